Source: an optimization exercise on an open RTL-to-GDS flow (aim: small area and a short achievable clock period). Production flows keep margins and buffers that such runs may drop. At most, simulation tests tie the RTL to the original design; equivalence was not proved. Order is by start time. A run may have started before the one above it ended, and the first run may already hold edits. Some runs may be left out. An edit can pass the tests and still lose a function that they never use. No functional check of the RTL was part of runs 2 to 4, 6 and 8.

File: design/flow/config.mk
export PLATFORM = sky130hd
export DESIGN_NAME = coef_dot_product
export DESIGN_NICKNAME = coef_dot_product
export VERILOG_FILES = /design/flow/design.v
export SDC_FILE = /design/flow/constraint.sdc
export NUM_CORES = 4
export LEC_CHECK = 0
export CAP_MARGIN = 20
export CORE_MARGIN = 2
export CORE_UTILIZATION = 40
export PLACE_DENSITY = 0.6
export SLEW_MARGIN = 20
File: design/flow/constraint.sdc
create_clock -name core_clock -period 9.0 [get_ports {i_clk}]
set_input_delay 1.8000 -clock core_clock [delete_from_list [all_inputs] [get_ports {i_clk}]]
set_output_delay 1.8000 -clock core_clock [all_outputs]
set_load 0.01 [all_outputs]
File: design/flow/design.v
`default_nettype none
package coef_pkg;
    localparam int COEF_COUNT = 4;
    localparam int COEF_IDX_W = 2;
    localparam int MAX_ADDR_W = 32;
    localparam int MAX_DATA_W = 64;
    typedef enum logic [1:0] {
        RESP_OKAY   = 2'b00,
        RESP_SLVERR = 2'b10
    } axil_resp_e;
    typedef enum logic [1:0] {
        WR_IDLE,
        WR_ACCEPT,
        WR_RESP
    } wr_state_e;
    typedef enum logic [1:0] {
        RD_IDLE,
        RD_ACCEPT,
        RD_DATA
    } rd_state_e;
    typedef struct packed {
        logic                    awvalid;
        logic [MAX_ADDR_W-1:0]   awaddr;
        logic                    wvalid;
        logic [MAX_DATA_W-1:0]   wdata;
        logic [MAX_DATA_W/8-1:0] wstrb;
        logic                    bready;
    } axil_wr_req_t;
    typedef struct packed {
        logic       awready;
        logic       wready;
        logic       bvalid;
        axil_resp_e bresp;
    } axil_wr_rsp_t;
    typedef struct packed {
        logic                  arvalid;
        logic [MAX_ADDR_W-1:0] araddr;
        logic                  rready;
    } axil_rd_req_t;
    typedef struct packed {
        logic                  arready;
        logic                  rvalid;
        logic [MAX_DATA_W-1:0] rdata;
        axil_resp_e            rresp;
    } axil_rd_rsp_t;
    typedef struct packed {
        logic                    en;
        logic [COEF_IDX_W-1:0]   idx;
        logic [MAX_DATA_W-1:0]   data;
        logic [MAX_DATA_W/8-1:0] strb;
    } coef_wr_t;
endpackage
`default_nettype wire
`timescale 1ns/1ps
`default_nettype none
module axil_write_channel #(
    parameter int ADDR_W = 32,
    parameter int DATA_W = 32
) (
    input  wire logic                   i_clk,
    input  wire logic                   i_sync_rst,
    input  wire coef_pkg::axil_wr_req_t i_req,
    output var  coef_pkg::axil_wr_rsp_t o_rsp,
    output var  coef_pkg::coef_wr_t     o_coef_wr
);
    localparam int ADDR_LSB = $clog2(DATA_W / 8);
    localparam int STRB_W   = DATA_W / 8;
    coef_pkg::wr_state_e  r_state;
    logic                 r_awready;
    logic                 r_wready;
    logic                 r_bvalid;
    coef_pkg::axil_resp_e r_bresp;
    logic [ADDR_W-1:0]    r_awaddr;
    logic [DATA_W-1:0]    r_wdata;
    logic [STRB_W-1:0]    r_wstrb;
    logic                 wr_hs;
    logic [ADDR_W-1:0]    wr_word;
    logic                 wr_in_range;
    assign wr_hs = r_awready && i_req.awvalid && r_wready && i_req.wvalid;
    assign wr_word = r_awaddr >> ADDR_LSB;
    assign wr_in_range = (wr_word < ADDR_W'(coef_pkg::COEF_COUNT));
    always_ff @(posedge i_clk) begin
        if (i_sync_rst) begin
            r_state   <= coef_pkg::WR_IDLE;
            r_awready <= 1'b0;
            r_wready  <= 1'b0;
            r_bvalid  <= 1'b0;
        end else begin
            case (r_state)
                coef_pkg::WR_IDLE: begin
                    if (i_req.awvalid && i_req.wvalid) begin
                        r_state   <= coef_pkg::WR_ACCEPT;
                        r_awready <= 1'b1;
                        r_wready  <= 1'b1;
                    end
                end
                coef_pkg::WR_ACCEPT: begin
                    if (wr_hs) begin
                        r_state   <= coef_pkg::WR_RESP;
                        r_awready <= 1'b0;
                        r_wready  <= 1'b0;
                        r_bvalid  <= 1'b1;
                    end
                end
                coef_pkg::WR_RESP: begin
                    if (i_req.bready) begin
                        r_state  <= coef_pkg::WR_IDLE;
                        r_bvalid <= 1'b0;
                    end
                end
                default: begin
                    r_state <= coef_pkg::WR_IDLE;
                end
            endcase
        end
    end
    always_ff @(posedge i_clk) begin
        if (r_state == coef_pkg::WR_IDLE && i_req.awvalid && i_req.wvalid) begin
            r_awaddr <= i_req.awaddr[ADDR_W-1:0];
            r_wdata  <= i_req.wdata[DATA_W-1:0];
            r_wstrb  <= i_req.wstrb[STRB_W-1:0];
        end
        if (wr_hs) begin
            r_bresp <= wr_in_range ? coef_pkg::RESP_OKAY : coef_pkg::RESP_SLVERR;
        end
    end
    always_comb begin
        o_rsp         = '0;
        o_rsp.awready = r_awready;
        o_rsp.wready  = r_wready;
        o_rsp.bvalid  = r_bvalid;
        o_rsp.bresp   = r_bresp;
    end
    always_comb begin
        o_coef_wr                   = '0;
        o_coef_wr.en                = wr_hs && wr_in_range;
        o_coef_wr.idx               = wr_word[coef_pkg::COEF_IDX_W-1:0];
        o_coef_wr.data[DATA_W-1:0]  = r_wdata;
        o_coef_wr.strb[STRB_W-1:0]  = r_wstrb;
    end
endmodule
`default_nettype wire
`timescale 1ns/1ps
`default_nettype none
module axil_read_channel #(
    parameter int ADDR_W = 32,
    parameter int DATA_W = 32
) (
    input  wire logic                              i_clk,
    input  wire logic                              i_sync_rst,
    input  wire coef_pkg::axil_rd_req_t            i_req,
    output var  coef_pkg::axil_rd_rsp_t            o_rsp,
    output var  logic [coef_pkg::COEF_IDX_W-1:0]   o_rd_idx,
    input  wire logic [DATA_W-1:0]                 i_rd_data
);
    localparam int ADDR_LSB = $clog2(DATA_W / 8);
    coef_pkg::rd_state_e  r_state;
    logic                 r_arready;
    logic                 r_rvalid;
    logic [ADDR_W-1:0]    r_araddr;
    logic [DATA_W-1:0]    r_rdata;
    coef_pkg::axil_resp_e r_rresp;
    logic                 rd_hs;
    logic [ADDR_W-1:0]    rd_word;
    logic                 rd_in_range;
    assign rd_hs = r_arready && i_req.arvalid;
    assign rd_word     = r_araddr >> ADDR_LSB;
    assign rd_in_range = (rd_word < ADDR_W'(coef_pkg::COEF_COUNT));
    assign o_rd_idx    = rd_word[coef_pkg::COEF_IDX_W-1:0];
    always_ff @(posedge i_clk) begin
        if (i_sync_rst) begin
            r_state   <= coef_pkg::RD_IDLE;
            r_arready <= 1'b0;
            r_rvalid  <= 1'b0;
        end else begin
            case (r_state)
                coef_pkg::RD_IDLE: begin
                    if (i_req.arvalid) begin
                        r_state   <= coef_pkg::RD_ACCEPT;
                        r_arready <= 1'b1;
                    end
                end
                coef_pkg::RD_ACCEPT: begin
                    if (rd_hs) begin
                        r_state   <= coef_pkg::RD_DATA;
                        r_arready <= 1'b0;
                        r_rvalid  <= 1'b1;
                    end
                end
                coef_pkg::RD_DATA: begin
                    if (i_req.rready) begin
                        r_state  <= coef_pkg::RD_IDLE;
                        r_rvalid <= 1'b0;
                    end
                end
                default: begin
                    r_state <= coef_pkg::RD_IDLE;
                end
            endcase
        end
    end
    always_ff @(posedge i_clk) begin
        if (r_state == coef_pkg::RD_IDLE && i_req.arvalid) begin
            r_araddr <= i_req.araddr[ADDR_W-1:0];
        end
        if (rd_hs) begin
            r_rdata <= rd_in_range ? i_rd_data : '0;
            r_rresp <= rd_in_range ? coef_pkg::RESP_OKAY : coef_pkg::RESP_SLVERR;
        end
    end
    always_comb begin
        o_rsp                    = '0;
        o_rsp.arready            = r_arready;
        o_rsp.rvalid             = r_rvalid;
        o_rsp.rdata[DATA_W-1:0]  = r_rdata;
        o_rsp.rresp              = r_rresp;
    end
endmodule
`default_nettype wire
`timescale 1ns/1ps
`default_nettype none
module coef_reg_file #(
    parameter int DATA_W = 32
) (
    input  wire logic                                          i_clk,
    input  wire logic                                          i_sync_rst,
    input  wire coef_pkg::coef_wr_t                            i_coef_wr,
    input  wire logic [coef_pkg::COEF_IDX_W-1:0]               i_rd_idx,
    output var  logic [DATA_W-1:0]                             o_rd_data,
    output var  logic [coef_pkg::COEF_COUNT-1:0][DATA_W-1:0]   o_coefs
);
    localparam int STRB_W = DATA_W / 8;
    logic [coef_pkg::COEF_COUNT-1:0][DATA_W-1:0] r_coefs;
    always_ff @(posedge i_clk) begin
        if (i_sync_rst) begin
            r_coefs <= '0;
        end else if (i_coef_wr.en) begin
            for (int b = 0; b < STRB_W; b++) begin
                if (i_coef_wr.strb[b]) begin
                    r_coefs[i_coef_wr.idx][b*8 +: 8] <= i_coef_wr.data[b*8 +: 8];
                end
            end
        end
    end
    assign o_rd_data = r_coefs[i_rd_idx];
    assign o_coefs = r_coefs;
endmodule
`default_nettype wire
`timescale 1ns/1ps
`default_nettype none
module dot_product_pipe #(
    parameter int DATA_W = 32
) (
    input  wire logic                                          i_clk,
    input  wire logic                                          i_sync_rst,
    input  wire logic [coef_pkg::COEF_COUNT-1:0][DATA_W-1:0]   i_vec,
    input  wire logic                                          i_vec_valid,
    input  wire logic [coef_pkg::COEF_COUNT-1:0][DATA_W-1:0]   i_coefs,
    output var  logic [DATA_W-1:0]                             o_prod,
    output var  logic                                          o_prod_valid
);
    logic [1:0]                                  r_valid_sr;
    logic [coef_pkg::COEF_COUNT-1:0][DATA_W-1:0] r_prod;
    logic [DATA_W-1:0]                           prod_sum;
    always_ff @(posedge i_clk) begin
        if (i_sync_rst) begin
            r_valid_sr <= '0;
        end else begin
            r_valid_sr <= {r_valid_sr[0], i_vec_valid};
        end
    end
    assign o_prod_valid = r_valid_sr[1];
    always_ff @(posedge i_clk) begin
        if (i_vec_valid) begin
            for (int i = 0; i < coef_pkg::COEF_COUNT; i++) begin
                r_prod[i] <= i_vec[i] * i_coefs[i];
            end
        end
    end
    always_comb begin
        prod_sum = '0;
        for (int i = 0; i < coef_pkg::COEF_COUNT; i++) begin
            prod_sum = prod_sum + r_prod[i];
        end
    end
    always_ff @(posedge i_clk) begin
        if (r_valid_sr[0]) begin
            o_prod <= prod_sum;
        end
    end
endmodule
`default_nettype wire
`timescale 1ns/1ps
`default_nettype none
module coef_dot_product_top #(
    parameter int ADDR_W = 32,
    parameter int DATA_W = 32
) (
    input  wire logic                                          i_clk,
    input  wire logic                                          i_sync_rst,
    input  wire coef_pkg::axil_wr_req_t                        i_axil_wr_req,
    output var  coef_pkg::axil_wr_rsp_t                        o_axil_wr_rsp,
    input  wire coef_pkg::axil_rd_req_t                        i_axil_rd_req,
    output var  coef_pkg::axil_rd_rsp_t                        o_axil_rd_rsp,
    input  wire logic [coef_pkg::COEF_COUNT-1:0][DATA_W-1:0]   i_vec,
    input  wire logic                                          i_vec_valid,
    output var  logic [DATA_W-1:0]                             o_prod,
    output var  logic                                          o_prod_valid
);
    coef_pkg::coef_wr_t                          coef_wr;
    logic [coef_pkg::COEF_IDX_W-1:0]             rd_idx;
    logic [DATA_W-1:0]                           rd_data;
    logic [coef_pkg::COEF_COUNT-1:0][DATA_W-1:0] coefs;
    axil_write_channel #(
        .ADDR_W (ADDR_W),
        .DATA_W (DATA_W)
    ) u_wr_ch (
        .i_clk      (i_clk),
        .i_sync_rst (i_sync_rst),
        .i_req      (i_axil_wr_req),
        .o_rsp      (o_axil_wr_rsp),
        .o_coef_wr  (coef_wr)
    );
    axil_read_channel #(
        .ADDR_W (ADDR_W),
        .DATA_W (DATA_W)
    ) u_rd_ch (
        .i_clk      (i_clk),
        .i_sync_rst (i_sync_rst),
        .i_req      (i_axil_rd_req),
        .o_rsp      (o_axil_rd_rsp),
        .o_rd_idx   (rd_idx),
        .i_rd_data  (rd_data)
    );
    coef_reg_file #(
        .DATA_W (DATA_W)
    ) u_regs (
        .i_clk      (i_clk),
        .i_sync_rst (i_sync_rst),
        .i_coef_wr  (coef_wr),
        .i_rd_idx   (rd_idx),
        .o_rd_data  (rd_data),
        .o_coefs    (coefs)
    );
    dot_product_pipe #(
        .DATA_W (DATA_W)
    ) u_pipe (
        .i_clk        (i_clk),
        .i_sync_rst   (i_sync_rst),
        .i_vec        (i_vec),
        .i_vec_valid  (i_vec_valid),
        .i_coefs      (coefs),
        .o_prod       (o_prod),
        .o_prod_valid (o_prod_valid)
    );
endmodule
`default_nettype wire
`timescale 1ns/1ps
`default_nettype none
module coef_dot_product (
    input  wire          i_clk,
    input  wire          i_sync_rst,
    input  wire          s_awvalid,
    input  wire [31:0]   s_awaddr,
    output wire          s_awready,
    input  wire          s_wvalid,
    input  wire [31:0]   s_wdata,
    input  wire [3:0]    s_wstrb,
    output wire          s_wready,
    output wire          s_bvalid,
    output wire [1:0]    s_bresp,
    input  wire          s_bready,
    input  wire          s_arvalid,
    input  wire [31:0]   s_araddr,
    output wire          s_arready,
    output wire          s_rvalid,
    output wire [31:0]   s_rdata,
    output wire [1:0]    s_rresp,
    input  wire          s_rready,
    input  wire [127:0]  i_vec,
    input  wire          i_vec_valid,
    output wire [31:0]   o_prod,
    output wire          o_prod_valid
);
    coef_pkg::axil_wr_req_t wr_req;
    coef_pkg::axil_wr_rsp_t wr_rsp;
    coef_pkg::axil_rd_req_t rd_req;
    coef_pkg::axil_rd_rsp_t rd_rsp;
    always_comb begin
        wr_req         = '0;
        wr_req.awvalid = s_awvalid;
        wr_req.awaddr  = s_awaddr;
        wr_req.wvalid  = s_wvalid;
        wr_req.wdata   = {32'd0, s_wdata};
        wr_req.wstrb   = {4'd0, s_wstrb};
        wr_req.bready  = s_bready;
        rd_req         = '0;
        rd_req.arvalid = s_arvalid;
        rd_req.araddr  = s_araddr;
        rd_req.rready  = s_rready;
    end
    assign s_awready = wr_rsp.awready;
    assign s_wready  = wr_rsp.wready;
    assign s_bvalid  = wr_rsp.bvalid;
    assign s_bresp   = wr_rsp.bresp;
    assign s_arready = rd_rsp.arready;
    assign s_rvalid  = rd_rsp.rvalid;
    assign s_rdata   = rd_rsp.rdata[31:0];
    assign s_rresp   = rd_rsp.rresp;
    coef_dot_product_top #(
        .ADDR_W (32),
        .DATA_W (32)
    ) u_top (
        .i_clk         (i_clk),
        .i_sync_rst    (i_sync_rst),
        .i_axil_wr_req (wr_req),
        .o_axil_wr_rsp (wr_rsp),
        .i_axil_rd_req (rd_req),
        .o_axil_rd_rsp (rd_rsp),
        .i_vec         (i_vec),
        .i_vec_valid   (i_vec_valid),
        .o_prod        (o_prod),
        .o_prod_valid  (o_prod_valid)
    );
endmodule
`default_nettype wire
File: design/flow/run.sh
#!/bin/bash
# synth_recipe.tcl (not shown) runs the flow's synth.tcl, then flattens the netlist and writes it again
# the make line also repeats each setting of config.mk as NAME=value (left out here)
make -C /OpenROAD-flow-scripts/flow DESIGN_CONFIG=/design/flow/config.mk WORK_HOME=/design/flow/orfs CLKGATE_MAP_FILE= SYNTH_SCRIPT=/design/flow/synth_recipe.tcl finish
==> flow_summary_export.csv, run 1 <==
group,metric,value,unit
run_status,outcome,"timing/DRC/antenna clean",
timing,rsz0062_at_grt,"false",
timing,maxSlewHeadroom,16.9,%
yosys,synth_cells,8129,
cts,cts_sinks,428,
timing,period_share,96.0,%
timing,drv_slew,0,
routing,dr.first_iter.drc_count,4354,
floorplan,core.rowCount,163,
hold_path,min_delay_worst_endpoint,"u_top.u_rd_ch.r_state[0]",
routing,drtAntennaViolNets,0,
setup_path,r2r_start,"u_top.u_regs.r_coefs[2]",
yosys,synth_top_area_share,42.5,%
setup_path,worstPathCellList,"clkdlybuf4s50_1 -> and2_1 -> fa_1 -> inv_1 -> fa_1 -> fa_1 -> fa_1 -> inv_1 -> fa_1 -> inv_1 -> fa_1 -> inv_1 -> fa_1 -> fa_1 -> ha_1 -> a211oi_1 -> o21bai_1 -> o311a_1 -> nand2b_1 -> o2111ai_1 -> o21ai_1 -> o41a_1 -> a31oi_1 -> xnor2_1",
place,port_buffers,303,
yosys,ys_seq_area_share,14.4,%
yosys,synth_common_cells,"1694 x fa_1, 1563 x inv_1, 1143 x and2_1",
global_route,grt_pass1_wl,386,mm
setup_path,max_stage_delay,560,ps
setup_path,rr_endpoint,"u_top.u_pipe.r_prod[31]",
routing,avgRoutedWirePerCell,22.1,microns
cts,clock_latency,680,ps
cts,clk_pin_slew_worst_paths,60,ps
timing,worst_slew_pin_slew,1250,ps
setup_path,cp.required,9420,ps
yosys,synth_most_common_cell,"fa_1",
yosys,synth_cell_types,71,
global_route,grt_overflow_total,0,
final_layout,fin_nets,10995,
yosys,synth_area,79800,sq um
cts,clock-root-buffer,"clkbuf_16",
setup_path,cp_max_fo,4,
routing,num_vias,57588,
yosys,synth_area_per_cell,9.82,sq um
hold_path,holdPathStages,1,
setup_path,cp-start-kind,"input pin",
global_route,grt_start_max_net_pins,90,
setup_path,reg2reg_slack,870,ps
hold_path,hp-start,"u_top.u_rd_ch.r_state[1]",
cts,cts_buffer_depth,3,
timing,setup_violations,0,
cts,tritoncts,"built",
hold_path,min_path_type,"reg2reg",
place,pre_cts_ws,-340,ps
yosys,yosys_most_used_dff,"edfxtp_1",
final_layout,areaGrowthSynthToFinish,13.0,%
flow_run,cap_viol_max_count,0,
setup_path,cp_top_family,"adder cells",
place,gp_congestion,0.922,
cts,hold_buffers,0,
cts,cts_buffers,49,
yosys,synth_edf_count,290,
timing,final_hold_viol_count,0,
timing,min_period,8640,ps
cts,cts_resized,0,
global_route,antenna_found_initial,8,
routing,vias_per_cell,5.13,
yosys,netlist_top_cells_area,"fa_1 42%, edfxtp_1 11%, and2_1 9.0%, ha_1 8.3%, inv_1 7.4%",
yosys,ys_ff_latch,428,
floorplan,core-area,198000,sq um
setup_path,cpMostUsedCell,"fa_1",
yosys,synth_async_sr_flop_share,0,%
yosys,synth_top_cell_by_area,"fa_1",
global_route,grt_pass1_vias,62686,
setup_path,crit_path_end_kind,"register",
floorplan,die_w,451,microns
final_layout,drive_gt1_share,7.04,%
floorplan,die_h,451,microns
yosys,yosys_warnings,5,
timing,setup_ws,360,ps
routing,drc,0,
setup_path,reg2regPathDepth,23,
setup_path,crit_path_top_delay_cell,"fa_1",
floorplan,die_area,203000,sq um
timing,fmax,116,MHz
place,dpl.hpwl,210,mm
global_route,track_usage,25.1,%
routing,wl,248,mm
floorplan,start_util,40.3,%
floorplan,num_io_pins,310,
setup_path,crit_buf_inv,5,
timing,fin_worst_skew,39.4,ps
setup_path,cp_data_arrival_time,9060,ps
routing,first_pass_iters,5,
setup_path,worstSetupPathType,"in2reg",
cts,htree_levels,2,
[through the flow]
stage	setup TNS (ps)	instance area, sq um	instances	hold WS (ps)	utilization (%)
2_1_floorplan	0	79800	8130	452	-
3_3_place_gp	-2670	88400	11125	466	44.7
3_5_place_dp	-3760	88400	11125	489	44.7
4_1_cts	0	90200	11217	504	45.6
5_1_grt	0	90200	11219	550	45.6
6_report	0	90200	11223	502	45.6
[cell type report]
| type | count | area [sq um] |
|---|---|---|
| Fill cell | 18864 | 108000 |
| Clock inverter | 27 | 315 |
| Clock buffer | 65 | 1400 |
| Sequential cell | 428 | 11500 |
| Antenna cell | 5 | 12.5 |
| Timing Repair Buffer | 762 | 6870 |
| Multi-Input combinational cell | 5733 | 60900 |
| Tap cell | 2640 | 3300 |
| Inverter | 1563 | 5870 |
[worst max path at each step]
| stage | startpoint | to | slack (ps) | cells past startpoint |
|---|---|---|---|---|
| 2_1_floorplan | i_vec[45] | u_top.u_pipe.r_prod[63] | 520 | 23 |
| 3_3_place_gp | i_vec[77] | u_top.u_pipe.r_prod[95] | -280 | 21 |
| 3_5_place_dp | i_vec[77] | u_top.u_pipe.r_prod[95] | -340 | 21 |
| 4_1_cts | i_vec[77] | u_top.u_pipe.r_prod[95] | 360 | 21 |
| 5_1_grt | i_vec[76] | u_top.u_pipe.r_prod[92] | 60 | 23 |
| 6_report | i_vec[14] | u_top.u_pipe.r_prod[31] | 360 | 24 |
[repair_timing]
action,CTS,global route
hold endpoints to repair,0,0
endpoints found under the setup margin,0,1
setup buffers,0,1
[logic make-up (layout without fill, tap and decap cells)]
| kind of cell | count (synthesis) | count (layout) | synth area share (%) |
|---|---|---|---|
| compound gates | 468 | 468 | 4.02 |
| xor+xnor | 362 | 362 | 3.97 |
| fa+ha+maj | 2222 | 2222 | 50.8 |
| buf+inv | 1969 | 2417 | 9.28 |
| flops | 428 | 428 | 14.4 |
| mux | 35 | 35 | 0.941 |
| other cells | 1 | 7 | 0.00470 |
| simple gates | 2644 | 2644 | 16.6 |
[worst register-to-register path, delay by kind of cell (launching register included)]
| family | cells | cell delay [ps] |
|---|---|---|
| fa+ha+maj | 9 | 4200 |
| compound gates | 7 | 1710 |
| flops | 1 | 1130 |
| simple gates | 2 | 480 |
| buf+inv | 4 | 250 |
| xor+xnor | 1 | 100 |
[metal layers]
| metal | vias to the layer above | share of wire, % | global-route usage [%] | routed length, microns |
|---|---|---|---|---|
| met5 | - | 0.0064 | 0 | 16 |
| met2 | 2045 | 47 | 41.0 | 117000 |
| met4 | 2 | 6.2 | 12.7 | 15400 |
| met3 | 389 | 6.0 | 2.63 | 15000 |
| li1 | 25174 | - | - | - |
| met1 | 29978 | 41 | 33.2 | 101000 |
[layout by cell type (no fill, tap or decap), types with 52 or more instances in the layout]
cell type        Yosys  layout
fa_1              1694    1694
inv_1             1563    1563
and2_1            1143    1142
nand2_1           1063    1063
ha_1               528     528
buf_4                3     429
clkdlybuf4s50_1      0     301
edfxtp_1           290     290
xnor2_1            282     282
nor2_1             234     233
dfxtp_1            138     133
a22oi_1            120     120
a21oi_1             94      94
xor2_1              80      80
o21ai_0             52      52
clkbuf_16            0      52
[sequential cells by signal, summed over array words and instances, names as in the netlist]
| register | cells |
|---|---|
| u_top.u_rd_ch.r_state | 2 |
| u_top.u_pipe.r_prod | 128 |
| u_top.u_rd_ch.r_rresp | 1 |
| u_top.u_wr_ch.r_bresp | 1 |
| u_top.u_rd_ch.r_arready | 1 |
| u_top.u_rd_ch.r_rvalid | 1 |
| u_top.u_wr_ch.r_bvalid | 1 |
| u_top.u_wr_ch.r_wdata | 32 |
| u_top.u_wr_ch.r_state | 2 |
| u_top.u_pipe.o_prod | 32 |
| u_top.u_wr_ch.r_wstrb | 4 |
| u_top.u_wr_ch.r_wready | 1 |
| u_top.u_rd_ch.r_rdata | 32 |
| u_top.u_regs.r_coefs | 128 |
| u_top.u_wr_ch.r_awaddr | 30 |
| u_top.u_rd_ch.r_araddr | 30 |
| u_top.u_pipe.r_valid_sr | 2 |
Power of run 1 is not shown: the default activity estimate is doubtful for this run.
--- run 2: outline of the changes from run 1 ---
design/flow/design.v: 426 -> 5204 lines; modules unchanged: 0
  axil_write_channel: edited, 86 -> 46 lines
  axil_read_channel: edited, 74 -> 35 lines
  coef_reg_file: edited, 26 -> 53 lines
  dot_product_pipe: edited, 41 -> 4853 lines, shown in part
  cdp_fa: new, 10 lines
  cdp_x3: new, 8 lines
  cdp_ha: new, 9 lines
  cdp_sel: new, 9 lines
  cdp_pp: new, 12 lines
  cdp_pp0: new, 8 lines
  coef_dot_product_top: edited, 62 -> 86 lines
  coef_dot_product: edited, 66 -> 51 lines
  code outside the modules changed too, not shown
==> module axil_write_channel as of run 2 <==
module axil_write_channel (
    input  wire          i_clk,
    input  wire          i_sync_rst,
    input  wire          i_awvalid,
    input  wire [31:0]   i_awaddr,
    input  wire          i_wvalid,
    input  wire [31:0]   i_wdata,
    input  wire [3:0]    i_wstrb,
    input  wire          i_bready,
    output wire          o_awready,
    output wire          o_wready,
    output wire          o_bvalid,
    output wire [1:0]    o_bresp,
    output reg           o_wr_en,
    output reg  [1:0]    o_wr_idx,
    output reg  [31:0]   o_wr_data,
    output reg  [3:0]    o_wr_strb
);
    reg  r_bvalid;
    reg  r_bslverr;
    wire ready    = ~r_bvalid;
    wire wr_hs    = i_awvalid & i_wvalid & ready;
    wire in_range = (i_awaddr[31:4] == 28'd0);
    assign o_awready = ready;
    assign o_wready  = ready;
    assign o_bvalid  = r_bvalid;
    assign o_bresp   = {r_bslverr, 1'b0};
    always @(posedge i_clk) begin
        if (i_sync_rst) begin
            r_bvalid <= 1'b0;
            o_wr_en  <= 1'b0;
        end else begin
            if (wr_hs)         r_bvalid <= 1'b1;
            else if (i_bready) r_bvalid <= 1'b0;
            o_wr_en <= wr_hs & in_range;
        end
    end
    always @(posedge i_clk) begin
        if (wr_hs) r_bslverr <= ~in_range;
    end
    always @(posedge i_clk) begin
        o_wr_idx  <= i_awaddr[3:2];
        o_wr_data <= i_wdata;
        o_wr_strb <= i_wstrb;
    end
endmodule
==> module axil_read_channel as of run 2 <==
module axil_read_channel (
    input  wire          i_clk,
    input  wire          i_sync_rst,
    input  wire          i_arvalid,
    input  wire [31:0]   i_araddr,
    input  wire          i_rready,
    output wire          o_arready,
    output wire          o_rvalid,
    output wire [31:0]   o_rdata,
    output wire [1:0]    o_rresp,
    input  wire          i_wr_pend,
    input  wire [127:0]  i_coefs
);
    reg         r_rvalid;
    reg  [31:0] r_rdata;
    reg         r_rslverr;
    wire ready    = ~r_rvalid & ~i_wr_pend;
    wire rd_hs    = i_arvalid & ready;
    wire in_range = (i_araddr[31:4] == 28'd0);
    assign o_arready = ready;
    assign o_rvalid  = r_rvalid;
    assign o_rdata   = r_rdata;
    assign o_rresp   = {r_rslverr, 1'b0};
    always @(posedge i_clk) begin
        if (i_sync_rst)    r_rvalid <= 1'b0;
        else if (rd_hs)    r_rvalid <= 1'b1;
        else if (i_rready) r_rvalid <= 1'b0;
    end
    always @(posedge i_clk) begin
        if (!r_rvalid) begin
            r_rdata   <= in_range ? i_coefs[32*i_araddr[3:2] +: 32] : 32'd0;
            r_rslverr <= ~in_range;
        end
    end
endmodule
==> module coef_reg_file as of run 2 <==
module coef_reg_file (
    input  wire          i_clk,
    input  wire          i_sync_rst,
    input  wire          i_wr_en,
    input  wire [1:0]    i_wr_idx,
    input  wire [31:0]   i_wr_data,
    input  wire [3:0]    i_wr_strb,
    output wire [127:0]  o_coefs,
    output reg  [63:0]   o_one,
    output reg  [63:0]   o_two,
    output reg  [63:0]   o_neg
);
    function automatic [31:0] decode(input [15:0] one, input [15:0] neg);
        for (int i = 0; i < 16; i++) begin
            decode[2*i+1] = neg[i];
            decode[2*i]   = one[i] ^ ((i == 0) ? 1'b0 : neg[(i == 0) ? 0 : i-1]);
        end
    endfunction
    genvar gk;
    generate
        for (gk = 0; gk < 4; gk = gk + 1) begin : g_dec
            assign o_coefs[32*gk +: 32] = decode(o_one[16*gk +: 16], o_neg[16*gk +: 16]);
        end
    endgenerate
    wire [31:0] old_val = o_coefs[32*i_wr_idx +: 32];
    logic [31:0] new_val;
    always_comb begin
        for (int b = 0; b < 4; b++)
            new_val[8*b +: 8] = i_wr_strb[b] ? i_wr_data[8*b +: 8] : old_val[8*b +: 8];
        if (i_sync_rst) new_val = '0;
    end
    logic [15:0] new_one, new_two, new_neg;
    always_comb begin
        for (int i = 0; i < 16; i++) begin
            logic b2, b1, b0;
            b2 = new_val[2*i+1];
            b1 = new_val[2*i];
            b0 = (i == 0) ? 1'b0 : new_val[(i == 0) ? 0 : 2*i-1];
            new_one[i] = b1 ^ b0;
            new_two[i] = (b2 & ~b1 & ~b0) | (~b2 & b1 & b0);
            new_neg[i] = b2;
        end
    end
    always @(posedge i_clk) begin
        for (int r = 0; r < 4; r++) begin
            if (i_sync_rst || (i_wr_en && i_wr_idx == 2'(r))) begin
                o_one[16*r +: 16] <= new_one;
                o_two[16*r +: 16] <= new_two;
                o_neg[16*r +: 16] <= new_neg;
            end
        end
    end
endmodule
==> module dot_product_pipe, changes in run 2, first 44 of 4890 lines <==
@@ -1,41 +1,4853 @@
-module dot_product_pipe #(
-    parameter int DATA_W = 32
-) (
-    input  wire logic                                          i_clk,
-    input  wire logic                                          i_sync_rst,
-    input  wire logic [coef_pkg::COEF_COUNT-1:0][DATA_W-1:0]   i_vec,
-    input  wire logic                                          i_vec_valid,
-    input  wire logic [coef_pkg::COEF_COUNT-1:0][DATA_W-1:0]   i_coefs,
-    output var  logic [DATA_W-1:0]                             o_prod,
-    output var  logic                                          o_prod_valid
+module dot_product_pipe (
+    input  wire          i_clk,
+    input  wire          i_sync_rst,
+    input  wire [127:0]  i_vec,
+    input  wire          i_vec_valid,
+    input  wire [63:0]   i_one,
+    input  wire [63:0]   i_two,
+    input  wire [63:0]   i_neg,
+    output reg  [31:0]   o_prod,
+    output wire          o_prod_valid
 );
-    logic [1:0]                                  r_valid_sr;
-    logic [coef_pkg::COEF_COUNT-1:0][DATA_W-1:0] r_prod;
-    logic [DATA_W-1:0]                           prod_sum;
-    always_ff @(posedge i_clk) begin
-        if (i_sync_rst) begin
-            r_valid_sr <= '0;
-        end else begin
-            r_valid_sr <= {r_valid_sr[0], i_vec_valid};
-        end
+    reg [3:0] r_valid;
+    always @(posedge i_clk) begin
+        if (i_sync_rst) r_valid <= '0;
+        else            r_valid <= {r_valid[2:0], i_vec_valid};
     end
-    assign o_prod_valid = r_valid_sr[1];
-    always_ff @(posedge i_clk) begin
-        if (i_vec_valid) begin
-            for (int i = 0; i < coef_pkg::COEF_COUNT; i++) begin
-                r_prod[i] <= i_vec[i] * i_coefs[i];
-            end
-        end
+    assign o_prod_valid = r_valid[3];
==> module cdp_fa as of run 2 <==
module cdp_fa (
    input  wire a,
    input  wire b,
    input  wire c,
    output wire s,
    output wire co
);
    assign s  = a ^ b ^ c;
    assign co = (a & b) | (a & c) | (b & c);
endmodule
==> module cdp_x3 as of run 2 <==
module cdp_x3 (
    input  wire a,
    input  wire b,
    input  wire c,
    output wire s
);
    assign s = a ^ b ^ c;
endmodule
==> module cdp_ha as of run 2 <==
module cdp_ha (
    input  wire a,
    input  wire b,
    output wire s,
    output wire co
);
    assign s  = a ^ b;
    assign co = a & b;
endmodule
==> module cdp_sel as of run 2 <==
module cdp_sel (
    input  wire one,
    input  wire two,
    input  wire a,
    input  wire b,
    output wire t
);
    assign t = (one & a) | (two & b);
endmodule
==> module cdp_pp as of run 2 <==
module cdp_pp (
    input  wire one,
    input  wire two,
    input  wire neg,
    input  wire a,
    input  wire b,
    output wire p
);
    wire t;
    cdp_sel u_sel (.one(one), .two(two), .a(a), .b(b), .t(t));
    assign p = neg ^ t;
endmodule
==> module cdp_pp0 as of run 2 <==
module cdp_pp0 (
    input  wire one,
    input  wire neg,
    input  wire a,
    output wire p
);
    assign p = neg ^ (one & a);
endmodule
==> module coef_dot_product_top as of run 2 <==
module coef_dot_product_top (
    input  wire          i_clk,
    input  wire          i_sync_rst,
    input  wire          s_awvalid,
    input  wire [31:0]   s_awaddr,
    output wire          s_awready,
    input  wire          s_wvalid,
    input  wire [31:0]   s_wdata,
    input  wire [3:0]    s_wstrb,
    output wire          s_wready,
    output wire          s_bvalid,
    output wire [1:0]    s_bresp,
    input  wire          s_bready,
    input  wire          s_arvalid,
    input  wire [31:0]   s_araddr,
    output wire          s_arready,
    output wire          s_rvalid,
    output wire [31:0]   s_rdata,
    output wire [1:0]    s_rresp,
    input  wire          s_rready,
    input  wire [127:0]  i_vec,
    input  wire          i_vec_valid,
    output wire [31:0]   o_prod,
    output wire          o_prod_valid
);
    wire         wr_en;
    wire [1:0]   wr_idx;
    wire [31:0]  wr_data;
    wire [3:0]   wr_strb;
    wire [127:0] coefs;
    wire [63:0]  b_one, b_two, b_neg;
    axil_write_channel u_wr_ch (
        .i_clk      (i_clk),
        .i_sync_rst (i_sync_rst),
        .i_awvalid  (s_awvalid),
        .i_awaddr   (s_awaddr),
        .i_wvalid   (s_wvalid),
        .i_wdata    (s_wdata),
        .i_wstrb    (s_wstrb),
        .i_bready   (s_bready),
        .o_awready  (s_awready),
        .o_wready   (s_wready),
        .o_bvalid   (s_bvalid),
        .o_bresp    (s_bresp),
        .o_wr_en    (wr_en),
        .o_wr_idx   (wr_idx),
        .o_wr_data  (wr_data),
        .o_wr_strb  (wr_strb)
    );
    axil_read_channel u_rd_ch (
        .i_clk      (i_clk),
        .i_sync_rst (i_sync_rst),
        .i_arvalid  (s_arvalid),
        .i_araddr   (s_araddr),
        .i_rready   (s_rready),
        .o_arready  (s_arready),
        .o_rvalid   (s_rvalid),
        .o_rdata    (s_rdata),
        .o_rresp    (s_rresp),
        .i_wr_pend  (wr_en),
        .i_coefs    (coefs)
    );
    coef_reg_file u_regs (
        .i_clk      (i_clk),
        .i_sync_rst (i_sync_rst),
        .i_wr_en    (wr_en),
        .i_wr_idx   (wr_idx),
        .i_wr_data  (wr_data),
        .i_wr_strb  (wr_strb),
        .o_coefs    (coefs),
        .o_one      (b_one),
        .o_two      (b_two),
        .o_neg      (b_neg)
    );
    dot_product_pipe u_pipe (
        .i_clk        (i_clk),
        .i_sync_rst   (i_sync_rst),
        .i_vec        (i_vec),
        .i_vec_valid  (i_vec_valid),
        .i_one        (b_one),
        .i_two        (b_two),
        .i_neg        (b_neg),
        .o_prod       (o_prod),
        .o_prod_valid (o_prod_valid)
    );
endmodule
==> module coef_dot_product as of run 2 <==
module coef_dot_product (
    input  wire          i_clk,
    input  wire          i_sync_rst,
    input  wire          s_awvalid,
    input  wire [31:0]   s_awaddr,
    output wire          s_awready,
    input  wire          s_wvalid,
    input  wire [31:0]   s_wdata,
    input  wire [3:0]    s_wstrb,
    output wire          s_wready,
    output wire          s_bvalid,
    output wire [1:0]    s_bresp,
    input  wire          s_bready,
    input  wire          s_arvalid,
    input  wire [31:0]   s_araddr,
    output wire          s_arready,
    output wire          s_rvalid,
    output wire [31:0]   s_rdata,
    output wire [1:0]    s_rresp,
    input  wire          s_rready,
    input  wire [127:0]  i_vec,
    input  wire          i_vec_valid,
    output wire [31:0]   o_prod,
    output wire          o_prod_valid
);
    coef_dot_product_top u_top (
        .i_clk        (i_clk),
        .i_sync_rst   (i_sync_rst),
        .s_awvalid    (s_awvalid),
        .s_awaddr     (s_awaddr),
        .s_awready    (s_awready),
        .s_wvalid     (s_wvalid),
        .s_wdata      (s_wdata),
        .s_wstrb      (s_wstrb),
        .s_wready     (s_wready),
        .s_bvalid     (s_bvalid),
        .s_bresp      (s_bresp),
        .s_bready     (s_bready),
        .s_arvalid    (s_arvalid),
        .s_araddr     (s_araddr),
        .s_arready    (s_arready),
        .s_rvalid     (s_rvalid),
        .s_rdata      (s_rdata),
        .s_rresp      (s_rresp),
        .s_rready     (s_rready),
        .i_vec        (i_vec),
        .i_vec_valid  (i_vec_valid),
        .o_prod       (o_prod),
        .o_prod_valid (o_prod_valid)
    );
endmodule
--- a/design/flow/config.mk
+++ b/design/flow/config.mk
@@ -12 +12,2 @@
 export SLEW_MARGIN = 20
+export SYNTH_HIERARCHICAL = 1
==> flow_summary_export.csv, run 2 <==
group,metric,value,unit
cts,postCtsSetupBuffers,0,
yosys,synth_common_cells,"1092 x xor2_1, 1034 x a22o_1, 974 x fa_1",
timing,final_hold_viol_count,0,
final_layout,layout_commonest_cell,"xor2_1",
yosys,synth_cell_types,70,
cts,cts_buffer_depth,3,
floorplan,num_io_pins,310,
setup_path,worstSetupPathType,"reg2reg",
yosys,synth_area_per_cell,13.5,sq um
yosys,synth_cells,4609,
setup_path,cp_max_fo,17,
global_route,grt_pass1_wl,378,mm
final_layout,fin_nets,6308,
cts,clock_latency,770,ps
floorplan,core-area,154000,sq um
yosys,yosys_warnings,10,
routing,vias_per_cell,6.53,
routing,drtAntennaViolNets,0,
setup_path,cp-start-kind,"register",
timing,finalHoldWorstSlack,329,ps
timing,min_period,4410,ps
global_route,antenna_found_initial,5,
cts,cts_resized,0,
yosys,synth_top_area_share,31.4,%
cts,tritoncts,"built",
timing,fmax,227,MHz
place,gp_congestion,0.994,
setup_path,r2r_start,"u_top.u_regs.o_two[16]",
cts,clk_pin_slew_worst_paths,60,ps
routing,dr.first_iter.drc_count,6830,
routing,first_pass_iters,8,
cts,cts_buffers,85,
final_layout,final_core_util,46.3,%
place,port_buffers,303,
yosys,netlist_top_cells_area,"fa_1 31%, xor2_1 15%, dfxtp_1 15%, a22o_1 15%, edfxtp_1 11%",
yosys,synth_most_common_cell,"xor2_1",
yosys,synth_top_cell_by_area,"fa_1",
timing,period_share,49.0,%
setup_path,timing.critical_path.from,"u_top.u_regs.o_two[16]",
setup_path,cp.required,9610,ps
global_route,grt_start_max_net_pins,49,
final_layout,largest_reg_flops,128,
floorplan,start_util,40.3,%
yosys,synth_edf_count,226,
final_layout,areaGrowthSynthToFinish,14.8,%
yosys,yosys_most_used_dff,"dfxtp_1",
floorplan,die_area,159000,sq um
routing,avgRoutedWirePerCell,38.2,microns
timing,fin_worst_skew,50.8,ps
routing,wl,274,mm
yosys,synth_async_sr_flop_share,0,%
place,place_inst,7013,
routing,drc,0,
timing,drv_slew,0,
timing,rsz0062_at_grt,"false",
yosys,ys_ff_latch,700,
timing,setup_violations,0,
yosys,ys_seq_area_share,26.2,%
floorplan,die_w,398,microns
global_route,track_usage,34.3,%
final_layout,instances_no_fill,7179,
timing,tns,0,ps
flow_run,cap_viol_max_count,0,
cts,cts_sinks,700,
floorplan,core.rowCount,144,
run_status,outcome,"timing/DRC/antenna clean",
routing,num_vias,46902,
yosys,synth_area,62100,sq um
timing,maxSlewHeadroom,13.2,%
final_layout,drive_gt1_share,8.95,%
setup_path,crit_path_end_kind,"register",
floorplan,die_h,398,microns
cts,htree_levels,3,
final_layout,top_register,"u_top.u_pipe.r_vec",
cts,hold_buffers,0,
final_layout,layout_common_cells,"1092 x xor2_1, 1034 x a22o_1, 974 x fa_1",
hold_path,hp-start,"u_top.u_pipe.r_s1_4",
global_route,grt_pass1_vias,48869,
setup_path,cp_data_arrival_time,5030,ps
cts,clock-root-buffer,"clkbuf_16",
global_route,grt_overflow_total,0,
place,dpl.hpwl,192,mm
hold_path,min_path_type,"reg2reg",
timing,worst_slew_pin_slew,1300,ps
==> run 2: worst max-delay path, stage by stage, from the launching register on <==
cell and delay (ps):
edfxtp_1 1170, buf_4 440, a22o_1 190, xor2_1 80
fa_1 430, fa_1 530, fa_1 480, fa_1 520
fa_1 410
==> run 2: cell type report <==
class                   instances  area, sq um
well taps                    2044         2560
inverters                      26         97.6
clock inverters                51          598
repair buffers                472         4300
flip-flops and latches        700        16300
diodes                          5         12.5
fillers                     14092        82900
clock buffers                 108         2440
multi-input cells            3773        45000
==> run 2: cells by family (layout without fill, tap and decap cells) <==
family,count (synthesis),count (layout),synth area share [%]
and+or+nand+nor,253,253,2.46
AOI/OAI and AO/OA,1152,1152,15.8
adders and majority gates,1014,1014,32.2
other,2,7,0.0121
muxes,97,97,2.73
buffers and inverters,136,657,1.41
DFF,700,700,26.2
xor gates and xnor gates,1255,1255,19.2
==> run 2: Yosys stat by module (local to each module, per instance), a selection <==
module / cell area [sq um] / flops+latches / cells inside / times used
cdp_pp: 8.76 / 0 / 1 / 1024
cdp_ha: 12.5 / 0 / 1 / 19
axil_read_channel: 2340 / 34 / 128 / 1
axil_write_channel: 961 / 41 / 62 / 1
cdp_fa: 20.0 / 0 / 1 / 974
cdp_x3: 23.8 / 0 / 1 / 62
cdp_pp0: 12.5 / 0 / 2 / 64
==> run 2: final timing paths <==
kind                                              end  slack [ps]  cells after the start
worst max-delay path            u_top.u_pipe.r_s1_103        4590                      8
worst min-delay path              u_top.u_pipe.r_s2_4         330                      0
worst min register to register    u_top.u_pipe.r_s2_4         330                      0
worst max register to register  u_top.u_pipe.r_s1_103        4590                      8
==> run 2: per-stage QoR <==
stage | area [sq um] | setup WS (ps)
global route | 71300 | 4570
floorplan | 62100 | 4100
detailed placement | 68300 | 4760
finish | 71400 | 4590
global placement | 68300 | 4790
CTS | 71300 | 4750
==> run 2: metal layers <==
metal | wire [microns] | GRT usage (%) | vias up
met5 | 36 | 0 | -
met4 | 22500 | 23.5 | 6
met3 | 38700 | 13.3 | 1071
met2 | 117000 | 50.2 | 4231
met1 | 96300 | 41.6 | 23962
li1 | - | - | 17632
Power of run 2 is not shown: the default activity estimate is doubtful for this run.
==> run 3: changes to the inputs <==
--- a/design/flow/design.v
+++ b/design/flow/design.v
@@ -162,8 +162,8 @@
 );
-    reg [3:0] r_valid;
+    reg [2:0] r_valid;
     always @(posedge i_clk) begin
         if (i_sync_rst) r_valid <= '0;
-        else            r_valid <= {r_valid[2:0], i_vec_valid};
+        else            r_valid <= {r_valid[1:0], i_vec_valid};
     end
-    assign o_prod_valid = r_valid[3];
+    assign o_prod_valid = r_valid[2];
     reg [127:0] r_vec;
@@ -4096,364 +4096,364 @@
     wire s1698, c1699;
-    cdp_fa u_s1698 (.a(s1216), .b(s1218), .c(c1509), .s(s1698), .co(c1699));
+    cdp_fa u_s1698 (.a(c1505), .b(s1208), .c(s1506), .s(s1698), .co(c1699));
     wire s1700, c1701;
-    cdp_fa u_s1700 (.a(c1225), .b(s1230), .c(s1518), .s(s1700), .co(c1701));
+    cdp_fa u_s1700 (.a(s1508), .b(c1507), .c(s1510), .s(s1700), .co(c1701));
     wire s1702, c1703;
-    cdp_fa u_s1702 (.a(s1238), .b(c1519), .c(s1522), .s(s1702), .co(c1703));
+    cdp_fa u_s1702 (.a(s1216), .b(s1218), .c(c1509), .s(s1702), .co(c1703));
     wire s1704, c1705;
-    cdp_fa u_s1704 (.a(s1254), .b(s1532), .c(c1527), .s(s1704), .co(c1705));
+    cdp_fa u_s1704 (.a(s1224), .b(s1514), .c(c1513), .s(s1704), .co(c1705));
     wire s1706, c1707;
-    cdp_fa u_s1706 (.a(s1302), .b(s1304), .c(c1557), .s(s1706), .co(c1707));
+    cdp_fa u_s1706 (.a(c1225), .b(s1230), .c(s1518), .s(s1706), .co(c1707));
     wire s1708, c1709;
-    cdp_fa u_s1708 (.a(s1326), .b(s1328), .c(s1578), .s(s1708), .co(c1709));
+    cdp_fa u_s1708 (.a(c1515), .b(c1517), .c(s1520), .s(s1708), .co(c1709));
     wire s1710, c1711;
-    cdp_fa u_s1710 (.a(s1342), .b(c1579), .c(s1586), .s(s1710), .co(c1711));
+    cdp_fa u_s1710 (.a(s1238), .b(c1519), .c(s1522), .s(s1710), .co(c1711));
     wire s1712, c1713;
-    cdp_fa u_s1712 (.a(c1595), .b(s1368), .c(s1370), .s(s1712), .co(c1713));
+    cdp_fa u_s1712 (.a(s1526), .b(c1523), .c(c1525), .s(s1712), .co(c1713));
     wire s1714, c1715;
-    cdp_fa u_s1714 (.a(s1448), .b(s1450), .c(c1643), .s(s1714), .co(c1715));
+    cdp_fa u_s1714 (.a(s1254), .b(s1532), .c(c1527), .s(s1714), .co(c1715));
     wire s1716, c1717;
-    cdp_fa u_s1716 (.a(s1484), .b(s1486), .c(s1676), .s(s1716), .co(c1717));
-    wire s1718;
-    cdp_x3 u_s1718 (.a(c1677), .b(s1497), .c(s1688), .s(s1718));
-    wire s1719, c1720;
-    cdp_fa u_s1719 (.a(r_s1_5), .b(r_s1_6), .c(r_s1_7), .s(s1719), .co(c1720));
-    wire s1721, c1722;
-    cdp_fa u_s1721 (.a(r_s1_10), .b(r_s1_11), .c(r_s1_12), .s(s1721), .co(c1722));
-    wire s1723, c1724;
-    cdp_fa u_s1723 (.a(r_s1_14), .b(r_s1_15), .c(r_s1_16), .s(s1723), .co(c1724));
-    wire s1725, c1726;
-    cdp_fa u_s1725 (.a(r_s1_17), .b(r_s1_18), .c(r_s1_19), .s(s1725), .co(c1726));
-    wire s1727, c1728;
-    cdp_fa u_s1727 (.a(r_s1_20), .b(r_s1_21), .c(r_s1_22), .s(s1727), .co(c1728));
-    wire s1729, c1730;
-    cdp_fa u_s1729 (.a(r_s1_25), .b(r_s1_26), .c(r_s1_27), .s(s1729), .co(c1730));
-    wire s1731, c1732;
-    cdp_fa u_s1731 (.a(r_s1_29), .b(r_s1_30), .c(r_s1_31), .s(s1731), .co(c1732));
-    wire s1733, c1734;
-    cdp_fa u_s1733 (.a(r_s1_33), .b(r_s1_34), .c(r_s1_35), .s(s1733), .co(c1734));
-    wire s1735, c1736;
-    cdp_fa u_s1735 (.a(r_s1_36), .b(r_s1_37), .c(r_s1_38), .s(s1735), .co(c1736));
-    wire s1737, c1738;
-    cdp_fa u_s1737 (.a(r_s1_39), .b(r_s1_40), .c(r_s1_41), .s(s1737), .co(c1738));
-    wire s1739, c1740;
-    cdp_fa u_s1739 (.a(r_s1_44), .b(r_s1_45), .c(r_s1_46), .s(s1739), .co(c1740));
-    wire s1741, c1742;
-    cdp_fa u_s1741 (.a(r_s1_47), .b(r_s1_48), .c(r_s1_49), .s(s1741), .co(c1742));
-    wire s1743, c1744;
-    cdp_fa u_s1743 (.a(r_s1_51), .b(r_s1_52), .c(r_s1_53), .s(s1743), .co(c1744));
-    wire s1745, c1746;
-    cdp_fa u_s1745 (.a(r_s1_54), .b(r_s1_55), .c(r_s1_56), .s(s1745), .co(c1746));
-    wire s1747, c1748;
-    cdp_fa u_s1747 (.a(r_s1_57), .b(r_s1_58), .c(r_s1_59), .s(s1747), .co(c1748));
-    wire s1749, c1750;
-    cdp_fa u_s1749 (.a(r_s1_60), .b(r_s1_61), .c(r_s1_62), .s(s1749), .co(c1750));
-    wire s1751, c1752;
-    cdp_fa u_s1751 (.a(r_s1_65), .b(r_s1_66), .c(r_s1_67), .s(s1751), .co(c1752));
-    wire s1753, c1754;
-    cdp_fa u_s1753 (.a(r_s1_68), .b(r_s1_69), .c(r_s1_70), .s(s1753), .co(c1754));
-    wire s1755, c1756;
-    cdp_fa u_s1755 (.a(r_s1_72), .b(r_s1_73), .c(r_s1_74), .s(s1755), .co(c1756));
-    wire s1757, c1758;
-    cdp_fa u_s1757 (.a(r_s1_75), .b(r_s1_76), .c(r_s1_77), .s(s1757), .co(c1758));
-    wire s1759, c1760;
-    cdp_fa u_s1759 (.a(r_s1_79), .b(r_s1_80), .c(r_s1_81), .s(s1759), .co(c1760));
-    wire s1761, c1762;
-    cdp_fa u_s1761 (.a(r_s1_82), .b(r_s1_83), .c(r_s1_84), .s(s1761), .co(c1762));
-    wire s1763, c1764;
-    cdp_fa u_s1763 (.a(r_s1_85), .b(r_s1_86), .c(r_s1_87), .s(s1763), .co(c1764));
-    wire s1765, c1766;
-    cdp_fa u_s1765 (.a(r_s1_88), .b(r_s1_89), .c(r_s1_90), .s(s1765), .co(c1766));
-    wire s1767, c1768;
-    cdp_fa u_s1767 (.a(r_s1_91), .b(r_s1_92), .c(r_s1_93), .s(s1767), .co(c1768));
-    wire s1769, c1770;
-    cdp_fa u_s1769 (.a(r_s1_100), .b(r_s1_101), .c(r_s1_102), .s(s1769), .co(c1770));
-    wire s1771, c1772;
-    cdp_fa u_s1771 (.a(r_s1_103), .b(r_s1_96), .c(r_s1_97), .s(s1771), .co(c1772));
-    wire s1773, c1774;
-    cdp_fa u_s1773 (.a(r_s1_104), .b(r_s1_105), .c(r_s1_106), .s(s1773), .co(c1774));
-    wire s1775, c1776;
-    cdp_fa u_s1775 (.a(r_s1_107), .b(r_s1_108), .c(r_s1_109), .s(s1775), .co(c1776));
-    wire s1777, c1778;
-    cdp_fa u_s1777 (.a(r_s1_110), .b(r_s1_111), .c(r_s1_112), .s(s1777), .co(c1778));
-    wire s1779, c1780;
-    cdp_fa u_s1779 (.a(r_s1_114), .b(r_s1_115), .c(r_s1_116), .s(s1779), .co(c1780));
-    wire s1781, c1782;
-    cdp_fa u_s1781 (.a(r_s1_117), .b(r_s1_118), .c(r_s1_119), .s(s1781), .co(c1782));
-    wire s1783, c1784;
-    cdp_fa u_s1783 (.a(r_s1_120), .b(r_s1_121), .c(r_s1_122), .s(s1783), .co(c1784));
-    wire s1785, c1786;
-    cdp_fa u_s1785 (.a(r_s1_123), .b(r_s1_124), .c(r_s1_125), .s(s1785), .co(c1786));
-    wire s1787, c1788;
-    cdp_fa u_s1787 (.a(r_s1_126), .b(r_s1_127), .c(r_s1_128), .s(s1787), .co(c1788));
-    wire s1789, c1790;
-    cdp_fa u_s1789 (.a(r_s1_129), .b(r_s1_130), .c(r_s1_131), .s(s1789), .co(c1790));
-    wire s1791, c1792;
-    cdp_fa u_s1791 (.a(r_s1_134), .b(r_s1_135), .c(r_s1_136), .s(s1791), .co(c1792));
-    wire s1793, c1794;
-    cdp_fa u_s1793 (.a(r_s1_137), .b(r_s1_138), .c(r_s1_139), .s(s1793), .co(c1794));
-    wire s1795, c1796;
-    cdp_fa u_s1795 (.a(r_s1_140), .b(r_s1_141), .c(r_s1_142), .s(s1795), .co(c1796));
-    wire s1797, c1798;
-    cdp_fa u_s1797 (.a(r_s1_144), .b(r_s1_145), .c(r_s1_146), .s(s1797), .co(c1798));
-    wire s1799, c1800;
-    cdp_fa u_s1799 (.a(r_s1_147), .b(r_s1_148), .c(r_s1_149), .s(s1799), .co(c1800));
-    wire s1801, c1802;
-    cdp_fa u_s1801 (.a(r_s1_150), .b(r_s1_151), .c(r_s1_152), .s(s1801), .co(c1802));
-    wire s1803, c1804;
-    cdp_fa u_s1803 (.a(r_s1_153), .b(r_s1_154), .c(r_s1_155), .s(s1803), .co(c1804));
-    wire s1805, c1806;
-    cdp_fa u_s1805 (.a(r_s1_156), .b(r_s1_157), .c(r_s1_158), .s(s1805), .co(c1806));
-    wire s1807, c1808;
-    cdp_fa u_s1807 (.a(r_s1_159), .b(r_s1_160), .c(r_s1_161), .s(s1807), .co(c1808));
-    wire s1809, c1810;
-    cdp_fa u_s1809 (.a(r_s1_162), .b(r_s1_163), .c(r_s1_164), .s(s1809), .co(c1810));
-    wire s1811, c1812;
-    cdp_fa u_s1811 (.a(r_s1_167), .b(r_s1_168), .c(r_s1_169), .s(s1811), .co(c1812));
-    wire s1813, c1814;
-    cdp_fa u_s1813 (.a(r_s1_170), .b(r_s1_171), .c(r_s1_172), .s(s1813), .co(c1814));
-    wire s1815, c1816;
-    cdp_fa u_s1815 (.a(r_s1_173), .b(r_s1_174), .c(r_s1_175), .s(s1815), .co(c1816));
-    wire s1817, c1818;
-    cdp_fa u_s1817 (.a(r_s1_178), .b(r_s1_179), .c(r_s1_180), .s(s1817), .co(c1818));
-    wire s1819, c1820;
-    cdp_fa u_s1819 (.a(r_s1_181), .b(r_s1_182), .c(r_s1_183), .s(s1819), .co(c1820));
-    wire s1821, c1822;
-    cdp_fa u_s1821 (.a(r_s1_184), .b(r_s1_185), .c(r_s1_186), .s(s1821), .co(c1822));
-    wire s1823, c1824;
-    cdp_fa u_s1823 (.a(r_s1_187), .b(r_s1_188), .c(r_s1_189), .s(s1823), .co(c1824));
-    wire s1825, c1826;
-    cdp_fa u_s1825 (.a(r_s1_191), .b(r_s1_192), .c(r_s1_193), .s(s1825), .co(c1826));
-    wire s1827, c1828;
-    cdp_fa u_s1827 (.a(r_s1_194), .b(r_s1_195), .c(r_s1_196), .s(s1827), .co(c1828));
-    wire s1829, c1830;
-    cdp_fa u_s1829 (.a(r_s1_197), .b(r_s1_198), .c(r_s1_199), .s(s1829), .co(c1830));
-    wire s1831, c1832;
-    cdp_fa u_s1831 (.a(r_s1_200), .b(r_s1_201), .c(r_s1_202), .s(s1831), .co(c1832));
-    wire s1833;
-    cdp_x3 u_s1833 (.a(r_s1_203), .b(r_s1_204), .c(r_s1_205), .s(s1833));
-    wire s1834;
-    cdp_x3 u_s1834 (.a(r_s1_206), .b(r_s1_207), .c(r_s1_208), .s(s1834));
-    wire s1835;
-    cdp_x3 u_s1835 (.a(r_s1_209), .b(r_s1_210), .c(r_s1_211), .s(s1835));
-    wire s1836;
-    cdp_x3 u_s1836 (.a(r_s1_212), .b(r_s1_213), .c(r_s1_214), .s(s1836));
-    wire s1837, c1838;
-    cdp_fa u_s1837 (.a(r_s1_8), .b(r_s1_9), .c(c1720), .s(s1837), .co(c1838));
+    cdp_fa u_s1716 (.a(c1529), .b(s1534), .c(c1531), .s(s1716), .co(c1717));
+    wire s1718, c1719;
+    cdp_fa u_s1718 (.a(c1533), .b(s1538), .c(c1535), .s(s1718), .co(c1719));
+    wire s1720, c1721;
+    cdp_fa u_s1720 (.a(c1537), .b(s1540), .c(s1542), .s(s1720), .co(c1721));
+    wire s1722, c1723;
+    cdp_fa u_s1722 (.a(c1539), .b(c1541), .c(s1544), .s(s1722), .co(c1723));
+    wire s1724, c1725;
+    cdp_fa u_s1724 (.a(c1543), .b(s1546), .c(s1548), .s(s1724), .co(c1725));
+    wire s1726, c1727;
+    cdp_fa u_s1726 (.a(s1280), .b(s1282), .c(c1545), .s(s1726), .co(c1727));
+    wire s1728, c1729;
+    cdp_fa u_s1728 (.a(s1550), .b(c1547), .c(s1552), .s(s1728), .co(c1729));
+    wire s1730, c1731;
+    cdp_fa u_s1730 (.a(s1556), .b(c1551), .c(c1553), .s(s1730), .co(c1731));
+    wire s1732, c1733;
+    cdp_fa u_s1732 (.a(s1558), .b(c1555), .c(s1560), .s(s1732), .co(c1733));
+    wire s1734, c1735;
+    cdp_fa u_s1734 (.a(s1302), .b(s1304), .c(c1557), .s(s1734), .co(c1735));
+    wire s1736, c1737;
+    cdp_fa u_s1736 (.a(c1559), .b(s1564), .c(c1561), .s(s1736), .co(c1737));
+    wire s1738, c1739;
+    cdp_fa u_s1738 (.a(s1566), .b(c1563), .c(s1568), .s(s1738), .co(c1739));
+    wire s1740, c1741;
+    cdp_fa u_s1740 (.a(s1316), .b(c1565), .c(s1570), .s(s1740), .co(c1741));
+    wire s1742, c1743;
+    cdp_fa u_s1742 (.a(c1567), .b(s1572), .c(c1569), .s(s1742), .co(c1743));
+    wire s1744, c1745;
+    cdp_fa u_s1744 (.a(s1326), .b(s1328), .c(s1578), .s(s1744), .co(c1745));
+    wire s1746, c1747;
+    cdp_fa u_s1746 (.a(c1571), .b(c1573), .c(s1580), .s(s1746), .co(c1747));
+    wire s1748, c1749;
+    cdp_fa u_s1748 (.a(c1575), .b(s1582), .c(c1577), .s(s1748), .co(c1749));
+    wire s1750, c1751;
+    cdp_fa u_s1750 (.a(s1342), .b(c1579), .c(s1586), .s(s1750), .co(c1751));
+    wire s1752, c1753;
+    cdp_fa u_s1752 (.a(c1581), .b(c1583), .c(c1585), .s(s1752), .co(c1753));
+    wire s1754, c1755;
+    cdp_fa u_s1754 (.a(s1588), .b(s1590), .c(s1592), .s(s1754), .co(c1755));
+    wire s1756, c1757;
+    cdp_fa u_s1756 (.a(s1594), .b(c1587), .c(c1589), .s(s1756), .co(c1757));
+    wire s1758, c1759;
+    cdp_fa u_s1758 (.a(s1596), .b(c1591), .c(s1598), .s(s1758), .co(c1759));
+    wire s1760, c1761;
+    cdp_fa u_s1760 (.a(c1593), .b(s1600), .c(s1602), .s(s1760), .co(c1761));
+    wire s1762, c1763;
+    cdp_fa u_s1762 (.a(c1595), .b(s1368), .c(s1370), .s(s1762), .co(c1763));
+    wire s1764, c1765;
+    cdp_fa u_s1764 (.a(c1597), .b(c1599), .c(s1604), .s(s1764), .co(c1765));
+    wire s1766, c1767;
+    cdp_fa u_s1766 (.a(c1601), .b(s1606), .c(c1603), .s(s1766), .co(c1767));
+    wire s1768, c1769;
+    cdp_fa u_s1768 (.a(s1384), .b(s1612), .c(c1605), .s(s1768), .co(c1769));
+    wire s1770, c1771;
+    cdp_fa u_s1770 (.a(c1607), .b(c1609), .c(s1614), .s(s1770), .co(c1771));
+    wire s1772, c1773;
+    cdp_fa u_s1772 (.a(s1616), .b(c1611), .c(s1618), .s(s1772), .co(c1773));
+    wire s1774, c1775;
+    cdp_fa u_s1774 (.a(c1613), .b(c1615), .c(c1617), .s(s1774), .co(c1775));
+    wire s1776, c1777;
+    cdp_fa u_s1776 (.a(s1622), .b(c1619), .c(s1624), .s(s1776), .co(c1777));
+    wire s1778, c1779;
+    cdp_fa u_s1778 (.a(c1621), .b(s1626), .c(s1628), .s(s1778), .co(c1779));
+    wire s1780, c1781;
+    cdp_fa u_s1780 (.a(s1414), .b(s1416), .c(c1623), .s(s1780), .co(c1781));
+    wire s1782, c1783;
+    cdp_fa u_s1782 (.a(s1632), .b(c1625), .c(c1627), .s(s1782), .co(c1783));
+    wire s1784, c1785;
+    cdp_fa u_s1784 (.a(s1634), .b(c1629), .c(s1636), .s(s1784), .co(c1785));
+    wire s1786, c1787;
+    cdp_fa u_s1786 (.a(s1638), .b(c1631), .c(s1640), .s(s1786), .co(c1787));
+    wire s1788, c1789;
+    cdp_fa u_s1788 (.a(s1642), .b(c1633), .c(c1635), .s(s1788), .co(c1789));
+    wire s1790, c1791;
+    cdp_fa u_s1790 (.a(s1644), .b(c1637), .c(c1639), .s(s1790), .co(c1791));
+    wire s1792, c1793;
+    cdp_fa u_s1792 (.a(s1646), .b(c1641), .c(s1648), .s(s1792), .co(c1793));
+    wire s1794, c1795;
+    cdp_fa u_s1794 (.a(s1448), .b(s1450), .c(c1643), .s(s1794), .co(c1795));
+    wire s1796, c1797;
+    cdp_fa u_s1796 (.a(s1654), .b(c1645), .c(c1647), .s(s1796), .co(c1797));
+    wire s1798, c1799;
+    cdp_fa u_s1798 (.a(c1649), .b(s1656), .c(s1658), .s(s1798), .co(c1799));
+    wire s1800, c1801;
+    cdp_fa u_s1800 (.a(c1651), .b(c1653), .c(s1660), .s(s1800), .co(c1801));
+    wire s1802, c1803;
+    cdp_fa u_s1802 (.a(s1468), .b(s1664), .c(c1655), .s(s1802), .co(c1803));
+    wire s1804, c1805;
+    cdp_fa u_s1804 (.a(c1657), .b(c1659), .c(s1666), .s(s1804), .co(c1805));
+    wire s1806, c1807;
+    cdp_fa u_s1806 (.a(c1661), .b(s1668), .c(c1663), .s(s1806), .co(c1807));
+    wire s1808, c1809;
+    cdp_fa u_s1808 (.a(s1670), .b(s1672), .c(s1674), .s(s1808), .co(c1809));
+    wire s1810, c1811;
+    cdp_fa u_s1810 (.a(s1484), .b(s1486), .c(s1676), .s(s1810), .co(c1811));
+    wire s1812, c1813;
+    cdp_fa u_s1812 (.a(c1665), .b(c1667), .c(c1669), .s(s1812), .co(c1813));
+    wire s1814, c1815;
+    cdp_fa u_s1814 (.a(s1678), .b(c1671), .c(s1680), .s(s1814), .co(c1815));
+    wire s1816, c1817;
+    cdp_fa u_s1816 (.a(c1673), .b(c1675), .c(s1682), .s(s1816), .co(c1817));
+    wire s1818;
+    cdp_x3 u_s1818 (.a(c1677), .b(s1497), .c(s1688), .s(s1818));
+    wire s1819;
+    cdp_x3 u_s1819 (.a(c1679), .b(c1681), .c(c1683), .s(s1819));
+    wire s1820;
+    cdp_x3 u_s1820 (.a(c1685), .b(s1689), .c(s1690), .s(s1820));
+    wire s1821;
+    cdp_x3 u_s1821 (.a(c1687), .b(s1691), .c(s1692), .s(s1821));
+    wire s1822, c1823;
+    cdp_fa u_s1822 (.a(c1501), .b(s1502), .c(c1695), .s(s1822), .co(c1823));
+    wire s1824, c1825;
+    cdp_fa u_s1824 (.a(s1512), .b(c1511), .c(s1702), .s(s1824), .co(c1825));
+    wire s1826, c1827;
+    cdp_fa u_s1826 (.a(c1521), .b(s1524), .c(c1707), .s(s1826), .co(c1827));
+    wire s1828, c1829;
+    cdp_fa u_s1828 (.a(s1528), .b(s1530), .c(c1711), .s(s1828), .co(c1829));
+    wire s1830, c1831;
+    cdp_fa u_s1830 (.a(s1574), .b(s1576), .c(c1735), .s(s1830), .co(c1831));
+    wire s1832, c1833;
+    cdp_fa u_s1832 (.a(s1608), .b(s1610), .c(s1762), .s(s1832), .co(c1833));
+    wire s1834, c1835;
+    cdp_fa u_s1834 (.a(s1650), .b(s1652), .c(c1781), .s(s1834), .co(c1835));
+    wire s1836, c1837;
+    cdp_fa u_s1836 (.a(s1684), .b(s1686), .c(s1810), .s(s1836), .co(c1837));
+    wire s1838 = r_s1_141 ^ r_s1_142;
     wire s1839, c1840;
-    cdp_fa u_s1839 (.a(r_s1_23), .b(r_s1_24), .c(c1726), .s(s1839), .co(c1840));
+    cdp_ha u_s1839 (.a(r_s1_62), .b(r_s1_63), .s(s1839), .co(c1840));
     wire s1841, c1842;
-    cdp_fa u_s1841 (.a(r_s1_28), .b(c1728), .c(s1729), .s(s1841), .co(c1842));
+    cdp_ha u_s1841 (.a(r_s1_69), .b(r_s1_70), .s(s1841), .co(c1842));
     wire s1843, c1844;
-    cdp_fa u_s1843 (.a(r_s1_32), .b(c1730), .c(s1731), .s(s1843), .co(c1844));
+    cdp_ha u_s1843 (.a(r_s1_75), .b(r_s1_76), .s(s1843), .co(c1844));
     wire s1845, c1846;
-    cdp_fa u_s1845 (.a(c1732), .b(s1733), .c(s1735), .s(s1845), .co(c1846));
+    cdp_ha u_s1845 (.a(r_s1_81), .b(r_s1_82), .s(s1845), .co(c1846));
     wire s1847, c1848;
-    cdp_fa u_s1847 (.a(r_s1_42), .b(r_s1_43), .c(c1734), .s(s1847), .co(c1848));
+    cdp_fa u_s1847 (.a(r_s1_87), .b(r_s1_88), .c(r_s1_89), .s(s1847), .co(c1848));
     wire s1849, c1850;
-    cdp_fa u_s1849 (.a(r_s1_50), .b(c1738), .c(s1739), .s(s1849), .co(c1850));
+    cdp_ha u_s1849 (.a(r_s1_90), .b(r_s1_91), .s(s1849), .co(c1850));
     wire s1851, c1852;
-    cdp_fa u_s1851 (.a(c1740), .b(c1742), .c(s1743), .s(s1851), .co(c1852));
+    cdp_fa u_s1851 (.a(r_s1_100), .b(r_s1_101), .c(r_s1_95), .s(s1851), .co(c1852));
     wire s1853, c1854;
-    cdp_fa u_s1853 (.a(r_s1_63), .b(r_s1_64), .c(c1744), .s(s1853), .co(c1854));
+    cdp_ha u_s1853 (.a(r_s1_96), .b(r_s1_97), .s(s1853), .co(c1854));
     wire s1855, c1856;
-    cdp_fa u_s1855 (.a(c1746), .b(s1747), .c(s1749), .s(s1855), .co(c1856));
+    cdp_fa u_s1855 (.a(r_s1_102), .b(r_s1_103), .c(r_s1_104), .s(s1855), .co(c1856));
     wire s1857, c1858;
-    cdp_fa u_s1857 (.a(r_s1_71), .b(c1748), .c(c1750), .s(s1857), .co(c1858));
+    cdp_ha u_s1857 (.a(r_s1_105), .b(r_s1_106), .s(s1857), .co(c1858));
     wire s1859, c1860;
-    cdp_fa u_s1859 (.a(r_s1_78), .b(c1752), .c(c1754), .s(s1859), .co(c1860));
+    cdp_fa u_s1859 (.a(r_s1_109), .b(r_s1_110), .c(r_s1_111), .s(s1859), .co(c1860));
     wire s1861, c1862;
-    cdp_fa u_s1861 (.a(c1756), .b(c1758), .c(s1759), .s(s1861), .co(c1862));
+    cdp_ha u_s1861 (.a(r_s1_112), .b(r_s1_113), .s(s1861), .co(c1862));
     wire s1863, c1864;
-    cdp_fa u_s1863 (.a(r_s1_94), .b(r_s1_95), .c(c1760), .s(s1863), .co(c1864));
+    cdp_fa u_s1863 (.a(r_s1_116), .b(r_s1_117), .c(r_s1_118), .s(s1863), .co(c1864));
     wire s1865, c1866;
-    cdp_fa u_s1865 (.a(c1762), .b(c1764), .c(s1765), .s(s1865), .co(c1866));
+    cdp_fa u_s1865 (.a(r_s1_119), .b(r_s1_120), .c(r_s1_121), .s(s1865), .co(c1866));
     wire s1867, c1868;
-    cdp_fa u_s1867 (.a(r_s1_98), .b(r_s1_99), .c(c1766), .s(s1867), .co(c1868));
+    cdp_ha u_s1867 (.a(r_s1_122), .b(r_s1_123), .s(s1867), .co(c1868));
     wire s1869, c1870;
-    cdp_fa u_s1869 (.a(c1768), .b(s1769), .c(s1771), .s(s1869), .co(c1870));
+    cdp_fa u_s1869 (.a(r_s1_125), .b(r_s1_126), .c(r_s1_127), .s(s1869), .co(c1870));
     wire s1871, c1872;
-    cdp_fa u_s1871 (.a(r_s1_113), .b(c1770), .c(c1772), .s(s1871), .co(c1872));
+    cdp_fa u_s1871 (.a(r_s1_128), .b(r_s1_129), .c(r_s1_130), .s(s1871), .co(c1872));
     wire s1873, c1874;
-    cdp_fa u_s1873 (.a(s1773), .b(s1775), .c(s1777), .s(s1873), .co(c1874));
+    cdp_ha u_s1873 (.a(r_s1_131), .b(r_s1_132), .s(s1873), .co(c1874));
     wire s1875, c1876;
-    cdp_fa u_s1875 (.a(c1774), .b(c1776), .c(c1778), .s(s1875), .co(c1876));
+    cdp_fa u_s1875 (.a(r_s1_133), .b(r_s1_134), .c(r_s1_135), .s(s1875), .co(c1876));
     wire s1877, c1878;
-    cdp_fa u_s1877 (.a(s1779), .b(s1781), .c(s1783), .s(s1877), .co(c1878));
+    cdp_fa u_s1877 (.a(r_s1_136), .b(r_s1_137), .c(r_s1_138), .s(s1877), .co(c1878));
     wire s1879, c1880;
-    cdp_fa u_s1879 (.a(r_s1_132), .b(r_s1_133), .c(c1780), .s(s1879), .co(c1880));
-    wire s1881, c1882;
-    cdp_fa u_s1881 (.a(c1782), .b(c1784), .c(s1785), .s(s1881), .co(c1882));
-    wire s1883, c1884;
-    cdp_fa u_s1883 (.a(r_s1_143), .b(c1786), .c(c1788), .s(s1883), .co(c1884));
-    wire s1885, c1886;
-    cdp_fa u_s1885 (.a(c1790), .b(s1791), .c(s1793), .s(s1885), .co(c1886));
-    wire s1887, c1888;
-    cdp_fa u_s1887 (.a(c1792), .b(c1794), .c(c1796), .s(s1887), .co(c1888));
-    wire s1889, c1890;
-    cdp_fa u_s1889 (.a(s1797), .b(s1799), .c(s1801), .s(s1889), .co(c1890));
-    wire s1891, c1892;
-    cdp_fa u_s1891 (.a(r_s1_165), .b(r_s1_166), .c(c1798), .s(s1891), .co(c1892));
-    wire s1893, c1894;
-    cdp_fa u_s1893 (.a(c1800), .b(c1802), .c(c1804), .s(s1893), .co(c1894));
-    wire s1895, c1896;
-    cdp_fa u_s1895 (.a(s1805), .b(s1807), .c(s1809), .s(s1895), .co(c1896));
-    wire s1897, c1898;
-    cdp_fa u_s1897 (.a(r_s1_176), .b(r_s1_177), .c(c1806), .s(s1897), .co(c1898));
-    wire s1899, c1900;
-    cdp_fa u_s1899 (.a(c1808), .b(c1810), .c(s1811), .s(s1899), .co(c1900));
-    wire s1901, c1902;
-    cdp_fa u_s1901 (.a(r_s1_190), .b(c1812), .c(c1814), .s(s1901), .co(c1902));
-    wire s1903, c1904;
-    cdp_fa u_s1903 (.a(c1816), .b(s1817), .c(s1819), .s(s1903), .co(c1904));
-    wire s1905, c1906;
-    cdp_fa u_s1905 (.a(c1818), .b(c1820), .c(c1822), .s(s1905), .co(c1906));
-    wire s1907, c1908;
-    cdp_fa u_s1907 (.a(c1824), .b(s1825), .c(s1827), .s(s1907), .co(c1908));
-    wire s1909;
-    cdp_x3 u_s1909 (.a(c1826), .b(c1828), .c(c1830), .s(s1909));
-    wire s1910;
-    cdp_x3 u_s1910 (.a(c1832), .b(s1833), .c(s1834), .s(s1910));
-    wire s1911, c1912;
-    cdp_fa u_s1911 (.a(r_s1_13), .b(s1721), .c(c1838), .s(s1911), .co(c1912));
-    wire s1913, c1914;
-    cdp_fa u_s1913 (.a(c1736), .b(s1737), .c(s1847), .s(s1913), .co(c1914));
-    wire s1915, c1916;
-    cdp_fa u_s1915 (.a(s1741), .b(c1848), .c(s1849), .s(s1915), .co(c1916));
-    wire s1917, c1918;
-    cdp_fa u_s1917 (.a(s1745), .b(c1850), .c(s1851), .s(s1917), .co(c1918));
-    wire s1919, c1920;
-    cdp_fa u_s1919 (.a(s1853), .b(c1852), .c(s1855), .s(s1919), .co(c1920));
-    wire s1921, c1922;
-    cdp_fa u_s1921 (.a(s1751), .b(s1753), .c(c1854), .s(s1921), .co(c1922));
-    wire s1923, c1924;
-    cdp_fa u_s1923 (.a(s1755), .b(s1757), .c(c1858), .s(s1923), .co(c1924));
-    wire s1925, c1926;
-    cdp_fa u_s1925 (.a(s1761), .b(s1763), .c(c1860), .s(s1925), .co(c1926));
-    wire s1927, c1928;
-    cdp_fa u_s1927 (.a(s1767), .b(s1863), .c(c1862), .s(s1927), .co(c1928));
-    wire s1929, c1930;
-    cdp_fa u_s1929 (.a(c1864), .b(s1867), .c(c1866), .s(s1929), .co(c1930));
-    wire s1931, c1932;
-    cdp_fa u_s1931 (.a(c1868), .b(c1870), .c(s1871), .s(s1931), .co(c1932));
-    wire s1933, c1934;
-    cdp_fa u_s1933 (.a(c1872), .b(c1874), .c(s1875), .s(s1933), .co(c1934));
-    wire s1935, c1936;
-    cdp_fa u_s1935 (.a(s1787), .b(s1789), .c(s1879), .s(s1935), .co(c1936));
-    wire s1937, c1938;
-    cdp_fa u_s1937 (.a(c1876), .b(c1878), .c(s1881), .s(s1937), .co(c1938));
-    wire s1939, c1940;
-    cdp_fa u_s1939 (.a(s1795), .b(c1880), .c(c1882), .s(s1939), .co(c1940));
-    wire s1941, c1942;
-    cdp_fa u_s1941 (.a(s1803), .b(c1884), .c(c1886), .s(s1941), .co(c1942));
-    wire s1943, c1944;
-    cdp_fa u_s1943 (.a(s1891), .b(c1888), .c(c1890), .s(s1943), .co(c1944));
-    wire s1945, c1946;
-    cdp_fa u_s1945 (.a(s1813), .b(s1815), .c(c1892), .s(s1945), .co(c1946));
-    wire s1947, c1948;
-    cdp_fa u_s1947 (.a(s1897), .b(c1894), .c(c1896), .s(s1947), .co(c1948));
-    wire s1949, c1950;
-    cdp_fa u_s1949 (.a(s1821), .b(s1823), .c(c1898), .s(s1949), .co(c1950));
-    wire s1951, c1952;
-    cdp_fa u_s1951 (.a(c1900), .b(s1901), .c(s1903), .s(s1951), .co(c1952));
-    wire s1953, c1954;
-    cdp_fa u_s1953 (.a(s1829), .b(s1831), .c(c1902), .s(s1953), .co(c1954));
-    wire s1955, c1956;
-    cdp_fa u_s1955 (.a(c1904), .b(s1905), .c(s1907), .s(s1955), .co(c1956));
-    wire s1957;
-    cdp_x3 u_s1957 (.a(s1835), .b(s1836), .c(c1906), .s(s1957));
-    wire s1958;
-    cdp_x3 u_s1958 (.a(c1908), .b(s1909), .c(s1910), .s(s1958));
-    wire s1959, c1960;
-    cdp_fa u_s1959 (.a(c1722), .b(s1723), .c(c1912), .s(s1959), .co(c1960));
-    wire s1961, c1962;
-    cdp_fa u_s1961 (.a(c1856), .b(s1857), .c(s1921), .s(s1961), .co(c1962));
-    wire s1963, c1964;
-    cdp_fa u_s1963 (.a(s1859), .b(c1922), .c(s1923), .s(s1963), .co(c1964));
-    wire s1965, c1966;
-    cdp_fa u_s1965 (.a(s1861), .b(c1924), .c(s1925), .s(s1965), .co(c1966));
-    wire s1967, c1968;
-    cdp_fa u_s1967 (.a(s1865), .b(c1926), .c(s1927), .s(s1967), .co(c1968));
-    wire s1969, c1970;
-    cdp_fa u_s1969 (.a(s1869), .b(c1928), .c(s1929), .s(s1969), .co(c1970));
-    wire s1971, c1972;
-    cdp_fa u_s1971 (.a(s1873), .b(c1930), .c(s1931), .s(s1971), .co(c1972));
-    wire s1973, c1974;
-    cdp_fa u_s1973 (.a(s1877), .b(c1932), .c(s1933), .s(s1973), .co(c1974));
-    wire s1975, c1976;
-    cdp_fa u_s1975 (.a(s1935), .b(c1934), .c(s1937), .s(s1975), .co(c1976));
-    wire s1977, c1978;
-    cdp_fa u_s1977 (.a(s1883), .b(s1885), .c(c1936), .s(s1977), .co(c1978));
-    wire s1979, c1980;
-    cdp_fa u_s1979 (.a(s1887), .b(s1889), .c(c1940), .s(s1979), .co(c1980));
-    wire s1981, c1982;
-    cdp_fa u_s1981 (.a(s1893), .b(s1895), .c(c1942), .s(s1981), .co(c1982));
-    wire s1983, c1984;
-    cdp_fa u_s1983 (.a(s1899), .b(s1945), .c(c1944), .s(s1983), .co(c1984));
-    wire s1985, c1986;
-    cdp_fa u_s1985 (.a(c1946), .b(s1949), .c(c1948), .s(s1985), .co(c1986));
-    wire s1987, c1988;
-    cdp_fa u_s1987 (.a(c1950), .b(s1953), .c(c1952), .s(s1987), .co(c1988));
-    wire s1989;
-    cdp_x3 u_s1989 (.a(c1954), .b(s1957), .c(c1956), .s(s1989));
+    cdp_ha u_s1879 (.a(r_s1_139), .b(r_s1_140), .s(s1879), .co(c1880));
+    wire s1881;
+    cdp_x3 u_s1881 (.a(r_s1_143), .b(r_s1_144), .c(r_s1_145), .s(s1881));
+    wire s1882;
+    cdp_x3 u_s1882 (.a(r_s1_146), .b(r_s1_147), .c(r_s1_148), .s(s1882));
+    wire s1883;
+    cdp_x3 u_s1883 (.a(r_s1_149), .b(r_s1_150), .c(s1838), .s(s1883));
+    wire s1884, c1885;
+    cdp_ha u_s1884 (.a(r_s1_28), .b(r_s1_29), .s(s1884), .co(c1885));
+    wire s1886, c1887;
+    cdp_ha u_s1886 (.a(r_s1_33), .b(r_s1_34), .s(s1886), .co(c1887));
+    wire s1888, c1889;
+    cdp_ha u_s1888 (.a(r_s1_37), .b(r_s1_38), .s(s1888), .co(c1889));
+    wire s1890, c1891;
+    cdp_fa u_s1890 (.a(r_s1_41), .b(r_s1_42), .c(r_s1_43), .s(s1890), .co(c1891));
+    wire s1892, c1893;
+    cdp_ha u_s1892 (.a(r_s1_44), .b(r_s1_45), .s(s1892), .co(c1893));
+    wire s1894, c1895;
+    cdp_fa u_s1894 (.a(r_s1_47), .b(r_s1_48), .c(r_s1_49), .s(s1894), .co(c1895));
+    wire s1896, c1897;
+    cdp_ha u_s1896 (.a(r_s1_50), .b(r_s1_51), .s(s1896), .co(c1897));
+    wire s1898, c1899;
+    cdp_fa u_s1898 (.a(r_s1_52), .b(r_s1_53), .c(r_s1_54), .s(s1898), .co(c1899));
+    wire s1900, c1901;
+    cdp_ha u_s1900 (.a(r_s1_55), .b(r_s1_56), .s(s1900), .co(c1901));
+    wire s1902, c1903;
+    cdp_fa u_s1902 (.a(r_s1_57), .b(r_s1_58), .c(r_s1_59), .s(s1902), .co(c1903));
+    wire s1904, c1905;
+    cdp_ha u_s1904 (.a(r_s1_60), .b(r_s1_61), .s(s1904), .co(c1905));
+    wire s1906, c1907;
+    cdp_fa u_s1906 (.a(r_s1_64), .b(r_s1_65), .c(r_s1_66), .s(s1906), .co(c1907));
+    wire s1908, c1909;
+    cdp_fa u_s1908 (.a(r_s1_67), .b(r_s1_68), .c(s1839), .s(s1908), .co(c1909));
+    wire s1910, c1911;
+    cdp_fa u_s1910 (.a(r_s1_71), .b(r_s1_72), .c(r_s1_73), .s(s1910), .co(c1911));
+    wire s1912, c1913;
+    cdp_fa u_s1912 (.a(r_s1_74), .b(c1840), .c(s1841), .s(s1912), .co(c1913));
+    wire s1914, c1915;
+    cdp_fa u_s1914 (.a(r_s1_77), .b(r_s1_78), .c(r_s1_79), .s(s1914), .co(c1915));
+    wire s1916, c1917;
+    cdp_fa u_s1916 (.a(r_s1_80), .b(c1842), .c(s1843), .s(s1916), .co(c1917));
+    wire s1918, c1919;
+    cdp_fa u_s1918 (.a(r_s1_83), .b(r_s1_84), .c(r_s1_85), .s(s1918), .co(c1919));
+    wire s1920, c1921;
+    cdp_fa u_s1920 (.a(r_s1_86), .b(c1844), .c(s1845), .s(s1920), .co(c1921));
+    wire s1922, c1923;
+    cdp_fa u_s1922 (.a(r_s1_92), .b(r_s1_93), .c(r_s1_94), .s(s1922), .co(c1923));
+    wire s1924, c1925;
+    cdp_fa u_s1924 (.a(c1846), .b(s1849), .c(s1847), .s(s1924), .co(c1925));
+    wire s1926, c1927;
+    cdp_fa u_s1926 (.a(r_s1_98), .b(r_s1_99), .c(c1850), .s(s1926), .co(c1927));
+    wire s1928, c1929;
+    cdp_fa u_s1928 (.a(s1853), .b(c1848), .c(s1851), .s(s1928), .co(c1929));
+    wire s1930, c1931;
+    cdp_fa u_s1930 (.a(r_s1_107), .b(r_s1_108), .c(c1854), .s(s1930), .co(c1931));
+    wire s1932, c1933;
+    cdp_fa u_s1932 (.a(s1857), .b(c1852), .c(s1855), .s(s1932), .co(c1933));
+    wire s1934, c1935;
+    cdp_fa u_s1934 (.a(r_s1_114), .b(r_s1_115), .c(c1858), .s(s1934), .co(c1935));
+    wire s1936, c1937;
+    cdp_fa u_s1936 (.a(s1861), .b(c1856), .c(s1859), .s(s1936), .co(c1937));
+    wire s1938, c1939;
+    cdp_fa u_s1938 (.a(r_s1_124), .b(c1862), .c(s1867), .s(s1938), .co(c1939));
+    wire s1940, c1941;
+    cdp_fa u_s1940 (.a(c1860), .b(s1863), .c(s1865), .s(s1940), .co(c1941));
+    wire s1942, c1943;
+    cdp_fa u_s1942 (.a(c1868), .b(s1873), .c(c1864), .s(s1942), .co(c1943));
+    wire s1944, c1945;
+    cdp_fa u_s1944 (.a(c1866), .b(s1869), .c(s1871), .s(s1944), .co(c1945));
+    wire s1946, c1947;
+    cdp_fa u_s1946 (.a(c1874), .b(s1879), .c(c1870), .s(s1946), .co(c1947));
+    wire s1948, c1949;
+    cdp_fa u_s1948 (.a(c1872), .b(s1875), .c(s1877), .s(s1948), .co(c1949));
+    wire s1950;
+    cdp_x3 u_s1950 (.a(c1880), .b(c1876), .c(c1878), .s(s1950));
+    wire s1951;
+    cdp_x3 u_s1951 (.a(s1881), .b(s1882), .c(s1883), .s(s1951));
+    wire s1952, c1953;
+    cdp_ha u_s1952 (.a(r_s1_15), .b(r_s1_16), .s(s1952), .co(c1953));
+    wire s1954, c1955;
+    cdp_ha u_s1954 (.a(r_s1_19), .b(r_s1_20), .s(s1954), .co(c1955));
+    wire s1956, c1957;
+    cdp_ha u_s1956 (.a(r_s1_22), .b(r_s1_23), .s(s1956), .co(c1957));
+    wire s1958, c1959;
+    cdp_ha u_s1958 (.a(r_s1_25), .b(r_s1_26), .s(s1958), .co(c1959));
+    wire s1960, c1961;
+    cdp_fa u_s1960 (.a(r_s1_30), .b(r_s1_31), .c(r_s1_32), .s(s1960), .co(c1961));
+    wire s1962, c1963;
+    cdp_fa u_s1962 (.a(r_s1_35), .b(r_s1_36), .c(c1885), .s(s1962), .co(c1963));
+    wire s1964, c1965;
+    cdp_fa u_s1964 (.a(r_s1_39), .b(r_s1_40), .c(c1887), .s(s1964), .co(c1965));
+    wire s1966, c1967;
+    cdp_fa u_s1966 (.a(r_s1_46), .b(c1889), .c(s1892), .s(s1966), .co(c1967));
+    wire s1968, c1969;
+    cdp_fa u_s1968 (.a(c1893), .b(s1896), .c(c1891), .s(s1968), .co(c1969));
+    wire s1970, c1971;
+    cdp_fa u_s1970 (.a(c1897), .b(s1900), .c(c1895), .s(s1970), .co(c1971));
+    wire s1972, c1973;
+    cdp_fa u_s1972 (.a(c1901), .b(s1904), .c(c1899), .s(s1972), .co(c1973));
+    wire s1974, c1975;
+    cdp_fa u_s1974 (.a(c1905), .b(c1903), .c(s1906), .s(s1974), .co(c1975));
+    wire s1976, c1977;
+    cdp_fa u_s1976 (.a(c1907), .b(s1910), .c(c1909), .s(s1976), .co(c1977));
+    wire s1978, c1979;
+    cdp_fa u_s1978 (.a(c1911), .b(s1914), .c(c1913), .s(s1978), .co(c1979));
+    wire s1980, c1981;
+    cdp_fa u_s1980 (.a(c1915), .b(s1918), .c(c1917), .s(s1980), .co(c1981));
+    wire s1982, c1983;
+    cdp_fa u_s1982 (.a(c1919), .b(s1922), .c(c1921), .s(s1982), .co(c1983));
+    wire s1984, c1985;
+    cdp_fa u_s1984 (.a(c1923), .b(s1926), .c(c1925), .s(s1984), .co(c1985));
+    wire s1986, c1987;
+    cdp_fa u_s1986 (.a(c1927), .b(s1930), .c(c1929), .s(s1986), .co(c1987));
+    wire s1988, c1989;
+    cdp_fa u_s1988 (.a(c1931), .b(s1934), .c(c1933), .s(s1988), .co(c1989));
     wire s1990, c1991;
-    cdp_fa u_s1990 (.a(c1724), .b(s1725), .c(c1960), .s(s1990), .co(c1991));
+    cdp_fa u_s1990 (.a(c1935), .b(s1938), .c(c1937), .s(s1990), .co(c1991));
     wire s1992, c1993;
-    cdp_fa u_s1992 (.a(s1939), .b(c1938), .c(s1977), .s(s1992), .co(c1993));
+    cdp_fa u_s1992 (.a(c1939), .b(s1942), .c(c1941), .s(s1992), .co(c1993));
     wire s1994, c1995;
-    cdp_fa u_s1994 (.a(s1941), .b(c1978), .c(s1979), .s(s1994), .co(c1995));
-    wire s1996, c1997;
-    cdp_fa u_s1996 (.a(s1943), .b(c1980), .c(s1981), .s(s1996), .co(c1997));
-    wire s1998, c1999;
-    cdp_fa u_s1998 (.a(s1947), .b(c1982), .c(s1983), .s(s1998), .co(c1999));
-    wire s2000, c2001;
-    cdp_fa u_s2000 (.a(s1951), .b(c1984), .c(s1985), .s(s2000), .co(c2001));
-    wire s2002, c2003;
-    cdp_fa u_s2002 (.a(s1955), .b(c1986), .c(s1987), .s(s2002), .co(c2003));
-    wire s2004;
-    cdp_x3 u_s2004 (.a(s1958), .b(c1988), .c(s1989), .s(s2004));
+    cdp_fa u_s1994 (.a(c1943), .b(s1946), .c(c1945), .s(s1994), .co(c1995));
+    wire s1996;
+    cdp_x3 u_s1996 (.a(c1947), .b(c1949), .c(s1950), .s(s1996));
+    wire s1997, c1998;
+    cdp_ha u_s1997 (.a(r_s1_6), .b(r_s1_7), .s(s1997), .co(c1998));
+    wire s1999, c2000;
+    cdp_ha u_s1999 (.a(r_s1_10), .b(r_s1_9), .s(s1999), .co(c2000));
+    wire s2001, c2002;
+    cdp_ha u_s2001 (.a(r_s1_11), .b(r_s1_12), .s(s2001), .co(c2002));
+    wire s2003, c2004;
+    cdp_ha u_s2003 (.a(r_s1_13), .b(r_s1_14), .s(s2003), .co(c2004));
     wire s2005, c2006;
-    cdp_fa u_s2005 (.a(s1727), .b(s1839), .c(c1991), .s(s2005), .co(c2006));
+    cdp_fa u_s2005 (.a(r_s1_17), .b(r_s1_18), .c(s1952), .s(s2005), .co(c2006));
     wire s2007, c2008;
-    cdp_fa u_s2007 (.a(c1840), .b(s1841), .c(c2006), .s(s2007), .co(c2008));
+    cdp_fa u_s2007 (.a(r_s1_21), .b(c1953), .c(s1954), .s(s2007), .co(c2008));
     wire s2009, c2010;
-    cdp_fa u_s2009 (.a(c1842), .b(s1843), .c(c2008), .s(s2009), .co(c2010));
+    cdp_fa u_s2009 (.a(r_s1_24), .b(c1955), .c(s1956), .s(s2009), .co(c2010));
     wire s2011, c2012;
-    cdp_ha u_s2011 (.a(r_s2_13), .b(r_s2_14), .s(s2011), .co(c2012));
+    cdp_fa u_s2011 (.a(r_s1_27), .b(c1957), .c(s1958), .s(s2011), .co(c2012));
     wire s2013, c2014;
-    cdp_ha u_s2013 (.a(r_s2_16), .b(r_s2_17), .s(s2013), .co(c2014));
+    cdp_fa u_s2013 (.a(c1959), .b(s1884), .c(s1960), .s(s2013), .co(c2014));
     wire s2015, c2016;
-    cdp_ha u_s2015 (.a(r_s2_18), .b(r_s2_19), .s(s2015), .co(c2016));
+    cdp_fa u_s2015 (.a(s1886), .b(c1961), .c(s1962), .s(s2015), .co(c2016));
     wire s2017, c2018;
-    cdp_ha u_s2017 (.a(r_s2_20), .b(r_s2_21), .s(s2017), .co(c2018));
+    cdp_fa u_s2017 (.a(s1888), .b(c1963), .c(s1964), .s(s2017), .co(c2018));
     wire s2019, c2020;
-    cdp_ha u_s2019 (.a(r_s2_22), .b(r_s2_23), .s(s2019), .co(c2020));
+    cdp_fa u_s2019 (.a(s1890), .b(c1965), .c(s1966), .s(s2019), .co(c2020));
     wire s2021, c2022;
-    cdp_ha u_s2021 (.a(r_s2_24), .b(r_s2_25), .s(s2021), .co(c2022));
+    cdp_fa u_s2021 (.a(s1894), .b(c1967), .c(s1968), .s(s2021), .co(c2022));
     wire s2023, c2024;
-    cdp_ha u_s2023 (.a(r_s2_26), .b(r_s2_27), .s(s2023), .co(c2024));
+    cdp_fa u_s2023 (.a(s1898), .b(c1969), .c(s1970), .s(s2023), .co(c2024));
     wire s2025, c2026;
-    cdp_ha u_s2025 (.a(r_s2_28), .b(r_s2_29), .s(s2025), .co(c2026));
+    cdp_fa u_s2025 (.a(s1902), .b(c1971), .c(s1972), .s(s2025), .co(c2026));
     wire s2027, c2028;
-    cdp_ha u_s2027 (.a(r_s2_30), .b(r_s2_31), .s(s2027), .co(c2028));
+    cdp_fa u_s2027 (.a(s1908), .b(c1973), .c(s1974), .s(s2027), .co(c2028));
     wire s2029, c2030;
-    cdp_ha u_s2029 (.a(r_s2_32), .b(r_s2_33), .s(s2029), .co(c2030));
+    cdp_fa u_s2029 (.a(s1912), .b(c1975), .c(s1976), .s(s2029), .co(c2030));
     wire s2031, c2032;
-    cdp_ha u_s2031 (.a(r_s2_34), .b(r_s2_35), .s(s2031), .co(c2032));
+    cdp_fa u_s2031 (.a(s1916), .b(c1977), .c(s1978), .s(s2031), .co(c2032));
     wire s2033, c2034;
-    cdp_ha u_s2033 (.a(r_s2_36), .b(r_s2_37), .s(s2033), .co(c2034));
+    cdp_fa u_s2033 (.a(s1920), .b(c1979), .c(s1980), .s(s2033), .co(c2034));
     wire s2035, c2036;
-    cdp_ha u_s2035 (.a(r_s2_38), .b(r_s2_39), .s(s2035), .co(c2036));
+    cdp_fa u_s2035 (.a(s1924), .b(c1981), .c(s1982), .s(s2035), .co(c2036));
     wire s2037, c2038;
-    cdp_ha u_s2037 (.a(r_s2_40), .b(r_s2_41), .s(s2037), .co(c2038));
+    cdp_fa u_s2037 (.a(s1928), .b(c1983), .c(s1984), .s(s2037), .co(c2038));
     wire s2039, c2040;
-    cdp_ha u_s2039 (.a(r_s2_42), .b(r_s2_43), .s(s2039), .co(c2040));
+    cdp_fa u_s2039 (.a(s1932), .b(c1985), .c(s1986), .s(s2039), .co(c2040));
     wire s2041, c2042;
-    cdp_ha u_s2041 (.a(r_s2_44), .b(r_s2_45), .s(s2041), .co(c2042));
+    cdp_fa u_s2041 (.a(s1936), .b(c1987), .c(s1988), .s(s2041), .co(c2042));
     wire s2043, c2044;
-    cdp_ha u_s2043 (.a(r_s2_46), .b(r_s2_47), .s(s2043), .co(c2044));
+    cdp_fa u_s2043 (.a(s1940), .b(c1989), .c(s1990), .s(s2043), .co(c2044));
     wire s2045, c2046;
-    cdp_ha u_s2045 (.a(r_s2_48), .b(r_s2_49), .s(s2045), .co(c2046));
+    cdp_fa u_s2045 (.a(s1944), .b(c1991), .c(s1992), .s(s2045), .co(c2046));
     wire s2047, c2048;
-    cdp_ha u_s2047 (.a(r_s2_50), .b(r_s2_51), .s(s2047), .co(c2048));
-    wire s2049 = r_s2_52 ^ r_s2_53;
+    cdp_fa u_s2047 (.a(s1948), .b(c1993), .c(s1994), .s(s2047), .co(c2048));
+    wire s2049;
+    cdp_x3 u_s2049 (.a(s1951), .b(c1995), .c(s1996), .s(s2049));
     reg r_s1_0;
@@ -4609,66 +4609,2 @@
     reg r_s1_150;
-    reg r_s1_151;
-    reg r_s1_152;
-    reg r_s1_153;
-    reg r_s1_154;
-    reg r_s1_155;
-    reg r_s1_156;
-    reg r_s1_157;
-    reg r_s1_158;
-    reg r_s1_159;
-    reg r_s1_160;
-    reg r_s1_161;
-    reg r_s1_162;
-    reg r_s1_163;
-    reg r_s1_164;
-    reg r_s1_165;
-    reg r_s1_166;
-    reg r_s1_167;
-    reg r_s1_168;
-    reg r_s1_169;
-    reg r_s1_170;
-    reg r_s1_171;
-    reg r_s1_172;
-    reg r_s1_173;
-    reg r_s1_174;
-    reg r_s1_175;
-    reg r_s1_176;
-    reg r_s1_177;
-    reg r_s1_178;
-    reg r_s1_179;
-    reg r_s1_180;
-    reg r_s1_181;
-    reg r_s1_182;
-    reg r_s1_183;
-    reg r_s1_184;
-    reg r_s1_185;
-    reg r_s1_186;
-    reg r_s1_187;
-    reg r_s1_188;
-    reg r_s1_189;
-    reg r_s1_190;
-    reg r_s1_191;
-    reg r_s1_192;
-    reg r_s1_193;
-    reg r_s1_194;
-    reg r_s1_195;
-    reg r_s1_196;
-    reg r_s1_197;
-    reg r_s1_198;
-    reg r_s1_199;
-    reg r_s1_200;
-    reg r_s1_201;
-    reg r_s1_202;
-    reg r_s1_203;
-    reg r_s1_204;
-    reg r_s1_205;
-    reg r_s1_206;
-    reg r_s1_207;
-    reg r_s1_208;
-    reg r_s1_209;
-    reg r_s1_210;
-    reg r_s1_211;
-    reg r_s1_212;
-    reg r_s1_213;
-    reg r_s1_214;
     always @(posedge i_clk) begin
@@ -4679,325 +4615,151 @@
         r_s1_4 <= s1694;
-        r_s1_5 <= c1501;
-        r_s1_6 <= s1502;
-        r_s1_7 <= c1695;
-        r_s1_8 <= c1503;
-        r_s1_9 <= s1696;
-        r_s1_10 <= c1505;
-        r_s1_11 <= s1208;
-        r_s1_12 <= c1697;
-        r_s1_13 <= s1506;
-        r_s1_14 <= s1508;
-        r_s1_15 <= c1507;
-        r_s1_16 <= s1510;
-        r_s1_17 <= s1512;
-        r_s1_18 <= c1511;
-        r_s1_19 <= s1698;
-        r_s1_20 <= s1224;
-        r_s1_21 <= s1514;
-        r_s1_22 <= c1513;
-        r_s1_23 <= s1516;
-        r_s1_24 <= c1699;
-        r_s1_25 <= c1515;
-        r_s1_26 <= c1517;
-        r_s1_27 <= s1520;
-        r_s1_28 <= s1700;
-        r_s1_29 <= c1521;
-        r_s1_30 <= s1524;
-        r_s1_31 <= c1701;
-        r_s1_32 <= s1702;
-        r_s1_33 <= s1526;
-        r_s1_34 <= c1523;
-        r_s1_35 <= c1525;
-        r_s1_36 <= s1528;
-        r_s1_37 <= s1530;
-        r_s1_38 <= c1703;
-        r_s1_39 <= c1529;
-        r_s1_40 <= s1534;
-        r_s1_41 <= c1531;
-        r_s1_42 <= s1536;
-        r_s1_43 <= s1704;
-        r_s1_44 <= c1533;
-        r_s1_45 <= s1538;
-        r_s1_46 <= c1535;
-        r_s1_47 <= c1537;
-        r_s1_48 <= s1540;
-        r_s1_49 <= c1705;
-        r_s1_50 <= s1542;
-        r_s1_51 <= c1539;
-        r_s1_52 <= c1541;
-        r_s1_53 <= s1544;
-        r_s1_54 <= c1543;
-        r_s1_55 <= s1546;
-        r_s1_56 <= s1548;
-        r_s1_57 <= s1280;
-        r_s1_58 <= s1282;
-        r_s1_59 <= c1545;
-        r_s1_60 <= s1550;
-        r_s1_61 <= c1547;
-        r_s1_62 <= s1552;
-        r_s1_63 <= c1549;
-        r_s1_64 <= s1554;
-        r_s1_65 <= s1556;
-        r_s1_66 <= c1551;
-        r_s1_67 <= c1553;
-        r_s1_68 <= s1558;
-        r_s1_69 <= c1555;
-        r_s1_70 <= s1560;
-        r_s1_71 <= s1562;
-        r_s1_72 <= c1559;
-        r_s1_73 <= s1564;
-        r_s1_74 <= c1561;
-        r_s1_75 <= s1566;
-        r_s1_76 <= c1563;
-        r_s1_77 <= s1568;
-        r_s1_78 <= s1706;
-        r_s1_79 <= s1316;
-        r_s1_80 <= c1565;
-        r_s1_81 <= s1570;
-        r_s1_82 <= c1567;
-        r_s1_83 <= s1572;
-        r_s1_84 <= c1569;
-        r_s1_85 <= s1574;
-        r_s1_86 <= s1576;
-        r_s1_87 <= c1707;
-        r_s1_88 <= c1571;
-        r_s1_89 <= c1573;
-        r_s1_90 <= s1580;
-        r_s1_91 <= c1575;
-        r_s1_92 <= s1582;
-        r_s1_93 <= c1577;
-        r_s1_94 <= s1584;
-        r_s1_95 <= s1708;
-        r_s1_96 <= c1581;
-        r_s1_97 <= c1583;
-        r_s1_98 <= c1585;
-        r_s1_99 <= s1588;
-        r_s1_100 <= s1590;
-        r_s1_101 <= s1592;
-        r_s1_102 <= c1709;
-        r_s1_103 <= s1710;
-        r_s1_104 <= s1594;
-        r_s1_105 <= c1587;
-        r_s1_106 <= c1589;
-        r_s1_107 <= s1596;
-        r_s1_108 <= c1591;
-        r_s1_109 <= s1598;
-        r_s1_110 <= c1593;
-        r_s1_111 <= s1600;
-        r_s1_112 <= s1602;
-        r_s1_113 <= c1711;
-        r_s1_114 <= c1597;
-        r_s1_115 <= c1599;
-        r_s1_116 <= s1604;
-        r_s1_117 <= c1601;
-        r_s1_118 <= s1606;
-        r_s1_119 <= c1603;
-        r_s1_120 <= s1608;
-        r_s1_121 <= s1610;
-        r_s1_122 <= s1712;
-        r_s1_123 <= s1384;
-        r_s1_124 <= s1612;
-        r_s1_125 <= c1605;
-        r_s1_126 <= c1607;
-        r_s1_127 <= c1609;
-        r_s1_128 <= s1614;
-        r_s1_129 <= s1616;
-        r_s1_130 <= c1611;
-        r_s1_131 <= s1618;
-        r_s1_132 <= c1713;
-        r_s1_133 <= s1620;
-        r_s1_134 <= c1613;
-        r_s1_135 <= c1615;
-        r_s1_136 <= c1617;
-        r_s1_137 <= s1622;
-        r_s1_138 <= c1619;
-        r_s1_139 <= s1624;
-        r_s1_140 <= c1621;
-        r_s1_141 <= s1626;
-        r_s1_142 <= s1628;
-        r_s1_143 <= s1630;
-        r_s1_144 <= s1414;
-        r_s1_145 <= s1416;
-        r_s1_146 <= c1623;
-        r_s1_147 <= s1632;
-        r_s1_148 <= c1625;
-        r_s1_149 <= c1627;
-        r_s1_150 <= s1634;
-        r_s1_151 <= c1629;
-        r_s1_152 <= s1636;
-        r_s1_153 <= s1638;
-        r_s1_154 <= c1631;
-        r_s1_155 <= s1640;
-        r_s1_156 <= s1642;
-        r_s1_157 <= c1633;
-        r_s1_158 <= c1635;
-        r_s1_159 <= s1644;
-        r_s1_160 <= c1637;
-        r_s1_161 <= c1639;
-        r_s1_162 <= s1646;
-        r_s1_163 <= c1641;
-        r_s1_164 <= s1648;
-        r_s1_165 <= s1650;
-        r_s1_166 <= s1652;
-        r_s1_167 <= s1654;
-        r_s1_168 <= c1645;
-        r_s1_169 <= c1647;
-        r_s1_170 <= c1649;
-        r_s1_171 <= s1656;
-        r_s1_172 <= s1658;
-        r_s1_173 <= c1651;
-        r_s1_174 <= c1653;
-        r_s1_175 <= s1660;
-        r_s1_176 <= s1662;
-        r_s1_177 <= s1714;
-        r_s1_178 <= s1468;
-        r_s1_179 <= s1664;
-        r_s1_180 <= c1655;
-        r_s1_181 <= c1657;
-        r_s1_182 <= c1659;
-        r_s1_183 <= s1666;
-        r_s1_184 <= c1661;
-        r_s1_185 <= s1668;
-        r_s1_186 <= c1663;
-        r_s1_187 <= s1670;
-        r_s1_188 <= s1672;
-        r_s1_189 <= s1674;
-        r_s1_190 <= c1715;
-        r_s1_191 <= c1665;
-        r_s1_192 <= c1667;
-        r_s1_193 <= c1669;
-        r_s1_194 <= s1678;
-        r_s1_195 <= c1671;
-        r_s1_196 <= s1680;
-        r_s1_197 <= c1673;
-        r_s1_198 <= c1675;
-        r_s1_199 <= s1682;
-        r_s1_200 <= s1684;
-        r_s1_201 <= s1686;
-        r_s1_202 <= s1716;
-        r_s1_203 <= c1679;
-        r_s1_204 <= c1681;
-        r_s1_205 <= c1683;
-        r_s1_206 <= c1685;
-        r_s1_207 <= s1689;
-        r_s1_208 <= s1690;
-        r_s1_209 <= c1687;
-        r_s1_210 <= s1691;
-        r_s1_211 <= s1692;
-        r_s1_212 <= c1717;
-        r_s1_213 <= s1693;
-        r_s1_214 <= s1718;
+        r_s1_5 <= s1822;
+        r_s1_6 <= c1503;
+        r_s1_7 <= s1696;
+        r_s1_8 <= c1823;
+        r_s1_9 <= c1697;
+        r_s1_10 <= s1698;
+        r_s1_11 <= c1699;
+        r_s1_12 <= s1700;
+        r_s1_13 <= c1701;
+        r_s1_14 <= s1824;
+        r_s1_15 <= s1516;
+        r_s1_16 <= c1703;
+        r_s1_17 <= s1704;
+        r_s1_18 <= c1825;
+        r_s1_19 <= s1706;
+        r_s1_20 <= c1705;
+        r_s1_21 <= s1708;
+        r_s1_22 <= s1710;
+        r_s1_23 <= c1709;
+        r_s1_24 <= s1826;
+        r_s1_25 <= s1712;
+        r_s1_26 <= c1827;
+        r_s1_27 <= s1828;
+        r_s1_28 <= s1536;
+        r_s1_29 <= s1714;
+        r_s1_30 <= c1713;
+        r_s1_31 <= s1716;
+        r_s1_32 <= c1829;
+        r_s1_33 <= c1715;
+        r_s1_34 <= s1718;
+        r_s1_35 <= c1717;
+        r_s1_36 <= s1720;
+        r_s1_37 <= c1719;
+        r_s1_38 <= c1721;
+        r_s1_39 <= s1722;
+        r_s1_40 <= s1724;
+        r_s1_41 <= c1549;
+        r_s1_42 <= s1554;
+        r_s1_43 <= s1726;
+        r_s1_44 <= c1723;
+        r_s1_45 <= c1725;
+        r_s1_46 <= s1728;
+        r_s1_47 <= s1562;
+        r_s1_48 <= c1727;
+        r_s1_49 <= s1730;
+        r_s1_50 <= c1729;
+        r_s1_51 <= s1732;
+        r_s1_52 <= s1734;
+        r_s1_53 <= c1731;
+        r_s1_54 <= s1736;
+        r_s1_55 <= c1733;
+        r_s1_56 <= s1738;
+        r_s1_57 <= c1737;
+        r_s1_58 <= s1740;
+        r_s1_59 <= c1739;
+        r_s1_60 <= s1742;
+        r_s1_61 <= s1830;
+        r_s1_62 <= s1584;
+        r_s1_63 <= s1744;
+        r_s1_64 <= c1741;
+        r_s1_65 <= c1743;
+        r_s1_66 <= s1746;
+        r_s1_67 <= s1748;
+        r_s1_68 <= c1831;
+        r_s1_69 <= c1745;
+        r_s1_70 <= s1750;
+        r_s1_71 <= c1747;
+        r_s1_72 <= c1749;
+        r_s1_73 <= s1752;
+        r_s1_74 <= s1754;
+        r_s1_75 <= c1751;
+        r_s1_76 <= s1756;
+        r_s1_77 <= c1753;
+        r_s1_78 <= c1755;
+        r_s1_79 <= s1758;
+        r_s1_80 <= s1760;
+        r_s1_81 <= c1757;
+        r_s1_82 <= c1759;
+        r_s1_83 <= s1764;
+        r_s1_84 <= c1761;
+        r_s1_85 <= s1766;
+        r_s1_86 <= s1832;
+        r_s1_87 <= c1763;
+        r_s1_88 <= s1620;
+        r_s1_89 <= s1768;
+        r_s1_90 <= c1765;
+        r_s1_91 <= c1767;
+        r_s1_92 <= s1770;
+        r_s1_93 <= c1833;
+        r_s1_94 <= s1772;
+        r_s1_95 <= s1630;
+        r_s1_96 <= c1769;
+        r_s1_97 <= c1771;
+        r_s1_98 <= s1774;
+        r_s1_99 <= c1773;
+        r_s1_100 <= s1776;
+        r_s1_101 <= s1778;
+        r_s1_102 <= s1780;
+        r_s1_103 <= c1775;
+        r_s1_104 <= c1777;
+        r_s1_105 <= s1782;
+        r_s1_106 <= c1779;
+        r_s1_107 <= s1784;
+        r_s1_108 <= s1786;
+        r_s1_109 <= s1788;
+        r_s1_110 <= c1783;
+        r_s1_111 <= c1785;
+        r_s1_112 <= s1790;
+        r_s1_113 <= c1787;
+        r_s1_114 <= s1792;
+        r_s1_115 <= s1834;
+        r_s1_116 <= s1662;
+        r_s1_117 <= s1794;
+        r_s1_118 <= c1789;
+        r_s1_119 <= s1796;
+        r_s1_120 <= c1791;
+        r_s1_121 <= c1793;
+        r_s1_122 <= s1798;
+        r_s1_123 <= s1800;
+        r_s1_124 <= c1835;
+        r_s1_125 <= c1795;
+        r_s1_126 <= s1802;
+        r_s1_127 <= c1797;
+        r_s1_128 <= c1799;
+        r_s1_129 <= s1804;
+        r_s1_130 <= c1801;
+        r_s1_131 <= s1806;
+        r_s1_132 <= s1808;
+        r_s1_133 <= c1803;
+        r_s1_134 <= c1805;
+        r_s1_135 <= s1812;
+        r_s1_136 <= c1807;
+        r_s1_137 <= s1814;
+        r_s1_138 <= c1809;
+        r_s1_139 <= s1816;
+        r_s1_140 <= s1836;
+        r_s1_141 <= c1811;
+        r_s1_142 <= s1693;
+        r_s1_143 <= s1818;
+        r_s1_144 <= c1813;
+        r_s1_145 <= c1815;
+        r_s1_146 <= s1819;
+        r_s1_147 <= c1817;
+        r_s1_148 <= s1820;
+        r_s1_149 <= c1837;
+        r_s1_150 <= s1821;
     end
-    reg r_s2_0;
-    reg r_s2_1;
-    reg r_s2_2;
-    reg r_s2_3;
-    reg r_s2_4;
-    reg r_s2_5;
-    reg r_s2_6;
-    reg r_s2_7;
-    reg r_s2_8;
-    reg r_s2_9;
-    reg r_s2_10;
-    reg r_s2_11;
-    reg r_s2_12;
-    reg r_s2_13;
-    reg r_s2_14;
-    reg r_s2_15;
-    reg r_s2_16;
-    reg r_s2_17;
-    reg r_s2_18;
-    reg r_s2_19;
-    reg r_s2_20;
-    reg r_s2_21;
-    reg r_s2_22;
-    reg r_s2_23;
-    reg r_s2_24;
-    reg r_s2_25;
-    reg r_s2_26;
-    reg r_s2_27;
-    reg r_s2_28;
-    reg r_s2_29;
-    reg r_s2_30;
-    reg r_s2_31;
-    reg r_s2_32;
-    reg r_s2_33;
-    reg r_s2_34;
-    reg r_s2_35;
-    reg r_s2_36;
-    reg r_s2_37;
-    reg r_s2_38;
-    reg r_s2_39;
-    reg r_s2_40;
-    reg r_s2_41;
-    reg r_s2_42;
-    reg r_s2_43;
-    reg r_s2_44;
-    reg r_s2_45;
-    reg r_s2_46;
-    reg r_s2_47;
-    reg r_s2_48;
-    reg r_s2_49;
-    reg r_s2_50;
-    reg r_s2_51;
-    reg r_s2_52;
-    reg r_s2_53;
-    always @(posedge i_clk) begin
-        r_s2_0 <= r_s1_0;
-        r_s2_1 <= r_s1_1;
-        r_s2_2 <= r_s1_2;
-        r_s2_3 <= r_s1_3;
-        r_s2_4 <= r_s1_4;
-        r_s2_5 <= s1719;
-        r_s2_6 <= s1837;
-        r_s2_7 <= s1911;
-        r_s2_8 <= s1959;
-        r_s2_9 <= s1990;
-        r_s2_10 <= s2005;
-        r_s2_11 <= s2007;
-        r_s2_12 <= s2009;
-        r_s2_13 <= c1844;
-        r_s2_14 <= s1845;
-        r_s2_15 <= c2010;
-        r_s2_16 <= c1846;
-        r_s2_17 <= s1913;
-        r_s2_18 <= c1914;
-        r_s2_19 <= s1915;
-        r_s2_20 <= c1916;
-        r_s2_21 <= s1917;
-        r_s2_22 <= c1918;
-        r_s2_23 <= s1919;
-        r_s2_24 <= c1920;
-        r_s2_25 <= s1961;
-        r_s2_26 <= c1962;
-        r_s2_27 <= s1963;
-        r_s2_28 <= c1964;
-        r_s2_29 <= s1965;
-        r_s2_30 <= c1966;
-        r_s2_31 <= s1967;
-        r_s2_32 <= c1968;
-        r_s2_33 <= s1969;
-        r_s2_34 <= c1970;
-        r_s2_35 <= s1971;
-        r_s2_36 <= c1972;
-        r_s2_37 <= s1973;
-        r_s2_38 <= c1974;
-        r_s2_39 <= s1975;
-        r_s2_40 <= c1976;
-        r_s2_41 <= s1992;
-        r_s2_42 <= c1993;
-        r_s2_43 <= s1994;
-        r_s2_44 <= c1995;
-        r_s2_45 <= s1996;
-        r_s2_46 <= c1997;
-        r_s2_47 <= s1998;
-        r_s2_48 <= c1999;
-        r_s2_49 <= s2000;
-        r_s2_50 <= c2001;
-        r_s2_51 <= s2002;
-        r_s2_52 <= c2003;
-        r_s2_53 <= s2004;
-    end
-    wire [31:0] row_a = {c2048, c2046, c2044, c2042, c2040, c2038, c2036, c2034, c2032, c2030, c2028, c2026, c2024, c2022, c2020, c2018, c2016, c2014, c2012, r_s2_15, r_s2_12, r_s2_11, r_s2_10, r_s2_9, r_s2_8, r_s2_7, r_s2_6, r_s2_5, r_s2_4, r_s2_3, r_s2_2, r_s2_0};
-    wire [31:0] row_b = {s2049, s2047, s2045, s2043, s2041, s2039, s2037, s2035, s2033, s2031, s2029, s2027, s2025, s2023, s2021, s2019, s2017, s2015, s2013, s2011, 1'b0, 1'b0, 1'b0, 1'b0, 1'b0, 1'b0, 1'b0, 1'b0, 1'b0, 1'b0, 1'b0, r_s2_1};
+    wire [31:0] row_a = {c2048, c2046, c2044, c2042, c2040, c2038, c2036, c2034, c2032, c2030, c2028, c2026, c2024, c2022, c2020, c2018, c2016, c2014, c2012, c2010, c2008, c2006, c2004, c2002, c2000, c1998, r_s1_8, r_s1_5, r_s1_4, r_s1_3, r_s1_2, r_s1_0};
+    wire [31:0] row_b = {s2049, s2047, s2045, s2043, s2041, s2039, s2037, s2035, s2033, s2031, s2029, s2027, s2025, s2023, s2021, s2019, s2017, s2015, s2013, s2011, s2009, s2007, s2005, s2003, s2001, s1999, s1997, 1'b0, 1'b0, 1'b0, 1'b0, r_s1_1};
     always @(posedge i_clk) o_prod <= row_a + row_b;
--- a/design/flow/config.mk
+++ b/design/flow/config.mk
@@ -9,4 +9,5 @@
 export CORE_MARGIN = 2
-export CORE_UTILIZATION = 40
-export PLACE_DENSITY = 0.6
+export CORE_UTILIZATION = 60
+export PLACE_DENSITY = 0.7
+export SETUP_SLACK_MARGIN = 5
 export SLEW_MARGIN = 20
==> flow_summary_export.csv, run 3 <==
group,metric,value,unit
routing,avgRoutedWirePerCell,41.1,microns
final_layout,largest_reg_flops,128,
hold_path,min_path_type,"reg2reg",
floorplan,die_w,320,microns
place,gp_congestion,1.05,
yosys,yosys_most_used_dff,"dfxtp_1",
routing,dr.first_iter.drc_count,8133,
timing,maxSlewHeadroom,17.0,%
yosys,synth_cell_types,72,
timing,setup_violations,0,
global_route,antenna_found_initial,5,
cts,cts_buffer_depth,3,
routing,drtAntennaViolNets,0,
cts,tritoncts,"built",
yosys,synth_async_sr_flop_share,0,%
routing,drc,0,
final_layout,fin_nets,6335,
yosys,yosys_warnings,10,
routing,vias_per_cell,7.44,
timing,drv_slew,0,
timing,fmax,248,MHz
setup_path,cp-start-kind,"register",
place,place_inst,6156,
setup_path,worstSetupPathType,"reg2reg",
global_route,track_usage,51.3,%
timing,worst_slew_pin_slew,1210,ps
yosys,synth_most_common_cell,"xor2_1",
timing,fin_worst_skew,47.8,ps
routing,wl,264,mm
floorplan,core-area,98700,sq um
setup_path,cp.required,9550,ps
final_layout,areaGrowthSynthToFinish,16.6,%
yosys,synth_cells,4518,
setup_path,crit_path_end_kind,"register",
yosys,synth_top_area_share,32.3,%
timing,tns,0,ps
cts,cts_buffers,67,
run_status,outcome,"timing/DRC/antenna clean",
floorplan,core.rowCount,115,
setup_path,cp_max_fo,10,
cts,cts_sinks,581,
final_layout,drive_gt1_share,12.9,%
final_layout,top_register,"u_top.u_pipe.r_vec",
timing,min_period,4040,ps
global_route,grt_start_max_net_pins,41,
global_route,grt_pass1_vias,49033,
cts,clock_latency,690,ps
yosys,synth_top_cell_by_area,"fa_1",
timing,final_hold_viol_count,0,
place,dpl.hpwl,179,mm
yosys,synth_edf_count,226,
cts,htree_levels,3,
final_layout,layout_commonest_cell,"xor2_1",
yosys,synth_common_cells,"1095 x xor2_1, 1034 x a22o_1, 967 x fa_1",
floorplan,num_io_pins,310,
place,port_buffers,303,
setup_path,reg2reg_slack,4960,ps
yosys,ys_ff_latch,581,
routing,first_pass_iters,9,
final_layout,instances_no_fill,6423,
final_layout,layout_common_cells,"1081 x xor2_1, 1034 x a22o_1, 899 x fa_1",
floorplan,die_h,320,microns
setup_path,cp_data_arrival_time,4580,ps
yosys,netlist_top_cells_area,"fa_1 32%, xor2_1 16%, a22o_1 15%, dfxtp_1 12%, edfxtp_1 11%",
flow_run,cap_viol_max_count,0,
yosys,synth_area,59900,sq um
timing,period_share,44.9,%
timing,rsz0062_at_grt,"true",
cts,clock-root-buffer,"clkbuf_16",
yosys,ys_seq_area_share,23.2,%
yosys,synth_area_per_cell,13.3,sq um
floorplan,start_util,60.7,%
timing,finalHoldWorstSlack,438,ps
routing,num_vias,47792,
global_route,grt_overflow_total,0,
cts,clk_pin_slew_worst_paths,60,ps
floorplan,die_area,102000,sq um
global_route,grt_pass1_wl,364,mm
[run 3: kinds of logic after synthesis]
family                     Yosys count  share of synthesized area [%]
xor gates and xnor gates          1254                           19.9
other                                2                         0.0125
and+or+nand+nor                    244                           2.42
adders and majority gates         1021                           33.4
muxes                               96                           2.81
buffers and inverters              140                           1.51
AOI/OAI and AO/OA                 1180                           16.8
DFF                                581                           23.2
[run 3: path summary, 6_finish.rpt]
kind / start / to / cells after the start
hold reg to reg: u_top.u_pipe.r_valid[0] / u_top.u_pipe.r_valid[1] / 1
setup reg to reg: u_top.u_regs.o_neg[61] / u_top.u_pipe.r_s1_115 / 6
setup / recovery: u_top.u_regs.o_neg[61] / u_top.u_pipe.r_s1_115 / 6
hold / removal: u_top.u_pipe.r_valid[0] / u_top.u_pipe.r_valid[1] / 1
[run 3: worst max-delay path: stages, from the launching register on]
cell and delay (ps):
edfxtp_1 970, xnor2_1 330, fa_1 490, fa_1 610, fa_1 460, fa_1 520, fa_1 510
[run 3: layer usage]
metal	up-vias	global-route usage [%]	part of all wire, %
met4	6	38.9	10
met3	1417	25.7	17
li1	17617	-	-
met2	5091	72.4	41
met5	-	1.37	0.047
met1	23661	59.5	32
[run 3: metrics by stage]
stage	worst slack, ps	util (%)	cell area [sq um]
after floorplan	4620	-	59900
after global placement	4460	65.9	65000
after detailed placement	4420	65.9	65000
after CTS	4950	69.8	68900
after global routing	4940	70.8	69900
final	4960	70.8	69900
[run 3: area by class of cell]
cell class | instances | area (sq um)
inverters | 30 | 113
repair buffers | 601 | 6320
clock inverters | 34 | 465
fillers | 7048 | 28800
well taps | 1287 | 1610
clock buffers | 89 | 1830
multi-input cells | 3797 | 45600
flip-flops and latches | 581 | 14000
diodes | 4 | 10.0
[run 3: per-module statistics from Yosys (local to each module, per instance), a selection]
module              cells  copies in the design  cell area (sq um)
axil_write_channel     62                     1                961
axil_read_channel     128                     1               2340
cdp_pp                  1                  1024               8.76
coef_reg_file         552                     1               8780
dot_product_pipe      545                     1               7970
cdp_pp0                 2                    64               12.5
cdp_fa                  1                   967               20.0
cdp_x3                  1                    62               23.8
cdp_ha                  1                    26               12.5
cdp_sel                 1                  1024               8.76
[run 3: timing repair]
item / 4_1_cts / 5_1_grt
endpoints found under the setup margin: 129 / 44
setup buffers: 105 / 32
pin swaps: 1 / 18
cloned: 0 / 3
gates resized for setup: 112 / 158
hold buffers: 0 / 0
Power of run 3 is not shown: the default activity estimate is doubtful for this run.
==> run 4: changes to the inputs <==
--- a/design/flow/design.v
+++ b/design/flow/design.v
@@ -162,8 +162,8 @@
 );
-    reg [2:0] r_valid;
+    reg [3:0] r_valid;
     always @(posedge i_clk) begin
         if (i_sync_rst) r_valid <= '0;
-        else            r_valid <= {r_valid[1:0], i_vec_valid};
+        else            r_valid <= {r_valid[2:0], i_vec_valid};
     end
-    assign o_prod_valid = r_valid[2];
+    assign o_prod_valid = r_valid[3];
     reg [127:0] r_vec;
@@ -3890,283 +3890,283 @@
     wire s1498, c1499;
-    cdp_fa u_s1498 (.a(s730), .b(s1196), .c(c1195), .s(s1498), .co(c1499));
+    cdp_fa u_s1498 (.a(c731), .b(s734), .c(s1198), .s(s1498), .co(c1499));
     wire s1500, c1501;
-    cdp_fa u_s1500 (.a(c731), .b(s734), .c(s1198), .s(s1500), .co(c1501));
+    cdp_fa u_s1500 (.a(c1201), .b(c739), .c(s744), .s(s1500), .co(c1501));
     wire s1502, c1503;
-    cdp_fa u_s1502 (.a(c1199), .b(s1200), .c(s1202), .s(s1502), .co(c1503));
+    cdp_fa u_s1502 (.a(c1241), .b(s1248), .c(s820), .s(s1502), .co(c1503));
     wire s1504, c1505;
-    cdp_fa u_s1504 (.a(c1201), .b(c739), .c(s744), .s(s1504), .co(c1505));
+    cdp_fa u_s1504 (.a(c1331), .b(s1344), .c(s978), .s(s1504), .co(c1505));
     wire s1506, c1507;
-    cdp_fa u_s1506 (.a(s752), .b(c1205), .c(s1206), .s(s1506), .co(c1507));
+    cdp_fa u_s1506 (.a(s1176), .b(s1178), .c(s1470), .s(s1506), .co(c1507));
     wire s1508, c1509;
-    cdp_fa u_s1508 (.a(s758), .b(s760), .c(c1207), .s(s1508), .co(c1509));
+    cdp_fa u_s1508 (.a(r_s1_3), .b(r_s1_4), .c(r_s1_5), .s(s1508), .co(c1509));
     wire s1510, c1511;
-    cdp_fa u_s1510 (.a(s1210), .b(c1209), .c(s1212), .s(s1510), .co(c1511));
+    cdp_fa u_s1510 (.a(r_s1_10), .b(r_s1_11), .c(r_s1_8), .s(s1510), .co(c1511));
     wire s1512, c1513;
-    cdp_fa u_s1512 (.a(s1214), .b(c1211), .c(c1213), .s(s1512), .co(c1513));
+    cdp_fa u_s1512 (.a(r_s1_12), .b(r_s1_13), .c(r_s1_14), .s(s1512), .co(c1513));
     wire s1514, c1515;
-    cdp_fa u_s1514 (.a(s778), .b(c1215), .c(s1220), .s(s1514), .co(c1515));
+    cdp_fa u_s1514 (.a(r_s1_15), .b(r_s1_16), .c(r_s1_17), .s(s1514), .co(c1515));
     wire s1516, c1517;
-    cdp_fa u_s1516 (.a(c1217), .b(s1222), .c(c1219), .s(s1516), .co(c1517));
+    cdp_fa u_s1516 (.a(r_s1_20), .b(r_s1_21), .c(r_s1_22), .s(s1516), .co(c1517));
     wire s1518, c1519;
-    cdp_fa u_s1518 (.a(s786), .b(s788), .c(c1221), .s(s1518), .co(c1519));
+    cdp_fa u_s1518 (.a(r_s1_23), .b(r_s1_24), .c(r_s1_25), .s(s1518), .co(c1519));
     wire s1520, c1521;
-    cdp_fa u_s1520 (.a(s1226), .b(c1223), .c(s1228), .s(s1520), .co(c1521));
+    cdp_fa u_s1520 (.a(r_s1_26), .b(r_s1_27), .c(r_s1_28), .s(s1520), .co(c1521));
     wire s1522, c1523;
-    cdp_fa u_s1522 (.a(s1232), .b(c1227), .c(c1229), .s(s1522), .co(c1523));
+    cdp_fa u_s1522 (.a(r_s1_31), .b(r_s1_32), .c(r_s1_33), .s(s1522), .co(c1523));
     wire s1524, c1525;
-    cdp_fa u_s1524 (.a(s1234), .b(c1231), .c(s1236), .s(s1524), .co(c1525));
+    cdp_fa u_s1524 (.a(r_s1_34), .b(r_s1_35), .c(r_s1_36), .s(s1524), .co(c1525));
     wire s1526, c1527;
-    cdp_fa u_s1526 (.a(s1240), .b(s810), .c(c1233), .s(s1526), .co(c1527));
+    cdp_fa u_s1526 (.a(r_s1_38), .b(r_s1_39), .c(r_s1_40), .s(s1526), .co(c1527));
     wire s1528, c1529;
-    cdp_fa u_s1528 (.a(c1235), .b(c1237), .c(s1242), .s(s1528), .co(c1529));
+    cdp_fa u_s1528 (.a(r_s1_41), .b(r_s1_42), .c(r_s1_43), .s(s1528), .co(c1529));
     wire s1530, c1531;
-    cdp_fa u_s1530 (.a(s1244), .b(c1239), .c(s1246), .s(s1530), .co(c1531));
+    cdp_fa u_s1530 (.a(r_s1_46), .b(r_s1_47), .c(r_s1_48), .s(s1530), .co(c1531));
     wire s1532, c1533;
-    cdp_fa u_s1532 (.a(c1241), .b(s1248), .c(s820), .s(s1532), .co(c1533));
+    cdp_fa u_s1532 (.a(r_s1_49), .b(r_s1_50), .c(r_s1_51), .s(s1532), .co(c1533));
     wire s1534, c1535;
-    cdp_fa u_s1534 (.a(s822), .b(c1243), .c(c1245), .s(s1534), .co(c1535));
+    cdp_fa u_s1534 (.a(r_s1_53), .b(r_s1_54), .c(r_s1_55), .s(s1534), .co(c1535));
     wire s1536, c1537;
-    cdp_fa u_s1536 (.a(s1250), .b(c1247), .c(s1252), .s(s1536), .co(c1537));
+    cdp_fa u_s1536 (.a(r_s1_56), .b(r_s1_57), .c(r_s1_58), .s(s1536), .co(c1537));
     wire s1538, c1539;
-    cdp_fa u_s1538 (.a(c1249), .b(s836), .c(c1251), .s(s1538), .co(c1539));
+    cdp_fa u_s1538 (.a(r_s1_59), .b(r_s1_60), .c(r_s1_61), .s(s1538), .co(c1539));
     wire s1540, c1541;
-    cdp_fa u_s1540 (.a(c1253), .b(s1256), .c(c1255), .s(s1540), .co(c1541));
+    cdp_fa u_s1540 (.a(r_s1_62), .b(r_s1_63), .c(r_s1_64), .s(s1540), .co(c1541));
     wire s1542, c1543;
-    cdp_fa u_s1542 (.a(s1258), .b(s1260), .c(s1262), .s(s1542), .co(c1543));
+    cdp_fa u_s1542 (.a(r_s1_65), .b(r_s1_66), .c(r_s1_67), .s(s1542), .co(c1543));
     wire s1544, c1545;
-    cdp_fa u_s1544 (.a(c1257), .b(c1259), .c(s1264), .s(s1544), .co(c1545));
+    cdp_fa u_s1544 (.a(r_s1_70), .b(r_s1_71), .c(r_s1_72), .s(s1544), .co(c1545));
     wire s1546, c1547;
-    cdp_fa u_s1546 (.a(c1261), .b(s1266), .c(s1268), .s(s1546), .co(c1547));
+    cdp_fa u_s1546 (.a(r_s1_73), .b(r_s1_74), .c(r_s1_75), .s(s1546), .co(c1547));
     wire s1548, c1549;
-    cdp_fa u_s1548 (.a(c1263), .b(s1270), .c(s1272), .s(s1548), .co(c1549));
+    cdp_fa u_s1548 (.a(r_s1_76), .b(r_s1_77), .c(r_s1_78), .s(s1548), .co(c1549));
     wire s1550, c1551;
-    cdp_fa u_s1550 (.a(s868), .b(c1265), .c(s1274), .s(s1550), .co(c1551));
+    cdp_fa u_s1550 (.a(r_s1_80), .b(r_s1_81), .c(r_s1_82), .s(s1550), .co(c1551));
     wire s1552, c1553;
-    cdp_fa u_s1552 (.a(c1267), .b(c1269), .c(s1276), .s(s1552), .co(c1553));
+    cdp_fa u_s1552 (.a(r_s1_83), .b(r_s1_84), .c(r_s1_85), .s(s1552), .co(c1553));
     wire s1554, c1555;
-    cdp_fa u_s1554 (.a(c1271), .b(s1278), .c(c1273), .s(s1554), .co(c1555));
+    cdp_fa u_s1554 (.a(r_s1_86), .b(r_s1_87), .c(r_s1_88), .s(s1554), .co(c1555));
     wire s1556, c1557;
-    cdp_fa u_s1556 (.a(s882), .b(s884), .c(s1284), .s(s1556), .co(c1557));
+    cdp_fa u_s1556 (.a(r_s1_89), .b(r_s1_90), .c(r_s1_91), .s(s1556), .co(c1557));
     wire s1558, c1559;
-    cdp_fa u_s1558 (.a(c1275), .b(c1277), .c(c1279), .s(s1558), .co(c1559));
+    cdp_fa u_s1558 (.a(r_s1_92), .b(r_s1_93), .c(r_s1_94), .s(s1558), .co(c1559));
     wire s1560, c1561;
-    cdp_fa u_s1560 (.a(s1286), .b(c1281), .c(s1288), .s(s1560), .co(c1561));
+    cdp_fa u_s1560 (.a(r_s1_95), .b(r_s1_96), .c(r_s1_97), .s(s1560), .co(c1561));
     wire s1562, c1563;
-    cdp_fa u_s1562 (.a(c1283), .b(s1290), .c(s1292), .s(s1562), .co(c1563));
+    cdp_fa u_s1562 (.a(r_s1_100), .b(r_s1_101), .c(r_s1_102), .s(s1562), .co(c1563));
     wire s1564, c1565;
-    cdp_fa u_s1564 (.a(c1285), .b(s1294), .c(c1287), .s(s1564), .co(c1565));
+    cdp_fa u_s1564 (.a(r_s1_103), .b(r_s1_104), .c(r_s1_105), .s(s1564), .co(c1565));
     wire s1566, c1567;
-    cdp_fa u_s1566 (.a(c1289), .b(s1296), .c(c1291), .s(s1566), .co(c1567));
+    cdp_fa u_s1566 (.a(r_s1_106), .b(r_s1_107), .c(r_s1_108), .s(s1566), .co(c1567));
     wire s1568, c1569;
-    cdp_fa u_s1568 (.a(s1298), .b(c1293), .c(s1300), .s(s1568), .co(c1569));
+    cdp_fa u_s1568 (.a(r_s1_109), .b(r_s1_110), .c(r_s1_111), .s(s1568), .co(c1569));
     wire s1570, c1571;
-    cdp_fa u_s1570 (.a(s920), .b(c1295), .c(s1306), .s(s1570), .co(c1571));
+    cdp_fa u_s1570 (.a(r_s1_112), .b(r_s1_113), .c(r_s1_114), .s(s1570), .co(c1571));
     wire s1572, c1573;
-    cdp_fa u_s1572 (.a(c1297), .b(c1299), .c(s1308), .s(s1572), .co(c1573));
+    cdp_fa u_s1572 (.a(r_s1_115), .b(r_s1_116), .c(r_s1_117), .s(s1572), .co(c1573));
     wire s1574, c1575;
-    cdp_fa u_s1574 (.a(c1301), .b(c1303), .c(s1310), .s(s1574), .co(c1575));
+    cdp_fa u_s1574 (.a(r_s1_118), .b(r_s1_119), .c(r_s1_120), .s(s1574), .co(c1575));
     wire s1576, c1577;
-    cdp_fa u_s1576 (.a(s1312), .b(c1305), .c(s1314), .s(s1576), .co(c1577));
+    cdp_fa u_s1576 (.a(r_s1_123), .b(r_s1_124), .c(r_s1_125), .s(s1576), .co(c1577));
     wire s1578, c1579;
-    cdp_fa u_s1578 (.a(s936), .b(s938), .c(s1318), .s(s1578), .co(c1579));
+    cdp_fa u_s1578 (.a(r_s1_126), .b(r_s1_127), .c(r_s1_128), .s(s1578), .co(c1579));
     wire s1580, c1581;
-    cdp_fa u_s1580 (.a(c1307), .b(c1309), .c(c1311), .s(s1580), .co(c1581));
+    cdp_fa u_s1580 (.a(r_s1_129), .b(r_s1_130), .c(r_s1_131), .s(s1580), .co(c1581));
     wire s1582, c1583;
-    cdp_fa u_s1582 (.a(c1313), .b(s1320), .c(c1315), .s(s1582), .co(c1583));
+    cdp_fa u_s1582 (.a(r_s1_132), .b(r_s1_133), .c(r_s1_134), .s(s1582), .co(c1583));
     wire s1584, c1585;
-    cdp_fa u_s1584 (.a(s1322), .b(s1324), .c(c1317), .s(s1584), .co(c1585));
+    cdp_fa u_s1584 (.a(r_s1_136), .b(r_s1_137), .c(r_s1_138), .s(s1584), .co(c1585));
     wire s1586, c1587;
-    cdp_fa u_s1586 (.a(s1330), .b(c1319), .c(c1321), .s(s1586), .co(c1587));
+    cdp_fa u_s1586 (.a(r_s1_139), .b(r_s1_140), .c(r_s1_141), .s(s1586), .co(c1587));
     wire s1588, c1589;
-    cdp_fa u_s1588 (.a(c1323), .b(c1325), .c(s1332), .s(s1588), .co(c1589));
+    cdp_fa u_s1588 (.a(r_s1_142), .b(r_s1_143), .c(r_s1_144), .s(s1588), .co(c1589));
     wire s1590, c1591;
-    cdp_fa u_s1590 (.a(s1334), .b(c1327), .c(s1336), .s(s1590), .co(c1591));
+    cdp_fa u_s1590 (.a(r_s1_145), .b(r_s1_146), .c(r_s1_147), .s(s1590), .co(c1591));
     wire s1592, c1593;
-    cdp_fa u_s1592 (.a(c1329), .b(s1338), .c(s1340), .s(s1592), .co(c1593));
+    cdp_fa u_s1592 (.a(r_s1_150), .b(r_s1_151), .c(r_s1_152), .s(s1592), .co(c1593));
     wire s1594, c1595;
-    cdp_fa u_s1594 (.a(c1331), .b(s1344), .c(s978), .s(s1594), .co(c1595));
+    cdp_fa u_s1594 (.a(r_s1_153), .b(r_s1_154), .c(r_s1_155), .s(s1594), .co(c1595));
     wire s1596, c1597;
-    cdp_fa u_s1596 (.a(c1333), .b(c1335), .c(c1337), .s(s1596), .co(c1597));
+    cdp_fa u_s1596 (.a(r_s1_156), .b(r_s1_157), .c(r_s1_158), .s(s1596), .co(c1597));
     wire s1598, c1599;
-    cdp_fa u_s1598 (.a(s1346), .b(s1348), .c(c1339), .s(s1598), .co(c1599));
+    cdp_fa u_s1598 (.a(r_s1_159), .b(r_s1_160), .c(r_s1_161), .s(s1598), .co(c1599));
     wire s1600, c1601;
-    cdp_fa u_s1600 (.a(c1341), .b(s1350), .c(c1343), .s(s1600), .co(c1601));
+    cdp_fa u_s1600 (.a(r_s1_163), .b(r_s1_164), .c(r_s1_165), .s(s1600), .co(c1601));
     wire s1602, c1603;
-    cdp_fa u_s1602 (.a(s1352), .b(s1354), .c(s1356), .s(s1602), .co(c1603));
+    cdp_fa u_s1602 (.a(r_s1_166), .b(r_s1_167), .c(r_s1_168), .s(s1602), .co(c1603));
     wire s1604, c1605;
-    cdp_fa u_s1604 (.a(c1345), .b(c1347), .c(c1349), .s(s1604), .co(c1605));
+    cdp_fa u_s1604 (.a(r_s1_169), .b(r_s1_170), .c(r_s1_171), .s(s1604), .co(c1605));
     wire s1606, c1607;
-    cdp_fa u_s1606 (.a(c1351), .b(s1358), .c(s1360), .s(s1606), .co(c1607));
+    cdp_fa u_s1606 (.a(r_s1_172), .b(r_s1_173), .c(r_s1_174), .s(s1606), .co(c1607));
     wire s1608, c1609;
-    cdp_fa u_s1608 (.a(c1353), .b(c1355), .c(s1362), .s(s1608), .co(c1609));
+    cdp_fa u_s1608 (.a(r_s1_176), .b(r_s1_177), .c(r_s1_178), .s(s1608), .co(c1609));
     wire s1610, c1611;
-    cdp_fa u_s1610 (.a(s1364), .b(c1357), .c(s1366), .s(s1610), .co(c1611));
+    cdp_fa u_s1610 (.a(r_s1_179), .b(r_s1_180), .c(r_s1_181), .s(s1610), .co(c1611));
     wire s1612, c1613;
-    cdp_fa u_s1612 (.a(s1022), .b(s1024), .c(c1359), .s(s1612), .co(c1613));
+    cdp_fa u_s1612 (.a(r_s1_182), .b(r_s1_183), .c(r_s1_184), .s(s1612), .co(c1613));
     wire s1614, c1615;
-    cdp_fa u_s1614 (.a(c1361), .b(c1363), .c(c1365), .s(s1614), .co(c1615));
+    cdp_fa u_s1614 (.a(r_s1_185), .b(r_s1_186), .c(r_s1_187), .s(s1614), .co(c1615));
     wire s1616, c1617;
-    cdp_fa u_s1616 (.a(s1372), .b(s1374), .c(c1367), .s(s1616), .co(c1617));
+    cdp_fa u_s1616 (.a(r_s1_188), .b(r_s1_189), .c(r_s1_190), .s(s1616), .co(c1617));
     wire s1618, c1619;
-    cdp_fa u_s1618 (.a(s1376), .b(s1378), .c(c1369), .s(s1618), .co(c1619));
+    cdp_fa u_s1618 (.a(r_s1_191), .b(r_s1_192), .c(r_s1_193), .s(s1618), .co(c1619));
     wire s1620, c1621;
-    cdp_fa u_s1620 (.a(c1371), .b(s1380), .c(s1382), .s(s1620), .co(c1621));
+    cdp_fa u_s1620 (.a(r_s1_194), .b(r_s1_195), .c(r_s1_196), .s(s1620), .co(c1621));
     wire s1622, c1623;
-    cdp_fa u_s1622 (.a(c1373), .b(c1375), .c(s1386), .s(s1622), .co(c1623));
+    cdp_fa u_s1622 (.a(r_s1_197), .b(r_s1_198), .c(r_s1_199), .s(s1622), .co(c1623));
     wire s1624, c1625;
-    cdp_fa u_s1624 (.a(c1377), .b(c1379), .c(s1388), .s(s1624), .co(c1625));
+    cdp_fa u_s1624 (.a(r_s1_200), .b(r_s1_201), .c(r_s1_202), .s(s1624), .co(c1625));
     wire s1626, c1627;
-    cdp_fa u_s1626 (.a(c1381), .b(c1383), .c(s1390), .s(s1626), .co(c1627));
+    cdp_fa u_s1626 (.a(r_s1_203), .b(r_s1_204), .c(r_s1_205), .s(s1626), .co(c1627));
     wire s1628, c1629;
-    cdp_fa u_s1628 (.a(s1392), .b(c1385), .c(s1394), .s(s1628), .co(c1629));
+    cdp_fa u_s1628 (.a(r_s1_207), .b(r_s1_208), .c(r_s1_209), .s(s1628), .co(c1629));
     wire s1630, c1631;
-    cdp_fa u_s1630 (.a(s1396), .b(s1398), .c(s1400), .s(s1630), .co(c1631));
+    cdp_fa u_s1630 (.a(r_s1_210), .b(r_s1_211), .c(r_s1_212), .s(s1630), .co(c1631));
     wire s1632, c1633;
-    cdp_fa u_s1632 (.a(s1072), .b(s1402), .c(c1387), .s(s1632), .co(c1633));
+    cdp_fa u_s1632 (.a(r_s1_213), .b(r_s1_214), .c(r_s1_215), .s(s1632), .co(c1633));
     wire s1634, c1635;
-    cdp_fa u_s1634 (.a(c1389), .b(c1391), .c(c1393), .s(s1634), .co(c1635));
+    cdp_fa u_s1634 (.a(r_s1_216), .b(r_s1_217), .c(r_s1_218), .s(s1634), .co(c1635));
     wire s1636, c1637;
-    cdp_fa u_s1636 (.a(s1404), .b(c1395), .c(c1397), .s(s1636), .co(c1637));
+    cdp_fa u_s1636 (.a(r_s1_219), .b(r_s1_220), .c(r_s1_221), .s(s1636), .co(c1637));
     wire s1638, c1639;
-    cdp_fa u_s1638 (.a(s1406), .b(s1408), .c(c1399), .s(s1638), .co(c1639));
+    cdp_fa u_s1638 (.a(r_s1_222), .b(r_s1_223), .c(r_s1_224), .s(s1638), .co(c1639));
     wire s1640, c1641;
-    cdp_fa u_s1640 (.a(c1401), .b(s1410), .c(s1412), .s(s1640), .co(c1641));
+    cdp_fa u_s1640 (.a(r_s1_225), .b(r_s1_226), .c(r_s1_227), .s(s1640), .co(c1641));
     wire s1642, c1643;
-    cdp_fa u_s1642 (.a(s1096), .b(s1098), .c(c1403), .s(s1642), .co(c1643));
+    cdp_fa u_s1642 (.a(r_s1_228), .b(r_s1_229), .c(r_s1_230), .s(s1642), .co(c1643));
     wire s1644, c1645;
-    cdp_fa u_s1644 (.a(s1418), .b(c1405), .c(c1407), .s(s1644), .co(c1645));
+    cdp_fa u_s1644 (.a(r_s1_231), .b(r_s1_232), .c(r_s1_233), .s(s1644), .co(c1645));
     wire s1646, c1647;
-    cdp_fa u_s1646 (.a(c1409), .b(s1420), .c(s1422), .s(s1646), .co(c1647));
+    cdp_fa u_s1646 (.a(r_s1_234), .b(r_s1_235), .c(r_s1_236), .s(s1646), .co(c1647));
     wire s1648, c1649;
-    cdp_fa u_s1648 (.a(c1411), .b(c1413), .c(s1424), .s(s1648), .co(c1649));
+    cdp_fa u_s1648 (.a(r_s1_239), .b(r_s1_240), .c(r_s1_241), .s(s1648), .co(c1649));
     wire s1650, c1651;
-    cdp_fa u_s1650 (.a(s1426), .b(c1415), .c(c1417), .s(s1650), .co(c1651));
+    cdp_fa u_s1650 (.a(r_s1_242), .b(r_s1_243), .c(r_s1_244), .s(s1650), .co(c1651));
     wire s1652, c1653;
-    cdp_fa u_s1652 (.a(s1428), .b(s1430), .c(s1432), .s(s1652), .co(c1653));
+    cdp_fa u_s1652 (.a(r_s1_245), .b(r_s1_246), .c(r_s1_247), .s(s1652), .co(c1653));
     wire s1654, c1655;
-    cdp_fa u_s1654 (.a(c1419), .b(s1434), .c(c1421), .s(s1654), .co(c1655));
+    cdp_fa u_s1654 (.a(r_s1_248), .b(r_s1_249), .c(r_s1_250), .s(s1654), .co(c1655));
     wire s1656, c1657;
-    cdp_fa u_s1656 (.a(c1423), .b(c1425), .c(c1427), .s(s1656), .co(c1657));
+    cdp_fa u_s1656 (.a(r_s1_251), .b(r_s1_252), .c(r_s1_253), .s(s1656), .co(c1657));
     wire s1658, c1659;
-    cdp_fa u_s1658 (.a(s1436), .b(s1438), .c(c1429), .s(s1658), .co(c1659));
+    cdp_fa u_s1658 (.a(r_s1_254), .b(r_s1_255), .c(r_s1_256), .s(s1658), .co(c1659));
     wire s1660, c1661;
-    cdp_fa u_s1660 (.a(c1431), .b(s1440), .c(s1442), .s(s1660), .co(c1661));
+    cdp_fa u_s1660 (.a(r_s1_257), .b(r_s1_258), .c(r_s1_259), .s(s1660), .co(c1661));
     wire s1662, c1663;
-    cdp_fa u_s1662 (.a(c1433), .b(s1444), .c(s1446), .s(s1662), .co(c1663));
+    cdp_fa u_s1662 (.a(r_s1_260), .b(r_s1_261), .c(r_s1_262), .s(s1662), .co(c1663));
     wire s1664, c1665;
-    cdp_fa u_s1664 (.a(s1150), .b(s1452), .c(c1435), .s(s1664), .co(c1665));
+    cdp_fa u_s1664 (.a(r_s1_263), .b(r_s1_264), .c(r_s1_265), .s(s1664), .co(c1665));
     wire s1666, c1667;
-    cdp_fa u_s1666 (.a(c1437), .b(c1439), .c(c1441), .s(s1666), .co(c1667));
+    cdp_fa u_s1666 (.a(r_s1_266), .b(r_s1_267), .c(r_s1_268), .s(s1666), .co(c1667));
     wire s1668, c1669;
-    cdp_fa u_s1668 (.a(c1443), .b(s1454), .c(s1456), .s(s1668), .co(c1669));
+    cdp_fa u_s1668 (.a(r_s1_269), .b(r_s1_270), .c(r_s1_271), .s(s1668), .co(c1669));
     wire s1670, c1671;
-    cdp_fa u_s1670 (.a(c1445), .b(c1447), .c(s1458), .s(s1670), .co(c1671));
+    cdp_fa u_s1670 (.a(r_s1_274), .b(r_s1_275), .c(r_s1_276), .s(s1670), .co(c1671));
     wire s1672, c1673;
-    cdp_fa u_s1672 (.a(s1460), .b(c1449), .c(c1451), .s(s1672), .co(c1673));
+    cdp_fa u_s1672 (.a(r_s1_277), .b(r_s1_278), .c(r_s1_279), .s(s1672), .co(c1673));
     wire s1674, c1675;
-    cdp_fa u_s1674 (.a(s1462), .b(s1464), .c(s1466), .s(s1674), .co(c1675));
+    cdp_fa u_s1674 (.a(r_s1_280), .b(r_s1_281), .c(r_s1_282), .s(s1674), .co(c1675));
     wire s1676, c1677;
-    cdp_fa u_s1676 (.a(s1176), .b(s1178), .c(s1470), .s(s1676), .co(c1677));
+    cdp_fa u_s1676 (.a(r_s1_283), .b(r_s1_284), .c(r_s1_285), .s(s1676), .co(c1677));
     wire s1678, c1679;
-    cdp_fa u_s1678 (.a(c1453), .b(c1455), .c(c1457), .s(s1678), .co(c1679));
+    cdp_fa u_s1678 (.a(r_s1_286), .b(r_s1_287), .c(r_s1_288), .s(s1678), .co(c1679));
     wire s1680, c1681;
-    cdp_fa u_s1680 (.a(c1459), .b(c1461), .c(s1472), .s(s1680), .co(c1681));
+    cdp_fa u_s1680 (.a(r_s1_289), .b(r_s1_290), .c(r_s1_291), .s(s1680), .co(c1681));
     wire s1682, c1683;
-    cdp_fa u_s1682 (.a(s1474), .b(c1463), .c(c1465), .s(s1682), .co(c1683));
+    cdp_fa u_s1682 (.a(r_s1_293), .b(r_s1_294), .c(r_s1_295), .s(s1682), .co(c1683));
     wire s1684, c1685;
-    cdp_fa u_s1684 (.a(s1476), .b(s1478), .c(s1480), .s(s1684), .co(c1685));
+    cdp_fa u_s1684 (.a(r_s1_296), .b(r_s1_297), .c(r_s1_298), .s(s1684), .co(c1685));
     wire s1686, c1687;
-    cdp_fa u_s1686 (.a(c1467), .b(c1469), .c(s1482), .s(s1686), .co(c1687));
-    wire s1688;
-    cdp_x3 u_s1688 (.a(c1471), .b(s1488), .c(c1473), .s(s1688));
-    wire s1689;
-    cdp_x3 u_s1689 (.a(c1475), .b(c1477), .c(c1479), .s(s1689));
-    wire s1690;
-    cdp_x3 u_s1690 (.a(c1481), .b(s1489), .c(s1490), .s(s1690));
-    wire s1691;
-    cdp_x3 u_s1691 (.a(s1491), .b(c1483), .c(c1485), .s(s1691));
-    wire s1692;
-    cdp_x3 u_s1692 (.a(s1492), .b(s1493), .c(c1487), .s(s1692));
-    wire s1693;
-    cdp_x3 u_s1693 (.a(s1494), .b(s1495), .c(s1496), .s(s1693));
-    wire s1694, c1695;
-    cdp_fa u_s1694 (.a(c1197), .b(s1500), .c(c1499), .s(s1694), .co(c1695));
-    wire s1696, c1697;
-    cdp_fa u_s1696 (.a(c1203), .b(s1204), .c(s1504), .s(s1696), .co(c1697));
-    wire s1698, c1699;
-    cdp_fa u_s1698 (.a(c1505), .b(s1208), .c(s1506), .s(s1698), .co(c1699));
+    cdp_fa u_s1686 (.a(r_s1_299), .b(r_s1_300), .c(r_s1_301), .s(s1686), .co(c1687));
+    wire s1688, c1689;
+    cdp_fa u_s1688 (.a(r_s1_302), .b(r_s1_303), .c(r_s1_304), .s(s1688), .co(c1689));
+    wire s1690, c1691;
+    cdp_fa u_s1690 (.a(r_s1_305), .b(r_s1_306), .c(r_s1_307), .s(s1690), .co(c1691));
+    wire s1692, c1693;
+    cdp_fa u_s1692 (.a(r_s1_308), .b(r_s1_309), .c(r_s1_310), .s(s1692), .co(c1693));
+    wire s1694;
+    cdp_x3 u_s1694 (.a(r_s1_311), .b(r_s1_312), .c(r_s1_313), .s(s1694));
+    wire s1695;
+    cdp_x3 u_s1695 (.a(r_s1_314), .b(r_s1_315), .c(r_s1_316), .s(s1695));
+    wire s1696;
+    cdp_x3 u_s1696 (.a(r_s1_317), .b(r_s1_318), .c(r_s1_319), .s(s1696));
+    wire s1697;
+    cdp_x3 u_s1697 (.a(r_s1_320), .b(r_s1_321), .c(r_s1_322), .s(s1697));
+    wire s1698;
+    cdp_x3 u_s1698 (.a(r_s1_323), .b(r_s1_324), .c(r_s1_325), .s(s1698));
+    wire s1699;
+    cdp_x3 u_s1699 (.a(r_s1_326), .b(r_s1_327), .c(r_s1_328), .s(s1699));
     wire s1700, c1701;
-    cdp_fa u_s1700 (.a(s1508), .b(c1507), .c(s1510), .s(s1700), .co(c1701));
+    cdp_fa u_s1700 (.a(r_s1_6), .b(r_s1_7), .c(c1509), .s(s1700), .co(c1701));
     wire s1702, c1703;
-    cdp_fa u_s1702 (.a(s1216), .b(s1218), .c(c1509), .s(s1702), .co(c1703));
+    cdp_fa u_s1702 (.a(r_s1_18), .b(r_s1_19), .c(c1513), .s(s1702), .co(c1703));
     wire s1704, c1705;
-    cdp_fa u_s1704 (.a(s1224), .b(s1514), .c(c1513), .s(s1704), .co(c1705));
+    cdp_fa u_s1704 (.a(c1515), .b(s1516), .c(s1518), .s(s1704), .co(c1705));
     wire s1706, c1707;
-    cdp_fa u_s1706 (.a(c1225), .b(s1230), .c(s1518), .s(s1706), .co(c1707));
+    cdp_fa u_s1706 (.a(r_s1_29), .b(r_s1_30), .c(c1517), .s(s1706), .co(c1707));
     wire s1708, c1709;
-    cdp_fa u_s1708 (.a(c1515), .b(c1517), .c(s1520), .s(s1708), .co(c1709));
+    cdp_fa u_s1708 (.a(r_s1_37), .b(c1521), .c(s1522), .s(s1708), .co(c1709));
     wire s1710, c1711;
-    cdp_fa u_s1710 (.a(s1238), .b(c1519), .c(s1522), .s(s1710), .co(c1711));
+    cdp_fa u_s1710 (.a(r_s1_44), .b(r_s1_45), .c(c1523), .s(s1710), .co(c1711));
     wire s1712, c1713;
-    cdp_fa u_s1712 (.a(s1526), .b(c1523), .c(c1525), .s(s1712), .co(c1713));
+    cdp_fa u_s1712 (.a(c1525), .b(s1526), .c(s1528), .s(s1712), .co(c1713));
     wire s1714, c1715;
-    cdp_fa u_s1714 (.a(s1254), .b(s1532), .c(c1527), .s(s1714), .co(c1715));
+    cdp_fa u_s1714 (.a(r_s1_52), .b(c1527), .c(c1529), .s(s1714), .co(c1715));
     wire s1716, c1717;
-    cdp_fa u_s1716 (.a(c1529), .b(s1534), .c(c1531), .s(s1716), .co(c1717));
+    cdp_fa u_s1716 (.a(c1531), .b(c1533), .c(s1534), .s(s1716), .co(c1717));
     wire s1718, c1719;
-    cdp_fa u_s1718 (.a(c1533), .b(s1538), .c(c1535), .s(s1718), .co(c1719));
+    cdp_fa u_s1718 (.a(r_s1_68), .b(r_s1_69), .c(c1535), .s(s1718), .co(c1719));
     wire s1720, c1721;
-    cdp_fa u_s1720 (.a(c1537), .b(s1540), .c(s1542), .s(s1720), .co(c1721));
+    cdp_fa u_s1720 (.a(c1537), .b(c1539), .c(s1540), .s(s1720), .co(c1721));
     wire s1722, c1723;
-    cdp_fa u_s1722 (.a(c1539), .b(c1541), .c(s1544), .s(s1722), .co(c1723));
+    cdp_fa u_s1722 (.a(r_s1_79), .b(c1541), .c(c1543), .s(s1722), .co(c1723));
     wire s1724, c1725;
-    cdp_fa u_s1724 (.a(c1543), .b(s1546), .c(s1548), .s(s1724), .co(c1725));
+    cdp_fa u_s1724 (.a(s1544), .b(s1546), .c(s1548), .s(s1724), .co(c1725));
     wire s1726, c1727;
-    cdp_fa u_s1726 (.a(s1280), .b(s1282), .c(c1545), .s(s1726), .co(c1727));
+    cdp_fa u_s1726 (.a(c1545), .b(c1547), .c(c1549), .s(s1726), .co(c1727));
     wire s1728, c1729;
-    cdp_fa u_s1728 (.a(s1550), .b(c1547), .c(s1552), .s(s1728), .co(c1729));
+    cdp_fa u_s1728 (.a(s1550), .b(s1552), .c(s1554), .s(s1728), .co(c1729));
     wire s1730, c1731;
-    cdp_fa u_s1730 (.a(s1556), .b(c1551), .c(c1553), .s(s1730), .co(c1731));
+    cdp_fa u_s1730 (.a(r_s1_98), .b(r_s1_99), .c(c1551), .s(s1730), .co(c1731));
     wire s1732, c1733;
-    cdp_fa u_s1732 (.a(s1558), .b(c1555), .c(s1560), .s(s1732), .co(c1733));
+    cdp_fa u_s1732 (.a(c1553), .b(c1555), .c(s1556), .s(s1732), .co(c1733));
     wire s1734, c1735;
-    cdp_fa u_s1734 (.a(s1302), .b(s1304), .c(c1557), .s(s1734), .co(c1735));
+    cdp_fa u_s1734 (.a(c1557), .b(c1559), .c(c1561), .s(s1734), .co(c1735));
     wire s1736, c1737;
-    cdp_fa u_s1736 (.a(c1559), .b(s1564), .c(c1561), .s(s1736), .co(c1737));
+    cdp_fa u_s1736 (.a(s1562), .b(s1564), .c(s1566), .s(s1736), .co(c1737));
     wire s1738, c1739;
-    cdp_fa u_s1738 (.a(s1566), .b(c1563), .c(s1568), .s(s1738), .co(c1739));
+    cdp_fa u_s1738 (.a(r_s1_121), .b(r_s1_122), .c(c1563), .s(s1738), .co(c1739));
     wire s1740, c1741;
-    cdp_fa u_s1740 (.a(s1316), .b(c1565), .c(s1570), .s(s1740), .co(c1741));
+    cdp_fa u_s1740 (.a(c1565), .b(c1567), .c(c1569), .s(s1740), .co(c1741));
     wire s1742, c1743;
-    cdp_fa u_s1742 (.a(c1567), .b(s1572), .c(c1569), .s(s1742), .co(c1743));
+    cdp_fa u_s1742 (.a(s1570), .b(s1572), .c(s1574), .s(s1742), .co(c1743));
     wire s1744, c1745;
-    cdp_fa u_s1744 (.a(s1326), .b(s1328), .c(s1578), .s(s1744), .co(c1745));
+    cdp_fa u_s1744 (.a(r_s1_135), .b(c1571), .c(c1573), .s(s1744), .co(c1745));
     wire s1746, c1747;
-    cdp_fa u_s1746 (.a(c1571), .b(c1573), .c(s1580), .s(s1746), .co(c1747));
+    cdp_fa u_s1746 (.a(c1575), .b(s1576), .c(s1578), .s(s1746), .co(c1747));
     wire s1748, c1749;
-    cdp_fa u_s1748 (.a(c1575), .b(s1582), .c(c1577), .s(s1748), .co(c1749));
+    cdp_fa u_s1748 (.a(r_s1_148), .b(r_s1_149), .c(c1577), .s(s1748), .co(c1749));
     wire s1750, c1751;
-    cdp_fa u_s1750 (.a(s1342), .b(c1579), .c(s1586), .s(s1750), .co(c1751));
+    cdp_fa u_s1750 (.a(c1579), .b(c1581), .c(c1583), .s(s1750), .co(c1751));
     wire s1752, c1753;
-    cdp_fa u_s1752 (.a(c1581), .b(c1583), .c(c1585), .s(s1752), .co(c1753));
+    cdp_fa u_s1752 (.a(s1584), .b(s1586), .c(s1588), .s(s1752), .co(c1753));
     wire s1754, c1755;
-    cdp_fa u_s1754 (.a(s1588), .b(s1590), .c(s1592), .s(s1754), .co(c1755));
+    cdp_fa u_s1754 (.a(r_s1_162), .b(c1585), .c(c1587), .s(s1754), .co(c1755));
     wire s1756, c1757;
-    cdp_fa u_s1756 (.a(s1594), .b(c1587), .c(c1589), .s(s1756), .co(c1757));
+    cdp_fa u_s1756 (.a(c1589), .b(c1591), .c(s1592), .s(s1756), .co(c1757));
     wire s1758, c1759;
-    cdp_fa u_s1758 (.a(s1596), .b(c1591), .c(s1598), .s(s1758), .co(c1759));
+    cdp_fa u_s1758 (.a(s1594), .b(s1596), .c(s1598), .s(s1758), .co(c1759));
     wire s1760, c1761;
-    cdp_fa u_s1760 (.a(c1593), .b(s1600), .c(s1602), .s(s1760), .co(c1761));
+    cdp_fa u_s1760 (.a(r_s1_175), .b(c1593), .c(c1595), .s(s1760), .co(c1761));
     wire s1762, c1763;
-    cdp_fa u_s1762 (.a(c1595), .b(s1368), .c(s1370), .s(s1762), .co(c1763));
+    cdp_fa u_s1762 (.a(c1597), .b(c1599), .c(s1600), .s(s1762), .co(c1763));
     wire s1764, c1765;
-    cdp_fa u_s1764 (.a(c1597), .b(c1599), .c(s1604), .s(s1764), .co(c1765));
+    cdp_fa u_s1764 (.a(s1602), .b(s1604), .c(s1606), .s(s1764), .co(c1765));
     wire s1766, c1767;
-    cdp_fa u_s1766 (.a(c1601), .b(s1606), .c(c1603), .s(s1766), .co(c1767));
+    cdp_fa u_s1766 (.a(c1601), .b(c1603), .c(c1605), .s(s1766), .co(c1767));
     wire s1768, c1769;
-    cdp_fa u_s1768 (.a(s1384), .b(s1612), .c(c1605), .s(s1768), .co(c1769));
+    cdp_fa u_s1768 (.a(c1607), .b(s1608), .c(s1610), .s(s1768), .co(c1769));
     wire s1770, c1771;
-    cdp_fa u_s1770 (.a(c1607), .b(c1609), .c(s1614), .s(s1770), .co(c1771));
+    cdp_fa u_s1770 (.a(s1612), .b(s1614), .c(s1616), .s(s1770), .co(c1771));
     wire s1772, c1773;
-    cdp_fa u_s1772 (.a(s1616), .b(c1611), .c(s1618), .s(s1772), .co(c1773));
+    cdp_fa u_s1772 (.a(r_s1_206), .b(c1609), .c(c1611), .s(s1772), .co(c1773));
     wire s1774, c1775;
@@ -4174,286 +4174,286 @@
     wire s1776, c1777;
-    cdp_fa u_s1776 (.a(s1622), .b(c1619), .c(s1624), .s(s1776), .co(c1777));
+    cdp_fa u_s1776 (.a(s1618), .b(s1620), .c(s1622), .s(s1776), .co(c1777));
     wire s1778, c1779;
-    cdp_fa u_s1778 (.a(c1621), .b(s1626), .c(s1628), .s(s1778), .co(c1779));
+    cdp_fa u_s1778 (.a(c1619), .b(c1621), .c(c1623), .s(s1778), .co(c1779));
     wire s1780, c1781;
-    cdp_fa u_s1780 (.a(s1414), .b(s1416), .c(c1623), .s(s1780), .co(c1781));
+    cdp_fa u_s1780 (.a(c1625), .b(c1627), .c(s1628), .s(s1780), .co(c1781));
     wire s1782, c1783;
-    cdp_fa u_s1782 (.a(s1632), .b(c1625), .c(c1627), .s(s1782), .co(c1783));
+    cdp_fa u_s1782 (.a(s1630), .b(s1632), .c(s1634), .s(s1782), .co(c1783));
     wire s1784, c1785;
-    cdp_fa u_s1784 (.a(s1634), .b(c1629), .c(s1636), .s(s1784), .co(c1785));
+    cdp_fa u_s1784 (.a(r_s1_237), .b(r_s1_238), .c(c1629), .s(s1784), .co(c1785));
     wire s1786, c1787;
-    cdp_fa u_s1786 (.a(s1638), .b(c1631), .c(s1640), .s(s1786), .co(c1787));
+    cdp_fa u_s1786 (.a(c1631), .b(c1633), .c(c1635), .s(s1786), .co(c1787));
     wire s1788, c1789;
-    cdp_fa u_s1788 (.a(s1642), .b(c1633), .c(c1635), .s(s1788), .co(c1789));
+    cdp_fa u_s1788 (.a(c1637), .b(s1638), .c(s1640), .s(s1788), .co(c1789));
     wire s1790, c1791;
-    cdp_fa u_s1790 (.a(s1644), .b(c1637), .c(c1639), .s(s1790), .co(c1791));
+    cdp_fa u_s1790 (.a(s1642), .b(s1644), .c(s1646), .s(s1790), .co(c1791));
     wire s1792, c1793;
-    cdp_fa u_s1792 (.a(s1646), .b(c1641), .c(s1648), .s(s1792), .co(c1793));
+    cdp_fa u_s1792 (.a(c1639), .b(c1641), .c(c1643), .s(s1792), .co(c1793));
     wire s1794, c1795;
-    cdp_fa u_s1794 (.a(s1448), .b(s1450), .c(c1643), .s(s1794), .co(c1795));
+    cdp_fa u_s1794 (.a(c1645), .b(c1647), .c(s1648), .s(s1794), .co(c1795));
     wire s1796, c1797;
-    cdp_fa u_s1796 (.a(s1654), .b(c1645), .c(c1647), .s(s1796), .co(c1797));
+    cdp_fa u_s1796 (.a(s1650), .b(s1652), .c(s1654), .s(s1796), .co(c1797));
     wire s1798, c1799;
-    cdp_fa u_s1798 (.a(c1649), .b(s1656), .c(s1658), .s(s1798), .co(c1799));
+    cdp_fa u_s1798 (.a(r_s1_272), .b(r_s1_273), .c(c1649), .s(s1798), .co(c1799));
     wire s1800, c1801;
-    cdp_fa u_s1800 (.a(c1651), .b(c1653), .c(s1660), .s(s1800), .co(c1801));
+    cdp_fa u_s1800 (.a(c1651), .b(c1653), .c(c1655), .s(s1800), .co(c1801));
     wire s1802, c1803;
-    cdp_fa u_s1802 (.a(s1468), .b(s1664), .c(c1655), .s(s1802), .co(c1803));
+    cdp_fa u_s1802 (.a(c1657), .b(c1659), .c(s1660), .s(s1802), .co(c1803));
     wire s1804, c1805;
-    cdp_fa u_s1804 (.a(c1657), .b(c1659), .c(s1666), .s(s1804), .co(c1805));
+    cdp_fa u_s1804 (.a(s1662), .b(s1664), .c(s1666), .s(s1804), .co(c1805));
     wire s1806, c1807;
-    cdp_fa u_s1806 (.a(c1661), .b(s1668), .c(c1663), .s(s1806), .co(c1807));
+    cdp_fa u_s1806 (.a(r_s1_292), .b(c1661), .c(c1663), .s(s1806), .co(c1807));
     wire s1808, c1809;
-    cdp_fa u_s1808 (.a(s1670), .b(s1672), .c(s1674), .s(s1808), .co(c1809));
+    cdp_fa u_s1808 (.a(c1665), .b(c1667), .c(c1669), .s(s1808), .co(c1809));
     wire s1810, c1811;
-    cdp_fa u_s1810 (.a(s1484), .b(s1486), .c(s1676), .s(s1810), .co(c1811));
+    cdp_fa u_s1810 (.a(s1670), .b(s1672), .c(s1674), .s(s1810), .co(c1811));
     wire s1812, c1813;
-    cdp_fa u_s1812 (.a(c1665), .b(c1667), .c(c1669), .s(s1812), .co(c1813));
+    cdp_fa u_s1812 (.a(s1676), .b(s1678), .c(s1680), .s(s1812), .co(c1813));
     wire s1814, c1815;
-    cdp_fa u_s1814 (.a(s1678), .b(c1671), .c(s1680), .s(s1814), .co(c1815));
+    cdp_fa u_s1814 (.a(c1671), .b(c1673), .c(c1675), .s(s1814), .co(c1815));
     wire s1816, c1817;
-    cdp_fa u_s1816 (.a(c1673), .b(c1675), .c(s1682), .s(s1816), .co(c1817));
-    wire s1818;
-    cdp_x3 u_s1818 (.a(c1677), .b(s1497), .c(s1688), .s(s1818));
-    wire s1819;
-    cdp_x3 u_s1819 (.a(c1679), .b(c1681), .c(c1683), .s(s1819));
-    wire s1820;
-    cdp_x3 u_s1820 (.a(c1685), .b(s1689), .c(s1690), .s(s1820));
-    wire s1821;
-    cdp_x3 u_s1821 (.a(c1687), .b(s1691), .c(s1692), .s(s1821));
-    wire s1822, c1823;
-    cdp_fa u_s1822 (.a(c1501), .b(s1502), .c(c1695), .s(s1822), .co(c1823));
-    wire s1824, c1825;
-    cdp_fa u_s1824 (.a(s1512), .b(c1511), .c(s1702), .s(s1824), .co(c1825));
+    cdp_fa u_s1816 (.a(c1677), .b(c1679), .c(c1681), .s(s1816), .co(c1817));
+    wire s1818, c1819;
+    cdp_fa u_s1818 (.a(s1682), .b(s1684), .c(s1686), .s(s1818), .co(c1819));
+    wire s1820, c1821;
+    cdp_fa u_s1820 (.a(s1688), .b(s1690), .c(s1692), .s(s1820), .co(c1821));
+    wire s1822;
+    cdp_x3 u_s1822 (.a(r_s1_329), .b(r_s1_330), .c(c1683), .s(s1822));
+    wire s1823;
+    cdp_x3 u_s1823 (.a(c1685), .b(c1687), .c(c1689), .s(s1823));
+    wire s1824;
+    cdp_x3 u_s1824 (.a(c1691), .b(c1693), .c(s1694), .s(s1824));
+    wire s1825;
+    cdp_x3 u_s1825 (.a(s1695), .b(s1696), .c(s1697), .s(s1825));
     wire s1826, c1827;
-    cdp_fa u_s1826 (.a(c1521), .b(s1524), .c(c1707), .s(s1826), .co(c1827));
+    cdp_fa u_s1826 (.a(r_s1_9), .b(s1510), .c(c1701), .s(s1826), .co(c1827));
     wire s1828, c1829;
-    cdp_fa u_s1828 (.a(s1528), .b(s1530), .c(c1711), .s(s1828), .co(c1829));
+    cdp_fa u_s1828 (.a(c1519), .b(s1520), .c(s1706), .s(s1828), .co(c1829));
     wire s1830, c1831;
-    cdp_fa u_s1830 (.a(s1574), .b(s1576), .c(c1735), .s(s1830), .co(c1831));
+    cdp_fa u_s1830 (.a(s1524), .b(c1707), .c(s1708), .s(s1830), .co(c1831));
     wire s1832, c1833;
-    cdp_fa u_s1832 (.a(s1608), .b(s1610), .c(s1762), .s(s1832), .co(c1833));
+    cdp_fa u_s1832 (.a(s1710), .b(c1709), .c(s1712), .s(s1832), .co(c1833));
     wire s1834, c1835;
-    cdp_fa u_s1834 (.a(s1650), .b(s1652), .c(c1781), .s(s1834), .co(c1835));
+    cdp_fa u_s1834 (.a(s1530), .b(s1532), .c(c1711), .s(s1834), .co(c1835));
     wire s1836, c1837;
-    cdp_fa u_s1836 (.a(s1684), .b(s1686), .c(s1810), .s(s1836), .co(c1837));
-    wire s1838 = r_s1_141 ^ r_s1_142;
-    wire s1839, c1840;
-    cdp_ha u_s1839 (.a(r_s1_62), .b(r_s1_63), .s(s1839), .co(c1840));
-    wire s1841, c1842;
-    cdp_ha u_s1841 (.a(r_s1_69), .b(r_s1_70), .s(s1841), .co(c1842));
-    wire s1843, c1844;
-    cdp_ha u_s1843 (.a(r_s1_75), .b(r_s1_76), .s(s1843), .co(c1844));
-    wire s1845, c1846;
-    cdp_ha u_s1845 (.a(r_s1_81), .b(r_s1_82), .s(s1845), .co(c1846));
-    wire s1847, c1848;
-    cdp_fa u_s1847 (.a(r_s1_87), .b(r_s1_88), .c(r_s1_89), .s(s1847), .co(c1848));
-    wire s1849, c1850;
-    cdp_ha u_s1849 (.a(r_s1_90), .b(r_s1_91), .s(s1849), .co(c1850));
-    wire s1851, c1852;
-    cdp_fa u_s1851 (.a(r_s1_100), .b(r_s1_101), .c(r_s1_95), .s(s1851), .co(c1852));
-    wire s1853, c1854;
-    cdp_ha u_s1853 (.a(r_s1_96), .b(r_s1_97), .s(s1853), .co(c1854));
-    wire s1855, c1856;
-    cdp_fa u_s1855 (.a(r_s1_102), .b(r_s1_103), .c(r_s1_104), .s(s1855), .co(c1856));
-    wire s1857, c1858;
-    cdp_ha u_s1857 (.a(r_s1_105), .b(r_s1_106), .s(s1857), .co(c1858));
-    wire s1859, c1860;
-    cdp_fa u_s1859 (.a(r_s1_109), .b(r_s1_110), .c(r_s1_111), .s(s1859), .co(c1860));
-    wire s1861, c1862;
-    cdp_ha u_s1861 (.a(r_s1_112), .b(r_s1_113), .s(s1861), .co(c1862));
-    wire s1863, c1864;
-    cdp_fa u_s1863 (.a(r_s1_116), .b(r_s1_117), .c(r_s1_118), .s(s1863), .co(c1864));
-    wire s1865, c1866;
-    cdp_fa u_s1865 (.a(r_s1_119), .b(r_s1_120), .c(r_s1_121), .s(s1865), .co(c1866));
-    wire s1867, c1868;
-    cdp_ha u_s1867 (.a(r_s1_122), .b(r_s1_123), .s(s1867), .co(c1868));
-    wire s1869, c1870;
-    cdp_fa u_s1869 (.a(r_s1_125), .b(r_s1_126), .c(r_s1_127), .s(s1869), .co(c1870));
-    wire s1871, c1872;
-    cdp_fa u_s1871 (.a(r_s1_128), .b(r_s1_129), .c(r_s1_130), .s(s1871), .co(c1872));
-    wire s1873, c1874;
-    cdp_ha u_s1873 (.a(r_s1_131), .b(r_s1_132), .s(s1873), .co(c1874));
-    wire s1875, c1876;
-    cdp_fa u_s1875 (.a(r_s1_133), .b(r_s1_134), .c(r_s1_135), .s(s1875), .co(c1876));
-    wire s1877, c1878;
-    cdp_fa u_s1877 (.a(r_s1_136), .b(r_s1_137), .c(r_s1_138), .s(s1877), .co(c1878));
-    wire s1879, c1880;
-    cdp_ha u_s1879 (.a(r_s1_139), .b(r_s1_140), .s(s1879), .co(c1880));
-    wire s1881;
-    cdp_x3 u_s1881 (.a(r_s1_143), .b(r_s1_144), .c(r_s1_145), .s(s1881));
-    wire s1882;
-    cdp_x3 u_s1882 (.a(r_s1_146), .b(r_s1_147), .c(r_s1_148), .s(s1882));
-    wire s1883;
-    cdp_x3 u_s1883 (.a(r_s1_149), .b(r_s1_150), .c(s1838), .s(s1883));
+    cdp_fa u_s1836 (.a(s1536), .b(s1538), .c(c1715), .s(s1836), .co(c1837));
+    wire s1838, c1839;
+    cdp_fa u_s1838 (.a(s1542), .b(s1718), .c(c1717), .s(s1838), .co(c1839));
+    wire s1840, c1841;
+    cdp_fa u_s1840 (.a(c1719), .b(c1721), .c(s1722), .s(s1840), .co(c1841));
+    wire s1842, c1843;
+    cdp_fa u_s1842 (.a(c1723), .b(c1725), .c(s1726), .s(s1842), .co(c1843));
+    wire s1844, c1845;
+    cdp_fa u_s1844 (.a(s1558), .b(s1560), .c(s1730), .s(s1844), .co(c1845));
+    wire s1846, c1847;
+    cdp_fa u_s1846 (.a(c1727), .b(c1729), .c(s1732), .s(s1846), .co(c1847));
+    wire s1848, c1849;
+    cdp_fa u_s1848 (.a(s1568), .b(c1731), .c(c1733), .s(s1848), .co(c1849));
+    wire s1850, c1851;
+    cdp_fa u_s1850 (.a(s1738), .b(c1735), .c(c1737), .s(s1850), .co(c1851));
+    wire s1852, c1853;
+    cdp_fa u_s1852 (.a(s1580), .b(s1582), .c(c1739), .s(s1852), .co(c1853));
+    wire s1854, c1855;
+    cdp_fa u_s1854 (.a(c1741), .b(c1743), .c(s1744), .s(s1854), .co(c1855));
+    wire s1856, c1857;
+    cdp_fa u_s1856 (.a(s1590), .b(s1748), .c(c1745), .s(s1856), .co(c1857));
+    wire s1858, c1859;
+    cdp_fa u_s1858 (.a(c1747), .b(s1750), .c(s1752), .s(s1858), .co(c1859));
+    wire s1860, c1861;
+    cdp_fa u_s1860 (.a(c1749), .b(c1751), .c(c1753), .s(s1860), .co(c1861));
+    wire s1862, c1863;
+    cdp_fa u_s1862 (.a(s1754), .b(s1756), .c(s1758), .s(s1862), .co(c1863));
+    wire s1864, c1865;
+    cdp_fa u_s1864 (.a(c1755), .b(c1757), .c(c1759), .s(s1864), .co(c1865));
+    wire s1866, c1867;
+    cdp_fa u_s1866 (.a(s1760), .b(s1762), .c(s1764), .s(s1866), .co(c1867));
+    wire s1868, c1869;
+    cdp_fa u_s1868 (.a(c1761), .b(c1763), .c(c1765), .s(s1868), .co(c1869));
+    wire s1870, c1871;
+    cdp_fa u_s1870 (.a(s1766), .b(s1768), .c(s1770), .s(s1870), .co(c1871));
+    wire s1872, c1873;
+    cdp_fa u_s1872 (.a(s1624), .b(s1626), .c(c1767), .s(s1872), .co(c1873));
+    wire s1874, c1875;
+    cdp_fa u_s1874 (.a(c1769), .b(c1771), .c(s1772), .s(s1874), .co(c1875));
+    wire s1876, c1877;
+    cdp_fa u_s1876 (.a(s1636), .b(c1773), .c(c1775), .s(s1876), .co(c1877));
+    wire s1878, c1879;
+    cdp_fa u_s1878 (.a(c1777), .b(s1778), .c(s1780), .s(s1878), .co(c1879));
+    wire s1880, c1881;
+    cdp_fa u_s1880 (.a(s1784), .b(c1779), .c(c1781), .s(s1880), .co(c1881));
+    wire s1882, c1883;
+    cdp_fa u_s1882 (.a(c1783), .b(s1786), .c(s1788), .s(s1882), .co(c1883));
     wire s1884, c1885;
-    cdp_ha u_s1884 (.a(r_s1_28), .b(r_s1_29), .s(s1884), .co(c1885));
+    cdp_fa u_s1884 (.a(s1656), .b(s1658), .c(c1785), .s(s1884), .co(c1885));
     wire s1886, c1887;
-    cdp_ha u_s1886 (.a(r_s1_33), .b(r_s1_34), .s(s1886), .co(c1887));
+    cdp_fa u_s1886 (.a(c1787), .b(c1789), .c(c1791), .s(s1886), .co(c1887));
     wire s1888, c1889;
-    cdp_ha u_s1888 (.a(r_s1_37), .b(r_s1_38), .s(s1888), .co(c1889));
+    cdp_fa u_s1888 (.a(s1792), .b(s1794), .c(s1796), .s(s1888), .co(c1889));
     wire s1890, c1891;
-    cdp_fa u_s1890 (.a(r_s1_41), .b(r_s1_42), .c(r_s1_43), .s(s1890), .co(c1891));
+    cdp_fa u_s1890 (.a(s1668), .b(s1798), .c(c1793), .s(s1890), .co(c1891));
     wire s1892, c1893;
-    cdp_ha u_s1892 (.a(r_s1_44), .b(r_s1_45), .s(s1892), .co(c1893));
+    cdp_fa u_s1892 (.a(c1795), .b(c1797), .c(s1800), .s(s1892), .co(c1893));
     wire s1894, c1895;
-    cdp_fa u_s1894 (.a(r_s1_47), .b(r_s1_48), .c(r_s1_49), .s(s1894), .co(c1895));
+    cdp_fa u_s1894 (.a(c1799), .b(c1801), .c(c1803), .s(s1894), .co(c1895));
     wire s1896, c1897;
-    cdp_ha u_s1896 (.a(r_s1_50), .b(r_s1_51), .s(s1896), .co(c1897));
+    cdp_fa u_s1896 (.a(c1805), .b(s1806), .c(s1808), .s(s1896), .co(c1897));
     wire s1898, c1899;
-    cdp_fa u_s1898 (.a(r_s1_52), .b(r_s1_53), .c(r_s1_54), .s(s1898), .co(c1899));
+    cdp_fa u_s1898 (.a(c1807), .b(c1809), .c(c1811), .s(s1898), .co(c1899));
     wire s1900, c1901;
-    cdp_ha u_s1900 (.a(r_s1_55), .b(r_s1_56), .s(s1900), .co(c1901));
-    wire s1902, c1903;
-    cdp_fa u_s1902 (.a(r_s1_57), .b(r_s1_58), .c(r_s1_59), .s(s1902), .co(c1903));
-    wire s1904, c1905;
-    cdp_ha u_s1904 (.a(r_s1_60), .b(r_s1_61), .s(s1904), .co(c1905));
-    wire s1906, c1907;
-    cdp_fa u_s1906 (.a(r_s1_64), .b(r_s1_65), .c(r_s1_66), .s(s1906), .co(c1907));
-    wire s1908, c1909;
-    cdp_fa u_s1908 (.a(r_s1_67), .b(r_s1_68), .c(s1839), .s(s1908), .co(c1909));
-    wire s1910, c1911;
-    cdp_fa u_s1910 (.a(r_s1_71), .b(r_s1_72), .c(r_s1_73), .s(s1910), .co(c1911));
-    wire s1912, c1913;
-    cdp_fa u_s1912 (.a(r_s1_74), .b(c1840), .c(s1841), .s(s1912), .co(c1913));
-    wire s1914, c1915;
-    cdp_fa u_s1914 (.a(r_s1_77), .b(r_s1_78), .c(r_s1_79), .s(s1914), .co(c1915));
-    wire s1916, c1917;
-    cdp_fa u_s1916 (.a(r_s1_80), .b(c1842), .c(s1843), .s(s1916), .co(c1917));
-    wire s1918, c1919;
-    cdp_fa u_s1918 (.a(r_s1_83), .b(r_s1_84), .c(r_s1_85), .s(s1918), .co(c1919));
-    wire s1920, c1921;
-    cdp_fa u_s1920 (.a(r_s1_86), .b(c1844), .c(s1845), .s(s1920), .co(c1921));
-    wire s1922, c1923;
-    cdp_fa u_s1922 (.a(r_s1_92), .b(r_s1_93), .c(r_s1_94), .s(s1922), .co(c1923));
-    wire s1924, c1925;
-    cdp_fa u_s1924 (.a(c1846), .b(s1849), .c(s1847), .s(s1924), .co(c1925));
-    wire s1926, c1927;
-    cdp_fa u_s1926 (.a(r_s1_98), .b(r_s1_99), .c(c1850), .s(s1926), .co(c1927));
-    wire s1928, c1929;
-    cdp_fa u_s1928 (.a(s1853), .b(c1848), .c(s1851), .s(s1928), .co(c1929));
-    wire s1930, c1931;
-    cdp_fa u_s1930 (.a(r_s1_107), .b(r_s1_108), .c(c1854), .s(s1930), .co(c1931));
-    wire s1932, c1933;
-    cdp_fa u_s1932 (.a(s1857), .b(c1852), .c(s1855), .s(s1932), .co(c1933));
-    wire s1934, c1935;
-    cdp_fa u_s1934 (.a(r_s1_114), .b(r_s1_115), .c(c1858), .s(s1934), .co(c1935));
-    wire s1936, c1937;
-    cdp_fa u_s1936 (.a(s1861), .b(c1856), .c(s1859), .s(s1936), .co(c1937));
-    wire s1938, c1939;
-    cdp_fa u_s1938 (.a(r_s1_124), .b(c1862), .c(s1867), .s(s1938), .co(c1939));
-    wire s1940, c1941;
-    cdp_fa u_s1940 (.a(c1860), .b(s1863), .c(s1865), .s(s1940), .co(c1941));
-    wire s1942, c1943;
-    cdp_fa u_s1942 (.a(c1868), .b(s1873), .c(c1864), .s(s1942), .co(c1943));
-    wire s1944, c1945;
-    cdp_fa u_s1944 (.a(c1866), .b(s1869), .c(s1871), .s(s1944), .co(c1945));
-    wire s1946, c1947;
-    cdp_fa u_s1946 (.a(c1874), .b(s1879), .c(c1870), .s(s1946), .co(c1947));
-    wire s1948, c1949;
-    cdp_fa u_s1948 (.a(c1872), .b(s1875), .c(s1877), .s(s1948), .co(c1949));
-    wire s1950;
-    cdp_x3 u_s1950 (.a(c1880), .b(c1876), .c(c1878), .s(s1950));
-    wire s1951;
-    cdp_x3 u_s1951 (.a(s1881), .b(s1882), .c(s1883), .s(s1951));
-    wire s1952, c1953;
-    cdp_ha u_s1952 (.a(r_s1_15), .b(r_s1_16), .s(s1952), .co(c1953));
-    wire s1954, c1955;
-    cdp_ha u_s1954 (.a(r_s1_19), .b(r_s1_20), .s(s1954), .co(c1955));
-    wire s1956, c1957;
-    cdp_ha u_s1956 (.a(r_s1_22), .b(r_s1_23), .s(s1956), .co(c1957));
-    wire s1958, c1959;
-    cdp_ha u_s1958 (.a(r_s1_25), .b(r_s1_26), .s(s1958), .co(c1959));
-    wire s1960, c1961;
-    cdp_fa u_s1960 (.a(r_s1_30), .b(r_s1_31), .c(r_s1_32), .s(s1960), .co(c1961));
-    wire s1962, c1963;
-    cdp_fa u_s1962 (.a(r_s1_35), .b(r_s1_36), .c(c1885), .s(s1962), .co(c1963));
-    wire s1964, c1965;
-    cdp_fa u_s1964 (.a(r_s1_39), .b(r_s1_40), .c(c1887), .s(s1964), .co(c1965));
-    wire s1966, c1967;
-    cdp_fa u_s1966 (.a(r_s1_46), .b(c1889), .c(s1892), .s(s1966), .co(c1967));
-    wire s1968, c1969;
-    cdp_fa u_s1968 (.a(c1893), .b(s1896), .c(c1891), .s(s1968), .co(c1969));
-    wire s1970, c1971;
-    cdp_fa u_s1970 (.a(c1897), .b(s1900), .c(c1895), .s(s1970), .co(c1971));
-    wire s1972, c1973;
-    cdp_fa u_s1972 (.a(c1901), .b(s1904), .c(c1899), .s(s1972), .co(c1973));
-    wire s1974, c1975;
-    cdp_fa u_s1974 (.a(c1905), .b(c1903), .c(s1906), .s(s1974), .co(c1975));
-    wire s1976, c1977;
-    cdp_fa u_s1976 (.a(c1907), .b(s1910), .c(c1909), .s(s1976), .co(c1977));
-    wire s1978, c1979;
-    cdp_fa u_s1978 (.a(c1911), .b(s1914), .c(c1913), .s(s1978), .co(c1979));
-    wire s1980, c1981;
-    cdp_fa u_s1980 (.a(c1915), .b(s1918), .c(c1917), .s(s1980), .co(c1981));
-    wire s1982, c1983;
-    cdp_fa u_s1982 (.a(c1919), .b(s1922), .c(c1921), .s(s1982), .co(c1983));
-    wire s1984, c1985;
-    cdp_fa u_s1984 (.a(c1923), .b(s1926), .c(c1925), .s(s1984), .co(c1985));
-    wire s1986, c1987;
-    cdp_fa u_s1986 (.a(c1927), .b(s1930), .c(c1929), .s(s1986), .co(c1987));
+    cdp_fa u_s1900 (.a(c1813), .b(s1814), .c(s1816), .s(s1900), .co(c1901));
+    wire s1902;
+    cdp_x3 u_s1902 (.a(s1698), .b(s1699), .c(s1822), .s(s1902));
+    wire s1903;
+    cdp_x3 u_s1903 (.a(c1815), .b(c1817), .c(c1819), .s(s1903));
+    wire s1904;
+    cdp_x3 u_s1904 (.a(c1821), .b(s1823), .c(s1824), .s(s1904));
+    wire s1905, c1906;
+    cdp_fa u_s1905 (.a(c1511), .b(s1512), .c(c1827), .s(s1905), .co(c1906));
+    wire s1907, c1908;
+    cdp_fa u_s1907 (.a(c1713), .b(s1714), .c(s1834), .s(s1907), .co(c1908));
+    wire s1909, c1910;
+    cdp_fa u_s1909 (.a(s1716), .b(c1835), .c(s1836), .s(s1909), .co(c1910));
+    wire s1911, c1912;
+    cdp_fa u_s1911 (.a(s1720), .b(c1837), .c(s1838), .s(s1911), .co(c1912));
+    wire s1913, c1914;
+    cdp_fa u_s1913 (.a(s1724), .b(c1839), .c(s1840), .s(s1913), .co(c1914));
+    wire s1915, c1916;
+    cdp_fa u_s1915 (.a(s1728), .b(c1841), .c(s1842), .s(s1915), .co(c1916));
+    wire s1917, c1918;
+    cdp_fa u_s1917 (.a(s1844), .b(c1843), .c(s1846), .s(s1917), .co(c1918));
+    wire s1919, c1920;
+    cdp_fa u_s1919 (.a(s1734), .b(s1736), .c(c1845), .s(s1919), .co(c1920));
+    wire s1921, c1922;
+    cdp_fa u_s1921 (.a(s1740), .b(s1742), .c(c1849), .s(s1921), .co(c1922));
+    wire s1923, c1924;
+    cdp_fa u_s1923 (.a(s1746), .b(s1852), .c(c1851), .s(s1923), .co(c1924));
+    wire s1925, c1926;
+    cdp_fa u_s1925 (.a(c1853), .b(s1856), .c(c1855), .s(s1925), .co(c1926));
+    wire s1927, c1928;
+    cdp_fa u_s1927 (.a(c1857), .b(c1859), .c(s1860), .s(s1927), .co(c1928));
+    wire s1929, c1930;
+    cdp_fa u_s1929 (.a(c1861), .b(c1863), .c(s1864), .s(s1929), .co(c1930));
+    wire s1931, c1932;
+    cdp_fa u_s1931 (.a(c1865), .b(c1867), .c(s1868), .s(s1931), .co(c1932));
+    wire s1933, c1934;
+    cdp_fa u_s1933 (.a(s1774), .b(s1776), .c(s1872), .s(s1933), .co(c1934));
+    wire s1935, c1936;
+    cdp_fa u_s1935 (.a(c1869), .b(c1871), .c(s1874), .s(s1935), .co(c1936));
+    wire s1937, c1938;
+    cdp_fa u_s1937 (.a(s1782), .b(c1873), .c(c1875), .s(s1937), .co(c1938));
+    wire s1939, c1940;
+    cdp_fa u_s1939 (.a(s1790), .b(c1877), .c(c1879), .s(s1939), .co(c1940));
+    wire s1941, c1942;
+    cdp_fa u_s1941 (.a(s1884), .b(c1881), .c(c1883), .s(s1941), .co(c1942));
+    wire s1943, c1944;
+    cdp_fa u_s1943 (.a(s1802), .b(s1804), .c(c1885), .s(s1943), .co(c1944));
+    wire s1945, c1946;
+    cdp_fa u_s1945 (.a(s1890), .b(c1887), .c(c1889), .s(s1945), .co(c1946));
+    wire s1947, c1948;
+    cdp_fa u_s1947 (.a(s1810), .b(s1812), .c(c1891), .s(s1947), .co(c1948));
+    wire s1949, c1950;
+    cdp_fa u_s1949 (.a(c1893), .b(s1894), .c(s1896), .s(s1949), .co(c1950));
+    wire s1951, c1952;
+    cdp_fa u_s1951 (.a(s1818), .b(s1820), .c(c1895), .s(s1951), .co(c1952));
+    wire s1953, c1954;
+    cdp_fa u_s1953 (.a(c1897), .b(s1898), .c(s1900), .s(s1953), .co(c1954));
+    wire s1955;
+    cdp_x3 u_s1955 (.a(s1825), .b(s1902), .c(c1899), .s(s1955));
+    wire s1956;
+    cdp_x3 u_s1956 (.a(c1901), .b(s1903), .c(s1904), .s(s1956));
+    wire s1957, c1958;
+    cdp_fa u_s1957 (.a(s1514), .b(s1702), .c(c1906), .s(s1957), .co(c1958));
+    wire s1959, c1960;
+    cdp_fa u_s1959 (.a(s1848), .b(c1847), .c(s1919), .s(s1959), .co(c1960));
+    wire s1961, c1962;
+    cdp_fa u_s1961 (.a(s1850), .b(c1920), .c(s1921), .s(s1961), .co(c1962));
+    wire s1963, c1964;
+    cdp_fa u_s1963 (.a(s1854), .b(c1922), .c(s1923), .s(s1963), .co(c1964));
+    wire s1965, c1966;
+    cdp_fa u_s1965 (.a(s1858), .b(c1924), .c(s1925), .s(s1965), .co(c1966));
+    wire s1967, c1968;
+    cdp_fa u_s1967 (.a(s1862), .b(c1926), .c(s1927), .s(s1967), .co(c1968));
+    wire s1969, c1970;
+    cdp_fa u_s1969 (.a(s1866), .b(c1928), .c(s1929), .s(s1969), .co(c1970));
+    wire s1971, c1972;
+    cdp_fa u_s1971 (.a(s1870), .b(c1930), .c(s1931), .s(s1971), .co(c1972));
+    wire s1973, c1974;
+    cdp_fa u_s1973 (.a(s1933), .b(c1932), .c(s1935), .s(s1973), .co(c1974));
+    wire s1975, c1976;
+    cdp_fa u_s1975 (.a(s1876), .b(s1878), .c(c1934), .s(s1975), .co(c1976));
+    wire s1977, c1978;
+    cdp_fa u_s1977 (.a(s1880), .b(s1882), .c(c1938), .s(s1977), .co(c1978));
+    wire s1979, c1980;
+    cdp_fa u_s1979 (.a(s1886), .b(s1888), .c(c1940), .s(s1979), .co(c1980));
+    wire s1981, c1982;
+    cdp_fa u_s1981 (.a(s1892), .b(s1943), .c(c1942), .s(s1981), .co(c1982));
+    wire s1983, c1984;
+    cdp_fa u_s1983 (.a(c1944), .b(s1947), .c(c1946), .s(s1983), .co(c1984));
+    wire s1985, c1986;
+    cdp_fa u_s1985 (.a(c1948), .b(s1951), .c(c1950), .s(s1985), .co(c1986));
+    wire s1987;
+    cdp_x3 u_s1987 (.a(c1952), .b(s1955), .c(c1954), .s(s1987));
     wire s1988, c1989;
-    cdp_fa u_s1988 (.a(c1931), .b(s1934), .c(c1933), .s(s1988), .co(c1989));
+    cdp_fa u_s1988 (.a(c1703), .b(s1704), .c(c1958), .s(s1988), .co(c1989));
     wire s1990, c1991;
-    cdp_fa u_s1990 (.a(c1935), .b(s1938), .c(c1937), .s(s1990), .co(c1991));
+    cdp_ha u_s1990 (.a(r_s2_44), .b(r_s2_45), .s(s1990), .co(c1991));
     wire s1992, c1993;
-    cdp_fa u_s1992 (.a(c1939), .b(s1942), .c(c1941), .s(s1992), .co(c1993));
+    cdp_ha u_s1992 (.a(r_s2_48), .b(r_s2_49), .s(s1992), .co(c1993));
     wire s1994, c1995;
-    cdp_fa u_s1994 (.a(c1943), .b(s1946), .c(c1945), .s(s1994), .co(c1995));
-    wire s1996;
-    cdp_x3 u_s1996 (.a(c1947), .b(c1949), .c(s1950), .s(s1996));
-    wire s1997, c1998;
-    cdp_ha u_s1997 (.a(r_s1_6), .b(r_s1_7), .s(s1997), .co(c1998));
-    wire s1999, c2000;
-    cdp_ha u_s1999 (.a(r_s1_10), .b(r_s1_9), .s(s1999), .co(c2000));
-    wire s2001, c2002;
-    cdp_ha u_s2001 (.a(r_s1_11), .b(r_s1_12), .s(s2001), .co(c2002));
+    cdp_ha u_s1994 (.a(r_s2_51), .b(r_s2_52), .s(s1994), .co(c1995));
+    wire s1996, c1997;
+    cdp_ha u_s1996 (.a(r_s2_54), .b(r_s2_55), .s(s1996), .co(c1997));
+    wire s1998, c1999;
+    cdp_ha u_s1998 (.a(r_s2_57), .b(r_s2_58), .s(s1998), .co(c1999));
+    wire s2000, c2001;
+    cdp_ha u_s2000 (.a(r_s2_60), .b(r_s2_61), .s(s2000), .co(c2001));
+    wire s2002 = r_s2_63 ^ r_s2_64;
     wire s2003, c2004;
-    cdp_ha u_s2003 (.a(r_s1_13), .b(r_s1_14), .s(s2003), .co(c2004));
+    cdp_ha u_s2003 (.a(r_s2_10), .b(r_s2_11), .s(s2003), .co(c2004));
     wire s2005, c2006;
-    cdp_fa u_s2005 (.a(r_s1_17), .b(r_s1_18), .c(s1952), .s(s2005), .co(c2006));
+    cdp_ha u_s2005 (.a(r_s2_12), .b(r_s2_13), .s(s2005), .co(c2006));
     wire s2007, c2008;
-    cdp_fa u_s2007 (.a(r_s1_21), .b(c1953), .c(s1954), .s(s2007), .co(c2008));
+    cdp_ha u_s2007 (.a(r_s2_14), .b(r_s2_15), .s(s2007), .co(c2008));
     wire s2009, c2010;
-    cdp_fa u_s2009 (.a(r_s1_24), .b(c1955), .c(s1956), .s(s2009), .co(c2010));
+    cdp_ha u_s2009 (.a(r_s2_16), .b(r_s2_17), .s(s2009), .co(c2010));
     wire s2011, c2012;
-    cdp_fa u_s2011 (.a(r_s1_27), .b(c1957), .c(s1958), .s(s2011), .co(c2012));
+    cdp_ha u_s2011 (.a(r_s2_18), .b(r_s2_19), .s(s2011), .co(c2012));
     wire s2013, c2014;
-    cdp_fa u_s2013 (.a(c1959), .b(s1884), .c(s1960), .s(s2013), .co(c2014));
+    cdp_ha u_s2013 (.a(r_s2_20), .b(r_s2_21), .s(s2013), .co(c2014));
     wire s2015, c2016;
-    cdp_fa u_s2015 (.a(s1886), .b(c1961), .c(s1962), .s(s2015), .co(c2016));
+    cdp_ha u_s2015 (.a(r_s2_22), .b(r_s2_23), .s(s2015), .co(c2016));
     wire s2017, c2018;
-    cdp_fa u_s2017 (.a(s1888), .b(c1963), .c(s1964), .s(s2017), .co(c2018));
+    cdp_ha u_s2017 (.a(r_s2_24), .b(r_s2_25), .s(s2017), .co(c2018));
     wire s2019, c2020;
-    cdp_fa u_s2019 (.a(s1890), .b(c1965), .c(s1966), .s(s2019), .co(c2020));
+    cdp_ha u_s2019 (.a(r_s2_26), .b(r_s2_27), .s(s2019), .co(c2020));
     wire s2021, c2022;
-    cdp_fa u_s2021 (.a(s1894), .b(c1967), .c(s1968), .s(s2021), .co(c2022));
+    cdp_ha u_s2021 (.a(r_s2_28), .b(r_s2_29), .s(s2021), .co(c2022));
     wire s2023, c2024;
-    cdp_fa u_s2023 (.a(s1898), .b(c1969), .c(s1970), .s(s2023), .co(c2024));
+    cdp_ha u_s2023 (.a(r_s2_30), .b(r_s2_31), .s(s2023), .co(c2024));
     wire s2025, c2026;
-    cdp_fa u_s2025 (.a(s1902), .b(c1971), .c(s1972), .s(s2025), .co(c2026));
+    cdp_ha u_s2025 (.a(r_s2_32), .b(r_s2_33), .s(s2025), .co(c2026));
     wire s2027, c2028;
-    cdp_fa u_s2027 (.a(s1908), .b(c1973), .c(s1974), .s(s2027), .co(c2028));
+    cdp_ha u_s2027 (.a(r_s2_34), .b(r_s2_35), .s(s2027), .co(c2028));
     wire s2029, c2030;
-    cdp_fa u_s2029 (.a(s1912), .b(c1975), .c(s1976), .s(s2029), .co(c2030));
+    cdp_ha u_s2029 (.a(r_s2_36), .b(r_s2_37), .s(s2029), .co(c2030));
     wire s2031, c2032;
-    cdp_fa u_s2031 (.a(s1916), .b(c1977), .c(s1978), .s(s2031), .co(c2032));
+    cdp_ha u_s2031 (.a(r_s2_38), .b(r_s2_39), .s(s2031), .co(c2032));
     wire s2033, c2034;
-    cdp_fa u_s2033 (.a(s1920), .b(c1979), .c(s1980), .s(s2033), .co(c2034));
+    cdp_ha u_s2033 (.a(r_s2_40), .b(r_s2_41), .s(s2033), .co(c2034));
     wire s2035, c2036;
-    cdp_fa u_s2035 (.a(s1924), .b(c1981), .c(s1982), .s(s2035), .co(c2036));
+    cdp_ha u_s2035 (.a(r_s2_42), .b(r_s2_43), .s(s2035), .co(c2036));
     wire s2037, c2038;
-    cdp_fa u_s2037 (.a(s1928), .b(c1983), .c(s1984), .s(s2037), .co(c2038));
+    cdp_fa u_s2037 (.a(r_s2_46), .b(r_s2_47), .c(s1990), .s(s2037), .co(c2038));
     wire s2039, c2040;
-    cdp_fa u_s2039 (.a(s1932), .b(c1985), .c(s1986), .s(s2039), .co(c2040));
+    cdp_fa u_s2039 (.a(r_s2_50), .b(c1991), .c(s1992), .s(s2039), .co(c2040));
     wire s2041, c2042;
-    cdp_fa u_s2041 (.a(s1936), .b(c1987), .c(s1988), .s(s2041), .co(c2042));
+    cdp_fa u_s2041 (.a(r_s2_53), .b(c1993), .c(s1994), .s(s2041), .co(c2042));
     wire s2043, c2044;
-    cdp_fa u_s2043 (.a(s1940), .b(c1989), .c(s1990), .s(s2043), .co(c2044));
+    cdp_fa u_s2043 (.a(r_s2_56), .b(c1995), .c(s1996), .s(s2043), .co(c2044));
     wire s2045, c2046;
-    cdp_fa u_s2045 (.a(s1944), .b(c1991), .c(s1992), .s(s2045), .co(c2046));
+    cdp_fa u_s2045 (.a(r_s2_59), .b(c1997), .c(s1998), .s(s2045), .co(c2046));
     wire s2047, c2048;
-    cdp_fa u_s2047 (.a(s1948), .b(c1993), .c(s1994), .s(s2047), .co(c2048));
+    cdp_fa u_s2047 (.a(r_s2_62), .b(c1999), .c(s2000), .s(s2047), .co(c2048));
     wire s2049;
-    cdp_x3 u_s2049 (.a(s1951), .b(c1995), .c(s1996), .s(s2049));
+    cdp_x3 u_s2049 (.a(r_s2_65), .b(c2001), .c(s2002), .s(s2049));
     reg r_s1_0;
@@ -4609,2 +4609,182 @@
     reg r_s1_150;
+    reg r_s1_151;
+    reg r_s1_152;
+    reg r_s1_153;
+    reg r_s1_154;
+    reg r_s1_155;
+    reg r_s1_156;
+    reg r_s1_157;
+    reg r_s1_158;
+    reg r_s1_159;
+    reg r_s1_160;
+    reg r_s1_161;
+    reg r_s1_162;
+    reg r_s1_163;
+    reg r_s1_164;
+    reg r_s1_165;
+    reg r_s1_166;
+    reg r_s1_167;
+    reg r_s1_168;
+    reg r_s1_169;
+    reg r_s1_170;
+    reg r_s1_171;
+    reg r_s1_172;
+    reg r_s1_173;
+    reg r_s1_174;
+    reg r_s1_175;
+    reg r_s1_176;
+    reg r_s1_177;
+    reg r_s1_178;
+    reg r_s1_179;
+    reg r_s1_180;
+    reg r_s1_181;
+    reg r_s1_182;
+    reg r_s1_183;
+    reg r_s1_184;
+    reg r_s1_185;
+    reg r_s1_186;
+    reg r_s1_187;
+    reg r_s1_188;
+    reg r_s1_189;
+    reg r_s1_190;
+    reg r_s1_191;
+    reg r_s1_192;
+    reg r_s1_193;
+    reg r_s1_194;
+    reg r_s1_195;
+    reg r_s1_196;
+    reg r_s1_197;
+    reg r_s1_198;
+    reg r_s1_199;
+    reg r_s1_200;
+    reg r_s1_201;
+    reg r_s1_202;
+    reg r_s1_203;
+    reg r_s1_204;
+    reg r_s1_205;
+    reg r_s1_206;
+    reg r_s1_207;
+    reg r_s1_208;
+    reg r_s1_209;
+    reg r_s1_210;
+    reg r_s1_211;
+    reg r_s1_212;
+    reg r_s1_213;
+    reg r_s1_214;
+    reg r_s1_215;
+    reg r_s1_216;
+    reg r_s1_217;
+    reg r_s1_218;
+    reg r_s1_219;
+    reg r_s1_220;
+    reg r_s1_221;
+    reg r_s1_222;
+    reg r_s1_223;
+    reg r_s1_224;
+    reg r_s1_225;
+    reg r_s1_226;
+    reg r_s1_227;
+    reg r_s1_228;
+    reg r_s1_229;
+    reg r_s1_230;
+    reg r_s1_231;
+    reg r_s1_232;
+    reg r_s1_233;
+    reg r_s1_234;
+    reg r_s1_235;
+    reg r_s1_236;
+    reg r_s1_237;
+    reg r_s1_238;
+    reg r_s1_239;
+    reg r_s1_240;
+    reg r_s1_241;
+    reg r_s1_242;
+    reg r_s1_243;
+    reg r_s1_244;
+    reg r_s1_245;
+    reg r_s1_246;
+    reg r_s1_247;
+    reg r_s1_248;
+    reg r_s1_249;
+    reg r_s1_250;
+    reg r_s1_251;
+    reg r_s1_252;
+    reg r_s1_253;
+    reg r_s1_254;
+    reg r_s1_255;
+    reg r_s1_256;
+    reg r_s1_257;
+    reg r_s1_258;
+    reg r_s1_259;
+    reg r_s1_260;
+    reg r_s1_261;
+    reg r_s1_262;
+    reg r_s1_263;
+    reg r_s1_264;
+    reg r_s1_265;
+    reg r_s1_266;
+    reg r_s1_267;
+    reg r_s1_268;
+    reg r_s1_269;
+    reg r_s1_270;
+    reg r_s1_271;
+    reg r_s1_272;
+    reg r_s1_273;
+    reg r_s1_274;
+    reg r_s1_275;
+    reg r_s1_276;
+    reg r_s1_277;
+    reg r_s1_278;
+    reg r_s1_279;
+    reg r_s1_280;
+    reg r_s1_281;
+    reg r_s1_282;
+    reg r_s1_283;
+    reg r_s1_284;
+    reg r_s1_285;
+    reg r_s1_286;
+    reg r_s1_287;
+    reg r_s1_288;
+    reg r_s1_289;
+    reg r_s1_290;
+    reg r_s1_291;
+    reg r_s1_292;
+    reg r_s1_293;
+    reg r_s1_294;
+    reg r_s1_295;
+    reg r_s1_296;
+    reg r_s1_297;
+    reg r_s1_298;
+    reg r_s1_299;
+    reg r_s1_300;
+    reg r_s1_301;
+    reg r_s1_302;
+    reg r_s1_303;
+    reg r_s1_304;
+    reg r_s1_305;
+    reg r_s1_306;
+    reg r_s1_307;
+    reg r_s1_308;
+    reg r_s1_309;
+    reg r_s1_310;
+    reg r_s1_311;
+    reg r_s1_312;
+    reg r_s1_313;
+    reg r_s1_314;
+    reg r_s1_315;
+    reg r_s1_316;
+    reg r_s1_317;
+    reg r_s1_318;
+    reg r_s1_319;
+    reg r_s1_320;
+    reg r_s1_321;
+    reg r_s1_322;
+    reg r_s1_323;
+    reg r_s1_324;
+    reg r_s1_325;
+    reg r_s1_326;
+    reg r_s1_327;
+    reg r_s1_328;
+    reg r_s1_329;
+    reg r_s1_330;
     always @(posedge i_clk) begin
@@ -4613,153 +4793,467 @@
         r_s1_2 <= s1194;
-        r_s1_3 <= s1498;
-        r_s1_4 <= s1694;
-        r_s1_5 <= s1822;
-        r_s1_6 <= c1503;
-        r_s1_7 <= s1696;
-        r_s1_8 <= c1823;
-        r_s1_9 <= c1697;
-        r_s1_10 <= s1698;
-        r_s1_11 <= c1699;
-        r_s1_12 <= s1700;
-        r_s1_13 <= c1701;
-        r_s1_14 <= s1824;
-        r_s1_15 <= s1516;
-        r_s1_16 <= c1703;
-        r_s1_17 <= s1704;
-        r_s1_18 <= c1825;
-        r_s1_19 <= s1706;
-        r_s1_20 <= c1705;
-        r_s1_21 <= s1708;
-        r_s1_22 <= s1710;
-        r_s1_23 <= c1709;
-        r_s1_24 <= s1826;
-        r_s1_25 <= s1712;
-        r_s1_26 <= c1827;
-        r_s1_27 <= s1828;
-        r_s1_28 <= s1536;
-        r_s1_29 <= s1714;
-        r_s1_30 <= c1713;
-        r_s1_31 <= s1716;
-        r_s1_32 <= c1829;
-        r_s1_33 <= c1715;
-        r_s1_34 <= s1718;
-        r_s1_35 <= c1717;
-        r_s1_36 <= s1720;
-        r_s1_37 <= c1719;
-        r_s1_38 <= c1721;
-        r_s1_39 <= s1722;
-        r_s1_40 <= s1724;
-        r_s1_41 <= c1549;
-        r_s1_42 <= s1554;
-        r_s1_43 <= s1726;
-        r_s1_44 <= c1723;
-        r_s1_45 <= c1725;
-        r_s1_46 <= s1728;
-        r_s1_47 <= s1562;
-        r_s1_48 <= c1727;
-        r_s1_49 <= s1730;
-        r_s1_50 <= c1729;
-        r_s1_51 <= s1732;
-        r_s1_52 <= s1734;
-        r_s1_53 <= c1731;
-        r_s1_54 <= s1736;
-        r_s1_55 <= c1733;
-        r_s1_56 <= s1738;
-        r_s1_57 <= c1737;
-        r_s1_58 <= s1740;
-        r_s1_59 <= c1739;
-        r_s1_60 <= s1742;
-        r_s1_61 <= s1830;
-        r_s1_62 <= s1584;
-        r_s1_63 <= s1744;
-        r_s1_64 <= c1741;
-        r_s1_65 <= c1743;
-        r_s1_66 <= s1746;
-        r_s1_67 <= s1748;
-        r_s1_68 <= c1831;
-        r_s1_69 <= c1745;
-        r_s1_70 <= s1750;
-        r_s1_71 <= c1747;
-        r_s1_72 <= c1749;
-        r_s1_73 <= s1752;
-        r_s1_74 <= s1754;
-        r_s1_75 <= c1751;
-        r_s1_76 <= s1756;
-        r_s1_77 <= c1753;
-        r_s1_78 <= c1755;
-        r_s1_79 <= s1758;
-        r_s1_80 <= s1760;
-        r_s1_81 <= c1757;
-        r_s1_82 <= c1759;
-        r_s1_83 <= s1764;
-        r_s1_84 <= c1761;
-        r_s1_85 <= s1766;
-        r_s1_86 <= s1832;
-        r_s1_87 <= c1763;
-        r_s1_88 <= s1620;
-        r_s1_89 <= s1768;
-        r_s1_90 <= c1765;
-        r_s1_91 <= c1767;
-        r_s1_92 <= s1770;
-        r_s1_93 <= c1833;
-        r_s1_94 <= s1772;
-        r_s1_95 <= s1630;
-        r_s1_96 <= c1769;
-        r_s1_97 <= c1771;
-        r_s1_98 <= s1774;
-        r_s1_99 <= c1773;
-        r_s1_100 <= s1776;
-        r_s1_101 <= s1778;
-        r_s1_102 <= s1780;
-        r_s1_103 <= c1775;
-        r_s1_104 <= c1777;
-        r_s1_105 <= s1782;
-        r_s1_106 <= c1779;
-        r_s1_107 <= s1784;
-        r_s1_108 <= s1786;
-        r_s1_109 <= s1788;
-        r_s1_110 <= c1783;
-        r_s1_111 <= c1785;
-        r_s1_112 <= s1790;
-        r_s1_113 <= c1787;
-        r_s1_114 <= s1792;
-        r_s1_115 <= s1834;
-        r_s1_116 <= s1662;
-        r_s1_117 <= s1794;
-        r_s1_118 <= c1789;
-        r_s1_119 <= s1796;
-        r_s1_120 <= c1791;
-        r_s1_121 <= c1793;
-        r_s1_122 <= s1798;
-        r_s1_123 <= s1800;
-        r_s1_124 <= c1835;
-        r_s1_125 <= c1795;
-        r_s1_126 <= s1802;
-        r_s1_127 <= c1797;
-        r_s1_128 <= c1799;
-        r_s1_129 <= s1804;
-        r_s1_130 <= c1801;
-        r_s1_131 <= s1806;
-        r_s1_132 <= s1808;
-        r_s1_133 <= c1803;
-        r_s1_134 <= c1805;
-        r_s1_135 <= s1812;
-        r_s1_136 <= c1807;
-        r_s1_137 <= s1814;
-        r_s1_138 <= c1809;
-        r_s1_139 <= s1816;
-        r_s1_140 <= s1836;
-        r_s1_141 <= c1811;
-        r_s1_142 <= s1693;
-        r_s1_143 <= s1818;
-        r_s1_144 <= c1813;
-        r_s1_145 <= c1815;
-        r_s1_146 <= s1819;
-        r_s1_147 <= c1817;
-        r_s1_148 <= s1820;
-        r_s1_149 <= c1837;
-        r_s1_150 <= s1821;
+        r_s1_3 <= s730;
+        r_s1_4 <= s1196;
+        r_s1_5 <= c1195;
+        r_s1_6 <= c1197;
+        r_s1_7 <= s1498;
+        r_s1_8 <= c1199;
+        r_s1_9 <= s1200;
+        r_s1_10 <= c1499;
+        r_s1_11 <= s1202;
+        r_s1_12 <= c1203;
+        r_s1_13 <= s1204;
+        r_s1_14 <= s1500;
+        r_s1_15 <= s752;
+        r_s1_16 <= c1205;
+        r_s1_17 <= s1206;
+        r_s1_18 <= c1501;
+        r_s1_19 <= s1208;
+        r_s1_20 <= s758;
+        r_s1_21 <= s760;
+        r_s1_22 <= c1207;
+        r_s1_23 <= s1210;
+        r_s1_24 <= c1209;
+        r_s1_25 <= s1212;
+        r_s1_26 <= s1214;
+        r_s1_27 <= c1211;
+        r_s1_28 <= c1213;
+        r_s1_29 <= s1216;
+        r_s1_30 <= s1218;
+        r_s1_31 <= s778;
+        r_s1_32 <= c1215;
+        r_s1_33 <= s1220;
+        r_s1_34 <= c1217;
+        r_s1_35 <= s1222;
+        r_s1_36 <= c1219;
+        r_s1_37 <= s1224;
+        r_s1_38 <= s786;
+        r_s1_39 <= s788;
+        r_s1_40 <= c1221;
+        r_s1_41 <= s1226;
+        r_s1_42 <= c1223;
+        r_s1_43 <= s1228;
+        r_s1_44 <= c1225;
+        r_s1_45 <= s1230;
+        r_s1_46 <= s1232;
+        r_s1_47 <= c1227;
+        r_s1_48 <= c1229;
+        r_s1_49 <= s1234;
+        r_s1_50 <= c1231;
+        r_s1_51 <= s1236;
+        r_s1_52 <= s1238;
+        r_s1_53 <= s1240;
+        r_s1_54 <= s810;
+        r_s1_55 <= c1233;
+        r_s1_56 <= c1235;
+        r_s1_57 <= c1237;
+        r_s1_58 <= s1242;
+        r_s1_59 <= s1244;
+        r_s1_60 <= c1239;
+        r_s1_61 <= s1246;
+        r_s1_62 <= s822;
+        r_s1_63 <= c1243;
+        r_s1_64 <= c1245;
+        r_s1_65 <= s1250;
+        r_s1_66 <= c1247;
+        r_s1_67 <= s1252;
+        r_s1_68 <= s1254;
+        r_s1_69 <= s1502;
+        r_s1_70 <= c1249;
+        r_s1_71 <= s836;
+        r_s1_72 <= c1251;
+        r_s1_73 <= c1253;
+        r_s1_74 <= s1256;
+        r_s1_75 <= c1255;
+        r_s1_76 <= s1258;
+        r_s1_77 <= c1503;
+        r_s1_78 <= s1260;
+        r_s1_79 <= s1262;
+        r_s1_80 <= c1257;
+        r_s1_81 <= c1259;
+        r_s1_82 <= s1264;
+        r_s1_83 <= c1261;
+        r_s1_84 <= s1266;
+        r_s1_85 <= s1268;
+        r_s1_86 <= c1263;
+        r_s1_87 <= s1270;
+        r_s1_88 <= s1272;
+        r_s1_89 <= s868;
+        r_s1_90 <= c1265;
+        r_s1_91 <= s1274;
+        r_s1_92 <= c1267;
+        r_s1_93 <= c1269;
+        r_s1_94 <= s1276;
+        r_s1_95 <= c1271;
+        r_s1_96 <= s1278;
+        r_s1_97 <= c1273;
+        r_s1_98 <= s1280;
+        r_s1_99 <= s1282;
+        r_s1_100 <= s882;
+        r_s1_101 <= s884;
+        r_s1_102 <= s1284;
+        r_s1_103 <= c1275;
+        r_s1_104 <= c1277;
+        r_s1_105 <= c1279;
+        r_s1_106 <= s1286;
+        r_s1_107 <= c1281;
+        r_s1_108 <= s1288;
+        r_s1_109 <= c1283;
+        r_s1_110 <= s1290;
+        r_s1_111 <= s1292;
+        r_s1_112 <= c1285;
+        r_s1_113 <= s1294;
+        r_s1_114 <= c1287;
+        r_s1_115 <= c1289;
+        r_s1_116 <= s1296;
+        r_s1_117 <= c1291;
+        r_s1_118 <= s1298;
+        r_s1_119 <= c1293;
+        r_s1_120 <= s1300;
+        r_s1_121 <= s1302;
+        r_s1_122 <= s1304;
+        r_s1_123 <= s920;
+        r_s1_124 <= c1295;
+        r_s1_125 <= s1306;
+        r_s1_126 <= c1297;
+        r_s1_127 <= c1299;
+        r_s1_128 <= s1308;
+        r_s1_129 <= c1301;
+        r_s1_130 <= c1303;
+        r_s1_131 <= s1310;
+        r_s1_132 <= s1312;
+        r_s1_133 <= c1305;
+        r_s1_134 <= s1314;
+        r_s1_135 <= s1316;
+        r_s1_136 <= s936;
+        r_s1_137 <= s938;
+        r_s1_138 <= s1318;
+        r_s1_139 <= c1307;
+        r_s1_140 <= c1309;
+        r_s1_141 <= c1311;
+        r_s1_142 <= c1313;
+        r_s1_143 <= s1320;
+        r_s1_144 <= c1315;
+        r_s1_145 <= s1322;
+        r_s1_146 <= s1324;
+        r_s1_147 <= c1317;
+        r_s1_148 <= s1326;
+        r_s1_149 <= s1328;
+        r_s1_150 <= s1330;
+        r_s1_151 <= c1319;
+        r_s1_152 <= c1321;
+        r_s1_153 <= c1323;
+        r_s1_154 <= c1325;
+        r_s1_155 <= s1332;
+        r_s1_156 <= s1334;
+        r_s1_157 <= c1327;
+        r_s1_158 <= s1336;
+        r_s1_159 <= c1329;
+        r_s1_160 <= s1338;
+        r_s1_161 <= s1340;
+        r_s1_162 <= s1342;
+        r_s1_163 <= c1333;
+        r_s1_164 <= c1335;
+        r_s1_165 <= c1337;
+        r_s1_166 <= s1346;
+        r_s1_167 <= s1348;
+        r_s1_168 <= c1339;
+        r_s1_169 <= c1341;
+        r_s1_170 <= s1350;
+        r_s1_171 <= c1343;
+        r_s1_172 <= s1352;
+        r_s1_173 <= s1354;
+        r_s1_174 <= s1356;
+        r_s1_175 <= s1504;
+        r_s1_176 <= c1345;
+        r_s1_177 <= c1347;
+        r_s1_178 <= c1349;
+        r_s1_179 <= c1351;
+        r_s1_180 <= s1358;
+        r_s1_181 <= s1360;
+        r_s1_182 <= c1353;
+        r_s1_183 <= c1355;
+        r_s1_184 <= s1362;
+        r_s1_185 <= s1364;
+        r_s1_186 <= c1357;
+        r_s1_187 <= c1505;
+        r_s1_188 <= s1366;
+        r_s1_189 <= s1368;
+        r_s1_190 <= s1370;
+        r_s1_191 <= s1022;
+        r_s1_192 <= s1024;
+        r_s1_193 <= c1359;
+        r_s1_194 <= c1361;
+        r_s1_195 <= c1363;
+        r_s1_196 <= c1365;
+        r_s1_197 <= s1372;
+        r_s1_198 <= s1374;
+        r_s1_199 <= c1367;
+        r_s1_200 <= s1376;
+        r_s1_201 <= s1378;
+        r_s1_202 <= c1369;
+        r_s1_203 <= c1371;
+        r_s1_204 <= s1380;
+        r_s1_205 <= s1382;
+        r_s1_206 <= s1384;
+        r_s1_207 <= c1373;
+        r_s1_208 <= c1375;
+        r_s1_209 <= s1386;
+        r_s1_210 <= c1377;
+        r_s1_211 <= c1379;
+        r_s1_212 <= s1388;
+        r_s1_213 <= c1381;
+        r_s1_214 <= c1383;
+        r_s1_215 <= s1390;
+        r_s1_216 <= s1392;
+        r_s1_217 <= c1385;
+        r_s1_218 <= s1394;
+        r_s1_219 <= s1396;
+        r_s1_220 <= s1398;
+        r_s1_221 <= s1400;
+        r_s1_222 <= s1072;
+        r_s1_223 <= s1402;
+        r_s1_224 <= c1387;
+        r_s1_225 <= c1389;
+        r_s1_226 <= c1391;
+        r_s1_227 <= c1393;
+        r_s1_228 <= s1404;
+        r_s1_229 <= c1395;
+        r_s1_230 <= c1397;
+        r_s1_231 <= s1406;
+        r_s1_232 <= s1408;
+        r_s1_233 <= c1399;
+        r_s1_234 <= c1401;
+        r_s1_235 <= s1410;
+        r_s1_236 <= s1412;
+        r_s1_237 <= s1414;
+        r_s1_238 <= s1416;
+        r_s1_239 <= s1096;
+        r_s1_240 <= s1098;
+        r_s1_241 <= c1403;
+        r_s1_242 <= s1418;
+        r_s1_243 <= c1405;
+        r_s1_244 <= c1407;
+        r_s1_245 <= c1409;
+        r_s1_246 <= s1420;
+        r_s1_247 <= s1422;
+        r_s1_248 <= c1411;
+        r_s1_249 <= c1413;
+        r_s1_250 <= s1424;
+        r_s1_251 <= s1426;
+        r_s1_252 <= c1415;
+        r_s1_253 <= c1417;
+        r_s1_254 <= s1428;
+        r_s1_255 <= s1430;
+        r_s1_256 <= s1432;
+        r_s1_257 <= c1419;
+        r_s1_258 <= s1434;
+        r_s1_259 <= c1421;
+        r_s1_260 <= c1423;
+        r_s1_261 <= c1425;
+        r_s1_262 <= c1427;
+        r_s1_263 <= s1436;
+        r_s1_264 <= s1438;
+        r_s1_265 <= c1429;
+        r_s1_266 <= c1431;
+        r_s1_267 <= s1440;
+        r_s1_268 <= s1442;
+        r_s1_269 <= c1433;
+        r_s1_270 <= s1444;
+        r_s1_271 <= s1446;
+        r_s1_272 <= s1448;
+        r_s1_273 <= s1450;
+        r_s1_274 <= s1150;
+        r_s1_275 <= s1452;
+        r_s1_276 <= c1435;
+        r_s1_277 <= c1437;
+        r_s1_278 <= c1439;
+        r_s1_279 <= c1441;
+        r_s1_280 <= c1443;
+        r_s1_281 <= s1454;
+        r_s1_282 <= s1456;
+        r_s1_283 <= c1445;
+        r_s1_284 <= c1447;
+        r_s1_285 <= s1458;
+        r_s1_286 <= s1460;
+        r_s1_287 <= c1449;
+        r_s1_288 <= c1451;
+        r_s1_289 <= s1462;
+        r_s1_290 <= s1464;
+        r_s1_291 <= s1466;
+        r_s1_292 <= s1468;
+        r_s1_293 <= c1453;
+        r_s1_294 <= c1455;
+        r_s1_295 <= c1457;
+        r_s1_296 <= c1459;
+        r_s1_297 <= c1461;
+        r_s1_298 <= s1472;
+        r_s1_299 <= s1474;
+        r_s1_300 <= c1463;
+        r_s1_301 <= c1465;
+        r_s1_302 <= s1476;
+        r_s1_303 <= s1478;
+        r_s1_304 <= s1480;
+        r_s1_305 <= c1467;
+        r_s1_306 <= c1469;
+        r_s1_307 <= s1482;
+        r_s1_308 <= s1484;
+        r_s1_309 <= s1486;
+        r_s1_310 <= s1506;
+        r_s1_311 <= c1471;
+        r_s1_312 <= s1488;
+        r_s1_313 <= c1473;
+        r_s1_314 <= c1475;
+        r_s1_315 <= c1477;
+        r_s1_316 <= c1479;
+        r_s1_317 <= c1481;
+        r_s1_318 <= s1489;
+        r_s1_319 <= s1490;
+        r_s1_320 <= s1491;
+        r_s1_321 <= c1483;
+        r_s1_322 <= c1485;
+        r_s1_323 <= s1492;
+        r_s1_324 <= s1493;
+        r_s1_325 <= c1487;
+        r_s1_326 <= c1507;
+        r_s1_327 <= s1494;
+        r_s1_328 <= s1495;
+        r_s1_329 <= s1496;
+        r_s1_330 <= s1497;
     end
-    wire [31:0] row_a = {c2048, c2046, c2044, c2042, c2040, c2038, c2036, c2034, c2032, c2030, c2028, c2026, c2024, c2022, c2020, c2018, c2016, c2014, c2012, c2010, c2008, c2006, c2004, c2002, c2000, c1998, r_s1_8, r_s1_5, r_s1_4, r_s1_3, r_s1_2, r_s1_0};
-    wire [31:0] row_b = {s2049, s2047, s2045, s2043, s2041, s2039, s2037, s2035, s2033, s2031, s2029, s2027, s2025, s2023, s2021, s2019, s2017, s2015, s2013, s2011, s2009, s2007, s2005, s2003, s2001, s1999, s1997, 1'b0, 1'b0, 1'b0, 1'b0, r_s1_1};
+    reg r_s2_0;
+    reg r_s2_1;
+    reg r_s2_2;
+    reg r_s2_3;
+    reg r_s2_4;
+    reg r_s2_5;
+    reg r_s2_6;
+    reg r_s2_7;
+    reg r_s2_8;
+    reg r_s2_9;
+    reg r_s2_10;
+    reg r_s2_11;
+    reg r_s2_12;
+    reg r_s2_13;
+    reg r_s2_14;
+    reg r_s2_15;
+    reg r_s2_16;
+    reg r_s2_17;
+    reg r_s2_18;
+    reg r_s2_19;
+    reg r_s2_20;
+    reg r_s2_21;
+    reg r_s2_22;
+    reg r_s2_23;
+    reg r_s2_24;
+    reg r_s2_25;
+    reg r_s2_26;
+    reg r_s2_27;
+    reg r_s2_28;
+    reg r_s2_29;
+    reg r_s2_30;
+    reg r_s2_31;
+    reg r_s2_32;
+    reg r_s2_33;
+    reg r_s2_34;
+    reg r_s2_35;
+    reg r_s2_36;
+    reg r_s2_37;
+    reg r_s2_38;
+    reg r_s2_39;
+    reg r_s2_40;
+    reg r_s2_41;
+    reg r_s2_42;
+    reg r_s2_43;
+    reg r_s2_44;
+    reg r_s2_45;
+    reg r_s2_46;
+    reg r_s2_47;
+    reg r_s2_48;
+    reg r_s2_49;
+    reg r_s2_50;
+    reg r_s2_51;
+    reg r_s2_52;
+    reg r_s2_53;
+    reg r_s2_54;
+    reg r_s2_55;
+    reg r_s2_56;
+    reg r_s2_57;
+    reg r_s2_58;
+    reg r_s2_59;
+    reg r_s2_60;
+    reg r_s2_61;
+    reg r_s2_62;
+    reg r_s2_63;
+    reg r_s2_64;
+    reg r_s2_65;
+    always @(posedge i_clk) begin
+        r_s2_0 <= r_s1_0;
+        r_s2_1 <= r_s1_1;
+        r_s2_2 <= r_s1_2;
+        r_s2_3 <= s1508;
+        r_s2_4 <= s1700;
+        r_s2_5 <= s1826;
+        r_s2_6 <= s1905;
+        r_s2_7 <= s1957;
+        r_s2_8 <= s1988;
+        r_s2_9 <= c1705;
+        r_s2_10 <= s1828;
+        r_s2_11 <= c1989;
+        r_s2_12 <= c1829;
+        r_s2_13 <= s1830;
+        r_s2_14 <= c1831;
+        r_s2_15 <= s1832;
+        r_s2_16 <= c1833;
+        r_s2_17 <= s1907;
+        r_s2_18 <= c1908;
+        r_s2_19 <= s1909;
+        r_s2_20 <= c1910;
+        r_s2_21 <= s1911;
+        r_s2_22 <= c1912;
+        r_s2_23 <= s1913;
+        r_s2_24 <= c1914;
+        r_s2_25 <= s1915;
+        r_s2_26 <= c1916;
+        r_s2_27 <= s1917;
+        r_s2_28 <= c1918;
+        r_s2_29 <= s1959;
+        r_s2_30 <= c1960;
+        r_s2_31 <= s1961;
+        r_s2_32 <= c1962;
+        r_s2_33 <= s1963;
+        r_s2_34 <= c1964;
+        r_s2_35 <= s1965;
+        r_s2_36 <= c1966;
+        r_s2_37 <= s1967;
+        r_s2_38 <= c1968;
+        r_s2_39 <= s1969;
+        r_s2_40 <= c1970;
+        r_s2_41 <= s1971;
+        r_s2_42 <= c1972;
+        r_s2_43 <= s1973;
+        r_s2_44 <= s1937;
+        r_s2_45 <= c1936;
+        r_s2_46 <= s1975;
+        r_s2_47 <= c1974;
+        r_s2_48 <= s1939;
+        r_s2_49 <= c1976;
+        r_s2_50 <= s1977;
+        r_s2_51 <= s1941;
+        r_s2_52 <= c1978;
+        r_s2_53 <= s1979;
+        r_s2_54 <= s1945;
+        r_s2_55 <= c1980;
+        r_s2_56 <= s1981;
+        r_s2_57 <= s1949;
+        r_s2_58 <= c1982;
+        r_s2_59 <= s1983;
+        r_s2_60 <= s1953;
+        r_s2_61 <= c1984;
+        r_s2_62 <= s1985;
+        r_s2_63 <= s1956;
+        r_s2_64 <= c1986;
+        r_s2_65 <= s1987;
+    end
+    wire [31:0] row_a = {c2048, c2046, c2044, c2042, c2040, c2038, c2036, c2034, c2032, c2030, c2028, c2026, c2024, c2022, c2020, c2018, c2016, c2014, c2012, c2010, c2008, c2006, c2004, r_s2_9, r_s2_8, r_s2_7, r_s2_6, r_s2_5, r_s2_4, r_s2_3, r_s2_2, r_s2_0};
+    wire [31:0] row_b = {s2049, s2047, s2045, s2043, s2041, s2039, s2037, s2035, s2033, s2031, s2029, s2027, s2025, s2023, s2021, s2019, s2017, s2015, s2013, s2011, s2009, s2007, s2005, s2003, 1'b0, 1'b0, 1'b0, 1'b0, 1'b0, 1'b0, 1'b0, r_s2_1};
     always @(posedge i_clk) o_prod <= row_a + row_b;
==> flow_summary_export.csv, run 4 <==
group,metric,value,unit
run_status,outcome,"timing/DRC/antenna clean",
yosys,synth_async_sr_flop_share,0,%
global_route,grt_start_max_net_pins,49,
cts,hold_buffers,0,
setup_path,reg2reg_slack,4950,ps
yosys,synth_common_cells,"1098 x xor2_1, 1034 x a22o_1, 970 x fa_1",
cts,tritoncts,"built",
routing,avgRoutedWirePerCell,40.4,microns
setup_path,worstSetupPathType,"reg2reg",
hold_path,min_delay_worst_endpoint,"u_top.u_pipe.r_s2_1",
floorplan,die_area,111000,sq um
global_route,antenna_found_initial,11,
floorplan,core.rowCount,120,
yosys,synth_cells,4751,
setup_path,cp_max_fo,27,
setup_path,r2r_start,"u_top.u_regs.o_neg[32]",
setup_path,rr_endpoint,"u_top.u_pipe.r_s1_99",
place,gp_congestion,1.04,
hold_path,min_path_type,"reg2reg",
cts,htree_levels,3,
yosys,ys_ff_latch,828,
routing,vias_per_cell,7.31,
cts,cts_resized,0,
final_layout,layout_common_cells,"1098 x xor2_1, 1034 x a22o_1, 970 x fa_1",
hold_path,holdPathStages,0,
floorplan,start_util,60.5,%
floorplan,die_h,333,microns
setup_path,cp.required,9570,ps
floorplan,die_w,333,microns
routing,drc,0,
timing,rsz0062_at_grt,"false",
timing,drv_slew,0,
cts,cts_buffers,89,
routing,drtAntennaViolNets,0,
setup_path,cpMostUsedCell,"fa_1",
timing,min_period,4050,ps
routing,dr.first_iter.drc_count,8490,
timing,period_share,45.0,%
final_layout,layout_commonest_cell,"xor2_1",
floorplan,core-area,107000,sq um
cts,cts_sinks,828,
timing,maxSlewHeadroom,10.5,%
timing,fin_worst_skew,52.9,ps
yosys,netlist_top_cells_area,"fa_1 30%, dfxtp_1 19%, xor2_1 15%, a22o_1 14%, edfxtp_1 10%",
final_layout,areaGrowthSynthToFinish,12.9,%
yosys,synth_area_per_cell,13.6,sq um
timing,tns,0,ps
yosys,synth_area,64800,sq um
final_layout,largest_reg_flops,128,
cts,clock_latency,720,ps
cts,clock-root-buffer,"clkbuf_16",
yosys,yosys_most_used_dff,"dfxtp_1",
cts,clk_pin_slew_worst_paths,60,ps
flow_run,cap_viol_max_count,0,
hold_path,hp-start,"u_top.u_pipe.r_s1_1",
timing,final_hold_viol_count,0,
global_route,grt_pass1_wl,373,mm
setup_path,crit_path_end_kind,"register",
floorplan,num_io_pins,310,
yosys,synth_top_cell_by_area,"fa_1",
yosys,yosys_warnings,10,
yosys,ys_seq_area_share,29.1,%
place,dpl.hpwl,184,mm
yosys,synth_most_common_cell,"xor2_1",
cts,postCtsSetupBuffers,0,
timing,fmax,247,MHz
cts,cts_buffer_depth,3,
yosys,synth_cell_types,72,
setup_path,cp-start-kind,"register",
final_layout,top_register,"u_top.u_pipe.r_vec",
global_route,track_usage,48.8,%
yosys,synth_top_area_share,30.0,%
setup_path,reg2regPathDepth,5,
setup_path,max_stage_delay,830,ps
global_route,grt_overflow_total,0,
setup_path,worstPathCellList,"buf_4 -> xor2_1 -> fa_1 -> fa_1 -> fa_1",
setup_path,crit_path_top_delay_cell,"edfxtp_1",
routing,num_vias,48768,
timing,setup_violations,0,
place,port_buffers,303,
final_layout,drive_gt1_share,8.29,%
global_route,grt_pass1_vias,50325,
setup_path,cp_data_arrival_time,4620,ps
final_layout,fin_nets,6439,
routing,first_pass_iters,8,
yosys,synth_edf_count,226,
routing,wl,269,mm
timing,worst_slew_pin_slew,1340,ps
==> run 4: changes by cell type after synthesis, moves of 4 or more <==
cell	change
dfxtp_1	+247
nand2_1	+14
o21ai_0	+7
ha_1	-6
nand4_1	-5
o21ai_1	-5
a21oi_1	-4
a31oi_1	+4
and3_1	-4
inv_1	-4
o21a_1	-4
==> run 4: area by class of cell <==
| type | instances | area, sq um |
|---|---|---|
| diodes | 7 | 17.5 |
| multi-input cells | 3787 | 45100 |
| flip-flops and latches | 828 | 18900 |
| clock inverters | 44 | 612 |
| fillers | 7820 | 33900 |
| well taps | 1403 | 1760 |
| inverters | 26 | 97.6 |
| clock buffers | 120 | 2500 |
| repair buffers | 453 | 4190 |
==> run 4: through the flow <==
stage | worst slack, ps | hold slack, ps | utilization [%] | std cells | instance area, sq um
3_5_place_dp | 4810 | 312 | 65.4 | 6494 | 70000
6_report | 4950 | 325 | 68.3 | 6668 | 73200
4_1_cts | 5370 | 325 | 68.3 | 6658 | 73100
2_1_floorplan | 4620 | 310 | - | 4751 | 64800
3_3_place_gp | 4700 | 310 | 65.3 | 6492 | 69900
5_1_grt | 5020 | 331 | 68.3 | 6661 | 73100
==> run 4: worst max-delay path by stage <==
stage / cells after the start / end / from
global route: 5 / u_top.u_pipe.r_s1_99 / u_top.u_regs.o_neg[32]
floorplan: 4 / u_top.u_regs.o_neg[0] / i_sync_rst
CTS: 5 / u_top.u_pipe.r_s1_99 / u_top.u_regs.o_neg[32]
finish: 5 / u_top.u_pipe.r_s1_99 / u_top.u_regs.o_neg[32]
detailed placement: 5 / u_top.u_regs.o_two[54] / i_sync_rst
global placement: 4 / u_top.u_rd_ch.r_rslverr / s_araddr[19]
==> run 4: modules after synthesis (local to each module, per instance), a selection <==
module | copies in the design | area (sq um)
axil_read_channel | 1 | 2340
cdp_fa | 970 | 20.0
cdp_ha | 23 | 12.5
cdp_sel | 1024 | 8.76
cdp_x3 | 62 | 23.8
coef_reg_file | 1 | 8770
dot_product_pipe | 1 | 12800
==> run 4: logic make-up after synthesis <==
logic type | synth area share [%]
compound gates | 15.3
xor+xnor | 18.4
fa+ha+maj | 30.9
buf+inv | 1.36
flops | 29.1
mux | 2.62
other cells | 0.0116
simple gates | 2.32
==> run 4: critical path: cells and delay by family, from the launching register on <==
kind,cells,cell delay [ps]
xor+xnor,1,680
fa+ha+maj,3,1590
buf+inv,1,720
flops,1,830
==> run 4: metal layers <==
layer / vias up / wire [microns] / track usage (%)
met2: 4958 / 110000 / 67.7
met1: 24241 / 87800 / 56.9
met3: 1487 / 43800 / 24.5
li1: 18068 / - / -
met5: - / 184 / 0.912
met4: 14 / 27400 / 38.7
Power of run 4 is not shown: the default activity estimate is doubtful for this run.
==> run 5: changes to the inputs <==
--- a/design/flow/design.v
+++ b/design/flow/design.v
@@ -22,2 +22,3 @@
     output reg           o_wr_en,
+    output wire          o_wr_en_next,
     output reg  [1:0]    o_wr_idx,
@@ -28,5 +29,7 @@
     reg  r_bslverr;
-    wire ready    = ~r_bvalid;
+    reg  r_ready;
+    wire ready    = r_ready;
     wire wr_hs    = i_awvalid & i_wvalid & ready;
     wire in_range = (i_awaddr[31:4] == 28'd0);
+    assign o_wr_en_next = wr_hs & in_range & ~i_sync_rst;
     assign o_awready = ready;
@@ -38,7 +41,13 @@
             r_bvalid <= 1'b0;
+            r_ready  <= 1'b1;
             o_wr_en  <= 1'b0;
         end else begin
-            if (wr_hs)         r_bvalid <= 1'b1;
-            else if (i_bready) r_bvalid <= 1'b0;
-            o_wr_en <= wr_hs & in_range;
+            if (wr_hs) begin
+                r_bvalid <= 1'b1;
+                r_ready  <= 1'b0;
+            end else if (i_bready) begin
+                r_bvalid <= 1'b0;
+                r_ready  <= 1'b1;
+            end
+            o_wr_en <= o_wr_en_next;
         end
@@ -67,3 +76,3 @@
     output wire [1:0]    o_rresp,
-    input  wire          i_wr_pend,
+    input  wire          i_wr_pend_next,
     input  wire [127:0]  i_coefs
@@ -73,3 +82,4 @@
     reg         r_rslverr;
-    wire ready    = ~r_rvalid & ~i_wr_pend;
+    reg         r_ready;
+    wire ready    = r_ready;
     wire rd_hs    = i_arvalid & ready;
@@ -80,6 +90,11 @@
     assign o_rresp   = {r_rslverr, 1'b0};
+    wire rvalid_next = rd_hs | (r_rvalid & ~i_rready);
     always @(posedge i_clk) begin
-        if (i_sync_rst)    r_rvalid <= 1'b0;
-        else if (rd_hs)    r_rvalid <= 1'b1;
-        else if (i_rready) r_rvalid <= 1'b0;
+        if (i_sync_rst) begin
+            r_rvalid <= 1'b0;
+            r_ready  <= 1'b1;
+        end else begin
+            r_rvalid <= rvalid_next;
+            r_ready  <= ~rvalid_next & ~i_wr_pend_next;
+        end
     end
@@ -5345,2 +5360,3 @@
     wire         wr_en;
+    wire         wr_en_next;
     wire [1:0]   wr_idx;
@@ -5364,2 +5380,3 @@
         .o_wr_en    (wr_en),
+        .o_wr_en_next (wr_en_next),
         .o_wr_idx   (wr_idx),
@@ -5378,3 +5395,3 @@
         .o_rresp    (s_rresp),
-        .i_wr_pend  (wr_en),
+        .i_wr_pend_next (wr_en_next),
         .i_coefs    (coefs)
==> design/flow/flow/run.sh (new file) <==
#!/bin/bash
set -euo pipefail
bash standard.sh SETUP_SLACK_MARGIN=5.8 finish > flow_make.log 2>&1
==> design/flow/standard.sh (new file) <==
#!/bin/bash
# synth_recipe.tcl (not shown) runs the flow's synth.tcl, then flattens the netlist and writes it again
# the make line also repeats each setting of config.mk as NAME=value (left out here)
make -C /OpenROAD-flow-scripts/flow DESIGN_CONFIG=/design/flow/config.mk WORK_HOME=/design/flow/orfs CLKGATE_MAP_FILE= SYNTH_SCRIPT=/design/flow/synth_recipe.tcl "${@:-finish}"
--- a/design/flow/config.mk
+++ b/design/flow/config.mk
@@ -11,3 +11,2 @@
 export PLACE_DENSITY = 0.7
-export SETUP_SLACK_MARGIN = 5
 export SLEW_MARGIN = 20
removed: design/flow/run.sh
==> flow_summary_export.csv, run 5 <==
group,metric,value,unit
routing,drc,0,
cts,clk_pin_slew_worst_paths,60,ps
global_route,grt_pass1_wl,377,mm
final_layout,layout_common_cells,"1095 x xor2_1, 1034 x a22o_1, 969 x fa_1",
setup_path,max_stage_delay,970,ps
final_layout,fin_nets,6552,
cts,cts_buffers,90,
global_route,grt_start_max_net_pins,49,
flow_run,cap_viol_max_count,0,
yosys,synth_edf_count,226,
routing,drtAntennaViolNets,0,
setup_path,cpMostUsedCell,"fa_1",
timing,worst_slew_pin_slew,1150,ps
timing,fin_worst_skew,64.1,ps
timing,drv_slew,0,
yosys,synth_area_per_cell,13.6,sq um
cts,cts_sinks,830,
floorplan,die_area,111000,sq um
cts,cts_buffer_depth,3,
cts,tritoncts,"built",
hold_path,min_path_type,"reg2reg",
setup_path,worstSetupPathType,"reg2reg",
floorplan,die_h,333,microns
cts,hold_buffers,0,
timing,tns,0,ps
run_status,outcome,"timing/DRC/antenna clean",
routing,num_vias,49484,
yosys,synth_cells,4757,
setup_path,crit_path_top_delay_cell,"dfxtp_2",
final_layout,largest_reg_flops,128,
yosys,ys_ff_latch,830,
final_layout,drive_gt1_share,10.7,%
yosys,synth_top_cell_by_area,"fa_1",
timing,final_hold_viol_count,0,
yosys,synth_cell_types,71,
routing,wl,272,mm
setup_path,crit_path_end_kind,"register",
setup_path,crit_buf_inv,0,
global_route,grt_pass1_vias,50781,
place,placed_area,70000,sq um
floorplan,num_io_pins,310,
place,place_inst,6501,
final_layout,fin_area,74600,sq um
timing,fmax,304,MHz
place,dpl.hpwl,185,mm
yosys,synth_async_sr_flop_share,0,%
place,port_buffers,303,
yosys,synth_most_common_cell,"xor2_1",
final_layout,instances_no_fill,6784,
routing,first_pass_iters,9,
timing,period_share,36.6,%
final_layout,areaGrowthSynthToFinish,15.0,%
timing,min_period,3290,ps
global_route,track_usage,49.3,%
cts,clock-root-buffer,"clkbuf_16",
floorplan,core.rowCount,120,
final_layout,layout_commonest_cell,"xor2_1",
cts,clock_latency,750,ps
setup_path,cp_top_family,"adder cells",
routing,avgRoutedWirePerCell,40.1,microns
timing,rsz0062_at_grt,"true",
floorplan,core-area,107000,sq um
floorplan,start_util,60.6,%
yosys,synth_top_area_share,30.0,%
setup_path,cp.required,9580,ps
routing,vias_per_cell,7.29,
timing,setup_violations,0,
floorplan,die_w,333,microns
global_route,antenna_found_initial,5,
cts,htree_levels,3,
setup_path,cp_max_fo,24,
setup_path,cp-start-kind,"register",
routing,dr.first_iter.drc_count,8223,
yosys,yosys_most_used_dff,"dfxtp_1",
timing,maxSlewHeadroom,23.2,%
yosys,synth_area,64800,sq um
setup_path,worstPathCellList,"a22o_1 -> xor2_1 -> fa_1 -> fa_1 -> fa_1",
global_route,grt_overflow_total,0,
yosys,yosys_warnings,10,
place,gp_congestion,1.05,
yosys,synth_common_cells,"1098 x xor2_1, 1034 x a22o_1, 970 x fa_1",
setup_path,cp_data_arrival_time,3870,ps
final_layout,top_register,"u_top.u_pipe.r_vec",
yosys,netlist_top_cells_area,"fa_1 30%, dfxtp_1 19%, xor2_1 15%, a22o_1 14%, edfxtp_1 10%",
yosys,ys_seq_area_share,29.1,%
==> run 5: kinds of logic (layout without fill, tap and decap cells) <==
logic type	Yosys count	in the layout	synth area share [%]
XOR/XNOR	1254	1254	18.4
adder cells (fa/ha/maj)	1018	1018	30.9
flip-flops	830	830	29.1
AO/OA/AOI/OAI	1166	1166	15.3
buffers and inverters	136	753	1.36
multiplexers	97	97	2.61
AND/OR/NAND/NOR	254	254	2.33
other	2	9	0.0116
==> run 5: modules after synthesis (local to each module, per instance), a selection <==
module              flip-flops and latches  cells  times used
cdp_x3                                   0      1          62
axil_write_channel                      42     65           1
cdp_pp                                   0      1        1024
dot_product_pipe                       561    778           1
cdp_ha                                   0      1          23
cdp_pp0                                  0      2          64
cdp_sel                                  0      1        1024
cdp_fa                                   0      1         970
==> run 5: layer usage <==
metal / global-route usage [%] / part of all wire, % / vias up
met1: 56.6 / 32 / 24705
met4: 38.4 / 10 / 14
met2: 69.8 / 41 / 4976
met3: 24.7 / 16 / 1507
met5: 1.17 / 0.090 / -
li1: - / - / 18282
==> run 5: worst reg2reg max path: stages (launching register included) <==
cell     delay (ps)
dfxtp_2         970
a22o_1          330
xor2_1          200
fa_1            480
fa_1            650
fa_1            490
==> run 5: path summary, 6_finish.rpt <==
check                                       startpoint                    to  slack (ps)  depth (start not counted)
worst max-delay path            u_top.u_pipe.r_vec[40]  u_top.u_pipe.r_s1_52        5710                          5
worst min-delay path               u_top.u_pipe.r_s1_2   u_top.u_pipe.r_s2_2         340                          0
worst max register to register  u_top.u_pipe.r_vec[40]  u_top.u_pipe.r_s1_52        5710                          5
worst min register to register     u_top.u_pipe.r_s1_2   u_top.u_pipe.r_s2_2         340                          0
==> run 5: timing repair <==
action / 4_1_cts / 5_1_grt
cloned: 0 / 0
setup buffers: 69 / 39
setup endpoints to repair: 552 / 110
gates resized for setup: 114 / 55
==> run 5: stage by stage <==
step / worst slack [ps] / hold slack, ps / utilization (%)
floorplan: 5860 / 310 / -
global placement: 4780 / 313 / 65.4
detailed placement: 4780 / 318 / 65.4
CTS: 5740 / 339 / 69.2
global route: 5720 / 353 / 69.7
finish: 5710 / 336 / 69.7
==> run 5: cell type report <==
type                    instances  area (sq um)
fillers                      7647         32500
flip-flops and latches        830         19000
multi-input cells            3791         45200
diodes                          7          17.5
inverters                      26           101
clock buffers                 124          2670
repair buffers                559          5230
well taps                    1403          1760
clock inverters                44           676
Power of run 5 is not shown: the default activity estimate is doubtful for this run.
## Run 6: large edit since run 5, in outline
design/flow/design.v: 5477 -> 5247 lines; modules unchanged: 11
  dot_product_pipe: edited, 5109 -> 4879 lines, shown in part
==> module dot_product_pipe, changes in run 6, first 42 of 1938 lines <==
@@ -2945,3 +2945,3 @@
     wire s728, c729;
-    cdp_fa u_s728 (.a(c2), .b(pp3_0_1), .c(c4), .s(s728), .co(c729));
+    cdp_fa u_s728 (.a(pp3_0_1), .b(c2), .c(c4), .s(s728), .co(c729));
     wire s730, c731;
@@ -2949,3 +2949,3 @@
     wire s732, c733;
-    cdp_fa u_s732 (.a(c8), .b(pp3_0_3), .c(pp3_1_1), .s(s732), .co(c733));
+    cdp_fa u_s732 (.a(pp3_0_3), .b(pp3_1_1), .c(c8), .s(s732), .co(c733));
     wire s734, c735;
@@ -2971,3 +2971,3 @@
     wire s754, c755;
-    cdp_fa u_s754 (.a(c38), .b(pp3_3_1), .c(c40), .s(s754), .co(c755));
+    cdp_fa u_s754 (.a(pp3_3_1), .b(c38), .c(c40), .s(s754), .co(c755));
     wire s756, c757;
@@ -2987,3 +2987,3 @@
     wire s770, c771;
-    cdp_fa u_s770 (.a(c60), .b(pp3_3_3), .c(pp3_4_1), .s(s770), .co(c771));
+    cdp_fa u_s770 (.a(pp3_3_3), .b(pp3_4_1), .c(c60), .s(s770), .co(c771));
     wire s772, c773;
@@ -3029,3 +3029,3 @@
     wire s812, c813;
-    cdp_fa u_s812 (.a(c122), .b(pp3_6_1), .c(c124), .s(s812), .co(c813));
+    cdp_fa u_s812 (.a(pp3_6_1), .b(c122), .c(c124), .s(s812), .co(c813));
     wire s814, c815;
@@ -3055,3 +3055,3 @@
     wire s838, c839;
-    cdp_fa u_s838 (.a(c160), .b(pp3_6_3), .c(pp3_7_1), .s(s838), .co(c839));
+    cdp_fa u_s838 (.a(pp3_6_3), .b(pp3_7_1), .c(c160), .s(s838), .co(c839));
     wire s840, c841;
@@ -3121,3 +3121,3 @@
     wire s904, c905;
-    cdp_fa u_s904 (.a(c254), .b(pp3_9_1), .c(c256), .s(s904), .co(c905));
+    cdp_fa u_s904 (.a(pp3_9_1), .b(c254), .c(c256), .s(s904), .co(c905));
     wire s906, c907;
@@ -3157,3 +3157,3 @@
     wire s940, c941;
-    cdp_fa u_s940 (.a(c308), .b(pp3_8_5), .c(pp3_9_3), .s(s940), .co(c941));
+    cdp_fa u_s940 (.a(pp3_8_5), .b(pp3_9_3), .c(c308), .s(s940), .co(c941));
     wire s942, c943;
@@ -3243,3 +3243,3 @@
     wire s1026, c1027;
==> design/flow/flow/run.sh (replaced) <==
#!/bin/bash
set -euo pipefail
bash standard.sh SETUP_SLACK_MARGIN=6.0 finish > flow_make.log 2>&1
==> flow_summary_export.csv, run 6 <==
group,metric,value,unit
final_layout,layout_common_cells,"1016 x a22o_1, 1001 x xor2_1, 583 x fa_2",
final_layout,layout_commonest_cell,"a22o_1",
yosys,muxShareOfSynthArea,2.71,%
yosys,synth-compound-area-share,15.9,%
global_route,grt_overflow_total,0,
final_layout,n_fill_cell,6775,
timing,drv_slew,0,
cts,cts_buffer_depth,3,
yosys,synth_cells,4628,
place,pre_cts_ws,4780,ps
setup_path,worstSetupPathType,"reg2reg",
global_route,grt_pass1_wl,381,mm
yosys,synth_comb_area_leader,"adder cells",
timing,fmax,279,MHz
yosys,synth_cell_types,67,
yosys,yosys_warnings,10,
final_layout,areaGrowthSynthToFinish,23.4,%
setup_path,cp_max_fo,18,
setup_path,cp_data_arrival_time,4140,ps
final_layout,largest_reg_flops,128,
yosys,ys_ff_latch,715,
setup_path,crit_path_end_kind,"register",
setup_path,crit_path_top_delay_cell,"fa_2",
routing,vias_per_cell,7.46,
hold_path,min_path_type,"reg2reg",
yosys,ys_seq_area_share,26.5,%
yosys,netlist_top_cells_area,"fa_1 31%, dfxtp_1 16%, xor2_1 15%, a22o_1 15%, edfxtp_1 11%",
routing,first_pass_iters,10,
routing,drc,0,
routing,num_vias,50645,
place,gp_congestion,1.04,
global_route,track_usage,51.8,%
yosys,synth_area,62400,sq um
global_route,grt_pass1_vias,50519,
yosys,synth_area_per_cell,13.5,sq um
final_layout,top_register,"u_top.u_pipe.r_vec",
cts,clock-root-buffer,"clkbuf_16",
floorplan,core.rowCount,118,
timing,setup_ws,5420,ps
setup_path,cp_top_family,"adder cells",
routing,wl,283,mm
yosys,synth_most_common_cell,"xor2_1",
cts,clock_latency,730,ps
final_layout,final_core_util,74.6,%
timing,maxSlewHeadroom,23.3,%
cts,clk_pin_slew_worst_paths,60,ps
routing,avgRoutedWirePerCell,41.7,microns
yosys,synth_xor_area_share,19.1,%
yosys,synth_top_cell_by_area,"fa_1",
routing,drtAntennaViolNets,0,
setup_path,max_stage_delay,640,ps
timing,setup_violations,0,
floorplan,die_area,107000,sq um
yosys,synth_common_cells,"1094 x xor2_1, 1034 x a22o_1, 971 x fa_1",
timing,tns,0,ps
flow_run,cap_viol_max_count,0,
cts,cts_sinks,715,
setup_path,cpMostUsedCell,"fa_2",
global_route,grt_start_max_net_pins,49,
floorplan,start_util,60.4,%
floorplan,die_h,327,microns
timing,rsz0062_at_grt,"true",
yosys,synthSimpleGateAreaFrac,2.30,%
floorplan,num_io_pins,310,
final_layout,drive_gt1_share,28.3,%
cts,htree_levels,3,
run_status,outcome,"timing/DRC/antenna clean",
yosys,synth_fa_ha_area_share,32.0,%
yosys,synth_edf_count,226,
yosys,synth_async_sr_flop_share,0,%
yosys,yosys_most_used_dff,"dfxtp_1",
timing,period_share,39.8,%
floorplan,core-area,103000,sq um
routing,dr.first_iter.drc_count,9544,
setup_path,cp-start-kind,"register",
setup_path,crit_buf_inv,2,
cts,cts_buffers,78,
timing,fin_worst_skew,72.0,ps
timing,worst_slew_pin_slew,1140,ps
setup_path,cp.required,9560,ps
global_route,antenna_found_initial,9,
yosys,synth_top_area_share,31.1,%
place,dpl.hpwl,180,mm
timing,final_hold_viol_count,0,
final_layout,fin_nets,6588,
cts,tritoncts,"built",
floorplan,die_w,327,microns
place,port_buffers,303,
timing,min_period,3580,ps
setup_path,worstPathCellList,"buf_4 -> buf_12 -> a22o_4 -> xor2_2 -> fa_2 -> fa_2 -> fa_2 -> fa_1",
[run 6: cell count changes after synthesis, sizes merged, moves of 5 or more]
cell	before	now
dfxtp	604	489
nand2	99	83
o21ai	40	33
xnor2	94	99
a21o	9	18
[run 6: final timing paths]
path	slack (ps)	to	depth (start not counted)	from
worst min-delay path	330	u_top.u_pipe.r_s2_0	0	u_top.u_pipe.r_s1_0
worst max-delay path	5420	u_top.u_pipe.r_s1_129	8	u_top.u_regs.o_one[32]
worst max register to register	5420	u_top.u_pipe.r_s1_129	8	u_top.u_regs.o_one[32]
worst min register to register	330	u_top.u_pipe.r_s2_0	0	u_top.u_pipe.r_s1_0
[run 6: logic make-up after synthesis]
logic type	after synthesis
mux	97
other cells	2
compound gates	1167
simple gates	238
flops	715
buf+inv	137
xor+xnor	1255
fa+ha+maj	1017
[run 6: layer usage]
layer,share of wire (%),global-route usage [%],vias up,routed length (microns)
met4,11,42.7,14,32100
li1,-,-,18172,-
met5,0.20,2.13,-,580
met1,31,60.2,24964,88300
met2,40,71.2,5681,114000
met3,17,26.1,1814,48800
[run 6: cell type report]
cell class / instances / area [sq um] / area share, %
Timing Repair Buffer: 737 / 8130 / 10.6
Antenna cell: 13 / 32.5 / 0.0422
Sequential cell: 715 / 16800 / 21.7
Multi-Input combinational cell: 3777 / 47600 / 61.7
Inverter: 26 / 97.6 / 0.127
Clock inverter: 42 / 598 / 0.776
Tap cell: 1380 / 1730 / 2.24
Clock buffer: 101 / 2150 / 2.79
[run 6: Yosys stat by module, one instance, submodules excluded, a selection]
| module | flip-flops and latches | copies in the design | cells | area, sq um |
|---|---|---|---|---|
| axil_write_channel | 42 | 1 | 65 | 987 |
| cdp_ha | 0 | 22 | 1 | 12.5 |
| axil_read_channel | 35 | 1 | 131 | 2370 |
| cdp_pp0 | 0 | 64 | 2 | 12.5 |
| cdp_sel | 0 | 1024 | 1 | 8.76 |
| dot_product_pipe | 446 | 1 | 649 | 10400 |
| cdp_pp | 0 | 1024 | 1 | 8.76 |
[run 6: metrics by stage]
| stage | area (sq um) | hold WS (ps) | instances |
|---|---|---|---|
| after global placement | 68100 | 311 | 6347 |
| after floorplan | 63100 | 310 | 4628 |
| after CTS | 75300 | 329 | 6726 |
| after global routing | 77000 | 331 | 6780 |
| final | 77100 | 327 | 6791 |
| after detailed placement | 68200 | 315 | 6348 |
[run 6: timing repair]
action | CTS | global route
setup endpoints to repair | 565 | 304
cloned | 13 | 8
hold buffers | 0 | 0
resized for setup | 889 | 217
setup buffers | 222 | 44
pin swaps | 201 | 205
Power of run 6 is not shown: the default activity estimate is doubtful for this run.
==> run 7: changes to the inputs <==
==> design/flow/design.v: back to that of run 5 <==
==> flow_summary_export.csv, run 7 <==
group,metric,value,unit
run_status,outcome,"timing/DRC/antenna clean",
setup_path,crit_buf_inv,1,
routing,first_pass_iters,9,
routing,drc,0,
final_layout,n_fill_cell,7625,
global_route,track_usage,49.4,%
place,gp_congestion,1.06,
setup_path,worstSetupPathType,"reg2reg",
yosys,synth_async_sr_flop_share,0,%
setup_path,crit_path_top_delay_cell,"edfxtp_1",
yosys,synth_common_cells,"1098 x xor2_1, 1034 x a22o_1, 970 x fa_1",
floorplan,core-area,107000,sq um
routing,num_vias,49926,
timing,worst_slew_pin_slew,961,ps
timing,drv_slew,0,
floorplan,core.rowCount,120,
place,placed_area,70000,sq um
timing,fin_worst_skew,51.4,ps
final_layout,areaGrowthSynthToFinish,16.5,%
place,port_buffers,303,
hold_path,min_path_type,"reg2reg",
cts,clock_latency,720,ps
global_route,grt_pass1_vias,50693,
global_route,antenna_found_initial,8,
setup_path,cp_max_fo,11,
global_route,grt_overflow_total,0,
setup_path,cp_top_family,"adder cells",
timing,setup_ws,5920,ps
global_route,grt_pass1_wl,377,mm
routing,avgRoutedWirePerCell,40.2,microns
yosys,synth_top_cell_by_area,"fa_1",
timing,rsz0062_at_grt,"true",
routing,vias_per_cell,7.29,
yosys,synth_cell_types,71,
cts,clock-root-buffer,"clkbuf_16",
setup_path,cp_data_arrival_time,3660,ps
final_layout,top_register,"u_top.u_pipe.r_vec",
place,dpl.hpwl,187,mm
floorplan,num_io_pins,310,
yosys,synth_edf_count,226,
floorplan,die_h,333,microns
timing,maxSlewHeadroom,36.0,%
place,pre_cts_ws,4750,ps
yosys,ys_seq_area_share,29.1,%
final_layout,fin_nets,6621,
setup_path,worstPathCellList,"buf_4 -> xor2_1 -> fa_1 -> fa_1 -> fa_1",
routing,dr.first_iter.drc_count,8515,
setup_path,crit_path_end_kind,"register",
setup_path,cpMostUsedCell,"fa_1",
floorplan,die_w,333,microns
yosys,synth_most_common_cell,"xor2_1",
yosys,netlist_top_cells_area,"fa_1 30%, dfxtp_1 19%, xor2_1 15%, a22o_1 14%, edfxtp_1 10%",
global_route,grt_start_max_net_pins,44,
final_layout,layout_common_cells,"1086 x xor2_1, 1033 x a22o_1, 932 x fa_1",
final_layout,regArea,19000,sq um
routing,wl,275,mm
flow_run,cap_viol_max_count,0,
setup_path,cp.required,9580,ps
setup_path,max_stage_delay,630,ps
yosys,ys_ff_latch,830,
cts,htree_levels,3,
cts,cts_buffer_depth,3,
timing,fmax,325,MHz
floorplan,die_area,111000,sq um
timing,setup_violations,0,
timing,tns,0,ps
cts,clk_pin_slew_worst_paths,60,ps
final_layout,layout_commonest_cell,"xor2_1",
final_layout,largest_reg_flops,128,
yosys,synth_area,64800,sq um
final_layout,multi_input_area,45500,sq um
final_layout,final_core_util,70.5,%
yosys,yosys_warnings,10,
timing,final_hold_viol_count,0,
yosys,synth_top_area_share,30.0,%
cts,tritoncts,"built",
yosys,synth_cells,4757,
floorplan,start_util,60.6,%
cts,cts_sinks,830,
timing,min_period,3080,ps
final_layout,fin_area,75500,sq um
cts,cts_buffers,88,
yosys,synth_area_per_cell,13.6,sq um
routing,drtAntennaViolNets,0,
final_layout,drive_gt1_share,14.6,%
yosys,yosys_most_used_dff,"dfxtp_1",
timing,period_share,34.2,%
setup_path,cp-start-kind,"register",
==> run 7: cell count changes after synthesis, moves of 4 or more <==
| cell | delta |
|---|---|
| dfxtp_1 | +115 |
| nand2_1 | +16 |
| o21ai_0 | +10 |
| a21o_1 | -9 |
| and3_1 | -5 |
| xnor2_1 | -5 |
| nor2b_1 | -4 |
| nor3_1 | +4 |
| xor2_1 | +4 |
==> run 7: final cells by class <==
class	count	area share, %
multi-input cells	3794	60.3
well taps	1403	2.32
flip-flops and latches	830	25.2
inverters	26	0.129
diodes	6	0.0199
clock inverters	38	0.651
repair buffers	627	8.00
clock buffers	120	3.36
==> run 7: layer usage <==
metal | global-route usage (%) | wire length (microns)
met2 | 70.2 | 113000
met3 | 22.1 | 44100
met1 | 58.0 | 88500
met5 | 0.174 | 118
met4 | 39.4 | 29300
==> run 7: kinds of logic after synthesis <==
group,after synthesis,share of synthesized area [%]
xor+xnor,1254,18.4
simple gates,254,2.33
compound gates,1166,15.3
other cells,2,0.0116
fa+ha+maj,1018,30.9
buf+inv,136,1.36
flops,830,29.1
mux,97,2.61
==> run 7: metrics by stage <==
| stage | hold WS [ps] | instances |
|---|---|---|
| 6_report | 327 | 6844 |
| 5_1_grt | 329 | 6838 |
| 4_1_cts | 328 | 6812 |
| 3_5_place_dp | 314 | 6500 |
| 3_3_place_gp | 314 | 6499 |
| 2_1_floorplan | 310 | 4757 |
==> run 7: final timing paths <==
kind	cells after the start	end	slack, ps	from
hold / removal	0	u_top.u_pipe.r_s2_2	330	u_top.u_pipe.r_s1_2
hold reg to reg	0	u_top.u_pipe.r_s2_2	330	u_top.u_pipe.r_s1_2
setup reg to reg	5	u_top.u_pipe.r_s1_190	5920	u_top.u_regs.o_neg[43]
setup / recovery	5	u_top.u_pipe.r_s1_190	5920	u_top.u_regs.o_neg[43]
==> run 7: modules after synthesis (local to each module, per instance), a selection <==
module	flops+latches	cells	area, sq um	times used
dot_product_pipe	561	778	12800	1
cdp_fa	0	1	20.0	970
cdp_pp0	0	2	12.5	64
cdp_pp	0	1	8.76	1024
axil_read_channel	35	131	2370	1
coef_reg_file	192	552	8770	1
cdp_x3	0	1	23.8	62
cdp_sel	0	1	8.76	1024
==> run 7: repair_timing <==
| item | CTS | global route |
|---|---|---|
| pin swaps | 3 | 23 |
| endpoints found under the setup margin | 577 | 182 |
| setup buffers | 151 | 25 |
| hold buffers | 0 | 0 |
| gates cloned | 3 | 1 |
| resized for setup | 424 | 114 |
Power of run 7 is not shown: the default activity estimate is doubtful for this run.
## Run 8: large edit since run 7, in outline
design/flow/design.v: 5477 -> 5242 lines; modules unchanged: 4
  coef_reg_file: edited, 53 -> 26 lines
  dot_product_pipe: edited, 5109 -> 4932 lines, shown in part
  cdp_pq: new, 11 lines
  cdp_pq0: new, 7 lines
  coef_dot_product_top: edited, 88 -> 85 lines
  removed: cdp_x3, cdp_ha, cdp_sel, cdp_pp, cdp_pp0
==> module coef_reg_file as of run 8 <==
module coef_reg_file (
    input  wire          i_clk,
    input  wire          i_sync_rst,
    input  wire          i_wr_en,
    input  wire [1:0]    i_wr_idx,
    input  wire [31:0]   i_wr_data,
    input  wire [3:0]    i_wr_strb,
    output reg  [127:0]  o_coefs,
    output reg  [127:0]  o_coefs3
);
    wire [31:0] old_val = o_coefs[32*i_wr_idx +: 32];
    logic [31:0] new_val;
    always_comb begin
        for (int b = 0; b < 4; b++)
            new_val[8*b +: 8] = i_wr_strb[b] ? i_wr_data[8*b +: 8] : old_val[8*b +: 8];
    end
    wire [31:0] new_val3 = new_val + {new_val[30:0], 1'b0};
    always @(posedge i_clk) begin
        for (int r = 0; r < 4; r++) begin
            if (i_sync_rst || (i_wr_en && i_wr_idx == 2'(r))) begin
                o_coefs[32*r +: 32]  <= new_val  & {32{~i_sync_rst}};
                o_coefs3[32*r +: 32] <= new_val3 & {32{~i_sync_rst}};
            end
        end
    end
endmodule
==> module dot_product_pipe as of run 8, first 43 of 4932 lines <==
module dot_product_pipe (
    input  wire          i_clk,
    input  wire          i_sync_rst,
    input  wire [127:0]  i_vec,
    input  wire          i_vec_valid,
    input  wire [127:0]  i_coefs,
    input  wire [127:0]  i_coefs3,
    output reg  [31:0]   o_prod,
    output wire          o_prod_valid
);
    reg [3:0] r_valid;
    always @(posedge i_clk) begin
        if (i_sync_rst) r_valid <= '0;
        else            r_valid <= {r_valid[2:0], i_vec_valid};
    end
    assign o_prod_valid = r_valid[3];
    reg [127:0] r_vec;
    always @(posedge i_clk) r_vec <= i_vec;
    wire [127:0] vr  = r_vec;
    wire [127:0] cr  = i_coefs;
    wire [127:0] c3r = i_coefs3;
    wire [63:0] sel1, sel2, sel3;
    genvar gd;
    generate
        for (gd = 0; gd < 64; gd = gd + 1) begin : g_dig
            assign sel1[gd] =  vr[2*gd] & ~vr[2*gd+1];
            assign sel2[gd] = ~vr[2*gd] &  vr[2*gd+1];
            assign sel3[gd] =  vr[2*gd] &  vr[2*gd+1];
        end
    endgenerate
    wire pq0_0_0;
    cdp_pq0 u_pq0_0_0 (.v(vr[0]), .c(cr[0]), .q(pq0_0_0));
    wire pq0_0_1;
    cdp_pq u_pq0_0_1 (.s1(sel1[0]), .s2(sel2[0]), .s3(sel3[0]), .c1(cr[1]), .c2(cr[0]), .c3(c3r[1]), .q(pq0_0_1));
    wire pq0_0_2;
    cdp_pq u_pq0_0_2 (.s1(sel1[0]), .s2(sel2[0]), .s3(sel3[0]), .c1(cr[2]), .c2(cr[1]), .c3(c3r[2]), .q(pq0_0_2));
    wire pq0_0_3;
    cdp_pq u_pq0_0_3 (.s1(sel1[0]), .s2(sel2[0]), .s3(sel3[0]), .c1(cr[3]), .c2(cr[2]), .c3(c3r[3]), .q(pq0_0_3));
    wire pq0_0_4;
    cdp_pq u_pq0_0_4 (.s1(sel1[0]), .s2(sel2[0]), .s3(sel3[0]), .c1(cr[4]), .c2(cr[3]), .c3(c3r[4]), .q(pq0_0_4));
    wire pq0_0_5;
    cdp_pq u_pq0_0_5 (.s1(sel1[0]), .s2(sel2[0]), .s3(sel3[0]), .c1(cr[5]), .c2(cr[4]), .c3(c3r[5]), .q(pq0_0_5));
    wire pq0_0_6;
==> module cdp_pq as of run 8 <==
module cdp_pq (
    input  wire s1,
    input  wire s2,
    input  wire s3,
    input  wire c1,
    input  wire c2,
    input  wire c3,
    output wire q
);
    assign q = ~((s1 & c1) | (s2 & c2) | (s3 & c3));
endmodule
==> module cdp_pq0 as of run 8 <==
module cdp_pq0 (
    input  wire v,
    input  wire c,
    output wire q
);
    assign q = ~(v & c);
endmodule
==> module coef_dot_product_top, changes in run 8 <==
@@ -31,3 +31,3 @@
     wire [127:0] coefs;
-    wire [63:0]  b_one, b_two, b_neg;
+    wire [127:0] coefs3;
     axil_write_channel u_wr_ch (
@@ -72,5 +72,3 @@
         .o_coefs    (coefs),
-        .o_one      (b_one),
-        .o_two      (b_two),
-        .o_neg      (b_neg)
+        .o_coefs3   (coefs3)
     );
@@ -81,5 +79,4 @@
         .i_vec_valid  (i_vec_valid),
-        .i_one        (b_one),
-        .i_two        (b_two),
-        .i_neg        (b_neg),
+        .i_coefs      (coefs),
+        .i_coefs3     (coefs3),
         .o_prod       (o_prod),
==> design/flow/flow/run.sh (replaced) <==
#!/bin/bash
set -euo pipefail
bash standard.sh "BUFFER_PORTS_ARGS=-buffer_cell sky130_fd_sc_hd__buf_2" \
    SETUP_SLACK_MARGIN=6.0 finish > flow_make.log 2>&1
--- a/design/flow/config.mk
+++ b/design/flow/config.mk
@@ -10,2 +10,4 @@
 export CORE_UTILIZATION = 60
+export CTS_CLUSTER_DIAMETER = 150
+export CTS_CLUSTER_SIZE = 30
 export PLACE_DENSITY = 0.7
==> flow_summary_export.csv, run 8 <==
group,metric,value,unit
place,dpl.hpwl,206,mm
cts,cts_buffers,35,
yosys,yosys_warnings,10,
cts,clock-root-buffer,"clkbuf_16",
floorplan,num_io_pins,310,
floorplan,core.rowCount,114,
cts,cts_buffer_depth,3,
global_route,grt_start_max_net_pins,67,
yosys,synth_area,58200,sq um
floorplan,start_util,60.4,%
place,port_buffers,303,
place,gp_congestion,1.14,
run_status,failing_step,"global routing (5_1_grt)",
place,pre_cts_ws,4280,ps
cts,htree_levels,2,
yosys,synth_area_per_cell,14.9,sq um
cts,cts_sinks,874,
yosys,synth_cells,3919,
cts,hold_buffers,0,
floorplan,die_w,315,microns
run_status,first-error,"[ERROR GRT-0232] Routing congestion too high. Check the congestion heatmap in the GUI.",
place,placed_area,62700,sq um
run_status,outcome,"stopped before the end",
floorplan,die_h,315,microns
-- run 8: how the worst max path moves through the flow --
stage,start,end,slack (ps)
floorplan,u_top.u_regs.o_coefs[97],u_top.u_regs.o_coefs3[121],5300
global placement,u_top.u_wr_ch.o_wr_idx[0],u_top.u_regs.o_coefs3[125],4340
detailed placement,u_top.u_wr_ch.o_wr_idx[0],u_top.u_regs.o_coefs3[93],4280
CTS,u_top.u_regs.o_coefs[0],u_top.u_regs.o_coefs3[29],5090
-- run 8: what timing repair did --
item                       CTS
setup endpoints to repair  462
setup buffers              245
gates resized for setup    521
cloned                      43
pin swaps                  299
-- run 8: stage by stage --
step                      hold WS (ps)  cells
after floorplan                    310   3925
after global placement             310   5618
after detailed placement           312   5620
after CTS                          338   5959
==> run 9: too many edits to list; what changed since run 8 <==
design/flow/design.v: 5242 -> 5396 lines; modules unchanged: 5
  axil_write_channel: edited, 55 -> 42 lines
  coef_reg_file: edited, 26 -> 35 lines
  dot_product_pipe: edited, 4932 -> 5098 lines, shown in part
  coef_dot_product_top: edited, 85 -> 77 lines
==> module axil_write_channel as of run 9 <==
module axil_write_channel (
    input  wire          i_clk,
    input  wire          i_sync_rst,
    input  wire          i_awvalid,
    input  wire [31:0]   i_awaddr,
    input  wire          i_wvalid,
    input  wire          i_bready,
    output wire          o_awready,
    output wire          o_wready,
    output wire          o_bvalid,
    output wire [1:0]    o_bresp,
    output wire          o_wr_go,
    output wire [1:0]    o_wr_idx
);
    reg  r_bvalid;
    reg  r_bslverr;
    reg  r_ready;
    wire ready    = r_ready;
    wire wr_hs    = i_awvalid & i_wvalid & ready;
    wire in_range = (i_awaddr[31:4] == 28'd0);
    assign o_wr_go   = wr_hs & in_range & ~i_sync_rst;
    assign o_wr_idx  = i_awaddr[3:2];
    assign o_awready = ready;
    assign o_wready  = ready;
    assign o_bvalid  = r_bvalid;
    assign o_bresp   = {r_bslverr, 1'b0};
    always @(posedge i_clk) begin
        if (i_sync_rst) begin
            r_bvalid <= 1'b0;
            r_ready  <= 1'b1;
        end else if (wr_hs) begin
            r_bvalid <= 1'b1;
            r_ready  <= 1'b0;
        end else if (i_bready) begin
            r_bvalid <= 1'b0;
            r_ready  <= 1'b1;
        end
    end
    always @(posedge i_clk) begin
        if (wr_hs) r_bslverr <= ~in_range;
    end
endmodule
==> module coef_reg_file as of run 9 <==
module coef_reg_file (
    input  wire          i_clk,
    input  wire          i_sync_rst,
    input  wire          i_wr_go,
    input  wire [1:0]    i_wr_idx,
    input  wire [31:0]   i_wr_data,
    input  wire [3:0]    i_wr_strb,
    output reg  [127:0]  o_coefs,
    output reg  [127:0]  o_coefs3
);
    wire [31:0] old_val = o_coefs[32*i_wr_idx +: 32];
    logic [31:0] new_val;
    always_comb begin
        for (int b = 0; b < 4; b++)
            new_val[8*b +: 8] = i_wr_strb[b] ? i_wr_data[8*b +: 8] : old_val[8*b +: 8];
    end
    reg         r_pend;
    reg  [1:0]  r_pidx;
    reg  [31:0] r_pval;
    always @(posedge i_clk) begin
        if (i_sync_rst) r_pend <= 1'b0;
        else            r_pend <= i_wr_go;
        r_pidx <= i_wr_idx;
        r_pval <= new_val;
    end
    wire [31:0] pval3 = r_pval + {r_pval[30:0], 1'b0};
    always @(posedge i_clk) begin
        for (int r = 0; r < 4; r++) begin
            if (i_sync_rst || (r_pend && r_pidx == 2'(r))) begin
                o_coefs[32*r +: 32]  <= r_pval & {32{~i_sync_rst}};
                o_coefs3[32*r +: 32] <= pval3  & {32{~i_sync_rst}};
            end
        end
    end
endmodule
==> module dot_product_pipe, changes in run 9, first 32 of 4383 lines <==
@@ -2207,1957 +2207,1957 @@
     wire s1, c2;
-    cdp_fa u_s1 (.a(pq0_0_0), .b(pq1_0_0), .c(pq2_0_0), .s(s1), .co(c2));
+    cdp_fa u_s1 (.a(pq0_0_4), .b(pq0_1_2), .c(pq0_2_0), .s(s1), .co(c2));
     wire s3, c4;
-    cdp_fa u_s3 (.a(pq0_0_1), .b(pq1_0_1), .c(pq2_0_1), .s(s3), .co(c4));
+    cdp_fa u_s3 (.a(pq1_0_4), .b(pq1_1_2), .c(pq1_2_0), .s(s3), .co(c4));
     wire s5, c6;
-    cdp_fa u_s5 (.a(pq0_0_2), .b(pq0_1_0), .c(pq1_0_2), .s(s5), .co(c6));
+    cdp_fa u_s5 (.a(pq2_0_4), .b(pq2_1_2), .c(pq2_2_0), .s(s5), .co(c6));
     wire s7, c8;
-    cdp_fa u_s7 (.a(pq1_1_0), .b(pq2_0_2), .c(pq2_1_0), .s(s7), .co(c8));
+    cdp_fa u_s7 (.a(pq3_0_4), .b(pq3_1_2), .c(pq3_2_0), .s(s7), .co(c8));
     wire s9, c10;
-    cdp_fa u_s9 (.a(pq0_0_3), .b(pq0_1_1), .c(pq1_0_3), .s(s9), .co(c10));
+    cdp_fa u_s9 (.a(pq0_0_5), .b(pq0_1_3), .c(pq0_2_1), .s(s9), .co(c10));
     wire s11, c12;
-    cdp_fa u_s11 (.a(pq1_1_1), .b(pq2_0_3), .c(pq2_1_1), .s(s11), .co(c12));
+    cdp_fa u_s11 (.a(pq1_0_5), .b(pq1_1_3), .c(pq1_2_1), .s(s11), .co(c12));
     wire s13, c14;
-    cdp_fa u_s13 (.a(pq0_0_4), .b(pq0_1_2), .c(pq0_2_0), .s(s13), .co(c14));
+    cdp_fa u_s13 (.a(pq2_0_5), .b(pq2_1_3), .c(pq2_2_1), .s(s13), .co(c14));
     wire s15, c16;
-    cdp_fa u_s15 (.a(pq1_0_4), .b(pq1_1_2), .c(pq1_2_0), .s(s15), .co(c16));
+    cdp_fa u_s15 (.a(pq3_0_5), .b(pq3_1_3), .c(pq3_2_1), .s(s15), .co(c16));
     wire s17, c18;
-    cdp_fa u_s17 (.a(pq2_0_4), .b(pq2_1_2), .c(pq2_2_0), .s(s17), .co(c18));
+    cdp_fa u_s17 (.a(pq0_0_6), .b(pq0_1_4), .c(pq0_2_2), .s(s17), .co(c18));
     wire s19, c20;
-    cdp_fa u_s19 (.a(pq3_0_4), .b(pq3_1_2), .c(pq3_2_0), .s(s19), .co(c20));
+    cdp_fa u_s19 (.a(pq1_0_6), .b(pq1_1_4), .c(pq1_2_2), .s(s19), .co(c20));
     wire s21, c22;
==> module coef_dot_product_top, changes in run 9 <==
@@ -25,7 +25,4 @@
 );
-    wire         wr_en;
-    wire         wr_en_next;
+    wire         wr_go;
     wire [1:0]   wr_idx;
-    wire [31:0]  wr_data;
-    wire [3:0]   wr_strb;
     wire [127:0] coefs;
@@ -38,4 +35,2 @@
         .i_wvalid   (s_wvalid),
-        .i_wdata    (s_wdata),
-        .i_wstrb    (s_wstrb),
         .i_bready   (s_bready),
@@ -45,7 +40,4 @@
         .o_bresp    (s_bresp),
-        .o_wr_en    (wr_en),
-        .o_wr_en_next (wr_en_next),
-        .o_wr_idx   (wr_idx),
-        .o_wr_data  (wr_data),
-        .o_wr_strb  (wr_strb)
+        .o_wr_go    (wr_go),
+        .o_wr_idx   (wr_idx)
     );
@@ -61,3 +53,3 @@
         .o_rresp    (s_rresp),
-        .i_wr_pend_next (wr_en_next),
+        .i_wr_pend_next (wr_go),
         .i_coefs    (coefs)
@@ -67,6 +59,6 @@
         .i_sync_rst (i_sync_rst),
-        .i_wr_en    (wr_en),
+        .i_wr_go    (wr_go),
         .i_wr_idx   (wr_idx),
-        .i_wr_data  (wr_data),
-        .i_wr_strb  (wr_strb),
+        .i_wr_data  (s_wdata),
+        .i_wr_strb  (s_wstrb),
         .o_coefs    (coefs),
--- a/design/flow/config.mk
+++ b/design/flow/config.mk
@@ -9,7 +9,7 @@
 export CORE_MARGIN = 2
-export CORE_UTILIZATION = 60
-export CTS_CLUSTER_DIAMETER = 150
-export CTS_CLUSTER_SIZE = 30
-export PLACE_DENSITY = 0.7
-export SLEW_MARGIN = 20
+export CORE_UTILIZATION = 50
+export CTS_CLUSTER_DIAMETER = 100
+export CTS_CLUSTER_SIZE = 20
+export PLACE_DENSITY = 0.6
+export SLEW_MARGIN = 60
 export SYNTH_HIERARCHICAL = 1
==> flow_summary_export.csv, run 9 <==
group,metric,value,unit
global_route,grt_overflow_total,0,
yosys,synth_area,59900,sq um
timing,tns,0,ps
timing,rsz0062_at_grt,"true",
place,gp_congestion,1.05,
global_route,grt_pass1_vias,49490,
final_layout,layout_common_cells,"1024 x a222oi_1, 940 x fa_1, 620 x dfxtp_1",
cts,cts_buffers,58,
yosys,yosys_warnings,10,
floorplan,core-area,119000,sq um
run_status,outcome,"timing/DRC/antenna clean",
routing,first_pass_iters,22,
routing,vias_per_cell,7.87,
setup_path,cp_max_fo,10,
hold_path,min_path_type,"reg2reg",
timing,period_share,35.0,%
cts,cts_sinks,953,
final_layout,layout_commonest_cell,"a222oi_1",
routing,wl,281,mm
routing,avgRoutedWirePerCell,43.5,microns
cts,htree_levels,2,
global_route,antenna_found_initial,38,
floorplan,die_h,350,microns
place,port_buffers,303,
global_route,track_usage,44.8,%
routing,drc,0,
timing,setup_violations,0,
setup_path,worstSetupPathType,"reg2reg",
setup_path,cp.required,9620,ps
final_layout,largestRegisters,"u_top.u_pipe.r_vec: 128 flops, u_top.u_regs.o_coefs: 128 flops, u_top.u_regs.o_coefs3: 124 flops",
setup_path,crit_path_end_kind,"register",
floorplan,die_area,123000,sq um
final_layout,areaGrowthSynthToFinish,17.2,%
final_layout,drive_gt1_share,24.4,%
flow_run,cap_viol_max_count,0,
floorplan,core.rowCount,127,
timing,final_hold_viol_count,0,
yosys,synth_cells,4019,
floorplan,num_io_pins,310,
routing,drtAntennaViolNets,0,
timing,worst_slew_pin_slew,705,ps
routing,dr.first_iter.drc_count,16417,
place,dpl.hpwl,203,mm
cts,cts_buffer_depth,3,
cts,clock-root-buffer,"clkbuf_16",
floorplan,die_w,350,microns
setup_path,cp-start-kind,"register",
cts,tritoncts,"built",
timing,maxSlewHeadroom,53.0,%
timing,fin_worst_skew,50.1,ps
cts,clk_pin_slew_worst_paths,90,ps
timing,fmax,318,MHz
final_layout,fin_nets,6072,
setup_path,cp_data_arrival_time,3770,ps
cts,clock_latency,750,ps
routing,num_vias,50937,
final_layout,n_fill_cell,9655,
floorplan,start_util,50.2,%
global_route,grt_start_max_net_pins,64,
global_route,grt_pass1_wl,383,mm
timing,min_period,3150,ps
timing,drv_slew,0,
yosys,synth_area_per_cell,14.9,sq um
cts,hold_buffers,0,
## run 9: worst paths after layout
check	start	to	slack, ps	depth (start not counted)
hold / removal	u_top.u_pipe.r_s1_3	u_top.u_pipe.r_s2_0	330	0
setup reg to reg	u_top.u_regs.o_coefs[84]	u_top.u_pipe.r_s1_186	5850	5
hold reg to reg	u_top.u_pipe.r_s1_3	u_top.u_pipe.r_s2_0	330	0
setup / recovery	u_top.u_regs.o_coefs[84]	u_top.u_pipe.r_s1_186	5850	5
## run 9: repair_timing
action,4_1_cts,5_1_grt
cloned,0,9
setup buffers,22,58
gates resized for setup,81,208
pin swaps,33,143
setup endpoints to repair,378,336
## run 9: layer usage
| layer | wire length (microns) | global-route usage, % | up-vias |
|---|---|---|---|
| met1 | 90400 | 54.2 | 25505 |
| met4 | 30600 | 34.6 | 26 |
| met2 | 117000 | 64.7 | 5380 |
| li1 | - | - | 18686 |
| met5 | 317 | 0.981 | - |
| met3 | 43400 | 16.9 | 1340 |
## run 9: worst max-delay path, stage by stage, from the launching register on
cell and delay (ps):
edfxtp_1 570, buf_6 230, a222oi_1 470, fa_1 520
fa_1 510, fa_2 730
## run 9: area by class of cell
| type | instances | area [sq um] | share of cell area [%] |
|---|---|---|---|
| clock buffer | 78 | 1530 | 2.17 |
| clock inverter | 17 | 190 | 0.271 |
| multi-input combinational | 2955 | 38200 | 54.4 |
| tap | 1612 | 2020 | 2.87 |
| sequential | 953 | 22000 | 31.3 |
| antenna | 23 | 57.6 | 0.0820 |
| timing repair buffer | 768 | 5960 | 8.49 |
| inverter | 65 | 244 | 0.347 |
## run 9: stage by stage
stage,setup WS [ps],instances,util (%),hold WS [ps],instance area [sq um]
global route,5880,6451,58.8,342,70200
floorplan,5980,4027,-,310,60200
CTS,5910,6362,57.5,332,68600
finish,5850,6471,58.8,331,70200
global placement,4290,6054,54.2,313,64600
detailed placement,5010,6245,55.6,312,66400
Power of run 9 is not shown: the default activity estimate is doubtful for this run.
## Run 10: large edit since run 9, in outline
design/flow/design.v: 5396 -> 5468 lines; modules unchanged: 3
  axil_write_channel: edited, 42 -> 55 lines
  coef_reg_file: edited, 35 -> 52 lines
  dot_product_pipe: edited, 5098 -> 5109 lines, shown in part
  cdp_ha: new, 9 lines
  cdp_sel: new, 9 lines
  cdp_pp: new, 12 lines
  cdp_pp0: new, 8 lines
  coef_dot_product_top: edited, 77 -> 88 lines
  removed: cdp_pq, cdp_pq0
==> module axil_write_channel as of run 10 <==
module axil_write_channel (
    input  wire          i_clk,
    input  wire          i_sync_rst,
    input  wire          i_awvalid,
    input  wire [31:0]   i_awaddr,
    input  wire          i_wvalid,
    input  wire [31:0]   i_wdata,
    input  wire [3:0]    i_wstrb,
    input  wire          i_bready,
    output wire          o_awready,
    output wire          o_wready,
    output wire          o_bvalid,
    output wire [1:0]    o_bresp,
    output reg           o_wr_en,
    output wire          o_wr_en_next,
    output reg  [1:0]    o_wr_idx,
    output reg  [31:0]   o_wr_data,
    output reg  [3:0]    o_wr_strb
);
    reg  r_bvalid;
    reg  r_bslverr;
    reg  r_ready;
    wire ready    = r_ready;
    wire wr_hs    = i_awvalid & i_wvalid & ready;
    wire in_range = (i_awaddr[31:4] == 28'd0);
    assign o_wr_en_next = wr_hs & in_range & ~i_sync_rst;
    assign o_awready = ready;
    assign o_wready  = ready;
    assign o_bvalid  = r_bvalid;
    assign o_bresp   = {r_bslverr, 1'b0};
    always @(posedge i_clk) begin
        if (i_sync_rst) begin
            r_bvalid <= 1'b0;
            r_ready  <= 1'b1;
            o_wr_en  <= 1'b0;
        end else begin
            if (wr_hs) begin
                r_bvalid <= 1'b1;
                r_ready  <= 1'b0;
            end else if (i_bready) begin
                r_bvalid <= 1'b0;
                r_ready  <= 1'b1;
            end
            o_wr_en <= o_wr_en_next;
        end
    end
    always @(posedge i_clk) begin
        if (wr_hs) r_bslverr <= ~in_range;
    end
    always @(posedge i_clk) begin
        o_wr_idx  <= i_awaddr[3:2];
        o_wr_data <= i_wdata;
        o_wr_strb <= i_wstrb;
    end
endmodule
==> module coef_reg_file as of run 10 <==
module coef_reg_file (
    input  wire          i_clk,
    input  wire          i_sync_rst,
    input  wire          i_wr_en,
    input  wire [1:0]    i_wr_idx,
    input  wire [31:0]   i_wr_data,
    input  wire [3:0]    i_wr_strb,
    output wire [127:0]  o_coefs,
    output reg  [63:0]   o_one,
    output reg  [63:0]   o_two,
    output reg  [63:0]   o_neg
);
    function automatic [31:0] decode(input [15:0] one, input [15:0] neg);
        for (int i = 0; i < 16; i++) begin
            decode[2*i+1] = neg[i];
            decode[2*i]   = one[i] ^ ((i == 0) ? 1'b0 : neg[(i == 0) ? 0 : i-1]);
        end
    endfunction
    genvar gk;
    generate
        for (gk = 0; gk < 4; gk = gk + 1) begin : g_dec
            assign o_coefs[32*gk +: 32] = decode(o_one[16*gk +: 16], o_neg[16*gk +: 16]);
        end
    endgenerate
    wire [31:0] old_val = o_coefs[32*i_wr_idx +: 32];
    logic [31:0] new_val;
    always_comb begin
        for (int b = 0; b < 4; b++)
            new_val[8*b +: 8] = i_wr_strb[b] ? i_wr_data[8*b +: 8] : old_val[8*b +: 8];
    end
    logic [15:0] new_one, new_two, new_neg;
    always_comb begin
        for (int i = 0; i < 16; i++) begin
            logic b2, b1, b0;
            b2 = new_val[2*i+1];
            b1 = new_val[2*i];
            b0 = (i == 0) ? 1'b0 : new_val[(i == 0) ? 0 : 2*i-1];
            new_one[i] = b1 ^ b0;
            new_two[i] = (b2 & ~b1 & ~b0) | (~b2 & b1 & b0);
            new_neg[i] = b2;
        end
    end
    always @(posedge i_clk) begin
        for (int r = 0; r < 4; r++) begin
            if (i_sync_rst || (i_wr_en && i_wr_idx == 2'(r))) begin
                o_one[16*r +: 16] <= new_one & {16{~i_sync_rst}};
                o_two[16*r +: 16] <= new_two & {16{~i_sync_rst}};
                o_neg[16*r +: 16] <= new_neg & {16{~i_sync_rst}};
            end
        end
    end
endmodule
==> module dot_product_pipe as of run 10, first 39 of 5109 lines <==
module dot_product_pipe (
    input  wire          i_clk,
    input  wire          i_sync_rst,
    input  wire [127:0]  i_vec,
    input  wire          i_vec_valid,
    input  wire [63:0]   i_one,
    input  wire [63:0]   i_two,
    input  wire [63:0]   i_neg,
    output reg  [31:0]   o_prod,
    output wire          o_prod_valid
);
    reg [3:0] r_valid;
    always @(posedge i_clk) begin
        if (i_sync_rst) r_valid <= '0;
        else            r_valid <= {r_valid[2:0], i_vec_valid};
    end
    assign o_prod_valid = r_valid[3];
    reg [127:0] r_vec;
    always @(posedge i_clk) r_vec <= i_vec;
    wire [127:0] vr = r_vec;
    wire pp0_0_0;
    cdp_pp0 u_pp0_0_0 (.one(i_one[0]), .neg(i_neg[0]), .a(vr[0]), .p(pp0_0_0));
    wire pp0_0_1;
    cdp_pp u_pp0_0_1 (.one(i_one[0]), .two(i_two[0]), .neg(i_neg[0]), .a(vr[1]), .b(vr[0]), .p(pp0_0_1));
    wire pp0_0_2;
    cdp_pp u_pp0_0_2 (.one(i_one[0]), .two(i_two[0]), .neg(i_neg[0]), .a(vr[2]), .b(vr[1]), .p(pp0_0_2));
    wire pp0_0_3;
    cdp_pp u_pp0_0_3 (.one(i_one[0]), .two(i_two[0]), .neg(i_neg[0]), .a(vr[3]), .b(vr[2]), .p(pp0_0_3));
    wire pp0_0_4;
    cdp_pp u_pp0_0_4 (.one(i_one[0]), .two(i_two[0]), .neg(i_neg[0]), .a(vr[4]), .b(vr[3]), .p(pp0_0_4));
    wire pp0_0_5;
    cdp_pp u_pp0_0_5 (.one(i_one[0]), .two(i_two[0]), .neg(i_neg[0]), .a(vr[5]), .b(vr[4]), .p(pp0_0_5));
    wire pp0_0_6;
    cdp_pp u_pp0_0_6 (.one(i_one[0]), .two(i_two[0]), .neg(i_neg[0]), .a(vr[6]), .b(vr[5]), .p(pp0_0_6));
    wire pp0_0_7;
    cdp_pp u_pp0_0_7 (.one(i_one[0]), .two(i_two[0]), .neg(i_neg[0]), .a(vr[7]), .b(vr[6]), .p(pp0_0_7));
    wire pp0_0_8;
    cdp_pp u_pp0_0_8 (.one(i_one[0]), .two(i_two[0]), .neg(i_neg[0]), .a(vr[8]), .b(vr[7]), .p(pp0_0_8));
    wire pp0_0_9;
==> module cdp_ha as of run 10 <==
module cdp_ha (
    input  wire a,
    input  wire b,
    output wire s,
    output wire co
);
    assign s  = a ^ b;
    assign co = a & b;
endmodule
==> module cdp_sel as of run 10 <==
module cdp_sel (
    input  wire one,
    input  wire two,
    input  wire a,
    input  wire b,
    output wire t
);
    assign t = (one & a) | (two & b);
endmodule
==> module cdp_pp as of run 10 <==
module cdp_pp (
    input  wire one,
    input  wire two,
    input  wire neg,
    input  wire a,
    input  wire b,
    output wire p
);
    wire t;
    cdp_sel u_sel (.one(one), .two(two), .a(a), .b(b), .t(t));
    assign p = neg ^ t;
endmodule
==> module cdp_pp0 as of run 10 <==
module cdp_pp0 (
    input  wire one,
    input  wire neg,
    input  wire a,
    output wire p
);
    assign p = neg ^ (one & a);
endmodule
==> module coef_dot_product_top, changes in run 10 <==
@@ -25,6 +25,9 @@
 );
-    wire         wr_go;
+    wire         wr_en;
+    wire         wr_en_next;
     wire [1:0]   wr_idx;
+    wire [31:0]  wr_data;
+    wire [3:0]   wr_strb;
     wire [127:0] coefs;
-    wire [127:0] coefs3;
+    wire [63:0]  b_one, b_two, b_neg;
     axil_write_channel u_wr_ch (
@@ -35,2 +38,4 @@
         .i_wvalid   (s_wvalid),
+        .i_wdata    (s_wdata),
+        .i_wstrb    (s_wstrb),
         .i_bready   (s_bready),
@@ -40,4 +45,7 @@
         .o_bresp    (s_bresp),
-        .o_wr_go    (wr_go),
-        .o_wr_idx   (wr_idx)
+        .o_wr_en    (wr_en),
+        .o_wr_en_next (wr_en_next),
+        .o_wr_idx   (wr_idx),
+        .o_wr_data  (wr_data),
+        .o_wr_strb  (wr_strb)
     );
@@ -53,3 +61,3 @@
         .o_rresp    (s_rresp),
-        .i_wr_pend_next (wr_go),
+        .i_wr_pend_next (wr_en_next),
         .i_coefs    (coefs)
@@ -59,8 +67,10 @@
         .i_sync_rst (i_sync_rst),
-        .i_wr_go    (wr_go),
+        .i_wr_en    (wr_en),
         .i_wr_idx   (wr_idx),
-        .i_wr_data  (s_wdata),
-        .i_wr_strb  (s_wstrb),
+        .i_wr_data  (wr_data),
+        .i_wr_strb  (wr_strb),
         .o_coefs    (coefs),
-        .o_coefs3   (coefs3)
+        .o_one      (b_one),
+        .o_two      (b_two),
+        .o_neg      (b_neg)
     );
@@ -71,4 +81,5 @@
         .i_vec_valid  (i_vec_valid),
-        .i_coefs      (coefs),
-        .i_coefs3     (coefs3),
+        .i_one        (b_one),
+        .i_two        (b_two),
+        .i_neg        (b_neg),
         .o_prod       (o_prod),
--- a/design/flow/config.mk
+++ b/design/flow/config.mk
@@ -9,7 +9,7 @@
 export CORE_MARGIN = 2
-export CORE_UTILIZATION = 50
+export CORE_UTILIZATION = 60
 export CTS_CLUSTER_DIAMETER = 100
 export CTS_CLUSTER_SIZE = 20
-export PLACE_DENSITY = 0.6
-export SLEW_MARGIN = 60
+export PLACE_DENSITY = 0.7
+export SLEW_MARGIN = 20
 export SYNTH_HIERARCHICAL = 1
==> flow_summary_export.csv, run 10 <==
group,metric,value,unit
run_status,outcome,"timing/DRC/antenna clean",
yosys,synth_cell_types,68,
yosys,synth_area,64800,sq um
timing,min_period,3130,ps
timing,fin_worst_skew,41.4,ps
routing,dr.first_iter.drc_count,9094,
routing,wl,285,mm
final_layout,largest_reg_flops,128,
global_route,antenna_found_initial,12,
timing,worst_slew_pin_slew,1050,ps
final_layout,final_core_util,68.5,%
yosys,netlist_top_cells_area,"fa_1 32%, dfxtp_1 19%, xor2_1 15%, a22o_1 14%, edfxtp_1 10%",
yosys,synth_top_cell_by_area,"fa_1",
timing,maxSlewHeadroom,30.0,%
timing,final_hold_viol_count,0,
setup_path,max_stage_delay,570,ps
setup_path,cp_max_fo,34,
cts,cts_buffers,49,
place,dpl.hpwl,187,mm
yosys,synth_common_cells,"1098 x xor2_1, 1040 x a22o_1, 1032 x fa_1",
setup_path,worstPathCellList,"buf_12 -> a22o_1 -> xor2_2 -> fa_1 -> fa_1 -> fa_1",
yosys,yosys_most_used_dff,"dfxtp_1",
timing,drv_slew,0,
floorplan,core-area,107000,sq um
timing,rsz0062_at_grt,"true",
routing,first_pass_iters,10,
global_route,track_usage,49.4,%
setup_path,cpMostUsedCell,"fa_1",
final_layout,areaGrowthSynthToFinish,13.3,%
final_layout,fin_nets,6658,
cts,htree_levels,2,
hold_path,min_path_type,"reg2reg",
global_route,grt_start_max_net_pins,49,
yosys,synth_area_per_cell,13.6,sq um
place,place_inst,6506,
global_route,grt_pass1_vias,50615,
final_layout,layout_commonest_cell,"xor2_1",
global_route,grt_pass1_wl,378,mm
yosys,yosys_warnings,10,
routing,drtAntennaViolNets,0,
routing,drc,0,
setup_path,cp_top_family,"adder cells",
final_layout,top_register,"u_top.u_pipe.r_vec",
setup_path,cp.required,9540,ps
routing,vias_per_cell,7.50,
timing,tns,0,ps
timing,period_share,34.8,%
floorplan,start_util,60.5,%
floorplan,num_io_pins,310,
floorplan,core.rowCount,120,
cts,clock_latency,710,ps
floorplan,die_h,333,microns
yosys,synth_async_sr_flop_share,0,%
cts,cts_sinks,830,
floorplan,die_w,333,microns
cts,clk_pin_slew_worst_paths,80,ps
routing,avgRoutedWirePerCell,42.0,microns
setup_path,crit_path_end_kind,"register",
yosys,ys_ff_latch,830,
global_route,grt_overflow_total,0,
timing,setup_violations,0,
final_layout,drive_gt1_share,18.1,%
setup_path,cp-start-kind,"register",
yosys,ys_seq_area_share,29.1,%
yosys,synth_most_common_cell,"xor2_1",
cts,cts_buffer_depth,3,
yosys,synth_cells,4765,
yosys,synth_edf_count,226,
yosys,synth_top_area_share,31.9,%
timing,finalHoldWorstSlack,331,ps
setup_path,crit_path_top_delay_cell,"fa_1",
cts,hold_buffers,0,
setup_path,cp_data_arrival_time,3670,ps
cts,tritoncts,"built",
setup_path,worstSetupPathType,"reg2reg",
setup_path,crit_buf_inv,1,
place,port_buffers,303,
cts,clock-root-buffer,"clkbuf_16",
final_layout,layout_common_cells,"1075 x xor2_1, 1036 x a22o_1, 986 x fa_1",
timing,fmax,319,MHz
place,gp_congestion,1.06,
floorplan,die_area,111000,sq um
routing,num_vias,50881,
final_layout,instances_no_fill,6781,
flow_run,cap_viol_max_count,0,
## run 10: final timing paths
| check | startpoint | end | slack (ps) | cells past startpoint |
|---|---|---|---|---|
| max | u_top.u_regs.o_one[48] | u_top.u_pipe.r_s1_175 | 5870 | 6 |
| min | u_top.u_pipe.r_s1_0 | u_top.u_pipe.r_s2_0 | 330 | 0 |
| max reg2reg | u_top.u_regs.o_one[48] | u_top.u_pipe.r_s1_175 | 5870 | 6 |
| min reg2reg | u_top.u_pipe.r_s1_0 | u_top.u_pipe.r_s2_0 | 330 | 0 |
## run 10: modules after synthesis (local to each module, per instance), excerpt
module              copies in the design  cells inside
cdp_fa                              1032             1
cdp_ha                                23             1
cdp_sel                             1024             1
axil_write_channel                     1            65
cdp_pp0                               64             2
dot_product_pipe                       1           761
## run 10: area by class of cell
cell class	instances	area, sq um
fillers	7904	33700
clock inverters	10	131
clock buffers	63	1280
well taps	1403	1760
flip-flops and latches	830	19000
multi-input cells	3814	45600
repair buffers	636	5590
inverters	11	46.3
diodes	14	35.0
## run 10: what timing repair did
action                                 in CTS  in global routing
endpoints found under the hold margin       0                  0
gates cloned                                0                  7
gates resized for setup                   162                171
pin swaps                                   2                 47
setup endpoints to repair                 648                240
setup buffers                             132                 49
## run 10: logic make-up (layout without fill, tap and decap cells)
family / Yosys count / in the layout / share of synthesized area, %
compound gates: 1179 / 1179 / 15.6
xor+xnor: 1179 / 1179 / 15.9
fa+ha+maj: 1080 / 1080 / 32.8
buf+inv: 121 / 720 / 1.29
flops: 830 / 830 / 29.1
mux: 127 / 127 / 3.01
other cells: 2 / 16 / 0.0116
simple gates: 247 / 247 / 2.27
## run 10: metrics by stage
step	worst slack [ps]	area (sq um)
CTS	5870	71900
detailed placement	4400	68500
global route	5870	73500
global placement	4440	68500
floorplan	6030	64900
finish	5870	73500
## run 10: worst register-to-register path: cells and delay by family (launching register included)
kind / cells / cell delay [ps]
adders and majority gates: 3 / 1550
AOI/OAI and AO/OA: 1 / 500
DFF: 1 / 430
xor gates and xnor gates: 1 / 290
buffers and inverters: 1 / 190
## run 10: metal layers
metal  part of all wire (%)  up-vias  GRT usage, %
li1                       -    18305             -
met5                   0.13        -          1.69
met2                     40     5474          69.3
met1                     32    25392          58.3
met4                     10       17          37.1
met3                     17     1693          23.9
Power of run 10 is not shown: the default activity estimate is doubtful for this run.
==> run 11: changes to the inputs <==
==> design/flow/design.v: back to that of run 9 <==
--- a/design/flow/config.mk
+++ b/design/flow/config.mk
@@ -9,7 +9,7 @@
 export CORE_MARGIN = 2
-export CORE_UTILIZATION = 60
+export CORE_UTILIZATION = 40
 export CTS_CLUSTER_DIAMETER = 100
 export CTS_CLUSTER_SIZE = 20
-export PLACE_DENSITY = 0.7
-export SLEW_MARGIN = 20
+export PLACE_DENSITY = 0.5
+export SLEW_MARGIN = 60
 export SYNTH_HIERARCHICAL = 1
==> flow_summary_export.csv, run 11 <==
group,metric,value,unit
run_status,outcome,"timing/DRC/antenna clean",
routing,wl,290,mm
setup_path,crit_buf_inv,1,
cts,cts_buffers,59,
place,place_inst,6589,
timing,setup_violations,0,
setup_path,cp_top_family,"flip-flops",
yosys,yosys_warnings,10,
timing,final_hold_viol_count,0,
final_layout,layout_common_cells,"1024 x a222oi_1, 942 x fa_1, 631 x dfxtp_1",
cts,cts_sinks,953,
cts,cts_buffer_depth,3,
timing,tns,0,ps
floorplan,core.rowCount,142,
place,port_buffers,303,
final_layout,drive_gt1_share,24.5,%
setup_path,worstSetupPathType,"reg2out",
routing,avgRoutedWirePerCell,42.6,microns
timing,rsz0062_at_grt,"true",
floorplan,start_util,40.2,%
flow_run,cap_viol_max_count,0,
setup_path,cp.required,7200,ps
timing,worst_slew_pin_slew,661,ps
global_route,antenna_found_initial,35,
cts,clock-root-buffer,"clkbuf_16",
place,gp_congestion,1.02,
cts,tritoncts,"built",
final_layout,layout_commonest_cell,"a222oi_1",
yosys,synth_area_per_cell,14.9,sq um
cts,hold_buffers,0,
cts,clock_latency,750,ps
setup_path,cp_max_fo,1,
routing,drc,0,
final_layout,instances_no_fill,6808,
cts,htree_levels,2,
setup_path,cp-start-kind,"register",
final_layout,largestRegisters,"u_top.u_pipe.r_vec: 128 flops, u_top.u_regs.o_coefs: 128 flops, u_top.u_regs.o_coefs3: 124 flops",
setup_path,worstPathCellList,"buf_2",
timing,fmax,322,MHz
routing,dr.first_iter.drc_count,14578,
timing,drv_slew,0,
setup_path,cp_data_arrival_time,1310,ps
timing,fin_worst_skew,51.1,ps
timing,min_period,3110,ps
final_layout,fin_nets,6083,
floorplan,core-area,149000,sq um
timing,maxSlewHeadroom,55.9,%
global_route,grt_overflow_total,0,
setup_path,crit_path_end_kind,"output pin",
place,dpl.hpwl,212,mm
global_route,grt_pass1_vias,49742,
routing,vias_per_cell,7.35,
yosys,synth_cells,4019,
floorplan,num_io_pins,310,
final_layout,areaGrowthSynthToFinish,18.0,%
routing,num_vias,50044,
setup_path,max_stage_delay,410,ps
hold_path,min_path_type,"reg2reg",
setup_path,crit_path_top_delay_cell,"edfxtp_1",
floorplan,die_w,391,microns
global_route,grt_start_max_net_pins,49,
routing,drtAntennaViolNets,0,
global_route,track_usage,37.1,%
floorplan,die_h,391,microns
cts,clk_pin_slew_worst_paths,90,ps
floorplan,die_area,153000,sq um
routing,first_pass_iters,17,
timing,period_share,34.5,%
global_route,grt_pass1_wl,397,mm
yosys,synth_area,59900,sq um
[run 11: layout make-up]
cell class                      count  area [sq um]
Antenna cell                       16          40.0
Fill cell                       13371         78500
Timing Repair Buffer              778          5950
Multi-Input combinational cell   2955         38300
Clock buffer                       82          1590
Inverter                           65           244
Clock inverter                     15           196
Sequential cell                   953         22000
Tap cell                         1944          2430
[run 11: stage by stage]
step                hold slack, ps  cell area, sq um  worst slack [ps]  utilization (%)
detailed placement             329             66900              4950             44.8
finish                         347             70700              5890             47.4
CTS                            350             69500              5860             46.6
global placement               315             65100              4450             43.6
global route                   361             70700              5860             47.4
floorplan                      310             60200              5980                -
[run 11: timing repair]
action | 4_1_cts | 5_1_grt
setup endpoints to repair | 207 | 176
pin swaps | 61 | 125
gates resized for setup | 101 | 152
hold endpoints to repair | 0 | 0
setup buffers | 41 | 38
cloned | 4 | 3
[run 11: final timing paths]
| check | startpoint | to | slack (ps) | depth (start not counted) |
|---|---|---|---|---|
| worst max-delay path | u_top.u_rd_ch.r_rdata[1] | s_rdata[1] | 5890 | 1 |
| worst max register to register | u_top.u_regs.o_coefs[12] | u_top.u_pipe.r_s1_104 | 5920 | 6 |
| worst min register to register | u_top.u_pipe.r_s1_3 | u_top.u_pipe.r_s2_0 | 350 | 0 |
| worst min-delay path | u_top.u_pipe.r_s1_3 | u_top.u_pipe.r_s2_0 | 350 | 0 |
[run 11: layer usage]
layer / GRT usage [%] / share of wire, %
met1: 46.7 / 35
met3: 11.1 / 14
met4: 25.2 / 9.1
met2: 55.2 / 43
met5: 0.159 / 0.069
Power of run 11 is not shown: the default activity estimate is doubtful for this run.
==> run 12: changes to the inputs <==
==> design/flow/flow/run.sh (replaced) <==
#!/bin/bash
set -euo pipefail
bash standard.sh "BUFFER_PORTS_ARGS=-buffer_cell sky130_fd_sc_hd__buf_2" \
    SETUP_SLACK_MARGIN=6.1 finish > flow_make.log 2>&1
==> flow_summary_export.csv, run 12 <==
group,metric,value,unit
cts,cts_buffers,59,
global_route,track_usage,37.2,%
floorplan,core.rowCount,142,
setup_path,cp_data_arrival_time,1330,ps
floorplan,num_io_pins,310,
cts,clk_pin_slew_worst_paths,90,ps
routing,wl,296,mm
timing,setup_ws,5870,ps
cts,cts_sinks,953,
setup_path,cp.required,7200,ps
timing,period_share,34.8,%
setup_path,worstSetupPathType,"reg2out",
cts,htree_levels,2,
final_layout,final_core_util,49.0,%
cts,hold_buffers,0,
routing,vias_per_cell,7.32,
timing,maxSlewHeadroom,56.2,%
place,port_buffers,303,
floorplan,die_h,391,microns
timing,drv_slew,0,
routing,num_vias,51018,
run_status,outcome,"timing/DRC/antenna clean",
setup_path,crit_path_end_kind,"output pin",
final_layout,layout_common_cells,"1024 x a222oi_1, 882 x fa_1, 584 x dfxtp_1",
yosys,synth_area_per_cell,14.9,sq um
final_layout,largestRegisters,"u_top.u_pipe.r_vec: 128 flops, u_top.u_regs.o_coefs: 128 flops, u_top.u_regs.o_coefs3: 124 flops",
setup_path,cp_max_fo,1,
final_layout,n_fill_cell,13182,
routing,drc,0,
cts,tritoncts,"built",
floorplan,start_util,40.2,%
setup_path,cp_top_family,"flip-flops",
yosys,yosys_warnings,10,
final_layout,fin_nets,6216,
flow_run,cap_viol_max_count,0,
cts,clock_latency,760,ps
final_layout,areaGrowthSynthToFinish,22.1,%
global_route,grt_start_max_net_pins,64,
final_layout,drive_gt1_share,29.3,%
timing,min_period,3130,ps
timing,rsz0062_at_grt,"true",
setup_path,max_stage_delay,420,ps
setup_path,cp-start-kind,"register",
final_layout,layout_commonest_cell,"a222oi_1",
setup_path,worstPathCellList,"buf_2",
floorplan,die_w,391,microns
place,pre_cts_ws,4990,ps
final_layout,regArea,22100,sq um
timing,worst_slew_pin_slew,656,ps
floorplan,core-area,149000,sq um
routing,drtAntennaViolNets,0,
setup_path,crit_path_top_delay_cell,"edfxtp_1",
yosys,synth_cells,4019,
place,gp_congestion,1.00,
routing,first_pass_iters,19,
cts,cts_buffer_depth,3,
timing,setup_violations,0,
global_route,grt_pass1_vias,50154,
place,dpl.hpwl,209,mm
global_route,antenna_found_initial,45,
timing,fin_worst_skew,57.9,ps
cts,clock-root-buffer,"clkbuf_16",
routing,avgRoutedWirePerCell,42.5,microns
routing,dr.first_iter.drc_count,15092,
yosys,synth_area,59900,sq um
hold_path,min_path_type,"reg2reg",
global_route,grt_overflow_total,0,
timing,fmax,319,MHz
floorplan,die_area,153000,sq um
timing,tns,0,ps
setup_path,crit_buf_inv,1,
global_route,grt_pass1_wl,397,mm
final_layout,multi_input_area,38500,sq um
timing,final_hold_viol_count,0,
==> run 12: path summary, 6_finish.rpt <==
check | start | endpoint | slack, ps | cells after the start
max | u_top.u_rd_ch.r_rdata[26] | s_rdata[26] | 5870 | 1
min | u_top.u_pipe.r_vec[34] | u_top.u_pipe.r_s1_11 | 430 | 1
max reg2reg | u_top.u_regs.o_coefs[82] | u_top.u_pipe.r_s1_186 | 5900 | 6
min reg2reg | u_top.u_pipe.r_vec[34] | u_top.u_pipe.r_s1_11 | 430 | 1
==> run 12: layer usage <==
layer  GRT usage [%]  routed length, microns  vias to the layer above  share of wire [%]
li1                -                       -                    19003                  -
met5          0.0957                     372                        -               0.13
met4            27.2                   30100                       34                 10
met3            12.7                   41600                     1192                 14
met2            54.3                  122000                     5063                 41
met1            45.8                  102000                    25726                 34
==> run 12: area by class of cell <==
cell class / count / area share, %
diodes: 38 / 0.130
clock buffers: 83 / 2.18
clock inverters: 16 / 0.292
inverters: 65 / 0.334
multi-input cells: 2955 / 52.7
flip-flops and latches: 953 / 30.2
well taps: 1944 / 3.33
repair buffers: 911 / 10.9
==> run 12: through the flow <==
stage          instance area [sq um]  hold slack, ps  std cells
2_1_floorplan                  60300             310       4027
3_3_place_gp                   65100             421       6392
3_5_place_dp                   66900             418       6577
4_1_cts                        71000             436       6806
5_1_grt                        73100             446       6932
6_report                       73200             434       6965
==> run 12: what timing repair did <==
item | in CTS | in global routing
pin swaps | 176 | 238
setup buffers | 116 | 90
gates resized for setup | 265 | 276
setup endpoints to repair | 278 | 238
cloned | 14 | 13
Power of run 12 is not shown: the default activity estimate is doubtful for this run.
==> run 13: changes to the inputs <==
==> design/flow/flow/run.sh (replaced) <==
#!/bin/bash
set -euo pipefail
bash standard.sh "BUFFER_PORTS_ARGS=-buffer_cell sky130_fd_sc_hd__buf_2" \
    SETUP_SLACK_MARGIN=6.0 finish > flow_make.log 2>&1
--- a/design/flow/config.mk
+++ b/design/flow/config.mk
@@ -9,6 +9,6 @@
 export CORE_MARGIN = 2
-export CORE_UTILIZATION = 40
+export CORE_UTILIZATION = 35
 export CTS_CLUSTER_DIAMETER = 100
 export CTS_CLUSTER_SIZE = 20
-export PLACE_DENSITY = 0.5
+export PLACE_DENSITY = 0.45
 export SLEW_MARGIN = 60
==> flow_summary_export.csv, run 13 <==
group,metric,value,unit
routing,drtAntennaViolNets,0,
floorplan,die_h,418,microns
routing,vias_per_cell,7.02,
place,port_buffers,303,
routing,avgRoutedWirePerCell,42.3,microns
timing,final_hold_viol_count,0,
routing,routed-wl-met2,130,mm
floorplan,num_io_pins,310,
timing,drv_slew,0,
global_route,grt_pass1_wl,404,mm
timing,maxSlewHeadroom,54.6,%
final_layout,drive_gt1_share,24.9,%
global_route,track_usage,33.3,%
hold_path,min_path_type,"reg2reg",
routing,top_layer,"met5",
setup_path,cp_data_arrival_time,3810,ps
place,place_inst,6861,
setup_path,cp_max_fo,7,
routing,num_vias,49833,
cts,clock_latency,760,ps
cts,clock-root-buffer,"clkbuf_16",
cts,clk_pin_slew_worst_paths,80,ps
cts,cts_buffer_depth,3,
setup_path,cpMostUsedCell,"fa_1",
timing,tns,0,ps
setup_path,crit_buf_inv,1,
routing,wl_met3,37.4,mm
final_layout,areaGrowthSynthToFinish,19.3,%
setup_path,crit_path_top_delay_cell,"fa_2",
setup_path,crit_path_end_kind,"register",
global_route,grt_pass1_vias,49901,
final_layout,instances_no_fill,7100,
routing,first_pass_iters,19,
routing,dr.first_iter.drc_count,13960,
cts,tritoncts,"built",
yosys,synth_cells,4019,
timing,fin_worst_skew,56.7,ps
hold_path,min_delay_worst_endpoint,"u_top.u_pipe.r_valid[1]",
cts,cts_buffers,67,
global_route,antenna_found_initial,32,
global_route,grt_start_max_net_pins,64,
floorplan,die_w,418,microns
cts,cts_sinks,953,
setup_path,cp-start-kind,"register",
setup_path,worstSetupPathType,"reg2reg",
yosys,yosys_warnings,10,
flow_run,cap_viol_max_count,0,
global_route,grt_overflow_total,0,
floorplan,core.rowCount,151,
routing,wl_met1,106,mm
timing,period_share,35.0,%
yosys,synth_area,59900,sq um
floorplan,start_util,35.3,%
floorplan,core-area,170000,sq um
timing,setup_violations,0,
final_layout,fin_nets,6092,
place,dpl.hpwl,220,mm
hold_path,hp-start,"u_top.u_pipe.r_valid[0]",
routing,wl,301,mm
cts,hold_buffers,0,
final_layout,final_core_util,42.1,%
setup_path,cp.depth,5,
setup_path,cp.required,9660,ps
timing,rsz0062_at_grt,"true",
run_status,outcome,"timing/DRC/antenna clean",
timing,min_period,3150,ps
setup_path,max_stage_delay,680,ps
timing,worst_slew_pin_slew,681,ps
cts,htree_levels,3,
setup_path,worstPathCellList,"buf_6 -> a222oi_1 -> fa_1 -> fa_1 -> fa_2",
timing,fmax,317,MHz
final_layout,largestRegisters,"u_top.u_pipe.r_vec: 128 flops, u_top.u_regs.o_coefs: 128 flops, u_top.u_regs.o_coefs3: 124 flops",
setup_path,reg2regPathDepth,5,
yosys,synth_area_per_cell,14.9,sq um
setup_path,rr_endpoint,"u_top.u_pipe.r_s1_266",
final_layout,layout_commonest_cell,"a222oi_1",
setup_path,reg2reg_slack,5850,ps
setup_path,cp_top_family,"adder cells",
routing,drc,0,
place,gp_congestion,1.00,
floorplan,die_area,175000,sq um
hold_path,holdPathStages,1,
final_layout,layout_common_cells,"1024 x a222oi_1, 949 x fa_1, 629 x dfxtp_1",
setup_path,r2r_start,"u_top.u_regs.o_coefs[89]",
[run 13: changes by cell type in the layout (fill, tap and decap cells not counted), sizes merged]
| cell | previous run | this run |
|---|---|---|
| buf | 875 | 760 |
| bufbuf | 7 | 1 |
| clkbuf | 103 | 96 |
| inv | 74 | 82 |
| dlymetal6s2s | 9 | 5 |
| clkinvlp | 0 | 1 |
| diode | 38 | 19 |
| clkinv | 6 | 9 |
[run 13: how the worst max path moves through the flow]
stage | from | end | slack [ps]
5_1_grt | u_top.u_rd_ch.r_rdata[2] | s_rdata[2] | 5840
2_1_floorplan | s_awaddr[2] | u_top.u_regs.r_pval[28] | 5980
3_3_place_gp | i_sync_rst | u_top.u_regs.o_coefs3[49] | 4380
6_report | u_top.u_regs.o_coefs[89] | u_top.u_pipe.r_s1_266 | 5850
4_1_cts | u_top.u_rd_ch.r_rdata[5] | s_rdata[5] | 5820
3_5_place_dp | i_sync_rst | u_top.u_regs.o_coefs3[50] | 4970
[run 13: through the flow]
step | setup slack, ps | hold WS (ps) | instance area [sq um]
floorplan | 5980 | 310 | 60200
global placement | 4380 | 420 | 65500
detailed placement | 4970 | 418 | 67300
CTS | 5820 | 440 | 70200
global route | 5840 | 458 | 71400
finish | 5850 | 436 | 71500
[run 13: area by class of cell]
| cell class | count | area [sq um] |
|---|---|---|
| flip-flops and latches | 953 | 22000 |
| diodes | 19 | 47.5 |
| clock buffers | 83 | 1740 |
| inverters | 65 | 244 |
| fillers | 15815 | 98200 |
| repair buffers | 779 | 6050 |
| well taps | 2218 | 2780 |
| clock inverters | 28 | 437 |
| multi-input cells | 2955 | 38200 |
[run 13: per-layer routing]
metal  GRT usage (%)  vias to the layer above
met3            9.19                      855
met4            23.2                       30
met2            50.0                     4471
met5               0                        -
li1                -                    18727
met1            41.6                    25750
[run 13: what timing repair did]
item | CTS | global route
hold endpoints to repair | 0 | 0
resized for setup | 94 | 161
pin swaps | 45 | 144
setup buffers | 37 | 48
setup endpoints to repair | 192 | 174
gates cloned | 2 | 8
Power of run 13 is not shown: the default activity estimate is doubtful for this run.

what the ideal ports hide:
Ports are ideal in the flow. The routed layouts listed here were re-timed in OpenROAD. Step 1, drivers: a clkbuf_16 drives i_clk and a buf_2 each remaining input, both assumed. Step 2 adds t to the input delays and takes it off the output delays; t is the mean of the earliest and latest rising clock arrival at the registers after step 1. Input paths then give back, and output paths get back, about the clock's delay inside the block. Slacks: no drivers / after step 1 / after step 2; pairs: no drivers / after step 1.
run | shift t [ns] | setup WS [ns] | latest minus earliest clock arrival (ns) | slew at the worst register clock pin (ns) | worst slew at a driven data input, ns
run 1 | 0.729 | 0.360 / 0.408 / -0.321 | 0.044 / 0.044 | 0.07 / 0.07 | 0.13
run 2 | 0.823 | 4.587 / 4.587 / 4.582 | 0.052 / 0.052 | 0.07 / 0.07 | 0.07
run 3 | 0.741 | 4.962 / 4.962 / 4.523 | 0.048 / 0.048 | 0.07 / 0.07 | 0.07
run 4 | 0.778 | 4.947 / 4.947 / 4.792 | 0.058 / 0.058 | 0.07 / 0.07 | 0.06
run 5 | 0.803 | 5.705 / 5.705 / 5.040 | 0.069 / 0.069 | 0.08 / 0.08 | 0.07
run 6 | 0.772 | 5.419 / 5.419 / 5.267 | 0.074 / 0.074 | 0.07 / 0.07 | 0.06
run 7 | 0.776 | 5.922 / 5.859 / 5.217 | 0.055 / 0.055 | 0.07 / 0.07 | 0.06
run 9 | 0.808 | 5.854 / 5.847 / 5.301 | 0.057 / 0.057 | 0.11 / 0.11 | 0.06
run 10 | 0.771 | 5.865 / 5.790 / 5.326 | 0.042 / 0.042 | 0.09 / 0.09 | 0.05
run 11 | 0.813 | 5.892 / 5.808 / 5.242 | 0.051 / 0.052 | 0.10 / 0.10 | 0.07
run 12 | 0.809 | 5.867 / 5.782 / 5.367 | 0.064 / 0.064 | 0.10 / 0.10 | 0.05
run 13 | 0.814 | 5.848 / 5.794 / 5.357 | 0.059 / 0.058 | 0.10 / 0.10 | 0.07
Met with ideal ports but missed after step 2: setup timing in run 1. The setup slack of run 7, which loses most, moves by -0.063 ns with the drivers and by -0.705 ns with both steps.
